This design comes from an exercise in tuning for small area, a short achievable clock period and few clock cycles per item on the open sky130 flow, not from production work. Function was checked by simulation only, so behaviour that the tests miss may differ from the original. Order is by start time. A run may have started before the one above it ended, and the first run may already hold edits. Some runs may be left out. An edit can pass the tests and still lose a function that they never use.

[run.sh]
#!/bin/bash
# synth_recipe.tcl (not shown) runs the flow's synth.tcl, then flattens the netlist and writes it again
# the make line also repeats each setting of config.mk as NAME=value (left out here)
make -C /OpenROAD-flow-scripts/flow DESIGN_CONFIG=/design/flow/config.mk WORK_HOME=/design/flow/orfs CLKGATE_MAP_FILE= SYNTH_SCRIPT=/design/flow/synth_recipe.tcl finish
[config.mk]
export PLATFORM = sky130hd
export DESIGN_NAME = scalar_kalman_filter
export DESIGN_NICKNAME = scalar_kalman_filter
export VERILOG_FILES = /design/flow/design.v
export SDC_FILE = /design/flow/constraint.sdc
export NUM_CORES = 4
export LEC_CHECK = 0
export CAP_MARGIN = 20
export CORE_MARGIN = 2
export CORE_UTILIZATION = 40
export SLEW_MARGIN = 20
[constraint.sdc]
create_clock -name core_clock -period 5.0 [get_ports {clk_i}]
set_input_delay 1.0000 -clock core_clock [delete_from_list [all_inputs] [get_ports {clk_i}]]
set_output_delay 1.0000 -clock core_clock [all_outputs]
set_load 0.01 [all_outputs]
[design.v]
package skf_pkg;
  localparam int unsigned SampleW  = 16;
  localparam int unsigned EstW     = 32;
  localparam int unsigned CovW     = 32;
  localparam int unsigned FracW    = 24;           
  localparam int unsigned GainW    = FracW + 1;    
  localparam int unsigned DiffW    = EstW + 1;     
  localparam int unsigned CfgIdxW  = 2;
  localparam int unsigned CfgDataW = 32;
  localparam int unsigned CntW     = 5;
  localparam logic [CntW-1:0] DivSteps = CntW'(FracW);    
  localparam logic [CntW-1:0] MulSteps = CntW'(GainW);    
  localparam logic [GainW-1:0] GainOne = GainW'(1) << FracW;
  localparam logic [CfgIdxW-1:0] CFG_PROCESS_NOISE      = 2'd0;
  localparam logic [CfgIdxW-1:0] CFG_MEASUREMENT_NOISE  = 2'd1;
  localparam logic [CfgIdxW-1:0] CFG_INITIAL_COVARIANCE = 2'd2;
  localparam logic [CovW-1:0] ProcessNoiseRst      = 32'd16777;
  localparam logic [CovW-1:0] MeasurementNoiseRst  = 32'd9110028;
  localparam logic [CovW-1:0] InitialCovarianceRst = 32'd335544;
  typedef logic signed [SampleW-1:0] sample_t;
  typedef logic signed [EstW-1:0]    est_t;
  typedef logic [CovW-1:0]           cov_t;
  typedef enum logic [2:0] {
    ST_IDLE,
    ST_ADD_Q,
    ST_ADD_R,
    ST_DIV_GO,
    ST_DIV_WAIT,
    ST_MUL_GO,
    ST_MUL_WAIT,
    ST_WB
  } state_e;
  typedef struct packed {
    logic ld_sample;
    logic ld_pp;
    logic ld_den;
    logic div_start;
    logic mul_start;
    logic wb;
  } ctrl_t;
  function automatic cov_t sat_add(input cov_t a, input cov_t b);
    logic [CovW:0] s;
    s = {1'b0, a} + {1'b0, b};
    sat_add = s[CovW] ? {CovW{1'b1}} : s[CovW-1:0];
  endfunction
endpackage
module skf_div (
  input  logic                      clk_i,
  input  logic                      rst_ni,
  input  logic                      start_i,
  input  skf_pkg::cov_t             num_i,
  input  skf_pkg::cov_t             den_i,
  output logic                      done_o,
  output logic [skf_pkg::GainW-1:0] quot_o
);
  logic              busy_q, done_q, zero_q;
  logic [skf_pkg::CntW-1:0]   cnt_q;
  skf_pkg::cov_t              rem_q, den_q;
  logic [skf_pkg::GainW-1:0]  quot_q;
  logic [skf_pkg::CovW:0]     rem_dbl, rem_sub;
  logic              step_ge;
  logic              first_ge;
  always_comb begin
    rem_dbl  = {rem_q, 1'b0};
    rem_sub  = rem_dbl - {1'b0, den_q};
    step_ge  = rem_dbl >= {1'b0, den_q};
    first_ge = num_i >= den_i;
  end
  always_ff @(posedge clk_i or negedge rst_ni) begin
    if (!rst_ni) begin
      busy_q <= 1'b0;
      done_q <= 1'b0;
      cnt_q  <= '0;
    end else begin
      done_q <= busy_q && (cnt_q == skf_pkg::CntW'(1));
      if (start_i) begin
        busy_q <= 1'b1;
        cnt_q  <= skf_pkg::DivSteps;
      end else if (busy_q) begin
        cnt_q <= cnt_q - skf_pkg::CntW'(1);
        if (cnt_q == skf_pkg::CntW'(1)) begin
          busy_q <= 1'b0;
        end
      end
    end
  end
  always_ff @(posedge clk_i) begin
    if (start_i) begin
      den_q  <= den_i;
      zero_q <= (den_i == '0);
      rem_q  <= first_ge ? num_i - den_i : num_i;
      quot_q <= {{(skf_pkg::GainW-1){1'b0}}, first_ge};
    end else if (busy_q) begin
      rem_q  <= step_ge ? rem_sub[skf_pkg::CovW-1:0] : rem_dbl[skf_pkg::CovW-1:0];
      quot_q <= {quot_q[skf_pkg::GainW-2:0], step_ge};
    end
  end
  assign done_o = done_q;
  assign quot_o = zero_q ? '0 : quot_q;
endmodule
module skf_mul (
  input  logic                             clk_i,
  input  logic                             rst_ni,
  input  logic                             start_i,
  input  logic signed [skf_pkg::DiffW-1:0] mcand_i,
  input  logic [skf_pkg::GainW-1:0]        mplier_i,
  output logic                             done_o,
  output logic [skf_pkg::EstW-1:0]         res_o
);
  localparam int unsigned AccW = skf_pkg::DiffW + 2;
  logic                    busy_q, done_q;
  logic [skf_pkg::CntW-1:0]         cnt_q;
  logic signed [skf_pkg::DiffW-1:0] mcand_q;
  logic signed [AccW-1:0]  hi_q;
  logic [skf_pkg::GainW-1:0]        lo_q;     
  logic signed [AccW-1:0]  sum;
  always_comb begin
    sum = hi_q + (lo_q[0] ? AccW'(mcand_q) : AccW'(0));
  end
  always_ff @(posedge clk_i or negedge rst_ni) begin
    if (!rst_ni) begin
      busy_q <= 1'b0;
      done_q <= 1'b0;
      cnt_q  <= '0;
    end else begin
      done_q <= busy_q && (cnt_q == skf_pkg::CntW'(1));
      if (start_i) begin
        busy_q <= 1'b1;
        cnt_q  <= skf_pkg::MulSteps;
      end else if (busy_q) begin
        cnt_q <= cnt_q - skf_pkg::CntW'(1);
        if (cnt_q == skf_pkg::CntW'(1)) begin
          busy_q <= 1'b0;
        end
      end
    end
  end
  always_ff @(posedge clk_i) begin
    if (start_i) begin
      mcand_q <= mcand_i;
      hi_q    <= '0;
      lo_q    <= mplier_i;
    end else if (busy_q) begin
      hi_q <= {sum[AccW-1], sum[AccW-1:1]};
      lo_q <= {sum[0], lo_q[skf_pkg::GainW-1:1]};
    end
  end
  assign done_o = done_q;
  assign res_o  = {hi_q[skf_pkg::EstW-2:0], lo_q[skf_pkg::GainW-1]};
endmodule
module scalar_kalman_filter (
  input  logic                          clk_i,
  input  logic                          rst_ni,
  input  logic                          sample_valid_i,
  output logic                          sample_ready_o,
  input  logic [skf_pkg::SampleW-1:0]   sample_i,
  output logic                          estimate_valid_o,
  input  logic                          estimate_ready_i,
  output logic [skf_pkg::EstW-1:0]      estimate_o,
  input  logic                          cfg_valid_i,
  output logic                          cfg_ready_o,
  input  logic [skf_pkg::CfgIdxW-1:0]   cfg_index_i,
  input  logic [skf_pkg::CfgDataW-1:0]  cfg_data_i
);
  skf_pkg::state_e state_q, state_d;
  skf_pkg::ctrl_t  ctrl;
  skf_pkg::cov_t                    q_noise_q, r_noise_q, p_init_q;
  skf_pkg::cov_t                    cov_q, pp_q, den_q;
  skf_pkg::est_t                    est_q;
  skf_pkg::sample_t                 sample_q;
  logic signed [skf_pkg::DiffW-1:0] diff_q;
  logic                    out_valid_q;
  logic                    div_done, mul_est_done, mul_cov_done;
  logic [skf_pkg::GainW-1:0]        gain;
  logic [skf_pkg::EstW-1:0]         est_step;
  logic [skf_pkg::CovW-1:0]         cov_next;
  always_comb begin
    state_d = state_q;
    unique case (state_q)
      skf_pkg::ST_IDLE:     if (sample_valid_i) state_d = skf_pkg::ST_ADD_Q;
      skf_pkg::ST_ADD_Q:    state_d = skf_pkg::ST_ADD_R;
      skf_pkg::ST_ADD_R:    state_d = skf_pkg::ST_DIV_GO;
      skf_pkg::ST_DIV_GO:   state_d = skf_pkg::ST_DIV_WAIT;
      skf_pkg::ST_DIV_WAIT: if (div_done) state_d = skf_pkg::ST_MUL_GO;
      skf_pkg::ST_MUL_GO:   state_d = skf_pkg::ST_MUL_WAIT;
      skf_pkg::ST_MUL_WAIT: if (mul_est_done && mul_cov_done) state_d = skf_pkg::ST_WB;
      skf_pkg::ST_WB:       if (!out_valid_q || estimate_ready_i) state_d = skf_pkg::ST_IDLE;
      default:     state_d = skf_pkg::ST_IDLE;
    endcase
  end
  always_comb begin
    ctrl = '0;
    unique case (state_q)
      skf_pkg::ST_IDLE:     ctrl.ld_sample = sample_valid_i;
      skf_pkg::ST_ADD_Q:    ctrl.ld_pp     = 1'b1;
      skf_pkg::ST_ADD_R:    ctrl.ld_den    = 1'b1;
      skf_pkg::ST_DIV_GO:   ctrl.div_start = 1'b1;
      skf_pkg::ST_DIV_WAIT: ctrl = '0;
      skf_pkg::ST_MUL_GO:   ctrl.mul_start = 1'b1;
      skf_pkg::ST_MUL_WAIT: ctrl = '0;
      skf_pkg::ST_WB:       ctrl.wb        = !out_valid_q || estimate_ready_i;
      default:     ctrl = '0;
    endcase
  end
  always_ff @(posedge clk_i or negedge rst_ni) begin
    if (!rst_ni) begin
      state_q <= skf_pkg::ST_IDLE;
    end else begin
      state_q <= state_d;
    end
  end
  always_ff @(posedge clk_i or negedge rst_ni) begin
    if (!rst_ni) begin
      q_noise_q   <= skf_pkg::ProcessNoiseRst;
      r_noise_q   <= skf_pkg::MeasurementNoiseRst;
      p_init_q    <= skf_pkg::InitialCovarianceRst;
      cov_q       <= skf_pkg::InitialCovarianceRst;
      est_q       <= '0;
      out_valid_q <= 1'b0;
    end else begin
      if (ctrl.wb) begin
        est_q       <= est_q + skf_pkg::est_t'(est_step);
        cov_q       <= cov_next;
        out_valid_q <= 1'b1;
      end else if (estimate_ready_i) begin
        out_valid_q <= 1'b0;
      end
      if (cfg_valid_i) begin
        unique case (cfg_index_i)
          skf_pkg::CFG_PROCESS_NOISE:     q_noise_q <= cfg_data_i;
          skf_pkg::CFG_MEASUREMENT_NOISE: r_noise_q <= cfg_data_i;
          skf_pkg::CFG_INITIAL_COVARIANCE: begin
            p_init_q <= cfg_data_i;
            cov_q    <= cfg_data_i;
          end
          default: ;
        endcase
      end
    end
  end
  always_ff @(posedge clk_i) begin
    if (ctrl.ld_sample) begin
      sample_q <= sample_i;
    end
    if (ctrl.ld_pp) begin
      pp_q <= skf_pkg::sat_add(cov_q, q_noise_q);
    end
    if (ctrl.ld_den) begin
      den_q  <= skf_pkg::sat_add(pp_q, r_noise_q);
      diff_q <= {sample_q[skf_pkg::SampleW-1], sample_q, 16'h0000} - skf_pkg::DiffW'(est_q);
    end
  end
  skf_div u_div (
    .clk_i   (clk_i),
    .rst_ni  (rst_ni),
    .start_i (ctrl.div_start),
    .num_i   (pp_q),
    .den_i   (den_q),
    .done_o  (div_done),
    .quot_o  (gain)
  );
  skf_mul u_mul_est (
    .clk_i    (clk_i),
    .rst_ni   (rst_ni),
    .start_i  (ctrl.mul_start),
    .mcand_i  (diff_q),
    .mplier_i (gain),
    .done_o   (mul_est_done),
    .res_o    (est_step)
  );
  skf_mul u_mul_cov (
    .clk_i    (clk_i),
    .rst_ni   (rst_ni),
    .start_i  (ctrl.mul_start),
    .mcand_i  ({1'b0, pp_q}),
    .mplier_i (skf_pkg::GainOne - gain),
    .done_o   (mul_cov_done),
    .res_o    (cov_next)
  );
  assign sample_ready_o     = (state_q == skf_pkg::ST_IDLE);
  assign cfg_ready_o        = 1'b1;
  assign estimate_valid_o   = out_valid_q;
  assign estimate_o = est_q;
endmodule
==> metrics.md, run 1 <==
| Metric | Value |
|---|---|
| Core Box Area | `82370 um^2` |
| Setup TNS | `0 ps` |
| Maximum clock rate | `0.2368 GHz` |
| First DRT Iteration DRCs | `1924` |
| Post_cts resized | `0` |
| Skew-Pair Late Insertion Delay | `640 ps` |
| Max-cap violations | `0` |
| Vias in the first global route | `24018` |
| Gate Count Post-Synth | `3440` |
| Wire length on met2 | `36950 um` |
| Fin util | `45.39%` |
| Avg Synthesized Cell Area | `9.703 um^2` |
| Number of diodes | `0` |
| Nets | `3795` |
| Initial Util | `40.52%` |
| Share of the synthesized area in the top cell type | `26.45%` |
| CTS Sinks | `539` |
| Hold WC Path Type | `in -> async` |
| Ys flop type | `edfxtp_1` |
| Outcome | `timing/DRC/antenna clean` |
| Slew @ Worst Pin | `944.6 ps` |
| Largest net degree at the start of global routing | `93` |
| Routed WL | `83880 um` |
| Hold-fix buffers at CTS | `0` |
| Routed WL per cell | `18.21 um` |
| Row count | `105` |
| Critical path cell sequence | `nand2_1 -> inv_1 -> ha_1 -> a21o_1 -> a21o_1 -> a2111oi_0 -> o21ai_0 -> nand3_1 -> o211a_1 -> o21ai_0 -> a41oi_1 -> xnor2_1 -> mux2i_1 -> nor2_1` |
| Global-route usage over all layers | `19.33%` |
| H-tree depth | `2` |
| Kind of critical path | `reg -> reg` |
| Wire length of the first global-routing pass | `133200 um` |
| Flop and latch count out of synthesis | `539` |
| Final ANT Viol Nets | `0` |
| Mapped Area | `33380 um^2` |
| Top routing layer in use | `met5` |
| Top post-synthesis cells by area | `edfxtp_1 26%, dfrtp_1 9.8%, ha_1 9.3%, dfxtp_1 5.5%, nand2_1 4.2%` |
| P&R area growth vs syn | `12.01%` |
| Pre-antenna DRT Iters | `5` |
| CTS Buf Count | `60` |
| Post-synth EDFFs | `294` |
| Crit path DAT | `4730 ps` |
| Slowest stage delay, CP | `900 ps` |
| Die Area | `85770 um^2` |
| IO Pins | `90` |
| Register clock-pin slew on the reported worst setup and hold paths | `60 ps` |
| Normalized max-slew margin | `37.03%` |
| Residual DRC | `0` |
| IO buf count | `88` |
| Die Width | `292.9 um` |
| Fraction of layout cells with a size suffix above 1 | `7.777%` |
| Required time worst endpoint | `5500 ps` |
| Fin. max-slew vios | `0` |
| Skew final | `32.93 ps` |
| Die Ht | `292.9 um` |
| Setup-failing EPs final | `0` |
| Vias per cell | `5.466` |
| Fin crit period | `4222 ps` |
| Crit path max-delay cell type | `edfxtp_1` |
| # Post-CTS Setup Buffers | `0` |
| Worst-case clock buffer depth | `3` |
| Distinct cell type count after synthesis | `95` |
| Seq/Total Area, Yosys | `43.52%` |
| Hold Vio Cnt, Final | `0` |
| Root Buffer | `clkbuf_16` |
| Detail Placement HPWL | `61240 um` |
| RSZ-0062 raised after global routing | `false` |
| Initial antenna violation count | `2` |
| Placer Congestion | `0.8657` |
| Met1 wire length | `40300 um` |
| Critical Path Start Type | `register` |
| Fin crit share | `84.45%` |
| CP endpoint kind | `register` |
| Post-synth ARST share | `28.39%` |
| Max Fanout on Critical Path | `33` |
| GR Overflow Total | `0` |
| Syn Nets | `3751` |
| DR vias | `25176` |
| Metal3 WL | `4135 um` |
| Area leader, netlist | `edfxtp_1` |
| Synth Warn # | `3` |
| CTS tree | `done` |
Yosys cell counts, drive strengths merged (36+ instances only):
master    n
nand2   372
edfxtp  294
nor2    288
ha      249
a21oi   235
o21ai   221
xnor2   149
inv     143
a21o    132
dfrtp   131
clkbuf   99
dfxtp    92
mux2i    90
xor2     90
and2     73
mux2     71
a31oi    67
nand2b   66
nor3     59
nand3    46
a211oi   41
buf      40
nor2b    36
cell type report:
cell class	count	area [um^2]
Clock buffer	81	1743
Clock inverter	33	300.3
Fill cell	7838	44990
Inverter	143	543.0
Multi-Input combinational cell	2619	17790
Sequential cell	539	14530
Tap cell	1070	1339
Timing Repair Buffer	121	1142
metrics by stage:
| stage | instances | hold WS [ps] | worst slack (ps) | instance area [um^2] |
|---|---|---|---|---|
| 5_1_grt | 4606 | 396.9 | 448.2 | 37390 |
| 3_3_place_gp | 4492 | 402.5 | 891.2 | 35340 |
| 4_1_cts | 4606 | 353.6 | 775.8 | 37390 |
| 6_report | 4606 | 361.1 | 777.5 | 37390 |
| 2_1_floorplan | 3440 | 400.3 | 1362 | 33380 |
| 3_5_place_dp | 4492 | 404.5 | 802.0 | 35340 |
logic make-up after synthesis:
| family | synth area share (%) |
|---|---|
| mux | 5.094 |
| simple gates | 15.02 |
| compound gates | 17.01 |
| fa+ha+maj | 9.754 |
| xor+xnor | 6.272 |
| other cells | 0.01124 |
| flops | 43.52 |
| buf+inv | 3.318 |
sequential cells by signal (all words and copies together) (netlist names), 25 cells and up:
signal and flops:
r_noise_q 32, diff_q 33, u_div.den_q 32, u_div.rem_q 32, q_noise_q 32, u_mul_cov.hi_q 34
den_q 32, u_mul_est.hi_q 34, pp_q 32, u_mul_cov.lo_q 25, est_q 32, u_mul_est.lo_q 25
u_mul_cov.mcand_q 32, u_div.quot_q 25, cov_q 32, u_mul_est.mcand_q 33
cell usage in the layout, fill, tap and decap left out, drive strengths merged, types with 46 or more instances in the layout:
master	n
inv	145
dfxtp	92
dfrtp	131
ha	249
a21oi	235
xnor2	149
clkbuf	81
nand3	46
nor2	288
a31oi	67
a21o	132
nand2b	66
nand2	372
and2	73
mux2i	90
o21ai	221
clkdlybuf4s50	87
xor2	90
nor3	59
edfxtp	294
mux2	71
worst max-delay path: cells and delay by family, from the launching register on:
kind,cells,cell delay (ps)
mux,1,140
buf+inv,1,100
fa+ha+maj,1,220
simple gates,3,500
flops,1,900
compound gates,7,2130
xor+xnor,1,90
metal layers:
metal / vias up / track usage [%]
met1: 12059 / 27.64
met2: 505 / 30.25
met3: 115 / 2.914
met5: - / 0
met4: 2 / 5.591
li1: 12495 / -
worst paths after layout:
path | from | endpoint | slack (ps) | cells past startpoint
worst max register to register | u_mul_est.lo_q[0] | u_mul_est.hi_q[26] | 780 | 14
worst max-delay path | u_mul_est.lo_q[0] | u_mul_est.hi_q[26] | 780 | 14
worst min-delay path | rst_ni | q_noise_q[4] | 360 | 1
max in group asynchronous | rst_ni | out_valid_q | 3590 | 2
min in group core_clock | diff_q[23] | u_mul_est.mcand_q[23] | 410 | 0
worst min register to register | diff_q[23] | u_mul_est.mcand_q[23] | 410 | 0
Testbench counts, summed over its fixed seeds: cycles 273,608, items 4,800.
Power of run 1 is not shown: the default activity estimate is doubtful for this run.
==> run 2, diff against run 1 <==
==> design.v (replaced) <==
package skf_pkg;
  localparam int unsigned SampleW  = 16;
  localparam int unsigned EstW     = 32;
  localparam int unsigned CovW     = 32;
  localparam int unsigned FracW    = 24;
  localparam int unsigned CfgIdxW  = 2;
  localparam int unsigned CfgDataW = 32;
  localparam logic [CfgIdxW-1:0] CFG_PROCESS_NOISE      = 2'd0;
  localparam logic [CfgIdxW-1:0] CFG_MEASUREMENT_NOISE  = 2'd1;
  localparam logic [CfgIdxW-1:0] CFG_INITIAL_COVARIANCE = 2'd2;
  localparam logic [CovW-1:0] ProcessNoiseRst      = 32'd16777;
  localparam logic [CovW-1:0] MeasurementNoiseRst  = 32'd9110028;
  localparam logic [CovW-1:0] InitialCovarianceRst = 32'd335544;
endpackage
module scalar_kalman_filter (
  input  logic                          clk_i,
  input  logic                          rst_ni,
  input  logic                          sample_valid_i,
  output logic                          sample_ready_o,
  input  logic [skf_pkg::SampleW-1:0]   sample_i,
  output logic                          estimate_valid_o,
  input  logic                          estimate_ready_i,
  output logic [skf_pkg::EstW-1:0]      estimate_o,
  input  logic                          cfg_valid_i,
  output logic                          cfg_ready_o,
  input  logic [skf_pkg::CfgIdxW-1:0]   cfg_index_i,
  input  logic [skf_pkg::CfgDataW-1:0]  cfg_data_i
);
  logic [31:0] q_q, r_q, p_q;
  logic [31:0] x_q;
  logic        out_valid_q;
  logic        bvalid_q;
  logic [15:0] b_q;
  localparam logic [2:0] P_IDLE = 3'd0, P_DEN = 3'd1, P_DIV = 3'd2,
                         P_ACC = 3'd3, P_FIN = 3'd4;
  logic [2:0]  pst_q;
  logic [4:0]  pcnt_q;
  logic [31:0] pp_q, den_q, rem_q;
  logic [24:0] qr_q;
  logic [56:0] a_q;
  logic        zero_q;
  logic        qvalid_q;    
  logic        conv_q;      
  localparam logic [1:0] X_IDLE = 2'd0, X_MUL = 2'd1, X_FIN = 2'd2;
  logic [1:0]  xst_q;
  logic [2:0]  xcnt_q;
  logic [32:0] d_q;
  logic [24:0] kx_q;
  logic        kprev_q;
  logic [32:0] acc_q;
  logic [3:0]  lo_q;
  logic [32:0] pq_sum, pr_sum;
  logic [31:0] pp_n, den_n;
  logic        int_bit, zero_n;
  logic [33:0] dsub;
  logic [32:0] rem2;
  logic        ge;
  logic [56:0] a_n;
  logic [31:0] p_n;
  logic        cfg_pqr;
  assign pq_sum  = {1'b0, p_q} + {1'b0, q_q};
  assign pp_n    = pq_sum[32] ? 32'hFFFF_FFFF : pq_sum[31:0];
  assign pr_sum  = {1'b0, pp_q} + {1'b0, r_q};
  assign den_n   = pr_sum[32] ? 32'hFFFF_FFFF : pr_sum[31:0];
  assign zero_n  = (pp_q == 32'd0) && (r_q == 32'd0);
  assign int_bit = ((r_q == 32'd0) || (pp_q == 32'hFFFF_FFFF)) && !zero_n;
  assign rem2 = {rem_q, 1'b0};
  assign dsub = {1'b0, rem2} - {2'b00, den_q};
  assign ge   = !dsub[33] && !zero_q;
  assign a_n  = {a_q[55:0], 1'b0} + (qr_q[0] ? {25'd0, pp_q} : 57'd0);
  assign p_n  = pp_q - a_q[56:24] - {31'd0, (a_q[23:0] != 24'd0)};
  assign cfg_pqr = cfg_valid_i && (cfg_index_i != 2'd3);
  logic        kready, fin_ok, dload;
  logic [32:0] r33;
  logic [32:0] dl_a, dl_b, dl_c, dl_s, dl_cy;
  logic [33:0] dl_sum;
  assign kready = qvalid_q || conv_q;
  assign fin_ok = !out_valid_q || estimate_ready_i;
  assign dload  = bvalid_q && kready &&
                  ((xst_q == X_IDLE) || ((xst_q == X_FIN) && fin_ok));
  assign r33 = (xst_q == X_FIN) ? {acc_q[28:0], lo_q} : 33'd0;
  assign dl_a   = {b_q[15], b_q, 16'h0000};
  assign dl_b   = ~{x_q[31], x_q};
  assign dl_c   = ~r33;
  assign dl_s   = dl_a ^ dl_b ^ dl_c;
  assign dl_cy  = (dl_a & dl_b) | (dl_a & dl_c) | (dl_b & dl_c);
  assign dl_sum = {dl_s, 1'b1} + {dl_cy[31:0], 1'b1, 1'b1};
  logic        a_neg, a_one, a_two, b_neg, b_one, b_two;
  logic [36:0] d37, pa, pb, m_x, m_y, m_z, m_s, m_c, acc_in;
  logic [37:0] m_sum;
  always_comb begin
    a_neg = kx_q[1] && !(kx_q[0] && kprev_q);
    a_one = kx_q[0] ^ kprev_q;
    a_two = (kx_q[1] && !kx_q[0] && !kprev_q) || (!kx_q[1] && kx_q[0] && kprev_q);
    b_neg = kx_q[3] && !(kx_q[2] && kx_q[1]);
    b_one = kx_q[2] ^ kx_q[1];
    b_two = (kx_q[3] && !kx_q[2] && !kx_q[1]) || (!kx_q[3] && kx_q[2] && kx_q[1]);
    d37   = {{4{d_q[32]}}, d_q};
    pa    = a_one ? d37 : (a_two ? {d37[35:0], 1'b0} : 37'd0);
    pa    = a_neg ? ~pa : pa;
    pb    = b_one ? d37 : (b_two ? {d37[35:0], 1'b0} : 37'd0);
    pb    = b_neg ? ~pb : pb;
    acc_in = (xcnt_q == 3'd0) ? 37'd0 : {{4{acc_q[32]}}, acc_q};
    m_x   = acc_in;
    m_y   = pa;
    m_z   = {pb[34:0], b_neg, b_neg};    
    m_s   = m_x ^ m_y ^ m_z;
    m_c   = {(m_x[35:0] & m_y[35:0]) | (m_x[35:0] & m_z[35:0]) | (m_y[35:0] & m_z[35:0]), a_neg};
    m_sum = {m_s, 1'b1} + {m_c, b_neg};
  end
  always_ff @(posedge clk_i or negedge rst_ni) begin
    if (!rst_ni) begin
      q_q         <= skf_pkg::ProcessNoiseRst;
      r_q         <= skf_pkg::MeasurementNoiseRst;
      p_q         <= skf_pkg::InitialCovarianceRst;
      x_q         <= '0;
      out_valid_q <= 1'b0;
      bvalid_q    <= 1'b0;
      pst_q       <= P_IDLE;
      pcnt_q      <= '0;
      qvalid_q    <= 1'b0;
      conv_q      <= 1'b0;
      xst_q       <= X_IDLE;
      xcnt_q      <= '0;
    end else begin
      if (sample_valid_i && !bvalid_q) bvalid_q <= 1'b1;
      else if (dload)                  bvalid_q <= 1'b0;
      unique case (pst_q)
        P_IDLE: if (bvalid_q && !qvalid_q && !conv_q) pst_q <= P_DEN;
        P_DEN:  begin pst_q <= P_DIV; pcnt_q <= '0; end
        P_DIV:  begin
          pcnt_q <= pcnt_q + 5'd1;
          if (pcnt_q == 5'd23) begin
            pst_q    <= P_ACC;
            qvalid_q <= 1'b1;
          end
        end
        P_ACC:  pst_q <= P_FIN;
        P_FIN:  begin
          pst_q  <= P_IDLE;
          p_q    <= p_n;
          conv_q <= (p_n == p_q);
        end
        default: pst_q <= P_IDLE;
      endcase
      if (dload && !(pst_q == P_DIV && pcnt_q == 5'd23)) qvalid_q <= 1'b0;
      unique case (xst_q)
        X_IDLE: if (dload) begin xst_q <= X_MUL; xcnt_q <= '0; end
        X_MUL: begin
          xcnt_q <= xcnt_q + 3'd1;
          if (xcnt_q == 3'd6) xst_q <= X_FIN;
        end
        X_FIN: if (fin_ok) begin
          x_q   <= x_q + r33[31:0];
          xst_q <= dload ? X_MUL : X_IDLE;
          xcnt_q <= '0;
        end
        default: xst_q <= X_IDLE;
      endcase
      if (xst_q == X_FIN && fin_ok) out_valid_q <= 1'b1;
      else if (estimate_ready_i)     out_valid_q <= 1'b0;
      if (cfg_valid_i) begin
        unique case (cfg_index_i)
          skf_pkg::CFG_PROCESS_NOISE:      q_q <= cfg_data_i;
          skf_pkg::CFG_MEASUREMENT_NOISE:  r_q <= cfg_data_i;
          skf_pkg::CFG_INITIAL_COVARIANCE: p_q <= cfg_data_i;
          default: ;
        endcase
      end
      if (cfg_pqr) begin
        conv_q   <= 1'b0;
        qvalid_q <= 1'b0;
      end
    end
  end
  always_ff @(posedge clk_i) begin
    if (sample_valid_i && !bvalid_q) b_q <= sample_i;
    if (pst_q == P_IDLE) pp_q <= pp_n;
    if (pst_q == P_DEN) begin
      den_q  <= den_n;
      zero_q <= zero_n;
    end
    rem_q <= (pst_q == P_DEN) ? (int_bit ? 32'd0 : pp_q)
                              : (ge ? dsub[31:0] : rem2[31:0]);
    if (pst_q == P_DEN)      qr_q <= {24'd0, int_bit};
    else if (pst_q == P_DIV) qr_q <= {qr_q[23:0], ge};
    a_q <= (pst_q == P_DEN) ? 57'd0 : a_n;
    if (dload) begin
      d_q     <= dl_sum[33:1];
      kx_q    <= qr_q;
      kprev_q <= 1'b0;
    end else begin
      kx_q    <= {4'd0, kx_q[24:4]};
      kprev_q <= kx_q[3];
    end
    if (xst_q == X_MUL) begin
      acc_q <= m_sum[37:5];
      lo_q  <= m_sum[4:1];
    end
  end
  assign sample_ready_o   = !bvalid_q;
  assign cfg_ready_o      = 1'b1;
  assign estimate_valid_o = out_valid_q;
  assign estimate_o       = x_q;
endmodule
==> run 2 against run 1 <==
Still clean. Final cell count up 6.9%. Die area up 0.91%. Routed wire length up 7.1%. Utilization about the same. Sequential share of layout area down 9.9 points. Register-to-register slack worse by 480 ps. Critical endpoint is now acc_q[32]. Highest routed layer unchanged.
==> metrics.md, run 2 <==
| Metric | Value |
|---|---|
| Hold Crit Start | `kx_q[17]` |
| Max Fanout on Critical Path | `7` |
| Fraction of layout cells with a size suffix above 1 | `8.507%` |
| Post-synth ARST share | `33.33%` |
| First DRT Iteration DRCs | `1643` |
| Top flop regs | `a_q (56), acc_q (33), d_q (33)` |
| Skew final | `23.02 ps` |
| Mapped Area | `33680 um^2` |
| CTS Buf Count | `52` |
| Multi-input gate area | `21370 um^2` |
| CTS tree | `done` |
| CTS Sinks | `435` |
| Detail Placement HPWL | `68800 um` |
| Global-route usage over all layers | `20.73%` |
| Max-cap violations | `0` |
| Reg-to-reg setup timing slack | `300 ps` |
| Hold WC Path Type | `reg -> reg` |
| Cell depth of the worst flop-to-flop path | `17` |
| P&R area growth vs syn | `12.64%` |
| Initial Util | `40.31%` |
| Maximum clock rate | `0.2126 GHz` |
| Outcome | `timing/DRC/antenna clean` |
| Placer Congestion | `0.8970` |
| Commonest non-fill, non-tap cell in the layout | `nand2_1` |
| FF-to-FF Start | `kx_q[1]` |
| Core Box Area | `83560 um^2` |
| Initial antenna violation count | `1` |
| Gate Count Post-Synth | `3711` |
| H-tree depth | `2` |
| Crit path DAT | `5050 ps` |
| Register clock-pin slew on the reported worst setup and hold paths | `60 ps` |
| Avg Synthesized Cell Area | `9.077 um^2` |
| Kind of critical path | `reg -> reg` |
| Reg2Reg Capture Point | `acc_q[32]` |
| Row count | `106` |
| Top post-synthesis cells by count | `332 x nand2_1, 324 x ha_1, 297 x nor2_1` |
| GR Overflow Total | `0` |
| Synth Warn # | `1` |
| Critical Path Start Type | `register` |
| Max reg flops | `56` |
| IO Pins | `90` |
| Pre-CTS worst setup slack | `163.9 ps` |
| Setup TNS | `0 ps` |
| Fin util | `45.41%` |
| Share of the synthesized area in the top cell type | `13.55%` |
| Hold Vio Cnt, Final | `0` |
| Normalized max-slew margin | `35.88%` |
| RSZ-0062 raised after global routing | `false` |
| Pre-antenna DRT Iters | `5` |
| Root Buffer | `clkbuf_16` |
| Routed WL | `89880 um` |
| Seq/Total Area, Yosys | `32.61%` |
| Vias in the first global route | `26634` |
| Die Area | `86550 um^2` |
| IO buf count | `88` |
| Fin. max-slew vios | `0` |
| Nets | `4239` |
| Largest net degree at the start of global routing | `91` |
| Reg area | `10980 um^2` |
| Post-synth EDFFs | `152` |
| Fin crit period | `4703 ps` |
| Routed WL per cell | `18.25 um` |
| Hold Slack | `452.4 ps` |
| Fin crit share | `94.05%` |
| Die Width | `294.2 um` |
| Wire length of the first global-routing pass | `143900 um` |
| Largest register by flop count | `a_q` |
| Distinct cell type count after synthesis | `101` |
| Residual DRC | `0` |
| Area leader, netlist | `edfxtp_1` |
| Skew-Pair Late Insertion Delay | `620 ps` |
| Most frequent cells in the layout | `330 x nand2_1, 322 x ha_1, 295 x nor2_1` |
| Worst-case clock buffer depth | `3` |
| Slew @ Worst Pin | `961.8 ps` |
| Vias per cell | `5.486` |
| Hold depth | `1` |
| Count leader, synth | `nand2_1` |
| Worst Hold Path EP | `kx_q[13]` |
| Setup-failing EPs final | `0` |
| Die Ht | `294.2 um` |
| Required time worst endpoint | `5350 ps` |
| Flop and latch count out of synthesis | `435` |
| Top post-synthesis cells by area | `edfxtp_1 14%, ha_1 12%, dfrtp_1 9.1%, dfxtp_1 8.2%, xnor2_1 4.4%` |
| Syn Nets | `4150` |
| CP endpoint kind | `register` |
| Final ANT Viol Nets | `0` |
| Setup WS post-layout | `297.3 ps` |
| Hold-fix buffers at CTS | `0` |
| DR vias | `27018` |
| Ys flop type | `edfxtp_1` |
| Filler cell count in the final layout | `8117` |
run 2: cell types whose count changed in the layout (fill, tap and decap cells not counted), sizes merged, moves of 34 or more:
cell / delta
buf: +34
inv: +132
nand2: -40
o21ai: -53
a31oi: -34
xor2: +40
fa: +53
edfxtp: -142
dfxtp: +46
ha: +75
run 2: repair_timing:
action	in CTS	in global routing
gates resized for setup	0	16
endpoints found under the setup margin	0	9
setup buffers	0	6
run 2: cell type report:
| type | instances | share of cell area, % |
|---|---|---|
| tap | 1080 | 3.561 |
| clock inverter | 27 | 0.7716 |
| sequential | 435 | 28.95 |
| inverter | 271 | 2.687 |
| multi-input combinational | 2885 | 56.32 |
| antenna | 1 | 0.006595 |
| timing repair buffer | 155 | 3.736 |
| clock buffer | 71 | 3.970 |
run 2: metrics by stage:
stage / area (um^2) / std cells
final: 37940 / 4925
after global routing: 37940 / 4924
after CTS: 37810 / 4918
after detailed placement: 36010 / 4820
after global placement: 36010 / 4820
after floorplan: 33700 / 3711
run 2: worst max-delay path by stage:
| stage | slack, ps | end | from |
|---|---|---|---|
| floorplan | 40 | acc_q[32] | kx_q[1] |
| global placement | 120 | d_q[31] | xst_q[1] |
| detailed placement | 160 | conv_q | a_q[1] |
| CTS | 110 | acc_q[32] | kx_q[1] |
| global route | 5 | conv_q | a_q[13] |
| finish | 300 | acc_q[32] | kx_q[1] |
run 2: cells by family (layout without fill, tap and decap cells):
logic type,Yosys count,after routing,share of synthesized area (%)
xor+xnor,305,305,8.231
buf+inv,391,524,4.454
flops,435,435,32.61
compound gates,910,910,17.93
mux,153,153,4.866
simple gates,1132,1132,16.31
fa+ha+maj,384,384,15.60
other cells,1,2,0.01113
run 2: worst max-delay path, cell delays in order (launching register included):
cell	delay [ps]
dfxtp_2	380
ha_2	370
a211oi_4	330
nor2_1	100
xnor2_1	190
fa_1	450
ha_1	360
a21o_1	180
a21o_1	170
a21o_1	190
a2111o_1	370
o21a_1	230
o2111ai_2	230
nand2_1	140
a311oi_2	280
o221ai_1	200
a21oi_1	200
xnor2_1	80
run 2: routing by layer:
layer / track usage (%) / vias up / wire (um) / share of wire [%]
li1: - / 13433 / - / -
met1: 27.87 / 12813 / 41520 / 46
met2: 34.13 / 620 / 41130 / 46
met3: 2.900 / 150 / 4194 / 4.7
met4: 7.006 / 2 / 3019 / 3.4
met5: 0 / - / 14 / 0.016
Testbench counts for the RTL of run 2, summed over its fixed seeds: cycles 74,852, items 4,800.
Power of run 2 is not shown: the default activity estimate is doubtful for this run.
==> run 3, diff against run 2 <==
==> design.v (replaced) <==
package skf_pkg;
  localparam int unsigned SampleW  = 16;
  localparam int unsigned EstW     = 32;
  localparam int unsigned CovW     = 32;
  localparam int unsigned FracW    = 24;
  localparam int unsigned CfgIdxW  = 2;
  localparam int unsigned CfgDataW = 32;
  localparam logic [CfgIdxW-1:0] CFG_PROCESS_NOISE      = 2'd0;
  localparam logic [CfgIdxW-1:0] CFG_MEASUREMENT_NOISE  = 2'd1;
  localparam logic [CfgIdxW-1:0] CFG_INITIAL_COVARIANCE = 2'd2;
  localparam logic [CovW-1:0] ProcessNoiseRst      = 32'd16777;
  localparam logic [CovW-1:0] MeasurementNoiseRst  = 32'd9110028;
  localparam logic [CovW-1:0] InitialCovarianceRst = 32'd335544;
endpackage
module skf_bk32 (
  input  logic [31:0] a,
  input  logic [31:0] b,
  input  logic ci,
  output logic [31:0] s,
  output logic co
);
  logic [31:0] p0, g0;
  assign p0 = a ^ b;
  assign g0 = a & b;
  logic gc0;
  assign gc0 = g0[0] | (p0[0] & ci);
  logic gg1, pp1;
  assign gg1 = g0[1] | (p0[1] & gc0);
  assign pp1 = p0[1] & p0[0];
  logic gg2, pp2;
  assign gg2 = g0[3] | (p0[3] & g0[2]);
  assign pp2 = p0[3] & p0[2];
  logic gg3, pp3;
  assign gg3 = g0[5] | (p0[5] & g0[4]);
  assign pp3 = p0[5] & p0[4];
  logic gg4, pp4;
  assign gg4 = g0[7] | (p0[7] & g0[6]);
  assign pp4 = p0[7] & p0[6];
  logic gg5, pp5;
  assign gg5 = g0[9] | (p0[9] & g0[8]);
  assign pp5 = p0[9] & p0[8];
  logic gg6, pp6;
  assign gg6 = g0[11] | (p0[11] & g0[10]);
  assign pp6 = p0[11] & p0[10];
  logic gg7, pp7;
  assign gg7 = g0[13] | (p0[13] & g0[12]);
  assign pp7 = p0[13] & p0[12];
  logic gg8, pp8;
  assign gg8 = g0[15] | (p0[15] & g0[14]);
  assign pp8 = p0[15] & p0[14];
  logic gg9, pp9;
  assign gg9 = g0[17] | (p0[17] & g0[16]);
  assign pp9 = p0[17] & p0[16];
  logic gg10, pp10;
  assign gg10 = g0[19] | (p0[19] & g0[18]);
  assign pp10 = p0[19] & p0[18];
  logic gg11, pp11;
  assign gg11 = g0[21] | (p0[21] & g0[20]);
  assign pp11 = p0[21] & p0[20];
  logic gg12, pp12;
  assign gg12 = g0[23] | (p0[23] & g0[22]);
  assign pp12 = p0[23] & p0[22];
  logic gg13, pp13;
  assign gg13 = g0[25] | (p0[25] & g0[24]);
  assign pp13 = p0[25] & p0[24];
  logic gg14, pp14;
  assign gg14 = g0[27] | (p0[27] & g0[26]);
  assign pp14 = p0[27] & p0[26];
  logic gg15, pp15;
  assign gg15 = g0[29] | (p0[29] & g0[28]);
  assign pp15 = p0[29] & p0[28];
  logic gg16, pp16;
  assign gg16 = g0[31] | (p0[31] & g0[30]);
  assign pp16 = p0[31] & p0[30];
  logic gg17, pp17;
  assign gg17 = gg2 | (pp2 & gg1);
  assign pp17 = pp2 & pp1;
  logic gg18, pp18;
  assign gg18 = gg4 | (pp4 & gg3);
  assign pp18 = pp4 & pp3;
  logic gg19, pp19;
  assign gg19 = gg6 | (pp6 & gg5);
  assign pp19 = pp6 & pp5;
  logic gg20, pp20;
  assign gg20 = gg8 | (pp8 & gg7);
  assign pp20 = pp8 & pp7;
  logic gg21, pp21;
  assign gg21 = gg10 | (pp10 & gg9);
  assign pp21 = pp10 & pp9;
  logic gg22, pp22;
  assign gg22 = gg12 | (pp12 & gg11);
  assign pp22 = pp12 & pp11;
  logic gg23, pp23;
  assign gg23 = gg14 | (pp14 & gg13);
  assign pp23 = pp14 & pp13;
  logic gg24, pp24;
  assign gg24 = gg16 | (pp16 & gg15);
  assign pp24 = pp16 & pp15;
  logic gg25, pp25;
  assign gg25 = gg18 | (pp18 & gg17);
  assign pp25 = pp18 & pp17;
  logic gg26, pp26;
  assign gg26 = gg20 | (pp20 & gg19);
  assign pp26 = pp20 & pp19;
  logic gg27, pp27;
  assign gg27 = gg22 | (pp22 & gg21);
  assign pp27 = pp22 & pp21;
  logic gg28, pp28;
  assign gg28 = gg24 | (pp24 & gg23);
  assign pp28 = pp24 & pp23;
  logic gg29, pp29;
  assign gg29 = gg26 | (pp26 & gg25);
  assign pp29 = pp26 & pp25;
  logic gg30, pp30;
  assign gg30 = gg28 | (pp28 & gg27);
  assign pp30 = pp28 & pp27;
  logic gg31, pp31;
  assign gg31 = gg30 | (pp30 & gg29);
  assign pp31 = pp30 & pp29;
  logic gg32, pp32;
  assign gg32 = gg27 | (pp27 & gg29);
  assign pp32 = pp27 & pp29;
  logic gg33, pp33;
  assign gg33 = gg19 | (pp19 & gg25);
  assign pp33 = pp19 & pp25;
  logic gg34, pp34;
  assign gg34 = gg21 | (pp21 & gg29);
  assign pp34 = pp21 & pp29;
  logic gg35, pp35;
  assign gg35 = gg23 | (pp23 & gg32);
  assign pp35 = pp23 & pp32;
  logic gg36, pp36;
  assign gg36 = gg3 | (pp3 & gg17);
  assign pp36 = pp3 & pp17;
  logic gg37, pp37;
  assign gg37 = gg5 | (pp5 & gg25);
  assign pp37 = pp5 & pp25;
  logic gg38, pp38;
  assign gg38 = gg7 | (pp7 & gg33);
  assign pp38 = pp7 & pp33;
  logic gg39, pp39;
  assign gg39 = gg9 | (pp9 & gg29);
  assign pp39 = pp9 & pp29;
  logic gg40, pp40;
  assign gg40 = gg11 | (pp11 & gg34);
  assign pp40 = pp11 & pp34;
  logic gg41, pp41;
  assign gg41 = gg13 | (pp13 & gg32);
  assign pp41 = pp13 & pp32;
  logic gg42, pp42;
  assign gg42 = gg15 | (pp15 & gg35);
  assign pp42 = pp15 & pp35;
  logic gg43, pp43;
  assign gg43 = g0[2] | (p0[2] & gg1);
  assign pp43 = p0[2] & pp1;
  logic gg44, pp44;
  assign gg44 = g0[4] | (p0[4] & gg17);
  assign pp44 = p0[4] & pp17;
  logic gg45, pp45;
  assign gg45 = g0[6] | (p0[6] & gg36);
  assign pp45 = p0[6] & pp36;
  logic gg46, pp46;
  assign gg46 = g0[8] | (p0[8] & gg25);
  assign pp46 = p0[8] & pp25;
  logic gg47, pp47;
  assign gg47 = g0[10] | (p0[10] & gg37);
  assign pp47 = p0[10] & pp37;
  logic gg48, pp48;
  assign gg48 = g0[12] | (p0[12] & gg33);
  assign pp48 = p0[12] & pp33;
  logic gg49, pp49;
  assign gg49 = g0[14] | (p0[14] & gg38);
  assign pp49 = p0[14] & pp38;
  logic gg50, pp50;
  assign gg50 = g0[16] | (p0[16] & gg29);
  assign pp50 = p0[16] & pp29;
  logic gg51, pp51;
  assign gg51 = g0[18] | (p0[18] & gg39);
  assign pp51 = p0[18] & pp39;
  logic gg52, pp52;
  assign gg52 = g0[20] | (p0[20] & gg34);
  assign pp52 = p0[20] & pp34;
  logic gg53, pp53;
  assign gg53 = g0[22] | (p0[22] & gg40);
  assign pp53 = p0[22] & pp40;
  logic gg54, pp54;
  assign gg54 = g0[24] | (p0[24] & gg32);
  assign pp54 = p0[24] & pp32;
  logic gg55, pp55;
  assign gg55 = g0[26] | (p0[26] & gg41);
  assign pp55 = p0[26] & pp41;
  logic gg56, pp56;
  assign gg56 = g0[28] | (p0[28] & gg35);
  assign pp56 = p0[28] & pp35;
  logic gg57, pp57;
  assign gg57 = g0[30] | (p0[30] & gg42);
  assign pp57 = p0[30] & pp42;
  logic [32:0] c;
  assign c[0] = ci;
  assign c[1] = gc0;
  assign c[2] = gg1;
  assign c[3] = gg43;
  assign c[4] = gg17;
  assign c[5] = gg44;
  assign c[6] = gg36;
  assign c[7] = gg45;
  assign c[8] = gg25;
  assign c[9] = gg46;
  assign c[10] = gg37;
  assign c[11] = gg47;
  assign c[12] = gg33;
  assign c[13] = gg48;
  assign c[14] = gg38;
  assign c[15] = gg49;
  assign c[16] = gg29;
  assign c[17] = gg50;
  assign c[18] = gg39;
  assign c[19] = gg51;
  assign c[20] = gg34;
  assign c[21] = gg52;
  assign c[22] = gg40;
  assign c[23] = gg53;
  assign c[24] = gg32;
  assign c[25] = gg54;
  assign c[26] = gg41;
  assign c[27] = gg55;
  assign c[28] = gg35;
  assign c[29] = gg56;
  assign c[30] = gg42;
  assign c[31] = gg57;
  assign c[32] = gg31;
  assign s  = p0 ^ c[31:0];
  assign co = c[32];
endmodule
module skf_bk34 (
  input  logic [33:0] a,
  input  logic [33:0] b,
  input  logic ci,
  output logic [33:0] s,
  output logic co
);
  logic [33:0] p0, g0;
  assign p0 = a ^ b;
  assign g0 = a & b;
  logic gc0;
  assign gc0 = g0[0] | (p0[0] & ci);
  logic gg1, pp1;
  assign gg1 = g0[1] | (p0[1] & gc0);
  assign pp1 = p0[1] & p0[0];
  logic gg2, pp2;
  assign gg2 = g0[3] | (p0[3] & g0[2]);
  assign pp2 = p0[3] & p0[2];
  logic gg3, pp3;
  assign gg3 = g0[5] | (p0[5] & g0[4]);
  assign pp3 = p0[5] & p0[4];
  logic gg4, pp4;
  assign gg4 = g0[7] | (p0[7] & g0[6]);
  assign pp4 = p0[7] & p0[6];
  logic gg5, pp5;
  assign gg5 = g0[9] | (p0[9] & g0[8]);
  assign pp5 = p0[9] & p0[8];
  logic gg6, pp6;
  assign gg6 = g0[11] | (p0[11] & g0[10]);
  assign pp6 = p0[11] & p0[10];
  logic gg7, pp7;
  assign gg7 = g0[13] | (p0[13] & g0[12]);
  assign pp7 = p0[13] & p0[12];
  logic gg8, pp8;
  assign gg8 = g0[15] | (p0[15] & g0[14]);
  assign pp8 = p0[15] & p0[14];
  logic gg9, pp9;
  assign gg9 = g0[17] | (p0[17] & g0[16]);
  assign pp9 = p0[17] & p0[16];
  logic gg10, pp10;
  assign gg10 = g0[19] | (p0[19] & g0[18]);
  assign pp10 = p0[19] & p0[18];
  logic gg11, pp11;
  assign gg11 = g0[21] | (p0[21] & g0[20]);
  assign pp11 = p0[21] & p0[20];
  logic gg12, pp12;
  assign gg12 = g0[23] | (p0[23] & g0[22]);
  assign pp12 = p0[23] & p0[22];
  logic gg13, pp13;
  assign gg13 = g0[25] | (p0[25] & g0[24]);
  assign pp13 = p0[25] & p0[24];
  logic gg14, pp14;
  assign gg14 = g0[27] | (p0[27] & g0[26]);
  assign pp14 = p0[27] & p0[26];
  logic gg15, pp15;
  assign gg15 = g0[29] | (p0[29] & g0[28]);
  assign pp15 = p0[29] & p0[28];
  logic gg16, pp16;
  assign gg16 = g0[31] | (p0[31] & g0[30]);
  assign pp16 = p0[31] & p0[30];
  logic gg17, pp17;
  assign gg17 = g0[33] | (p0[33] & g0[32]);
  assign pp17 = p0[33] & p0[32];
  logic gg18, pp18;
  assign gg18 = gg2 | (pp2 & gg1);
  assign pp18 = pp2 & pp1;
  logic gg19, pp19;
  assign gg19 = gg4 | (pp4 & gg3);
  assign pp19 = pp4 & pp3;
  logic gg20, pp20;
  assign gg20 = gg6 | (pp6 & gg5);
  assign pp20 = pp6 & pp5;
  logic gg21, pp21;
  assign gg21 = gg8 | (pp8 & gg7);
  assign pp21 = pp8 & pp7;
  logic gg22, pp22;
  assign gg22 = gg10 | (pp10 & gg9);
  assign pp22 = pp10 & pp9;
  logic gg23, pp23;
  assign gg23 = gg12 | (pp12 & gg11);
  assign pp23 = pp12 & pp11;
  logic gg24, pp24;
  assign gg24 = gg14 | (pp14 & gg13);
  assign pp24 = pp14 & pp13;
  logic gg25, pp25;
  assign gg25 = gg16 | (pp16 & gg15);
  assign pp25 = pp16 & pp15;
  logic gg26, pp26;
  assign gg26 = gg19 | (pp19 & gg18);
  assign pp26 = pp19 & pp18;
  logic gg27, pp27;
  assign gg27 = gg21 | (pp21 & gg20);
  assign pp27 = pp21 & pp20;
  logic gg28, pp28;
  assign gg28 = gg23 | (pp23 & gg22);
  assign pp28 = pp23 & pp22;
  logic gg29, pp29;
  assign gg29 = gg25 | (pp25 & gg24);
  assign pp29 = pp25 & pp24;
  logic gg30, pp30;
  assign gg30 = gg27 | (pp27 & gg26);
  assign pp30 = pp27 & pp26;
  logic gg31, pp31;
  assign gg31 = gg29 | (pp29 & gg28);
  assign pp31 = pp29 & pp28;
  logic gg32, pp32;
  assign gg32 = gg31 | (pp31 & gg30);
  assign pp32 = pp31 & pp30;
  logic gg33, pp33;
  assign gg33 = gg28 | (pp28 & gg30);
  assign pp33 = pp28 & pp30;
  logic gg34, pp34;
  assign gg34 = gg20 | (pp20 & gg26);
  assign pp34 = pp20 & pp26;
  logic gg35, pp35;
  assign gg35 = gg22 | (pp22 & gg30);
  assign pp35 = pp22 & pp30;
  logic gg36, pp36;
  assign gg36 = gg24 | (pp24 & gg33);
  assign pp36 = pp24 & pp33;
  logic gg37, pp37;
  assign gg37 = gg3 | (pp3 & gg18);
  assign pp37 = pp3 & pp18;
  logic gg38, pp38;
  assign gg38 = gg5 | (pp5 & gg26);
  assign pp38 = pp5 & pp26;
  logic gg39, pp39;
  assign gg39 = gg7 | (pp7 & gg34);
  assign pp39 = pp7 & pp34;
  logic gg40, pp40;
  assign gg40 = gg9 | (pp9 & gg30);
  assign pp40 = pp9 & pp30;
  logic gg41, pp41;
  assign gg41 = gg11 | (pp11 & gg35);
  assign pp41 = pp11 & pp35;
  logic gg42, pp42;
  assign gg42 = gg13 | (pp13 & gg33);
  assign pp42 = pp13 & pp33;
  logic gg43, pp43;
  assign gg43 = gg15 | (pp15 & gg36);
  assign pp43 = pp15 & pp36;
  logic gg44, pp44;
  assign gg44 = gg17 | (pp17 & gg32);
  assign pp44 = pp17 & pp32;
  logic gg45, pp45;
  assign gg45 = g0[2] | (p0[2] & gg1);
  assign pp45 = p0[2] & pp1;
  logic gg46, pp46;
  assign gg46 = g0[4] | (p0[4] & gg18);
  assign pp46 = p0[4] & pp18;
  logic gg47, pp47;
  assign gg47 = g0[6] | (p0[6] & gg37);
  assign pp47 = p0[6] & pp37;
  logic gg48, pp48;
  assign gg48 = g0[8] | (p0[8] & gg26);
  assign pp48 = p0[8] & pp26;
  logic gg49, pp49;
  assign gg49 = g0[10] | (p0[10] & gg38);
  assign pp49 = p0[10] & pp38;
  logic gg50, pp50;
  assign gg50 = g0[12] | (p0[12] & gg34);
  assign pp50 = p0[12] & pp34;
  logic gg51, pp51;
  assign gg51 = g0[14] | (p0[14] & gg39);
  assign pp51 = p0[14] & pp39;
  logic gg52, pp52;
  assign gg52 = g0[16] | (p0[16] & gg30);
  assign pp52 = p0[16] & pp30;
  logic gg53, pp53;
  assign gg53 = g0[18] | (p0[18] & gg40);
  assign pp53 = p0[18] & pp40;
  logic gg54, pp54;
  assign gg54 = g0[20] | (p0[20] & gg35);
  assign pp54 = p0[20] & pp35;
  logic gg55, pp55;
  assign gg55 = g0[22] | (p0[22] & gg41);
  assign pp55 = p0[22] & pp41;
  logic gg56, pp56;
  assign gg56 = g0[24] | (p0[24] & gg33);
  assign pp56 = p0[24] & pp33;
  logic gg57, pp57;
  assign gg57 = g0[26] | (p0[26] & gg42);
  assign pp57 = p0[26] & pp42;
  logic gg58, pp58;
  assign gg58 = g0[28] | (p0[28] & gg36);
  assign pp58 = p0[28] & pp36;
  logic gg59, pp59;
  assign gg59 = g0[30] | (p0[30] & gg43);
  assign pp59 = p0[30] & pp43;
  logic gg60, pp60;
  assign gg60 = g0[32] | (p0[32] & gg32);
  assign pp60 = p0[32] & pp32;
  logic [34:0] c;
  assign c[0] = ci;
  assign c[1] = gc0;
  assign c[2] = gg1;
  assign c[3] = gg45;
  assign c[4] = gg18;
  assign c[5] = gg46;
  assign c[6] = gg37;
  assign c[7] = gg47;
  assign c[8] = gg26;
  assign c[9] = gg48;
  assign c[10] = gg38;
  assign c[11] = gg49;
  assign c[12] = gg34;
  assign c[13] = gg50;
  assign c[14] = gg39;
  assign c[15] = gg51;
  assign c[16] = gg30;
  assign c[17] = gg52;
  assign c[18] = gg40;
  assign c[19] = gg53;
  assign c[20] = gg35;
  assign c[21] = gg54;
  assign c[22] = gg41;
  assign c[23] = gg55;
  assign c[24] = gg33;
  assign c[25] = gg56;
  assign c[26] = gg42;
  assign c[27] = gg57;
  assign c[28] = gg36;
  assign c[29] = gg58;
  assign c[30] = gg43;
  assign c[31] = gg59;
  assign c[32] = gg32;
  assign c[33] = gg60;
  assign c[34] = gg44;
  assign s  = p0 ^ c[33:0];
  assign co = c[34];
endmodule
module skf_bk35 (
  input  logic [34:0] a,
  input  logic [34:0] b,
  input  logic ci,
  output logic [34:0] s,
  output logic co
);
  logic [34:0] p0, g0;
  assign p0 = a ^ b;
  assign g0 = a & b;
  logic gc0;
  assign gc0 = g0[0] | (p0[0] & ci);
  logic gg1, pp1;
  assign gg1 = g0[1] | (p0[1] & gc0);
  assign pp1 = p0[1] & p0[0];
  logic gg2, pp2;
  assign gg2 = g0[3] | (p0[3] & g0[2]);
  assign pp2 = p0[3] & p0[2];
  logic gg3, pp3;
  assign gg3 = g0[5] | (p0[5] & g0[4]);
  assign pp3 = p0[5] & p0[4];
  logic gg4, pp4;
  assign gg4 = g0[7] | (p0[7] & g0[6]);
  assign pp4 = p0[7] & p0[6];
  logic gg5, pp5;
  assign gg5 = g0[9] | (p0[9] & g0[8]);
  assign pp5 = p0[9] & p0[8];
  logic gg6, pp6;
  assign gg6 = g0[11] | (p0[11] & g0[10]);
  assign pp6 = p0[11] & p0[10];
  logic gg7, pp7;
  assign gg7 = g0[13] | (p0[13] & g0[12]);
  assign pp7 = p0[13] & p0[12];
  logic gg8, pp8;
  assign gg8 = g0[15] | (p0[15] & g0[14]);
  assign pp8 = p0[15] & p0[14];
  logic gg9, pp9;
  assign gg9 = g0[17] | (p0[17] & g0[16]);
  assign pp9 = p0[17] & p0[16];
  logic gg10, pp10;
  assign gg10 = g0[19] | (p0[19] & g0[18]);
  assign pp10 = p0[19] & p0[18];
  logic gg11, pp11;
  assign gg11 = g0[21] | (p0[21] & g0[20]);
  assign pp11 = p0[21] & p0[20];
  logic gg12, pp12;
  assign gg12 = g0[23] | (p0[23] & g0[22]);
  assign pp12 = p0[23] & p0[22];
  logic gg13, pp13;
  assign gg13 = g0[25] | (p0[25] & g0[24]);
  assign pp13 = p0[25] & p0[24];
  logic gg14, pp14;
  assign gg14 = g0[27] | (p0[27] & g0[26]);
  assign pp14 = p0[27] & p0[26];
  logic gg15, pp15;
  assign gg15 = g0[29] | (p0[29] & g0[28]);
  assign pp15 = p0[29] & p0[28];
  logic gg16, pp16;
  assign gg16 = g0[31] | (p0[31] & g0[30]);
  assign pp16 = p0[31] & p0[30];
  logic gg17, pp17;
  assign gg17 = g0[33] | (p0[33] & g0[32]);
  assign pp17 = p0[33] & p0[32];
  logic gg18, pp18;
  assign gg18 = gg2 | (pp2 & gg1);
  assign pp18 = pp2 & pp1;
  logic gg19, pp19;
  assign gg19 = gg4 | (pp4 & gg3);
  assign pp19 = pp4 & pp3;
  logic gg20, pp20;
  assign gg20 = gg6 | (pp6 & gg5);
  assign pp20 = pp6 & pp5;
  logic gg21, pp21;
  assign gg21 = gg8 | (pp8 & gg7);
  assign pp21 = pp8 & pp7;
  logic gg22, pp22;
  assign gg22 = gg10 | (pp10 & gg9);
  assign pp22 = pp10 & pp9;
  logic gg23, pp23;
  assign gg23 = gg12 | (pp12 & gg11);
  assign pp23 = pp12 & pp11;
  logic gg24, pp24;
  assign gg24 = gg14 | (pp14 & gg13);
  assign pp24 = pp14 & pp13;
  logic gg25, pp25;
  assign gg25 = gg16 | (pp16 & gg15);
  assign pp25 = pp16 & pp15;
  logic gg26, pp26;
  assign gg26 = gg19 | (pp19 & gg18);
  assign pp26 = pp19 & pp18;
  logic gg27, pp27;
  assign gg27 = gg21 | (pp21 & gg20);
  assign pp27 = pp21 & pp20;
  logic gg28, pp28;
  assign gg28 = gg23 | (pp23 & gg22);
  assign pp28 = pp23 & pp22;
  logic gg29, pp29;
  assign gg29 = gg25 | (pp25 & gg24);
  assign pp29 = pp25 & pp24;
  logic gg30, pp30;
  assign gg30 = gg27 | (pp27 & gg26);
  assign pp30 = pp27 & pp26;
  logic gg31, pp31;
  assign gg31 = gg29 | (pp29 & gg28);
  assign pp31 = pp29 & pp28;
  logic gg32, pp32;
  assign gg32 = gg31 | (pp31 & gg30);
  assign pp32 = pp31 & pp30;
  logic gg33, pp33;
  assign gg33 = gg28 | (pp28 & gg30);
  assign pp33 = pp28 & pp30;
  logic gg34, pp34;
  assign gg34 = gg20 | (pp20 & gg26);
  assign pp34 = pp20 & pp26;
  logic gg35, pp35;
  assign gg35 = gg22 | (pp22 & gg30);
  assign pp35 = pp22 & pp30;
  logic gg36, pp36;
  assign gg36 = gg24 | (pp24 & gg33);
  assign pp36 = pp24 & pp33;
  logic gg37, pp37;
  assign gg37 = gg3 | (pp3 & gg18);
  assign pp37 = pp3 & pp18;
  logic gg38, pp38;
  assign gg38 = gg5 | (pp5 & gg26);
  assign pp38 = pp5 & pp26;
  logic gg39, pp39;
  assign gg39 = gg7 | (pp7 & gg34);
  assign pp39 = pp7 & pp34;
  logic gg40, pp40;
  assign gg40 = gg9 | (pp9 & gg30);
  assign pp40 = pp9 & pp30;
  logic gg41, pp41;
  assign gg41 = gg11 | (pp11 & gg35);
  assign pp41 = pp11 & pp35;
  logic gg42, pp42;
  assign gg42 = gg13 | (pp13 & gg33);
  assign pp42 = pp13 & pp33;
  logic gg43, pp43;
  assign gg43 = gg15 | (pp15 & gg36);
  assign pp43 = pp15 & pp36;
  logic gg44, pp44;
  assign gg44 = gg17 | (pp17 & gg32);
  assign pp44 = pp17 & pp32;
  logic gg45, pp45;
  assign gg45 = g0[2] | (p0[2] & gg1);
  assign pp45 = p0[2] & pp1;
  logic gg46, pp46;
  assign gg46 = g0[4] | (p0[4] & gg18);
  assign pp46 = p0[4] & pp18;
  logic gg47, pp47;
  assign gg47 = g0[6] | (p0[6] & gg37);
  assign pp47 = p0[6] & pp37;
  logic gg48, pp48;
  assign gg48 = g0[8] | (p0[8] & gg26);
  assign pp48 = p0[8] & pp26;
  logic gg49, pp49;
  assign gg49 = g0[10] | (p0[10] & gg38);
  assign pp49 = p0[10] & pp38;
  logic gg50, pp50;
  assign gg50 = g0[12] | (p0[12] & gg34);
  assign pp50 = p0[12] & pp34;
  logic gg51, pp51;
  assign gg51 = g0[14] | (p0[14] & gg39);
  assign pp51 = p0[14] & pp39;
  logic gg52, pp52;
  assign gg52 = g0[16] | (p0[16] & gg30);
  assign pp52 = p0[16] & pp30;
  logic gg53, pp53;
  assign gg53 = g0[18] | (p0[18] & gg40);
  assign pp53 = p0[18] & pp40;
  logic gg54, pp54;
  assign gg54 = g0[20] | (p0[20] & gg35);
  assign pp54 = p0[20] & pp35;
  logic gg55, pp55;
  assign gg55 = g0[22] | (p0[22] & gg41);
  assign pp55 = p0[22] & pp41;
  logic gg56, pp56;
  assign gg56 = g0[24] | (p0[24] & gg33);
  assign pp56 = p0[24] & pp33;
  logic gg57, pp57;
  assign gg57 = g0[26] | (p0[26] & gg42);
  assign pp57 = p0[26] & pp42;
  logic gg58, pp58;
  assign gg58 = g0[28] | (p0[28] & gg36);
  assign pp58 = p0[28] & pp36;
  logic gg59, pp59;
  assign gg59 = g0[30] | (p0[30] & gg43);
  assign pp59 = p0[30] & pp43;
  logic gg60, pp60;
  assign gg60 = g0[32] | (p0[32] & gg32);
  assign pp60 = p0[32] & pp32;
  logic gg61, pp61;
  assign gg61 = g0[34] | (p0[34] & gg44);
  assign pp61 = p0[34] & pp44;
  logic [35:0] c;
  assign c[0] = ci;
  assign c[1] = gc0;
  assign c[2] = gg1;
  assign c[3] = gg45;
  assign c[4] = gg18;
  assign c[5] = gg46;
  assign c[6] = gg37;
  assign c[7] = gg47;
  assign c[8] = gg26;
  assign c[9] = gg48;
  assign c[10] = gg38;
  assign c[11] = gg49;
  assign c[12] = gg34;
  assign c[13] = gg50;
  assign c[14] = gg39;
  assign c[15] = gg51;
  assign c[16] = gg30;
  assign c[17] = gg52;
  assign c[18] = gg40;
  assign c[19] = gg53;
  assign c[20] = gg35;
  assign c[21] = gg54;
  assign c[22] = gg41;
  assign c[23] = gg55;
  assign c[24] = gg33;
  assign c[25] = gg56;
  assign c[26] = gg42;
  assign c[27] = gg57;
  assign c[28] = gg36;
  assign c[29] = gg58;
  assign c[30] = gg43;
  assign c[31] = gg59;
  assign c[32] = gg32;
  assign c[33] = gg60;
  assign c[34] = gg44;
  assign c[35] = gg61;
  assign s  = p0 ^ c[34:0];
  assign co = c[35];
endmodule
module scalar_kalman_filter (
  input  logic                          clk_i,
  input  logic                          rst_ni,
  input  logic                          sample_valid_i,
  output logic                          sample_ready_o,
  input  logic [skf_pkg::SampleW-1:0]   sample_i,
  output logic                          estimate_valid_o,
  input  logic                          estimate_ready_i,
  output logic [skf_pkg::EstW-1:0]      estimate_o,
  input  logic                          cfg_valid_i,
  output logic                          cfg_ready_o,
  input  logic [skf_pkg::CfgIdxW-1:0]   cfg_index_i,
  input  logic [skf_pkg::CfgDataW-1:0]  cfg_data_i
);
  logic [31:0] q_q, r_q, p_q;
  logic [31:0] x_q;
  logic        out_valid_q;
  logic        bvalid_q;
  logic [15:0] b_q;
  localparam int S_IDLE = 0, S_DEN = 1, S_DIV = 2, S_ACC = 3, S_FIN = 4;
  logic [4:0]  pst_q;
  logic [3:0]  pcnt_q;
  logic [31:0] pp_q, den_q, rem_q;
  logic [24:0] qr_q;
  logic [55:0] a_q;
  logic        zero_q, sticky_q;
  logic        qvalid_q;    
  logic        conv_q;      
  logic        chk_q;       
  localparam logic [1:0] X_IDLE = 2'd0, X_MUL = 2'd1, X_FIN = 2'd2;
  logic [1:0]  xst_q;
  logic [2:0]  xcnt_q;
  logic [32:0] d_q;
  logic [24:0] kx_q;
  logic [5:0]  bsel_q;      
  logic        first_q;
  logic [32:0] acc_q;
  logic [3:0]  lo_q;
  logic [33:0] alu_a, alu_b, alu_s;
  logic [31:0] alu_sat;
  logic        alu_ci;
  assign alu_a  = pst_q[S_IDLE] ? {2'b00, p_q} : {2'b00, pp_q};
  assign alu_b  = ({34{pst_q[S_IDLE]}} & {2'b00, q_q}) |
                  ({34{pst_q[S_DEN]}}  & {2'b00, r_q}) |
                  ({34{pst_q[S_FIN]}}  & ~{2'b00, a_q[55:24]});
  assign alu_ci = pst_q[S_FIN] & !sticky_q;
  assign alu_s  = alu_a + alu_b + {33'd0, alu_ci};
  assign alu_sat = alu_s[32] ? 32'hFFFF_FFFF : alu_s[31:0];
  logic int_bit, zero_n;
  assign zero_n  = (pp_q == 32'd0) && (r_q == 32'd0);
  assign int_bit = ((r_q == 32'd0) || (pp_q == 32'hFFFF_FFFF)) && !zero_n;
  logic peq, start;
  assign peq   = chk_q && (den_q == p_q);
  assign start = pst_q[S_IDLE] && bvalid_q && !qvalid_q && !conv_q && !peq;
  logic [33:0] rem4;
  logic [34:0] s1, s2, s3, t_x, t_y, t_z, t_s, t_c;
  logic [35:0] t_sum;
  logic [1:0]  qd;
  logic [31:0] rem_n;
  assign rem4  = {rem_q, 2'b00};
  assign s1    = {1'b0, rem4} - {3'b000, den_q};
  assign s2    = {1'b0, rem4} - {2'b00, den_q, 1'b0};
  assign t_x   = {1'b0, rem4};
  assign t_y   = ~{2'b00, den_q, 1'b0};
  assign t_z   = ~{3'b000, den_q};
  assign t_s   = t_x ^ t_y ^ t_z;
  assign t_c   = (t_x & t_y) | (t_x & t_z) | (t_y & t_z);
  assign t_sum = {t_s, 1'b1} + {t_c[33:0], 2'b11};
  assign s3    = t_sum[35:1];
  always_comb begin
    if (zero_q)        begin qd = 2'd0; rem_n = rem4[31:0]; end
    else if (!s3[34])  begin qd = 2'd3; rem_n = s3[31:0];   end
    else if (!s2[34])  begin qd = 2'd2; rem_n = s2[31:0];   end
    else if (!s1[34])  begin qd = 2'd1; rem_n = s1[31:0];   end
    else               begin qd = 2'd0; rem_n = rem4[31:0]; end
  end
  logic [34:0] ax, ay, az, as_, ac;
  logic [35:0] alo;
  logic [20:0] aup, aup_ones;
  logic [55:0] a_n;
  assign ax  = {a_q[32:0], 2'b00};
  assign ay  = qr_q[1] ? {2'b00, pp_q, 1'b0} : 35'd0;
  assign az  = qr_q[0] ? {3'b000, pp_q} : 35'd0;
  assign as_ = ax ^ ay ^ az;
  assign ac  = (ax & ay) | (ax & az) | (ay & az);
  assign alo = {1'b0, as_} + {ac, 1'b0};
  always_comb begin
    aup_ones[0] = 1'b1;
    for (int i = 1; i < 21; i++) aup_ones[i] = aup_ones[i-1] & a_q[33+i-1];
  end
  assign aup = a_q[53:33] ^ (aup_ones & {21{alo[35]}});
  assign a_n = {aup, alo[34:0]};
  logic        kready, fin_ok, dload;
  logic [32:0] r33;
  logic [32:0] dl_a, dl_b, dl_c, dl_s, dl_cy;
  logic [33:0] dl_sum;
  logic [31:0] x_n;
  assign kready = qvalid_q || conv_q;
  assign fin_ok = !out_valid_q || estimate_ready_i;
  assign dload  = bvalid_q && kready &&
                  ((xst_q == X_IDLE) || ((xst_q == X_FIN) && fin_ok));
  assign r33 = (xst_q == X_FIN) ? {acc_q[28:0], lo_q} : 33'd0;
  assign dl_a  = {b_q[15], b_q, 16'h0000};
  assign dl_b  = ~{x_q[31], x_q};
  assign dl_c  = ~r33;
  assign dl_s  = dl_a ^ dl_b ^ dl_c;
  assign dl_cy = (dl_a & dl_b) | (dl_a & dl_c) | (dl_b & dl_c);
  skf_bk34 u_dadd (.a({dl_s, 1'b1}), .b({dl_cy[31:0], 1'b1, 1'b1}), .ci(1'b0),
                   .s(dl_sum), .co());
  skf_bk32 u_xadd (.a(x_q), .b({acc_q[27:0], lo_q}), .ci(1'b0), .s(x_n), .co());
  function automatic logic [5:0] booth2(input logic [3:0] k, input logic km1);
    logic a_neg, a_one, a_two, b_neg, b_one, b_two;
    a_neg = k[1] && !(k[0] && km1);
    a_one = k[0] ^ km1;
    a_two = (k[1] && !k[0] && !km1) || (!k[1] && k[0] && km1);
    b_neg = k[3] && !(k[2] && k[1]);
    b_one = k[2] ^ k[1];
    b_two = (k[3] && !k[2] && !k[1]) || (!k[3] && k[2] && k[1]);
    booth2 = {b_neg, b_two, b_one, a_neg, a_two, a_one};
  endfunction
  logic        a_neg, a_one, a_two, b_neg, b_one, b_two;
  logic [36:0] d37, pa, pb, m_x, m_y, m_z, m_s, m_c;
  logic [37:0] m_sum;
  always_comb begin
    {b_neg, b_two, b_one, a_neg, a_two, a_one} = bsel_q;
    d37   = {{4{d_q[32]}}, d_q};
    pa    = ({37{a_one}} & d37) | ({37{a_two}} & {d37[35:0], 1'b0});
    pa    = pa ^ {37{a_neg}};
    pb    = ({37{b_one}} & d37) | ({37{b_two}} & {d37[35:0], 1'b0});
    pb    = pb ^ {37{b_neg}};
    m_x   = first_q ? 37'd0 : {{4{acc_q[32]}}, acc_q};
    m_y   = pa;
    m_z   = {pb[34:0], b_neg, b_neg};    
    m_s   = m_x ^ m_y ^ m_z;
    m_c   = {(m_x[35:0] & m_y[35:0]) | (m_x[35:0] & m_z[35:0]) | (m_y[35:0] & m_z[35:0]), a_neg};
    m_sum = {m_s, 1'b1} + {m_c, b_neg};
  end
  always_ff @(posedge clk_i or negedge rst_ni) begin
    if (!rst_ni) begin
      q_q         <= skf_pkg::ProcessNoiseRst;
      r_q         <= skf_pkg::MeasurementNoiseRst;
      p_q         <= skf_pkg::InitialCovarianceRst;
      x_q         <= '0;
      out_valid_q <= 1'b0;
      bvalid_q    <= 1'b0;
      pst_q       <= 5'b00001;
      pcnt_q      <= '0;
      qvalid_q    <= 1'b0;
      conv_q      <= 1'b0;
      chk_q       <= 1'b0;
      xst_q       <= X_IDLE;
      xcnt_q      <= '0;
    end else begin
      if (sample_valid_i && !bvalid_q) bvalid_q <= 1'b1;
      else if (dload)                  bvalid_q <= 1'b0;
      chk_q <= pst_q[S_FIN];
      if (peq) conv_q <= 1'b1;
      if (start) pst_q <= 5'b00010;
      if (pst_q[S_DEN]) begin
        pst_q  <= 5'b00100;
        pcnt_q <= '0;
      end
      if (pst_q[S_DIV]) begin
        pcnt_q <= pcnt_q + 4'd1;
        if (pcnt_q == 4'd11) begin
          pst_q    <= 5'b01000;
          qvalid_q <= 1'b1;
        end
      end
      if (pst_q[S_ACC]) pst_q <= 5'b10000;
      if (pst_q[S_FIN]) begin
        pst_q <= 5'b00001;
        p_q   <= alu_s[31:0];
      end
      if (dload && !(pst_q[S_DIV] && pcnt_q == 4'd11)) qvalid_q <= 1'b0;
      unique case (xst_q)
        X_IDLE: if (dload) begin xst_q <= X_MUL; xcnt_q <= '0; end
        X_MUL: begin
          xcnt_q <= xcnt_q + 3'd1;
          if (xcnt_q == 3'd6) xst_q <= X_FIN;
        end
        X_FIN: if (fin_ok) begin
          x_q    <= x_n;
          xst_q  <= dload ? X_MUL : X_IDLE;
          xcnt_q <= '0;
        end
        default: xst_q <= X_IDLE;
      endcase
      if (xst_q == X_FIN && fin_ok) out_valid_q <= 1'b1;
      else if (estimate_ready_i)     out_valid_q <= 1'b0;
      if (cfg_valid_i) begin
        unique case (cfg_index_i)
          skf_pkg::CFG_PROCESS_NOISE:      q_q <= cfg_data_i;
          skf_pkg::CFG_MEASUREMENT_NOISE:  r_q <= cfg_data_i;
          skf_pkg::CFG_INITIAL_COVARIANCE: p_q <= cfg_data_i;
          default: ;
        endcase
        if (cfg_index_i != 2'd3) begin
          conv_q   <= 1'b0;
          qvalid_q <= 1'b0;
        end
      end
    end
  end
  always_ff @(posedge clk_i) begin
    if (sample_valid_i && !bvalid_q) b_q <= sample_i;
    if (pst_q[S_IDLE]) pp_q <= alu_sat;
    if (pst_q[S_DEN]) begin
      den_q  <= alu_sat;
      zero_q <= zero_n;
    end else if (pst_q[S_FIN]) begin
      den_q  <= p_q;
    end
    if (pst_q[S_DEN])      rem_q <= int_bit ? 32'd0 : pp_q;
    else if (pst_q[S_DIV]) rem_q <= rem_n;
    if (pst_q[S_DEN])      qr_q <= {24'd0, int_bit};
    else if (pst_q[S_DIV]) qr_q <= {qr_q[22:0], qd};
    a_q <= pst_q[S_DEN] ? 56'd0 : a_n;
    sticky_q <= (a_n[23:0] != 24'd0);
    first_q <= dload;
    if (dload) begin
      d_q    <= dl_sum[33:1];
      kx_q   <= qr_q;
      bsel_q <= booth2(qr_q[3:0], 1'b0);
    end else begin
      kx_q   <= {4'd0, kx_q[24:4]};
      bsel_q <= booth2(kx_q[7:4], kx_q[3]);
    end
    if (xst_q == X_MUL) begin
      acc_q <= m_sum[37:5];
      lo_q  <= m_sum[4:1];
    end
  end
  assign sample_ready_o   = !bvalid_q;
  assign cfg_ready_o      = 1'b1;
  assign estimate_valid_o = out_valid_q;
  assign estimate_o       = x_q;
endmodule
--- a/config.mk
+++ b/config.mk
@@ -5,6 +5,7 @@
 export SDC_FILE = /design/flow/constraint.sdc
 export NUM_CORES = 4
 export LEC_CHECK = 0
+export ABC_AREA = 1
 export CAP_MARGIN = 20
 export CORE_MARGIN = 2
 export CORE_UTILIZATION = 40
==> run 3 against run 2 <==
Flip-flop and latch count rose by 6. Worst setup slack improved by 560 ps. Critical path depth fell by 3. First-iteration DRC count rose by 84%. Register-to-register slack improved by 560 ps. Synthesized area rose by 16%.
==> metrics.md, run 3 <==
| Metric | Value |
|---|---|
| Skew-Pair Late Insertion Delay | `640 ps` |
| Root Buffer | `clkbuf_16` |
| Setup TNS | `0 ps` |
| Flop and latch count out of synthesis | `441` |
| Outcome | `timing/DRC/antenna clean` |
| Post_cts resized | `0` |
| CTS Sinks | `441` |
| Initial antenna violation count | `1` |
| Area leader, netlist | `edfxtp_1` |
| Critical Path Start Type | `register` |
| IO buf count | `88` |
| Post-synth ARST share | `33.33%` |
| Die Area | `100300 um^2` |
| Die Ht | `316.7 um` |
| RSZ-0062 raised after global routing | `false` |
| Detail Placement HPWL | `101300 um` |
| Vias per cell | `5.272` |
| Syn Nets | `5841` |
| Skew final | `35.65 ps` |
| GR Overflow Total | `0` |
| Ys flop type | `edfxtp_1` |
| Final ANT Viol Nets | `0` |
| Hold Slack | `392.5 ps` |
| Residual DRC | `0` |
| Vias in the first global route | `33754` |
| Setup-failing EPs final | `0` |
| Pre-antenna DRT Iters | `6` |
| Worst setup path startpoint | `qr_q[0]` |
| CP endpoint kind | `register` |
| Share of the synthesized area in the top cell type | `14.13%` |
| Normalized max-slew margin | `18.60%` |
| Die Width | `316.7 um` |
| Top post-synthesis cells by count | `1429 x nand2_1, 773 x inv_1, 424 x nor2_1` |
| Pre-CTS worst setup slack | `849.3 ps` |
| Slew @ Worst Pin | `1210 ps` |
| Routed WL per cell | `19.01 um` |
| Core Box Area | `96850 um^2` |
| Crit path DAT | `4640 ps` |
| Top post-synthesis cells by area | `edfxtp_1 14%, nand2_1 14%, ha_1 9.0%, dfrtp_1 7.9%, fa_1 7.6%` |
| Post-synth EDFFs | `184` |
| Fin crit period | `4142 ps` |
| FF-to-FF Start | `qr_q[0]` |
| Max-cap violations | `0` |
| Seq/Total Area, Yosys | `29.24%` |
| Initial Util | `40.38%` |
| Fin crit share | `82.85%` |
| Kind of critical path | `reg -> reg` |
| Hold WC Path Type | `in -> async` |
| CTS tree | `done` |
| Fin. max-slew vios | `0` |
| H-tree depth | `2` |
| Mapped Area | `39110 um^2` |
| Gate Count Post-Synth | `5356` |
| # Post-CTS Setup Buffers | `0` |
| Nets | `5885` |
| Wire length of the first global-routing pass | `197500 um` |
| Most frequent cells in the layout | `1428 x nand2_1, 771 x inv_1, 419 x nor2_1` |
| P&R area growth vs syn | `10.01%` |
| Hold-fix buffers at CTS | `0` |
| Max Fanout on Critical Path | `20` |
| CTS Buf Count | `52` |
| Commonest non-fill, non-tap cell in the layout | `nand2_1` |
| Synth Warn # | `1` |
| Maximum clock rate | `0.2414 GHz` |
| Row count | `114` |
| Cell depth of the worst flop-to-flop path | `14` |
| Worst-case clock buffer depth | `3` |
| Distinct cell type count after synthesis | `67` |
| Required time worst endpoint | `5500 ps` |
| Largest net degree at the start of global routing | `85` |
| Top flop regs | `a_q (56), acc_q (33), d_q (33)` |
| Register clock-pin slew on the reported worst setup and hold paths | `60 ps` |
| Largest register by flop count | `a_q` |
| IO Pins | `90` |
| DR vias | `35423` |
| First DRT Iteration DRCs | `3027` |
| Hold Vio Cnt, Final | `0` |
| Number of diodes | `0` |
| Max reg flops | `56` |
| Global-route usage over all layers | `25.35%` |
| Fraction of layout cells with a size suffix above 1 | `4.777%` |
| Routed WL | `127800 um` |
| Count leader, synth | `nand2_1` |
| Avg Synthesized Cell Area | `7.302 um^2` |
| Setup WS post-layout | `857.5 ps` |
| Placer Congestion | `0.9471` |
==> run 3: layout make-up <==
cell class / count / area (um^2)
repair buffers: 135 / 1285
flip-flops and latches: 441 / 11440
clock inverters: 25 / 178.9
inverters: 785 / 2948
clock buffers: 72 / 1493
well taps: 1276 / 1597
multi-input cells: 3985 / 24080
fillers: 9897 / 53830
==> run 3: stage by stage <==
stage	cell area, um^2	util, %	std cells
after global routing	43030	44.42	6719
final	43030	44.42	6719
after global placement	41350	42.69	6622
after CTS	43020	44.42	6719
after floorplan	39110	-	5356
after detailed placement	41350	42.69	6622
==> run 3: cells by family after synthesis <==
| group | count (synthesis) | synth area share, % |
|---|---|---|
| AOI/OAI and AO/OA | 920 | 13.36 |
| and+or+nand+nor | 2391 | 26.03 |
| buffers and inverters | 930 | 9.293 |
| muxes | 1 | 0.02879 |
| adders and majority gates | 430 | 16.60 |
| xor gates and xnor gates | 242 | 5.438 |
| DFF | 441 | 29.24 |
| other | 1 | 0.009588 |
==> run 3: worst paths after layout <==
| check | slack, ps | to |
|---|---|---|
| max | 860 | sticky_q |
| min | 390 | x_q[20] |
| max reg2reg | 860 | sticky_q |
| min reg2reg | 420 | kx_q[17] |
| max in group asynchronous | 3640 | p_q[4] |
| min in group core_clock | 420 | kx_q[17] |
==> run 3: worst max-delay path, cell delays in order (launching register included) <==
cell	delay (ps)
edfxtp_1	940
nand2_1	170
fa_1	540
inv_1	40
ha_1	310
fa_1	510
nand3_1	90
nand2_1	130
a21boi_1	260
o21ai_1	230
a21oi_1	330
xor2_1	220
nand2_1	70
nor2_1	90
nand3b_1	80
==> run 3: layer usage <==
layer	global-route usage, %	part of all wire (%)	routed length, um
met2	43.36	48	60750
met1	33.78	44	56090
met3	2.537	5.3	6809
met5	0	0	0
met4	7.858	3.2	4102
Testbench counts for the RTL of run 3, summed over its fixed seeds: cycles 53,024, items 4,800.
Power of run 3 is not shown: the default activity estimate is doubtful for this run.
==> run 4, diff against run 3 <==
--- a/design.v
+++ b/design.v
@@ -698,6 +698,251 @@
   assign s  = p0 ^ c[34:0];
   assign co = c[35];
 endmodule
+module skf_bk36 (
+  input  logic [35:0] a,
+  input  logic [35:0] b,
+  input  logic ci,
+  output logic [35:0] s,
+  output logic co
+);
+  logic [35:0] p0, g0;
+  assign p0 = a ^ b;
+  assign g0 = a & b;
+  logic gc0;
+  assign gc0 = g0[0] | (p0[0] & ci);
+  logic gg1, pp1;
+  assign gg1 = g0[1] | (p0[1] & gc0);
+  assign pp1 = p0[1] & p0[0];
+  logic gg2, pp2;
+  assign gg2 = g0[3] | (p0[3] & g0[2]);
+  assign pp2 = p0[3] & p0[2];
+  logic gg3, pp3;
+  assign gg3 = g0[5] | (p0[5] & g0[4]);
+  assign pp3 = p0[5] & p0[4];
+  logic gg4, pp4;
+  assign gg4 = g0[7] | (p0[7] & g0[6]);
+  assign pp4 = p0[7] & p0[6];
+  logic gg5, pp5;
+  assign gg5 = g0[9] | (p0[9] & g0[8]);
+  assign pp5 = p0[9] & p0[8];
+  logic gg6, pp6;
+  assign gg6 = g0[11] | (p0[11] & g0[10]);
+  assign pp6 = p0[11] & p0[10];
+  logic gg7, pp7;
+  assign gg7 = g0[13] | (p0[13] & g0[12]);
+  assign pp7 = p0[13] & p0[12];
+  logic gg8, pp8;
+  assign gg8 = g0[15] | (p0[15] & g0[14]);
+  assign pp8 = p0[15] & p0[14];
+  logic gg9, pp9;
+  assign gg9 = g0[17] | (p0[17] & g0[16]);
+  assign pp9 = p0[17] & p0[16];
+  logic gg10, pp10;
+  assign gg10 = g0[19] | (p0[19] & g0[18]);
+  assign pp10 = p0[19] & p0[18];
+  logic gg11, pp11;
+  assign gg11 = g0[21] | (p0[21] & g0[20]);
+  assign pp11 = p0[21] & p0[20];
+  logic gg12, pp12;
+  assign gg12 = g0[23] | (p0[23] & g0[22]);
+  assign pp12 = p0[23] & p0[22];
+  logic gg13, pp13;
+  assign gg13 = g0[25] | (p0[25] & g0[24]);
+  assign pp13 = p0[25] & p0[24];
+  logic gg14, pp14;
+  assign gg14 = g0[27] | (p0[27] & g0[26]);
+  assign pp14 = p0[27] & p0[26];
+  logic gg15, pp15;
+  assign gg15 = g0[29] | (p0[29] & g0[28]);
+  assign pp15 = p0[29] & p0[28];
+  logic gg16, pp16;
+  assign gg16 = g0[31] | (p0[31] & g0[30]);
+  assign pp16 = p0[31] & p0[30];
+  logic gg17, pp17;
+  assign gg17 = g0[33] | (p0[33] & g0[32]);
+  assign pp17 = p0[33] & p0[32];
+  logic gg18, pp18;
+  assign gg18 = g0[35] | (p0[35] & g0[34]);
+  assign pp18 = p0[35] & p0[34];
+  logic gg19, pp19;
+  assign gg19 = gg2 | (pp2 & gg1);
+  assign pp19 = pp2 & pp1;
+  logic gg20, pp20;
+  assign gg20 = gg4 | (pp4 & gg3);
+  assign pp20 = pp4 & pp3;
+  logic gg21, pp21;
+  assign gg21 = gg6 | (pp6 & gg5);
+  assign pp21 = pp6 & pp5;
+  logic gg22, pp22;
+  assign gg22 = gg8 | (pp8 & gg7);
+  assign pp22 = pp8 & pp7;
+  logic gg23, pp23;
+  assign gg23 = gg10 | (pp10 & gg9);
+  assign pp23 = pp10 & pp9;
+  logic gg24, pp24;
+  assign gg24 = gg12 | (pp12 & gg11);
+  assign pp24 = pp12 & pp11;
+  logic gg25, pp25;
+  assign gg25 = gg14 | (pp14 & gg13);
+  assign pp25 = pp14 & pp13;
+  logic gg26, pp26;
+  assign gg26 = gg16 | (pp16 & gg15);
+  assign pp26 = pp16 & pp15;
+  logic gg27, pp27;
+  assign gg27 = gg18 | (pp18 & gg17);
+  assign pp27 = pp18 & pp17;
+  logic gg28, pp28;
+  assign gg28 = gg20 | (pp20 & gg19);
+  assign pp28 = pp20 & pp19;
+  logic gg29, pp29;
+  assign gg29 = gg22 | (pp22 & gg21);
+  assign pp29 = pp22 & pp21;
+  logic gg30, pp30;
+  assign gg30 = gg24 | (pp24 & gg23);
+  assign pp30 = pp24 & pp23;
+  logic gg31, pp31;
+  assign gg31 = gg26 | (pp26 & gg25);
+  assign pp31 = pp26 & pp25;
+  logic gg32, pp32;
+  assign gg32 = gg29 | (pp29 & gg28);
+  assign pp32 = pp29 & pp28;
+  logic gg33, pp33;
+  assign gg33 = gg31 | (pp31 & gg30);
+  assign pp33 = pp31 & pp30;
+  logic gg34, pp34;
+  assign gg34 = gg33 | (pp33 & gg32);
+  assign pp34 = pp33 & pp32;
+  logic gg35, pp35;
+  assign gg35 = gg30 | (pp30 & gg32);
+  assign pp35 = pp30 & pp32;
+  logic gg36, pp36;
+  assign gg36 = gg21 | (pp21 & gg28);
+  assign pp36 = pp21 & pp28;
+  logic gg37, pp37;
+  assign gg37 = gg23 | (pp23 & gg32);
+  assign pp37 = pp23 & pp32;
+  logic gg38, pp38;
+  assign gg38 = gg25 | (pp25 & gg35);
+  assign pp38 = pp25 & pp35;
+  logic gg39, pp39;
+  assign gg39 = gg27 | (pp27 & gg34);
+  assign pp39 = pp27 & pp34;
+  logic gg40, pp40;
+  assign gg40 = gg3 | (pp3 & gg19);
+  assign pp40 = pp3 & pp19;
+  logic gg41, pp41;
+  assign gg41 = gg5 | (pp5 & gg28);
+  assign pp41 = pp5 & pp28;
+  logic gg42, pp42;
+  assign gg42 = gg7 | (pp7 & gg36);
+  assign pp42 = pp7 & pp36;
+  logic gg43, pp43;
+  assign gg43 = gg9 | (pp9 & gg32);
+  assign pp43 = pp9 & pp32;
+  logic gg44, pp44;
+  assign gg44 = gg11 | (pp11 & gg37);
+  assign pp44 = pp11 & pp37;
+  logic gg45, pp45;
+  assign gg45 = gg13 | (pp13 & gg35);
+  assign pp45 = pp13 & pp35;
+  logic gg46, pp46;
+  assign gg46 = gg15 | (pp15 & gg38);
+  assign pp46 = pp15 & pp38;
+  logic gg47, pp47;
+  assign gg47 = gg17 | (pp17 & gg34);
+  assign pp47 = pp17 & pp34;
+  logic gg48, pp48;
+  assign gg48 = g0[2] | (p0[2] & gg1);
+  assign pp48 = p0[2] & pp1;
+  logic gg49, pp49;
+  assign gg49 = g0[4] | (p0[4] & gg19);
+  assign pp49 = p0[4] & pp19;
+  logic gg50, pp50;
+  assign gg50 = g0[6] | (p0[6] & gg40);
+  assign pp50 = p0[6] & pp40;
+  logic gg51, pp51;
+  assign gg51 = g0[8] | (p0[8] & gg28);
+  assign pp51 = p0[8] & pp28;
+  logic gg52, pp52;
+  assign gg52 = g0[10] | (p0[10] & gg41);
+  assign pp52 = p0[10] & pp41;
+  logic gg53, pp53;
+  assign gg53 = g0[12] | (p0[12] & gg36);
+  assign pp53 = p0[12] & pp36;
+  logic gg54, pp54;
+  assign gg54 = g0[14] | (p0[14] & gg42);
+  assign pp54 = p0[14] & pp42;
+  logic gg55, pp55;
+  assign gg55 = g0[16] | (p0[16] & gg32);
+  assign pp55 = p0[16] & pp32;
+  logic gg56, pp56;
+  assign gg56 = g0[18] | (p0[18] & gg43);
+  assign pp56 = p0[18] & pp43;
+  logic gg57, pp57;
+  assign gg57 = g0[20] | (p0[20] & gg37);
+  assign pp57 = p0[20] & pp37;
+  logic gg58, pp58;
+  assign gg58 = g0[22] | (p0[22] & gg44);
+  assign pp58 = p0[22] & pp44;
+  logic gg59, pp59;
+  assign gg59 = g0[24] | (p0[24] & gg35);
+  assign pp59 = p0[24] & pp35;
+  logic gg60, pp60;
+  assign gg60 = g0[26] | (p0[26] & gg45);
+  assign pp60 = p0[26] & pp45;
+  logic gg61, pp61;
+  assign gg61 = g0[28] | (p0[28] & gg38);
+  assign pp61 = p0[28] & pp38;
+  logic gg62, pp62;
+  assign gg62 = g0[30] | (p0[30] & gg46);
+  assign pp62 = p0[30] & pp46;
+  logic gg63, pp63;
+  assign gg63 = g0[32] | (p0[32] & gg34);
+  assign pp63 = p0[32] & pp34;
+  logic gg64, pp64;
+  assign gg64 = g0[34] | (p0[34] & gg47);
+  assign pp64 = p0[34] & pp47;
+  logic [36:0] c;
+  assign c[0] = ci;
+  assign c[1] = gc0;
+  assign c[2] = gg1;
+  assign c[3] = gg48;
+  assign c[4] = gg19;
+  assign c[5] = gg49;
+  assign c[6] = gg40;
+  assign c[7] = gg50;
+  assign c[8] = gg28;
+  assign c[9] = gg51;
+  assign c[10] = gg41;
+  assign c[11] = gg52;
+  assign c[12] = gg36;
+  assign c[13] = gg53;
+  assign c[14] = gg42;
+  assign c[15] = gg54;
+  assign c[16] = gg32;
+  assign c[17] = gg55;
+  assign c[18] = gg43;
+  assign c[19] = gg56;
+  assign c[20] = gg37;
+  assign c[21] = gg57;
+  assign c[22] = gg44;
+  assign c[23] = gg58;
+  assign c[24] = gg35;
+  assign c[25] = gg59;
+  assign c[26] = gg45;
+  assign c[27] = gg60;
+  assign c[28] = gg38;
+  assign c[29] = gg61;
+  assign c[30] = gg46;
+  assign c[31] = gg62;
+  assign c[32] = gg34;
+  assign c[33] = gg63;
+  assign c[34] = gg47;
+  assign c[35] = gg64;
+  assign c[36] = gg39;
+  assign s  = p0 ^ c[35:0];
+  assign co = c[36];
+endmodule
 module scalar_kalman_filter (
   input  logic                          clk_i,
   input  logic                          rst_ni,
@@ -758,14 +1003,14 @@
   logic [1:0]  qd;
   logic [31:0] rem_n;
   assign rem4  = {rem_q, 2'b00};
-  assign s1    = {1'b0, rem4} - {3'b000, den_q};
-  assign s2    = {1'b0, rem4} - {2'b00, den_q, 1'b0};
+  skf_bk35 u_s1 (.a({1'b0, rem4}), .b(~{3'b000, den_q}), .ci(1'b1), .s(s1), .co());
+  skf_bk35 u_s2 (.a({1'b0, rem4}), .b(~{2'b00, den_q, 1'b0}), .ci(1'b1), .s(s2), .co());
   assign t_x   = {1'b0, rem4};
   assign t_y   = ~{2'b00, den_q, 1'b0};
   assign t_z   = ~{3'b000, den_q};
   assign t_s   = t_x ^ t_y ^ t_z;
   assign t_c   = (t_x & t_y) | (t_x & t_z) | (t_y & t_z);
-  assign t_sum = {t_s, 1'b1} + {t_c[33:0], 2'b11};
+  skf_bk36 u_s3 (.a({t_s, 1'b1}), .b({t_c[33:0], 2'b11}), .ci(1'b0), .s(t_sum), .co());
   assign s3    = t_sum[35:1];
   always_comb begin
     if (zero_q)        begin qd = 2'd0; rem_n = rem4[31:0]; end
@@ -783,7 +1028,7 @@
   assign az  = qr_q[0] ? {3'b000, pp_q} : 35'd0;
   assign as_ = ax ^ ay ^ az;
   assign ac  = (ax & ay) | (ax & az) | (ay & az);
-  assign alo = {1'b0, as_} + {ac, 1'b0};
+  skf_bk36 u_alo (.a({1'b0, as_}), .b({ac, 1'b0}), .ci(1'b0), .s(alo), .co());
   always_comb begin
     aup_ones[0] = 1'b1;
     for (int i = 1; i < 21; i++) aup_ones[i] = aup_ones[i-1] & a_q[33+i-1];
==> run 4 against run 3 <==
Still clean on timing, DRC and antenna. Worst setup slack worse by 530 ps. Utilization is 0.83 points higher. Routed wire length is 25% lower. Clock skew is 5.2 ps lower. Global-route usage is 3.6 points lower. Fmax is 11% lower. Clock-buffer cell count is 2 lower. Via count is 20% lower. Flip-flop and latch count stayed put. Critical path depth is 18 higher.
==> metrics.md, run 4 <==
| Metric | Value |
|---|---|
| Setup WS post-layout | `325.2 ps` |
| Most frequent cells in the layout | `844 x nand2_1, 582 x inv_1, 320 x nor2_1` |
| FF-to-FF Start | `qr_q[0]` |
| Required time worst endpoint | `5580 ps` |
| Post-synth ARST share | `33.33%` |
| Buffers & Inverters on Critical Path | `4` |
| Die Width | `299.3 um` |
| Reg-to-reg setup timing slack | `330 ps` |
| Top post-synthesis cells by area | `edfxtp_1 16%, fa_1 12%, ha_1 10%, nand2_1 9.1%, dfrtp_1 8.9%` |
| Mapped Area | `34890 um^2` |
| Routed WL per cell | `17.64 um` |
| DR vias | `28259` |
| Critical Path Start Type | `register` |
| IO buf count | `88` |
| CTS tree | `done` |
| Wire length of the first global-routing pass | `155100 um` |
| Fraction of layout cells with a size suffix above 1 | `6.362%` |
| Die Ht | `299.3 um` |
| Worst path depth | `32` |
| Placed instance area | `37170 um^2` |
| Pre-antenna DRT Iters | `6` |
| Kind of critical path | `reg -> reg` |
| Skew final | `30.41 ps` |
| Largest register by flop count | `a_q` |
| Final ANT Viol Nets | `0` |
| Initial Util | `40.28%` |
| Worst setup path startpoint | `qr_q[0]` |
| Outcome | `timing/DRC/antenna clean` |
| Hold WC Path Type | `in -> async` |
| Filler cell count in the final layout | `8565` |
| Hold-fix buffers at CTS | `0` |
| Initial antenna violation count | `0` |
| Crit path max-delay cell type | `fa_1` |
| Row count | `108` |
| Seq/Total Area, Yosys | `32.78%` |
| Fin crit share | `93.50%` |
| Reg area | `11450 um^2` |
| Area leader, netlist | `edfxtp_1` |
| Hold Vio Cnt, Final | `0` |
| Largest net degree at the start of global routing | `67` |
| Detail Placement HPWL | `74870 um` |
| Avg Synthesized Cell Area | `8.352 um^2` |
| P&R area growth vs syn | `12.36%` |
| Pre-CTS worst setup slack | `67.76 ps` |
| Slew @ Worst Pin | `993.9 ps` |
| Crit path DAT | `5260 ps` |
| Vias per cell | `5.189` |
| Global-route usage over all layers | `21.71%` |
| GR Overflow Total | `0` |
| Slowest stage delay, CP | `520 ps` |
| Crit path max-delay family | `simple AND/OR/NAND/NOR gates` |
| Core Box Area | `86620 um^2` |
| Max reg flops | `56` |
| CTS Sinks | `441` |
| Flop and latch count out of synthesis | `441` |
| Syn Nets | `4718` |
| Maximum clock rate | `0.2139 GHz` |
| Max-cap violations | `0` |
| Normalized max-slew margin | `33.64%` |
| Share of the synthesized area in the top cell type | `15.84%` |
| CP endpoint kind | `register` |
| Residual DRC | `0` |
| Skew-Pair Late Insertion Delay | `670 ps` |
| Synth Warn # | `1` |
| Top post-synthesis cells by count | `846 x nand2_1, 584 x inv_1, 325 x nor2_1` |
| Worst Setup EP | `a_q[55]` |
| Finished layout cell area | `39200 um^2` |
| Cell depth of the worst flop-to-flop path | `32` |
| Vias in the first global route | `28039` |
| CTS Buf Count | `55` |
| Top flop regs | `a_q (56), acc_q (33), d_q (33)` |
| Routed WL | `96090 um` |
| Placer Congestion | `0.8863` |
| Max Fanout on Critical Path | `14` |
| Gate Count Post-Synth | `4177` |
| Count leader, synth | `nand2_1` |
| Ys flop type | `edfxtp_1` |
| Reg2Reg Capture Point | `a_q[55]` |
| Root Buffer | `clkbuf_16` |
| Register clock-pin slew on the reported worst setup and hold paths | `60 ps` |
| Most frequent CP cell | `nand2_1` |
| Die Area | `89590 um^2` |
| Nets | `4785` |
| Distinct cell type count after synthesis | `67` |
| Commonest non-fill, non-tap cell in the layout | `nand2_1` |
| Fin. max-slew vios | `0` |
| H-tree depth | `2` |
| Worst-case clock buffer depth | `3` |
| Multi-input gate area | `20790 um^2` |
| First DRT Iteration DRCs | `1900` |
| Setup-failing EPs final | `0` |
| Number of diodes | `0` |
| Fin crit period | `4675 ps` |
| Post-synth EDFFs | `184` |
| IO Pins | `90` |
==> run 4: cell count changes after synthesis, sizes merged, moves of 13 or more <==
cell,change
nand2,-605
inv,-191
nand3,-164
a21oi,-137
nor2,-97
fa,+58
nor3,-21
nand4,-18
o22ai,+15
o21ai,+14
nand3b,-13
==> run 4: worst min path at each step <==
stage                   from       end  slack [ps]  depth (start not counted)
global placement    kx_q[22]  kx_q[18]         410                          2
global route          rst_ni    x_q[5]         320                          1
CTS                   rst_ni    x_q[5]         290                          1
finish                rst_ni    x_q[6]         300                          1
floorplan           pst_q[4]     chk_q         390                          0
detailed placement  kx_q[24]  kx_q[20]         410                          2
==> run 4: per-layer routing <==
layer / vias to the layer above / global-route usage [%] / share of wire, %
met5: - / 0 / 0
li1: 13950 / - / -
met3: 144 / 2.769 / 4.9
met2: 681 / 36.72 / 48
met1: 13484 / 29.00 / 44
met4: 0 / 6.595 / 3.1
==> run 4: worst register-to-register path: cells and delay by family, from the launching register on <==
kind | cells | cell delay [ps]
buffers and inverters | 4 | 350
AND/OR/NAND/NOR | 23 | 2550
adder cells (fa/ha/maj) | 3 | 950
AO/OA/AOI/OAI | 2 | 360
flip-flops | 1 | 380
==> run 4: layout make-up <==
type / count / area share (%)
clock inverter: 34 / 0.8746
timing repair buffer: 151 / 3.617
multi-input combinational: 3005 / 53.05
sequential: 441 / 29.21
clock buffer: 70 / 3.917
tap: 1155 / 3.687
inverter: 590 / 5.650
==> run 4: repair_timing <==
| action | 4_1_cts | 5_1_grt |
|---|---|---|
| hold endpoints to repair | 0 | 0 |
| endpoints found under the setup margin | 0 | 7 |
| resized for setup | 0 | 21 |
| setup buffers | 0 | 3 |
==> run 4: logic make-up (layout without fill, tap and decap cells) <==
logic type	Yosys count	count (layout)	synth area share, %
AO/OA/AOI/OAI	830	830	13.91
XOR/XNOR	242	242	6.076
adder cells (fa/ha/maj)	486	486	21.86
buffers and inverters	731	845	8.059
flip-flops	441	441	32.78
other	1	1	0.01075
AND/OR/NAND/NOR	1446	1446	17.31
==> run 4: through the flow <==
stage	setup TNS (ps)	std cells	hold slack, ps	util, %
after CTS	0	5443	285.6	45.09
after global routing	-34.54	5446	319.8	45.25
after detailed placement	0	5339	410.3	42.92
after floorplan	0	4177	393.0	-
final	0	5446	304.4	45.25
after global placement	0	5339	409.8	42.92
Testbench counts for the RTL of run 4, summed over its fixed seeds: cycles 53,024, items 4,800.
Power of run 4 is not shown: the default activity estimate is doubtful for this run.
==> run 5, diff against run 4 <==
--- a/design.v
+++ b/design.v
@@ -979,6 +979,7 @@
   logic [24:0] kx_q;
   logic [5:0]  bsel_q;      
   logic        first_q;
+  logic        xfin_q;      
   logic [32:0] acc_q;
   logic [3:0]  lo_q;
   logic [33:0] alu_a, alu_b, alu_s;
@@ -1021,7 +1022,7 @@
   end
   logic [34:0] ax, ay, az, as_, ac;
   logic [35:0] alo;
-  logic [20:0] aup, aup_ones;
+  logic [20:0] aup, aup_inc;
   logic [55:0] a_n;
   assign ax  = {a_q[32:0], 2'b00};
   assign ay  = qr_q[1] ? {2'b00, pp_q, 1'b0} : 35'd0;
@@ -1029,11 +1030,8 @@
   assign as_ = ax ^ ay ^ az;
   assign ac  = (ax & ay) | (ax & az) | (ay & az);
   skf_bk36 u_alo (.a({1'b0, as_}), .b({ac, 1'b0}), .ci(1'b0), .s(alo), .co());
-  always_comb begin
-    aup_ones[0] = 1'b1;
-    for (int i = 1; i < 21; i++) aup_ones[i] = aup_ones[i-1] & a_q[33+i-1];
-  end
-  assign aup = a_q[53:33] ^ (aup_ones & {21{alo[35]}});
+  assign aup_inc = a_q[53:33] + 21'd1;
+  assign aup = alo[35] ? aup_inc : a_q[53:33];
   assign a_n = {aup, alo[34:0]};
   logic        kready, fin_ok, dload;
   logic [32:0] r33;
@@ -1043,8 +1041,8 @@
   assign kready = qvalid_q || conv_q;
   assign fin_ok = !out_valid_q || estimate_ready_i;
   assign dload  = bvalid_q && kready &&
-                  ((xst_q == X_IDLE) || ((xst_q == X_FIN) && fin_ok));
-  assign r33 = (xst_q == X_FIN) ? {acc_q[28:0], lo_q} : 33'd0;
+                  ((xst_q == X_IDLE) || (xfin_q && fin_ok));
+  assign r33 = xfin_q ? {acc_q[28:0], lo_q} : 33'd0;
   assign dl_a  = {b_q[15], b_q, 16'h0000};
   assign dl_b  = ~{x_q[31], x_q};
   assign dl_c  = ~r33;
@@ -1094,6 +1092,7 @@
       conv_q      <= 1'b0;
       chk_q       <= 1'b0;
       xst_q       <= X_IDLE;
+      xfin_q      <= 1'b0;
       xcnt_q      <= '0;
     end else begin
       if (sample_valid_i && !bvalid_q) bvalid_q <= 1'b1;
@@ -1122,9 +1121,13 @@
         X_IDLE: if (dload) begin xst_q <= X_MUL; xcnt_q <= '0; end
         X_MUL: begin
           xcnt_q <= xcnt_q + 3'd1;
-          if (xcnt_q == 3'd6) xst_q <= X_FIN;
+          if (xcnt_q == 3'd6) begin
+            xst_q  <= X_FIN;
+            xfin_q <= 1'b1;
+          end
         end
         X_FIN: if (fin_ok) begin
+          xfin_q <= 1'b0;
           x_q    <= x_n;
           xst_q  <= dload ? X_MUL : X_IDLE;
           xcnt_q <= '0;
==> run 5 against run 4 <==
Non-clock buffer count decreased by 1. Clock skew rose by 6.7 ps. Clock-buffer cell count up 7. Worst setup slack improved by 170 ps. Sequential share of layout area down 0.61 points. Flip-flop and latch count increased by 1. Synthesized area up 3.6%. Final cell count rose by 5.9%. Utilization is 0.55 points lower. Critical path type unchanged. Largest cell class unchanged. Highest routed layer unchanged.
==> metrics.md, run 5 <==
| Metric | Value |
|---|---|
| IO buf count | `88` |
| Max Fanout on Critical Path | `18` |
| Final ANT Viol Nets | `0` |
| Number of diodes | `0` |
| Fin crit share | `90.04%` |
| Most frequent CP cell | `nand2_1` |
| Fraction of layout cells with a size suffix above 1 | `5.598%` |
| Top post-synthesis cells by count | `1069 x nand2_1, 643 x inv_1, 333 x nor2_1` |
| CTS Buf Count | `53` |
| Required time worst endpoint | `5540 ps` |
| Syn Nets | `5026` |
| Max reg flops | `56` |
| Top flop regs | `a_q (56), acc_q (33), d_q (33)` |
| Largest register by flop count | `a_q` |
| Setup-failing EPs final | `0` |
| Vias in the first global route | `29212` |
| Fin. max-slew vios | `0` |
| Most frequent cells in the layout | `1067 x nand2_1, 640 x inv_1, 328 x nor2_1` |
| Multi-input gate area | `21560 um^2` |
| IO Pins | `90` |
| Post-synth EDFFs | `184` |
| Maximum clock rate | `0.2221 GHz` |
| Initial Util | `40.26%` |
| Row count | `110` |
| Hold Vio Cnt, Final | `0` |
| H-tree depth | `2` |
| Largest net degree at the start of global routing | `80` |
| Residual DRC | `0` |
| Register clock-pin slew on the reported worst setup and hold paths | `60 ps` |
| Placer Congestion | `0.9546` |
| Synth Warn # | `1` |
| Seq/Total Area, Yosys | `31.72%` |
| Global-route usage over all layers | `22.82%` |
| Crit path max-delay cell type | `fa_1` |
| Avg Synthesized Cell Area | `8.055 um^2` |
| Root Buffer | `clkbuf_16` |
| Ys flop type | `edfxtp_1` |
| Reg area | `11470 um^2` |
| GR Overflow Total | `0` |
| Worst-case clock buffer depth | `3` |
| Vias per cell | `5.181` |
| Initial antenna violation count | `0` |
| Slew @ Worst Pin | `983.0 ps` |
| Pre-antenna DRT Iters | `6` |
| Fin crit period | `4502 ps` |
| Mapped Area | `36130 um^2` |
| CTS Sinks | `442` |
| Share of the synthesized area in the top cell type | `15.29%` |
| Routed WL | `105400 um` |
| Skew final | `37.11 ps` |
| Setup TNS | `0 ps` |
| Area leader, netlist | `edfxtp_1` |
| Slowest stage delay, CP | `460 ps` |
| Count leader, synth | `nand2_1` |
| CTS tree | `done` |
| Die Width | `304.5 um` |
| Distinct cell type count after synthesis | `66` |
| Top post-synthesis cells by area | `edfxtp_1 15%, fa_1 11%, nand2_1 11%, ha_1 9.7%, dfrtp_1 8.7%` |
| Critical Path Start Type | `register` |
| Core Box Area | `89740 um^2` |
| Hold WC Path Type | `in -> async` |
| DR vias | `29877` |
| CP endpoint kind | `register` |
| Die Ht | `304.5 um` |
| Post-synth ARST share | `33.48%` |
| First DRT Iteration DRCs | `2138` |
| Routed WL per cell | `18.27 um` |
| Normalized max-slew margin | `34.06%` |
| Outcome | `timing/DRC/antenna clean` |
| Skew-Pair Late Insertion Delay | `660 ps` |
| Commonest non-fill, non-tap cell in the layout | `nand2_1` |
| Wire length of the first global-routing pass | `166900 um` |
| Crit path DAT | `5040 ps` |
| Kind of critical path | `reg -> reg` |
| Max-cap violations | `0` |
| Flop and latch count out of synthesis | `442` |
| Filler cell count in the final layout | `9030` |
| Gate Count Post-Synth | `4485` |
| Die Area | `92740 um^2` |
| Detail Placement HPWL | `81730 um` |
| P&R area growth vs syn | `11.03%` |
| Nets | `5087` |
==> run 5: worst max-delay path: cells and delay by family, from the launching register on <==
kind            cells  cell delay, ps
buf+inv             3             440
simple gates       16            1830
compound gates      3             570
flops               1             430
fa+ha+maj           3            1110
==> run 5: logic make-up after synthesis <==
family,count (synthesis),synth area share [%]
and+or+nand+nor,1739,20.21
buffers and inverters,796,8.710
AOI/OAI and AO/OA,780,12.37
adders and majority gates,486,21.11
DFF,442,31.72
xor gates and xnor gates,241,5.863
other,1,0.01038
==> run 5: repair_timing <==
action | CTS | global route
setup buffers | 0 | 1
hold buffers | 0 | 0
endpoints found under the hold margin | 0 | 0
setup endpoints to repair | 0 | 5
resized for setup | 0 | 0
==> run 5: worst paths after layout <==
path                       cells after the start  startpoint  slack, ps       end
min                                            1      rst_ni        380   x_q[19]
max in group asynchronous                      2      rst_ni       3530    r_q[2]
max                                           25     qr_q[0]        500   a_q[53]
min reg2reg                                    2    kx_q[16]        420  kx_q[12]
max reg2reg                                   25     qr_q[0]        500   a_q[53]
min in group core_clock                        2    kx_q[16]        420  kx_q[12]
==> run 5: routing by layer <==
| metal | vias up | wire, um | track usage, % |
|---|---|---|---|
| met5 | - | 0 | 0 |
| met4 | 0 | 2765 | 6.205 |
| met3 | 123 | 6477 | 3.435 |
| met2 | 829 | 45950 | 35.37 |
| met1 | 14173 | 50170 | 33.14 |
| li1 | 14752 | - | - |
==> run 5: area by class of cell <==
class | instances | share of cell area, %
multi-input cells | 3247 | 53.75
flip-flops and latches | 442 | 28.59
inverters | 652 | 6.101
clock buffers | 77 | 3.918
well taps | 1176 | 3.668
repair buffers | 150 | 3.484
clock inverters | 23 | 0.4835
==> run 5: stage by stage <==
step | utilization, % | cell area, um^2 | hold slack (ps) | cells | setup slack (ps)
5_1_grt | 44.70 | 40110 | 430.5 | 5767 | -8.631
2_1_floorplan | - | 36130 | 374.5 | 4485 | 813.2
4_1_cts | 44.67 | 40080 | 404.5 | 5766 | 324.2
6_report | 44.70 | 40110 | 383.8 | 5767 | 497.8
3_3_place_gp | 42.70 | 38320 | 408.5 | 5666 | 395.2
3_5_place_dp | 42.70 | 38320 | 410.3 | 5666 | 351.9
Testbench counts for the RTL of run 5, summed over its fixed seeds: cycles 53,024, items 4,800.
Power of run 5 is not shown: the default activity estimate is doubtful for this run.
==> run 6, diff against run 5 <==
--- a/design.v
+++ b/design.v
@@ -977,11 +977,11 @@
   logic [2:0]  xcnt_q;
   logic [32:0] d_q;
   logic [24:0] kx_q;
-  logic [5:0]  bsel_q;      
+  logic [14:0] bsel_q;      
   logic        first_q;
   logic        xfin_q;      
   logic [32:0] acc_q;
-  logic [3:0]  lo_q;
+  logic [5:0]  lo_q;
   logic [33:0] alu_a, alu_b, alu_s;
   logic [31:0] alu_sat;
   logic        alu_ci;
@@ -1042,7 +1042,7 @@
   assign fin_ok = !out_valid_q || estimate_ready_i;
   assign dload  = bvalid_q && kready &&
                   ((xst_q == X_IDLE) || (xfin_q && fin_ok));
-  assign r33 = xfin_q ? {acc_q[28:0], lo_q} : 33'd0;
+  assign r33 = xfin_q ? {acc_q[26:0], lo_q} : 33'd0;
   assign dl_a  = {b_q[15], b_q, 16'h0000};
   assign dl_b  = ~{x_q[31], x_q};
   assign dl_c  = ~r33;
@@ -1050,33 +1050,41 @@
   assign dl_cy = (dl_a & dl_b) | (dl_a & dl_c) | (dl_b & dl_c);
   skf_bk34 u_dadd (.a({dl_s, 1'b1}), .b({dl_cy[31:0], 1'b1, 1'b1}), .ci(1'b0),
                    .s(dl_sum), .co());
-  skf_bk32 u_xadd (.a(x_q), .b({acc_q[27:0], lo_q}), .ci(1'b0), .s(x_n), .co());
-  function automatic logic [5:0] booth2(input logic [3:0] k, input logic km1);
-    logic a_neg, a_one, a_two, b_neg, b_one, b_two;
-    a_neg = k[1] && !(k[0] && km1);
-    a_one = k[0] ^ km1;
-    a_two = (k[1] && !k[0] && !km1) || (!k[1] && k[0] && km1);
-    b_neg = k[3] && !(k[2] && k[1]);
-    b_one = k[2] ^ k[1];
-    b_two = (k[3] && !k[2] && !k[1]) || (!k[3] && k[2] && k[1]);
-    booth2 = {b_neg, b_two, b_one, a_neg, a_two, a_one};
+  skf_bk32 u_xadd (.a(x_q), .b({acc_q[25:0], lo_q}), .ci(1'b0), .s(x_n), .co());
+  function automatic logic [14:0] booth5(input logic [9:0] k, input logic km1);
+    logic [10:0] kk;
+    kk = {k, km1};
+    for (int i = 0; i < 5; i++) begin
+      booth5[3*i+2] = kk[2*i+2] && !(kk[2*i+1] && kk[2*i]);
+      booth5[3*i+1] = (kk[2*i+2] && !kk[2*i+1] && !kk[2*i]) ||
+                      (!kk[2*i+2] && kk[2*i+1] && kk[2*i]);
+      booth5[3*i]   = kk[2*i+1] ^ kk[2*i];
+    end
   endfunction
-  logic        a_neg, a_one, a_two, b_neg, b_one, b_two;
-  logic [36:0] d37, pa, pb, m_x, m_y, m_z, m_s, m_c;
-  logic [37:0] m_sum;
+  localparam int MW = 44;
+  logic [MW-1:0] dw, pp [5];
+  logic [4:0]    pneg;
+  logic [MW-1:0] m_acc, l1s, l1c, l2s, l2c, l3s, l3c, l4s, l4c;
+  logic [MW:0]   m_sum;
   always_comb begin
-    {b_neg, b_two, b_one, a_neg, a_two, a_one} = bsel_q;
-    d37   = {{4{d_q[32]}}, d_q};
-    pa    = ({37{a_one}} & d37) | ({37{a_two}} & {d37[35:0], 1'b0});
-    pa    = pa ^ {37{a_neg}};
-    pb    = ({37{b_one}} & d37) | ({37{b_two}} & {d37[35:0], 1'b0});
-    pb    = pb ^ {37{b_neg}};
-    m_x   = first_q ? 37'd0 : {{4{acc_q[32]}}, acc_q};
-    m_y   = pa;
-    m_z   = {pb[34:0], b_neg, b_neg};    
-    m_s   = m_x ^ m_y ^ m_z;
-    m_c   = {(m_x[35:0] & m_y[35:0]) | (m_x[35:0] & m_z[35:0]) | (m_y[35:0] & m_z[35:0]), a_neg};
-    m_sum = {m_s, 1'b1} + {m_c, b_neg};
+    dw = {{(MW-33){d_q[32]}}, d_q};
+    for (int i = 0; i < 5; i++) begin
+      logic [MW-1:0] m;
+      m = ({MW{bsel_q[3*i]}} & dw) | ({MW{bsel_q[3*i+1]}} & {dw[MW-2:0], 1'b0});
+      m = m ^ {MW{bsel_q[3*i+2]}};
+      pneg[i] = bsel_q[3*i+2];
+      pp[i] = (m << (2*i)) | ({MW{pneg[i]}} & ((MW'(1) << (2*i)) - MW'(1)));
+    end
+    m_acc = first_q ? '0 : {{(MW-33){acc_q[32]}}, acc_q};
+    l1s = m_acc ^ pp[0] ^ pp[1];
+    l1c = {((m_acc & pp[0]) | (m_acc & pp[1]) | (pp[0] & pp[1])), pneg[0]};
+    l2s = pp[2] ^ pp[3] ^ pp[4];
+    l2c = {((pp[2] & pp[3]) | (pp[2] & pp[4]) | (pp[3] & pp[4])), pneg[1]};
+    l3s = l1s ^ l1c ^ l2s;
+    l3c = {((l1s & l1c) | (l1s & l2s) | (l1c & l2s)), pneg[2]};
+    l4s = l3s ^ l3c ^ l2c;
+    l4c = {((l3s & l3c) | (l3s & l2c) | (l3c & l2c)), pneg[3]};
+    m_sum = {l4s, 1'b1} + {l4c, pneg[4]};
   end
   always_ff @(posedge clk_i or negedge rst_ni) begin
     if (!rst_ni) begin
@@ -1121,7 +1129,7 @@
         X_IDLE: if (dload) begin xst_q <= X_MUL; xcnt_q <= '0; end
         X_MUL: begin
           xcnt_q <= xcnt_q + 3'd1;
-          if (xcnt_q == 3'd6) begin
+          if (xcnt_q == 3'd2) begin
             xst_q  <= X_FIN;
             xfin_q <= 1'b1;
           end
@@ -1169,14 +1177,14 @@
     if (dload) begin
       d_q    <= dl_sum[33:1];
       kx_q   <= qr_q;
-      bsel_q <= booth2(qr_q[3:0], 1'b0);
+      bsel_q <= booth5(qr_q[9:0], 1'b0);
     end else begin
-      kx_q   <= {4'd0, kx_q[24:4]};
-      bsel_q <= booth2(kx_q[7:4], kx_q[3]);
+      kx_q   <= {10'd0, kx_q[24:10]};
+      bsel_q <= booth5(kx_q[19:10], kx_q[9]);
     end
     if (xst_q == X_MUL) begin
-      acc_q <= m_sum[37:5];
-      lo_q  <= m_sum[4:1];
+      acc_q <= m_sum[43:11];
+      lo_q  <= m_sum[10:5];
     end
   end
   assign sample_ready_o   = !bvalid_q;
==> run 6 against run 5 <==
Hold slack better by 3.7 ps. Final cell count is 13% higher. Sequential share of layout area is 3.4 points lower. Design area is 15% higher. Non-clock buffer count is 40 higher. Utilization is 0.57 points higher. Fmax is 5.5% lower. Register-to-register slack worse by 260 ps. Synthesized cell count is 12% higher.
==> metrics.md, run 6 <==
| Metric | Value |
|---|---|
| Distinct cell type count after synthesis | `70` |
| Register clock-pin slew on the reported worst setup and hold paths | `60 ps` |
| Setup-failing EPs final | `0` |
| Nets | `5768` |
| Core Box Area | `101700 um^2` |
| Hold WC Path Type | `in -> async` |
| Gate Count Post-Synth | `5015` |
| Initial antenna violation count | `0` |
| Pre-antenna DRT Iters | `9` |
| Top post-synthesis cells by area | `fa_1 16%, edfxtp_1 14%, nand2_1 9.3%, ha_1 8.9%, dfrtp_1 7.6%` |
| Skew-Pair Late Insertion Delay | `710 ps` |
| Row count | `117` |
| Fraction of layout cells with a size suffix above 1 | `6.359%` |
| Max-cap violations | `0` |
| IO Pins | `90` |
| Met3 usage | `3.602%` |
| Synth Warn # | `2` |
| Most frequent CP cell | `inv_1` |
| Critical Path Start Type | `register` |
| Outcome | `timing/DRC/antenna clean` |
| Largest net degree at the start of global routing | `78` |
| Fin crit share | `95.29%` |
| CTS Buf Count | `57` |
| Routed WL | `127700 um` |
| Filler cell count in the final layout | `9998` |
| Die Width | `324.1 um` |
| Slowest stage delay, CP | `490 ps` |
| H-tree depth | `2` |
| Fin crit period | `4764 ps` |
| Die Ht | `324.1 um` |
| Vias per cell | `5.333` |
| GR Overflow Total | `0` |
| Top flop regs | `a_q (56), acc_q (33), d_q (33)` |
| Area leader, netlist | `fa_1` |
| Syn Nets | `5690` |
| CP endpoint kind | `register` |
| Root Buffer | `clkbuf_16` |
| Initial Util | `40.28%` |
| Normalized max-slew margin | `32.23%` |
| Crit path max-delay family | `adder cells` |
| Post-synth EDFFs | `186` |
| Final ANT Viol Nets | `0` |
| P&R area growth vs syn | `12.41%` |
| Flop and latch count out of synthesis | `447` |
| CTS Sinks | `447` |
| Routed WL per cell | `19.61 um` |
| First DRT Iteration DRCs | `3153` |
| Kind of critical path | `reg -> reg` |
| Met2 Use GR | `38.45%` |
| Met1 Use GR | `34.93%` |
| Seq/Total Area, Yosys | `28.26%` |
| Avg Synthesized Cell Area | `8.171 um^2` |
| Most frequent cells in the layout | `1016 x nand2_1, 772 x inv_1, 342 x nor2_1` |
| Skew final | `87.98 ps` |
| Hold Slack | `387.5 ps` |
| Hold Vio Cnt, Final | `0` |
| Buffers & Inverters on Critical Path | `6` |
| Fin. max-slew vios | `0` |
| Critical path cell sequence | `clkinvlp_4 -> buf_12 -> a21oi_1 -> xor2_1 -> inv_1 -> fa_1 -> inv_1 -> fa_1 -> fa_1 -> inv_1 -> ha_1 -> nand2_1 -> nor2_1 -> inv_1 -> nor4_2 -> nand3_1 -> nand3_1 -> xor2_1` |
| Required time worst endpoint | `5530 ps` |
| Placer Congestion | `0.9543` |
| Crit path max-delay cell type | `fa_1` |
| Crit path DAT | `5290 ps` |
| Wire length of the first global-routing pass | `197700 um` |
| Largest register by flop count | `a_q` |
| Pre-CTS worst setup slack | `150.2 ps` |
| Max Fanout on Critical Path | `10` |
| Number of diodes | `0` |
| RSZ-0062 raised after global routing | `true` |
| Global-route usage over all layers | `24.47%` |
| Commonest non-fill, non-tap cell in the layout | `nand2_1` |
| DR vias | `34717` |
| Count leader, synth | `nand2_1` |
| Share of the synthesized area in the top cell type | `16.07%` |
| Vias in the first global route | `33844` |
| Slew @ Worst Pin | `1015 ps` |
| Detail Placement HPWL | `99320 um` |
| Ys flop type | `edfxtp_1` |
| Worst-case clock buffer depth | `3` |
| Maximum clock rate | `0.2099 GHz` |
| Die Area | `105000 um^2` |
| CTS tree | `done` |
| Top post-synthesis cells by count | `1017 x nand2_1, 776 x inv_1, 353 x nor2_1` |
| Max reg flops | `56` |
| Setup WS post-layout | `235.5 ps` |
| Post-Place Cells | `6398` |
| Residual DRC | `0` |
| Hold-fix buffers at CTS | `0` |
| GRT Max-Usage Layer | `met2` |
| IO buf count | `88` |
| Post-synth ARST share | `33.11%` |
| Mapped Area | `40980 um^2` |
| Non-filler cells, final | `6510` |
-- run 6: routing by layer --
metal | vias to the layer above | routed length (um)
li1 | 16494 | -
met1 | 16811 | 57910
met2 | 1223 | 56790
met3 | 189 | 9344
met4 | 0 | 3640
met5 | - | 0
-- run 6: final timing paths --
kind | startpoint | cells after the start | slack (ps) | endpoint
hold reg to reg | qr_q[24] | 2 | 420 | kx_q[24]
setup reg to reg | bsel_q[0] | 18 | 240 | acc_q[30]
min in group core_clock | qr_q[24] | 2 | 420 | kx_q[24]
setup / recovery | bsel_q[0] | 18 | 240 | acc_q[30]
max in group asynchronous | rst_ni | 2 | 3570 | xcnt_q[2]
hold / removal | rst_ni | 1 | 390 | q_q[4]
-- run 6: cell families (layout without fill, tap and decap cells) --
logic type,after synthesis,after routing,share of synthesized area [%]
xor gates and xnor gates,344,344,7.352
other,1,1,0.009151
DFF,447,447,28.26
AOI/OAI and AO/OA,930,930,13.23
buffers and inverters,987,1114,9.291
adders and majority gates,620,620,24.96
and+or+nand+nor,1686,1686,16.90
-- run 6: timing repair --
| item | CTS | global route |
|---|---|---|
| resized for setup | 0 | 39 |
| endpoints found under the setup margin | 0 | 13 |
| endpoints found under the hold margin | 0 | 0 |
| setup buffers | 0 | 4 |
-- run 6: cell type report --
| class | instances | area [um^2] | area share [%] |
|---|---|---|---|
| Clock buffer | 70 | 1610 | 3.496 |
| Clock inverter | 38 | 467.9 | 1.016 |
| Timing Repair Buffer | 190 | 1868 | 4.055 |
| Multi-Input combinational cell | 3581 | 25730 | 55.86 |
| Tap cell | 1368 | 1712 | 3.716 |
| Inverter | 816 | 3083 | 6.693 |
| Sequential cell | 447 | 11590 | 25.16 |
-- run 6: worst register-to-register path, stage by stage (launching register included) --
cell and delay, ps:
dfxtp_1 370, clkinvlp_4 240, buf_12 230, a21oi_1 160
xor2_1 210, inv_1 90, fa_1 480, inv_1 190
fa_1 480, fa_1 490, inv_1 40, ha_1 340
nand2_1 110, nor2_1 260, inv_1 120, nor4_2 350
nand3_1 120, nand3_1 150, xor2_1 210
-- run 6: through the flow --
stage	TNS, ps	utilization (%)	instance area (um^2)
3_3_place_gp	0	43.06	43810
3_5_place_dp	0	43.06	43810
4_1_cts	0	45.10	45890
5_1_grt	-52.56	45.27	46060
2_1_floorplan	0	-	40980
6_report	0	45.27	46060
Testbench counts for the RTL of run 6, summed over its fixed seeds: cycles 41,068, items 4,800.
Power of run 6 is not shown: the default activity estimate is doubtful for this run.
==> run 7, diff against run 6 <==
--- a/config.mk
+++ b/config.mk
@@ -9,4 +9,5 @@
 export CAP_MARGIN = 20
 export CORE_MARGIN = 2
 export CORE_UTILIZATION = 40
+export SETUP_SLACK_MARGIN = 0.6
 export SLEW_MARGIN = 20
==> run 7 against run 6 <==
Highest routed layer unchanged. Flip-flop and latch count unchanged. Utilization increased by 2.4 points. Critical endpoint is now acc_q[27]. Critical path depth grew 1. Final cell count increased by 0.78%. Synthesized cell count stayed put.
==> metrics.md, run 7 <==
| Metric | Value |
|---|---|
| Synth Warn # | `2` |
| Detail Placement HPWL | `98250 um` |
| Routed WL | `132800 um` |
| Crit path max-delay cell type | `fa_1` |
| Core Box Area | `101700 um^2` |
| Max Fanout on Critical Path | `16` |
| Root Buffer | `clkbuf_16` |
| Distinct cell type count after synthesis | `70` |
| Fraction of layout cells with a size suffix above 1 | `13.33%` |
| Normalized max-slew margin | `26.89%` |
| Wire length of the first global-routing pass | `201100 um` |
| RSZ-0062 raised after global routing | `true` |
| Die Area | `105000 um^2` |
| Flop and latch count out of synthesis | `447` |
| Worst-case clock buffer depth | `3` |
| Routed WL per cell | `20.24 um` |
| Count leader, synth | `nand2_1` |
| Top post-synthesis cells by area | `fa_1 16%, edfxtp_1 14%, nand2_1 9.3%, ha_1 8.9%, dfrtp_1 7.6%` |
| Setup-failing EPs final | `0` |
| Outcome | `timing/DRC/antenna clean` |
| Placer Congestion | `0.9397` |
| Largest register by flop count | `a_q` |
| IO buf count | `88` |
| Die Ht | `324.1 um` |
| Required time worst endpoint | `5400 ps` |
| CTS Sinks | `447` |
| Reg-to-reg setup timing slack | `530 ps` |
| Vias in the first global route | `34185` |
| DR vias | `35288` |
| Register clock-pin slew on the reported worst setup and hold paths | `70 ps` |
| First DRT Iteration DRCs | `3027` |
| Number of diodes | `0` |
| Largest net degree at the start of global routing | `80` |
| Skew-Pair Late Insertion Delay | `700 ps` |
| H-tree depth | `2` |
| Buffers & Inverters on Critical Path | `5` |
| Hold Vio Cnt, Final | `0` |
| Post-synth ARST share | `33.11%` |
| Die Width | `324.1 um` |
| Kind of critical path | `reg -> reg` |
| Mapped Area | `40980 um^2` |
| Area leader, netlist | `fa_1` |
| Fin crit share | `89.36%` |
| Avg Synthesized Cell Area | `8.171 um^2` |
| Seq/Total Area, Yosys | `28.26%` |
| FF-to-FF Start | `bsel_q[12]` |
| Commonest non-fill, non-tap cell in the layout | `nand2_1` |
| Row count | `117` |
| Critical Path Start Type | `register` |
| Slowest stage delay, CP | `560 ps` |
| Maximum clock rate | `0.2238 GHz` |
| Max reg flops | `56` |
| Initial antenna violation count | `0` |
| Nets | `5820` |
| P&R area growth vs syn | `18.38%` |
| CP endpoint kind | `register` |
| Post-synth EDFFs | `186` |
| Most frequent CP cell | `fa_1` |
| Fin. max-slew vios | `0` |
| Gate Count Post-Synth | `5015` |
| CTS tree | `done` |
| Most frequent cells in the layout | `993 x nand2_1, 744 x inv_1, 325 x fa_1` |
| Crit path DAT | `4870 ps` |
| Max-cap violations | `0` |
| Hold-fix buffers at CTS | `0` |
| Initial Util | `40.28%` |
| Final ANT Viol Nets | `0` |
| Syn Nets | `5690` |
| Hold WC Path Type | `in -> async` |
| Top flop regs | `a_q (56), acc_q (33), d_q (33)` |
| Setup TNS | `0 ps` |
| Ys flop type | `edfxtp_1` |
| Slew @ Worst Pin | `1095 ps` |
| CTS Buf Count | `56` |
| Residual DRC | `0` |
| GR Overflow Total | `0` |
| Worst setup path startpoint | `bsel_q[12]` |
| Top post-synthesis cells by count | `1017 x nand2_1, 776 x inv_1, 353 x nor2_1` |
| Fin crit period | `4468 ps` |
| Pre-antenna DRT Iters | `6` |
| Share of the synthesized area in the top cell type | `16.07%` |
| Global-route usage over all layers | `24.88%` |
| Skew final | `68.46 ps` |
| IO Pins | `90` |
| Crit path max-delay family | `adder cells` |
| Vias per cell | `5.378` |
| Critical path cell sequence | `inv_2 -> buf_12 -> o22ai_4 -> xor2_2 -> fa_1 -> fa_1 -> inv_1 -> fa_1 -> ha_4 -> a21o_1 -> a21oi_2 -> a21boi_2 -> nand2_1 -> a21oi_2 -> buf_4 -> inv_1 -> nand4_1 -> nand2_1 -> xor2_1` |
==> run 7: cell counts after synthesis <==
Identical to the previous run, type by type.
==> run 7: final timing paths <==
path | to | cells after the start
worst min-delay path | x_q[14] | 1
min in group core_clock | kx_q[24] | 2
worst min register to register | kx_q[24] | 2
max in group asynchronous | r_q[23] | 2
worst max register to register | acc_q[27] | 19
worst max-delay path | acc_q[27] | 19
==> run 7: stage by stage <==
step                worst slack, ps  area (um^2)  hold slack, ps  utilization, %  std cells
floorplan                     592.1        40990           403.1               -       5015
global placement              152.6        43680           411.9           42.94       6385
detailed placement            165.4        43690           407.4           42.94       6385
CTS                           508.9        46670           385.2           45.87       6519
global route                  411.2        48510           405.6           47.68       6561
finish                        532.2        48510           357.9           47.68       6561
==> run 7: final cells by class <==
cell class | instances | area [um^2]
clock inverter | 31 | 385.4
tap | 1368 | 1712
inverter | 816 | 3154
multi-input combinational | 3581 | 27520
fill | 9739 | 53230
sequential | 447 | 11610
clock buffer | 75 | 1597
timing repair buffer | 243 | 2534
==> run 7: worst reg2reg max path: cells and delay by family (launching register included) <==
| kind | cells | cell delay [ps] |
|---|---|---|
| flip-flops | 1 | 330 |
| buffers and inverters | 5 | 630 |
| AO/OA/AOI/OAI | 5 | 820 |
| adder cells (fa/ha/maj) | 4 | 1820 |
| AND/OR/NAND/NOR | 3 | 210 |
| XOR/XNOR | 2 | 360 |
==> run 7: what timing repair did <==
| action | CTS | global route |
|---|---|---|
| endpoints found under the hold margin | 0 | 0 |
| setup buffers | 23 | 35 |
| cloned | 5 | 7 |
| pin swaps | 28 | 94 |
| setup endpoints to repair | 41 | 63 |
| resized for setup | 177 | 306 |
==> run 7: cell families (layout without fill, tap and decap cells) <==
group           after synthesis  count (layout)  share of synthesized area, %
simple gates               1686            1686                         16.90
buf+inv                     987            1165                         9.291
compound gates              930             930                         13.23
fa+ha+maj                   620             620                         24.96
flops                       447             447                         28.26
xor+xnor                    344             344                         7.352
other cells                   1               1                      0.009151
==> run 7: layer usage <==
layer	global-route usage, %	wire [um]	part of all wire, %
met1	34.88	58460	44
met2	39.04	59220	45
met3	4.882	11060	8.3
met4	6.883	4050	3.1
met5	0	0	0
Power of run 7 is not shown: the default activity estimate is doubtful for this run.
==> run 8, diff against run 7 <==
--- a/config.mk
+++ b/config.mk
@@ -9,5 +9,6 @@
 export CAP_MARGIN = 20
 export CORE_MARGIN = 2
 export CORE_UTILIZATION = 40
-export SETUP_SLACK_MARGIN = 0.6
+export SETUP_SLACK_MARGIN = 1.0
 export SLEW_MARGIN = 20
+export TNS_END_PERCENT = 100
==> run 8 against run 7 <==
Register-to-register slack about the same. Clock-buffer cell count decreased by 8. Flip-flop and latch count unchanged. Fmax increased by 0.20%. Synthesized cell count unchanged. Via count increased by 1.5%. Critical path type unchanged.
==> metrics.md, run 8 <==
| Metric | Value |
|---|---|
| Final ANT Viol Nets | `0` |
| Ys flop type | `edfxtp_1` |
| Critical Path Start Type | `register` |
| Slew @ Worst Pin | `1061 ps` |
| GR Overflow Total | `0` |
| Flop and latch count out of synthesis | `447` |
| Max reg flops | `56` |
| Setup-failing EPs final | `0` |
| Most frequent cells in the layout | `969 x nand2_1, 720 x inv_1, 323 x fa_1` |
| Fin crit period | `4459 ps` |
| Normalized max-slew margin | `28.65%` |
| Area leader, netlist | `fa_1` |
| Finished layout cell area | `49940 um^2` |
| Core Box Area | `101700 um^2` |
| Fin. max-slew vios | `0` |
| Largest register by flop count | `a_q` |
| Largest net degree at the start of global routing | `78` |
| Syn Nets | `5690` |
| Placer Congestion | `0.9573` |
| Distinct cell type count after synthesis | `70` |
| Die Width | `324.1 um` |
| Die Area | `105000 um^2` |
| Vias in the first global route | `34748` |
| Maximum clock rate | `0.2243 GHz` |
| Hold Vio Cnt, Final | `0` |
| Global-route usage over all layers | `25.94%` |
| Synth Warn # | `2` |
| H-tree depth | `2` |
| Skew-Pair Late Insertion Delay | `720 ps` |
| Max Fanout on Critical Path | `8` |
| Count leader, synth | `nand2_1` |
| Avg Synthesized Cell Area | `8.171 um^2` |
| Non-filler cells, final | `6636` |
| RSZ-0062 raised after global routing | `true` |
| IO Pins | `90` |
| Max-cap violations | `0` |
| Nets | `5896` |
| Gate Count Post-Synth | `5015` |
| Kind of critical path | `reg -> reg` |
| Top post-synthesis cells by area | `fa_1 16%, edfxtp_1 14%, nand2_1 9.3%, ha_1 8.9%, dfrtp_1 7.6%` |
| Outcome | `timing/DRC/antenna clean` |
| Commonest non-fill, non-tap cell in the layout | `nand2_1` |
| Initial Util | `40.28%` |
| Placed instance area | `43950 um^2` |
| Pre-CTS worst setup slack | `264.1 ps` |
| Seq/Total Area, Yosys | `28.26%` |
| Post-Place Cells | `6367` |
| Post-synth EDFFs | `186` |
| First DRT Iteration DRCs | `3420` |
| Row count | `117` |
| Hold-fix buffers at CTS | `0` |
| Post-synth ARST share | `33.11%` |
| Mapped Area | `40980 um^2` |
| Initial antenna violation count | `0` |
| CTS Sinks | `447` |
| FF-to-FF Start | `bsel_q[0]` |
| CTS tree | `done` |
| Crit path DAT | `4820 ps` |
| CP endpoint kind | `register` |
| Fin crit share | `89.17%` |
| DR vias | `35806` |
| Top flop regs | `a_q (56), acc_q (33), d_q (33)` |
| Setup WS post-layout | `541.3 ps` |
| Pre-antenna DRT Iters | `6` |
| Vias per cell | `5.396` |
| Die Ht | `324.1 um` |
| Top post-synthesis cells by count | `1017 x nand2_1, 776 x inv_1, 353 x nor2_1` |
| Residual DRC | `0` |
| Reg-to-reg setup timing slack | `540 ps` |
| Detail Placement HPWL | `99680 um` |
| Skew final | `89.56 ps` |
| Reg2Reg Capture Point | `acc_q[25]` |
| Wire length of the first global-routing pass | `208200 um` |
| P&R area growth vs syn | `21.88%` |
| Required time worst endpoint | `5360 ps` |
| Cell depth of the worst flop-to-flop path | `17` |
| Worst-case clock buffer depth | `3` |
| Root Buffer | `clkbuf_16` |
| CTS Buf Count | `55` |
| IO buf count | `88` |
| Hold WC Path Type | `in -> async` |
| Routed WL | `137300 um` |
| Number of diodes | `0` |
| Routed WL per cell | `20.69 um` |
| Fraction of layout cells with a size suffix above 1 | `16.57%` |
| Share of the synthesized area in the top cell type | `16.07%` |
| Setup TNS | `0 ps` |
| Register clock-pin slew on the reported worst setup and hold paths | `60 ps` |
run 8: worst max path at each step:
stage                     startpoint  slack, ps   endpoint
final                      bsel_q[0]        540  acc_q[25]
after global routing       bsel_q[9]        440  acc_q[25]
after CTS                  bsel_q[0]        640  acc_q[31]
after detailed placement     qr_q[0]        260    a_q[52]
after global placement       d_q[28]        230  acc_q[25]
after floorplan            bsel_q[9]        970  acc_q[26]
run 8: metrics by stage:
stage	hold WS (ps)	utilization, %
after floorplan	403.1	-
after global placement	410.4	43.19
after detailed placement	409.3	43.19
after CTS	347.4	47.55
after global routing	391.2	49.09
final	336.7	49.09
run 8: final cells by class:
cell class | instances | area [um^2]
fillers | 9569 | 51800
multi-input cells | 3581 | 28090
flip-flops and latches | 447 | 11620
repair buffers | 320 | 3331
inverters | 816 | 3203
well taps | 1368 | 1712
clock buffers | 67 | 1461
clock inverters | 37 | 526.8
run 8: metal layers:
| layer | track usage, % | share of wire (%) | vias up |
|---|---|---|---|
| met1 | 36.75 | 45 | 17340 |
| met2 | 39.75 | 43 | 1442 |
| met5 | 0.5093 | 0.054 | - |
| met3 | 4.889 | 8.3 | 283 |
| met4 | 8.498 | 3.6 | 2 |
| li1 | - | - | 16739 |
run 8: what timing repair did:
item | 4_1_cts | 5_1_grt
setup buffers | 85 | 65
resized for setup | 360 | 219
endpoints found under the setup margin | 82 | 99
pin swaps | 101 | 102
gates cloned | 13 | 2
run 8: worst max-delay path: stages (launching register included):
cell and delay, ps:
dfxtp_4 360, inv_6 120, bufbuf_16 330, o22ai_2 100, xor2_1 160, fa_1 510
inv_1 60, fa_1 500, inv_1 60, fa_1 420, ha_4 340, nand2_1 130
nor2_2 210, inv_1 100, o21ai_1 290, nand3_1 120, nand4_1 210, xor2_2 130
run 8: cell families (layout without fill, tap and decap cells):
kind of cell	Yosys count	after routing	synth area share, %
flip-flops	447	447	28.26
other	1	1	0.009151
XOR/XNOR	344	344	7.352
AND/OR/NAND/NOR	1686	1686	16.90
buffers and inverters	987	1240	9.291
adder cells (fa/ha/maj)	620	620	24.96
AO/OA/AOI/OAI	930	930	13.23
Power of run 8 is not shown: the default activity estimate is doubtful for this run.
==> run 9, diff against run 8 <==
--- a/design.v
+++ b/design.v
@@ -967,8 +967,9 @@
   logic [3:0]  pcnt_q;
   logic [31:0] pp_q, den_q, rem_q;
   logic [24:0] qr_q;
-  logic [55:0] a_q;
-  logic        zero_q, sticky_q;
+  logic [34:0] a_q;        
+  logic [20:0] us_q, uc_q;  
+  logic        zero_q;
   logic        qvalid_q;    
   logic        conv_q;      
   logic        chk_q;       
@@ -985,11 +986,19 @@
   logic [33:0] alu_a, alu_b, alu_s;
   logic [31:0] alu_sat;
   logic        alu_ci;
-  assign alu_a  = pst_q[S_IDLE] ? {2'b00, p_q} : {2'b00, pp_q};
+  logic [33:0] f_a, f_b, f_c, f_s, f_c2;
+  assign f_a  = {2'b00, pp_q};
+  assign f_b  = ~{2'b00, us_q, a_q[34:24]};
+  assign f_c  = ~{2'b00, uc_q, 11'd0};
+  assign f_s  = f_a ^ f_b ^ f_c;
+  assign f_c2 = {((f_a[32:0] & f_b[32:0]) | (f_a[32:0] & f_c[32:0]) | (f_b[32:0] & f_c[32:0])), 1'b1};
+  assign alu_a  = ({34{pst_q[S_IDLE]}} & {2'b00, p_q}) |
+                  ({34{pst_q[S_DEN]}}  & {2'b00, pp_q}) |
+                  ({34{pst_q[S_FIN]}}  & f_s);
   assign alu_b  = ({34{pst_q[S_IDLE]}} & {2'b00, q_q}) |
                   ({34{pst_q[S_DEN]}}  & {2'b00, r_q}) |
-                  ({34{pst_q[S_FIN]}}  & ~{2'b00, a_q[55:24]});
-  assign alu_ci = pst_q[S_FIN] & !sticky_q;
+                  ({34{pst_q[S_FIN]}}  & f_c2);
+  assign alu_ci = pst_q[S_FIN] & (a_q[23:0] == 24'd0);
   assign alu_s  = alu_a + alu_b + {33'd0, alu_ci};
   assign alu_sat = alu_s[32] ? 32'hFFFF_FFFF : alu_s[31:0];
   logic int_bit, zero_n;
@@ -1022,17 +1031,12 @@
   end
   logic [34:0] ax, ay, az, as_, ac;
   logic [35:0] alo;
-  logic [20:0] aup, aup_inc;
-  logic [55:0] a_n;
   assign ax  = {a_q[32:0], 2'b00};
   assign ay  = qr_q[1] ? {2'b00, pp_q, 1'b0} : 35'd0;
   assign az  = qr_q[0] ? {3'b000, pp_q} : 35'd0;
   assign as_ = ax ^ ay ^ az;
   assign ac  = (ax & ay) | (ax & az) | (ay & az);
   skf_bk36 u_alo (.a({1'b0, as_}), .b({ac, 1'b0}), .ci(1'b0), .s(alo), .co());
-  assign aup_inc = a_q[53:33] + 21'd1;
-  assign aup = alo[35] ? aup_inc : a_q[53:33];
-  assign a_n = {aup, alo[34:0]};
   logic        kready, fin_ok, dload;
   logic [32:0] r33;
   logic [32:0] dl_a, dl_b, dl_c, dl_s, dl_cy;
@@ -1167,12 +1171,18 @@
     end else if (pst_q[S_FIN]) begin
       den_q  <= p_q;
     end
-    if (pst_q[S_DEN])      rem_q <= int_bit ? 32'd0 : pp_q;
-    else if (pst_q[S_DIV]) rem_q <= rem_n;
+    rem_q <= pst_q[S_DEN] ? (int_bit ? 32'd0 : pp_q) : rem_n;
     if (pst_q[S_DEN])      qr_q <= {24'd0, int_bit};
     else if (pst_q[S_DIV]) qr_q <= {qr_q[22:0], qd};
-    a_q <= pst_q[S_DEN] ? 56'd0 : a_n;
-    sticky_q <= (a_n[23:0] != 24'd0);
+    if (pst_q[S_DEN]) begin
+      a_q  <= '0;
+      us_q <= '0;
+      uc_q <= '0;
+    end else begin
+      a_q  <= alo[34:0];
+      us_q <= {us_q[18:0], a_q[34:33]};
+      uc_q <= {uc_q[18:0], 1'b0, alo[35]};
+    end
     first_q <= dload;
     if (dload) begin
       d_q    <= dl_sum[33:1];
--- a/config.mk
+++ b/config.mk
@@ -9,6 +9,4 @@
 export CAP_MARGIN = 20
 export CORE_MARGIN = 2
 export CORE_UTILIZATION = 40
-export SETUP_SLACK_MARGIN = 1.0
 export SLEW_MARGIN = 20
-export TNS_END_PERCENT = 100
==> run 9 against run 8 <==
Worst setup slack worse by 320 ps. Largest cell class unchanged. Synthesized area is 1.5% higher. Clock skew is 55 ps lower. Final cell count is 0.59% lower.
==> metrics.md, run 9 <==
| Metric | Value |
|---|---|
| Outcome | `timing/DRC/antenna clean` |
| Routed WL per cell | `19.94 um` |
| Die Width | `326.5 um` |
| Global-route usage over all layers | `24.77%` |
| Max reg flops | `35` |
| Count leader, synth | `nand2_1` |
| Xor/xnor cell area share of the yosys netlist | `7.242%` |
| Distinct cell type count after synthesis | `70` |
| Post_cts resized | `0` |
| Slowest stage delay, CP | `520 ps` |
| P&R area growth vs syn | `11.12%` |
| Flop and latch count out of synthesis | `457` |
| Skew-Pair Late Insertion Delay | `660 ps` |
| Maximum clock rate | `0.2095 GHz` |
| Final ANT Viol Nets | `0` |
| Fin crit period | `4774 ps` |
| Worst-case clock buffer depth | `3` |
| Share of the synthesized area in the top cell type | `16.36%` |
| Avg Synthesized Cell Area | `8.145 um^2` |
| Crit path max-delay family | `adder cells` |
| Most frequent cells in the layout | `1080 x nand2_1, 804 x inv_1, 347 x nor2_1` |
| Initial antenna violation count | `0` |
| CTS Buf Count | `55` |
| IO buf count | `88` |
| Mapped Area | `41600 um^2` |
| GR Overflow Total | `0` |
| Root Buffer | `clkbuf_16` |
| Register clock-pin slew on the reported worst setup and hold paths | `60 ps` |
| Pre-CTS worst setup slack | `227.2 ps` |
| Top post-synthesis cells by area | `fa_1 16%, edfxtp_1 11%, nand2_1 9.8%, ha_1 9.4%, dfrtp_1 7.5%` |
| Vias per cell | `5.275` |
| Syn Nets | `5814` |
| CTS Sinks | `457` |
| Max-cap violations | `0` |
| Slew @ Worst Pin | `1074 ps` |
| Hold-fix buffers at CTS | `0` |
| Core Box Area | `103300 um^2` |
| Buffers & Inverters on Critical Path | `3` |
| Normalized max-slew margin | `28.31%` |
| Filler cell count in the final layout | `10321` |
| First DRT Iteration DRCs | `2639` |
| Commonest non-fill, non-tap cell in the layout | `nand2_1` |
| Hold Vio Cnt, Final | `0` |
| Initial Util | `40.26%` |
| H-tree depth | `2` |
| Kind of critical path | `reg -> reg` |
| Skew final | `34.20 ps` |
| Largest net degree at the start of global routing | `80` |
| Fin util | `44.73%` |
| CP endpoint kind | `register` |
| CTS tree | `done` |
| Residual DRC | `0` |
| IO Pins | `90` |
| Ys flop type | `dfxtp_1` |
| Pre-antenna DRT Iters | `5` |
| Detail Placement HPWL | `103100 um` |
| Reg area | `11470 um^2` |
| Critical Path Start Type | `register` |
| Wire length of the first global-routing pass | `205100 um` |
| Most frequent CP cell | `nand2_1` |
| Top flop regs | `a_q (35), acc_q (33), d_q (33)` |
| Simple-gate portion of the synthesized area | `17.30%` |
| # Post-CTS Setup Buffers | `0` |
| Mux contribution to synthesized area | `0%` |
| Top post-synthesis cells by count | `1081 x nand2_1, 804 x inv_1, 354 x nor2_1` |
| Largest family of logic cells by synthesized area | `adder cells` |
| Synth Warn # | `2` |
| Seq/Total Area, Yosys | `27.55%` |
| Max Fanout on Critical Path | `10` |
| Vias in the first global route | `35240` |
| Fraction of layout cells with a size suffix above 1 | `6.038%` |
| DR vias | `34796` |
| Compound-gate portion of the synthesized area | `12.63%` |
| Routed WL | `131500 um` |
| Row count | `118` |
| Nets | `5876` |
| Required time worst endpoint | `5390 ps` |
| Die Ht | `326.5 um` |
| Crit path max-delay cell type | `fa_1` |
| Adder-cell area share of the yosys netlist | `25.71%` |
| Hold WC Path Type | `in -> async` |
| Largest register by flop count | `a_q` |
| Crit path DAT | `5170 ps` |
| Setup-failing EPs final | `0` |
| Fin. max-slew vios | `0` |
| Multi-input gate area | `26230 um^2` |
| Fin crit share | `95.48%` |
| Post-synth EDFFs | `154` |
| Setup WS post-layout | `225.8 ps` |
| Critical path cell sequence | `clkinv_1 -> o22ai_1 -> xor2_1 -> fa_1 -> fa_1 -> inv_1 -> fa_1 -> ha_1 -> nand2_1 -> o21ai_1 -> nand2_1 -> nand2_1 -> nand2_1 -> nand2_1 -> buf_4 -> nand3_1 -> nand2b_1 -> nand3_1 -> nand3_1 -> nand2_1` |
| Gate Count Post-Synth | `5108` |
| Die Area | `106600 um^2` |
| Number of diodes | `0` |
| Area leader, netlist | `fa_1` |
| Post-synth ARST share | `32.39%` |
| Placer Congestion | `0.9920` |
run 9: cell count changes in the layout (fill, tap and decap cells not counted), sizes merged, moves of 25 or more:
cell    change
buf       -136
nand2      +76
o21ai      -44
dfxtp      +42
edfxtp     -32
inv        +32
a22oi      +30
a21oi      -25
run 9: through the flow:
| step | hold WS, ps | instance area, um^2 | setup TNS (ps) | instances |
|---|---|---|---|---|
| 2_1_floorplan | 351.9 | 41600 | 0 | 5108 |
| 3_3_place_gp | 415.7 | 44300 | 0 | 6493 |
| 3_5_place_dp | 418.3 | 44300 | 0 | 6493 |
| 4_1_cts | 354.7 | 46190 | 0 | 6597 |
| 5_1_grt | 380.3 | 46230 | -11.57 | 6597 |
| 6_report | 332.9 | 46230 | 0 | 6597 |
run 9: area by class of cell:
type	count	share of cell area (%)
clock buffers	70	3.299
well taps	1380	3.735
clock inverters	34	0.7984
flip-flops and latches	457	24.81
repair buffers	180	3.700
multi-input cells	3628	56.73
inverters	848	6.921
run 9: final timing paths:
check,start,endpoint,slack [ps],depth (start not counted)
worst max-delay path,d_q[1],acc_q[23],230,20
worst min-delay path,rst_ni,q_q[30],330,1
worst max register to register,d_q[1],acc_q[23],230,20
worst min register to register,qr_q[24],kx_q[24],420,2
max in group asynchronous,rst_ni,x_q[22],3390,2
min in group core_clock,qr_q[24],kx_q[24],420,2
run 9: logic make-up (layout without fill, tap and decap cells):
group,count (synthesis),count (layout)
other,1,1
AO/OA/AOI/OAI,881,881
AND/OR/NAND/NOR,1751,1751
XOR/XNOR,344,344
flip-flops,457,457
adder cells (fa/ha/maj),651,651
buffers and inverters,1023,1132
run 9: routing by layer:
layer	up-vias	routed length, um	GRT usage (%)
met5	-	0	0
met4	0	7111	11.45
met3	297	6251	2.465
met2	1112	64500	43.36
met1	16746	53680	30.74
li1	16641	-	-
Testbench counts for the RTL of run 9, summed over its fixed seeds: cycles 41,068, items 4,800.
Power of run 9 is not shown: the default activity estimate is doubtful for this run.
==> run 10, diff against run 9 <==
--- a/design.v
+++ b/design.v
@@ -975,14 +975,12 @@
   logic        chk_q;       
   localparam logic [1:0] X_IDLE = 2'd0, X_MUL = 2'd1, X_FIN = 2'd2;
   logic [1:0]  xst_q;
-  logic [2:0]  xcnt_q;
+  logic        xstep_q;     
   logic [32:0] d_q;
-  logic [24:0] kx_q;
-  logic [14:0] bsel_q;      
-  logic        first_q;
+  logic [20:0] bsel_q;      
   logic        xfin_q;      
-  logic [32:0] acc_q;
-  logic [5:0]  lo_q;
+  logic [37:0] as_q, ac_q;  
+  logic        cy_q;        
   logic [33:0] alu_a, alu_b, alu_s;
   logic [31:0] alu_sat;
   logic        alu_ci;
@@ -1038,57 +1036,79 @@
   assign ac  = (ax & ay) | (ax & az) | (ay & az);
   skf_bk36 u_alo (.a({1'b0, as_}), .b({ac, 1'b0}), .ci(1'b0), .s(alo), .co());
   logic        kready, fin_ok, dload;
-  logic [32:0] r33;
-  logic [32:0] dl_a, dl_b, dl_c, dl_s, dl_cy;
+  logic [32:0] r_s, r_c;
+  logic        r_cy;
+  logic [32:0] dl_a, dl_b, dl_c, dl_d, dl_s1, dl_c1, dl_s2, dl_c2;
   logic [33:0] dl_sum;
+  logic [31:0] xa_s, xa_c;
   logic [31:0] x_n;
   assign kready = qvalid_q || conv_q;
   assign fin_ok = !out_valid_q || estimate_ready_i;
   assign dload  = bvalid_q && kready &&
                   ((xst_q == X_IDLE) || (xfin_q && fin_ok));
-  assign r33 = xfin_q ? {acc_q[26:0], lo_q} : 33'd0;
+  assign r_s  = xfin_q ? as_q[32:0] : 33'd0;
+  assign r_c  = xfin_q ? ac_q[32:0] : 33'd0;
+  assign r_cy = xfin_q & cy_q;
   assign dl_a  = {b_q[15], b_q, 16'h0000};
   assign dl_b  = ~{x_q[31], x_q};
-  assign dl_c  = ~r33;
-  assign dl_s  = dl_a ^ dl_b ^ dl_c;
-  assign dl_cy = (dl_a & dl_b) | (dl_a & dl_c) | (dl_b & dl_c);
-  skf_bk34 u_dadd (.a({dl_s, 1'b1}), .b({dl_cy[31:0], 1'b1, 1'b1}), .ci(1'b0),
-                   .s(dl_sum), .co());
-  skf_bk32 u_xadd (.a(x_q), .b({acc_q[25:0], lo_q}), .ci(1'b0), .s(x_n), .co());
-  function automatic logic [14:0] booth5(input logic [9:0] k, input logic km1);
-    logic [10:0] kk;
+  assign dl_c  = ~r_s;
+  assign dl_d  = ~r_c;
+  assign dl_s1 = dl_a ^ dl_b ^ dl_c;
+  assign dl_c1 = {((dl_a[31:0] & dl_b[31:0]) | (dl_a[31:0] & dl_c[31:0]) | (dl_b[31:0] & dl_c[31:0])), 1'b1};
+  assign dl_s2 = dl_s1 ^ dl_c1 ^ dl_d;
+  assign dl_c2 = {((dl_s1[31:0] & dl_c1[31:0]) | (dl_s1[31:0] & dl_d[31:0]) | (dl_c1[31:0] & dl_d[31:0])), 1'b1};
+  skf_bk34 u_dadd (.a({1'b0, dl_s2}), .b({1'b0, dl_c2}), .ci(!r_cy), .s(dl_sum), .co());
+  assign xa_s = x_q ^ as_q[31:0] ^ ac_q[31:0];
+  assign xa_c = {((x_q[30:0] & as_q[30:0]) | (x_q[30:0] & ac_q[30:0]) | (as_q[30:0] & ac_q[30:0])), 1'b0};
+  skf_bk32 u_xadd (.a(xa_s), .b(xa_c), .ci(cy_q), .s(x_n), .co());
+  function automatic logic [20:0] booth7(input logic [13:0] k, input logic km1);
+    logic [14:0] kk;
     kk = {k, km1};
-    for (int i = 0; i < 5; i++) begin
-      booth5[3*i+2] = kk[2*i+2] && !(kk[2*i+1] && kk[2*i]);
-      booth5[3*i+1] = (kk[2*i+2] && !kk[2*i+1] && !kk[2*i]) ||
+    for (int i = 0; i < 7; i++) begin
+      booth7[3*i+2] = kk[2*i+2] && !(kk[2*i+1] && kk[2*i]);
+      booth7[3*i+1] = (kk[2*i+2] && !kk[2*i+1] && !kk[2*i]) ||
                       (!kk[2*i+2] && kk[2*i+1] && kk[2*i]);
-      booth5[3*i]   = kk[2*i+1] ^ kk[2*i];
+      booth7[3*i]   = kk[2*i+1] ^ kk[2*i];
     end
   endfunction
-  localparam int MW = 44;
-  logic [MW-1:0] dw, pp [5];
-  logic [4:0]    pneg;
-  logic [MW-1:0] m_acc, l1s, l1c, l2s, l2c, l3s, l3c, l4s, l4c;
-  logic [MW:0]   m_sum;
+  logic [20:0] bsel_lo, bsel_hi;
+  always_comb begin
+    bsel_lo = booth7({2'b00, qr_q[11:0]}, 1'b0);
+    bsel_lo[20:18] = 3'b000;
+    bsel_hi = booth7({1'b0, qr_q[24:12]}, qr_q[11]);
+  end
+  localparam int MW = 50;
+  logic [MW-1:0] dw, pp [7];
+  logic [6:0]    pneg;
+  logic [MW-1:0] m_as, m_ac;
+  logic [MW-1:0] l1as, l1ac, l1bs, l1bc, l1cs, l1cc, l2as, l2ac, l2bs, l2bc;
+  logic [MW-1:0] l3s, l3c, vs, vc;
+  logic [12:0]   lowsum;
+  function automatic logic [MW-1:0] csa_s(input logic [MW-1:0] a, b, c);
+    csa_s = a ^ b ^ c;
+  endfunction
+  function automatic logic [MW-1:0] csa_c(input logic [MW-1:0] a, b, c, input logic cin);
+    csa_c = {((a[MW-2:0] & b[MW-2:0]) | (a[MW-2:0] & c[MW-2:0]) | (b[MW-2:0] & c[MW-2:0])), cin};
+  endfunction
   always_comb begin
     dw = {{(MW-33){d_q[32]}}, d_q};
-    for (int i = 0; i < 5; i++) begin
+    for (int i = 0; i < 7; i++) begin
       logic [MW-1:0] m;
       m = ({MW{bsel_q[3*i]}} & dw) | ({MW{bsel_q[3*i+1]}} & {dw[MW-2:0], 1'b0});
       m = m ^ {MW{bsel_q[3*i+2]}};
       pneg[i] = bsel_q[3*i+2];
       pp[i] = (m << (2*i)) | ({MW{pneg[i]}} & ((MW'(1) << (2*i)) - MW'(1)));
     end
-    m_acc = first_q ? '0 : {{(MW-33){acc_q[32]}}, acc_q};
-    l1s = m_acc ^ pp[0] ^ pp[1];
-    l1c = {((m_acc & pp[0]) | (m_acc & pp[1]) | (pp[0] & pp[1])), pneg[0]};
-    l2s = pp[2] ^ pp[3] ^ pp[4];
-    l2c = {((pp[2] & pp[3]) | (pp[2] & pp[4]) | (pp[3] & pp[4])), pneg[1]};
-    l3s = l1s ^ l1c ^ l2s;
-    l3c = {((l1s & l1c) | (l1s & l2s) | (l1c & l2s)), pneg[2]};
-    l4s = l3s ^ l3c ^ l2c;
-    l4c = {((l3s & l3c) | (l3s & l2c) | (l3c & l2c)), pneg[3]};
-    m_sum = {l4s, 1'b1} + {l4c, pneg[4]};
+    m_as = xstep_q ? {{(MW-38){as_q[37]}}, as_q} : '0;
+    m_ac = xstep_q ? {{(MW-38){ac_q[37]}}, ac_q} : '0;
+    l1as = csa_s(m_as, m_ac, pp[0]);   l1ac = csa_c(m_as, m_ac, pp[0], pneg[0]);
+    l1bs = csa_s(pp[1], pp[2], pp[3]); l1bc = csa_c(pp[1], pp[2], pp[3], pneg[1]);
+    l1cs = csa_s(pp[4], pp[5], pp[6]); l1cc = csa_c(pp[4], pp[5], pp[6], pneg[2]);
+    l2as = csa_s(l1as, l1ac, l1bs);    l2ac = csa_c(l1as, l1ac, l1bs, pneg[3]);
+    l2bs = csa_s(l1bc, l1cs, l1cc);    l2bc = csa_c(l1bc, l1cs, l1cc, pneg[4]);
+    l3s  = csa_s(l2as, l2ac, l2bs);    l3c  = csa_c(l2as, l2ac, l2bs, pneg[5]);
+    vs   = csa_s(l3s, l3c, l2bc);      vc   = csa_c(l3s, l3c, l2bc, pneg[6]);
+    lowsum = {1'b0, vs[11:0]} + {1'b0, vc[11:0]} + {12'd0, xstep_q & cy_q};
   end
   always_ff @(posedge clk_i or negedge rst_ni) begin
     if (!rst_ni) begin
@@ -1105,7 +1125,7 @@
       chk_q       <= 1'b0;
       xst_q       <= X_IDLE;
       xfin_q      <= 1'b0;
-      xcnt_q      <= '0;
+      xstep_q     <= 1'b0;
     end else begin
       if (sample_valid_i && !bvalid_q) bvalid_q <= 1'b1;
       else if (dload)                  bvalid_q <= 1'b0;
@@ -1130,19 +1150,19 @@
       end
       if (dload && !(pst_q[S_DIV] && pcnt_q == 4'd11)) qvalid_q <= 1'b0;
       unique case (xst_q)
-        X_IDLE: if (dload) begin xst_q <= X_MUL; xcnt_q <= '0; end
+        X_IDLE: if (dload) begin xst_q <= X_MUL; xstep_q <= 1'b0; end
         X_MUL: begin
-          xcnt_q <= xcnt_q + 3'd1;
-          if (xcnt_q == 3'd2) begin
+          xstep_q <= 1'b1;
+          if (xstep_q) begin
             xst_q  <= X_FIN;
             xfin_q <= 1'b1;
           end
         end
         X_FIN: if (fin_ok) begin
-          xfin_q <= 1'b0;
-          x_q    <= x_n;
-          xst_q  <= dload ? X_MUL : X_IDLE;
-          xcnt_q <= '0;
+          xfin_q  <= 1'b0;
+          x_q     <= x_n;
+          xst_q   <= dload ? X_MUL : X_IDLE;
+          xstep_q <= 1'b0;
         end
         default: xst_q <= X_IDLE;
       endcase
@@ -1183,18 +1203,16 @@
       us_q <= {us_q[18:0], a_q[34:33]};
       uc_q <= {uc_q[18:0], 1'b0, alo[35]};
     end
-    first_q <= dload;
     if (dload) begin
-      d_q    <= dl_sum[33:1];
-      kx_q   <= qr_q;
-      bsel_q <= booth5(qr_q[9:0], 1'b0);
+      d_q    <= dl_sum[32:0];
+      bsel_q <= bsel_lo;
     end else begin
-      kx_q   <= {10'd0, kx_q[24:10]};
-      bsel_q <= booth5(kx_q[19:10], kx_q[9]);
+      bsel_q <= bsel_hi;
     end
     if (xst_q == X_MUL) begin
-      acc_q <= m_sum[43:11];
-      lo_q  <= m_sum[10:5];
+      as_q <= vs[49:12];
+      ac_q <= vc[49:12];
+      cy_q <= lowsum[12];
     end
   end
   assign sample_ready_o   = !bvalid_q;
==> run 10 against run 9 <==
Design area rose by 9.7%. Clock-buffer cell count increased by 16. Register-to-register slack better by 350 ps. Routed wire length rose by 3.8%. Synthesized area rose by 11%. Fmax is 8.0% higher. First-iteration DRC count is 3.7% lower. Sequential share of layout area down 0.69 points. Via count grew 3.9%. Critical path depth fell by 4. Final cell count grew 5.4%. Synthesized cell count grew 5.8%. Largest cell class unchanged.
==> metrics.md, run 10 <==
| Metric | Value |
|---|---|
| Worst-case clock buffer depth | `3` |
| Flop and latch count out of synthesis | `478` |
| Required time worst endpoint | `5460 ps` |
| Vias in the first global route | `36919` |
| Routed WL | `136500 um` |
| Number of diodes | `0` |
| IO Pins | `90` |
| Gate Count Post-Synth | `5403` |
| Hold Vio Cnt, Final | `0` |
| Synth Warn # | `2` |
| Kind of critical path | `reg -> reg` |
| Max-cap violations | `0` |
| Post-synth EDFFs | `189` |
| Wire length of the first global-routing pass | `214800 um` |
| Met1 Use GR | `29.73%` |
| Hold WC Path Type | `in -> async` |
| Slew @ Worst Pin | `1210 ps` |
| Final ANT Viol Nets | `0` |
| Die Width | `343.4 um` |
| First DRT Iteration DRCs | `2541` |
| Syn Nets | `6280` |
| Worst setup path startpoint | `bsel_q[1]` |
| Top post-synthesis cells by count | `1146 x nand2_1, 1021 x inv_1, 535 x fa_1` |
| Top post-synthesis cells by area | `fa_1 23%, edfxtp_1 12%, nand2_1 9.3%, inv_1 8.3%, ha_1 7.8%` |
| Skew-Pair Late Insertion Delay | `730 ps` |
| Setup-failing EPs final | `0` |
| Outcome | `timing/DRC/antenna clean` |
| Core Box Area | `114300 um^2` |
| GRT Max-Usage Layer | `met2` |
| Pre-antenna DRT Iters | `5` |
| Share of the synthesized area in the top cell type | `23.25%` |
| Residual DRC | `0` |
| Normalized max-slew margin | `18.57%` |
| Global-route usage over all layers | `23.50%` |
| Largest register by flop count | `ac_q` |
| Ys flop type | `edfxtp_1` |
| Skew final | `103.5 ps` |
| FF-to-FF Start | `bsel_q[1]` |
| Cell depth of the worst flop-to-flop path | `16` |
| CTS Sinks | `478` |
| Worst Setup EP | `cy_q` |
| CTS tree | `done` |
| Fin crit period | `4422 ps` |
| Initial Util | `40.29%` |
| Maximum clock rate | `0.2261 GHz` |
| Avg Synthesized Cell Area | `8.527 um^2` |
| Reg-to-reg setup timing slack | `580 ps` |
| # Post-CTS Setup Buffers | `0` |
| Top flop regs | `ac_q (37), as_q (36), a_q (35)` |
| Nets | `6270` |
| Die Area | `117900 um^2` |
| Reg2Reg Capture Point | `cy_q` |
| Post_cts resized | `0` |
| Distinct cell type count after synthesis | `62` |
| Largest net degree at the start of global routing | `78` |
| CTS Buf Count | `59` |
| H-tree depth | `2` |
| Count leader, synth | `nand2_1` |
| Crit path DAT | `4880 ps` |
| Max reg flops | `37` |
| RSZ-0062 raised after global routing | `false` |
| Root Buffer | `clkbuf_16` |
| Routed WL per cell | `19.62 um` |
| Finished layout cell area | `50700 um^2` |
| Register clock-pin slew on the reported worst setup and hold paths | `60 ps` |
| Fraction of layout cells with a size suffix above 1 | `5.235%` |
| Initial antenna violation count | `1` |
| Detail Placement HPWL | `105600 um` |
| Critical Path Start Type | `register` |
| Setup TNS | `0 ps` |
| CP endpoint kind | `register` |
| Area leader, netlist | `fa_1` |
| IO buf count | `88` |
| Die Ht | `343.4 um` |
| Commonest non-fill, non-tap cell in the layout | `nand2_1` |
| Hold-fix buffers at CTS | `0` |
| Vias per cell | `5.197` |
| Seq/Total Area, Yosys | `26.52%` |
| DR vias | `36147` |
| Mapped Area | `46070 um^2` |
| Most frequent cells in the layout | `1145 x nand2_1, 1019 x inv_1, 535 x fa_1` |
| Met3 usage | `3.084%` |
| Post-synth ARST share | `30.54%` |
| GR Overflow Total | `0` |
| Row count | `124` |
| Placer Congestion | `0.9992` |
| Fin crit share | `88.45%` |
| Max Fanout on Critical Path | `25` |
| Fin. max-slew vios | `0` |
| Hold Slack | `322.7 ps` |
| Met2 Use GR | `40.24%` |
| P&R area growth vs syn | `10.04%` |
| Placed instance area | `48490 um^2` |
==> run 10: cell types whose count changed after synthesis, sizes merged, moves of 33 or more <==
cell    change
edfxtp     +35
clkbuf     +56
nor2       -82
a22oi      -35
inv       +218
o21ai      -35
nand2      +71
fa        +195
clkinv     -33
o22ai      +63
==> run 10: worst max-delay path, cell delays in order (launching register included) <==
cell and delay [ps]:
dfxtp_1 300, inv_1 220, buf_4 390, o22ai_1 160
xor2_1 190, fa_1 460, fa_1 580, fa_1 440
fa_1 490, inv_1 40, ha_1 300, a21oi_1 130
o21ai_0 90, a21oi_1 140, o21ai_0 100, nand3_1 80
nand2_1 50
==> run 10: how the worst min path moves through the flow <==
stage | slack, ps | start | depth (start not counted) | to
floorplan | 410 | a_q[33] | 2 | us_q[0]
global placement | 420 | us_q[3] | 2 | us_q[5]
detailed placement | 420 | a_q[34] | 2 | us_q[1]
CTS | 320 | rst_ni | 1 | x_q[9]
global route | 370 | rst_ni | 1 | x_q[9]
finish | 320 | rst_ni | 1 | x_q[9]
==> run 10: through the flow <==
| step | instances | setup slack [ps] | utilization (%) |
|---|---|---|---|
| after floorplan | 5403 | 670.7 | - |
| after global routing | 6956 | 239.2 | 44.34 |
| final | 6956 | 577.6 | 44.34 |
| after detailed placement | 6844 | 560.7 | 42.41 |
| after CTS | 6956 | 538.4 | 44.34 |
| after global placement | 6844 | 649.0 | 42.41 |
==> run 10: logic make-up (layout without fill, tap and decap cells) <==
logic type               after synthesis  count (layout)  synth area share, %
adder cells (fa/ha/maj)              822             822                31.04
other                                  1               1             0.008139
flip-flops                           478             478                26.52
buffers and inverters               1261            1302                10.49
XOR/XNOR                             341             341                6.483
AND/OR/NAND/NOR                     1680            1680                14.84
AO/OA/AOI/OAI                        820             820                10.61
==> run 10: layer usage <==
layer  up-vias  part of all wire (%)
met3       303                   5.2
met4         0                   4.9
li1      17028                     -
met5         -                     0
met1     17749                    41
met2      1067                    49
==> run 10: final cells by class <==
type,instances,area (um^2)
clock buffers,86,1768
clock inverters,26,437.9
fillers,11328,63650
inverters,1033,3877
multi-input cells,3664,29040
flip-flops and latches,478,12230
well taps,1512,1892
repair buffers,157,1450
Testbench counts for the RTL of run 10, summed over its fixed seeds: cycles 38,079, items 4,800.
Power of run 10 is not shown: the default activity estimate is doubtful for this run.
==> run 11, diff against run 10 <==
--- a/config.mk
+++ b/config.mk
@@ -9,4 +9,5 @@
 export CAP_MARGIN = 20
 export CORE_MARGIN = 2
 export CORE_UTILIZATION = 40
+export SETUP_SLACK_MARGIN = 0.5
 export SLEW_MARGIN = 20
==> run 11 against run 10 <==
Still clean on timing, DRC and antenna. Hold slack worse by 1.4 ps. Non-clock buffer count increased by 31. Clock-buffer cell count stayed put. Synthesized cell count is the same. Fmax up 2.9%. Worst setup slack better by 120 ps. Die area did not move. Via count grew 0.45%. First-iteration DRC count shrank 0.67%. Final cell count grew 0.46%. Flip-flop and latch count unchanged. Sequential share of layout area fell by 0.15 points.
==> metrics.md, run 11 <==
| Metric | Value |
|---|---|
| Skew-Pair Late Insertion Delay | `730 ps` |
| Worst path depth | `16` |
| Fraction of layout cells with a size suffix above 1 | `6.026%` |
| Reg2Reg Capture Point | `cy_q` |
| Syn Nets | `6280` |
| FF-to-FF Start | `d_q[2]` |
| Residual DRC | `0` |
| Fin crit share | `85.99%` |
| Reg-to-reg setup timing slack | `700 ps` |
| Avg Synthesized Cell Area | `8.527 um^2` |
| Core Box Area | `114300 um^2` |
| Die Ht | `343.4 um` |
| RSZ-0062 raised after global routing | `true` |
| Cell depth of the worst flop-to-flop path | `16` |
| Critical path cell sequence | `clkinvlp_4 -> o22ai_1 -> xor2_1 -> fa_1 -> inv_1 -> fa_1 -> fa_1 -> fa_1 -> inv_1 -> ha_1 -> a21oi_1 -> o21ai_0 -> a21oi_1 -> o21ai_0 -> nand3_1 -> nand2_1` |
| Filler cell count in the final layout | `11309` |
| Fin util | `44.61%` |
| Fin crit period | `4300 ps` |
| Detail Placement HPWL | `105600 um` |
| Crit path max-delay cell type | `fa_1` |
| P&R area growth vs syn | `10.71%` |
| Worst-case clock buffer depth | `3` |
| H-tree depth | `2` |
| Maximum clock rate | `0.2326 GHz` |
| Wire length of the first global-routing pass | `214800 um` |
| Row count | `124` |
| CP endpoint kind | `register` |
| Die Width | `343.4 um` |
| IO Pins | `90` |
| Register clock-pin slew on the reported worst setup and hold paths | `60 ps` |
| Critical Path Start Type | `register` |
| Pre-antenna DRT Iters | `8` |
| Root Buffer | `clkbuf_16` |
| Nets | `6302` |
| Mapped Area | `46070 um^2` |
| Share of the synthesized area in the top cell type | `23.25%` |
| Setup-failing EPs final | `0` |
| Fin. max-slew vios | `0` |
| GR Overflow Total | `0` |
| IO buf count | `88` |
| Routed WL | `137000 um` |
| Kind of critical path | `reg -> reg` |
| Hold WC Path Type | `in -> async` |
| Initial antenna violation count | `1` |
| Buffers & Inverters on Critical Path | `3` |
| Number of diodes | `0` |
| Initial Util | `40.29%` |
| Distinct cell type count after synthesis | `62` |
| Area leader, netlist | `fa_1` |
| Max reg flops | `37` |
| Count leader, synth | `nand2_1` |
| Top flop regs | `ac_q (37), as_q (36), a_q (35)` |
| Required time worst endpoint | `5460 ps` |
| Vias per cell | `5.196` |
| Setup TNS | `0 ps` |
| Gate Count Post-Synth | `5403` |
| Ys flop type | `edfxtp_1` |
| Commonest non-fill, non-tap cell in the layout | `nand2_1` |
| Seq/Total Area, Yosys | `26.52%` |
| Largest register by flop count | `ac_q` |
| Post-synth EDFFs | `189` |
| Skew final | `100.5 ps` |
| Largest net degree at the start of global routing | `78` |
| Worst Setup EP | `cy_q` |
| Global-route usage over all layers | `23.50%` |
| CTS Sinks | `478` |
| First DRT Iteration DRCs | `2524` |
| Reg area | `12230 um^2` |
| Hold Vio Cnt, Final | `0` |
| Top post-synthesis cells by count | `1146 x nand2_1, 1021 x inv_1, 535 x fa_1` |
| Placer Congestion | `0.9992` |
| Final ANT Viol Nets | `0` |
| Flop and latch count out of synthesis | `478` |
| Crit path DAT | `4760 ps` |
| CTS Buf Count | `59` |
| Multi-input gate area | `29060 um^2` |
| CTS tree | `done` |
| Normalized max-slew margin | `18.30%` |
| Slowest stage delay, CP | `590 ps` |
| Most frequent cells in the layout | `1144 x nand2_1, 1010 x inv_1, 535 x fa_1` |
| Hold Slack | `321.3 ps` |
| Max Fanout on Critical Path | `12` |
| Synth Warn # | `2` |
| Vias in the first global route | `36919` |
| Hold-fix buffers at CTS | `0` |
| Slew @ Worst Pin | `1214 ps` |
| Die Area | `117900 um^2` |
| Most frequent CP cell | `fa_1` |
| Top post-synthesis cells by area | `fa_1 23%, edfxtp_1 12%, nand2_1 9.3%, inv_1 8.3%, ha_1 7.8%` |
| Routed WL per cell | `19.60 um` |
| Worst setup path startpoint | `d_q[2]` |
| DR vias | `36308` |
| Max-cap violations | `0` |
| Post-synth ARST share | `30.54%` |
| Crit path max-delay family | `adder cells` |
| Outcome | `timing/DRC/antenna clean` |
-- run 11: worst register-to-register path, cell delays in order (launching register included) --
cell and delay [ps]:
edfxtp_1 370, clkinvlp_4 260, o22ai_1 280, xor2_1 120
fa_1 510, inv_1 60, fa_1 590, fa_1 440
fa_1 490, inv_1 40, ha_1 300, a21oi_1 130
o21ai_0 90, a21oi_1 140, o21ai_0 100, nand3_1 80
nand2_1 50
-- run 11: cells by family (layout without fill, tap and decap cells) --
family,after synthesis,count (layout),share of synthesized area [%]
and+or+nand+nor,1680,1680,14.84
adders and majority gates,822,822,31.04
DFF,478,478,26.52
xor gates and xnor gates,341,341,6.483
AOI/OAI and AO/OA,820,820,10.61
other,1,1,0.008139
buffers and inverters,1261,1334,10.49
-- run 11: final cells by class --
type / instances / area share, %
multi-input combinational: 3664 / 56.97
sequential: 478 / 23.98
inverter: 1033 / 7.661
tap: 1512 / 3.709
clock buffer: 86 / 3.466
timing repair buffer: 188 / 3.338
clock inverter: 26 / 0.8585
timing repair inverter: 1 / 0.009812
-- run 11: timing repair --
item                                   in CTS  in global routing
setup endpoints to repair                   0                  3
setup buffers                               0                 31
gates resized for setup                     0                 16
endpoints found under the hold margin       0                  0
-- run 11: routing by layer --
| layer | share of wire (%) | vias up | global-route usage [%] |
|---|---|---|---|
| met4 | 5.0 | 0 | 10.22 |
| li1 | - | 17099 | - |
| met2 | 49 | 1072 | 40.24 |
| met3 | 5.2 | 315 | 3.084 |
| met5 | 0 | - | 0 |
| met1 | 41 | 17822 | 29.73 |
-- run 11: worst min-delay path by stage --
stage | from | end | slack [ps]
after floorplan | a_q[33] | us_q[0] | 410
after global placement | us_q[3] | us_q[5] | 420
after detailed placement | a_q[34] | us_q[1] | 420
after CTS | rst_ni | x_q[9] | 320
after global routing | rst_ni | x_q[9] | 370
final | rst_ni | x_q[9] | 320
-- run 11: metrics by stage --
| step | cells | setup WS (ps) | instance area (um^2) |
|---|---|---|---|
| 3_3_place_gp | 6844 | 649.0 | 48490 |
| 4_1_cts | 6956 | 538.4 | 50700 |
| 3_5_place_dp | 6844 | 560.7 | 48490 |
| 5_1_grt | 6988 | 460.9 | 51010 |
| 6_report | 6988 | 700.3 | 51010 |
| 2_1_floorplan | 5403 | 670.7 | 46070 |
Power of run 11 is not shown: the default activity estimate is doubtful for this run.
==> run 12, diff against run 11 <==
--- a/config.mk
+++ b/config.mk
@@ -8,6 +8,6 @@
 export ABC_AREA = 1
 export CAP_MARGIN = 20
 export CORE_MARGIN = 2
-export CORE_UTILIZATION = 40
-export SETUP_SLACK_MARGIN = 0.5
+export CORE_UTILIZATION = 55
+export SETUP_SLACK_MARGIN = 0.4
 export SLEW_MARGIN = 20
==> run 12 against run 11 <==
Still clean on timing, DRC and antenna. First-iteration DRC count down 6.6%. Via count down 0.76%. Register-to-register slack worse by 90 ps. Clock skew down 54 ps. Synthesized area unchanged. Global-route usage up 9.0 points. Flip-flop and latch count unchanged.
==> metrics.md, run 12 <==
| Metric | Value |
|---|---|
| Top post-synthesis cells by area | `fa_1 23%, edfxtp_1 12%, nand2_1 9.3%, inv_1 8.3%, ha_1 7.8%` |
| Commonest non-fill, non-tap cell in the layout | `nand2_1` |
| CP endpoint kind | `register` |
| Maximum clock rate | `0.2277 GHz` |
| Count leader, synth | `nand2_1` |
| Die Ht | `293.4 um` |
| Critical Path Start Type | `register` |
| Cell depth of the worst flop-to-flop path | `16` |
| Required time worst endpoint | `5390 ps` |
| Core Box Area | `83290 um^2` |
| Global-route usage over all layers | `32.52%` |
| Hold-fix buffers at CTS | `0` |
| Distinct cell type count after synthesis | `62` |
| Wire length of the first global-routing pass | `215100 um` |
| Register clock-pin slew on the reported worst setup and hold paths | `60 ps` |
| Seq/Total Area, Yosys | `26.52%` |
| Fin. max-slew vios | `0` |
| Nets | `6285` |
| Worst-case clock buffer depth | `3` |
| Share of the synthesized area in the top cell type | `23.25%` |
| Crit path DAT | `4780 ps` |
| Vias in the first global route | `36948` |
| Largest register by flop count | `ac_q` |
| Top flop regs | `ac_q (37), as_q (36), a_q (35)` |
| Avg Synthesized Cell Area | `8.527 um^2` |
| Residual DRC | `0` |
| Fraction of layout cells with a size suffix above 1 | `5.606%` |
| Row count | `106` |
| Detail Placement HPWL | `107400 um` |
| Synth Warn # | `2` |
| Vias per cell | `5.511` |
| Skew final | `46.00 ps` |
| Skew-Pair Late Insertion Delay | `670 ps` |
| Outcome | `timing/DRC/antenna clean` |
| P&R area growth vs syn | `9.111%` |
| Syn Nets | `6280` |
| Max Fanout on Critical Path | `8` |
| Slew @ Worst Pin | `1040 ps` |
| FF-to-FF Start | `d_q[0]` |
| IO buf count | `88` |
| Top post-synthesis cells by count | `1146 x nand2_1, 1021 x inv_1, 535 x fa_1` |
| Area leader, netlist | `fa_1` |
| Max reg flops | `37` |
| Hold WC Path Type | `in -> async` |
| Placer Congestion | `0.9633` |
| Number of diodes | `0` |
| Gate Count Post-Synth | `5403` |
| Routed WL | `136500 um` |
| Post-synth EDFFs | `189` |
| Die Width | `293.4 um` |
| Die Area | `86100 um^2` |
| Reg2Reg Capture Point | `cy_q` |
| Max-cap violations | `0` |
| Largest net degree at the start of global routing | `76` |
| DR vias | `36033` |
| GR Overflow Total | `0` |
| CTS Sinks | `478` |
| Setup TNS | `0 ps` |
| Routed WL per cell | `20.88 um` |
| Most frequent cells in the layout | `1145 x nand2_1, 1018 x inv_1, 535 x fa_1` |
| Initial antenna violation count | `0` |
| Flop and latch count out of synthesis | `478` |
| Ys flop type | `edfxtp_1` |
| First DRT Iteration DRCs | `2358` |
| CTS Buf Count | `59` |
| Reg-to-reg setup timing slack | `610 ps` |
| Initial Util | `55.31%` |
| Fin crit share | `87.83%` |
| IO Pins | `90` |
| Mapped Area | `46070 um^2` |
| Root Buffer | `clkbuf_16` |
| Normalized max-slew margin | `30.48%` |
| RSZ-0062 raised after global routing | `false` |
| Setup-failing EPs final | `0` |
| CTS tree | `done` |
| H-tree depth | `2` |
| Post-synth ARST share | `30.54%` |
| Kind of critical path | `reg -> reg` |
| Pre-antenna DRT Iters | `6` |
| Hold Vio Cnt, Final | `0` |
| Final ANT Viol Nets | `0` |
| Fin crit period | `4391 ps` |
-- run 12: how the worst max path moves through the flow --
stage	from	end	slack, ps	cells after the start
floorplan	bsel_q[11]	cy_q	670	17
global placement	as_q[0]	x_q[31]	470	20
detailed placement	as_q[0]	x_q[31]	400	20
CTS	as_q[0]	x_q[31]	500	20
global route	d_q[0]	cy_q	410	16
finish	d_q[0]	cy_q	610	16
-- run 12: critical path: stages, from the launching register on --
cell,delay [ps]
edfxtp_1,500
inv_2,180
o22ai_1,120
xor2_1,170
fa_1,540
inv_1,50
fa_1,590
fa_1,460
fa_1,490
inv_1,40
ha_1,300
a21oi_1,120
o21ai_0,110
a21oi_1,200
o21ai_0,100
nand3_1,70
nand2_1,50
-- run 12: timing repair --
item                       CTS  global route
setup buffers                0             2
setup endpoints to repair    1             5
pin swaps                    0             0
gates resized for setup      1             9
-- run 12: layout make-up --
| cell class | count | area [um^2] |
|---|---|---|
| fill | 7628 | 33020 |
| multi-input combinational | 3664 | 29060 |
| sequential | 478 | 12240 |
| inverter | 1033 | 3881 |
| clock buffer | 70 | 1674 |
| timing repair buffer | 172 | 1590 |
| tap | 1080 | 1351 |
| clock inverter | 41 | 476.7 |
-- run 12: through the flow --
step	instances	hold WS, ps	util, %	cell area (um^2)	worst slack [ps]
after floorplan	5403	407.4	-	46070	670.7
after global placement	6424	413.8	57.70	48050	468.4
after detailed placement	6424	420.5	57.70	48050	404.4
after CTS	6535	411.2	60.28	50210	503.5
after global routing	6538	433.9	60.35	50270	408.4
final	6538	384.8	60.35	50270	608.5
-- run 12: routing by layer --
layer,vias to the layer above,share of wire (%),GRT usage (%)
met5,-,0,0
met4,0,6.0,16.64
met3,291,4.9,3.540
met2,1059,50,56.84
met1,17606,39,39.85
li1,17077,-,-
-- run 12: kinds of logic after synthesis --
logic type | after synthesis | share of synthesized area, %
buf+inv | 1261 | 10.49
compound gates | 820 | 10.61
simple gates | 1680 | 14.84
fa+ha+maj | 822 | 31.04
flops | 478 | 26.52
xor+xnor | 341 | 6.483
other cells | 1 | 0.008139
Power of run 12 is not shown: the default activity estimate is doubtful for this run.
==> run 13, diff against run 12 <==
--- a/design.v
+++ b/design.v
@@ -980,7 +980,8 @@
   logic [20:0] bsel_q;      
   logic        xfin_q;      
   logic [37:0] as_q, ac_q;  
-  logic        cy_q;        
+  logic [11:0] ls_q, lc_q;  
+  logic        cp_q;        
   logic [33:0] alu_a, alu_b, alu_s;
   logic [31:0] alu_sat;
   logic        alu_ci;
@@ -1046,9 +1047,11 @@
   assign fin_ok = !out_valid_q || estimate_ready_i;
   assign dload  = bvalid_q && kready &&
                   ((xst_q == X_IDLE) || (xfin_q && fin_ok));
+  logic [12:0] lowsum;
+  assign lowsum = {1'b0, ls_q} + {1'b0, lc_q} + {12'd0, cp_q};
   assign r_s  = xfin_q ? as_q[32:0] : 33'd0;
   assign r_c  = xfin_q ? ac_q[32:0] : 33'd0;
-  assign r_cy = xfin_q & cy_q;
+  assign r_cy = xfin_q & lowsum[12];
   assign dl_a  = {b_q[15], b_q, 16'h0000};
   assign dl_b  = ~{x_q[31], x_q};
   assign dl_c  = ~r_s;
@@ -1060,7 +1063,7 @@
   skf_bk34 u_dadd (.a({1'b0, dl_s2}), .b({1'b0, dl_c2}), .ci(!r_cy), .s(dl_sum), .co());
   assign xa_s = x_q ^ as_q[31:0] ^ ac_q[31:0];
   assign xa_c = {((x_q[30:0] & as_q[30:0]) | (x_q[30:0] & ac_q[30:0]) | (as_q[30:0] & ac_q[30:0])), 1'b0};
-  skf_bk32 u_xadd (.a(xa_s), .b(xa_c), .ci(cy_q), .s(x_n), .co());
+  skf_bk32 u_xadd (.a(xa_s), .b(xa_c), .ci(lowsum[12]), .s(x_n), .co());
   function automatic logic [20:0] booth7(input logic [13:0] k, input logic km1);
     logic [14:0] kk;
     kk = {k, km1};
@@ -1083,7 +1086,6 @@
   logic [MW-1:0] m_as, m_ac;
   logic [MW-1:0] l1as, l1ac, l1bs, l1bc, l1cs, l1cc, l2as, l2ac, l2bs, l2bc;
   logic [MW-1:0] l3s, l3c, vs, vc;
-  logic [12:0]   lowsum;
   function automatic logic [MW-1:0] csa_s(input logic [MW-1:0] a, b, c);
     csa_s = a ^ b ^ c;
   endfunction
@@ -1108,7 +1110,6 @@
     l2bs = csa_s(l1bc, l1cs, l1cc);    l2bc = csa_c(l1bc, l1cs, l1cc, pneg[4]);
     l3s  = csa_s(l2as, l2ac, l2bs);    l3c  = csa_c(l2as, l2ac, l2bs, pneg[5]);
     vs   = csa_s(l3s, l3c, l2bc);      vc   = csa_c(l3s, l3c, l2bc, pneg[6]);
-    lowsum = {1'b0, vs[11:0]} + {1'b0, vc[11:0]} + {12'd0, xstep_q & cy_q};
   end
   always_ff @(posedge clk_i or negedge rst_ni) begin
     if (!rst_ni) begin
@@ -1212,7 +1213,9 @@
     if (xst_q == X_MUL) begin
       as_q <= vs[49:12];
       ac_q <= vc[49:12];
-      cy_q <= lowsum[12];
+      ls_q <= vs[11:0];
+      lc_q <= vc[11:0];
+      cp_q <= xstep_q & lowsum[12];
     end
   end
   assign sample_ready_o   = !bvalid_q;
--- a/config.mk
+++ b/config.mk
@@ -8,6 +8,6 @@
 export ABC_AREA = 1
 export CAP_MARGIN = 20
 export CORE_MARGIN = 2
-export CORE_UTILIZATION = 55
-export SETUP_SLACK_MARGIN = 0.4
+export CORE_UTILIZATION = 40
+export SETUP_SLACK_MARGIN = 0.5
 export SLEW_MARGIN = 20
==> run 13 against run 12 <==
Design area up 2.1%. Final cell count up 6.4%. Clock-buffer cell count up 19. Highest routed layer is now met5. Worst setup slack better by 95 ps. Flip-flop and latch count up 23. Die area up 39%. Synthesized cell count down 0.33%. Sequential share of layout area up 0.83 points. Clock skew down 15 ps. Global-route usage down 9.5 points.
==> metrics.md, run 13 <==
| Metric | Value |
|---|---|
| Outcome | `timing/DRC/antenna clean` |
| Residual DRC | `0` |
| Max reg flops | `37` |
| Count leader, synth | `nand2_1` |
| Placer Congestion | `0.9181` |
| Fraction of layout cells with a size suffix above 1 | `5.649%` |
| Core Box Area | `115900 um^2` |
| Critical Path Start Type | `register` |
| CTS tree | `done` |
| Ys flop type | `edfxtp_1` |
| Max-cap violations | `0` |
| Initial antenna violation count | `2` |
| Skew-Pair Late Insertion Delay | `660 ps` |
| Fin. max-slew vios | `0` |
| FF-to-FF Start | `ls_q[5]` |
| Global-route usage over all layers | `23.00%` |
| Fin crit share | `85.92%` |
| Register clock-pin slew on the reported worst setup and hold paths | `70 ps` |
| Root Buffer | `clkbuf_16` |
| Gate Count Post-Synth | `5385` |
| Mapped Area | `46630 um^2` |
| IO buf count | `88` |
| Kind of critical path | `reg -> reg` |
| Worst-case clock buffer depth | `3` |
| Top flop regs | `ac_q (37), as_q (36), a_q (35)` |
| Post-synth ARST share | `29.14%` |
| Number of diodes | `0` |
| Wire length of the first global-routing pass | `215100 um` |
| Filler cell count in the final layout | `11427` |
| Final ANT Viol Nets | `0` |
| Vias in the first global route | `37136` |
| Slew @ Worst Pin | `1102 ps` |
| CP endpoint kind | `register` |
| RSZ-0062 raised after global routing | `true` |
| Detail Placement HPWL | `106300 um` |
| Initial Util | `40.23%` |
| Skew final | `31.01 ps` |
| Routed WL per cell | `19.55 um` |
| Row count | `125` |
| Share of the synthesized area in the top cell type | `22.97%` |
| CTS Buf Count | `66` |
| Seq/Total Area, Yosys | `27.69%` |
| Largest net degree at the start of global routing | `100` |
| Placed instance area | `49080 um^2` |
| Most frequent cells in the layout | `1092 x nand2_1, 965 x inv_1, 532 x fa_1` |
| Commonest non-fill, non-tap cell in the layout | `nand2_1` |
| Distinct cell type count after synthesis | `64` |
| Normalized max-slew margin | `26.42%` |
| Nets | `6261` |
| Reg-to-reg setup timing slack | `700 ps` |
| H-tree depth | `3` |
| Hold-fix buffers at CTS | `0` |
| P&R area growth vs syn | `10.12%` |
| Hold WC Path Type | `in -> async` |
| Die Area | `119300 um^2` |
| Crit path DAT | `4830 ps` |
| First DRT Iteration DRCs | `2785` |
| Fin crit period | `4296 ps` |
| Hold Vio Cnt, Final | `0` |
| Setup-failing EPs final | `0` |
| Met1 Use GR | `29.92%` |
| Pre-antenna DRT Iters | `6` |
| Top post-synthesis cells by count | `1102 x nand2_1, 968 x inv_1, 535 x fa_1` |
| Flop and latch count out of synthesis | `501` |
| Max Fanout on Critical Path | `4` |
| CTS Sinks | `501` |
| Cell depth of the worst flop-to-flop path | `26` |
| Finished layout cell area | `51350 um^2` |
| Routed WL | `136000 um` |
| Avg Synthesized Cell Area | `8.659 um^2` |
| DR vias | `36264` |
| Syn Nets | `6262` |
| Post-synth EDFFs | `212` |
| Synth Warn # | `2` |
| Met2 Use GR | `39.17%` |
| Vias per cell | `5.211` |
| IO Pins | `90` |
| Largest register by flop count | `ac_q` |
| Area leader, netlist | `fa_1` |
| GRT Max-Usage Layer | `met2` |
| Die Width | `345.4 um` |
| Required time worst endpoint | `5530 ps` |
| Met3 usage | `3.222%` |
| GR Overflow Total | `0` |
| Maximum clock rate | `0.2328 GHz` |
| Top post-synthesis cells by area | `fa_1 23%, edfxtp_1 14%, nand2_1 8.9%, inv_1 7.8%, ha_1 7.7%` |
| Reg2Reg Capture Point | `x_q[31]` |
| Die Ht | `345.4 um` |
## run 13: area by class of cell
type | instances | area [um^2] | area share (%)
multi-input combinational | 3674 | 29170 | 56.81
inverter | 979 | 3687 | 7.181
clock buffer | 89 | 1852 | 3.606
clock inverter | 30 | 290.3 | 0.5653
timing repair buffer | 162 | 1516 | 2.953
sequential | 501 | 12920 | 25.17
tap | 1524 | 1907 | 3.714
## run 13: per-stage QoR
step | hold WS, ps | util, % | std cells | setup TNS (ps) | setup WS (ps)
after floorplan | 351.9 | - | 5385 | 0 | 732.9
after global placement | 421.7 | 42.35 | 6838 | 0 | 12.02
after detailed placement | 421.7 | 42.35 | 6838 | -16.46 | -16.46
after CTS | 290.9 | 44.23 | 6957 | 0 | 476.1
after global routing | 341.4 | 44.31 | 6959 | 0 | 407.8
final | 317.3 | 44.31 | 6959 | 0 | 703.9
## run 13: critical path: stages (launching register included)
cell      delay [ps]
edfxtp_1         410
ha_4             260
a21oi_2          150
o21ai_2           70
nand2_1           60
o211ai_1          90
a31oi_2          220
inv_1             80
ha_2             190
fa_2             410
a211o_1          340
o21ai_4           90
o21ai_1           80
buf_4            160
nand2_1           70
nand2_2          100
nand2_2          110
nand2_4           70
nand2_1           70
nand2_2           80
nand2_2           70
nand2_2           50
fa_2             350
xnor2_2          170
xor2_1           190
xor2_1           160
a21oi_1           80
## run 13: cell families (layout without fill, tap and decap cells)
group | Yosys count | in the layout | share of synthesized area, %
simple gates | 1698 | 1698 | 14.87
fa+ha+maj | 822 | 822 | 30.67
compound gates | 818 | 818 | 10.45
flops | 501 | 501 | 27.69
other cells | 1 | 1 | 0.008042
xor+xnor | 335 | 335 | 6.292
buf+inv | 1210 | 1260 | 10.02
## run 13: per-layer routing
metal	wire length, um	share of wire (%)
met5	13	0.0096
met2	66280	49
met1	57820	42
met3	7211	5.3
met4	4722	3.5
## run 13: how the worst max path moves through the flow
| stage | start | to | slack [ps] | depth (start not counted) |
|---|---|---|---|---|
| detailed placement | ls_q[5] | x_q[31] | -20 | 26 |
| floorplan | ls_q[5] | x_q[31] | 730 | 25 |
| CTS | ls_q[5] | x_q[31] | 480 | 26 |
| global route | lc_q[7] | x_q[31] | 410 | 26 |
| global placement | ls_q[5] | x_q[31] | 10 | 26 |
| finish | ls_q[5] | x_q[31] | 700 | 26 |
## run 13: what timing repair did
item	in CTS	in global routing
setup endpoints to repair	7	19
pin swaps	3	13
resized for setup	9	22
setup buffers	0	2
Testbench counts for the RTL of run 13, summed over its fixed seeds: cycles 38,079, items 4,800.
Power of run 13 is not shown: the default activity estimate is doubtful for this run.
==> run 14, diff against run 13 <==
--- a/design.v
+++ b/design.v
@@ -998,7 +998,7 @@
                   ({34{pst_q[S_DEN]}}  & {2'b00, r_q}) |
                   ({34{pst_q[S_FIN]}}  & f_c2);
   assign alu_ci = pst_q[S_FIN] & (a_q[23:0] == 24'd0);
-  assign alu_s  = alu_a + alu_b + {33'd0, alu_ci};
+  skf_bk34 u_palu (.a(alu_a), .b(alu_b), .ci(alu_ci), .s(alu_s), .co());
   assign alu_sat = alu_s[32] ? 32'hFFFF_FFFF : alu_s[31:0];
   logic int_bit, zero_n;
   assign zero_n  = (pp_q == 32'd0) && (r_q == 32'd0);
==> run 14 against run 13 <==
Still clean on timing, DRC and antenna. Routed wire length fell by 4.2%. Final cell count fell by 3.6%. Global-route usage fell by 0.41 points. Hold slack improved by 110 ps. Register-to-register slack improved by 40 ps. Worst setup slack improved by 38 ps. Clock-buffer cell count rose by 3. Fmax rose by 0.89%. Via count fell by 3.5%. Utilization rose by 0.23 points. Highest routed layer is now met4.
==> metrics.md, run 14 <==
| Metric | Value |
|---|---|
| Top post-synthesis cells by area | `fa_1 24%, edfxtp_1 14%, nand2_1 8.7%, ha_1 7.8%, inv_1 7.5%` |
| Routed WL per cell | `19.42 um` |
| Largest register by flop count | `ac_q` |
| Share of the synthesized area in the top cell type | `24.04%` |
| Die Width | `342.4 um` |
| Initial antenna violation count | `0` |
| Worst-case clock buffer depth | `3` |
| P&R area growth vs syn | `10.74%` |
| Vias in the first global route | `36446` |
| Gate Count Post-Synth | `5143` |
| Outcome | `timing/DRC/antenna clean` |
| Skew-Pair Late Insertion Delay | `650 ps` |
| Core Box Area | `113900 um^2` |
| Nets | `6034` |
| Largest net degree at the start of global routing | `95` |
| Normalized max-slew margin | `23.36%` |
| Max-cap violations | `0` |
| Seq/Total Area, Yosys | `28.19%` |
| Ys flop type | `edfxtp_1` |
| Skew final | `27.26 ps` |
| Mapped Area | `45800 um^2` |
| Top flop regs | `ac_q (37), as_q (36), a_q (35)` |
| Distinct cell type count after synthesis | `58` |
| Maximum clock rate | `0.2348 GHz` |
| Reg area | `12930 um^2` |
| Row count | `124` |
| Hold WC Path Type | `in -> async` |
| Wire length of the first global-routing pass | `206000 um` |
| Flop and latch count out of synthesis | `501` |
| Required time worst endpoint | `5400 ps` |
| Cell depth of the worst flop-to-flop path | `18` |
| CTS tree | `done` |
| FF-to-FF Start | `pp_q[0]` |
| H-tree depth | `3` |
| GR Overflow Total | `0` |
| Hold Slack | `431.5 ps` |
| Post-synth ARST share | `29.14%` |
| Post-synth EDFFs | `212` |
| Crit path DAT | `4650 ps` |
| CTS Buf Count | `67` |
| Vias per cell | `5.216` |
| First DRT Iteration DRCs | `2500` |
| Hold-fix buffers at CTS | `0` |
| Fin crit share | `85.17%` |
| Setup-failing EPs final | `0` |
| Count leader, synth | `nand2_1` |
| CTS Sinks | `501` |
| Number of diodes | `0` |
| IO buf count | `88` |
| Max reg flops | `37` |
| Hold Vio Cnt, Final | `0` |
| Critical Path Start Type | `register` |
| Pre-antenna DRT Iters | `5` |
| Slew @ Worst Pin | `1147 ps` |
| Avg Synthesized Cell Area | `8.905 um^2` |
| CP endpoint kind | `register` |
| Global-route usage over all layers | `22.59%` |
| Most frequent cells in the layout | `1056 x nand2_1, 919 x inv_1, 547 x fa_1` |
| Reg2Reg Capture Point | `den_q[27]` |
| Fin. max-slew vios | `0` |
| Syn Nets | `6034` |
| Final ANT Viol Nets | `0` |
| IO Pins | `90` |
| Kind of critical path | `reg -> reg` |
| Die Area | `117200 um^2` |
| Fin crit period | `4258 ps` |
| Placer Congestion | `0.9145` |
| Fraction of layout cells with a size suffix above 1 | `5.753%` |
| Die Ht | `342.4 um` |
| Max Fanout on Critical Path | `6` |
| Area leader, netlist | `fa_1` |
| Register clock-pin slew on the reported worst setup and hold paths | `60 ps` |
| Synth Warn # | `2` |
| Setup WS post-layout | `741.7 ps` |
| Commonest non-fill, non-tap cell in the layout | `nand2_1` |
| Fin util | `44.53%` |
| Top post-synthesis cells by count | `1066 x nand2_1, 921 x inv_1, 550 x fa_1` |
| Setup TNS | `0 ps` |
| Multi-input gate area | `28550 um^2` |
| Pre-CTS worst setup slack | `271.9 ps` |
| DR vias | `34993` |
| Initial Util | `40.22%` |
| Detail Placement HPWL | `97740 um` |
| Routed WL | `130300 um` |
| Residual DRC | `0` |
| RSZ-0062 raised after global routing | `true` |
| Filler cell count in the final layout | `11160` |
| Reg-to-reg setup timing slack | `740 ps` |
| Root Buffer | `clkbuf_16` |
[run 14: repair_timing]
action / 4_1_cts / 5_1_grt
setup buffers: 0 / 5
gates resized for setup: 8 / 21
endpoints found under the hold margin: 0 / 0
setup endpoints to repair: 3 / 29
pin swaps: 1 / 5
[run 14: worst max path at each step]
| stage | start | endpoint | slack (ps) |
|---|---|---|---|
| finish | pp_q[0] | den_q[27] | 740 |
| CTS | ls_q[5] | x_q[31] | 510 |
| floorplan | pst_q[0] | den_q[30] | 780 |
| detailed placement | ls_q[5] | x_q[31] | 270 |
| global placement | ls_q[5] | x_q[31] | 270 |
| global route | lc_q[5] | x_q[31] | 470 |
[run 14: per-stage QoR]
step	instance area (um^2)	instances
global route	50710	6709
floorplan	45800	5143
global placement	48260	6581
detailed placement	48260	6581
finish	50710	6709
CTS	50580	6704
[run 14: layout make-up]
| type | instances | area share [%] |
|---|---|---|
| inverters | 933 | 6.913 |
| multi-input cells | 3480 | 56.30 |
| flip-flops and latches | 501 | 25.49 |
| repair buffers | 160 | 3.042 |
| clock buffers | 92 | 3.876 |
| clock inverters | 31 | 0.6513 |
| well taps | 1512 | 3.730 |
[run 14: critical path, cell delays in order, from the launching register on]
cell and delay [ps]:
edfxtp_1 460, inv_1 110, ha_1 290, o221ai_1 150
fa_1 420, fa_1 480, nand2_1 80, nand2_1 40
o21ai_0 130, o211ai_2 200, nand2_1 120, nand2_2 140
a21o_1 230, a31o_2 220, fa_1 430, xor2_1 160
nand3b_2 220, nand2_1 80, nand2_1 50
[run 14: kinds of logic after synthesis]
group	after synthesis	share of synthesized area, %
other	1	0.008188
adders and majority gates	836	31.86
and+or+nand+nor	1554	13.97
buffers and inverters	1162	9.759
DFF	501	28.19
xor gates and xnor gates	331	6.330
AOI/OAI and AO/OA	758	9.890
[run 14: layer usage]
metal	global-route usage [%]	vias up	share of wire (%)
met5	0	-	0
met4	9.439	0	4.4
met3	3.512	277	5.8
met2	38.27	1094	49
met1	28.72	17248	41
li1	-	16374	-
Testbench counts for the RTL of run 14, summed over its fixed seeds: cycles 38,079, items 4,800.
Power of run 14 is not shown: the default activity estimate is doubtful for this run.
==> run 15, diff against run 14 <==
--- a/config.mk
+++ b/config.mk
@@ -9,5 +9,5 @@
 export CAP_MARGIN = 20
 export CORE_MARGIN = 2
 export CORE_UTILIZATION = 40
-export SETUP_SLACK_MARGIN = 0.5
+export SETUP_SLACK_MARGIN = 0.7
 export SLEW_MARGIN = 20
==> run 15 against run 14 <==
Routed wire length is essentially flat. Fmax grew 2.0%. Die area unchanged. Utilization is 0.12 points higher. Design area is 0.27% higher. Critical path type unchanged. Largest cell class unchanged.
==> metrics.md, run 15 <==
| Metric | Value |
|---|---|
| Outcome | `timing/DRC/antenna clean` |
| Fin. max-slew vios | `0` |
| Reg2Reg Capture Point | `x_q[31]` |
| Hold WC Path Type | `in -> async` |
| RSZ-0062 raised after global routing | `true` |
| CP endpoint kind | `register` |
| Detail Placement HPWL | `97740 um` |
| Vias in the first global route | `36435` |
| Vias per cell | `5.200` |
| Register clock-pin slew on the reported worst setup and hold paths | `60 ps` |
| Top flop regs | `ac_q (37), as_q (36), a_q (35)` |
| Area leader, netlist | `fa_1` |
| Kind of critical path | `reg -> reg` |
| Final ANT Viol Nets | `0` |
| Finished layout cell area | `50850 um^2` |
| Die Width | `342.4 um` |
| Top post-synthesis cells by count | `1066 x nand2_1, 921 x inv_1, 550 x fa_1` |
| Worst Setup EP | `x_q[31]` |
| Die Area | `117200 um^2` |
| Fraction of layout cells with a size suffix above 1 | `6.208%` |
| IO Pins | `90` |
| Count leader, synth | `nand2_1` |
| IO buf count | `88` |
| First DRT Iteration DRCs | `2531` |
| Required time worst endpoint | `5530 ps` |
| Mux contribution to synthesized area | `0%` |
| Skew final | `30.13 ps` |
| Filler cell count in the final layout | `11154` |
| Setup WS post-layout | `826.2 ps` |
| Xor/xnor cell area share of the yosys netlist | `6.330%` |
| Distinct cell type count after synthesis | `58` |
| Top post-synthesis cells by area | `fa_1 24%, edfxtp_1 14%, nand2_1 8.7%, ha_1 7.8%, inv_1 7.5%` |
| Critical Path Start Type | `register` |
| Compound-gate portion of the synthesized area | `9.890%` |
| Residual DRC | `0` |
| Post-synth ARST share | `29.14%` |
| Worst setup path startpoint | `ls_q[7]` |
| Seq/Total Area, Yosys | `28.19%` |
| Pre-CTS worst setup slack | `271.9 ps` |
| Fin crit share | `83.48%` |
| Avg Synthesized Cell Area | `8.905 um^2` |
| Largest net degree at the start of global routing | `95` |
| Gate Count Post-Synth | `5143` |
| Maximum clock rate | `0.2396 GHz` |
| Worst path depth | `28` |
| Crit path max-delay cell type | `fa_2` |
| Initial antenna violation count | `0` |
| P&R area growth vs syn | `11.04%` |
| Commonest non-fill, non-tap cell in the layout | `nand2_1` |
| Flop and latch count out of synthesis | `501` |
| Nets | `6040` |
| Max-cap violations | `0` |
| CTS Sinks | `501` |
| Setup TNS | `0 ps` |
| Crit path DAT | `4700 ps` |
| Ys flop type | `edfxtp_1` |
| Die Ht | `342.4 um` |
| Slowest stage delay, CP | `400 ps` |
| Max reg flops | `37` |
| Mapped Area | `45800 um^2` |
| Cell depth of the worst flop-to-flop path | `28` |
| H-tree depth | `3` |
| Most frequent CP cell | `nand2_1` |
| Crit path max-delay family | `adder cells` |
| Post-synth EDFFs | `212` |
| Largest family of logic cells by synthesized area | `adder cells` |
| Placed instance area | `48260 um^2` |
| Pre-antenna DRT Iters | `8` |
| Initial Util | `40.22%` |
| Row count | `124` |
| Fin crit period | `4174 ps` |
| Core Box Area | `113900 um^2` |
| Simple-gate portion of the synthesized area | `13.97%` |
| Adder-cell area share of the yosys netlist | `31.86%` |
| CTS Buf Count | `67` |
| Skew-Pair Late Insertion Delay | `650 ps` |
| DR vias | `34922` |
| Reg-to-reg setup timing slack | `830 ps` |
| Syn Nets | `6034` |
| Routed WL per cell | `19.38 um` |
| FF-to-FF Start | `ls_q[7]` |
| Most frequent cells in the layout | `1052 x nand2_1, 913 x inv_1, 545 x fa_1` |
| Share of the synthesized area in the top cell type | `24.04%` |
| CTS tree | `done` |
| Worst-case clock buffer depth | `3` |
| Max Fanout on Critical Path | `4` |
| Normalized max-slew margin | `23.78%` |
| Wire length of the first global-routing pass | `206300 um` |
| Slew @ Worst Pin | `1140 ps` |
| Root Buffer | `clkbuf_16` |
| Setup-failing EPs final | `0` |
| Hold Vio Cnt, Final | `0` |
| Routed WL | `130100 um` |
| GR Overflow Total | `0` |
| Global-route usage over all layers | `22.62%` |
| Largest register by flop count | `ac_q` |
| Placer Congestion | `0.9145` |
| Synth Warn # | `2` |
| Buffers & Inverters on Critical Path | `3` |
run 15: cell type report:
class / instances / area (um^2) / area share, %
diodes: 1 / 2.502 / 0.004921
clock buffers: 92 / 1966 / 3.865
clock inverters: 31 / 330.3 / 0.6496
inverters: 933 / 3506 / 6.894
multi-input cells: 3480 / 28610 / 56.26
flip-flops and latches: 501 / 12930 / 25.42
well taps: 1512 / 1892 / 3.720
repair buffers: 166 / 1620 / 3.186
run 15: what timing repair did:
| item | CTS | global route |
|---|---|---|
| resized for setup | 14 | 39 |
| setup buffers | 5 | 6 |
| hold buffers | 0 | 0 |
| setup endpoints to repair | 21 | 109 |
| pin swaps | 1 | 8 |
| gates cloned | 0 | 0 |
run 15: worst min-delay path by stage:
stage	depth (start not counted)	to	slack, ps
floorplan	2	us_q[0]	410
global placement	2	us_q[19]	420
detailed placement	1	pst_q[3]	420
CTS	1	pst_q[1]	420
global route	2	us_q[19]	450
finish	1	x_q[7]	430
run 15: kinds of logic (layout without fill, tap and decap cells):
| family | after synthesis | in the layout |
|---|---|---|
| DFF | 501 | 501 |
| other | 1 | 2 |
| AOI/OAI and AO/OA | 758 | 758 |
| adders and majority gates | 836 | 836 |
| xor gates and xnor gates | 331 | 331 |
| buffers and inverters | 1162 | 1222 |
| and+or+nand+nor | 1554 | 1554 |
run 15: through the flow:
stage	hold WS, ps	util, %	std cells
finish	429.1	44.65	6716
floorplan	407.4	-	5143
global route	450.8	44.65	6715
global placement	415.8	42.38	6581
CTS	424.8	44.49	6709
detailed placement	422.6	42.38	6581
run 15: metal layers:
layer | vias to the layer above | share of wire, % | GRT usage, % | wire (um)
met1 | 17207 | 41 | 28.76 | 53330
met2 | 1052 | 49 | 38.24 | 63360
met3 | 264 | 6.0 | 3.529 | 7765
met5 | - | 0 | 0 | 0
met4 | 0 | 4.4 | 9.549 | 5670
li1 | 16399 | - | - | -
Power of run 15 is not shown: the default activity estimate is doubtful for this run.
==> run 16, diff against run 15 <==
--- a/config.mk
+++ b/config.mk
@@ -9,5 +9,5 @@
 export CAP_MARGIN = 20
 export CORE_MARGIN = 2
 export CORE_UTILIZATION = 40
-export SETUP_SLACK_MARGIN = 0.7
+export SETUP_SLACK_MARGIN = 0.3
 export SLEW_MARGIN = 20
==> run 16 against run 15 <==
Still clean on timing, DRC and antenna. Synthesized cell count is the same. First-iteration DRC count grew 3.2%. Final cell count shrank 0.16%.
==> metrics.md, run 16 <==
| Metric | Value |
|---|---|
| Worst-case clock buffer depth | `3` |
| Critical Path Start Type | `register` |
| Detail Placement HPWL | `97740 um` |
| RSZ-0062 raised after global routing | `false` |
| Mapped Area | `45800 um^2` |
| Register clock-pin slew on the reported worst setup and hold paths | `60 ps` |
| Seq/Total Area, Yosys | `28.19%` |
| Commonest non-fill, non-tap cell in the layout | `nand2_1` |
| Nets | `6030` |
| Fraction of layout cells with a size suffix above 1 | `5.507%` |
| Residual DRC | `0` |
| Pre-antenna DRT Iters | `5` |
| Routed WL per cell | `19.36 um` |
| Area leader, netlist | `fa_1` |
| Kind of critical path | `reg -> reg` |
| Hold WC Path Type | `in -> async` |
| Core Box Area | `113900 um^2` |
| Outcome | `timing/DRC/antenna clean` |
| Fin crit share | `87.84%` |
| P&R area growth vs syn | `10.56%` |
| Synth Warn # | `2` |
| CTS Sinks | `501` |
| Fin crit period | `4392 ps` |
| Top flop regs | `ac_q (37), as_q (36), a_q (35)` |
| Count leader, synth | `nand2_1` |
| Die Ht | `342.4 um` |
| Root Buffer | `clkbuf_16` |
| Normalized max-slew margin | `23.78%` |
| Flop and latch count out of synthesis | `501` |
| DR vias | `34921` |
| Fin. max-slew vios | `0` |
| Setup TNS | `0 ps` |
| Initial Util | `40.22%` |
| Required time worst endpoint | `5390 ps` |
| Max reg flops | `37` |
| CTS Buf Count | `67` |
| Vias per cell | `5.208` |
| IO buf count | `88` |
| Initial antenna violation count | `0` |
| IO Pins | `90` |
| Max Fanout on Critical Path | `24` |
| Ys flop type | `edfxtp_1` |
| Syn Nets | `6034` |
| Skew final | `29.02 ps` |
| First DRT Iteration DRCs | `2612` |
| # Post-CTS Setup Buffers | `0` |
| Maximum clock rate | `0.2277 GHz` |
| Setup-failing EPs final | `0` |
| Largest net degree at the start of global routing | `95` |
| Most frequent cells in the layout | `1058 x nand2_1, 919 x inv_1, 548 x fa_1` |
| Wire length of the first global-routing pass | `206100 um` |
| GR Overflow Total | `0` |
| Vias in the first global route | `36470` |
| Post-synth ARST share | `29.14%` |
| Distinct cell type count after synthesis | `58` |
| Row count | `124` |
| Number of diodes | `0` |
| Top post-synthesis cells by count | `1066 x nand2_1, 921 x inv_1, 550 x fa_1` |
| Routed WL | `129800 um` |
| Skew-Pair Late Insertion Delay | `660 ps` |
| Global-route usage over all layers | `22.59%` |
| Gate Count Post-Synth | `5143` |
| Largest register by flop count | `ac_q` |
| H-tree depth | `3` |
| Top post-synthesis cells by area | `fa_1 24%, edfxtp_1 14%, nand2_1 8.7%, ha_1 7.8%, inv_1 7.5%` |
| Crit path DAT | `4780 ps` |
| CP endpoint kind | `register` |
| CTS tree | `done` |
| Share of the synthesized area in the top cell type | `24.04%` |
| Avg Synthesized Cell Area | `8.905 um^2` |
| Slew @ Worst Pin | `1140 ps` |
| Cell depth of the worst flop-to-flop path | `18` |
| Placer Congestion | `0.9145` |
| Max-cap violations | `0` |
| Post-synth EDFFs | `212` |
| Die Area | `117200 um^2` |
| Final ANT Viol Nets | `0` |
| Die Width | `342.4 um` |
| Hold Vio Cnt, Final | `0` |
[run 16: cell counts after synthesis]
No cell type changed its count.
[run 16: worst paths after layout]
kind | start | endpoint | slack, ps
setup / recovery | xfin_q | d_q[31] | 610
setup reg to reg | xfin_q | d_q[31] | 610
min in group core_clock | us_q[17] | us_q[19] | 430
hold reg to reg | us_q[17] | us_q[19] | 430
max in group asynchronous | rst_ni | p_q[25] | 3550
hold / removal | rst_ni | x_q[7] | 430
[run 16: per-layer routing]
layer | vias up | global-route usage [%] | routed length (um)
li1 | 16364 | - | -
met1 | 17218 | 28.71 | 53440
met2 | 1073 | 38.27 | 63200
met3 | 266 | 3.523 | 7616
met4 | 0 | 9.448 | 5532
met5 | - | 0 | 0
[run 16: cells by family after synthesis]
| kind of cell | Yosys count | share of synthesized area, % |
|---|---|---|
| compound gates | 758 | 9.890 |
| xor+xnor | 331 | 6.330 |
| fa+ha+maj | 836 | 31.86 |
| buf+inv | 1162 | 9.759 |
| flops | 501 | 28.19 |
| other cells | 1 | 0.008188 |
| simple gates | 1554 | 13.97 |
[run 16: what timing repair did]
item | 4_1_cts | 5_1_grt
hold buffers | 0 | 0
pin swaps | 0 | 3
resized for setup | 2 | 13
endpoints found under the setup margin | 1 | 11
[run 16: area by class of cell]
class,count,area (um^2)
fill,11176,63240
multi-input combinational,3480,28520
sequential,501,12920
inverter,933,3502
clock buffer,92,1966
tap,1512,1892
timing repair buffer,156,1505
clock inverter,31,330.3
[run 16: critical path, stage by stage, from the launching register on]
cell	delay (ps)
dfrtp_2	630
buf_4	270
buf_4	280
nand2_1	100
fa_1	490
inv_1	50
fa_1	480
inv_1	40
ha_1	320
a21oi_1	190
o21ai_0	90
nor2_1	190
nand2_2	110
nand2_1	80
nand2_1	80
nand2_1	70
nand2_1	70
fa_1	430
xor2_1	170
[run 16: through the flow]
| stage | std cells | utilization, % | cell area, um^2 | setup WS [ps] | hold slack [ps] |
|---|---|---|---|---|---|
| global route | 6705 | 44.46 | 50640 | 321.9 | 450.8 |
| floorplan | 5143 | - | 45800 | 784.5 | 407.4 |
| global placement | 6581 | 42.38 | 48260 | 267.7 | 415.8 |
| CTS | 6704 | 44.40 | 50560 | 317.3 | 424.8 |
| finish | 6705 | 44.46 | 50640 | 607.9 | 430.3 |
| detailed placement | 6581 | 42.38 | 48260 | 271.9 | 422.6 |
Power of run 16 is not shown: the default activity estimate is doubtful for this run.
==> run 17, diff against run 16 <==
--- a/design.v
+++ b/design.v
@@ -1003,6 +1003,47 @@
   logic int_bit, zero_n;
   assign zero_n  = (pp_q == 32'd0) && (r_q == 32'd0);
   assign int_bit = ((r_q == 32'd0) || (pp_q == 32'hFFFF_FFFF)) && !zero_n;
+  function automatic logic [5:0] lzc32(input logic [31:0] x);
+    logic [15:0] v1, c1;
+    logic [7:0]  v2;
+    logic [15:0] c2;
+    logic [3:0]  v3;
+    logic [11:0] c3;
+    logic [1:0]  v4;
+    logic [7:0]  c4;
+    for (int g = 0; g < 16; g++) begin
+      v1[g] = x[2*g+1] | x[2*g];
+      c1[g] = !x[2*g+1];
+    end
+    for (int g = 0; g < 8; g++) begin
+      v2[g] = v1[2*g+1] | v1[2*g];
+      c2[2*g+:2] = v1[2*g+1] ? {1'b0, c1[2*g+1]} : {1'b1, c1[2*g]};
+    end
+    for (int g = 0; g < 4; g++) begin
+      v3[g] = v2[2*g+1] | v2[2*g];
+      c3[3*g+:3] = v2[2*g+1] ? {1'b0, c2[2*(2*g+1)+:2]} : {1'b1, c2[2*(2*g)+:2]};
+    end
+    for (int g = 0; g < 2; g++) begin
+      v4[g] = v3[2*g+1] | v3[2*g];
+      c4[4*g+:4] = v3[2*g+1] ? {1'b0, c3[3*(2*g+1)+:3]} : {1'b1, c3[3*(2*g)+:3]};
+    end
+    if (!(v4[1] | v4[0])) lzc32 = 6'd32;
+    else                  lzc32 = v4[1] ? {2'b00, c4[7:4]} : {2'b01, c4[3:0]};
+  endfunction
+  logic [5:0]  lz_pp, lz_r, lz_m;
+  logic [6:0]  lz_t;
+  logic [3:0]  skip;
+  logic [31:0] pp_sh;
+  assign lz_pp = lzc32(pp_q);
+  assign lz_r  = lzc32(r_q);
+  assign lz_m  = (lz_r < lz_pp) ? lz_r : lz_pp;
+  assign lz_t  = {1'b0, lz_pp} - {1'b0, lz_m} - 7'd1;
+  always_comb begin
+    if (lz_t[6])             skip = 4'd0;
+    else if (lz_t[5:1] > 11) skip = 4'd11;
+    else                     skip = lz_t[4:1];
+  end
+  assign pp_sh = pp_q << {skip, 1'b0};
   logic peq, start;
   assign peq   = chk_q && (den_q == p_q);
   assign start = pst_q[S_IDLE] && bvalid_q && !qvalid_q && !conv_q && !peq;
@@ -1135,7 +1176,7 @@
       if (start) pst_q <= 5'b00010;
       if (pst_q[S_DEN]) begin
         pst_q  <= 5'b00100;
-        pcnt_q <= '0;
+        pcnt_q <= skip;
       end
       if (pst_q[S_DIV]) begin
         pcnt_q <= pcnt_q + 4'd1;
@@ -1192,7 +1233,7 @@
     end else if (pst_q[S_FIN]) begin
       den_q  <= p_q;
     end
-    rem_q <= pst_q[S_DEN] ? (int_bit ? 32'd0 : pp_q) : rem_n;
+    rem_q <= pst_q[S_DEN] ? (int_bit ? 32'd0 : pp_sh) : rem_n;
     if (pst_q[S_DEN])      qr_q <= {24'd0, int_bit};
     else if (pst_q[S_DIV]) qr_q <= {qr_q[22:0], qd};
     if (pst_q[S_DEN]) begin
--- a/config.mk
+++ b/config.mk
@@ -9,5 +9,5 @@
 export CAP_MARGIN = 20
 export CORE_MARGIN = 2
 export CORE_UTILIZATION = 40
-export SETUP_SLACK_MARGIN = 0.3
+export SETUP_SLACK_MARGIN = 0.5
 export SLEW_MARGIN = 20
==> run 17 against run 16 <==
The layout now fails its checks (setup timing). Register-to-register slack worse by 810 ps. Via count up 9.9%. Synthesized area up 2.5%. Design area up 12%. Synthesized cell count up 2.7%. Routed wire length up 11%. Critical path depth up 22. Fmax down 16%. First-iteration DRC count up 12%. Critical path type unchanged. Critical endpoint is now x_q[28].
==> metrics.md, run 17 <==
| Metric | Value |
|---|---|
| Outcome | `finished with violations` |
| Failed Checks | `setup timing` |
| Top flop regs | `ac_q (37), as_q (36), a_q (35)` |
| Routed WL | `144700 um` |
| First DRT Iteration DRCs | `2925` |
| Crit path max-delay cell type | `fa_2` |
| Hold Vio Cnt, Final | `0` |
| Skew-Pair Late Insertion Delay | `690 ps` |
| Die Ht | `346.5 um` |
| Share of the synthesized area in the top cell type | `23.51%` |
| Worst-case clock buffer depth | `3` |
| Max-cap violations | `0` |
| GR Overflow Total | `0` |
| Most frequent CP cell | `nand3_2` |
| Synth Warn # | `2` |
| IO Pins | `90` |
| Max reg flops | `37` |
| Slowest stage delay, CP | `510 ps` |
| CP endpoint kind | `register` |
| Residual DRC | `0` |
| Flop and latch count out of synthesis | `501` |
| Syn Nets | `6183` |
| Placer Congestion | `0.9503` |
| IO buf count | `88` |
| Global-route usage over all layers | `23.85%` |
| Die Width | `346.5 um` |
| Number of diodes | `0` |
| Detail Placement HPWL | `109000 um` |
| Distinct cell type count after synthesis | `59` |
| Final ANT Viol Nets | `0` |
| Top post-synthesis cells by area | `fa_1 24%, edfxtp_1 14%, ha_1 7.9%, nand2_1 7.4%, inv_1 7.2%` |
| Area leader, netlist | `fa_1` |
| Non-filler cells, final | `7158` |
| Maximum clock rate | `0.1921 GHz` |
| DR vias | `38370` |
| Max Fanout on Critical Path | `3` |
| Vias in the first global route | `39095` |
| Critical Path Start Type | `register` |
| Hold WC Path Type | `in -> async` |
| H-tree depth | `3` |
| Root Buffer | `clkbuf_16` |
| Vias per cell | `5.360` |
| Fraction of layout cells with a size suffix above 1 | `17.36%` |
| Initial antenna violation count | `1` |
| Setup-failing EPs final | `5` |
| CTS Buf Count | `67` |
| Pre-CTS worst setup slack | `-488.2 ps` |
| Setup TNS | `-554.0 ps` |
| Post-synth ARST share | `29.14%` |
| Pre-antenna DRT Iters | `6` |
| Largest net degree at the start of global routing | `92` |
| Top post-synthesis cells by count | `922 x nand2_1, 900 x inv_1, 551 x fa_1` |
| Fin. max-slew vios | `0` |
| Fin crit period | `5206 ps` |
| Commonest non-fill, non-tap cell in the layout | `inv_1` |
| Mapped Area | `46920 um^2` |
| Normalized max-slew margin | `24.56%` |
| Wire length of the first global-routing pass | `224800 um` |
| Slew @ Worst Pin | `1130 ps` |
| Row count | `125` |
| Core Box Area | `116200 um^2` |
| Post-Place Cells | `6868` |
| CTS tree | `done` |
| Ys flop type | `edfxtp_1` |
| Crit path DAT | `5800 ps` |
| Die Area | `120100 um^2` |
| Setup WS post-layout | `-206.2 ps` |
| Avg Synthesized Cell Area | `8.887 um^2` |
| Initial Util | `40.38%` |
| Skew final | `41.86 ps` |
| P&R area growth vs syn | `20.72%` |
| Filler cell count in the final layout | `10918` |
| Gate Count Post-Synth | `5280` |
| Nets | `6482` |
| Required time worst endpoint | `5590 ps` |
| Reg-to-reg setup timing slack | `-210 ps` |
| Kind of critical path | `reg -> reg` |
| Count leader, synth | `nand2_1` |
| Post-synth EDFFs | `212` |
| RSZ-0062 raised after global routing | `true` |
| Most frequent cells in the layout | `880 x inv_1, 806 x nand2_1, 527 x fa_1` |
| Hold-fix buffers at CTS | `0` |
| Seq/Total Area, Yosys | `27.52%` |
| Routed WL per cell | `20.21 um` |
| Fin crit share | `104.1%` |
| Largest register by flop count | `ac_q` |
| CTS Sinks | `501` |
| Register clock-pin slew on the reported worst setup and hold paths | `60 ps` |
==> run 17: cell count changes in the layout (fill, tap and decap cells not counted), sizes merged, moves of 11 or more <==
| cell | before | now |
|---|---|---|
| nor2 | 258 | 241 |
| a21o | 12 | 26 |
| buf | 69 | 385 |
| ha | 286 | 297 |
| nand3b | 28 | 2 |
| inv | 933 | 922 |
| o21ai | 233 | 335 |
| a31oi | 17 | 30 |
| or2 | 2 | 17 |
| nand3 | 118 | 222 |
| nand2 | 1075 | 931 |
| clkinv | 24 | 38 |
| a221oi | 6 | 17 |
| o221ai | 11 | 45 |
==> run 17: worst paths after layout <==
check                           cells after the start  startpoint       to
worst min-delay path                                1      rst_ni   x_q[5]
min in group core_clock                             2     a_q[33]  us_q[0]
worst min register to register                      2     a_q[33]  us_q[0]
max in group asynchronous                           2      rst_ni    chk_q
worst max register to register                     40     ls_q[1]  x_q[28]
worst max-delay path                               40     ls_q[1]  x_q[28]
==> run 17: timing repair <==
| action | CTS | global route |
|---|---|---|
| setup buffers | 107 | 54 |
| cloned | 2 | 3 |
| endpoints found under the hold margin | 0 | 0 |
| pin swaps | 93 | 196 |
| gates resized for setup | 223 | 381 |
| setup endpoints to repair | 136 | 142 |
==> run 17: final cells by class <==
class	instances	area (um^2)	area share [%]
Inverter	928	3551	6.269
Timing Repair inverter	2	46.29	0.08173
Clock inverter	37	440.4	0.7775
Timing Repair Buffer	473	4265	7.530
Tap cell	1524	1907	3.366
Multi-Input combinational cell	3606	31690	55.94
Clock buffer	87	1813	3.201
Sequential cell	501	12930	22.83
==> run 17: critical path: cells and delay by family (launching register included) <==
| kind | cells | cell delay (ps) |
|---|---|---|
| fa+ha+maj | 4 | 1180 |
| flops | 1 | 360 |
| compound gates | 9 | 1390 |
| buf+inv | 8 | 750 |
| simple gates | 19 | 1470 |
==> run 17: cells by family after synthesis <==
group | synth area share, %
fa+ha+maj | 31.43
other cells | 0.007992
simple gates | 13.11
flops | 27.52
compound gates | 12.17
buf+inv | 9.589
xor+xnor | 6.179
==> run 17: metrics by stage <==
| step | cell area [um^2] | utilization [%] | hold slack, ps |
|---|---|---|---|
| after CTS | 54440 | 46.85 | 345.6 |
| after global routing | 56640 | 48.75 | 378.4 |
| after global placement | 50570 | 43.52 | 420.8 |
| final | 56640 | 48.75 | 352.8 |
| after detailed placement | 50570 | 43.52 | 423.8 |
| after floorplan | 47020 | - | 372.9 |
==> run 17: per-layer routing <==
metal  up-vias  track usage, %  wire [um]
li1      17783               -          -
met1     18873           30.31      59160
met2      1320           39.23      67950
met3       392           3.943       8820
met4         2           12.15       8703
met5         -               0         13
Testbench counts for the RTL of run 17, summed over its fixed seeds: cycles 34,563, items 4,800.
Power of run 17 is not shown: the default activity estimate is doubtful for this run.
==> run 18, diff against run 17 <==
--- a/config.mk
+++ b/config.mk
@@ -9,5 +9,5 @@
 export CAP_MARGIN = 20
 export CORE_MARGIN = 2
 export CORE_UTILIZATION = 40
-export SETUP_SLACK_MARGIN = 0.5
+export SETUP_SLACK_MARGIN = 0.8
 export SLEW_MARGIN = 20
==> run 18 against run 17 <==
Still fails the layout checks on setup timing. Synthesized area stayed put. Clock-buffer cell count is 5 lower. Register-to-register slack better by 60 ps. Die area stayed put. Highest routed layer is now met4.
==> metrics.md, run 18 <==
| Metric | Value |
|---|---|
| Maximum clock rate | `0.1943 GHz` |
| Filler cell count in the final layout | `10773` |
| Crit path DAT | `5590 ps` |
| Vias in the first global route | `39042` |
| Hold Vio Cnt, Final | `0` |
| Reg-to-reg setup timing slack | `-150 ps` |
| Failed Checks | `setup timing` |
| H-tree depth | `2` |
| FF-to-FF Start | `ls_q[1]` |
| Worst Setup EP | `d_q[26]` |
| Die Width | `346.5 um` |
| Slew @ Worst Pin | `1119 ps` |
| Wire length of the first global-routing pass | `227100 um` |
| Routed WL | `145200 um` |
| Setup TNS | `-829.6 ps` |
| Largest net degree at the start of global routing | `82` |
| Fin crit share | `102.9%` |
| Commonest non-fill, non-tap cell in the layout | `inv_1` |
| Flop and latch count out of synthesis | `501` |
| Routed WL per cell | `20.33 um` |
| IO buf count | `88` |
| Post-synth ARST share | `29.14%` |
| Skew final | `62.08 ps` |
| Crit path max-delay cell type | `fa_2` |
| RSZ-0062 raised after global routing | `true` |
| Met3 usage | `3.454%` |
| Core Box Area | `116200 um^2` |
| DR vias | `38167` |
| Detail Placement HPWL | `109200 um` |
| Normalized max-slew margin | `25.39%` |
| Vias per cell | `5.343` |
| Met2 Use GR | `40.56%` |
| Reg2Reg Capture Point | `d_q[26]` |
| CP endpoint kind | `register` |
| Final ANT Viol Nets | `0` |
| Initial antenna violation count | `0` |
| Ys flop type | `edfxtp_1` |
| Top flop regs | `ac_q (37), as_q (36), a_q (35)` |
| Most frequent CP cell | `buf_6` |
| CTS Buf Count | `61` |
| Kind of critical path | `reg -> reg` |
| Buffers & Inverters on Critical Path | `9` |
| Synth Warn # | `2` |
| Syn Nets | `6183` |
| Register clock-pin slew on the reported worst setup and hold paths | `60 ps` |
| Residual DRC | `0` |
| Placer Congestion | `0.9265` |
| Top post-synthesis cells by count | `922 x nand2_1, 900 x inv_1, 551 x fa_1` |
| Die Area | `120100 um^2` |
| IO Pins | `90` |
| Critical Path Start Type | `register` |
| Slowest stage delay, CP | `440 ps` |
| Setup-failing EPs final | `11` |
| Worst path depth | `38` |
| Worst-case clock buffer depth | `3` |
| CTS tree | `done` |
| Nets | `6469` |
| Fin. max-slew vios | `0` |
| Post-synth EDFFs | `212` |
| Avg Synthesized Cell Area | `8.887 um^2` |
| Initial Util | `40.38%` |
| Share of the synthesized area in the top cell type | `23.51%` |
| Hold WC Path Type | `in -> async` |
| CTS Sinks | `501` |
| P&R area growth vs syn | `21.78%` |
| First DRT Iteration DRCs | `2901` |
| Area leader, netlist | `fa_1` |
| Max-cap violations | `0` |
| Skew-Pair Late Insertion Delay | `730 ps` |
| GR Overflow Total | `0` |
| Largest register by flop count | `ac_q` |
| Global-route usage over all layers | `24.10%` |
| Gate Count Post-Synth | `5280` |
| Hold-fix buffers at CTS | `0` |
| Count leader, synth | `nand2_1` |
| Mapped Area | `46920 um^2` |
| Met1 Use GR | `30.86%` |
| Top post-synthesis cells by area | `fa_1 24%, edfxtp_1 14%, ha_1 7.9%, nand2_1 7.4%, inv_1 7.2%` |
| Die Ht | `346.5 um` |
| Required time worst endpoint | `5440 ps` |
| Max Fanout on Critical Path | `3` |
| Root Buffer | `clkbuf_16` |
| Seq/Total Area, Yosys | `27.52%` |
| Distinct cell type count after synthesis | `59` |
| Max reg flops | `37` |
| Cell depth of the worst flop-to-flop path | `38` |
| Most frequent cells in the layout | `854 x inv_1, 769 x nand2_1, 515 x fa_1` |
| Pre-antenna DRT Iters | `5` |
| GRT Max-Usage Layer | `met2` |
| Fraction of layout cells with a size suffix above 1 | `19.17%` |
| Worst setup path startpoint | `ls_q[1]` |
| Row count | `125` |
| Outcome | `finished with violations` |
| Fin crit period | `5146 ps` |
| Crit path max-delay family | `simple AND/OR/NAND/NOR gates` |
| Setup WS post-layout | `-146.0 ps` |
run 18: changes by cell type in the layout (fill, tap and decap cells not counted), moves of 14 or more:
cell	previous run	this run
o21ai_2	10	31
inv_2	37	58
buf_6	51	65
inv_1	880	854
buf_4	311	277
o21ai_1	32	54
o21ai_0	285	241
nand2_1	806	769
nand2_4	24	52
run 18: what timing repair did:
action / CTS / global route
pin swaps: 175 / 156
setup buffers: 118 / 57
setup endpoints to repair: 155 / 213
cloned: 12 / 0
resized for setup: 476 / 237
run 18: how the worst min path moves through the flow:
| stage | start | end | slack [ps] | depth (start not counted) |
|---|---|---|---|---|
| 5_1_grt | rst_ni | x_q[5] | 390 | 1 |
| 6_report | rst_ni | x_q[5] | 340 | 1 |
| 3_5_place_dp | us_q[3] | us_q[5] | 420 | 2 |
| 4_1_cts | rst_ni | x_q[5] | 370 | 1 |
| 2_1_floorplan | pst_q[4] | chk_q | 370 | 0 |
| 3_3_place_gp | pst_q[3] | pst_q[3] | 420 | 1 |
run 18: routing by layer:
layer	wire [um]	up-vias
met4	7132	0
met5	0	-
met2	70050	1226
li1	-	17715
met3	8429	291
met1	59620	18935
run 18: layout make-up:
cell class	instances	area (um^2)	area share [%]
antenna	1	2.502	0.004379
clock buffer	82	1772	3.101
clock inverter	34	382.9	0.6700
inverter	928	3540	6.195
multi-input combinational	3606	32080	56.14
sequential	501	12930	22.63
tap	1524	1907	3.337
timing repair buffer	468	4528	7.924
run 18: kinds of logic after synthesis:
family,Yosys count,share of synthesized area [%]
other,1,0.007992
AO/OA/AOI/OAI,946,12.17
AND/OR/NAND/NOR,1480,13.11
flip-flops,501,27.52
buffers and inverters,1173,9.589
adder cells (fa/ha/maj),848,31.43
XOR/XNOR,331,6.179
run 18: per-stage QoR:
step	setup slack, ps	instance area [um^2]	cells	hold WS, ps	util [%]
2_1_floorplan	194.7	47460	5280	372.3	-
3_3_place_gp	-568.2	50670	6839	420.9	43.61
3_5_place_dp	-542.0	50670	6839	419.3	43.61
4_1_cts	-205.6	55730	7085	369.2	47.96
5_1_grt	-431.1	57140	7143	388.5	49.17
6_report	-146.0	57140	7144	337.2	49.17
run 18: worst reg2reg max path: cells and delay by family (launching register included):
family,cells,cell delay [ps]
and+or+nand+nor,17,1440
AOI/OAI and AO/OA,8,1180
adders and majority gates,4,1090
buffers and inverters,9,830
DFF,1,370
Power of run 18 is not shown: the default activity estimate is doubtful for this run.
==> run 19, diff against run 18 <==
--- a/design.v
+++ b/design.v
@@ -981,7 +981,7 @@
   logic        xfin_q;      
   logic [37:0] as_q, ac_q;  
   logic [11:0] ls_q, lc_q;  
-  logic        cp_q;        
+  logic        cy_q;        
   logic [33:0] alu_a, alu_b, alu_s;
   logic [31:0] alu_sat;
   logic        alu_ci;
@@ -1030,20 +1030,30 @@
     if (!(v4[1] | v4[0])) lzc32 = 6'd32;
     else                  lzc32 = v4[1] ? {2'b00, c4[7:4]} : {2'b01, c4[3:0]};
   endfunction
-  logic [5:0]  lz_pp, lz_r, lz_m;
+  logic [5:0]  lz_pq, lzpp_q, lzr_q;
   logic [6:0]  lz_t;
   logic [3:0]  skip;
-  logic [31:0] pp_sh;
-  assign lz_pp = lzc32(pp_q);
-  assign lz_r  = lzc32(r_q);
-  assign lz_m  = (lz_r < lz_pp) ? lz_r : lz_pp;
-  assign lz_t  = {1'b0, lz_pp} - {1'b0, lz_m} - 7'd1;
+  logic [31:0] pp_sh, pp_sh8;
+  assign lz_pq = lzc32(p_q | q_q);
+  assign lz_t  = {1'b0, lzpp_q} - {1'b0, lzr_q} - 7'd1;
   always_comb begin
     if (lz_t[6])             skip = 4'd0;
     else if (lz_t[5:1] > 11) skip = 4'd11;
     else                     skip = lz_t[4:1];
   end
-  assign pp_sh = pp_q << {skip, 1'b0};
+  always_comb begin
+    unique case (skip[3:2])
+      2'd0:    pp_sh8 = pp_q;
+      2'd1:    pp_sh8 = {pp_q[23:0], 8'd0};
+      default: pp_sh8 = {pp_q[15:0], 16'd0};
+    endcase
+    unique case (skip[1:0])
+      2'd0: pp_sh = pp_sh8;
+      2'd1: pp_sh = {pp_sh8[29:0], 2'd0};
+      2'd2: pp_sh = {pp_sh8[27:0], 4'd0};
+      2'd3: pp_sh = {pp_sh8[25:0], 6'd0};
+    endcase
+  end
   logic peq, start;
   assign peq   = chk_q && (den_q == p_q);
   assign start = pst_q[S_IDLE] && bvalid_q && !qvalid_q && !conv_q && !peq;
@@ -1088,11 +1098,11 @@
   assign fin_ok = !out_valid_q || estimate_ready_i;
   assign dload  = bvalid_q && kready &&
                   ((xst_q == X_IDLE) || (xfin_q && fin_ok));
-  logic [12:0] lowsum;
-  assign lowsum = {1'b0, ls_q} + {1'b0, lc_q} + {12'd0, cp_q};
+  logic [12:0] lowsum0;
+  assign lowsum0 = {1'b0, ls_q} + {1'b0, lc_q};
   assign r_s  = xfin_q ? as_q[32:0] : 33'd0;
   assign r_c  = xfin_q ? ac_q[32:0] : 33'd0;
-  assign r_cy = xfin_q & lowsum[12];
+  assign r_cy = xfin_q & cy_q;
   assign dl_a  = {b_q[15], b_q, 16'h0000};
   assign dl_b  = ~{x_q[31], x_q};
   assign dl_c  = ~r_s;
@@ -1104,7 +1114,7 @@
   skf_bk34 u_dadd (.a({1'b0, dl_s2}), .b({1'b0, dl_c2}), .ci(!r_cy), .s(dl_sum), .co());
   assign xa_s = x_q ^ as_q[31:0] ^ ac_q[31:0];
   assign xa_c = {((x_q[30:0] & as_q[30:0]) | (x_q[30:0] & ac_q[30:0]) | (as_q[30:0] & ac_q[30:0])), 1'b0};
-  skf_bk32 u_xadd (.a(xa_s), .b(xa_c), .ci(lowsum[12]), .s(x_n), .co());
+  skf_bk32 u_xadd (.a(xa_s), .b(xa_c), .ci(cy_q), .s(x_n), .co());
   function automatic logic [20:0] booth7(input logic [13:0] k, input logic km1);
     logic [14:0] kk;
     kk = {k, km1};
@@ -1127,6 +1137,7 @@
   logic [MW-1:0] m_as, m_ac;
   logic [MW-1:0] l1as, l1ac, l1bs, l1bc, l1cs, l1cc, l2as, l2ac, l2bs, l2bc;
   logic [MW-1:0] l3s, l3c, vs, vc;
+  logic [12:0]   lowsum1;
   function automatic logic [MW-1:0] csa_s(input logic [MW-1:0] a, b, c);
     csa_s = a ^ b ^ c;
   endfunction
@@ -1151,6 +1162,7 @@
     l2bs = csa_s(l1bc, l1cs, l1cc);    l2bc = csa_c(l1bc, l1cs, l1cc, pneg[4]);
     l3s  = csa_s(l2as, l2ac, l2bs);    l3c  = csa_c(l2as, l2ac, l2bs, pneg[5]);
     vs   = csa_s(l3s, l3c, l2bc);      vc   = csa_c(l3s, l3c, l2bc, pneg[6]);
+    lowsum1 = {1'b0, vs[11:0]} + {1'b0, vc[11:0]} + {12'd0, xstep_q & lowsum0[12]};
   end
   always_ff @(posedge clk_i or negedge rst_ni) begin
     if (!rst_ni) begin
@@ -1225,6 +1237,10 @@
     end
   end
   always_ff @(posedge clk_i) begin
+    if (pst_q[S_IDLE]) begin
+      lzpp_q <= (lz_pq == 6'd0) ? 6'd0 : lz_pq - 6'd1;
+      lzr_q  <= lzc32(r_q);
+    end
     if (sample_valid_i && !bvalid_q) b_q <= sample_i;
     if (pst_q[S_IDLE]) pp_q <= alu_sat;
     if (pst_q[S_DEN]) begin
@@ -1256,7 +1272,7 @@
       ac_q <= vc[49:12];
       ls_q <= vs[11:0];
       lc_q <= vc[11:0];
-      cp_q <= xstep_q & lowsum[12];
+      cy_q <= lowsum1[12];
     end
   end
   assign sample_ready_o   = !bvalid_q;
--- a/config.mk
+++ b/config.mk
@@ -9,5 +9,5 @@
 export CAP_MARGIN = 20
 export CORE_MARGIN = 2
 export CORE_UTILIZATION = 40
-export SETUP_SLACK_MARGIN = 0.8
+export SETUP_SLACK_MARGIN = 0.7
 export SLEW_MARGIN = 20
==> run 19 against run 18 <==
Now clean on timing, DRC and antenna. Largest cell class unchanged. Clock skew shrank 22 ps. Critical path type unchanged. Global-route usage decreased by 1.3 points. Die area up 4.4%. Register-to-register slack improved by 840 ps. Highest routed layer is now met5. Hold slack worse by 11 ps. Routed wire length fell by 0.91%. Final cell count up 4.5%. Worst setup slack better by 840 ps. Synthesized area increased by 4.4%. Sequential share of layout area is 1.6 points higher.
==> metrics.md, run 19 <==
| Metric | Value |
|---|---|
| Fin util | `45.03%` |
| RSZ-0062 raised after global routing | `true` |
| H-tree depth | `3` |
| Crit path DAT | `4820 ps` |
| Slew @ Worst Pin | `973.7 ps` |
| Residual DRC | `0` |
| Normalized max-slew margin | `35.02%` |
| Wire length of the first global-routing pass | `224900 um` |
| Distinct cell type count after synthesis | `66` |
| Fraction of layout cells with a size suffix above 1 | `7.259%` |
| Flop and latch count out of synthesis | `512` |
| Most frequent cells in the layout | `1189 x nand2_1, 1015 x inv_1, 544 x fa_1` |
| Max-cap violations | `0` |
| Vias per cell | `5.279` |
| Vias in the first global route | `39700` |
| Hold Vio Cnt, Final | `0` |
| Commonest non-fill, non-tap cell in the layout | `nand2_1` |
| Outcome | `timing/DRC/antenna clean` |
| Fin. max-slew vios | `0` |
| Post-synth ARST share | `28.52%` |
| Avg Synthesized Cell Area | `8.527 um^2` |
| Required time worst endpoint | `5520 ps` |
| Placer Congestion | `0.9229` |
| Global-route usage over all layers | `22.80%` |
| Routed WL | `143900 um` |
| Ys flop type | `edfxtp_1` |
| Hold WC Path Type | `in -> async` |
| Cell depth of the worst flop-to-flop path | `15` |
| Seq/Total Area, Yosys | `27.02%` |
| DR vias | `39417` |
| Top flop regs | `ac_q (37), as_q (36), a_q (35)` |
| Mapped Area | `49000 um^2` |
| Worst-case clock buffer depth | `3` |
| Fin crit period | `4302 ps` |
| Fin crit share | `86.04%` |
| Register clock-pin slew on the reported worst setup and hold paths | `60 ps` |
| Maximum clock rate | `0.2324 GHz` |
| IO Pins | `90` |
| Core Box Area | `121700 um^2` |
| Critical Path Start Type | `register` |
| Placed instance area | `51510 um^2` |
| Final ANT Viol Nets | `0` |
| Skew-Pair Late Insertion Delay | `680 ps` |
| Largest net degree at the start of global routing | `109` |
| Share of the synthesized area in the top cell type | `22.51%` |
| Gate Count Post-Synth | `5747` |
| Nets | `6695` |
| GR Overflow Total | `0` |
| Post-synth EDFFs | `223` |
| CTS Buf Count | `68` |
| Skew final | `39.58 ps` |
| Max reg flops | `37` |
| Setup TNS | `0 ps` |
| CTS tree | `done` |
| Die Area | `125300 um^2` |
| P&R area growth vs syn | `11.86%` |
| Top post-synthesis cells by count | `1206 x nand2_1, 1046 x inv_1, 551 x fa_1` |
| Syn Nets | `6655` |
| Synth Warn # | `2` |
| Detail Placement HPWL | `109600 um` |
| Die Width | `354.0 um` |
| Kind of critical path | `reg -> reg` |
| Pre-antenna DRT Iters | `5` |
| Initial antenna violation count | `2` |
| First DRT Iteration DRCs | `3221` |
| Initial Util | `40.26%` |
| CP endpoint kind | `register` |
| CTS Sinks | `512` |
| Area leader, netlist | `fa_1` |
| Setup-failing EPs final | `0` |
| IO buf count | `88` |
| Largest register by flop count | `ac_q` |
| Finished layout cell area | `54810 um^2` |
| Die Ht | `354.0 um` |
| Filler cell count in the final layout | `11902` |
| Max Fanout on Critical Path | `5` |
| Row count | `128` |
| Root Buffer | `clkbuf_16` |
| Routed WL per cell | `19.27 um` |
| Count leader, synth | `nand2_1` |
| Top post-synthesis cells by area | `fa_1 23%, edfxtp_1 14%, nand2_1 9.2%, inv_1 8.0%, ha_1 7.7%` |
## run 19: changes by cell type in the layout (fill, tap and decap cells not counted), moves of 54 or more
cell / change
buf_4: -174
nand3_2: -82
nand2_2: -80
nand2_1: +420
buf_6: -54
inv_1: +161
nor2_1: +89
nand3_1: +129
## run 19: path summary, 6_finish.rpt
kind	endpoint	slack (ps)	start
worst max-delay path	cy_q	700	d_q[1]
worst min register to register	us_q[17]	430	us_q[15]
worst max register to register	cy_q	700	d_q[1]
max in group asynchronous	p_q[29]	3620	rst_ni
min in group core_clock	us_q[17]	430	us_q[15]
worst min-delay path	pst_q[4]	330	rst_ni
## run 19: what timing repair did
item | 4_1_cts | 5_1_grt
resized for setup | 8 | 112
hold buffers | 0 | 0
setup endpoints to repair | 11 | 99
cloned | 0 | 4
pin swaps | 0 | 21
setup buffers | 3 | 51
## run 19: area by class of cell
type                       count  area (um^2)  area share (%)
antenna                        1        2.502        0.004565
clock buffer                  92         1919           3.502
clock inverter                32        390.4          0.7122
inverter                    1061         4039           7.369
multi-input combinational   3923        31000           56.56
sequential                   512        13270           24.20
tap                         1625         2033           3.709
timing repair buffer         219         2146           3.915
timing repair inverter         2        12.51         0.02283
## run 19: stage by stage
stage               hold slack (ps)  instances  worst slack, ps
floorplan                     351.9       5747            707.4
global placement              422.3       7283            630.2
detailed placement            421.6       7283            535.9
CTS                           297.2       7410            622.9
global route                  348.3       7466            625.9
finish                        326.6       7467            698.0
## run 19: metal layers
metal	vias up	routed length, um	track usage [%]
met2	1277	68390	37.98
met1	19355	60460	29.38
met4	4	6199	9.373
met3	313	8833	3.892
li1	18468	-	-
met5	-	27	0
## run 19: worst max-delay path, stage by stage (launching register included)
cell,delay (ps)
edfxtp_1,390
buf_4,130
clkinvlp_2,220
o22ai_1,300
xor2_1,120
fa_1,600
inv_1,80
fa_1,500
fa_1,510
inv_1,50
fa_1,490
ha_1,340
nand4_1,130
nor3_1,150
nand2_1,90
nand3_1,90
## run 19: cell families (layout without fill, tap and decap cells)
group | after synthesis | in the layout | share of synthesized area [%]
AO/OA/AOI/OAI | 871 | 871 | 10.62
XOR/XNOR | 331 | 331 | 5.916
adder cells (fa/ha/maj) | 853 | 853 | 30.22
buffers and inverters | 1312 | 1406 | 10.33
flip-flops | 512 | 512 | 27.02
other | 1 | 2 | 0.007653
AND/OR/NAND/NOR | 1867 | 1867 | 15.88
Testbench counts for the RTL of run 19, summed over its fixed seeds: cycles 35,294, items 4,800.
Power of run 19 is not shown: the default activity estimate is doubtful for this run.
==> run 20, diff against run 19 <==
==> design.v: back to that of run 14 <==
--- a/config.mk
+++ b/config.mk
@@ -9,5 +9,5 @@
 export CAP_MARGIN = 20
 export CORE_MARGIN = 2
 export CORE_UTILIZATION = 40
-export SETUP_SLACK_MARGIN = 0.7
+export SETUP_SLACK_MARGIN = 0.9
 export SLEW_MARGIN = 20
==> run 20 against run 19 <==
Via count down 10%. Final cell count down 9.4%. Design area down 6.3%. Highest routed layer unchanged. Still clean. Synthesized cell count down 11%. Hold slack better by 62 ps. Register-to-register slack better by 280 ps. Fmax up 6.9%. Clock skew down 7.7 ps. Flip-flop and latch count down 11. First-iteration DRC count down 16%.
==> metrics.md, run 20 <==
| Metric | Value |
|---|---|
| RSZ-0062 raised after global routing | `true` |
| IO buf count | `88` |
| Most frequent cells in the layout | `1047 x nand2_1, 906 x inv_1, 544 x fa_1` |
| Residual DRC | `0` |
| Setup TNS | `0 ps` |
| Fin crit share | `80.51%` |
| Required time worst endpoint | `5370 ps` |
| Setup WS post-layout | `974.3 ps` |
| Reg-to-reg setup timing slack | `970 ps` |
| Area leader, netlist | `fa_1` |
| Skew-Pair Late Insertion Delay | `650 ps` |
| Core Box Area | `113900 um^2` |
| Max Fanout on Critical Path | `12` |
| Setup-failing EPs final | `0` |
| Normalized max-slew margin | `25.42%` |
| Avg Synthesized Cell Area | `8.905 um^2` |
| Synth Warn # | `2` |
| FF-to-FF Start | `bsel_q[12]` |
| Critical Path Start Type | `register` |
| Max-cap violations | `0` |
| CTS tree | `done` |
| Root Buffer | `clkbuf_16` |
| Post-synth EDFFs | `212` |
| Routed WL | `131400 um` |
| Die Ht | `342.4 um` |
| Routed WL per cell | `19.42 um` |
| Cell depth of the worst flop-to-flop path | `8` |
| Distinct cell type count after synthesis | `58` |
| Pre-antenna DRT Iters | `6` |
| CTS Sinks | `501` |
| Crit path DAT | `4400 ps` |
| Outcome | `timing/DRC/antenna clean` |
| Top post-synthesis cells by area | `fa_1 24%, edfxtp_1 14%, nand2_1 8.7%, ha_1 7.8%, inv_1 7.5%` |
| Fin. max-slew vios | `0` |
| Ys flop type | `edfxtp_1` |
| DR vias | `35281` |
| Nets | `6089` |
| Share of the synthesized area in the top cell type | `24.04%` |
| Crit path max-delay cell type | `clkinvlp_2` |
| Mapped Area | `45800 um^2` |
| Final ANT Viol Nets | `0` |
| Gate Count Post-Synth | `5143` |
| Seq/Total Area, Yosys | `28.19%` |
| Kind of critical path | `reg -> reg` |
| Adder-cell area share of the yosys netlist | `31.86%` |
| Fin util | `45.09%` |
| H-tree depth | `3` |
| First DRT Iteration DRCs | `2691` |
| Top post-synthesis cells by count | `1066 x nand2_1, 921 x inv_1, 550 x fa_1` |
| Largest family of logic cells by synthesized area | `adder cells` |
| CP endpoint kind | `register` |
| Slew @ Worst Pin | `1116 ps` |
| Global-route usage over all layers | `22.47%` |
| Vias in the first global route | `35822` |
| Flop and latch count out of synthesis | `501` |
| Top flop regs | `ac_q (37), as_q (36), a_q (35)` |
| Commonest non-fill, non-tap cell in the layout | `nand2_1` |
| Skew final | `31.86 ps` |
| Xor/xnor cell area share of the yosys netlist | `6.330%` |
| Vias per cell | `5.215` |
| P&R area growth vs syn | `12.11%` |
| Hold Slack | `388.5 ps` |
| Die Area | `117200 um^2` |
| Mux contribution to synthesized area | `0%` |
| Pre-CTS worst setup slack | `176.1 ps` |
| Largest register by flop count | `ac_q` |
| Syn Nets | `6034` |
| Fraction of layout cells with a size suffix above 1 | `7.635%` |
| Wire length of the first global-routing pass | `205600 um` |
| Placer Congestion | `0.9054` |
| Detail Placement HPWL | `97830 um` |
| Fin crit period | `4026 ps` |
| Filler cell count in the final layout | `11110` |
| Die Width | `342.4 um` |
| Count leader, synth | `nand2_1` |
| IO Pins | `90` |
| Row count | `124` |
| Hold WC Path Type | `in -> async` |
| Post-synth ARST share | `29.14%` |
| Hold Vio Cnt, Final | `0` |
| Slowest stage delay, CP | `590 ps` |
| Most frequent CP cell | `fa_1` |
| Compound-gate portion of the synthesized area | `9.890%` |
| Max reg flops | `37` |
| Initial antenna violation count | `3` |
| Register clock-pin slew on the reported worst setup and hold paths | `60 ps` |
| Buffers & Inverters on Critical Path | `2` |
| Reg2Reg Capture Point | `as_q[18]` |
| Largest net degree at the start of global routing | `88` |
| CTS Buf Count | `66` |
| Simple-gate portion of the synthesized area | `13.97%` |
| GR Overflow Total | `0` |
| Maximum clock rate | `0.2484 GHz` |
| Critical path cell sequence | `clkinvlp_2 -> o22ai_1 -> xor2_1 -> fa_1 -> fa_1 -> fa_1 -> inv_1 -> fa_1` |
| Worst-case clock buffer depth | `3` |
| Initial Util | `40.22%` |
| Crit path max-delay family | `adder cells` |
-- run 20: cell types whose count changed in the layout (fill, tap and decap cells not counted), moves of 20 or more --
cell	previous run	this run
inv_1	1015	906
nor2_1	291	251
nand2_1	1189	1047
a21oi_1	175	132
nand3b_2	0	21
nand3_1	219	115
o221ai_1	54	10
nand4_1	67	33
o211ai_1	18	38
o21ai_0	252	197
-- run 20: cell families (layout without fill, tap and decap cells) --
group / after synthesis / count (layout)
compound gates: 758 / 758
xor+xnor: 331 / 331
fa+ha+maj: 836 / 836
buf+inv: 1162 / 1271
flops: 501 / 501
other cells: 1 / 2
simple gates: 1554 / 1554
-- run 20: cell type report --
| cell class | instances | area [um^2] | share of cell area [%] |
|---|---|---|---|
| diodes | 1 | 2.502 | 0.004874 |
| well taps | 1512 | 1892 | 3.684 |
| inverters | 933 | 3520 | 6.855 |
| clock inverters | 30 | 365.4 | 0.7116 |
| clock buffers | 92 | 1851 | 3.604 |
| flip-flops and latches | 501 | 12930 | 25.18 |
| repair inverters | 1 | 5.005 | 0.009747 |
| multi-input cells | 3480 | 28730 | 55.95 |
| repair buffers | 215 | 2056 | 4.004 |
-- run 20: worst reg2reg max path: stages (launching register included) --
cell and delay [ps]:
dfxtp_1 500, clkinvlp_2 590, o22ai_1 370, xor2_1 220, fa_1 500, fa_1 520
fa_1 540, inv_1 50, fa_1 450
-- run 20: how the worst max path moves through the flow --
| stage | from | cells past startpoint | end | slack [ps] |
|---|---|---|---|---|
| 2_1_floorplan | ls_q[5] | 27 | x_q[31] | 910 |
| 3_3_place_gp | ls_q[7] | 28 | x_q[31] | 160 |
| 3_5_place_dp | ls_q[5] | 28 | x_q[31] | 180 |
| 4_1_cts | lc_q[5] | 28 | x_q[31] | 810 |
| 5_1_grt | ls_q[5] | 28 | x_q[31] | 740 |
| 6_report | bsel_q[12] | 8 | as_q[18] | 970 |
-- run 20: metrics by stage --
| step | instances | area (um^2) |
|---|---|---|
| after floorplan | 5143 | 45810 |
| after global placement | 6582 | 48260 |
| after detailed placement | 6582 | 48260 |
| after CTS | 6725 | 50740 |
| after global routing | 6765 | 51350 |
| final | 6765 | 51350 |
-- run 20: what timing repair did --
item / 4_1_cts / 5_1_grt
cloned: 0 / 4
gates resized for setup: 29 / 68
setup buffers: 21 / 35
pin swaps: 3 / 25
hold buffers: 0 / 0
setup endpoints to repair: 59 / 58
-- run 20: routing by layer --
metal  share of wire (%)  GRT usage (%)  vias up
li1                    -              -    16484
met1                  41          28.81    17433
met2                  49          38.30     1085
met3                 5.6          3.207      277
met4                 4.0          8.589        2
met5               0.069         0.6127        -
Testbench counts for the RTL of run 20, summed over its fixed seeds: cycles 38,079, items 4,800.
Power of run 20 is not shown: the default activity estimate is doubtful for this run.
==> run 21, diff against run 20 <==
--- a/config.mk
+++ b/config.mk
@@ -9,5 +9,5 @@
 export CAP_MARGIN = 20
 export CORE_MARGIN = 2
 export CORE_UTILIZATION = 40
-export SETUP_SLACK_MARGIN = 0.9
+export SETUP_SLACK_MARGIN = 1.1
 export SLEW_MARGIN = 20
==> run 21 against run 20 <==
Register-to-register slack gained 160 ps. Hold slack gained 13 ps. First-iteration DRC count grew 6.8%.
==> metrics.md, run 21 <==
| Metric | Value |
|---|---|
| Outcome | `timing/DRC/antenna clean` |
| Largest family of logic cells by synthesized area | `adder cells` |
| Register clock-pin slew on the reported worst setup and hold paths | `60 ps` |
| Slew @ Worst Pin | `1095 ps` |
| Top post-synthesis cells by area | `fa_1 24%, edfxtp_1 14%, nand2_1 8.7%, ha_1 7.8%, inv_1 7.5%` |
| DR vias | `35280` |
| Detail Placement HPWL | `95730 um` |
| Fraction of layout cells with a size suffix above 1 | `9.273%` |
| Vias per cell | `5.191` |
| RSZ-0062 raised after global routing | `true` |
| GR Overflow Total | `0` |
| Compound-gate portion of the synthesized area | `9.890%` |
| Global-route usage over all layers | `22.14%` |
| Setup TNS | `0 ps` |
| Share of the synthesized area in the top cell type | `24.04%` |
| Largest register by flop count | `ac_q` |
| Row count | `124` |
| Buffers & Inverters on Critical Path | `2` |
| Crit path max-delay family | `adder cells` |
| Xor/xnor cell area share of the yosys netlist | `6.330%` |
| Max reg flops | `37` |
| Ys flop type | `edfxtp_1` |
| Hold WC Path Type | `in -> async` |
| Die Area | `117200 um^2` |
| Initial antenna violation count | `2` |
| Placer Congestion | `0.8950` |
| Routed WL | `129900 um` |
| Die Width | `342.4 um` |
| Slowest stage delay, CP | `410 ps` |
| CTS Sinks | `501` |
| Wire length of the first global-routing pass | `203500 um` |
| Vias in the first global route | `35889` |
| Commonest non-fill, non-tap cell in the layout | `nand2_1` |
| Simple-gate portion of the synthesized area | `13.97%` |
| Fin. max-slew vios | `0` |
| Hold Slack | `401.5 ps` |
| Max Fanout on Critical Path | `3` |
| Reg-to-reg setup timing slack | `1140 ps` |
| Post-synth EDFFs | `212` |
| Setup-failing EPs final | `0` |
| Pre-antenna DRT Iters | `6` |
| Normalized max-slew margin | `26.82%` |
| Kind of critical path | `reg -> reg` |
| Fin crit share | `77.30%` |
| Synth Warn # | `2` |
| H-tree depth | `3` |
| Flop and latch count out of synthesis | `501` |
| Seq/Total Area, Yosys | `28.19%` |
| Nets | `6121` |
| Largest net degree at the start of global routing | `85` |
| Distinct cell type count after synthesis | `58` |
| First DRT Iteration DRCs | `2875` |
| Gate Count Post-Synth | `5143` |
| Mapped Area | `45800 um^2` |
| Core Box Area | `113900 um^2` |
| Top flop regs | `ac_q (37), as_q (36), a_q (35)` |
| Count leader, synth | `nand2_1` |
| Root Buffer | `clkbuf_16` |
| CTS tree | `done` |
| Maximum clock rate | `0.2587 GHz` |
| Skew-Pair Late Insertion Delay | `650 ps` |
| IO buf count | `88` |
| Critical Path Start Type | `register` |
| CP endpoint kind | `register` |
| P&R area growth vs syn | `13.44%` |
| Hold Vio Cnt, Final | `0` |
| Non-filler cells, final | `6797` |
| Final ANT Viol Nets | `0` |
| IO Pins | `90` |
| Routed WL per cell | `19.11 um` |
| Die Ht | `342.4 um` |
| Residual DRC | `0` |
| Area leader, netlist | `fa_1` |
| Crit path DAT | `4390 ps` |
| Skew final | `26.43 ps` |
| Post-synth ARST share | `29.14%` |
| Fin crit period | `3865 ps` |
| Adder-cell area share of the yosys netlist | `31.86%` |
| Worst-case clock buffer depth | `3` |
| Mux contribution to synthesized area | `0%` |
| Initial Util | `40.22%` |
| Max-cap violations | `0` |
| Most frequent cells in the layout | `1038 x nand2_1, 895 x inv_1, 536 x fa_1` |
| Top post-synthesis cells by count | `1066 x nand2_1, 921 x inv_1, 550 x fa_1` |
| Most frequent CP cell | `nand2_2` |
| Crit path max-delay cell type | `edfxtp_1` |
| Filler cell count in the final layout | `11028` |
| Required time worst endpoint | `5530 ps` |
| Syn Nets | `6034` |
| CTS Buf Count | `66` |
| Post-Place Cells | `6579` |
| Avg Synthesized Cell Area | `8.905 um^2` |
run 21: cell counts after synthesis:
No cell type changed its count.
run 21: final timing paths:
| kind | startpoint | end | cells past startpoint |
|---|---|---|---|
| max | lc_q[5] | x_q[31] | 27 |
| min | rst_ni | x_q[7] | 1 |
| max reg2reg | lc_q[5] | x_q[31] | 27 |
| min reg2reg | a_q[33] | us_q[0] | 2 |
| max in group asynchronous | rst_ni | p_q[26] | 2 |
| min in group core_clock | a_q[33] | us_q[0] | 2 |
run 21: logic make-up (layout without fill, tap and decap cells):
family	Yosys count	in the layout
XOR/XNOR	331	331
adder cells (fa/ha/maj)	836	836
flip-flops	501	501
AND/OR/NAND/NOR	1554	1554
AO/OA/AOI/OAI	758	758
buffers and inverters	1162	1303
other	1	2
run 21: worst reg2reg max path, stage by stage, from the launching register on:
cell and delay, ps:
edfxtp_1 410, ha_4 280, a21oi_4 130, o21ai_2 80, nand2_1 50, o211ai_1 70, a31oi_1 220, inv_1 80
ha_2 190, fa_2 380, nand2_2 90, nand2_2 70, o21ai_4 80, o21ai_4 100, nand2_2 100, nand2_4 70
nand2_2 90, nand2_2 80, nand2_2 100, nand2_4 70, nand3_2 80, nand2_2 50, fa_2 350, xnor2_2 140
xnor2_1 130, nand2_1 70, xor2_1 140, inv_1 50
run 21: per-stage QoR:
stage / worst slack (ps) / util, % / cell area (um^2)
4_1_cts: 930.8 / 44.67 / 50870
3_3_place_gp: 467.8 / 42.34 / 48220
5_1_grt: 879.2 / 45.62 / 51950
3_5_place_dp: 419.0 / 42.36 / 48240
6_report: 1135 / 45.62 / 51950
2_1_floorplan: 1102 / - / 45840
run 21: timing repair:
action                                  CTS  global route
pin swaps                                26            42
endpoints found under the setup margin  125           113
resized for setup                        68           111
cloned                                    2             5
hold buffers                              0             0
setup buffers                            24            64
run 21: final cells by class:
type,instances,area [um^2],area share (%)
Timing Repair inverter,3,22.52,0.04335
Clock inverter,29,297.8,0.5732
Multi-Input combinational cell,3480,29030,55.88
Clock buffer,93,1866,3.591
Sequential cell,501,12930,24.90
Timing Repair Buffer,245,2356,4.535
Antenna cell,1,2.502,0.004817
Tap cell,1512,1892,3.641
Inverter,933,3552,6.837
run 21: layer usage:
metal / track usage (%) / wire (um)
met1: 28.06 / 53040
met2: 38.59 / 64770
met3: 2.835 / 7228
met4: 8.023 / 4867
met5: 0 / 7
Power of run 21 is not shown: the default activity estimate is doubtful for this run.
==> run 22, diff against run 21 <==
--- a/config.mk
+++ b/config.mk
@@ -9,5 +9,5 @@
 export CAP_MARGIN = 20
 export CORE_MARGIN = 2
 export CORE_UTILIZATION = 40
-export SETUP_SLACK_MARGIN = 1.1
+export SETUP_SLACK_MARGIN = 1.3
 export SLEW_MARGIN = 20
==> run 22 against run 21 <==
Synthesized area unchanged. Highest routed layer is now met4. Worst setup slack improved by 21 ps. Flip-flop and latch count stayed put. Non-clock buffer count rose by 43. Clock-buffer cell count rose by 1. Synthesized cell count unchanged. First-iteration DRC count grew 3.4%.
==> metrics.md, run 22 <==
| Metric | Value |
|---|---|
| Gate Count Post-Synth | `5143` |
| Fraction of layout cells with a size suffix above 1 | `12.31%` |
| Slowest stage delay, CP | `410 ps` |
| Kind of critical path | `reg -> reg` |
| Pre-antenna DRT Iters | `8` |
| Required time worst endpoint | `5530 ps` |
| Top post-synthesis cells by area | `fa_1 24%, edfxtp_1 14%, nand2_1 8.7%, ha_1 7.8%, inv_1 7.5%` |
| GR Overflow Total | `0` |
| Hold Vio Cnt, Final | `0` |
| Synth Warn # | `2` |
| Normalized max-slew margin | `24.91%` |
| Die Area | `117200 um^2` |
| Placer Congestion | `0.8944` |
| Crit path max-delay family | `adder cells` |
| CTS tree | `done` |
| Max-cap violations | `0` |
| Vias in the first global route | `36492` |
| Syn Nets | `6034` |
| Post-synth ARST share | `29.14%` |
| Most frequent cells in the layout | `1014 x nand2_1, 868 x inv_1, 522 x fa_1` |
| Die Ht | `342.4 um` |
| Largest register by flop count | `ac_q` |
| Flop and latch count out of synthesis | `501` |
| Setup-failing EPs final | `0` |
| Register clock-pin slew on the reported worst setup and hold paths | `60 ps` |
| Mapped Area | `45800 um^2` |
| Seq/Total Area, Yosys | `28.19%` |
| Core Box Area | `113900 um^2` |
| Commonest non-fill, non-tap cell in the layout | `nand2_1` |
| IO buf count | `88` |
| Wire length of the first global-routing pass | `209200 um` |
| Vias per cell | `5.239` |
| Most frequent CP cell | `nand2_4` |
| RSZ-0062 raised after global routing | `true` |
| CTS Buf Count | `67` |
| Critical Path Start Type | `register` |
| Detail Placement HPWL | `97370 um` |
| Fin crit period | `3844 ps` |
| Global-route usage over all layers | `22.96%` |
| Crit path max-delay cell type | `edfxtp_1` |
| Crit path DAT | `4380 ps` |
| Post-synth EDFFs | `212` |
| P&R area growth vs syn | `16.38%` |
| Outcome | `timing/DRC/antenna clean` |
| Die Width | `342.4 um` |
| Buffers & Inverters on Critical Path | `2` |
| CTS Sinks | `501` |
| Fin crit share | `76.89%` |
| Routed WL per cell | `19.68 um` |
| Top post-synthesis cells by count | `1066 x nand2_1, 921 x inv_1, 550 x fa_1` |
| CP endpoint kind | `register` |
| Largest net degree at the start of global routing | `97` |
| IO Pins | `90` |
| Hold-fix buffers at CTS | `0` |
| Initial antenna violation count | `0` |
| Max Fanout on Critical Path | `3` |
| Routed WL | `134700 um` |
| Share of the synthesized area in the top cell type | `24.04%` |
| Root Buffer | `clkbuf_16` |
| Avg Synthesized Cell Area | `8.905 um^2` |
| Slew @ Worst Pin | `1124 ps` |
| Ys flop type | `edfxtp_1` |
| DR vias | `35845` |
| Final ANT Viol Nets | `0` |
| Distinct cell type count after synthesis | `58` |
| Filler cell count in the final layout | `10886` |
| Maximum clock rate | `0.2601 GHz` |
| Initial Util | `40.22%` |
| Worst-case clock buffer depth | `3` |
| Skew-Pair Late Insertion Delay | `650 ps` |
| Nets | `6166` |
| H-tree depth | `3` |
| First DRT Iteration DRCs | `2972` |
| Skew final | `26.97 ps` |
| Hold WC Path Type | `in -> async` |
| Area leader, netlist | `fa_1` |
| Fin. max-slew vios | `0` |
| Max reg flops | `37` |
| Top flop regs | `ac_q (37), as_q (36), a_q (35)` |
| Row count | `124` |
| Residual DRC | `0` |
| Count leader, synth | `nand2_1` |
| Setup TNS | `0 ps` |
## run 22: final cells by class
class	count	area [um^2]	share of cell area, %
Multi-Input combinational cell	3480	29710	55.73
Antenna cell	1	2.502	0.004695
Clock inverter	29	322.8	0.6056
Tap cell	1512	1892	3.549
Sequential cell	501	12950	24.30
Inverter	933	3617	6.786
Timing Repair Buffer	288	2867	5.378
Timing Repair inverter	4	30.03	0.05634
Clock buffer	94	1913	3.589
## run 22: what timing repair did
item	4_1_cts	5_1_grt
endpoints found under the setup margin	224	195
setup buffers	61	75
pin swaps	44	86
cloned	6	3
resized for setup	135	222
## run 22: cell families after synthesis
family	after synthesis	share of synthesized area, %
adder cells (fa/ha/maj)	836	31.86
flip-flops	501	28.19
AO/OA/AOI/OAI	758	9.890
XOR/XNOR	331	6.330
AND/OR/NAND/NOR	1554	13.97
other	1	0.008188
buffers and inverters	1162	9.759
## run 22: metal layers
metal,share of wire (%),global-route usage [%],vias up
li1,-,-,16627
met1,41,29.37,17736
met2,49,39.26,1205
met3,5.6,2.879,277
met4,4.1,9.476,0
met5,0,0,-
## run 22: worst reg2reg max path, delay by kind of cell (launching register included)
family | cells | cell delay (ps)
adder cells (fa/ha/maj) | 4 | 1180
AND/OR/NAND/NOR | 12 | 900
AO/OA/AOI/OAI | 6 | 720
XOR/XNOR | 3 | 440
flip-flops | 1 | 410
buffers and inverters | 2 | 100
## run 22: path summary, 6_finish.rpt
kind / startpoint / to / slack, ps / cells past startpoint
min in group core_clock: pst_q[3] / pst_q[3] / 430 / 1
hold / removal: rst_ni / x_q[3] / 350 / 1
setup reg to reg: ls_q[7] / x_q[31] / 1160 / 27
setup / recovery: ls_q[7] / x_q[31] / 1160 / 27
max in group asynchronous: rst_ni / q_q[9] / 3610 / 2
hold reg to reg: pst_q[3] / pst_q[3] / 430 / 1
## run 22: stage by stage
step | hold WS [ps] | cells | worst slack (ps) | cell area [um^2] | util [%]
2_1_floorplan | 407.4 | 5143 | 1263 | 45960 | -
3_3_place_gp | 420.2 | 6573 | 609.6 | 48290 | 42.41
3_5_place_dp | 420.9 | 6573 | 583.4 | 48300 | 42.41
4_1_cts | 349.2 | 6763 | 1072 | 51670 | 45.37
5_1_grt | 377.1 | 6841 | 964.0 | 53300 | 46.80
6_report | 350.9 | 6842 | 1156 | 53300 | 46.81
Power of run 22 is not shown: the default activity estimate is doubtful for this run.
==> run 23, diff against run 22 <==
--- a/config.mk
+++ b/config.mk
@@ -8,6 +8,6 @@
 export ABC_AREA = 1
 export CAP_MARGIN = 20
 export CORE_MARGIN = 2
-export CORE_UTILIZATION = 40
-export SETUP_SLACK_MARGIN = 1.3
+export CORE_UTILIZATION = 50
+export SETUP_SLACK_MARGIN = 1.1
 export SLEW_MARGIN = 20
==> run 23 against run 22 <==
Still clean on timing, DRC and antenna. Synthesized area unchanged. Synthesized cell count unchanged. Register-to-register slack worse by 50 ps. Critical endpoint unchanged.
==> metrics.md, run 23 <==
| Metric | Value |
|---|---|
| Fin crit period | `3890 ps` |
| IO Pins | `90` |
| Slew @ Worst Pin | `1070 ps` |
| Core Box Area | `91250 um^2` |
| Seq/Total Area, Yosys | `28.19%` |
| Vias per cell | `5.454` |
| Pre-antenna DRT Iters | `6` |
| Share of the synthesized area in the top cell type | `24.04%` |
| Most frequent CP cell | `nand2_2` |
| DR vias | `35180` |
| Setup WS post-layout | `1110 ps` |
| Top post-synthesis cells by count | `1066 x nand2_1, 921 x inv_1, 550 x fa_1` |
| Register clock-pin slew on the reported worst setup and hold paths | `70 ps` |
| Reg area | `12940 um^2` |
| Ys flop type | `edfxtp_1` |
| CTS Buf Count | `60` |
| Top post-synthesis cells by area | `fa_1 24%, edfxtp_1 14%, nand2_1 8.7%, ha_1 7.8%, inv_1 7.5%` |
| Nets | `6103` |
| Setup-failing EPs final | `0` |
| Largest family of logic cells by synthesized area | `adder cells` |
| Global-route usage over all layers | `28.59%` |
| Max-cap violations | `0` |
| IO buf count | `88` |
| CTS tree | `done` |
| Post-synth ARST share | `29.14%` |
| Simple-gate portion of the synthesized area | `13.97%` |
| Hold Vio Cnt, Final | `0` |
| Placed instance area | `47880 um^2` |
| Fraction of layout cells with a size suffix above 1 | `9.176%` |
| Final ANT Viol Nets | `0` |
| Top flop regs | `ac_q (37), as_q (36), a_q (35)` |
| Avg Synthesized Cell Area | `8.905 um^2` |
| Largest net degree at the start of global routing | `77` |
| Syn Nets | `6034` |
| Xor/xnor cell area share of the yosys netlist | `6.330%` |
| Outcome | `timing/DRC/antenna clean` |
| Crit path DAT | `4450 ps` |
| Gate Count Post-Synth | `5143` |
| Initial antenna violation count | `0` |
| First DRT Iteration DRCs | `2252` |
| Die Width | `306.6 um` |
| Mux contribution to synthesized area | `0%` |
| Buffers & Inverters on Critical Path | `2` |
| Kind of critical path | `reg -> reg` |
| Adder-cell area share of the yosys netlist | `31.86%` |
| Vias in the first global route | `35832` |
| Hold WC Path Type | `in -> async` |
| Filler cell count in the final layout | `8270` |
| GR Overflow Total | `0` |
| Multi-input gate area | `29100 um^2` |
| Synth Warn # | `2` |
| Worst-case clock buffer depth | `3` |
| Critical Path Start Type | `register` |
| Most frequent cells in the layout | `1034 x nand2_1, 897 x inv_1, 538 x fa_1` |
| Placer Congestion | `0.8873` |
| Post-synth EDFFs | `212` |
| Die Ht | `306.6 um` |
| Routed WL | `132400 um` |
| Slowest stage delay, CP | `370 ps` |
| Distinct cell type count after synthesis | `58` |
| Skew-Pair Late Insertion Delay | `720 ps` |
| Detail Placement HPWL | `98090 um` |
| Row count | `111` |
| Finished layout cell area | `51580 um^2` |
| Number of diodes | `0` |
| P&R area growth vs syn | `12.64%` |
| Die Area | `94030 um^2` |
| Residual DRC | `0` |
| Crit path max-delay cell type | `edfxtp_1` |
| Normalized max-slew margin | `28.51%` |
| Fin. max-slew vios | `0` |
| Maximum clock rate | `0.2571 GHz` |
| Routed WL per cell | `20.52 um` |
| Area leader, netlist | `fa_1` |
| Hold-fix buffers at CTS | `0` |
| Setup TNS | `0 ps` |
| Initial Util | `50.19%` |
| Skew final | `92.88 ps` |
| Wire length of the first global-routing pass | `207600 um` |
| Count leader, synth | `nand2_1` |
| Commonest non-fill, non-tap cell in the layout | `nand2_1` |
| Max Fanout on Critical Path | `3` |
| Max reg flops | `37` |
| Root Buffer | `clkbuf_16` |
| CTS Sinks | `501` |
| Crit path max-delay family | `adder cells` |
| CP endpoint kind | `register` |
| H-tree depth | `2` |
| Required time worst endpoint | `5560 ps` |
| Compound-gate portion of the synthesized area | `9.890%` |
| Largest register by flop count | `ac_q` |
| RSZ-0062 raised after global routing | `true` |
| Fin crit share | `77.80%` |
| Pre-CTS worst setup slack | `433.4 ps` |
| Flop and latch count out of synthesis | `501` |
| Mapped Area | `45800 um^2` |
-- run 23: cell counts after synthesis --
Identical to the previous run, type by type.
-- run 23: cells by family (layout without fill, tap and decap cells) --
group | after synthesis | in the layout
AND/OR/NAND/NOR | 1554 | 1554
buffers and inverters | 1162 | 1283
adder cells (fa/ha/maj) | 836 | 836
AO/OA/AOI/OAI | 758 | 758
flip-flops | 501 | 501
XOR/XNOR | 331 | 331
other | 1 | 1
-- run 23: cell type report --
type                            count  share of cell area, %
Timing Repair Buffer              236                  4.410
Sequential cell                   501                  25.08
Inverter                          933                  6.867
Clock buffer                       82                  3.427
Multi-Input combinational cell   3480                  56.40
Tap cell                         1186                  2.877
Clock inverter                     32                 0.9363
-- run 23: final timing paths --
check / start / end / slack, ps / depth (start not counted)
worst min register to register: us_q[17] / us_q[19] / 430 / 2
min in group core_clock: us_q[17] / us_q[19] / 430 / 2
worst min-delay path: rst_ni / x_q[5] / 350 / 1
worst max register to register: lc_q[7] / x_q[31] / 1110 / 27
worst max-delay path: lc_q[7] / x_q[31] / 1110 / 27
max in group asynchronous: rst_ni / q_q[0] / 3620 / 2
-- run 23: metrics by stage --
stage	hold slack (ps)	util, %	std cells
final	346.2	56.53	6450
after global routing	380.8	56.53	6450
after CTS	353.6	55.63	6406
after detailed placement	420.0	52.47	6258
after global placement	419.7	52.45	6257
after floorplan	407.4	-	5143
-- run 23: routing by layer --
metal / track usage, % / part of all wire (%) / routed length (um)
met1: 35.29 / 39 / 51790
met5: 0 / 0 / 0
met3: 3.287 / 5.0 / 6639
met2: 50.36 / 51 / 67010
met4: 12.92 / 5.2 / 6945
-- run 23: timing repair --
item | 4_1_cts | 5_1_grt
setup endpoints to repair | 106 | 136
pin swaps | 30 | 31
setup buffers | 31 | 42
gates resized for setup | 81 | 98
cloned | 3 | 1
Power of run 23 is not shown: the default activity estimate is doubtful for this run.
==> run 24, diff against run 23 <==
--- a/config.mk
+++ b/config.mk
@@ -8,6 +8,6 @@
 export ABC_AREA = 1
 export CAP_MARGIN = 20
 export CORE_MARGIN = 2
-export CORE_UTILIZATION = 50
-export SETUP_SLACK_MARGIN = 1.1
+export CORE_UTILIZATION = 40
+export SETUP_SLACK_MARGIN = 1.2
 export SLEW_MARGIN = 20
==> run 24 against run 23 <==
Sequential share of layout area is 0.62 points lower. Register-to-register slack hardly changed. Clock-buffer cell count up 7. Utilization shrank 10 points. Design area increased by 2.6%. Synthesized area did not move. Clock skew is 42 ps lower.
==> metrics.md, run 24 <==
| Metric | Value |
|---|---|
| Normalized max-slew margin | `26.51%` |
| Wire length of the first global-routing pass | `206100 um` |
| CP endpoint kind | `register` |
| CTS tree | `done` |
| Final ANT Viol Nets | `0` |
| Placer Congestion | `0.8801` |
| Post-synth EDFFs | `212` |
| Gate Count Post-Synth | `5143` |
| Share of the synthesized area in the top cell type | `24.04%` |
| Seq/Total Area, Yosys | `28.19%` |
| Hold Vio Cnt, Final | `0` |
| Count leader, synth | `nand2_1` |
| Kind of critical path | `reg -> reg` |
| Crit path max-delay family | `adder cells` |
| Fin crit period | `3905 ps` |
| Outcome | `timing/DRC/antenna clean` |
| Slowest stage delay, CP | `580 ps` |
| Number of diodes | `0` |
| Syn Nets | `6034` |
| Fraction of layout cells with a size suffix above 1 | `11.33%` |
| Fin crit share | `78.10%` |
| Crit path DAT | `4280 ps` |
| Setup TNS | `0 ps` |
| Area leader, netlist | `fa_1` |
| Max reg flops | `37` |
| Initial antenna violation count | `0` |
| Required time worst endpoint | `5380 ps` |
| Residual DRC | `0` |
| Die Area | `117200 um^2` |
| Detail Placement HPWL | `96900 um` |
| Routed WL per cell | `19.25 um` |
| Largest register by flop count | `ac_q` |
| IO buf count | `88` |
| Fin util | `46.48%` |
| Skew final | `50.57 ps` |
| Ys flop type | `edfxtp_1` |
| Mapped Area | `45800 um^2` |
| Top post-synthesis cells by count | `1066 x nand2_1, 921 x inv_1, 550 x fa_1` |
| Commonest non-fill, non-tap cell in the layout | `nand2_1` |
| Max-cap violations | `0` |
| Synth Warn # | `2` |
| Buffers & Inverters on Critical Path | `2` |
| Critical Path Start Type | `register` |
| Maximum clock rate | `0.2561 GHz` |
| Hold WC Path Type | `reg -> reg` |
| Max Fanout on Critical Path | `5` |
| Most frequent CP cell | `nand2_1` |
| Top flop regs | `ac_q (37), as_q (36), a_q (35)` |
| Root Buffer | `clkbuf_16` |
| H-tree depth | `3` |
| FF-to-FF Start | `pp_q[15]` |
| Die Width | `342.4 um` |
| Distinct cell type count after synthesis | `58` |
| P&R area growth vs syn | `15.57%` |
| Largest net degree at the start of global routing | `76` |
| RSZ-0062 raised after global routing | `true` |
| Hold Crit Start | `us_q[17]` |
| Global-route usage over all layers | `22.45%` |
| Die Ht | `342.4 um` |
| Setup-failing EPs final | `0` |
| Slew @ Worst Pin | `1100 ps` |
| First DRT Iteration DRCs | `2924` |
| Worst setup path startpoint | `pp_q[15]` |
| Core Box Area | `113900 um^2` |
| Register clock-pin slew on the reported worst setup and hold paths | `60 ps` |
| Crit path max-delay cell type | `fa_1` |
| Pre-antenna DRT Iters | `6` |
| Flop and latch count out of synthesis | `501` |
| GR Overflow Total | `0` |
| Post-synth ARST share | `29.14%` |
| Fin. max-slew vios | `0` |
| Vias per cell | `5.195` |
| Row count | `124` |
| Hold-fix buffers at CTS | `0` |
| Worst-case clock buffer depth | `3` |
| Skew-Pair Late Insertion Delay | `660 ps` |
| DR vias | `35461` |
| IO Pins | `90` |
| CTS Sinks | `501` |
| Most frequent cells in the layout | `1017 x nand2_1, 880 x inv_1, 527 x fa_1` |
| CTS Buf Count | `66` |
| Vias in the first global route | `36269` |
| Critical path cell sequence | `fa_1 -> a221o_1 -> ha_4 -> a21oi_1 -> nand2_1 -> a21oi_2 -> nand2_4 -> buf_4 -> buf_6 -> a31o_2 -> fa_2 -> xor2_1 -> nand3b_4 -> nand2_1 -> nand2_1` |
| Top post-synthesis cells by area | `fa_1 24%, edfxtp_1 14%, nand2_1 8.7%, ha_1 7.8%, inv_1 7.5%` |
| Nets | `6153` |
| Avg Synthesized Cell Area | `8.905 um^2` |
| Initial Util | `40.22%` |
| Routed WL | `131400 um` |
-- run 24: through the flow --
stage / hold slack, ps / cells / instance area (um^2) / worst slack, ps
final: 434.7 / 6826 / 52930 / 1095
after global routing: 440.5 / 6826 / 52930 / 914.8
after CTS: 428.2 / 6745 / 51380 / 995.7
after detailed placement: 420.1 / 6579 / 48240 / 527.2
after global placement: 412.7 / 6579 / 48240 / 440.1
after floorplan: 407.4 / 5143 / 45870 / 1204
-- run 24: metal layers --
layer	GRT usage, %	vias to the layer above	share of wire, %
met4	8.580	0	3.9
met2	38.95	1142	50
li1	-	16596	-
met1	28.25	17454	40
met3	3.223	269	5.8
met5	0	-	0
-- run 24: path summary, 6_finish.rpt --
kind / to / slack, ps / cells after the start
worst min register to register: us_q[19] / 430 / 2
min in group asynchronous: bvalid_q / 460 / 1
max in group asynchronous: r_q[9] / 3550 / 2
worst min-delay path: us_q[19] / 430 / 2
worst max-delay path: den_q[19] / 1090 / 15
worst max register to register: den_q[19] / 1090 / 15
-- run 24: cells by family (layout without fill, tap and decap cells) --
group	count (synthesis)	count (layout)	share of synthesized area (%)
compound gates	758	758	9.890
xor+xnor	331	331	6.330
fa+ha+maj	836	836	31.86
buf+inv	1162	1333	9.759
flops	501	501	28.19
other cells	1	1	0.008188
simple gates	1554	1554	13.97
-- run 24: repair_timing --
action | in CTS | in global routing
setup buffers | 45 | 78
cloned | 1 | 3
pin swaps | 51 | 79
gates resized for setup | 121 | 191
setup endpoints to repair | 201 | 156
endpoints found under the hold margin | 0 | 0
-- run 24: tightest hold or removal path: stages (launching register included) --
cell	delay, ps
dfxtp_1	320
inv_1	50
nor2_1	30
-- run 24: area by class of cell --
| cell class | count | area (um^2) |
|---|---|---|
| inverters | 933 | 3547 |
| clock buffers | 89 | 1902 |
| repair buffers | 279 | 2748 |
| repair inverters | 1 | 7.507 |
| flip-flops and latches | 501 | 12940 |
| clock inverters | 31 | 375.4 |
| well taps | 1512 | 1892 |
| fillers | 10828 | 60950 |
| multi-input cells | 3480 | 29510 |
Power of run 24 is not shown: the default activity estimate is doubtful for this run.
==> run 25, diff against run 24 <==
--- a/design.v
+++ b/design.v
@@ -977,7 +977,7 @@
   logic [1:0]  xst_q;
   logic        xstep_q;     
   logic [32:0] d_q;
-  logic [20:0] bsel_q;      
+  logic [18:0] bsel_q;      
   logic        xfin_q;      
   logic [37:0] as_q, ac_q;  
   logic [11:0] ls_q, lc_q;  
@@ -1079,6 +1079,7 @@
     bsel_lo = booth7({2'b00, qr_q[11:0]}, 1'b0);
     bsel_lo[20:18] = 3'b000;
     bsel_hi = booth7({1'b0, qr_q[24:12]}, qr_q[11]);
+    bsel_hi[20:18] = {2'b00, qr_q[24] | qr_q[23]};
   end
   localparam int MW = 50;
   logic [MW-1:0] dw, pp [7];
@@ -1096,9 +1097,14 @@
     dw = {{(MW-33){d_q[32]}}, d_q};
     for (int i = 0; i < 7; i++) begin
       logic [MW-1:0] m;
-      m = ({MW{bsel_q[3*i]}} & dw) | ({MW{bsel_q[3*i+1]}} & {dw[MW-2:0], 1'b0});
-      m = m ^ {MW{bsel_q[3*i+2]}};
-      pneg[i] = bsel_q[3*i+2];
+      if (i < 6) begin
+        m = ({MW{bsel_q[3*i]}} & dw) | ({MW{bsel_q[3*i+1]}} & {dw[MW-2:0], 1'b0});
+        m = m ^ {MW{bsel_q[3*i+2]}};
+        pneg[i] = bsel_q[3*i+2];
+      end else begin
+        m = {MW{bsel_q[3*i]}} & dw;
+        pneg[i] = 1'b0;
+      end
       pp[i] = (m << (2*i)) | ({MW{pneg[i]}} & ((MW'(1) << (2*i)) - MW'(1)));
     end
     m_as = xstep_q ? {{(MW-38){as_q[37]}}, as_q} : '0;
@@ -1206,9 +1212,9 @@
     end
     if (dload) begin
       d_q    <= dl_sum[32:0];
-      bsel_q <= bsel_lo;
+      bsel_q <= bsel_lo[18:0];
     end else begin
-      bsel_q <= bsel_hi;
+      bsel_q <= bsel_hi[18:0];
     end
     if (xst_q == X_MUL) begin
       as_q <= vs[49:12];
--- a/config.mk
+++ b/config.mk
@@ -9,5 +9,5 @@
 export CAP_MARGIN = 20
 export CORE_MARGIN = 2
 export CORE_UTILIZATION = 40
-export SETUP_SLACK_MARGIN = 1.2
+export SETUP_SLACK_MARGIN = 1.1
 export SLEW_MARGIN = 20
==> run 25 against run 24 <==
Largest cell class unchanged. Critical path depth is 3 higher. Utilization is 0.49 points lower. Routed wire length barely moved. Synthesized area shrank 0.45%. Still clean. Worst setup slack lost 88 ps.
==> metrics.md, run 25 <==
| Metric | Value |
|---|---|
| Die Width | `341.6 um` |
| IO Pins | `90` |
| Fin. max-slew vios | `0` |
| Commonest non-fill, non-tap cell in the layout | `nand2_1` |
| Vias in the first global route | `35768` |
| Global-route usage over all layers | `22.67%` |
| Count leader, synth | `nand2_1` |
| Most frequent cells in the layout | `1024 x nand2_1, 936 x inv_1, 526 x fa_1` |
| Top post-synthesis cells by area | `fa_1 24%, edfxtp_1 14%, nand2_1 8.8%, inv_1 7.9%, ha_1 7.8%` |
| Row count | `123` |
| Crit path max-delay family | `simple AND/OR/NAND/NOR gates` |
| Post-synth EDFFs | `210` |
| Synth Warn # | `2` |
| Filler cell count in the final layout | `10777` |
| Register clock-pin slew on the reported worst setup and hold paths | `60 ps` |
| Mapped Area | `45590 um^2` |
| Core Box Area | `112800 um^2` |
| Ys flop type | `edfxtp_1` |
| Hold Vio Cnt, Final | `0` |
| First DRT Iteration DRCs | `2716` |
| Maximum clock rate | `0.2504 GHz` |
| Most frequent CP cell | `nand2_1` |
| GR Overflow Total | `0` |
| Skew final | `45.47 ps` |
| IO buf count | `88` |
| Initial antenna violation count | `2` |
| Cell depth of the worst flop-to-flop path | `18` |
| Seq/Total Area, Yosys | `28.14%` |
| Max Fanout on Critical Path | `2` |
| CTS tree | `done` |
| Largest register by flop count | `ac_q` |
| Fraction of layout cells with a size suffix above 1 | `9.793%` |
| Setup TNS | `0 ps` |
| Area leader, netlist | `fa_1` |
| Pre-antenna DRT Iters | `5` |
| Die Ht | `341.6 um` |
| Critical path cell sequence | `or4_4 -> nor4b_4 -> buf_4 -> fa_2 -> fa_2 -> nand2_1 -> nand2_1 -> o21ai_2 -> o21ai_2 -> buf_4 -> buf_6 -> inv_2 -> o211ai_1 -> a31o_2 -> fa_2 -> nand3b_4 -> nand2_1 -> nand2_1` |
| Root Buffer | `clkbuf_16` |
| Outcome | `timing/DRC/antenna clean` |
| CTS Sinks | `498` |
| Wire length of the first global-routing pass | `207000 um` |
| Top flop regs | `ac_q (36), a_q (35), as_q (35)` |
| Max-cap violations | `0` |
| Max reg flops | `36` |
| H-tree depth | `2` |
| DR vias | `35078` |
| Critical Path Start Type | `register` |
| Detail Placement HPWL | `96730 um` |
| Residual DRC | `0` |
| Largest net degree at the start of global routing | `89` |
| Distinct cell type count after synthesis | `62` |
| Fin crit share | `79.87%` |
| Crit path DAT | `4460 ps` |
| Reg-to-reg setup timing slack | `1010 ps` |
| Nets | `6091` |
| Initial Util | `40.42%` |
| Syn Nets | `6008` |
| Kind of critical path | `reg -> reg` |
| Required time worst endpoint | `5470 ps` |
| CP endpoint kind | `register` |
| Post-synth ARST share | `29.32%` |
| Top post-synthesis cells by count | `1063 x nand2_1, 961 x inv_1, 545 x fa_1` |
| Slew @ Worst Pin | `1056 ps` |
| P&R area growth vs syn | `13.79%` |
| Routed WL per cell | `19.43 um` |
| Skew-Pair Late Insertion Delay | `710 ps` |
| Gate Count Post-Synth | `5123` |
| Final ANT Viol Nets | `0` |
| RSZ-0062 raised after global routing | `true` |
| CTS Buf Count | `61` |
| Flop and latch count out of synthesis | `498` |
| FF-to-FF Start | `a_q[12]` |
| Placer Congestion | `0.8946` |
| Vias per cell | `5.189` |
| Normalized max-slew margin | `29.33%` |
| Crit path max-delay cell type | `or4_4` |
| Buffers & Inverters on Critical Path | `4` |
| Reg2Reg Capture Point | `den_q[14]` |
| Avg Synthesized Cell Area | `8.900 um^2` |
| Slowest stage delay, CP | `560 ps` |
| Worst-case clock buffer depth | `3` |
| Die Area | `116700 um^2` |
| Routed WL | `131400 um` |
| Hold WC Path Type | `in -> async` |
| Setup-failing EPs final | `0` |
| Fin crit period | `3993 ps` |
| Share of the synthesized area in the top cell type | `23.93%` |
[run 25: changes by cell type in the layout (fill, tap and decap cells not counted), sizes merged, moves of 14 or more]
cell   change
o21ai     -20
xnor2     -14
a22oi     +30
buf       -32
o22ai     -31
inv       +37
a31oi     +15
nor2      -28
a21oi     -24
nand3     -26
[run 25: how the worst max path moves through the flow]
stage | start | end | slack [ps] | cells after the start
2_1_floorplan | xfin_q | d_q[31] | 1110 | 22
5_1_grt | ls_q[7] | x_q[31] | 830 | 24
4_1_cts | lc_q[7] | x_q[31] | 960 | 24
6_report | a_q[12] | den_q[14] | 1010 | 18
3_5_place_dp | a_q[19] | den_q[30] | 390 | 21
3_3_place_gp | ls_q[5] | x_q[31] | 450 | 24
[run 25: layout make-up]
| cell class | instances | area [um^2] | share of cell area, % |
|---|---|---|---|
| flip-flops and latches | 498 | 12870 | 24.80 |
| inverters | 974 | 3709 | 7.148 |
| repair buffers | 246 | 2447 | 4.717 |
| clock buffers | 90 | 1800 | 3.470 |
| repair inverters | 2 | 15.01 | 0.02894 |
| clock inverters | 26 | 261.5 | 0.5040 |
| well taps | 1500 | 1877 | 3.618 |
| multi-input cells | 3423 | 28900 | 55.70 |
| diodes | 1 | 2.502 | 0.004823 |
[run 25: timing repair]
| item | CTS | global route |
|---|---|---|
| endpoints found under the setup margin | 150 | 162 |
| setup buffers | 42 | 51 |
| pin swaps | 34 | 53 |
| resized for setup | 79 | 139 |
| hold buffers | 0 | 0 |
| cloned | 3 | 2 |
[run 25: per-layer routing]
layer | GRT usage [%] | vias to the layer above | part of all wire (%)
li1 | - | 16406 | -
met1 | 30.62 | 17413 | 43
met2 | 37.40 | 1046 | 48
met3 | 3.228 | 211 | 5.9
met4 | 7.627 | 2 | 3.4
met5 | 0 | - | 0.0099
[run 25: cells by family after synthesis]
kind of cell    Yosys count  synth area share [%]
flops                   498                 28.14
compound gates          728                 9.682
buf+inv                1202                 10.11
fa+ha+maj               830                 31.75
simple gates           1534                 13.97
xor+xnor                330                 6.339
other cells               1              0.008225
[run 25: per-stage QoR]
step                hold WS (ps)  cell area (um^2)  utilization [%]  setup slack [ps]  instances
floorplan                  348.7             45690                -              1108       5123
global placement           423.7             48030            42.58             450.4       6544
CTS                        435.8             50860            45.09             959.3       6705
detailed placement         423.5             48030            42.58             390.1       6544
global route               204.0             51880            45.99             830.7       6759
finish                     196.2             51880            45.99              1007       6760
Testbench counts for the RTL of run 25, summed over its fixed seeds: cycles 38,079, items 4,800.
Power of run 25 is not shown: the default activity estimate is doubtful for this run.
==> run 26, diff against run 25 <==
--- a/config.mk
+++ b/config.mk
@@ -9,5 +9,5 @@
 export CAP_MARGIN = 20
 export CORE_MARGIN = 2
 export CORE_UTILIZATION = 40
-export SETUP_SLACK_MARGIN = 1.1
+export SETUP_SLACK_MARGIN = 1.0
 export SLEW_MARGIN = 20
==> run 26 against run 25 <==
Critical path depth unchanged. Global-route usage down 0.16 points. Worst setup slack better by 28 ps. Critical path type unchanged. Highest routed layer is now met4.
==> metrics.md, run 26 <==
| Metric | Value |
|---|---|
| Outcome | `timing/DRC/antenna clean` |
| Fraction of layout cells with a size suffix above 1 | `8.467%` |
| Slew @ Worst Pin | `1116 ps` |
| Top post-synthesis cells by count | `1063 x nand2_1, 961 x inv_1, 545 x fa_1` |
| Detail Placement HPWL | `96730 um` |
| Global-route usage over all layers | `22.51%` |
| Root Buffer | `clkbuf_16` |
| Area leader, netlist | `fa_1` |
| Non-filler cells, final | `6721` |
| Hold WC Path Type | `in -> async` |
| IO Pins | `90` |
| Register clock-pin slew on the reported worst setup and hold paths | `60 ps` |
| Seq/Total Area, Yosys | `28.14%` |
| Crit path DAT | `4340 ps` |
| Die Ht | `341.6 um` |
| Syn Nets | `6008` |
| Die Width | `341.6 um` |
| Fin crit period | `3965 ps` |
| H-tree depth | `3` |
| Placer Congestion | `0.8845` |
| CTS Sinks | `498` |
| Skew-Pair Late Insertion Delay | `650 ps` |
| DR vias | `34864` |
| Setup-failing EPs final | `0` |
| Most frequent cells in the layout | `1038 x nand2_1, 943 x inv_1, 535 x fa_1` |
| Gate Count Post-Synth | `5123` |
| Final ANT Viol Nets | `0` |
| First DRT Iteration DRCs | `2628` |
| Post-synth EDFFs | `210` |
| Distinct cell type count after synthesis | `62` |
| Normalized max-slew margin | `25.40%` |
| Largest net degree at the start of global routing | `75` |
| Fin. max-slew vios | `0` |
| Post-Place Cells | `6549` |
| Setup TNS | `0 ps` |
| Fin crit share | `79.30%` |
| Synth Warn # | `2` |
| Largest register by flop count | `ac_q` |
| Vias per cell | `5.187` |
| Routed WL | `131300 um` |
| P&R area growth vs syn | `12.97%` |
| Required time worst endpoint | `5370 ps` |
| Row count | `123` |
| Post-synth ARST share | `29.32%` |
| Critical Path Start Type | `register` |
| Pre-antenna DRT Iters | `5` |
| Mapped Area | `45590 um^2` |
| Share of the synthesized area in the top cell type | `23.93%` |
| CTS tree | `done` |
| Vias in the first global route | `35427` |
| Max Fanout on Critical Path | `6` |
| Kind of critical path | `reg -> reg` |
| Die Area | `116700 um^2` |
| GR Overflow Total | `0` |
| RSZ-0062 raised after global routing | `true` |
| CP endpoint kind | `register` |
| Maximum clock rate | `0.2522 GHz` |
| Top flop regs | `ac_q (36), a_q (35), as_q (35)` |
| Fin util | `45.66%` |
| Cell depth of the worst flop-to-flop path | `18` |
| Nets | `6052` |
| Wire length of the first global-routing pass | `205400 um` |
| Worst-case clock buffer depth | `3` |
| Count leader, synth | `nand2_1` |
| Flop and latch count out of synthesis | `498` |
| Top post-synthesis cells by area | `fa_1 24%, edfxtp_1 14%, nand2_1 8.8%, inv_1 7.9%, ha_1 7.8%` |
| Commonest non-fill, non-tap cell in the layout | `nand2_1` |
| Routed WL per cell | `19.54 um` |
| Hold Vio Cnt, Final | `0` |
| Ys flop type | `edfxtp_1` |
| Filler cell count in the final layout | `10844` |
| Reg2Reg Capture Point | `d_q[31]` |
| Finished layout cell area | `51500 um^2` |
| Initial antenna violation count | `1` |
| Skew final | `38.15 ps` |
| CTS Buf Count | `66` |
| Placed instance area | `48030 um^2` |
| Max-cap violations | `0` |
| Initial Util | `40.42%` |
| Avg Synthesized Cell Area | `8.900 um^2` |
| Core Box Area | `112800 um^2` |
| Residual DRC | `0` |
| Reg-to-reg setup timing slack | `1040 ps` |
| Max reg flops | `36` |
| FF-to-FF Start | `xfin_q` |
| IO buf count | `88` |
## run 26: changes by cell type in the layout (fill, tap and decap cells not counted), sizes merged
cell / previous run / this run
bufbuf: 3 / 0
inv: 965 / 974
clkinvlp: 15 / 7
bufinv: 2 / 9
buf: 156 / 114
clkinv: 20 / 18
## run 26: cell families after synthesis
group | synth area share, %
buffers and inverters | 10.11
adder cells (fa/ha/maj) | 31.75
XOR/XNOR | 6.339
other | 0.008225
flip-flops | 28.14
AO/OA/AOI/OAI | 9.682
AND/OR/NAND/NOR | 13.97
## run 26: cell type report
type / count / area [um^2] / share of cell area [%]
antenna: 1 / 2.502 / 0.004859
clock buffer: 87 / 1812 / 3.518
clock inverter: 34 / 499.2 / 0.9693
inverter: 974 / 3672 / 7.130
multi-input combinational: 3423 / 28760 / 55.85
sequential: 498 / 12850 / 24.95
tap: 1500 / 1877 / 3.644
timing repair buffer: 204 / 2027 / 3.935
## run 26: worst max-delay path by stage
stage,start,to,slack [ps],cells past startpoint
floorplan,ls_q[5],x_q[31],1020,24
global placement,ls_q[7],x_q[31],260,24
detailed placement,ls_q[7],x_q[31],300,24
CTS,lc_q[5],x_q[31],910,24
global route,ls_q[5],x_q[31],760,24
finish,xfin_q,d_q[31],1040,18
## run 26: timing repair
item | CTS | global route
setup endpoints to repair | 88 | 116
hold buffers | 0 | 0
resized for setup | 46 | 107
pin swaps | 11 | 39
setup buffers | 19 | 27
cloned | 1 | 3
hold endpoints to repair | 0 | 0
## run 26: layer usage
layer	global-route usage [%]	wire, um
met3	2.961	7628
met1	31.20	57330
met2	36.87	62500
met4	6.507	3844
met5	0	0
## run 26: critical path: stages, from the launching register on
cell	delay, ps
dfrtp_2	460
buf_12	150
buf_12	120
clkbuf_16	150
nand2_1	80
fa_1	440
fa_1	440
ha_4	280
a21o_1	190
nand3_1	70
nand2_1	70
nand2_1	70
o211ai_1	100
a21o_4	250
a21oi_4	180
buf_6	110
o21ai_2	50
fa_2	340
xor2_1	160
## run 26: per-stage QoR
| stage | hold slack, ps | setup slack [ps] |
|---|---|---|
| 2_1_floorplan | 348.7 | 1020 |
| 3_3_place_gp | 423.9 | 261.7 |
| 3_5_place_dp | 420.6 | 296.3 |
| 4_1_cts | 307.3 | 908.8 |
| 5_1_grt | 327.7 | 760.8 |
| 6_report | 310.8 | 1035 |
Power of run 26 is not shown: the default activity estimate is doubtful for this run.
==> run 27, diff against run 26 <==
--- a/design.v
+++ b/design.v
@@ -977,7 +977,7 @@
   logic [1:0]  xst_q;
   logic        xstep_q;     
   logic [32:0] d_q;
-  logic [18:0] bsel_q;      
+  logic [20:0] bsel_q;      
   logic        xfin_q;      
   logic [37:0] as_q, ac_q;  
   logic [11:0] ls_q, lc_q;  
@@ -1079,7 +1079,6 @@
     bsel_lo = booth7({2'b00, qr_q[11:0]}, 1'b0);
     bsel_lo[20:18] = 3'b000;
     bsel_hi = booth7({1'b0, qr_q[24:12]}, qr_q[11]);
-    bsel_hi[20:18] = {2'b00, qr_q[24] | qr_q[23]};
   end
   localparam int MW = 50;
   logic [MW-1:0] dw, pp [7];
@@ -1097,14 +1096,9 @@
     dw = {{(MW-33){d_q[32]}}, d_q};
     for (int i = 0; i < 7; i++) begin
       logic [MW-1:0] m;
-      if (i < 6) begin
-        m = ({MW{bsel_q[3*i]}} & dw) | ({MW{bsel_q[3*i+1]}} & {dw[MW-2:0], 1'b0});
-        m = m ^ {MW{bsel_q[3*i+2]}};
-        pneg[i] = bsel_q[3*i+2];
-      end else begin
-        m = {MW{bsel_q[3*i]}} & dw;
-        pneg[i] = 1'b0;
-      end
+      m = ({MW{bsel_q[3*i]}} & dw) | ({MW{bsel_q[3*i+1]}} & {dw[MW-2:0], 1'b0});
+      m = m ^ {MW{bsel_q[3*i+2]}};
+      pneg[i] = bsel_q[3*i+2];
       pp[i] = (m << (2*i)) | ({MW{pneg[i]}} & ((MW'(1) << (2*i)) - MW'(1)));
     end
     m_as = xstep_q ? {{(MW-38){as_q[37]}}, as_q} : '0;
@@ -1212,9 +1206,9 @@
     end
     if (dload) begin
       d_q    <= dl_sum[32:0];
-      bsel_q <= bsel_lo[18:0];
+      bsel_q <= bsel_lo;
     end else begin
-      bsel_q <= bsel_hi[18:0];
+      bsel_q <= bsel_hi;
     end
     if (xst_q == X_MUL) begin
       as_q <= vs[49:12];
--- a/config.mk
+++ b/config.mk
@@ -5,9 +5,9 @@
 export SDC_FILE = /design/flow/constraint.sdc
 export NUM_CORES = 4
 export LEC_CHECK = 0
-export ABC_AREA = 1
+export ABC_AREA = 0
 export CAP_MARGIN = 20
 export CORE_MARGIN = 2
 export CORE_UTILIZATION = 40
-export SETUP_SLACK_MARGIN = 1.0
+export SETUP_SLACK_MARGIN = 1.1
 export SLEW_MARGIN = 20
==> run 27 against run 26 <==
The layout now fails its checks (setup timing). Fmax shrank 24%. First-iteration DRC count increased by 5.8%. Worst setup slack lost 1300 ps. Highest routed layer is now met5.
==> metrics.md, run 27 <==
| Metric | Value |
|---|---|
| Slew @ Worst Pin | `974.4 ps` |
| Cell depth of the worst flop-to-flop path | `28` |
| Routed WL per cell | `21.42 um` |
| Worst Setup EP | `x_q[31]` |
| Skew-Pair Late Insertion Delay | `720 ps` |
| Largest register by flop count | `ac_q` |
| Setup-failing EPs final | `3` |
| Buffers & Inverters on Critical Path | `1` |
| Post-Place Cells | `5644` |
| Top post-synthesis cells by area | `fa_1 25%, edfxtp_1 14%, ha_1 8.0%, dfrtp_1 6.9%, dfxtp_1 6.4%` |
| Flop and latch count out of synthesis | `501` |
| Global-route usage over all layers | `22.13%` |
| CTS tree | `done` |
| Maximum clock rate | `0.1909 GHz` |
| Met1 wire length | `54390 um` |
| Fin crit share | `104.7%` |
| Die Ht | `338.1 um` |
| Seq/Total Area, Yosys | `28.91%` |
| RSZ-0062 raised after global routing | `true` |
| P&R area growth vs syn | `18.71%` |
| Slowest stage delay, CP | `460 ps` |
| Worst setup path startpoint | `lc_q[1]` |
| Worst path depth | `28` |
| Core Box Area | `110700 um^2` |
| Row count | `122` |
| Initial Util | `40.36%` |
| Crit path max-delay cell type | `a2111o_1` |
| Pre-antenna DRT Iters | `6` |
| CTS Buf Count | `61` |
| Skew final | `67.09 ps` |
| Reg2Reg Capture Point | `x_q[31]` |
| H-tree depth | `2` |
| DR vias | `32429` |
| Post-synth EDFFs | `212` |
| Synth Warn # | `2` |
| Required time worst endpoint | `5540 ps` |
| Hold-fix buffers at CTS | `0` |
| Register clock-pin slew on the reported worst setup and hold paths | `60 ps` |
| Post-synth ARST share | `29.14%` |
| Top post-synthesis cells by count | `550 x fa_1, 488 x inv_1, 286 x ha_1` |
| Fraction of layout cells with a size suffix above 1 | `17.64%` |
| Count leader, synth | `fa_1` |
| Max-cap violations | `0` |
| Detail Placement HPWL | `90150 um` |
| Hold WC Path Type | `in -> async` |
| Ys flop type | `edfxtp_1` |
| Top flop regs | `ac_q (37), as_q (36), a_q (35)` |
| Failed Checks | `setup timing` |
| Crit path DAT | `5770 ps` |
| Syn Nets | `5096` |
| Initial antenna violation count | `4` |
| Distinct cell type count after synthesis | `77` |
| Gate Count Post-Synth | `4205` |
| Commonest non-fill, non-tap cell in the layout | `fa_1` |
| Kind of critical path | `reg -> reg` |
| Vias in the first global route | `33747` |
| Die Area | `114300 um^2` |
| Filler cell count in the final layout | `10046` |
| Area leader, netlist | `fa_1` |
| Outcome | `finished with violations` |
| Vias per cell | `5.463` |
| IO Pins | `90` |
| FF-to-FF Start | `lc_q[1]` |
| Avg Synthesized Cell Area | `10.62 um^2` |
| Top routing layer in use | `met5` |
| CTS Sinks | `501` |
| Normalized max-slew margin | `34.35%` |
| Routed WL | `127200 um` |
| CP endpoint kind | `register` |
| Most frequent cells in the layout | `494 x fa_1, 465 x inv_1, 273 x ha_1` |
| Nets | `5285` |
| Share of the synthesized area in the top cell type | `24.65%` |
| Crit path max-delay family | `compound AO/OA/AOI/OAI gates` |
| Root Buffer | `clkbuf_16` |
| Worst-case clock buffer depth | `3` |
| Max reg flops | `37` |
| Metal3 WL | `7956 um` |
| Setup WS post-layout | `-237.2 ps` |
| Reg-to-reg setup timing slack | `-240 ps` |
| Wire length on met2 | `60510 um` |
| Wire length of the first global-routing pass | `198900 um` |
| First DRT Iteration DRCs | `2781` |
| Residual DRC | `0` |
| Mapped Area | `44660 um^2` |
| Largest net degree at the start of global routing | `98` |
| Die Width | `338.1 um` |
| IO buf count | `88` |
| Critical Path Start Type | `register` |
| Fin crit period | `5237 ps` |
| Fin. max-slew vios | `0` |
| Max Fanout on Critical Path | `3` |
| Placer Congestion | `0.8704` |
| Non-filler cells, final | `5936` |
| GR Overflow Total | `0` |
| Hold Vio Cnt, Final | `0` |
| Final ANT Viol Nets | `0` |
## run 27: how the worst min path moves through the flow
| stage | startpoint | end | slack, ps |
|---|---|---|---|
| floorplan | pst_q[4] | chk_q | 370 |
| global placement | uc_q[14] | uc_q[16] | 450 |
| detailed placement | uc_q[18] | uc_q[20] | 450 |
| CTS | rst_ni | q_q[4] | 360 |
| global route | rst_ni | q_q[4] | 400 |
| finish | rst_ni | r_q[4] | 350 |
## run 27: kinds of logic (layout without fill, tap and decap cells)
logic type / count (synthesis) / in the layout / share of synthesized area, %
fa+ha+maj: 836 / 836 / 32.67
flops: 501 / 501 / 28.91
buf+inv: 725 / 965 / 6.135
simple gates: 791 / 791 / 8.727
compound gates: 872 / 872 / 13.54
xor+xnor: 352 / 352 / 6.920
other cells: 1 / 4 / 0.008397
mux: 127 / 127 / 3.090
## run 27: layout make-up
cell class	count	area [um^2]	share of cell area, %
timing repair buffer	357	3632	6.851
clock buffer	78	1672	3.153
antenna	3	7.507	0.01416
tap	1488	1862	3.512
sequential	501	12930	24.40
multi-input combinational	2979	30650	57.80
clock inverter	36	397.9	0.7505
inverter	494	1866	3.519
## run 27: worst register-to-register path, delay by kind of cell, from the launching register on
kind,cells,cell delay [ps]
XOR/XNOR,3,480
buffers and inverters,1,160
AND/OR/NAND/NOR,6,570
flip-flops,1,360
AO/OA/AOI/OAI,14,2320
adder cells (fa/ha/maj),4,1160
## run 27: what timing repair did
action / CTS / global route
setup buffers: 101 / 56
pin swaps: 153 / 91
resized for setup: 221 / 160
cloned: 16 / 2
setup endpoints to repair: 205 / 200
## run 27: per-layer routing
layer	vias to the layer above	GRT usage, %
met1	16391	29.66
li1	14743	-
met2	1055	36.42
met5	-	0.7083
met3	236	3.712
met4	4	7.078
## run 27: metrics by stage
step	worst slack, ps	cell area [um^2]	hold WS [ps]	util, %	TNS, ps
floorplan	169.5	45000	372.9	-	0
global placement	-576.8	47650	446.3	43.06	-1479
detailed placement	-603.0	47650	451.2	43.06	-2117
CTS	-401.2	51820	361.6	46.82	-1384
global route	-590.2	53010	401.1	47.90	-3090
finish	-237.2	53020	346.5	47.91	-666.3
Testbench counts for the RTL of run 27, summed over its fixed seeds: cycles 38,079, items 4,800.
Power of run 27 is not shown: the default activity estimate is doubtful for this run.
==> run 28, diff against run 27 <==
--- a/config.mk
+++ b/config.mk
@@ -9,5 +9,5 @@
 export CAP_MARGIN = 20
 export CORE_MARGIN = 2
 export CORE_UTILIZATION = 40
-export SETUP_SLACK_MARGIN = 1.1
+export SETUP_SLACK_MARGIN = 1.4
 export SLEW_MARGIN = 20
==> run 28 against run 27 <==
Register-to-register slack improved by 40 ps. The layout still fails its checks (setup timing). Final cell count increased by 0.94%. Hold slack got worse by 95 ps. Critical path depth unchanged. Highest routed layer is now met4.
==> metrics.md, run 28 <==
| Metric | Value |
|---|---|
| Vias per cell | `5.510` |
| Pre-antenna DRT Iters | `8` |
| Slew @ Worst Pin | `1090 ps` |
| Gate Count Post-Synth | `4205` |
| Synth Warn # | `2` |
| Placed instance area | `47780 um^2` |
| Required time worst endpoint | `5560 ps` |
| Placer Congestion | `0.8650` |
| CTS tree | `done` |
| Routed WL | `130000 um` |
| Most frequent cells in the layout | `491 x fa_1, 464 x inv_1, 275 x ha_1` |
| Fraction of layout cells with a size suffix above 1 | `19.16%` |
| Setup-failing EPs final | `1` |
| Largest net degree at the start of global routing | `141` |
| Finished layout cell area | `54440 um^2` |
| Avg Synthesized Cell Area | `10.62 um^2` |
| CP endpoint kind | `register` |
| Hold WC Path Type | `in -> async` |
| Hold Slack | `251.9 ps` |
| Worst-case clock buffer depth | `3` |
| Crit path max-delay cell type | `a2111o_1` |
| Max-cap violations | `0` |
| CTS Buf Count | `61` |
| RSZ-0062 raised after global routing | `true` |
| Area leader, netlist | `fa_1` |
| Commonest non-fill, non-tap cell in the layout | `fa_1` |
| Final ANT Viol Nets | `0` |
| Post-synth EDFFs | `212` |
| Root Buffer | `clkbuf_16` |
| Die Width | `338.1 um` |
| Top post-synthesis cells by area | `fa_1 25%, edfxtp_1 14%, ha_1 8.0%, dfrtp_1 6.9%, dfxtp_1 6.4%` |
| GR Overflow Total | `0` |
| Maximum clock rate | `0.1923 GHz` |
| Hold-fix buffers at CTS | `0` |
| Outcome | `finished with violations` |
| P&R area growth vs syn | `21.91%` |
| Global-route usage over all layers | `22.27%` |
| Kind of critical path | `reg -> reg` |
| Initial Util | `40.36%` |
| Hold Vio Cnt, Final | `0` |
| Vias in the first global route | `33931` |
| Register clock-pin slew on the reported worst setup and hold paths | `60 ps` |
| IO Pins | `90` |
| Detail Placement HPWL | `90270 um` |
| H-tree depth | `2` |
| Distinct cell type count after synthesis | `77` |
| Die Ht | `338.1 um` |
| First DRT Iteration DRCs | `3082` |
| Largest register by flop count | `ac_q` |
| Skew-Pair Late Insertion Delay | `720 ps` |
| Initial antenna violation count | `1` |
| Die Area | `114300 um^2` |
| Top flop regs | `ac_q (37), as_q (36), a_q (35)` |
| Max Fanout on Critical Path | `3` |
| DR vias | `33015` |
| Syn Nets | `5096` |
| Fin crit period | `5200 ps` |
| Residual DRC | `0` |
| Share of the synthesized area in the top cell type | `24.65%` |
| Setup WS post-layout | `-199.7 ps` |
| Crit path DAT | `5750 ps` |
| CTS Sinks | `501` |
| Nets | `5338` |
| Flop and latch count out of synthesis | `501` |
| Wire length of the first global-routing pass | `200900 um` |
| Skew final | `64.13 ps` |
| Fin. max-slew vios | `0` |
| Core Box Area | `110700 um^2` |
| Max reg flops | `37` |
| Seq/Total Area, Yosys | `28.91%` |
| Slowest stage delay, CP | `410 ps` |
| IO buf count | `88` |
| Mapped Area | `44660 um^2` |
| Routed WL per cell | `21.70 um` |
| Fin util | `49.20%` |
| Count leader, synth | `fa_1` |
| Top post-synthesis cells by count | `550 x fa_1, 488 x inv_1, 286 x ha_1` |
| Ys flop type | `edfxtp_1` |
| Critical Path Start Type | `register` |
| Filler cell count in the final layout | `9857` |
| Normalized max-slew margin | `27.35%` |
| Row count | `122` |
| Failed Checks | `setup timing` |
| Fin crit share | `104.0%` |
| Post-synth ARST share | `29.14%` |
run 28: worst paths after layout:
| check | from | to | slack [ps] | depth (start not counted) |
|---|---|---|---|---|
| worst min-delay path | rst_ni | x_q[0] | 250 | 1 |
| max in group asynchronous | rst_ni | p_q[26] | 3770 | 2 |
| worst max-delay path | lc_q[1] | x_q[31] | -200 | 28 |
| worst min register to register | us_q[15] | us_q[17] | 450 | 1 |
| min in group core_clock | us_q[15] | us_q[17] | 450 | 1 |
| worst max register to register | lc_q[1] | x_q[31] | -200 | 28 |
run 28: repair_timing:
| action | 4_1_cts | 5_1_grt |
|---|---|---|
| pin swaps | 162 | 114 |
| cloned | 18 | 3 |
| gates resized for setup | 249 | 194 |
| setup buffers | 140 | 71 |
| endpoints found under the hold margin | 0 | 0 |
| setup endpoints to repair | 283 | 272 |
run 28: worst max-delay path: cells and delay by family (launching register included):
family | cells | cell delay [ps]
AOI/OAI and AO/OA | 14 | 2280
adders and majority gates | 4 | 1160
and+or+nand+nor | 6 | 600
xor gates and xnor gates | 3 | 490
DFF | 1 | 370
buffers and inverters | 1 | 170
run 28: through the flow:
| step | setup slack [ps] | std cells | setup TNS (ps) |
|---|---|---|---|
| floorplan | 178.0 | 4205 | 0 |
| CTS | -270.1 | 5913 | -270.1 |
| finish | -199.7 | 5992 | -199.7 |
| detailed placement | -500.5 | 5640 | -1143 |
| global placement | -578.9 | 5640 | -1400 |
| global route | -573.8 | 5987 | -1514 |
run 28: logic make-up after synthesis:
family | Yosys count | synth area share [%]
AOI/OAI and AO/OA | 872 | 13.54
adders and majority gates | 836 | 32.67
and+or+nand+nor | 791 | 8.727
xor gates and xnor gates | 352 | 6.920
other | 1 | 0.008397
buffers and inverters | 725 | 6.135
DFF | 501 | 28.91
muxes | 127 | 3.090
run 28: per-layer routing:
| metal | share of wire, % | vias to the layer above | GRT usage, % | wire, um |
|---|---|---|---|---|
| li1 | - | 14850 | - | - |
| met2 | 48 | 1124 | 37.06 | 62890 |
| met4 | 3.4 | 0 | 7.329 | 4365 |
| met3 | 6.6 | 223 | 3.375 | 8581 |
| met1 | 42 | 16818 | 29.70 | 54210 |
| met5 | 0 | - | 0 | 0 |
run 28: final cells by class:
type	count	area (um^2)	area share (%)
diodes	5	12.51	0.02298
clock buffers	86	1764	3.240
clock inverters	29	411.6	0.7561
inverters	494	1881	3.454
multi-input cells	2979	30810	56.58
flip-flops and latches	501	12950	23.78
well taps	1488	1862	3.420
repair buffers	410	4758	8.740
Power of run 28 is not shown: the default activity estimate is doubtful for this run.

==> separate check: timing with driven ports <==
No port has a modelled driver above. Below, the same layouts with a new extraction and two added sets of constraints.
Step 1, drivers: a clkbuf_16 drives clk_i and a buf_2 each remaining input, both assumed.
Step 2 moves the port delays by t, midway between the first and last clock arrival at a register: inputs arrive t later, outputs are due t later. That takes back most of the time a late clock gives input paths.
a / b / c = ideal / step 1 / step 2; a / b = the first two.
run	t (ns)	setup slack, ns	hold slack, ns	worst setup path at the end	cell pins on the clock port's net
run 1	0.690	0.778 / 0.778 / 0.778	0.361 / 0.331 / 0.414	register to register	1
run 2	0.670	0.297 / 0.297 / 0.297	0.452 / 0.437 / 0.452	register to register	1
run 3	0.685	0.858 / 0.858 / 0.858	0.392 / 0.362 / 0.417	register to register	1
run 4	0.717	0.325 / 0.325 / 0.325	0.304 / 0.284 / 0.413	register to register	1
run 5	0.711	0.498 / 0.498 / 0.498	0.384 / 0.354 / 0.423	register to register	1
run 6	0.748	0.236 / 0.236 / 0.236	0.387 / 0.353 / 0.416	register to register	1
run 7	0.748	0.532 / 0.532 / 0.532	0.358 / 0.319 / 0.416	register to register	1
run 8	0.746	0.541 / 0.541 / 0.541	0.337 / 0.300 / 0.419	register to register	1
run 9	0.712	0.226 / 0.226 / 0.226	0.333 / 0.304 / 0.425	register to register	1
run 10	0.739	0.578 / 0.578 / 0.578	0.323 / 0.301 / 0.408	register to register	1
run 11	0.742	0.700 / 0.700 / 0.700	0.321 / 0.300 / 0.408	register to register	1
run 12	0.720	0.609 / 0.609 / 0.609	0.385 / 0.356 / 0.427	register to register	1
run 13	0.718	0.704 / 0.704 / 0.704	0.317 / 0.288 / 0.435	register to register	1
run 14	0.698	0.742 / 0.742 / 0.742	0.432 / 0.411 / 0.432	register to register	1
run 15	0.702	0.826 / 0.826 / 0.826	0.429 / 0.405 / 0.431	register to register	1
run 16	0.704	0.608 / 0.608 / 0.608	0.430 / 0.408 / 0.430	register to register	1
run 17	0.741	-0.206 / -0.206 / -0.206	0.353 / 0.333 / 0.435	register to register	1
run 18	0.760	-0.146 / -0.146 / -0.146	0.337 / 0.309 / 0.432	register to register	1
run 19	0.728	0.698 / 0.698 / 0.698	0.327 / 0.296 / 0.431	register to register	1
run 20	0.704	0.974 / 0.974 / 0.974	0.388 / 0.364 / 0.435	register to register	1
run 21	0.699	1.135 / 1.135 / 1.135	0.402 / 0.379 / 0.428	register to register	1
run 22	0.710	1.156 / 1.156 / 1.156	0.351 / 0.321 / 0.429	register to register	1
run 23	0.746	1.110 / 1.110 / 1.110	0.346 / 0.318 / 0.433	register to register	1
run 24	0.699	1.095 / 1.095 / 1.095	0.435 / 0.435 / 0.435	register to register	1
run 25	0.748	1.007 / 1.007 / 1.007	0.196 / 0.172 / 0.435	register to register	1
run 26	0.699	1.035 / 1.035 / 1.035	0.311 / 0.287 / 0.435	register to register	1
run 27	0.752	-0.237 / -0.237 / -0.237	0.347 / 0.316 / 0.447	register to register	1
run 28	0.760	-0.200 / -0.200 / -0.200	0.252 / 0.243 / 0.447	register to register	1
